Context: an optimization exercise on an open-source flow, tuned for small area, a short achievable clock period and few clock cycles per item. The choices shown serve that exercise and are no tape-out recipe. RTL that was checked went through simulation tests only; none was proved equivalent to the original. Runs are listed by start time; runs that overlapped did not see each other's results, and the first one shown may already differ from the original design. Some runs may be left out. An edit can pass the tests and still lose a function that they never use. The RTL of runs 16, 17, 24 and 32 was laid out without a check of its function.

==> flow/config.mk <==
export PLATFORM = sky130hd
export DESIGN_NAME = des_core
export DESIGN_NICKNAME = des_core
export VERILOG_FILES = /design/flow/design.v
export SDC_FILE = /design/flow/constraint.sdc
export NUM_CORES = 4
export LEC_CHECK = 0
export CAP_MARGIN = 20
export CORE_MARGIN = 2
export CORE_UTILIZATION = 40
export SLEW_MARGIN = 20
==> flow/constraint.sdc <==
create_clock -name core_clock -period 4.0 [get_ports {clk}]
set_input_delay 0.8000 -clock core_clock [delete_from_list [all_inputs] [get_ports {clk}]]
set_output_delay 0.8000 -clock core_clock [all_outputs]
set_load 0.01 [all_outputs]
==> flow/design.v <==
package des_types_pkg;
	localparam int NUM_ROUNDS = 16;
	localparam logic MODE_ENCRYPT = 1'b0;
	localparam logic MODE_DECRYPT = 1'b1;
	localparam logic [1:0] ST_IDLE   = 2'd0;
	localparam logic [1:0] ST_ROUND  = 2'd1;
	localparam logic [1:0] ST_OUTPUT = 2'd2;
endpackage
package des_tables_pkg;
	localparam logic [64*7-1:0] IP_TABLE = {
		7'd58, 7'd50, 7'd42, 7'd34, 7'd26, 7'd18, 7'd10, 7'd2,
		7'd60, 7'd52, 7'd44, 7'd36, 7'd28, 7'd20, 7'd12, 7'd4,
		7'd62, 7'd54, 7'd46, 7'd38, 7'd30, 7'd22, 7'd14, 7'd6,
		7'd64, 7'd56, 7'd48, 7'd40, 7'd32, 7'd24, 7'd16, 7'd8,
		7'd57, 7'd49, 7'd41, 7'd33, 7'd25, 7'd17, 7'd9, 7'd1,
		7'd59, 7'd51, 7'd43, 7'd35, 7'd27, 7'd19, 7'd11, 7'd3,
		7'd61, 7'd53, 7'd45, 7'd37, 7'd29, 7'd21, 7'd13, 7'd5,
		7'd63, 7'd55, 7'd47, 7'd39, 7'd31, 7'd23, 7'd15, 7'd7
	};
	localparam logic [64*7-1:0] FP_TABLE = {
		7'd40, 7'd8, 7'd48, 7'd16, 7'd56, 7'd24, 7'd64, 7'd32,
		7'd39, 7'd7, 7'd47, 7'd15, 7'd55, 7'd23, 7'd63, 7'd31,
		7'd38, 7'd6, 7'd46, 7'd14, 7'd54, 7'd22, 7'd62, 7'd30,
		7'd37, 7'd5, 7'd45, 7'd13, 7'd53, 7'd21, 7'd61, 7'd29,
		7'd36, 7'd4, 7'd44, 7'd12, 7'd52, 7'd20, 7'd60, 7'd28,
		7'd35, 7'd3, 7'd43, 7'd11, 7'd51, 7'd19, 7'd59, 7'd27,
		7'd34, 7'd2, 7'd42, 7'd10, 7'd50, 7'd18, 7'd58, 7'd26,
		7'd33, 7'd1, 7'd41, 7'd9, 7'd49, 7'd17, 7'd57, 7'd25
	};
	localparam logic [56*7-1:0] PC1_TABLE = {
		7'd57, 7'd49, 7'd41, 7'd33, 7'd25, 7'd17, 7'd9, 7'd1,
		7'd58, 7'd50, 7'd42, 7'd34, 7'd26, 7'd18, 7'd10, 7'd2,
		7'd59, 7'd51, 7'd43, 7'd35, 7'd27, 7'd19, 7'd11, 7'd3,
		7'd60, 7'd52, 7'd44, 7'd36, 7'd63, 7'd55, 7'd47, 7'd39,
		7'd31, 7'd23, 7'd15, 7'd7, 7'd62, 7'd54, 7'd46, 7'd38,
		7'd30, 7'd22, 7'd14, 7'd6, 7'd61, 7'd53, 7'd45, 7'd37,
		7'd29, 7'd21, 7'd13, 7'd5, 7'd28, 7'd20, 7'd12, 7'd4
	};
	localparam logic [48*7-1:0] PC2_TABLE = {
		7'd14, 7'd17, 7'd11, 7'd24, 7'd1, 7'd5, 7'd3, 7'd28,
		7'd15, 7'd6, 7'd21, 7'd10, 7'd23, 7'd19, 7'd12, 7'd4,
		7'd26, 7'd8, 7'd16, 7'd7, 7'd27, 7'd20, 7'd13, 7'd2,
		7'd41, 7'd52, 7'd31, 7'd37, 7'd47, 7'd55, 7'd30, 7'd40,
		7'd51, 7'd45, 7'd33, 7'd48, 7'd44, 7'd49, 7'd39, 7'd56,
		7'd34, 7'd53, 7'd46, 7'd42, 7'd50, 7'd36, 7'd29, 7'd32
	};
	localparam logic [48*7-1:0] E_TABLE = {
		7'd32, 7'd1, 7'd2, 7'd3, 7'd4, 7'd5, 7'd4, 7'd5,
		7'd6, 7'd7, 7'd8, 7'd9, 7'd8, 7'd9, 7'd10, 7'd11,
		7'd12, 7'd13, 7'd12, 7'd13, 7'd14, 7'd15, 7'd16, 7'd17,
		7'd16, 7'd17, 7'd18, 7'd19, 7'd20, 7'd21, 7'd20, 7'd21,
		7'd22, 7'd23, 7'd24, 7'd25, 7'd24, 7'd25, 7'd26, 7'd27,
		7'd28, 7'd29, 7'd28, 7'd29, 7'd30, 7'd31, 7'd32, 7'd1
	};
	localparam logic [32*7-1:0] P_TABLE = {
		7'd16, 7'd7, 7'd20, 7'd21, 7'd29, 7'd12, 7'd28, 7'd17,
		7'd1, 7'd15, 7'd23, 7'd26, 7'd5, 7'd18, 7'd31, 7'd10,
		7'd2, 7'd8, 7'd24, 7'd14, 7'd32, 7'd27, 7'd3, 7'd9,
		7'd19, 7'd13, 7'd30, 7'd6, 7'd22, 7'd11, 7'd4, 7'd25
	};
	localparam logic [512*4-1:0] SBOX = {
		4'd14, 4'd4, 4'd13, 4'd1, 4'd2, 4'd15, 4'd11, 4'd8, 4'd3, 4'd10, 4'd6, 4'd12, 4'd5, 4'd9, 4'd0, 4'd7,
		4'd0, 4'd15, 4'd7, 4'd4, 4'd14, 4'd2, 4'd13, 4'd1, 4'd10, 4'd6, 4'd12, 4'd11, 4'd9, 4'd5, 4'd3, 4'd8,
		4'd4, 4'd1, 4'd14, 4'd8, 4'd13, 4'd6, 4'd2, 4'd11, 4'd15, 4'd12, 4'd9, 4'd7, 4'd3, 4'd10, 4'd5, 4'd0,
		4'd15, 4'd12, 4'd8, 4'd2, 4'd4, 4'd9, 4'd1, 4'd7, 4'd5, 4'd11, 4'd3, 4'd14, 4'd10, 4'd0, 4'd6, 4'd13,
		4'd15, 4'd1, 4'd8, 4'd14, 4'd6, 4'd11, 4'd3, 4'd4, 4'd9, 4'd7, 4'd2, 4'd13, 4'd12, 4'd0, 4'd5, 4'd10,
		4'd3, 4'd13, 4'd4, 4'd7, 4'd15, 4'd2, 4'd8, 4'd14, 4'd12, 4'd0, 4'd1, 4'd10, 4'd6, 4'd9, 4'd11, 4'd5,
		4'd0, 4'd14, 4'd7, 4'd11, 4'd10, 4'd4, 4'd13, 4'd1, 4'd5, 4'd8, 4'd12, 4'd6, 4'd9, 4'd3, 4'd2, 4'd15,
		4'd13, 4'd8, 4'd10, 4'd1, 4'd3, 4'd15, 4'd4, 4'd2, 4'd11, 4'd6, 4'd7, 4'd12, 4'd0, 4'd5, 4'd14, 4'd9,
		4'd10, 4'd0, 4'd9, 4'd14, 4'd6, 4'd3, 4'd15, 4'd5, 4'd1, 4'd13, 4'd12, 4'd7, 4'd11, 4'd4, 4'd2, 4'd8,
		4'd13, 4'd7, 4'd0, 4'd9, 4'd3, 4'd4, 4'd6, 4'd10, 4'd2, 4'd8, 4'd5, 4'd14, 4'd12, 4'd11, 4'd15, 4'd1,
		4'd13, 4'd6, 4'd4, 4'd9, 4'd8, 4'd15, 4'd3, 4'd0, 4'd11, 4'd1, 4'd2, 4'd12, 4'd5, 4'd10, 4'd14, 4'd7,
		4'd1, 4'd10, 4'd13, 4'd0, 4'd6, 4'd9, 4'd8, 4'd7, 4'd4, 4'd15, 4'd14, 4'd3, 4'd11, 4'd5, 4'd2, 4'd12,
		4'd7, 4'd13, 4'd14, 4'd3, 4'd0, 4'd6, 4'd9, 4'd10, 4'd1, 4'd2, 4'd8, 4'd5, 4'd11, 4'd12, 4'd4, 4'd15,
		4'd13, 4'd8, 4'd11, 4'd5, 4'd6, 4'd15, 4'd0, 4'd3, 4'd4, 4'd7, 4'd2, 4'd12, 4'd1, 4'd10, 4'd14, 4'd9,
		4'd10, 4'd6, 4'd9, 4'd0, 4'd12, 4'd11, 4'd7, 4'd13, 4'd15, 4'd1, 4'd3, 4'd14, 4'd5, 4'd2, 4'd8, 4'd4,
		4'd3, 4'd15, 4'd0, 4'd6, 4'd10, 4'd1, 4'd13, 4'd8, 4'd9, 4'd4, 4'd5, 4'd11, 4'd12, 4'd7, 4'd2, 4'd14,
		4'd2, 4'd12, 4'd4, 4'd1, 4'd7, 4'd10, 4'd11, 4'd6, 4'd8, 4'd5, 4'd3, 4'd15, 4'd13, 4'd0, 4'd14, 4'd9,
		4'd14, 4'd11, 4'd2, 4'd12, 4'd4, 4'd7, 4'd13, 4'd1, 4'd5, 4'd0, 4'd15, 4'd10, 4'd3, 4'd9, 4'd8, 4'd6,
		4'd4, 4'd2, 4'd1, 4'd11, 4'd10, 4'd13, 4'd7, 4'd8, 4'd15, 4'd9, 4'd12, 4'd5, 4'd6, 4'd3, 4'd0, 4'd14,
		4'd11, 4'd8, 4'd12, 4'd7, 4'd1, 4'd14, 4'd2, 4'd13, 4'd6, 4'd15, 4'd0, 4'd9, 4'd10, 4'd4, 4'd5, 4'd3,
		4'd12, 4'd1, 4'd10, 4'd15, 4'd9, 4'd2, 4'd6, 4'd8, 4'd0, 4'd13, 4'd3, 4'd4, 4'd14, 4'd7, 4'd5, 4'd11,
		4'd10, 4'd15, 4'd4, 4'd2, 4'd7, 4'd12, 4'd9, 4'd5, 4'd6, 4'd1, 4'd13, 4'd14, 4'd0, 4'd11, 4'd3, 4'd8,
		4'd9, 4'd14, 4'd15, 4'd5, 4'd2, 4'd8, 4'd12, 4'd3, 4'd7, 4'd0, 4'd4, 4'd10, 4'd1, 4'd13, 4'd11, 4'd6,
		4'd4, 4'd3, 4'd2, 4'd12, 4'd9, 4'd5, 4'd15, 4'd10, 4'd11, 4'd14, 4'd1, 4'd7, 4'd6, 4'd0, 4'd8, 4'd13,
		4'd4, 4'd11, 4'd2, 4'd14, 4'd15, 4'd0, 4'd8, 4'd13, 4'd3, 4'd12, 4'd9, 4'd7, 4'd5, 4'd10, 4'd6, 4'd1,
		4'd13, 4'd0, 4'd11, 4'd7, 4'd4, 4'd9, 4'd1, 4'd10, 4'd14, 4'd3, 4'd5, 4'd12, 4'd2, 4'd15, 4'd8, 4'd6,
		4'd1, 4'd4, 4'd11, 4'd13, 4'd12, 4'd3, 4'd7, 4'd14, 4'd10, 4'd15, 4'd6, 4'd8, 4'd0, 4'd5, 4'd9, 4'd2,
		4'd6, 4'd11, 4'd13, 4'd8, 4'd1, 4'd4, 4'd10, 4'd7, 4'd9, 4'd5, 4'd0, 4'd15, 4'd14, 4'd2, 4'd3, 4'd12,
		4'd13, 4'd2, 4'd8, 4'd4, 4'd6, 4'd15, 4'd11, 4'd1, 4'd10, 4'd9, 4'd3, 4'd14, 4'd5, 4'd0, 4'd12, 4'd7,
		4'd1, 4'd15, 4'd13, 4'd8, 4'd10, 4'd3, 4'd7, 4'd4, 4'd12, 4'd5, 4'd6, 4'd11, 4'd0, 4'd14, 4'd9, 4'd2,
		4'd7, 4'd11, 4'd4, 4'd1, 4'd9, 4'd12, 4'd14, 4'd2, 4'd0, 4'd6, 4'd10, 4'd13, 4'd15, 4'd3, 4'd5, 4'd8,
		4'd2, 4'd1, 4'd14, 4'd7, 4'd4, 4'd10, 4'd8, 4'd13, 4'd15, 4'd12, 4'd9, 4'd0, 4'd3, 4'd5, 4'd6, 4'd11
	};
	localparam logic [15:0] SHIFT_ONE_MASK = 16'b1000_0001_0000_0011;
endpackage
`timescale 1ns/1ps
module des_ctrl
(
	input  logic       clk,
	input  logic       rst,
	input  logic       i_start,
	input  logic       i_mode,
	output logic       o_load,
	output logic       o_active,
	output logic       o_decrypt,
	output logic [3:0] o_idx,      
	output logic       o_last,
	output logic       o_valid
);
	logic [1:0] state;
	logic       mode_q;
	logic [3:0] cnt;
	logic       at_end;
	assign at_end = (mode_q == des_types_pkg::MODE_DECRYPT) ? (cnt == 4'd0) :
		(cnt == 4'(des_types_pkg::NUM_ROUNDS - 1));
	always_ff @(posedge clk or posedge rst)
	begin
		if (rst)
		begin
			state  <= des_types_pkg::ST_IDLE;
			mode_q <= des_types_pkg::MODE_ENCRYPT;
			cnt    <= '0;
		end
		else
		begin
			case (state)
				des_types_pkg::ST_IDLE:
				begin
					if (i_start)
					begin
						state  <= des_types_pkg::ST_ROUND;
						mode_q <= i_mode;
						cnt    <= (i_mode == des_types_pkg::MODE_DECRYPT) ?
							4'(des_types_pkg::NUM_ROUNDS - 1) : 4'd0;
					end
				end
				des_types_pkg::ST_ROUND:
				begin
					if (at_end)
						state <= des_types_pkg::ST_OUTPUT;
					else if (mode_q == des_types_pkg::MODE_DECRYPT)
						cnt <= cnt - 4'd1;
					else
						cnt <= cnt + 4'd1;
				end
				des_types_pkg::ST_OUTPUT: state <= des_types_pkg::ST_IDLE;  
				default:   state <= des_types_pkg::ST_IDLE;
			endcase
		end
	end
	always_comb
	begin
		o_load    = (state == des_types_pkg::ST_IDLE) && i_start;  
		o_active  = (state == des_types_pkg::ST_ROUND);
		o_decrypt = (mode_q == des_types_pkg::MODE_DECRYPT);
		o_idx     = cnt;
		o_last    = (state == des_types_pkg::ST_ROUND) && at_end;
	end
	assign o_valid = (state == des_types_pkg::ST_OUTPUT);
endmodule
`timescale 1ns/1ps
module des_key_schedule
(
	input  logic        clk,
	input  logic        rst,
	input  logic        i_load,
	input  logic        i_active,
	input  logic        i_decrypt,
	input  logic [3:0]  i_idx,
	input  logic [63:0] i_key,
	output logic [47:0] o_subkey
);
	logic [55:0] cd_q;
	logic [55:0] pc1_key;
	logic [55:0] cd_rot_l;
	logic [55:0] cd_rot_r;
	logic [55:0] sub_src;
	logic [27:0] c_half;
	logic [27:0] d_half;
	logic        one_place;
	assign c_half    = cd_q[55:28];
	assign d_half    = cd_q[27:0];
	assign one_place = des_tables_pkg::SHIFT_ONE_MASK[i_idx];
	always_comb
	begin
		for (int i = 0; i < 56; i++)
			pc1_key[55 - i] = i_key[64 - des_tables_pkg::PC1_TABLE[7 * (55 - i) +: 7]];
	end
	assign cd_rot_l = one_place ?
		{c_half[26:0], c_half[27], d_half[26:0], d_half[27]} :
		{c_half[25:0], c_half[27:26], d_half[25:0], d_half[27:26]};
	assign cd_rot_r = one_place ?
		{c_half[0], c_half[27:1], d_half[0], d_half[27:1]} :
		{c_half[1:0], c_half[27:2], d_half[1:0], d_half[27:2]};
	assign sub_src = i_decrypt ? cd_q : cd_rot_l;
	always_comb
	begin
		for (int i = 0; i < 48; i++)
			o_subkey[47 - i] = sub_src[56 - des_tables_pkg::PC2_TABLE[7 * (47 - i) +: 7]];
	end
	always_ff @(posedge clk or posedge rst)
	begin
		if (rst)
			cd_q <= '0;
		else if (i_load)
			cd_q <= pc1_key;
		else if (i_active)
			cd_q <= i_decrypt ? cd_rot_r : cd_rot_l;
	end
endmodule
`timescale 1ns/1ps
module des_feistel
(
	input  logic [31:0] i_right,
	input  logic [47:0] i_subkey,
	output logic [31:0] o_f
);
	logic [47:0] expanded;
	logic [47:0] mixed;
	logic [31:0] sbox_out;
	always_comb
	begin
		for (int i = 0; i < 48; i++)
			expanded[47 - i] = i_right[32 - des_tables_pkg::E_TABLE[7 * (47 - i) +: 7]];
	end
	assign mixed = expanded ^ i_subkey;
	for (genvar b = 0; b < 8; b++)
	begin : g_sbox
		logic [5:0] grp;
		assign grp = mixed[47 - 6 * b -: 6];
		assign sbox_out[31 - 4 * b -: 4] =
			des_tables_pkg::SBOX[4 * (511 - 64 * b - {grp[5], grp[0], grp[4:1]}) +: 4];
	end
	always_comb
	begin
		for (int i = 0; i < 32; i++)
			o_f[31 - i] = sbox_out[32 - des_tables_pkg::P_TABLE[7 * (31 - i) +: 7]];
	end
endmodule
`timescale 1ns/1ps
module des_block_path
(
	input  logic        clk,
	input  logic        rst,
	input  logic        i_load,
	input  logic        i_active,
	input  logic        i_last,
	input  logic [63:0] i_block,
	input  logic [31:0] i_f,
	output logic [31:0] o_right,
	input  logic        o_valid_window,
	output logic [63:0] o_block
);
	logic [31:0] l_q;
	logic [31:0] r_q;
	logic [31:0] xor_f;
	logic [63:0] lr_q;
	logic [63:0] ip_block;
	logic [63:0] lr_fp;
	always_comb
	begin
		for (int i = 0; i < 64; i++)
			ip_block[63 - i] = i_block[64 - des_tables_pkg::IP_TABLE[7 * (63 - i) +: 7]];
	end
	assign lr_q = {l_q, r_q};
	always_comb
	begin
		for (int i = 0; i < 64; i++)
			lr_fp[63 - i] = lr_q[64 - des_tables_pkg::FP_TABLE[7 * (63 - i) +: 7]];
	end
	assign xor_f   = l_q ^ i_f;
	assign o_right = r_q;
	always_ff @(posedge clk or posedge rst)
	begin
		if (rst)
		begin
			l_q <= '0;
			r_q <= '0;
		end
		else if (i_load)
		begin
			l_q <= ip_block[63:32];
			r_q <= ip_block[31:0];
		end
		else if (i_active)
		begin
			if (i_last)
			begin
				l_q <= xor_f;  
			end
			else
			begin
				l_q <= r_q;
				r_q <= xor_f;
			end
		end
	end
	assign o_block = o_valid_window ? lr_fp : '0;
endmodule
`timescale 1ns/1ps
module des_core
(
	input  logic        clk,
	input  logic        rst,
	input  logic        i_start,
	input  logic        i_mode,
	input  logic [63:0] i_key,
	input  logic [63:0] i_block,
	output logic        o_valid,
	output logic [63:0] o_block
);
	logic        load;
	logic        active;
	logic        decrypt;
	logic [3:0]  idx;
	logic        last;
	logic [47:0] subkey;
	logic [31:0] right;
	logic [31:0] f_out;
	logic        valid;
	des_ctrl u_ctrl (
		.clk       (clk),
		.rst       (rst),
		.i_start   (i_start),
		.i_mode    (i_mode),
		.o_load    (load),
		.o_active  (active),
		.o_decrypt (decrypt),
		.o_idx     (idx),
		.o_last    (last),
		.o_valid   (valid)
	);
	des_key_schedule u_key_schedule (
		.clk       (clk),
		.rst       (rst),
		.i_load    (load),
		.i_active  (active),
		.i_decrypt (decrypt),
		.i_idx     (idx),
		.i_key     (i_key),
		.o_subkey  (subkey)
	);
	des_feistel u_feistel (
		.i_right  (right),
		.i_subkey (subkey),
		.o_f      (f_out)
	);
	des_block_path u_block_path (
		.clk            (clk),
		.rst            (rst),
		.i_load         (load),
		.i_active       (active),
		.i_last         (last),
		.i_block        (i_block),
		.i_f            (f_out),
		.o_right        (right),
		.o_valid_window (valid),
		.o_block        (o_block)
	);
	assign o_valid = valid;
endmodule
==> flow/run.sh <==
#!/bin/bash
# synth_recipe.tcl (not shown) runs the flow's synth.tcl, then flattens the netlist and writes it again
# the make line also repeats each setting of config.mk as NAME=value (left out here)
make -C /OpenROAD-flow-scripts/flow DESIGN_CONFIG=/design/flow/config.mk WORK_HOME=/design/flow/orfs CLKGATE_MAP_FILE= SYNTH_SCRIPT=/design/flow/synth_recipe.tcl finish
==> results of run 1 <==
state kept, by name, indices dropped and copies added (netlist names):
register	count
u_block_path.l_q	32
u_ctrl.state	2
u_key_schedule.cd_q	56
u_ctrl.mode_q	1
u_ctrl.cnt	4
u_block_path.r_q	32
through the flow:
step	setup WS (ps)	hold slack, ps	instances	area [um^2]	setup TNS, ps
final	243.6	514.8	2564	17860	0
after global routing	-36.43	576.4	2564	17860	-41.00
after CTS	16.55	512.6	2563	17800	0
after detailed placement	62.82	499.3	2534	17250	0
after global placement	120.8	498.9	2534	17250	0
after floorplan	217.6	471.0	1895	14210	0
cell type report:
cell class | count | area, um^2 | share of cell area, %
Tap cell | 461 | 576.8 | 3.229
Clock buffer | 24 | 521.8 | 2.921
Multi-Input combinational cell | 1555 | 10200 | 57.09
Clock inverter | 5 | 30.03 | 0.1681
Timing Repair Buffer | 338 | 3149 | 17.63
Sequential cell | 127 | 3179 | 17.80
Inverter | 54 | 206.4 | 1.156
synth_stat cells, types with 9 or more instances:
cell type	instances
nor2_1	237
a21oi_1	180
nand2_1	140
dfrtp_1	127
clkbuf_1	91
o21ai_0	89
and2_1	76
nand3_1	75
xnor2_1	65
ha_1	64
a2111oi_0	59
a211oi_1	48
a31oi_1	44
inv_1	44
mux2i_1	43
buf_2	41
nor3_1	39
xor2_1	36
o21ai_1	35
o22ai_1	34
and3_1	25
o211ai_1	25
a22oi_1	22
o31ai_1	15
buf_1	13
nor4_1	13
a311oi_1	12
buf_4	11
a211o_1	10
a221oi_1	9
a2bb2oi_1	9
mux2_2	9
or3_1	9
how the worst max path moves through the flow:
stage | from | end | slack [ps] | depth (start not counted)
2_1_floorplan | u_ctrl.cnt[3] | u_block_path.l_q[31] | 220 | 16
3_3_place_gp | u_ctrl.cnt[2] | u_block_path.r_q[11] | 120 | 15
3_5_place_dp | u_ctrl.cnt[2] | u_block_path.r_q[11] | 60 | 15
4_1_cts | u_ctrl.cnt[2] | u_block_path.r_q[11] | 20 | 15
5_1_grt | u_ctrl.cnt[0] | u_block_path.l_q[2] | -40 | 13
6_report | u_ctrl.cnt[3] | u_block_path.l_q[9] | 240 | 13
per-layer routing:
layer	up-vias	global-route usage (%)	routed length, um
met4	2	11.19	1766
met5	-	0	13
li1	7396	-	-
met3	85	5.656	5203
met1	7663	41.93	24570
met2	798	46.69	24820
repair_timing:
item | 4_1_cts | 5_1_grt
endpoints found under the setup margin | 0 | 42
endpoints found under the hold margin | 0 | 0
gates resized for setup | 0 | 14
hold buffers | 0 | 0
setup buffers | 0 | 1
cell families after synthesis:
kind of cell / after synthesis
AO/OA/AOI/OAI: 677
AND/OR/NAND/NOR: 643
buffers and inverters: 213
flip-flops: 127
XOR/XNOR: 117
adder cells (fa/ha/maj): 65
multiplexers: 53
critical path: cells and delay by family (launching register included):
family,cells,cell delay (ps)
AND/OR/NAND/NOR,1,230
adder cells (fa/ha/maj),1,270
AO/OA/AOI/OAI,7,1770
multiplexers,1,260
XOR/XNOR,1,190
buffers and inverters,2,430
flip-flops,1,450
==> key figures, run 1 <==
Cells and area
  – Nets@finish: 2290
  – Most frequent cells in the layout: 234 x nor2_1, 188 x clkdlybuf4s50_1, 179 x a21oi_1
  – ANT cells: 0
  – Commonest non-fill, non-tap cell in the layout: nor2_1
  – # fillers: 3464
  – Post-layout util: 50.58%
  – Area grow syn2layout: 25.72%
  – Share of post-route cells with drive strength above 1: 12.36%

Timing
  – Fmax: 266.2 MHz
  – Max_slew headroom: 31.17%
  – Hold Fails Final Rpt: 0
  – Final worst clock skew: 15.94 ps
  – Slew Viols, Final: 0
  – Final setup violation count: 0
  – Final worst path period share: 93.91%
  – Min Tclk post-route: 3756 ps
  – Worst slew pin tran: 1033 ps

Synthesis
  – Synth Register Bits: 127
  – XOR/XNOR Fraction of Synth Area: 8.296%
  – Post-synth top flop: dfrtp_1
  – Avg Cell Area, Syn: 7.497 um^2
  – Syn nets: 2092
  – Top-area cell type share of the netlist area: 22.37%
  – Async S/R FF share, synth: 100.0%
  – Ys Warns: 4
  – Sequential-to-total area share from yosys stat: 22.37%
  – Adder-Cell Fraction of Synth Area: 5.777%
  – Compound-Gate Fraction of Synth Area: 32.34%
  – Top cells by area, synth: dfrtp_1 22%, a21oi_1 6.3%, nor2_1 6.3%, ha_1 5.6%, xnor2_1 4.0%
  – Area leader, netlist: dfrtp_1
  – Yosys cell types: 87
  – Simple logic cell fraction of the synthesized area: 20.88%
  – Largest family of logic cells by synthesized area: compound AO/OA/AOI/OAI gates
  – Synth Instances: 1895
  – Mux cell area share after synthesis: 3.901%
  – Post-synth EDFFs: 0
  – Synth Cell Area: 14210 um^2

Route
  – Initial DRC Count: 1656
  – Detail-routed net length per standard cell: 21.98 um
  – ANT nets after route: 0
  – WL final: 56370 um
  – Via Count: 15944
  – DR DRC count: 0
  – DRT Pass-1 Iters: 6
  – Via-per-instance ratio: 6.218

Floorplanning
  – # IOs: 197
  – FP Rows: 69
  – Die area: 37040 um^2
  – Core Area: 35310 um^2
  – Die Wd: 192.5 um
  – Die H: 192.5 um
  – Initial core utilization: 40.24%

Min path
  – Hold Crit Class: flip-flop to flip-flop
  – Worst Hold Launch: u_key_schedule.cd_q[54]
  – WHS Path Cells: 2
  – Hold EP: u_key_schedule.cd_q[54]

Critical path
  – Critical-path cell list: a211o_1, buf_12, and3_1, o31ai_1, xnor2_1, clkinv_1, ha_1, mux2_2, a32oi_1, a31oi_1, a311o_1, a21o_1, a22o_1
  – Critical Path Max Stage Delay: 450 ps
  – R2R cell count: 13
  – Critical path peak fanout: 31
  – Data arrival, critical path: 4090 ps
  – Reg-to-Reg End: u_block_path.l_q[9]
  – CP Data Required Time: 4330 ps
  – Worst setup EP type: flip-flop
  – RR Startpoint: u_ctrl.cnt[3]
  – Nature of the critical path startpoint: flip-flop
  – Reg2reg setup slack: 240 ps
  – CP max stage cell: dfrtp_1
  – Critical setup path kind: flip-flop to flip-flop

Clock network
  – Num CTS Buffers: 17
  – Clk buf depth: 2
  – Clk latency of the worst-skew pair: 450 ps
  – Clock Pin Slew Worst Setup and Hold Paths: 60 ps
  – CTS tree: built
  – H-tree levels: 4
  – Clk sinks: 127
  – Clk root buf: clkbuf_16

Placement
  – Post-DP HPWL: 41000 um
  – Final Wtd Congestion: 0.9733
  – Port Buffers: 188

Global routing
  – Gr usage total: 30.26%
  – First-pass GRT wire length: 86280 um
  – Antenna violations before repair: 2
  – Largest net degree at the start of global routing: 77
  – GRT overflow: 0
  – Vias in the first global route: 14685

Outcome
  – Status: complete, no violations

Run
  – Number of max-cap violations: 0
Testbench counts, summed over its fixed seeds: cycles 43,200, items 2,400.
Power of run 1 is not shown: default switching activity piles up to over one toggle a cycle in this logic, so the estimate is an artifact.
==> run 2: changes to the inputs <==
--- a/flow/design.v
+++ b/flow/design.v
@@ -97,117 +97,2 @@
 `timescale 1ns/1ps
-module des_ctrl
-(
-	input  logic       clk,
-	input  logic       rst,
-	input  logic       i_start,
-	input  logic       i_mode,
-	output logic       o_load,
-	output logic       o_active,
-	output logic       o_decrypt,
-	output logic [3:0] o_idx,      
-	output logic       o_last,
-	output logic       o_valid
-);
-	logic [1:0] state;
-	logic       mode_q;
-	logic [3:0] cnt;
-	logic       at_end;
-	assign at_end = (mode_q == des_types_pkg::MODE_DECRYPT) ? (cnt == 4'd0) :
-		(cnt == 4'(des_types_pkg::NUM_ROUNDS - 1));
-	always_ff @(posedge clk or posedge rst)
-	begin
-		if (rst)
-		begin
-			state  <= des_types_pkg::ST_IDLE;
-			mode_q <= des_types_pkg::MODE_ENCRYPT;
-			cnt    <= '0;
-		end
-		else
-		begin
-			case (state)
-				des_types_pkg::ST_IDLE:
-				begin
-					if (i_start)
-					begin
-						state  <= des_types_pkg::ST_ROUND;
-						mode_q <= i_mode;
-						cnt    <= (i_mode == des_types_pkg::MODE_DECRYPT) ?
-							4'(des_types_pkg::NUM_ROUNDS - 1) : 4'd0;
-					end
-				end
-				des_types_pkg::ST_ROUND:
-				begin
-					if (at_end)
-						state <= des_types_pkg::ST_OUTPUT;
-					else if (mode_q == des_types_pkg::MODE_DECRYPT)
-						cnt <= cnt - 4'd1;
-					else
-						cnt <= cnt + 4'd1;
-				end
-				des_types_pkg::ST_OUTPUT: state <= des_types_pkg::ST_IDLE;  
-				default:   state <= des_types_pkg::ST_IDLE;
-			endcase
-		end
-	end
-	always_comb
-	begin
-		o_load    = (state == des_types_pkg::ST_IDLE) && i_start;  
-		o_active  = (state == des_types_pkg::ST_ROUND);
-		o_decrypt = (mode_q == des_types_pkg::MODE_DECRYPT);
-		o_idx     = cnt;
-		o_last    = (state == des_types_pkg::ST_ROUND) && at_end;
-	end
-	assign o_valid = (state == des_types_pkg::ST_OUTPUT);
-endmodule
-`timescale 1ns/1ps
-module des_key_schedule
-(
-	input  logic        clk,
-	input  logic        rst,
-	input  logic        i_load,
-	input  logic        i_active,
-	input  logic        i_decrypt,
-	input  logic [3:0]  i_idx,
-	input  logic [63:0] i_key,
-	output logic [47:0] o_subkey
-);
-	logic [55:0] cd_q;
-	logic [55:0] pc1_key;
-	logic [55:0] cd_rot_l;
-	logic [55:0] cd_rot_r;
-	logic [55:0] sub_src;
-	logic [27:0] c_half;
-	logic [27:0] d_half;
-	logic        one_place;
-	assign c_half    = cd_q[55:28];
-	assign d_half    = cd_q[27:0];
-	assign one_place = des_tables_pkg::SHIFT_ONE_MASK[i_idx];
-	always_comb
-	begin
-		for (int i = 0; i < 56; i++)
-			pc1_key[55 - i] = i_key[64 - des_tables_pkg::PC1_TABLE[7 * (55 - i) +: 7]];
-	end
-	assign cd_rot_l = one_place ?
-		{c_half[26:0], c_half[27], d_half[26:0], d_half[27]} :
-		{c_half[25:0], c_half[27:26], d_half[25:0], d_half[27:26]};
-	assign cd_rot_r = one_place ?
-		{c_half[0], c_half[27:1], d_half[0], d_half[27:1]} :
-		{c_half[1:0], c_half[27:2], d_half[1:0], d_half[27:2]};
-	assign sub_src = i_decrypt ? cd_q : cd_rot_l;
-	always_comb
-	begin
-		for (int i = 0; i < 48; i++)
-			o_subkey[47 - i] = sub_src[56 - des_tables_pkg::PC2_TABLE[7 * (47 - i) +: 7]];
-	end
-	always_ff @(posedge clk or posedge rst)
-	begin
-		if (rst)
-			cd_q <= '0;
-		else if (i_load)
-			cd_q <= pc1_key;
-		else if (i_active)
-			cd_q <= i_decrypt ? cd_rot_r : cd_rot_l;
-	end
-endmodule
-`timescale 1ns/1ps
 module des_feistel
@@ -241,3 +126,3 @@
 `timescale 1ns/1ps
-module des_block_path
+module des_core
 (
@@ -245,30 +130,16 @@
 	input  logic        rst,
-	input  logic        i_load,
-	input  logic        i_active,
-	input  logic        i_last,
+	input  logic        i_start,
+	input  logic        i_mode,
+	input  logic [63:0] i_key,
 	input  logic [63:0] i_block,
-	input  logic [31:0] i_f,
-	output logic [31:0] o_right,
-	input  logic        o_valid_window,
+	output logic        o_valid,
 	output logic [63:0] o_block
 );
-	logic [31:0] l_q;
-	logic [31:0] r_q;
-	logic [31:0] xor_f;
-	logic [63:0] lr_q;
-	logic [63:0] ip_block;
-	logic [63:0] lr_fp;
-	always_comb
-	begin
-		for (int i = 0; i < 64; i++)
-			ip_block[63 - i] = i_block[64 - des_tables_pkg::IP_TABLE[7 * (63 - i) +: 7]];
-	end
-	assign lr_q = {l_q, r_q};
-	always_comb
-	begin
-		for (int i = 0; i < 64; i++)
-			lr_fp[63 - i] = lr_q[64 - des_tables_pkg::FP_TABLE[7 * (63 - i) +: 7]];
-	end
-	assign xor_f   = l_q ^ i_f;
-	assign o_right = r_q;
+	logic       busy;
+	logic       vld;
+	logic [3:0] cnt;
+	logic       mode_q;
+	logic       load;
+	logic       one;
+	assign load = !busy && !vld && i_start;
 	always_ff @(posedge clk or posedge rst)
@@ -277,70 +148,72 @@
 		begin
-			l_q <= '0;
-			r_q <= '0;
+			busy <= 1'b0;
+			vld  <= 1'b0;
 		end
-		else if (i_load)
+		else
 		begin
-			l_q <= ip_block[63:32];
-			r_q <= ip_block[31:0];
+			vld <= busy && (cnt == 4'd15);
+			if (load)
+				busy <= 1'b1;
+			else if (cnt == 4'd15)
+				busy <= 1'b0;
 		end
-		else if (i_active)
+	end
+	always_ff @(posedge clk)
+	begin
+		if (load)
 		begin
-			if (i_last)
-			begin
-				l_q <= xor_f;  
-			end
-			else
-			begin
-				l_q <= r_q;
-				r_q <= xor_f;
-			end
+			cnt    <= 4'd0;
+			mode_q <= i_mode;
 		end
+		else
+			cnt <= cnt + 4'd1;
 	end
-	assign o_block = o_valid_window ? lr_fp : '0;
-endmodule
-`timescale 1ns/1ps
-module des_core
-(
-	input  logic        clk,
-	input  logic        rst,
-	input  logic        i_start,
-	input  logic        i_mode,
-	input  logic [63:0] i_key,
-	input  logic [63:0] i_block,
-	output logic        o_valid,
-	output logic [63:0] o_block
-);
-	logic        load;
-	logic        active;
-	logic        decrypt;
-	logic [3:0]  idx;
-	logic        last;
+	assign one = (cnt == 4'd0) || (cnt == 4'd7) || (cnt[3:1] == 3'b111);
+	logic [55:0] pc1_key;
+	logic [55:0] cd;
+	logic [55:0] cd_next;
+	logic [27:0] c;
+	logic [27:0] d;
 	logic [47:0] subkey;
-	logic [31:0] right;
+	always_comb
+	begin
+		for (int i = 0; i < 56; i++)
+			pc1_key[55 - i] = i_key[64 - des_tables_pkg::PC1_TABLE[7 * (55 - i) +: 7]];
+	end
+	assign c = cd[55:28];
+	assign d = cd[27:0];
+	logic s_ld_d, s_ld_e, s_l1, s_l2, s_r1, s_r2;
+	assign s_ld_d = load && i_mode;
+	assign s_ld_e = load && !i_mode;
+	assign s_l1   = !load && !mode_q && one;
+	assign s_l2   = !load && !mode_q && !one;
+	assign s_r1   = !load && mode_q && one;
+	assign s_r2   = !load && mode_q && !one;
+	assign cd_next =
+		({56{s_ld_d}} & pc1_key) |
+		({56{s_ld_e}} & {pc1_key[54:28], pc1_key[55], pc1_key[26:0], pc1_key[27]}) |
+		({56{s_l1}} & {c[26:0], c[27], d[26:0], d[27]}) |
+		({56{s_l2}} & {c[25:0], c[27:26], d[25:0], d[27:26]}) |
+		({56{s_r1}} & {c[0], c[27:1], d[0], d[27:1]}) |
+		({56{s_r2}} & {c[1:0], c[27:2], d[1:0], d[27:2]});
+	always_ff @(posedge clk)
+		cd <= cd_next;
+	always_comb
+	begin
+		for (int i = 0; i < 48; i++)
+			subkey[47 - i] = cd[56 - des_tables_pkg::PC2_TABLE[7 * (47 - i) +: 7]];
+	end
+	logic [31:0] l_q;
+	logic [31:0] r_q;
 	logic [31:0] f_out;
-	logic        valid;
-	des_ctrl u_ctrl (
-		.clk       (clk),
-		.rst       (rst),
-		.i_start   (i_start),
-		.i_mode    (i_mode),
-		.o_load    (load),
-		.o_active  (active),
-		.o_decrypt (decrypt),
-		.o_idx     (idx),
-		.o_last    (last),
-		.o_valid   (valid)
-	);
-	des_key_schedule u_key_schedule (
-		.clk       (clk),
-		.rst       (rst),
-		.i_load    (load),
-		.i_active  (active),
-		.i_decrypt (decrypt),
-		.i_idx     (idx),
-		.i_key     (i_key),
-		.o_subkey  (subkey)
-	);
+	logic [63:0] ip_block;
+	logic [63:0] pre;
+	logic [63:0] fp_block;
+	always_comb
+	begin
+		for (int i = 0; i < 64; i++)
+			ip_block[63 - i] = i_block[64 - des_tables_pkg::IP_TABLE[7 * (63 - i) +: 7]];
+	end
 	des_feistel u_feistel (
-		.i_right  (right),
+		.i_right  (r_q),
 		.i_subkey (subkey),
@@ -348,15 +221,23 @@
 	);
-	des_block_path u_block_path (
-		.clk            (clk),
-		.rst            (rst),
-		.i_load         (load),
-		.i_active       (active),
-		.i_last         (last),
-		.i_block        (i_block),
-		.i_f            (f_out),
-		.o_right        (right),
-		.o_valid_window (valid),
-		.o_block        (o_block)
-	);
-	assign o_valid = valid;
+	always_ff @(posedge clk)
+	begin
+		if (load)
+		begin
+			l_q <= ip_block[63:32];
+			r_q <= ip_block[31:0];
+		end
+		else
+		begin
+			l_q <= r_q;
+			r_q <= l_q ^ f_out;
+		end
+	end
+	assign pre = {r_q, l_q};
+	always_comb
+	begin
+		for (int i = 0; i < 64; i++)
+			fp_block[63 - i] = pre[64 - des_tables_pkg::FP_TABLE[7 * (63 - i) +: 7]];
+	end
+	assign o_valid = vld;
+	assign o_block = vld ? fp_block : 64'd0;
 endmodule
==> key figures, run 2 <==
Timing
  – Min Tclk post-route: 3158 ps (was 3756 ps)
  – Max_slew headroom: 28.17% (was 31.17%)
  – Final TNS setup: 0 ps (unchanged)
  – Final worst path period share: 78.94% (was 93.91%)
  – RSZ-0062 raised after global routing: false
  – Fmax: 316.7 MHz (was 266.2 MHz)
  – Worst slew pin tran: 1072 ps (was 1033 ps)
  – Slew Viols, Final: 0 (unchanged)
  – Hold Fails Final Rpt: 0 (unchanged)
  – Final worst clock skew: 11.59 ps (was 15.94 ps)
  – Final setup violation count: 0 (unchanged)

Synthesis
  – Most common library cells after synthesis: 309 x nand2_1, 131 x nor2_1, 124 x dfxtp_1 (was 237 x nor2_1, 180 x a21oi_1, 140 x nand2_1)
  – Synth Instances: 1581 (was 1895)
  – Post-synth EDFFs: 1 (was 0)
  – Most common cell in the netlist: nand2_1 (was nor2_1)
  – Sequential-to-total area share from yosys stat: 21.34% (was 22.37%)
  – Ys Warns: 2 (was 4)
  – Avg Cell Area, Syn: 7.593 um^2 (was 7.497 um^2)
  – Synth Cell Area: 12010 um^2 (was 14210 um^2)
  – Area leader, netlist: dfxtp_1 (was dfrtp_1)
  – Synth Register Bits: 127 (unchanged)
  – Yosys cell types: 71 (was 87)
  – Syn nets: 1776 (was 2092)
  – Top cells by area, synth: dfxtp_1 21%, nand2_1 9.7%, ha_1 6.6%, mux2i_1 6.4%, mux4_2 6.2% (was dfrtp_1 22%, a21oi_1 6.3%, nor2_1 6.3%, ha_1 5.6%, xnor2_1 4.0%)
  – Post-synth top flop: dfxtp_1 (was dfrtp_1)
  – Async S/R FF share, synth: 1.575% (was 100.0%)
  – Top-area cell type share of the netlist area: 20.68% (was 22.37%)

Floorplanning
  – Die area: 31420 um^2 (was 37040 um^2)
  – Initial core utilization: 40.61% (was 40.24%)
  – # IOs: 197 (unchanged)
  – Die Wd: 177.2 um (was 192.5 um)
  – Core Area: 29560 um^2 (was 35310 um^2)
  – FP Rows: 63 (was 69)
  – Die H: 177.2 um (was 192.5 um)

Critical path
  – Data arrival, critical path: 3440 ps (was 4090 ps)
  – Critical path peak fanout: 9 (was 31)
  – Nature of the critical path startpoint: flip-flop (unchanged)
  – CP delay by family, top: XOR/XNOR gates (was compound AO/OA/AOI/OAI gates)
  – CP max stage cell: dfxtp_1 (was dfrtp_1)
  – Worst Path Buf+Inv: 1 (was 2)
  – Critical-path cell list: xor2_2, inv_1, ha_1, nor2_1, a21oi_1, mux4_2, o221ai_1, xor2_1, a21oi_1 (was a211o_1, buf_12, and3_1, o31ai_1, xnor2_1, clkinv_1, ha_1, mux2_2, a32oi_1, a31oi_1, a311o_1, a21o_1, a22o_1)
  – Critical Path Max Stage Delay: 570 ps (was 450 ps)
  – CP Data Required Time: 4280 ps (was 4330 ps)
  – Critical setup path kind: flip-flop to flip-flop (unchanged)
  – Worst setup EP type: flip-flop (unchanged)
  – Most frequent CP cell: a21oi_1
  – Reg2reg setup slack: 840 ps (was 240 ps)

Cells and area
  – Most frequent cells in the layout: 309 x nand2_1, 187 x clkdlybuf4s50_1, 131 x nor2_1 (was 234 x nor2_1, 188 x clkdlybuf4s50_1, 179 x a21oi_1)
  – Share of post-route cells with drive strength above 1: 8.445% (was 12.36%)
  – Max FFs per register: 56 (unchanged)
  – ANT cells: 0 (unchanged)
  – Most flops, register: cd (was u_key_schedule.cd_q)
  – Commonest non-fill, non-tap cell in the layout: nand2_1 (was nor2_1)
  – Area grow syn2layout: 23.30% (was 25.72%)
  – Largest regs: cd: 56 flops, l_q: 32 flops, r_q: 32 flops (was u_key_schedule.cd_q: 56 flops, u_block_path.l_q: 32 flops, u_block_path.r_q: 32 flops)
  – Nets@finish: 1899 (was 2290)

Global routing
  – Gr usage total: 23.78% (was 30.26%)
  – Antenna violations before repair: 0 (was 2)
  – Largest net degree at the start of global routing: 64 (was 77)
  – GRT overflow: 0 (unchanged)
  – Vias in the first global route: 10761 (was 14685)
  – First-pass GRT wire length: 59040 um (was 86280 um)

Route
  – Detail-routed net length per standard cell: 18.01 um (was 21.98 um)
  – WL final: 37940 um (was 56370 um)
  – Via-per-instance ratio: 5.619 (was 6.218)
  – Via Count: 11840 (was 15944)
  – DRT Pass-1 Iters: 5 (was 6)
  – Initial DRC Count: 1094 (was 1656)
  – ANT nets after route: 0 (unchanged)
  – DR DRC count: 0 (unchanged)

Clock network
  – CTS tree: built (unchanged)
  – H-tree levels: 4 (unchanged)
  – Post_cts resized: 0 (unchanged)
  – Setup bufs post-CTS: 0 (unchanged)
  – Hold_buf cts: 0 (unchanged)
  – Num CTS Buffers: 17 (unchanged)
  – Clk root buf: clkbuf_16 (unchanged)
  – Clock Pin Slew Worst Setup and Hold Paths: 60 ps (about the same)
  – Clk latency of the worst-skew pair: 430 ps (was 450 ps)
  – Clk buf depth: 2 (unchanged)
  – Clk sinks: 127 (unchanged)

Outcome
  – Status: complete, no violations (unchanged)

Placement
  – Port Buffers: 188 (unchanged)
  – Final Wtd Congestion: 0.9160 (was 0.9733)
  – Post-DP HPWL: 28240 um (was 41000 um)

Run
  – Number of max-cap violations: 0 (unchanged)

Min path
  – Hold Crit Class: flip-flop to flip-flop (unchanged)
## run 2: metal layers
layer	wire length (um)	vias to the layer above	track usage [%]	share of wire [%]
met4	676	0	6.267	1.8
met5	0	-	0	0
met2	17020	420	37.06	45
met3	2681	33	4.446	7.1
li1	-	5798	-	-
met1	17570	5589	33.58	46
## run 2: metrics by stage
stage	hold WS, ps	setup slack [ps]	utilization (%)	instances	cell area [um^2]
after global placement	445.5	976.2	47.86	2075	14150
after global routing	501.5	689.8	50.08	2107	14800
after floorplan	430.0	1442	-	1581	12010
after CTS	486.5	816.7	50.05	2107	14800
after detailed placement	471.6	937.5	47.89	2075	14160
final	474.5	842.4	50.08	2107	14800
## run 2: worst reg2reg max path: stages, from the launching register on
cell and delay, ps:
dfxtp_1 570, xor2_2 460, inv_1 220, ha_1 290
nor2_1 320, a21oi_1 110, mux4_2 490, o221ai_1 280
xor2_1 190, a21oi_1 80
## run 2: worst paths after layout
| path | to | start | cells past startpoint |
|---|---|---|---|
| max in group asynchronous | vld | rst | 2 |
| worst max-delay path | r_q[30] | cd[35] | 9 |
| worst min register to register | cnt[0] | cnt[0] | 1 |
| min in group asynchronous | vld | rst | 2 |
| worst max register to register | r_q[30] | cd[35] | 9 |
| worst min-delay path | cnt[0] | cnt[0] | 1 |
## run 2: kinds of logic after synthesis
family / count (synthesis) / share of synthesized area, %
muxes: 118 / 13.74
adders and majority gates: 63 / 6.566
xor gates and xnor gates: 133 / 11.23
buffers and inverters: 155 / 5.336
DFF: 127 / 21.34
and+or+nand+nor: 572 / 20.15
AOI/OAI and AO/OA: 413 / 21.64
## run 2: layout make-up
cell class / count / area (um^2)
fillers: 2932 / 14760
multi-input cells: 1299 / 8822
flip-flops and latches: 127 / 2564
repair buffers: 222 / 2147
well taps: 390 / 488.0
clock buffers: 20 / 456.7
clock inverters: 12 / 182.7
inverters: 37 / 142.6
Testbench counts for the RTL of run 2, summed over its fixed seeds: cycles 43,200, items 2,400.
Power of run 2 is not shown: the default activity estimate is doubtful for this run.
==> run 3: changes to the inputs <==
--- a/flow/config.mk
+++ b/flow/config.mk
@@ -9,3 +9,3 @@
 export CORE_MARGIN = 2
-export CORE_UTILIZATION = 40
+export CORE_UTILIZATION = 65
 export SLEW_MARGIN = 20
==> key figures, run 3 <==
Outcome
  – Status: complete, no violations (unchanged)

Cells and area
  – # fillers: 1264 (was 2932)
  – ANT cells: 0 (unchanged)
  – Nets@finish: 1895 (was 1899)
  – Most frequent cells in the layout: 309 x nand2_1, 187 x clkdlybuf4s50_1, 131 x nor2_1 (unchanged)
  – Most flops, register: cd (unchanged)
  – Share of post-route cells with drive strength above 1: 8.173% (was 8.445%)
  – Max FFs per register: 56 (unchanged)
  – Area grow syn2layout: 21.01% (was 23.30%)
  – Largest regs: cd: 56 flops, l_q: 32 flops, r_q: 32 flops (unchanged)
  – Commonest non-fill, non-tap cell in the layout: nand2_1 (unchanged)

Floorplanning
  – Die Wd: 139.9 um (was 177.2 um)
  – Die area: 19570 um^2 (was 31420 um^2)
  – # IOs: 197 (unchanged)
  – FP Rows: 49 (was 63)
  – Die H: 139.9 um (was 177.2 um)
  – Initial core utilization: 66.60% (was 40.61%)
  – Core Area: 18020 um^2 (was 29560 um^2)

Synthesis
  – Compound-Gate Fraction of Synth Area: 21.64% (unchanged)
  – Sequential-to-total area share from yosys stat: 21.34% (unchanged)
  – Post-synth top flop: dfxtp_1 (unchanged)
  – Simple logic cell fraction of the synthesized area: 20.15% (unchanged)
  – Avg Cell Area, Syn: 7.593 um^2 (unchanged)
  – Synth Instances: 1581 (unchanged)
  – Mux cell area share after synthesis: 13.74% (unchanged)
  – Adder-Cell Fraction of Synth Area: 6.566% (unchanged)
  – Top-area cell type share of the netlist area: 20.68% (unchanged)
  – Async S/R FF share, synth: 1.575% (unchanged)
  – Yosys cell types: 71 (unchanged)
  – Synth Register Bits: 127 (unchanged)
  – Most common library cells after synthesis: 309 x nand2_1, 131 x nor2_1, 124 x dfxtp_1 (unchanged)
  – Top cells by area, synth: dfxtp_1 21%, nand2_1 9.7%, ha_1 6.6%, mux2i_1 6.4%, mux4_2 6.2% (unchanged)
  – Synth Cell Area: 12010 um^2 (unchanged)
  – Post-synth EDFFs: 1 (unchanged)
  – Most common cell in the netlist: nand2_1 (unchanged)
  – Area leader, netlist: dfxtp_1 (unchanged)
  – XOR/XNOR Fraction of Synth Area: 11.24% (unchanged)
  – Syn nets: 1776 (unchanged)
  – Largest family of logic cells by synthesized area: compound AO/OA/AOI/OAI gates (unchanged)
  – Ys Warns: 2 (unchanged)

Route
  – DR DRC count: 0 (unchanged)
  – WL final: 35890 um (was 37940 um)
  – Initial DRC Count: 1472 (was 1094)
  – ANT nets after route: 0 (unchanged)
  – Via Count: 12311 (was 11840)
  – Detail-routed net length per standard cell: 18.48 um (was 18.01 um)
  – Via-per-instance ratio: 6.339 (was 5.619)
  – DRT Pass-1 Iters: 6 (was 5)

Critical path
  – CP max stage cell: o31ai_1 (was dfxtp_1)
  – R2R cell count: 10 (was 9)
  – Critical Path Max Stage Delay: 530 ps (was 570 ps)
  – Nature of the critical path startpoint: flip-flop (unchanged)
  – Reg2reg setup slack: 890 ps (was 840 ps)
  – RR Startpoint: r_q[29] (was cd[35])
  – Most frequent CP cell: a21oi_1 (unchanged)
  – Critical-path cell list: xor2_2, inv_1, ha_1, nor2_1, nand2_1, a21oi_1, nor3_1, o31ai_1, xor2_1, a21oi_1 (was xor2_2, inv_1, ha_1, nor2_1, a21oi_1, mux4_2, o221ai_1, xor2_1, a21oi_1)
  – Critical path peak fanout: 11 (was 9)
  – Data arrival, critical path: 3410 ps (was 3440 ps)
  – Reg-to-Reg End: r_q[23] (was r_q[30])
  – CP Data Required Time: 4300 ps (was 4280 ps)
  – Launch point of the worst path: r_q[29] (was cd[35])
  – Critical setup path kind: flip-flop to flip-flop (unchanged)
  – Worst setup EP type: flip-flop (unchanged)

Global routing
  – First-pass GRT wire length: 58170 um (was 59040 um)
  – Gr usage total: 36.11% (was 23.78%)
  – Largest net degree at the start of global routing: 120 (was 64)
  – GRT overflow: 0 (unchanged)
  – Met3 Track Usage GR: 6.496% (was 4.446%)
  – Grt peak-use layer: met2 (unchanged)
  – Global routing usage on met1: 49.38% (was 33.58%)
  – Vias in the first global route: 11309 (was 10761)
  – Met2 usage: 59.23% (was 37.06%)
  – Antenna violations before repair: 0 (unchanged)

Clock network
  – Hold_buf cts: 0 (unchanged)
  – Post_cts resized: 0 (unchanged)
  – Setup bufs post-CTS: 0 (unchanged)
  – CTS tree: built (unchanged)
  – Clk sinks: 127 (unchanged)
  – H-tree levels: 4 (unchanged)
  – Clk latency of the worst-skew pair: 440 ps (was 430 ps)
  – Num CTS Buffers: 17 (unchanged)
  – Clk buf depth: 2 (unchanged)
  – Clk root buf: clkbuf_16 (unchanged)
  – Clock Pin Slew Worst Setup and Hold Paths: 70 ps (was 60 ps)

Timing
  – Fmax: 321.2 MHz (was 316.7 MHz)
  – Worst slew pin tran: 1126 ps (was 1072 ps)
  – Slew Viols, Final: 0 (unchanged)
  – Final worst path period share: 77.82% (was 78.94%)
  – Max_slew headroom: 24.40% (was 28.17%)
  – Min Tclk post-route: 3113 ps (was 3158 ps)
  – RSZ-0062 raised after global routing: false (unchanged)
  – Final TNS setup: 0 ps (unchanged)
  – Final worst clock skew: 16.38 ps (was 11.59 ps)
  – Hold Fails Final Rpt: 0 (unchanged)
  – Final setup violation count: 0 (unchanged)

Placement
  – Final Wtd Congestion: 0.9841 (was 0.9160)
  – Post-DP HPWL: 25570 um (was 28240 um)
  – Port Buffers: 188 (unchanged)

Run
  – Number of max-cap violations: 0 (unchanged)

Min path
  – WHS Path Cells: 1 (unchanged)
  – Hold Crit Class: flip-flop to flip-flop (unchanged)
  – Hold EP: cnt[0] (unchanged)
  – Worst Hold Launch: cnt[0] (unchanged)
## run 3: cell counts after synthesis
Identical to the previous run, type by type.
## run 3: metal layers
metal,wire (um),share of wire (%)
met4,756,2.1
met1,14670,41
met3,3464,9.7
met2,17000,47
met5,0,0
## run 3: worst max path at each step
stage,end,slack [ps],cells after the start
after global routing,r_q[19],690,9
after CTS,r_q[8],940,8
after floorplan,r_q[27],1440,9
final,r_q[23],890,10
after global placement,r_q[8],1010,8
after detailed placement,r_q[8],950,8
## run 3: cells by family (layout without fill, tap and decap cells)
| family | Yosys count | after routing |
|---|---|---|
| XOR/XNOR | 133 | 133 |
| multiplexers | 118 | 118 |
| buffers and inverters | 155 | 287 |
| AND/OR/NAND/NOR | 572 | 572 |
| AO/OA/AOI/OAI | 413 | 413 |
| flip-flops | 127 | 127 |
| adder cells (fa/ha/maj) | 63 | 63 |
## run 3: worst max-delay path, delay by kind of cell (launching register included)
family / cells / cell delay, ps
AOI/OAI and AO/OA: 3 / 770
xor gates and xnor gates: 2 / 650
adders and majority gates: 1 / 320
buffers and inverters: 1 / 320
DFF: 1 / 480
and+or+nand+nor: 3 / 430
## run 3: area by class of cell
cell class	instances	area [um^2]	share of cell area [%]
multi-input cells	1299	8815	60.68
flip-flops and latches	127	2562	17.64
repair buffers	218	2118	14.58
clock buffers	18	450.4	3.101
well taps	229	286.5	1.972
clock inverters	14	152.6	1.051
inverters	37	142.6	0.9818
## run 3: metrics by stage
step / instance area (um^2) / worst slack, ps / hold slack, ps / util (%) / instances
after CTS: 14510 / 940.3 / 469.5 / 80.49 / 1941
after global placement: 13910 / 1013 / 445.3 / 77.15 / 1909
after floorplan: 12010 / 1442 / 430.0 / - / 1581
final: 14530 / 887.1 / 466.1 / 80.60 / 1942
after detailed placement: 13910 / 950.2 / 452.1 / 77.15 / 1909
after global routing: 14530 / 690.9 / 514.7 / 80.60 / 1942
Power of run 3 is not shown: the default activity estimate is doubtful for this run.
==> run 4: changes to the inputs <==
--- a/flow/config.mk
+++ b/flow/config.mk
@@ -9,3 +9,4 @@
 export CORE_MARGIN = 2
-export CORE_UTILIZATION = 65
+export CORE_UTILIZATION = 55
+export SETUP_SLACK_MARGIN = 0.8
 export SLEW_MARGIN = 20
==> key figures, run 4 <==
Outcome
  – Status: complete, no violations (unchanged)

Placement
  – Final Wtd Congestion: 0.9404 (was 0.9841)
  – Post-DP HPWL: 27060 um (was 25570 um)
  – Port Buffers: 188 (unchanged)
  – Placement Cell Area: 14010 um^2 (was 13910 um^2)
  – Place WS: 747.6 ps (was 950.2 ps)

Global routing
  – Vias in the first global route: 10754 (was 11309)
  – GRT overflow: 0 (unchanged)
  – Antenna violations before repair: 0 (unchanged)
  – Largest net degree at the start of global routing: 68 (was 120)
  – Gr usage total: 31.81% (was 36.11%)
  – First-pass GRT wire length: 57500 um (was 58170 um)

Route
  – Detail-routed net length per standard cell: 18.44 um (was 18.48 um)
  – WL final: 36850 um (was 35890 um)
  – DR DRC count: 0 (unchanged)
  – Initial DRC Count: 929 (was 1472)
  – ANT nets after route: 0 (unchanged)
  – Via Count: 11905 (was 12311)
  – DRT Pass-1 Iters: 5 (was 6)
  – Via-per-instance ratio: 5.958 (was 6.339)

Synthesis
  – Post-synth EDFFs: 1 (unchanged)
  – Area leader, netlist: dfxtp_1 (unchanged)
  – Syn nets: 1776 (unchanged)
  – Sequential-to-total area share from yosys stat: 21.34% (unchanged)
  – Async S/R FF share, synth: 1.575% (unchanged)
  – Synth Cell Area: 12010 um^2 (unchanged)
  – Most common library cells after synthesis: 309 x nand2_1, 131 x nor2_1, 124 x dfxtp_1 (unchanged)
  – Yosys cell types: 71 (unchanged)
  – Most common cell in the netlist: nand2_1 (unchanged)
  – Post-synth top flop: dfxtp_1 (unchanged)
  – Ys Warns: 2 (unchanged)
  – Avg Cell Area, Syn: 7.593 um^2 (unchanged)
  – Top-area cell type share of the netlist area: 20.68% (unchanged)
  – Synth Register Bits: 127 (unchanged)
  – Synth Instances: 1581 (unchanged)
  – Top cells by area, synth: dfxtp_1 21%, nand2_1 9.7%, ha_1 6.6%, mux2i_1 6.4%, mux4_2 6.2% (unchanged)

Clock network
  – Clock Pin Slew Worst Setup and Hold Paths: 70 ps (about the same)
  – CTS tree: built (unchanged)
  – H-tree levels: 4 (unchanged)
  – Clk latency of the worst-skew pair: 430 ps (was 440 ps)
  – Num CTS Buffers: 17 (unchanged)
  – Clk root buf: clkbuf_16 (unchanged)
  – Clk buf depth: 2 (unchanged)
  – Hold_buf cts: 0 (unchanged)
  – Setup bufs post-CTS: 0 (unchanged)
  – Clk sinks: 127 (unchanged)

Cells and area
  – ANT cells: 0 (unchanged)
  – Max FFs per register: 56 (unchanged)
  – Most flops, register: cd (unchanged)
  – Post-layout util: 67.74% (was 80.60%)
  – Area grow syn2layout: 22.00% (was 21.01%)
  – Design area: 14650 um^2 (was 14530 um^2)
  – Nets@finish: 1900 (was 1895)
  – Commonest non-fill, non-tap cell in the layout: nand2_1 (unchanged)
  – Largest regs: cd: 56 flops, l_q: 32 flops, r_q: 32 flops (unchanged)
  – Most frequent cells in the layout: 309 x nand2_1, 187 x clkdlybuf4s50_1, 131 x nor2_1 (unchanged)
  – Share of post-route cells with drive strength above 1: 8.673% (was 8.173%)

Floorplanning
  – Initial core utilization: 55.53% (was 66.60%)
  – FP Rows: 54 (was 49)
  – Die Wd: 151.7 um (was 139.9 um)
  – Die area: 23030 um^2 (was 19570 um^2)
  – Core Area: 21620 um^2 (was 18020 um^2)
  – # IOs: 197 (unchanged)
  – Die H: 151.7 um (was 139.9 um)

Critical path
  – Critical Path Max Stage Delay: 520 ps (was 530 ps)
  – Critical setup path kind: flip-flop to flip-flop (unchanged)
  – CP Data Required Time: 4300 ps (about the same)
  – Launch point of the worst path: cd[9] (was r_q[29])
  – CP max stage cell: dfxtp_1 (was o31ai_1)
  – RR Startpoint: cd[9] (was r_q[29])
  – Data arrival, critical path: 3310 ps (was 3410 ps)
  – Worst setup EP type: flip-flop (unchanged)
  – Critical path peak fanout: 12 (was 11)
  – Nature of the critical path startpoint: flip-flop (unchanged)
  – R2R cell count: 9 (was 10)
  – Reg-to-Reg End: r_q[24] (was r_q[23])
  – Reg2reg setup slack: 990 ps (was 890 ps)
  – Worst Setup EP: r_q[24] (was r_q[23])
  – Critical-path cell list: xor2_2, ha_1, inv_1, mux2i_1, a2111oi_0, a21oi_1, o211ai_1, xnor2_1, o21ai_1 (was xor2_2, inv_1, ha_1, nor2_1, nand2_1, a21oi_1, nor3_1, o31ai_1, xor2_1, a21oi_1)

Min path
  – WHS Path Cells: 1 (unchanged)
  – Hold Crit Class: flip-flop to flip-flop (unchanged)

Timing
  – Hold Fails Final Rpt: 0 (unchanged)
  – Fmax: 332.7 MHz (was 321.2 MHz)
  – Worst slew pin tran: 1066 ps (was 1126 ps)
  – RSZ-0062 raised after global routing: true (was false)
  – Max_slew headroom: 28.58% (was 24.40%)
  – Final setup violation count: 0 (unchanged)
  – Slew Viols, Final: 0 (unchanged)
  – Final worst clock skew: 16.36 ps (was 16.38 ps)
  – Final worst path period share: 75.15% (was 77.82%)
  – Final TNS setup: 0 ps (unchanged)
  – Min Tclk post-route: 3006 ps (was 3113 ps)
  – Fin worst setup slack: 994.0 ps (was 887.1 ps)

Run
  – Number of max-cap violations: 0 (unchanged)
[run 4: cell counts after synthesis]
Identical to the previous run, type by type.
[run 4: timing repair]
item | in CTS | in global routing
resized for setup | 1 | 3
setup endpoints to repair | 1 | 7
pin swaps | 0 | 0
[run 4: cell type report]
cell class | count | area, um^2
sequential | 127 | 2564
multi-input combinational | 1299 | 8848
inverter | 37 | 142.6
clock inverter | 15 | 173.9
fill | 1928 | 6974
tap | 280 | 350.3
clock buffer | 17 | 425.4
timing repair buffer | 223 | 2142
[run 4: worst max-delay path: cells and delay by family, from the launching register on]
kind / cells / cell delay, ps
AO/OA/AOI/OAI: 4 / 930
XOR/XNOR: 2 / 690
flip-flops: 1 / 520
adder cells (fa/ha/maj): 1 / 460
buffers and inverters: 1 / 180
multiplexers: 1 / 90
[run 4: logic make-up (layout without fill, tap and decap cells)]
family | Yosys count | count (layout) | synth area share, %
and+or+nand+nor | 572 | 572 | 20.15
AOI/OAI and AO/OA | 413 | 413 | 21.64
buffers and inverters | 155 | 292 | 5.336
xor gates and xnor gates | 133 | 133 | 11.23
DFF | 127 | 127 | 21.34
muxes | 118 | 118 | 13.74
adders and majority gates | 63 | 63 | 6.566
[run 4: worst min-delay path by stage]
stage	startpoint	end
after floorplan	cnt[0]	cnt[0]
after global placement	cnt[0]	cnt[0]
after detailed placement	r_q[13]	l_q[13]
after CTS	cnt[0]	cnt[0]
after global routing	cnt[0]	cnt[0]
final	cnt[0]	cnt[0]
[run 4: through the flow]
| step | cells | hold slack, ps |
|---|---|---|
| 6_report | 1998 | 474.1 |
| 5_1_grt | 1998 | 494.7 |
| 4_1_cts | 1998 | 483.0 |
| 3_5_place_dp | 1966 | 463.9 |
| 3_3_place_gp | 1966 | 451.9 |
| 2_1_floorplan | 1581 | 430.0 |
[run 4: layer usage]
metal	track usage, %	vias to the layer above	wire length [um]
met5	0	-	0
met4	12.27	0	1305
met3	6.976	67	3034
met2	49.53	492	16840
met1	43.12	5531	15670
li1	-	5815	-
Power of run 4 is not shown: the default activity estimate is doubtful for this run.
==> run 5: changes to the inputs <==
--- a/flow/config.mk
+++ b/flow/config.mk
@@ -7,2 +7,3 @@
 export LEC_CHECK = 0
+export ABC_AREA = 1
 export CAP_MARGIN = 20
@@ -10,3 +11,2 @@
 export CORE_UTILIZATION = 55
-export SETUP_SLACK_MARGIN = 0.8
 export SLEW_MARGIN = 20
==> key figures, run 5 <==
Route
  – Via-per-instance ratio: 5.686 (was 5.958)
  – DR DRC count: 0 (unchanged)
  – WL final: 41630 um (was 36850 um)
  – Via Count: 14356 (was 11905)
  – Initial DRC Count: 1541 (was 929)
  – DRT Pass-1 Iters: 6 (was 5)
  – ANT nets after route: 0 (unchanged)
  – Detail-routed net length per standard cell: 16.49 um (was 18.44 um)

Synthesis
  – Sequential-to-total area share from yosys stat: 21.34% (about the same)
  – Area leader, netlist: nand2_1 (was dfxtp_1)
  – Ys Warns: 2 (unchanged)
  – Post-synth top flop: dfxtp_1 (unchanged)
  – Post-synth EDFFs: 1 (unchanged)
  – Synth Register Bits: 127 (unchanged)
  – Avg Cell Area, Syn: 5.727 um^2 (was 7.593 um^2)
  – Compound-Gate Fraction of Synth Area: 10.73% (was 21.64%)
  – Most common cell in the netlist: nand2_1 (unchanged)
  – Top-area cell type share of the netlist area: 26.19% (was 20.68%)
  – Top cells by area, synth: nand2_1 26%, dfxtp_1 21%, nand3_1 16%, inv_1 9.3%, ha_1 6.6% (was dfxtp_1 21%, nand2_1 9.7%, ha_1 6.6%, mux2i_1 6.4%, mux4_2 6.2%)
  – Most common library cells after synthesis: 838 x nand2_1, 387 x nand3_1, 297 x inv_1 (was 309 x nand2_1, 131 x nor2_1, 124 x dfxtp_1)
  – XOR/XNOR Fraction of Synth Area: 2.698% (was 11.24%)
  – Yosys cell types: 35 (was 71)
  – Simple logic cell fraction of the synthesized area: 45.16% (was 20.15%)
  – Largest family of logic cells by synthesized area: simple AND/OR/NAND/NOR gates (was compound AO/OA/AOI/OAI gates)
  – Mux cell area share after synthesis: 0% (was 13.74%)
  – Synth Cell Area: 12010 um^2 (about the same)
  – Adder-Cell Fraction of Synth Area: 6.563% (was 6.566%)
  – Synth Instances: 2097 (was 1581)
  – Syn nets: 2292 (was 1776)
  – Async S/R FF share, synth: 1.575% (unchanged)

Run
  – Number of max-cap violations: 0 (unchanged)

Outcome
  – Status: complete, no violations (unchanged)

Global routing
  – GRT overflow: 0 (unchanged)
  – Antenna violations before repair: 0 (unchanged)
  – Grt peak-use layer: met2 (unchanged)
  – Global routing usage on met1: 48.01% (was 43.12%)
  – Largest net degree at the start of global routing: 57 (was 68)
  – Met3 Track Usage GR: 7.814% (was 6.976%)
  – Gr usage total: 35.70% (was 31.81%)
  – Met2 usage: 56.24% (was 49.53%)
  – Vias in the first global route: 12452 (was 10754)
  – First-pass GRT wire length: 64350 um (was 57500 um)

Cells and area
  – Most frequent cells in the layout: 838 x nand2_1, 387 x nand3_1, 297 x inv_1 (was 309 x nand2_1, 187 x clkdlybuf4s50_1, 131 x nor2_1)
  – Largest regs: cd: 56 flops, l_q: 32 flops, r_q: 32 flops (unchanged)
  – Nets@finish: 2427 (was 1900)
  – Share of post-route cells with drive strength above 1: 3.920% (was 8.673%)
  – Max FFs per register: 56 (unchanged)
  – Commonest non-fill, non-tap cell in the layout: nand2_1 (unchanged)
  – Most flops, register: cd (unchanged)
  – ANT cells: 0 (unchanged)
  – Area grow syn2layout: 20.70% (was 22.00%)

Critical path
  – Critical setup path kind: flip-flop to output port (was flip-flop to flip-flop)
  – CP Data Required Time: 3200 ps (was 4300 ps)
  – Worst setup EP type: output port (was flip-flop)
  – Data arrival, critical path: 2210 ps (was 3310 ps)
  – Critical path peak fanout: 37 (was 12)
  – Nature of the critical path startpoint: flip-flop (unchanged)

Clock network
  – Clk root buf: clkbuf_16 (unchanged)
  – Clk buf depth: 2 (unchanged)
  – Post_cts resized: 0 (was 1)
  – Hold_buf cts: 0 (unchanged)
  – H-tree levels: 4 (unchanged)
  – CTS tree: built (unchanged)
  – Clk latency of the worst-skew pair: 440 ps (was 430 ps)
  – Clk sinks: 127 (unchanged)
  – Setup bufs post-CTS: 0 (unchanged)
  – Num CTS Buffers: 17 (unchanged)
  – Clock Pin Slew Worst Setup and Hold Paths: 60 ps (was 70 ps)

Placement
  – Port Buffers: 188 (unchanged)
  – Post-DP HPWL: 31980 um (was 27060 um)
  – Place WS: 1077 ps (was 747.6 ps)
  – Final Wtd Congestion: 0.9508 (was 0.9404)

Timing
  – Final TNS setup: 0 ps (unchanged)
  – Max_slew headroom: 28.93% (was 28.58%)
  – Min Tclk post-route: 3014 ps (was 3006 ps)
  – Slew Viols, Final: 0 (unchanged)
  – Worst slew pin tran: 1059 ps (was 1066 ps)
  – RSZ-0062 raised after global routing: false (was true)
  – Fin worst setup slack: 986.5 ps (was 994.0 ps)
  – Final worst path period share: 75.34% (was 75.15%)
  – Final setup violation count: 0 (unchanged)
  – Hold Fails Final Rpt: 0 (unchanged)
  – Final worst clock skew: 8.591 ps (was 16.36 ps)
  – Fmax: 331.8 MHz (was 332.7 MHz)

Floorplanning
  – Core Area: 21620 um^2 (unchanged)
  – Initial core utilization: 55.55% (was 55.53%)
  – FP Rows: 54 (unchanged)
  – # IOs: 197 (unchanged)
  – Die area: 23030 um^2 (about the same)
  – Die H: 151.8 um (was 151.7 um)
  – Die Wd: 151.8 um (was 151.7 um)

Min path
  – Hold Crit Class: flip-flop to flip-flop (unchanged)
run 5: changes by cell type in the layout (fill, tap and decap cells not counted), sizes merged, moves of 66 or more:
cell | before | now
a21oi | 118 | 45
mux2i | 77 | 0
inv | 43 | 314
and2 | 66 | 0
o21ai | 111 | 36
nand3 | 16 | 387
nand2 | 309 | 855
nor2 | 131 | 22
run 5: path summary, 6_finish.rpt:
path / slack, ps / depth (start not counted) / from / endpoint
max in group asynchronous: 3370 / 2 / rst / vld
worst max register to register: 1270 / 13 / r_q[20] / r_q[26]
worst min register to register: 470 / 1 / cnt[0] / cnt[0]
min in group asynchronous: 510 / 2 / rst / vld
worst max-delay path: 990 / 4 / vld / o_block[37]
worst min-delay path: 470 / 1 / cnt[0] / cnt[0]
run 5: cells by family (layout without fill, tap and decap cells):
family	count (synthesis)	after routing
simple gates	1287	1287
xor+xnor	25	25
fa+ha+maj	63	63
buf+inv	393	541
compound gates	202	202
flops	127	127
run 5: critical path: stages (launching register included):
cell	delay, ps
dfrtp_2	780
buf_12	280
nand2_1	90
inv_1	60
clkdlybuf4s50_1	520
run 5: final cells by class:
cell class                 count  area, um^2
multi-input combinational   1577        7846
fill                        2049        7124
sequential                   127        2564
timing repair buffer         201        1992
inverter                     308        1156
clock buffer                  18       439.2
tap                          280       350.3
clock inverter                14       148.9
run 5: metal layers:
layer	wire length, um	part of all wire [%]	vias up
met5	0	0	-
met4	1380	3.3	0
met3	4055	9.7	84
met2	18660	45	730
met1	17530	42	6523
li1	-	-	7019
run 5: per-stage QoR:
stage	utilization (%)	instances	area, um^2	hold slack (ps)
detailed placement	64.33	2493	13910	458.3
floorplan	-	2097	12010	430.0
CTS	67.05	2525	14500	473.4
finish	67.05	2525	14500	467.3
global route	67.05	2525	14500	519.2
global placement	64.33	2493	13910	447.0
Power of run 5 is not shown: the default activity estimate is doubtful for this run.
==> run 6: changes to the inputs <==
==> flow/flow/run.sh (new file) <==
#!/bin/bash
# Own layout flow: the standard ORFS flow with two changes.
#  1. Synthesis: ORFS's synthesis script unchanged, but with an area-oriented ABC
#     script (flow/abc_map.script) and without the half/full-adder extraction.
#  2. Port buffers: buffer_ports uses the smallest buffer (buf_1).
# Every tool's output goes to the ORFS logs under orfs/logs and to flow_*.log here.
set -euo pipefail
WORK=$(pwd)
R=$WORK/orfs/results/$FLOW_PLATFORM/des_core/base

# private copy of the ORFS scripts folder for synthesis, with our ABC script
rm -rf "$WORK/synth_scripts"
cp -r "$FLOW_HOME/scripts" "$WORK/synth_scripts"
cp "$WORK/flow/abc_map.script" "$WORK/synth_scripts/abc_area.script"

SCRIPTS_DIR="$WORK/synth_scripts" ABC_AREA=1 ADDER_MAP_FILE= \
	bash standard.sh synth > "$WORK/flow_synth.log" 2>&1

BUFFER_PORTS_ARGS="-buffer_cell sky130_fd_sc_hd__buf_1" \
	bash standard.sh > "$WORK/flow_layout.log" 2>&1
==> flow/flow/abc_map.script (new file) <==
strash; ifraig; dc2; dch -f; map -a; topo
==> flow/standard.sh (new file) <==
#!/bin/bash
# synth_recipe.tcl (not shown) runs the flow's synth.tcl, then flattens the netlist and writes it again
# the make line also repeats each setting of config.mk as NAME=value (left out here)
make -C /OpenROAD-flow-scripts/flow DESIGN_CONFIG=/design/flow/config.mk WORK_HOME=/design/flow/orfs CLKGATE_MAP_FILE= SYNTH_SCRIPT=/design/flow/synth_recipe.tcl "${@:-finish}"
--- a/flow/config.mk
+++ b/flow/config.mk
@@ -7,3 +7,2 @@
 export LEC_CHECK = 0
-export ABC_AREA = 1
 export CAP_MARGIN = 20
removed: flow/run.sh
==> key figures, run 6 <==
Cells and area
  – ANT cells: 0 (unchanged)
  – Nets@finish: 1787 (was 2427)
  – Most frequent cells in the layout: 277 x nor2_1, 229 x clkinv_1, 207 x nand2_1 (was 838 x nand2_1, 387 x nand3_1, 297 x inv_1)
  – Design area: 10700 um^2 (was 14500 um^2)
  – Reg area: 2562 um^2 (was 2564 um^2)
  – Share of post-route cells with drive strength above 1: 3.477% (was 3.920%)
  – Largest regs: cd: 56 flops, l_q: 32 flops, r_q: 32 flops (unchanged)
  – Most flops, register: cd (unchanged)
  – Area grow syn2layout: 18.74% (was 20.70%)
  – Post-Layout Cell Count: 1884 (was 2525)
  – Commonest non-fill, non-tap cell in the layout: nor2_1 (was nand2_1)
  – # fillers: 1508 (was 2049)
  – Max FFs per register: 56 (unchanged)
  – Multi-input logic area: 5594 um^2 (was 7846 um^2)

Timing
  – Slew Viols, Final: 0 (unchanged)
  – Final worst path period share: 73.69% (was 75.34%)
  – RSZ-0062 raised after global routing: false (unchanged)
  – Worst slew pin tran: 826.7 ps (was 1059 ps)
  – Final worst clock skew: 8.627 ps (was 8.591 ps)
  – Fmax: 339.3 MHz (was 331.8 MHz)
  – Hold Fails Final Rpt: 0 (unchanged)
  – Max_slew headroom: 44.68% (was 28.93%)
  – Min Tclk post-route: 2947 ps (was 3014 ps)
  – Final setup violation count: 0 (unchanged)
  – Fin worst setup slack: 1053 ps (was 986.5 ps)
  – Final TNS setup: 0 ps (unchanged)

Clock network
  – Post_cts resized: 0 (unchanged)
  – Setup bufs post-CTS: 0 (unchanged)
  – H-tree levels: 4 (unchanged)
  – Clk buf depth: 2 (unchanged)
  – Num CTS Buffers: 17 (unchanged)
  – Hold_buf cts: 0 (unchanged)
  – Clk latency of the worst-skew pair: 440 ps (about the same)
  – Clock Pin Slew Worst Setup and Hold Paths: 70 ps (was 60 ps)
  – Clk sinks: 127 (unchanged)
  – CTS tree: built (unchanged)
  – Clk root buf: clkbuf_16 (unchanged)

Route
  – DRT Pass-1 Iters: 9 (was 6)
  – DR WL met3: 3342 um (was 4055 um)
  – DR DRC count: 0 (unchanged)
  – WL met2: 13960 um (was 18660 um)
  – WL final: 31730 um (was 41630 um)
  – ANT nets after route: 0 (unchanged)
  – Via Count: 11400 (was 14356)
  – Initial DRC Count: 1404 (was 1541)
  – Met1 wire length: 13480 um (was 17530 um)
  – Detail-routed net length per standard cell: 16.84 um (was 16.49 um)
  – Top routing layer used: met4 (unchanged)
  – Via-per-instance ratio: 6.051 (was 5.686)

Floorplanning
  – FP Rows: 46 (was 54)
  – Initial core utilization: 56.53% (was 55.55%)
  – Die area: 17430 um^2 (was 23030 um^2)
  – Die Wd: 132.0 um (was 151.8 um)
  – Die H: 132.0 um (was 151.8 um)
  – Core Area: 15940 um^2 (was 21620 um^2)
  – # IOs: 197 (unchanged)

Global routing
  – Gr usage total: 35.35% (was 35.70%)
  – Vias in the first global route: 9952 (was 12452)
  – Largest net degree at the start of global routing: 81 (was 57)
  – Antenna violations before repair: 0 (unchanged)
  – First-pass GRT wire length: 50530 um (was 64350 um)
  – GRT overflow: 0 (unchanged)

Min path
  – Hold Crit Class: input port to async pin (was flip-flop to flip-flop)

Critical path
  – Critical Path Max Stage Delay: 620 ps (was 780 ps)
  – Critical path peak fanout: 10 (was 37)
  – Critical setup path kind: flip-flop to flip-flop (was flip-flop to output port)
  – CP Data Required Time: 4300 ps (was 3200 ps)
  – Data arrival, critical path: 3250 ps (was 2210 ps)
  – Worst setup EP type: flip-flop (was output port)
  – CP max stage cell: nor2_1 (was dfrtp_2)
  – Nature of the critical path startpoint: flip-flop (unchanged)
  – Critical-path cell list: clkinv_1, nor2_1, nor2_1, clkinv_1, a21oi_1, nand2_1, nand3_1, nand2_1, o21ai_0, xor2_1, o21ai_0 (was buf_12, nand2_1, inv_1, clkdlybuf4s50_1)

Placement
  – Inst Count DP: 1852 (was 2493)
  – Placement Cell Area: 10130 um^2 (was 13910 um^2)
  – Post-DP HPWL: 23130 um (was 31980 um)
  – Place WS: 880.8 ps (was 1077 ps)
  – Port Buffers: 188 (unchanged)
  – Final Wtd Congestion: 0.9792 (was 0.9508)

Synthesis
  – Syn nets: 1564 (was 2292)
  – Avg Cell Area, Syn: 6.294 um^2 (was 5.727 um^2)
  – Ys Warns: 2 (unchanged)
  – Area leader, netlist: dfxtp_1 (was nand2_1)
  – Synth Cell Area: 9012 um^2 (was 12010 um^2)
  – Synth Instances: 1432 (was 2097)
  – Async S/R FF share, synth: 1.575% (unchanged)
  – Post-synth top flop: dfxtp_1 (unchanged)
  – Most common cell in the netlist: nor2_1 (was nand2_1)
  – Top cells by area, synth: dfxtp_1 28%, nor2_1 12%, clkinv_1 9.7%, nand2_1 8.6%, a21oi_1 7.3% (was nand2_1 26%, dfxtp_1 21%, nand3_1 16%, inv_1 9.3%, ha_1 6.6%)
  – Synth Register Bits: 127 (unchanged)
  – Yosys cell types: 32 (was 35)
  – Most common library cells after synthesis: 278 x nor2_1, 232 x clkinv_1, 207 x nand2_1 (was 838 x nand2_1, 387 x nand3_1, 297 x inv_1)
  – Post-synth EDFFs: 1 (unchanged)
  – Top-area cell type share of the netlist area: 27.54% (was 26.19%)
  – Sequential-to-total area share from yosys stat: 28.43% (was 21.34%)

Run
  – Number of max-cap violations: 0 (unchanged)

Outcome
  – Status: complete, no violations (unchanged)
[run 6: metal layers]
metal | track usage [%] | vias up
met5 | 0 | -
met4 | 12.20 | 0
met3 | 6.805 | 90
met2 | 55.38 | 733
met1 | 48.69 | 5092
li1 | - | 5485
[run 6: worst paths after layout]
check,slack [ps],cells past startpoint,to,start
max,1050,11,r_q[3],cd[16]
min,160,2,busy,rst
max reg2reg,1050,11,r_q[3],cd[16]
min reg2reg,470,2,vld,cnt[3]
max in group asynchronous,3740,2,vld,rst
min in group core_clock,470,2,vld,cnt[3]
[run 6: final cells by class]
cell class	count	share of cell area, %
multi-input cells	1073	52.27
flip-flops and latches	127	23.94
inverters	232	8.173
repair buffers	204	7.717
clock buffers	17	3.975
well taps	216	2.525
clock inverters	15	1.391
[run 6: through the flow]
stage	utilization, %	hold slack (ps)
6_report	67.12	164.4
2_1_floorplan	-	438.2
4_1_cts	67.12	156.4
5_1_grt	67.12	182.9
3_5_place_dp	63.52	458.5
3_3_place_gp	63.52	455.0
[run 6: worst max-delay path, delay by kind of cell (launching register included)]
family                    cells  cell delay [ps]
AOI/OAI and AO/OA             3              770
buffers and inverters         2              570
and+or+nand+nor               5              950
DFF                           1              340
xor gates and xnor gates      1              190
[run 6: cell families (layout without fill, tap and decap cells)]
logic type	after synthesis	after routing	synth area share, %
AND/OR/NAND/NOR	545	545	23.64
AO/OA/AOI/OAI	479	479	33.50
buffers and inverters	232	468	9.663
flip-flops	127	127	28.43
XOR/XNOR	49	49	4.762
Power of run 6 is not shown: the default activity estimate is doubtful for this run.
==> run 7: changes to the inputs <==
--- a/flow/config.mk
+++ b/flow/config.mk
@@ -10,2 +10,3 @@
 export CORE_UTILIZATION = 55
+export SETUP_SLACK_MARGIN = 1.5
 export SLEW_MARGIN = 20
==> key figures, run 7 <==
Floorplanning
  – Die H: 132.0 um (unchanged)
  – FP Rows: 46 (unchanged)
  – Initial core utilization: 56.53% (unchanged)
  – # IOs: 197 (unchanged)
  – Die area: 17430 um^2 (unchanged)
  – Die Wd: 132.0 um (unchanged)
  – Core Area: 15940 um^2 (unchanged)

Route
  – Detail-routed net length per standard cell: 17.43 um (was 16.84 um)
  – Via Count: 11530 (was 11400)
  – ANT nets after route: 0 (unchanged)
  – Initial DRC Count: 1542 (was 1404)
  – WL final: 32910 um (was 31730 um)
  – DRT Pass-1 Iters: 6 (was 9)
  – DR DRC count: 0 (unchanged)
  – Via-per-instance ratio: 6.107 (was 6.051)

Clock network
  – Clk buf depth: 2 (unchanged)
  – Clk root buf: clkbuf_16 (unchanged)
  – H-tree levels: 4 (unchanged)
  – Num CTS Buffers: 17 (unchanged)
  – CTS tree: built (unchanged)
  – Clk latency of the worst-skew pair: 420 ps (was 440 ps)
  – Clk sinks: 127 (unchanged)
  – Clock Pin Slew Worst Setup and Hold Paths: 60 ps (was 70 ps)

Cells and area
  – Most frequent cells in the layout: 252 x nor2_1, 202 x clkinv_1, 188 x buf_1 (was 277 x nor2_1, 229 x clkinv_1, 207 x nand2_1)
  – Nets@finish: 1791 (was 1787)
  – ANT cells: 0 (unchanged)
  – Max FFs per register: 56 (unchanged)
  – Commonest non-fill, non-tap cell in the layout: nor2_1 (unchanged)
  – Area grow syn2layout: 25.17% (was 18.74%)
  – Most flops, register: cd (unchanged)
  – # fillers: 1429 (was 1508)
  – Largest regs: cd: 56 flops, l_q: 32 flops, r_q: 32 flops (unchanged)
  – Share of post-route cells with drive strength above 1: 8.911% (was 3.477%)
  – Post-Layout Cell Count: 1888 (was 1884)

Critical path
  – Worst setup EP type: flip-flop (unchanged)
  – Critical path peak fanout: 57 (was 10)
  – Data arrival, critical path: 2730 ps (was 3250 ps)
  – CP Data Required Time: 4280 ps (was 4300 ps)
  – Critical setup path kind: flip-flop to flip-flop (unchanged)
  – Nature of the critical path startpoint: flip-flop (unchanged)

Placement
  – Final Wtd Congestion: 0.9685 (was 0.9792)
  – Port Buffers: 188 (unchanged)
  – Inst Count DP: 1847 (was 1852)
  – Post-DP HPWL: 22820 um (was 23130 um)

Global routing
  – Vias in the first global route: 10213 (was 9952)
  – GRT overflow: 0 (unchanged)
  – Largest net degree at the start of global routing: 66 (was 81)
  – Antenna violations before repair: 0 (unchanged)
  – First-pass GRT wire length: 50050 um (was 50530 um)
  – Gr usage total: 35.13% (was 35.35%)

Synthesis
  – Avg Cell Area, Syn: 6.294 um^2 (unchanged)
  – Post-synth top flop: dfxtp_1 (unchanged)
  – Post-synth EDFFs: 1 (unchanged)
  – Most common cell in the netlist: nor2_1 (unchanged)
  – Sequential-to-total area share from yosys stat: 28.43% (unchanged)
  – Async S/R FF share, synth: 1.575% (unchanged)
  – Synth Cell Area: 9012 um^2 (unchanged)
  – Most common library cells after synthesis: 278 x nor2_1, 232 x clkinv_1, 207 x nand2_1 (unchanged)
  – Syn nets: 1564 (unchanged)
  – Synth Register Bits: 127 (unchanged)
  – Synth Instances: 1432 (unchanged)
  – Top-area cell type share of the netlist area: 27.54% (unchanged)
  – Area leader, netlist: dfxtp_1 (unchanged)
  – Ys Warns: 2 (unchanged)
  – Top cells by area, synth: dfxtp_1 28%, nor2_1 12%, clkinv_1 9.7%, nand2_1 8.6%, a21oi_1 7.3% (unchanged)
  – Yosys cell types: 32 (unchanged)

Timing
  – Hold Fails Final Rpt: 0 (unchanged)
  – Min Tclk post-route: 2454 ps (was 2947 ps)
  – Max_slew headroom: 47.67% (was 44.68%)
  – Fmax: 407.5 MHz (was 339.3 MHz)
  – Slew Viols, Final: 0 (unchanged)
  – Final worst clock skew: 5.795 ps (was 8.627 ps)
  – Worst slew pin tran: 782.3 ps (was 826.7 ps)
  – RSZ-0062 raised after global routing: true (was false)
  – Final worst path period share: 61.35% (was 73.69%)
  – Final TNS setup: 0 ps (unchanged)
  – Final setup violation count: 0 (unchanged)

Outcome
  – Status: complete, no violations (unchanged)

Min path
  – Hold Crit Class: input port to async pin (unchanged)

Run
  – Number of max-cap violations: 0 (unchanged)
run 7: layer usage:
| metal | vias to the layer above | global-route usage, % | wire length, um |
|---|---|---|---|
| met2 | 824 | 55.12 | 14410 |
| met3 | 102 | 6.690 | 3658 |
| met1 | 5111 | 47.44 | 13780 |
| li1 | 5493 | - | - |
| met5 | - | 0 | 0 |
| met4 | 0 | 14.49 | 1055 |
run 7: final cells by class:
| class | count | area (um^2) | area share [%] |
|---|---|---|---|
| Clock buffer | 22 | 484.2 | 4.292 |
| Multi-Input combinational cell | 1074 | 5883 | 52.15 |
| Clock inverter | 10 | 205.2 | 1.819 |
| Tap cell | 216 | 270.3 | 2.396 |
| Timing Repair Buffer | 205 | 837.1 | 7.420 |
| Timing Repair inverter | 2 | 17.52 | 0.1553 |
| Inverter | 232 | 1015 | 8.995 |
| Sequential cell | 127 | 2569 | 22.77 |
run 7: worst max-delay path, cell delays in order, from the launching register on:
cell and delay (ps):
dfrtp_2 510, bufinv_16 300, nand3_4 170, clkinv_16 190
nor2_4 90, nand2_8 220, clkinv_8 200, a221oi_1 420
o221ai_1 180
run 7: what timing repair did:
action                                  CTS  global route
setup buffers                             0             6
gates cloned                              0             3
endpoints found under the setup margin   10            42
pin swaps                                 0             7
hold buffers                              0             0
gates resized for setup                   9            87
run 7: path summary, 6_finish.rpt:
check / from / to / slack, ps / depth (start not counted)
setup / recovery: vld / cd[6] / 1550 / 8
hold / removal: rst / vld / 180 / 2
setup reg to reg: vld / cd[6] / 1550 / 8
hold reg to reg: r_q[21] / l_q[21] / 480 / 2
max in group asynchronous: rst / vld / 3710 / 2
min in group core_clock: r_q[21] / l_q[21] / 480 / 2
run 7: cell families after synthesis:
group / Yosys count / synth area share [%]
compound gates: 479 / 33.50
buf+inv: 232 / 9.663
xor+xnor: 49 / 4.762
flops: 127 / 28.43
simple gates: 545 / 23.64
run 7: per-stage QoR:
| stage | utilization (%) | setup slack [ps] | instance area [um^2] | hold WS, ps |
|---|---|---|---|---|
| 2_1_floorplan | - | 1363 | 9236 | 438.2 |
| 3_3_place_gp | 64.57 | 1362 | 10290 | 453.6 |
| 3_5_place_dp | 64.57 | 1385 | 10290 | 469.7 |
| 4_1_cts | 69.03 | 1428 | 11010 | 174.7 |
| 5_1_grt | 70.76 | 1415 | 11280 | 195.5 |
| 6_report | 70.76 | 1546 | 11280 | 183.2 |
Power of run 7 is not shown: the default activity estimate is doubtful for this run.
==> run 8: changes to the inputs <==
--- a/flow/design.v
+++ b/flow/design.v
@@ -137,2 +137,3 @@
 );
+	logic       idle;
 	logic       busy;
@@ -141,5 +142,5 @@
 	logic       mode_q;
-	logic       load;
 	logic       one;
-	assign load = !busy && !vld && i_start;
+	logic       last;
+	assign last = (cnt == 4'd15);
 	always_ff @(posedge clk or posedge rst)
@@ -148,2 +149,3 @@
 		begin
+			idle <= 1'b1;
 			busy <= 1'b0;
@@ -153,7 +155,5 @@
 		begin
-			vld <= busy && (cnt == 4'd15);
-			if (load)
-				busy <= 1'b1;
-			else if (cnt == 4'd15)
-				busy <= 1'b0;
+			idle <= (idle && !i_start) || vld;
+			busy <= (idle && i_start) || (busy && !last);
+			vld  <= busy && last;
 		end
@@ -162,3 +162,3 @@
 	begin
-		if (load)
+		if (idle)
 		begin
@@ -166,7 +166,10 @@
 			mode_q <= i_mode;
+			one    <= 1'b1;
 		end
 		else
+		begin
 			cnt <= cnt + 4'd1;
-	end
-	assign one = (cnt == 4'd0) || (cnt == 4'd7) || (cnt[3:1] == 3'b111);
+			one <= (cnt == 4'd6) || (cnt == 4'd13) || (cnt == 4'd14);
+		end
+	end
 	logic [55:0] pc1_key;
@@ -185,8 +188,8 @@
 	logic s_ld_d, s_ld_e, s_l1, s_l2, s_r1, s_r2;
-	assign s_ld_d = load && i_mode;
-	assign s_ld_e = load && !i_mode;
-	assign s_l1   = !load && !mode_q && one;
-	assign s_l2   = !load && !mode_q && !one;
-	assign s_r1   = !load && mode_q && one;
-	assign s_r2   = !load && mode_q && !one;
+	assign s_ld_d = idle && i_mode;
+	assign s_ld_e = idle && !i_mode;
+	assign s_l1   = !idle && !mode_q && one;
+	assign s_l2   = !idle && !mode_q && !one;
+	assign s_r1   = !idle && mode_q && one;
+	assign s_r2   = !idle && mode_q && !one;
 	assign cd_next =
@@ -223,3 +226,3 @@
 	begin
-		if (load)
+		if (idle)
 		begin
==> flow/flow/abc_map.script (replaced) <==
strash; &get -n; &fraig -x; &put; dc2; strash; &get -n; &dch -f; &nf -R 1000; &put
--- a/flow/config.mk
+++ b/flow/config.mk
@@ -10,2 +10,3 @@
 export CORE_UTILIZATION = 55
+export CTS_BUF_LIST = sky130_fd_sc_hd__clkbuf_4 sky130_fd_sc_hd__clkbuf_8
 export SETUP_SLACK_MARGIN = 1.5
==> key figures, run 8 <==
Run
  – Number of max-cap violations: 0 (unchanged)

Synthesis
  – Synth Register Bits: 129 (was 127)
  – Avg Cell Area, Syn: 7.977 um^2 (was 6.294 um^2)
  – Yosys cell types: 47 (was 32)
  – Top-area cell type share of the netlist area: 28.91% (was 27.54%)
  – Syn nets: 1217 (was 1564)
  – Most common cell in the netlist: nand2_1 (was nor2_1)
  – Top cells by area, synth: dfxtp_1 29%, a222oi_1 13%, nand2_1 7.7%, xnor2_1 7.1%, o21ai_0 6.7% (was dfxtp_1 28%, nor2_1 12%, clkinv_1 9.7%, nand2_1 8.6%, a21oi_1 7.3%)
  – Synth Instances: 1085 (was 1432)
  – Post-synth EDFFs: 1 (unchanged)
  – Synth Cell Area: 8655 um^2 (was 9012 um^2)
  – Most common library cells after synthesis: 178 x nand2_1, 125 x dfxtp_1, 116 x o21ai_0 (was 278 x nor2_1, 232 x clkinv_1, 207 x nand2_1)
  – Sequential-to-total area share from yosys stat: 30.14% (was 28.43%)
  – Post-synth top flop: dfxtp_1 (unchanged)
  – Area leader, netlist: dfxtp_1 (unchanged)
  – Async S/R FF share, synth: 2.326% (was 1.575%)
  – Ys Warns: 2 (unchanged)

Timing
  – Final worst path period share: 61.50% (was 61.35%)
  – Hold Fails Final Rpt: 0 (unchanged)
  – Fmax: 406.5 MHz (was 407.5 MHz)
  – Max_slew headroom: 29.46% (was 47.67%)
  – Worst slew pin tran: 1058 ps (was 782.3 ps)
  – Min Tclk post-route: 2460 ps (was 2454 ps)
  – Final setup violation count: 0 (unchanged)
  – RSZ-0062 raised after global routing: true (unchanged)
  – Final TNS setup: 0 ps (unchanged)
  – Slew Viols, Final: 0 (unchanged)
  – Final worst clock skew: 15.42 ps (was 5.795 ps)

Floorplanning
  – Die area: 16750 um^2 (was 17430 um^2)
  – Die Wd: 129.4 um (was 132.0 um)
  – FP Rows: 45 (was 46)
  – Initial core utilization: 56.51% (was 56.53%)
  – Core Area: 15310 um^2 (was 15940 um^2)
  – # IOs: 197 (unchanged)
  – Die H: 129.4 um (was 132.0 um)

Route
  – Initial DRC Count: 2150 (was 1542)
  – Detail-routed net length per standard cell: 18.39 um (was 17.43 um)
  – Via Count: 9820 (was 11530)
  – WL final: 28160 um (was 32910 um)
  – ANT nets after route: 0 (unchanged)
  – Via-per-instance ratio: 6.414 (was 6.107)
  – DRT Pass-1 Iters: 15 (was 6)
  – DR DRC count: 0 (unchanged)

Critical path
  – CP Data Required Time: 4340 ps (was 4280 ps)
  – Nature of the critical path startpoint: flip-flop (unchanged)
  – R2R cell count: 7 (was 8)
  – Reg2reg setup slack: 1540 ps (was 1550 ps)
  – Reg-to-Reg End: r_q[29] (was cd[6])
  – Worst setup EP type: flip-flop (unchanged)
  – Critical path peak fanout: 12 (was 57)
  – RR Startpoint: r_q[15] (was vld)
  – Data arrival, critical path: 2800 ps (was 2730 ps)
  – Critical setup path kind: flip-flop to flip-flop (unchanged)

Clock network
  – CTS tree: built (unchanged)
  – Clk buf depth: 2 (unchanged)
  – Clk sinks: 129 (was 127)
  – Hold_buf cts: 0 (unchanged)
  – Clock Pin Slew Worst Setup and Hold Paths: 100 ps (was 60 ps)
  – Clk latency of the worst-skew pair: 470 ps (was 420 ps)
  – H-tree levels: 4 (unchanged)
  – Num CTS Buffers: 17 (unchanged)
  – Clk root buf: clkbuf_8 (was clkbuf_16)

Cells and area
  – ANT cells: 0 (unchanged)
  – Commonest non-fill, non-tap cell in the layout: buf_1 (was nor2_1)
  – Most frequent cells in the layout: 188 x buf_1, 177 x nand2_1, 113 x o21ai_0 (was 252 x nor2_1, 202 x clkinv_1, 188 x buf_1)
  – Share of post-route cells with drive strength above 1: 9.242% (was 8.911%)
  – Max FFs per register: 56 (unchanged)
  – Area grow syn2layout: 22.31% (was 25.17%)
  – Most flops, register: cd (unchanged)
  – Largest regs: cd: 56 flops, l_q: 32 flops, r_q: 32 flops (unchanged)
  – Nets@finish: 1439 (was 1791)

Placement
  – Final Wtd Congestion: 0.9621 (was 0.9685)
  – Post-DP HPWL: 19680 um (was 22820 um)
  – Port Buffers: 188 (unchanged)

Outcome
  – Status: complete, no violations (unchanged)

Min path
  – Hold Crit Class: input port to async pin (unchanged)

Global routing
  – GRT overflow: 0 (unchanged)
  – First-pass GRT wire length: 43750 um (was 50050 um)
  – Vias in the first global route: 8459 (was 10213)
  – Largest net degree at the start of global routing: 59 (was 66)
  – Antenna violations before repair: 2 (was 0)
  – Gr usage total: 32.85% (was 35.13%)
[run 8: cell count changes in the layout (fill, tap and decap cells not counted), moves of 19 or more]
| cell | delta |
|---|---|
| a21oi_1 | -47 |
| and2_0 | +65 |
| xnor2_1 | +57 |
| nor2_1 | -174 |
| o22ai_1 | -33 |
| a31oi_1 | +19 |
| mux2_1 | +34 |
| clkinv_1 | -197 |
| o221ai_1 | -21 |
| nand3_1 | -21 |
| a222oi_1 | +112 |
| a22oi_1 | -65 |
[run 8: worst max path at each step]
stage / start / endpoint / slack, ps / cells past startpoint
after floorplan: idle / cd[11] / 1620 / 3
after global placement: cd[19] / r_q[29] / 1300 / 11
after detailed placement: cd[9] / r_q[29] / 1290 / 11
after CTS: r_q[15] / r_q[29] / 1430 / 7
after global routing: r_q[15] / r_q[29] / 1340 / 8
final: r_q[15] / r_q[29] / 1540 / 7
[run 8: timing repair]
action,in CTS,in global routing
endpoints found under the setup margin,79,96
pin swaps,0,3
gates resized for setup,20,58
setup buffers,2,3
[run 8: cell type report]
class | count | area, um^2
clock inverters | 15 | 157.7
well taps | 211 | 264.0
multi-input cells | 951 | 6416
clock buffers | 17 | 234.0
fillers | 1338 | 4730
inverters | 5 | 18.77
repair buffers | 203 | 850.8
flip-flops and latches | 129 | 2644
[run 8: routing by layer]
metal	global-route usage, %	part of all wire, %
met1	46.44	43
met5	0	0
met3	7.927	11
met2	49.88	44
met4	9.867	1.6
[run 8: worst max-delay path, stage by stage, from the launching register on]
cell,delay [ps]
dfxtp_1,690
xor2_2,460
nand2_1,190
o21ai_0,300
o22ai_1,150
a21oi_2,300
xor2_1,170
o21ai_0,80
[run 8: per-stage QoR]
| step | hold slack (ps) | cells | util, % | setup slack (ps) | cell area, um^2 |
|---|---|---|---|---|---|
| floorplan | 430.6 | 1085 | - | 1616 | 8701 |
| detailed placement | 472.1 | 1494 | 63.65 | 1287 | 9748 |
| global route | 138.0 | 1531 | 69.12 | 1340 | 10590 |
| global placement | 453.6 | 1494 | 63.65 | 1299 | 9748 |
| finish | 139.4 | 1531 | 69.12 | 1540 | 10590 |
| CTS | 124.8 | 1528 | 67.15 | 1432 | 10280 |
[run 8: kinds of logic (layout without fill, tap and decap cells)]
logic type      Yosys count  count (layout)  synth area share (%)
buf+inv                   5             240                0.2169
compound gates          403             403                 32.27
xor+xnor                129             129                 13.05
mux                      36              36                 4.655
flops                   129             129                 30.14
simple gates            383             383                 19.66
Testbench counts for the RTL of run 8, summed over its fixed seeds: cycles 43,200, items 2,400.
Power of run 8 is not shown: the default activity estimate is doubtful for this run.
==> run 9: changes to the inputs <==
==> flow/flow/abc_map.script (replaced) <==
strash; ifraig; dc2; dch -f; map -a; topo
--- a/flow/config.mk
+++ b/flow/config.mk
@@ -10,3 +10,2 @@
 export CORE_UTILIZATION = 55
-export CTS_BUF_LIST = sky130_fd_sc_hd__clkbuf_4 sky130_fd_sc_hd__clkbuf_8
 export SETUP_SLACK_MARGIN = 1.5
==> key figures, run 9 <==
Outcome
  – Status: complete, no violations (unchanged)

Route
  – DR DRC count: 0 (unchanged)
  – DRT Pass-1 Iters: 6 (was 15)
  – Via-per-instance ratio: 5.922 (was 6.414)
  – Detail-routed net length per standard cell: 16.23 um (was 18.39 um)
  – ANT nets after route: 0 (unchanged)
  – Initial DRC Count: 1405 (was 2150)
  – Via Count: 11198 (was 9820)
  – WL final: 30690 um (was 28160 um)

Cells and area
  – Area grow syn2layout: 21.95% (was 22.31%)
  – Commonest non-fill, non-tap cell in the layout: nand2_1 (was buf_1)
  – Post-Layout Cell Count: 1891 (was 1531)
  – Largest regs: cd: 56 flops, l_q: 32 flops, r_q: 32 flops (unchanged)
  – Max FFs per register: 56 (unchanged)
  – Most frequent cells in the layout: 220 x nand2_1, 215 x nor2_1, 188 x buf_1 (was 188 x buf_1, 177 x nand2_1, 113 x o21ai_0)
  – Design area: 11070 um^2 (was 10590 um^2)
  – Nets@finish: 1794 (was 1439)
  – Most flops, register: cd (unchanged)
  – Share of post-route cells with drive strength above 1: 9.916% (was 9.242%)
  – # fillers: 1457 (was 1338)

Synthesis
  – Most common library cells after synthesis: 248 x nor2_1, 235 x nand2_1, 202 x clkinv_1 (was 178 x nand2_1, 125 x dfxtp_1, 116 x o21ai_0)
  – Ys Warns: 2 (unchanged)
  – Most common cell in the netlist: nor2_1 (was nand2_1)
  – Sequential-to-total area share from yosys stat: 28.75% (was 30.14%)
  – Top cells by area, synth: dfxtp_1 28%, a22oi_1 12%, nor2_1 10%, nand2_1 9.7%, o21ai_0 9.2% (was dfxtp_1 29%, a222oi_1 13%, nand2_1 7.7%, xnor2_1 7.1%, o21ai_0 6.7%)
  – Top-area cell type share of the netlist area: 27.57% (was 28.91%)
  – Synth Cell Area: 9075 um^2 (was 8655 um^2)
  – Avg Cell Area, Syn: 6.302 um^2 (was 7.977 um^2)
  – Async S/R FF share, synth: 2.326% (unchanged)
  – Yosys cell types: 30 (was 47)
  – Synth Instances: 1440 (was 1085)
  – Area leader, netlist: dfxtp_1 (unchanged)
  – Post-synth top flop: dfxtp_1 (unchanged)
  – Syn nets: 1572 (was 1217)
  – Post-synth EDFFs: 1 (unchanged)
  – Synth Register Bits: 129 (unchanged)

Placement
  – Port Buffers: 188 (unchanged)
  – Inst Count DP: 1856 (was 1494)
  – Final Wtd Congestion: 1.022 (was 0.9621)
  – Placement Cell Area: 10200 um^2 (was 9748 um^2)
  – Post-DP HPWL: 21990 um (was 19680 um)

Global routing
  – First-pass GRT wire length: 48540 um (was 43750 um)
  – Vias in the first global route: 9748 (was 8459)
  – Largest net degree at the start of global routing: 70 (was 59)
  – GRT overflow: 0 (unchanged)
  – Antenna violations before repair: 1 (was 2)
  – Gr usage total: 33.69% (was 32.85%)

Clock network
  – Clk sinks: 129 (unchanged)
  – Clk root buf: clkbuf_16 (was clkbuf_8)
  – Clk buf depth: 2 (unchanged)
  – Num CTS Buffers: 17 (unchanged)
  – Clk latency of the worst-skew pair: 430 ps (was 470 ps)
  – Clock Pin Slew Worst Setup and Hold Paths: 60 ps (was 100 ps)
  – H-tree levels: 4 (unchanged)
  – CTS tree: built (unchanged)

Critical path
  – Critical Path Max Stage Delay: 350 ps (was 690 ps)
  – CP Data Required Time: 4310 ps (was 4340 ps)
  – Data arrival, critical path: 2720 ps (was 2800 ps)
  – R2R cell count: 12 (was 7)
  – Nature of the critical path startpoint: flip-flop (unchanged)
  – RR Startpoint: r_q[26] (was r_q[15])
  – Critical setup path kind: flip-flop to flip-flop (unchanged)
  – Critical path peak fanout: 8 (was 12)
  – Most frequent CP cell: nand2_1 (was o21ai_0)
  – CP max stage cell: dfxtp_1 (unchanged)
  – Worst Setup EP: r_q[14] (was r_q[29])
  – Reg-to-Reg End: r_q[14] (was r_q[29])
  – Worst setup EP type: flip-flop (unchanged)
  – Reg2reg setup slack: 1600 ps (was 1540 ps)
  – Critical-path cell list: or2_2, nand2_2, clkinvlp_4, nor2_2, clkinv_1, nand2_1, a21oi_1, nand2_1, nand2_1, o21ai_0, xor2_1, o21ai_1 (was xor2_2, nand2_1, o21ai_0, o22ai_1, a21oi_2, xor2_1, o21ai_0)
  – Launch point of the worst path: r_q[26] (was r_q[15])

Timing
  – Worst slew pin tran: 764.9 ps (was 1058 ps)
  – Final TNS setup: 0 ps (unchanged)
  – Min Tclk post-route: 2402 ps (was 2460 ps)
  – Final worst clock skew: 4.888 ps (was 15.42 ps)
  – Max_slew headroom: 48.83% (was 29.46%)
  – Slew Viols, Final: 0 (unchanged)
  – RSZ-0062 raised after global routing: true (unchanged)
  – Hold Fails Final Rpt: 0 (unchanged)
  – Fmax: 416.2 MHz (was 406.5 MHz)
  – Final worst path period share: 60.06% (was 61.50%)
  – Final setup violation count: 0 (unchanged)

Floorplanning
  – # IOs: 197 (unchanged)
  – Die Wd: 132.5 um (was 129.4 um)
  – Die area: 17540 um^2 (was 16750 um^2)
  – Die H: 132.5 um (was 129.4 um)
  – Initial core utilization: 56.72% (was 56.51%)
  – FP Rows: 46 (was 45)
  – Core Area: 16000 um^2 (was 15310 um^2)

Min path
  – Hold Crit Class: input port to async pin (unchanged)

Run
  – Number of max-cap violations: 0 (unchanged)
-- run 9: cell types whose count changed after synthesis, moves of 17 or more --
cell / change
a222oi_1: -112
clkinv_1: +197
o21ai_0: +50
a31oi_1: -17
nor2_1: +166
nand3_1: +46
mux2_1: -34
a22oi_1: +140
nand2_1: +57
xnor2_1: -69
and2_0: -66
-- run 9: through the flow --
| stage | util [%] | hold slack [ps] | setup WS (ps) |
|---|---|---|---|
| after floorplan | - | 414.3 | 1525 |
| after global placement | 63.76 | 432.4 | 1232 |
| after detailed placement | 63.76 | 435.9 | 1206 |
| after CTS | 67.70 | 186.5 | 1501 |
| after global routing | 69.17 | 189.7 | 1402 |
| final | 69.17 | 187.3 | 1598 |
-- run 9: metal layers --
layer	vias up	track usage, %	share of wire [%]
met4	0	12.60	3.2
li1	5492	-	-
met2	618	53.37	46
met5	-	0	0
met3	87	6.628	9.1
met1	5001	45.53	42
-- run 9: area by class of cell --
| type | instances | area, um^2 | area share [%] |
|---|---|---|---|
| sequential | 129 | 2618 | 23.65 |
| multi-input combinational | 1109 | 5968 | 53.93 |
| tap | 216 | 270.3 | 2.442 |
| timing repair buffer | 203 | 825.8 | 7.462 |
| clock inverter | 5 | 52.55 | 0.4748 |
| antenna | 1 | 2.502 | 0.02261 |
| clock buffer | 26 | 509.2 | 4.601 |
| inverter | 202 | 820.8 | 7.417 |
-- run 9: how the worst min path moves through the flow --
stage / from / to / slack (ps) / cells past startpoint
final: rst / vld / 190 / 2
after global routing: rst / vld / 190 / 2
after CTS: rst / vld / 190 / 2
after detailed placement: cnt[0] / cnt[0] / 440 / 1
after global placement: cnt[0] / cnt[0] / 430 / 1
after floorplan: cnt[0] / cnt[0] / 410 / 1
-- run 9: cell families after synthesis --
logic type      synth area share, %
buf+inv                       8.355
flops                         28.75
simple gates                  25.71
compound gates                32.84
xor+xnor                      4.343
-- run 9: worst max-delay path: cells and delay by family, from the launching register on --
kind / cells / cell delay, ps
XOR/XNOR: 1 / 100
AND/OR/NAND/NOR: 6 / 940
buffers and inverters: 2 / 290
AO/OA/AOI/OAI: 3 / 610
flip-flops: 1 / 350
-- run 9: what timing repair did --
action | 4_1_cts | 5_1_grt
hold endpoints to repair | 0 | 0
pin swaps | 1 | 4
setup endpoints to repair | 83 | 140
resized for setup | 35 | 94
setup buffers | 0 | 3
hold buffers | 0 | 0
Power of run 9 is not shown: the default activity estimate is doubtful for this run.
==> run 10: changes to the inputs <==
--- a/flow/config.mk
+++ b/flow/config.mk
@@ -10,3 +10,4 @@
 export CORE_UTILIZATION = 55
-export SETUP_SLACK_MARGIN = 1.5
+export CTS_BUF_LIST = sky130_fd_sc_hd__clkbuf_4 sky130_fd_sc_hd__clkbuf_8
+export SETUP_SLACK_MARGIN = 1.7
 export SLEW_MARGIN = 20
==> key figures, run 10 <==
Route
  – Via Count: 11882 (was 11198)
  – Initial DRC Count: 1388 (was 1405)
  – Via-per-instance ratio: 6.172 (was 5.922)
  – Detail-routed net length per standard cell: 17.89 um (was 16.23 um)
  – DR DRC count: 0 (unchanged)
  – WL final: 34450 um (was 30690 um)
  – ANT nets after route: 0 (unchanged)
  – DRT Pass-1 Iters: 6 (unchanged)

Critical path
  – CP Data Required Time: 4350 ps (was 4310 ps)
  – Reg-to-Reg End: cd[3] (was r_q[14])
  – Critical setup path kind: flip-flop to flip-flop (unchanged)
  – Critical Path Max Stage Delay: 930 ps (was 350 ps)
  – Worst setup EP type: flip-flop (unchanged)
  – Worst Setup EP: cd[3] (was r_q[14])
  – Critical-path cell list: nor2_1, nand2_2, clkinv_8, a221oi_1, nand2_1 (was or2_2, nand2_2, clkinvlp_4, nor2_2, clkinv_1, nand2_1, a21oi_1, nand2_1, nand2_1, o21ai_0, xor2_1, o21ai_1)
  – Data arrival, critical path: 2760 ps (was 2720 ps)
  – Nature of the critical path startpoint: flip-flop (unchanged)
  – Launch point of the worst path: idle (was r_q[26])
  – Reg2reg setup slack: 1580 ps (was 1600 ps)
  – Levels on crit path: 5 (was 12)
  – CP max stage cell: dfstp_4 (was dfxtp_1)
  – Worst Path Buf+Inv: 1 (was 2)
  – CP delay by family, top: flip-flops (was simple AND/OR/NAND/NOR gates)
  – R2R cell count: 5 (was 12)
  – RR Startpoint: idle (was r_q[26])
  – Critical path peak fanout: 47 (was 8)

Clock network
  – Num CTS Buffers: 17 (unchanged)
  – Clk buf depth: 2 (unchanged)
  – Clk latency of the worst-skew pair: 470 ps (was 430 ps)
  – Clock Pin Slew Worst Setup and Hold Paths: 90 ps (was 60 ps)
  – H-tree levels: 4 (unchanged)
  – Clk sinks: 129 (unchanged)
  – Clk root buf: clkbuf_8 (was clkbuf_16)
  – CTS tree: built (unchanged)

Timing
  – Max_slew headroom: 43.32% (was 48.83%)
  – Final setup violation count: 0 (unchanged)
  – Slew Viols, Final: 0 (unchanged)
  – Final worst path period share: 60.38% (was 60.06%)
  – RSZ-0062 raised after global routing: true (unchanged)
  – Hold Fails Final Rpt: 0 (unchanged)
  – Final TNS setup: 0 ps (unchanged)
  – Min Tclk post-route: 2415 ps (was 2402 ps)
  – Worst slew pin tran: 845.5 ps (was 764.9 ps)
  – Fmax: 414.1 MHz (was 416.2 MHz)
  – Final worst clock skew: 15.73 ps (was 4.888 ps)

Synthesis
  – Top cells by area, synth: dfxtp_1 28%, a22oi_1 12%, nor2_1 10%, nand2_1 9.7%, o21ai_0 9.2% (unchanged)
  – Most common cell in the netlist: nor2_1 (unchanged)
  – Synth Register Bits: 129 (unchanged)
  – Synth Instances: 1440 (unchanged)
  – Yosys cell types: 30 (unchanged)
  – Sequential-to-total area share from yosys stat: 28.75% (unchanged)
  – Post-synth top flop: dfxtp_1 (unchanged)
  – Avg Cell Area, Syn: 6.302 um^2 (unchanged)
  – Synth Cell Area: 9075 um^2 (unchanged)
  – Async S/R FF share, synth: 2.326% (unchanged)
  – Area leader, netlist: dfxtp_1 (unchanged)
  – Syn nets: 1572 (unchanged)
  – Post-synth EDFFs: 1 (unchanged)
  – Ys Warns: 2 (unchanged)
  – Most common library cells after synthesis: 248 x nor2_1, 235 x nand2_1, 202 x clkinv_1 (unchanged)
  – Top-area cell type share of the netlist area: 27.57% (unchanged)

Cells and area
  – ANT cells: 0 (was 1)
  – Area grow syn2layout: 31.90% (was 21.95%)
  – Nets@finish: 1828 (was 1794)
  – Share of post-route cells with drive strength above 1: 21.42% (was 9.916%)
  – Most flops, register: cd (unchanged)
  – Largest regs: cd: 56 flops, l_q: 32 flops, r_q: 32 flops (unchanged)
  – Max FFs per register: 56 (unchanged)
  – Commonest non-fill, non-tap cell in the layout: nand2_1 (unchanged)
  – # fillers: 1357 (was 1457)
  – Most frequent cells in the layout: 207 x nand2_1, 172 x nor2_1, 151 x buf_1 (was 220 x nand2_1, 215 x nor2_1, 188 x buf_1)

Global routing
  – Gr usage total: 35.97% (was 33.69%)
  – GRT overflow: 0 (unchanged)
  – First-pass GRT wire length: 51270 um (was 48540 um)
  – Antenna violations before repair: 0 (was 1)
  – Largest net degree at the start of global routing: 69 (was 70)
  – Vias in the first global route: 10279 (was 9748)

Run
  – Number of max-cap violations: 0 (unchanged)

Floorplanning
  – Die area: 17540 um^2 (unchanged)
  – Initial core utilization: 56.72% (unchanged)
  – FP Rows: 46 (unchanged)
  – # IOs: 197 (unchanged)
  – Die Wd: 132.5 um (unchanged)
  – Die H: 132.5 um (unchanged)
  – Core Area: 16000 um^2 (unchanged)

Placement
  – Final Wtd Congestion: 0.9661 (was 1.022)
  – Post-DP HPWL: 22450 um (was 21990 um)
  – Port Buffers: 188 (unchanged)

Outcome
  – Status: complete, no violations (unchanged)

Min path
  – Hold Crit Class: input port to async pin (unchanged)
==> run 10: layer usage <==
layer / share of wire [%] / global-route usage (%) / wire length, um
met1: 39 / 47.52 / 13280
met2: 46 / 56.71 / 15830
met3: 11 / 6.207 / 3755
met4: 4.6 / 18.10 / 1574
met5: 0 / 0 / 0
==> run 10: how the worst min path moves through the flow <==
stage               startpoint      to  slack [ps]  depth (start not counted)
floorplan               cnt[0]  cnt[0]         410                          1
global placement        cnt[0]  cnt[0]         430                          1
detailed placement      cnt[0]  cnt[0]         450                          1
CTS                        rst    busy         130                          2
global route               rst    busy         150                          2
finish                     rst    busy         150                          2
==> run 10: kinds of logic (layout without fill, tap and decap cells) <==
group                  after synthesis  after routing  share of synthesized area (%)
XOR/XNOR                            45             45                          4.343
buffers and inverters              202            468                          8.355
AO/OA/AOI/OAI                      481            481                          32.84
flip-flops                         129            129                          28.75
AND/OR/NAND/NOR                    583            586                          25.71
==> run 10: cell type report <==
class | count | area [um^2] | area share, %
multi-input combinational | 1112 | 6419 | 53.62
sequential | 129 | 2659 | 22.21
timing repair buffer | 233 | 1277 | 10.67
inverter | 202 | 890.9 | 7.442
tap | 216 | 270.3 | 2.258
clock buffer | 19 | 261.5 | 2.185
clock inverter | 13 | 183.9 | 1.537
timing repair inverter | 1 | 8.758 | 0.07317
==> run 10: through the flow <==
step | area [um^2] | cells | util [%] | worst slack (ps) | hold WS (ps)
detailed placement | 10210 | 1855 | 63.79 | 1278 | 445.3
global route | 11970 | 1925 | 74.81 | 1600 | 146.2
global placement | 10210 | 1855 | 63.79 | 1239 | 425.7
CTS | 11140 | 1898 | 69.62 | 1639 | 133.8
finish | 11970 | 1925 | 74.81 | 1585 | 149.6
floorplan | 9148 | 1440 | - | 1556 | 414.3
==> run 10: what timing repair did <==
item	4_1_cts	5_1_grt
setup buffers	7	23
gates resized for setup	149	241
endpoints found under the setup margin	149	120
hold buffers	0	0
gates cloned	4	4
pin swaps	9	33
Power of run 10 is not shown: the default activity estimate is doubtful for this run.
==> run 11: changes to the inputs <==
--- a/flow/design.v
+++ b/flow/design.v
@@ -137,4 +137,3 @@
 );
-	logic       idle;
-	logic       busy;
+	logic       act;
 	logic       vld;
@@ -142,5 +141,11 @@
 	logic       mode_q;
-	logic       one;
-	logic       last;
-	assign last = (cnt == 4'd15);
+	logic       act_next;
+	logic       vld_next;
+	logic       mode_next;
+	logic       one_next;
+	logic       sel_l1, sel_l2, sel_r1, sel_r2;
+	assign vld_next  = act && !vld && (cnt == 4'd15);
+	assign act_next  = act ? !vld : i_start;
+	assign mode_next = act ? mode_q : i_mode;
+	assign one_next  = !act || (cnt == 4'd6) || (cnt == 4'd13) || (cnt == 4'd14);
 	always_ff @(posedge clk or posedge rst)
@@ -149,5 +154,8 @@
 		begin
-			idle <= 1'b1;
-			busy <= 1'b0;
-			vld  <= 1'b0;
+			act    <= 1'b0;
+			vld    <= 1'b0;
+			sel_l1 <= 1'b0;
+			sel_l2 <= 1'b0;
+			sel_r1 <= 1'b0;
+			sel_r2 <= 1'b0;
 		end
@@ -155,5 +163,8 @@
 		begin
-			idle <= (idle && !i_start) || vld;
-			busy <= (idle && i_start) || (busy && !last);
-			vld  <= busy && last;
+			act    <= act_next;
+			vld    <= vld_next;
+			sel_l1 <= act_next && !mode_next && one_next;
+			sel_l2 <= act_next && !mode_next && !one_next;
+			sel_r1 <= act_next && mode_next && one_next;
+			sel_r2 <= act_next && mode_next && !one_next;
 		end
@@ -162,13 +173,4 @@
 	begin
-		if (idle)
-		begin
-			cnt    <= 4'd0;
-			mode_q <= i_mode;
-			one    <= 1'b1;
-		end
-		else
-		begin
-			cnt <= cnt + 4'd1;
-			one <= (cnt == 4'd6) || (cnt == 4'd13) || (cnt == 4'd14);
-		end
+		mode_q <= mode_next;
+		cnt    <= act ? cnt + 4'd1 : 4'd0;
 	end
@@ -187,9 +189,5 @@
 	assign d = cd[27:0];
-	logic s_ld_d, s_ld_e, s_l1, s_l2, s_r1, s_r2;
-	assign s_ld_d = idle && i_mode;
-	assign s_ld_e = idle && !i_mode;
-	assign s_l1   = !idle && !mode_q && one;
-	assign s_l2   = !idle && !mode_q && !one;
-	assign s_r1   = !idle && mode_q && one;
-	assign s_r2   = !idle && mode_q && !one;
+	logic s_ld_d, s_ld_e;
+	assign s_ld_d = !act && i_mode;
+	assign s_ld_e = !act && !i_mode;
 	assign cd_next =
@@ -197,6 +195,6 @@
 		({56{s_ld_e}} & {pc1_key[54:28], pc1_key[55], pc1_key[26:0], pc1_key[27]}) |
-		({56{s_l1}} & {c[26:0], c[27], d[26:0], d[27]}) |
-		({56{s_l2}} & {c[25:0], c[27:26], d[25:0], d[27:26]}) |
-		({56{s_r1}} & {c[0], c[27:1], d[0], d[27:1]}) |
-		({56{s_r2}} & {c[1:0], c[27:2], d[1:0], d[27:2]});
+		({56{sel_l1}} & {c[26:0], c[27], d[26:0], d[27]}) |
+		({56{sel_l2}} & {c[25:0], c[27:26], d[25:0], d[27:26]}) |
+		({56{sel_r1}} & {c[0], c[27:1], d[0], d[27:1]}) |
+		({56{sel_r2}} & {c[1:0], c[27:2], d[1:0], d[27:2]});
 	always_ff @(posedge clk)
@@ -226,3 +224,3 @@
 	begin
-		if (idle)
+		if (!act)
 		begin
--- a/flow/flow/run.sh
+++ b/flow/flow/run.sh
@@ -4,2 +4,3 @@
 #     script (flow/abc_map.script) and without the half/full-adder extraction.
+#     a222oi is not used: its pins are hard to reach for the router.
 #  2. Port buffers: buffer_ports uses the smallest buffer (buf_1).
@@ -14,2 +15,5 @@
 cp "$WORK/flow/abc_map.script" "$WORK/synth_scripts/abc_area.script"
+sed -i 's/^set lib_dont_use_args ""$/set lib_dont_use_args "-dont_use sky130_fd_sc_hd__a222oi_1"/' \
+	"$WORK/synth_scripts/synth_preamble.tcl"
+grep -q 'a222oi' "$WORK/synth_scripts/synth_preamble.tcl"
 
==> flow/flow/abc_map.script (replaced) <==
strash; &get -n; &fraig -x; &put; dc2; strash; &get -n; &dch -f; &nf -R 1000; &put
--- a/flow/config.mk
+++ b/flow/config.mk
@@ -11,3 +11,3 @@
 export CTS_BUF_LIST = sky130_fd_sc_hd__clkbuf_4 sky130_fd_sc_hd__clkbuf_8
-export SETUP_SLACK_MARGIN = 1.7
+export SETUP_SLACK_MARGIN = 1.5
 export SLEW_MARGIN = 20
==> key figures, run 11 <==
Cells and area
  – Most flops, register: cd (unchanged)
  – Max FFs per register: 56 (unchanged)
  – ANT cells: 0 (unchanged)
  – Reg area: 2684 um^2 (was 2659 um^2)
  – # fillers: 1377 (was 1357)
  – Most frequent cells in the layout: 188 x buf_1, 173 x a22oi_1, 115 x nor2_1 (was 207 x nand2_1, 172 x nor2_1, 151 x buf_1)
  – Multi-input logic area: 6591 um^2 (was 6419 um^2)
  – Share of post-route cells with drive strength above 1: 7.855% (was 21.42%)
  – Nets@finish: 1494 (was 1828)
  – Commonest non-fill, non-tap cell in the layout: buf_1 (was nand2_1)
  – Area grow syn2layout: 21.57% (was 31.90%)
  – Largest regs: cd: 56 flops, l_q: 32 flops, r_q: 32 flops (unchanged)

Route
  – ANT nets after route: 0 (unchanged)
  – Via-per-instance ratio: 6.303 (was 6.172)
  – Detail-routed net length per standard cell: 17.79 um (was 17.89 um)
  – Via Count: 10028 (was 11882)
  – DR DRC count: 0 (unchanged)
  – DRT Pass-1 Iters: 8 (was 6)
  – Initial DRC Count: 1275 (was 1388)
  – WL final: 28310 um (was 34450 um)

Critical path
  – Reg2reg setup slack: 1580 ps (about the same)
  – Critical Path Max Stage Delay: 530 ps (was 930 ps)
  – RR Startpoint: cd[19] (was idle)
  – Levels on crit path: 3 (was 5)
  – Data arrival, critical path: 1630 ps (was 2760 ps)
  – Worst Path Buf+Inv: 2 (was 1)
  – Nature of the critical path startpoint: flip-flop (unchanged)
  – Launch point of the worst path: vld (was idle)
  – CP delay by family, top: flip-flops (unchanged)
  – R2R cell count: 10 (was 5)
  – CP Data Required Time: 3200 ps (was 4350 ps)
  – Worst setup EP type: output port (was flip-flop)
  – Critical path peak fanout: 20 (was 47)
  – CP max stage cell: dfrtp_4 (was dfstp_4)
  – Critical setup path kind: flip-flop to output port (was flip-flop to flip-flop)
  – Critical-path cell list: buf_4, and2_0, buf_1 (was nor2_1, nand2_2, clkinv_8, a221oi_1, nand2_1)

Floorplanning
  – Die Wd: 131.1 um (was 132.5 um)
  – Core Area: 15830 um^2 (was 16000 um^2)
  – Die H: 131.1 um (was 132.5 um)
  – FP Rows: 46 (unchanged)
  – Die area: 17190 um^2 (was 17540 um^2)
  – Initial core utilization: 56.13% (was 56.72%)
  – # IOs: 197 (unchanged)

Min path
  – Hold Crit Class: input port to async pin (unchanged)

Timing
  – Slew Viols, Final: 0 (unchanged)
  – Final TNS setup: 0 ps (unchanged)
  – Fmax: 410.8 MHz (was 414.1 MHz)
  – Max_slew headroom: 31.06% (was 43.32%)
  – Hold Fails Final Rpt: 0 (unchanged)
  – Final worst clock skew: 16.92 ps (was 15.73 ps)
  – Final worst path period share: 60.86% (was 60.38%)
  – RSZ-0062 raised after global routing: false (was true)
  – Worst slew pin tran: 1034 ps (was 845.5 ps)
  – Min Tclk post-route: 2435 ps (was 2415 ps)
  – Final setup violation count: 0 (unchanged)

Synthesis
  – Async S/R FF share, synth: 4.580% (was 2.326%)
  – Synth Register Bits: 131 (was 129)
  – Yosys cell types: 42 (was 30)
  – Synth Instances: 1140 (was 1440)
  – Most common cell in the netlist: a22oi_1 (was nor2_1)
  – Synth Cell Area: 8885 um^2 (was 9075 um^2)
  – Syn nets: 1272 (was 1572)
  – Area leader, netlist: dfxtp_1 (unchanged)
  – Top cells by area, synth: dfxtp_1 28%, a22oi_1 15%, xor2_1 6.5%, xnor2_1 6.3%, a21oi_1 6.1% (was dfxtp_1 28%, a22oi_1 12%, nor2_1 10%, nand2_1 9.7%, o21ai_0 9.2%)
  – Most common library cells after synthesis: 173 x a22oi_1, 125 x dfxtp_1, 116 x nor2_1 (was 248 x nor2_1, 235 x nand2_1, 202 x clkinv_1)
  – Post-synth EDFFs: 0 (was 1)
  – Top-area cell type share of the netlist area: 28.17% (was 27.57%)
  – Ys Warns: 2 (unchanged)
  – Post-synth top flop: dfxtp_1 (unchanged)
  – Avg Cell Area, Syn: 7.794 um^2 (was 6.302 um^2)
  – Sequential-to-total area share from yosys stat: 29.85% (was 28.75%)

Clock network
  – H-tree levels: 4 (unchanged)
  – Clock Pin Slew Worst Setup and Hold Paths: 90 ps (about the same)
  – Num CTS Buffers: 17 (unchanged)
  – Clk latency of the worst-skew pair: 460 ps (was 470 ps)
  – Clk buf depth: 2 (unchanged)
  – Clk sinks: 131 (was 129)
  – CTS tree: built (unchanged)
  – Clk root buf: clkbuf_8 (unchanged)

Global routing
  – Gr usage total: 31.61% (was 35.97%)
  – Largest net degree at the start of global routing: 57 (was 69)
  – Antenna violations before repair: 0 (unchanged)
  – Vias in the first global route: 8859 (was 10279)
  – First-pass GRT wire length: 44580 um (was 51270 um)
  – GRT overflow: 0 (unchanged)

Run
  – Number of max-cap violations: 0 (unchanged)

Placement
  – Post-DP HPWL: 20290 um (was 22450 um)
  – Port Buffers: 188 (unchanged)
  – Final Wtd Congestion: 0.9641 (was 0.9661)

Outcome
  – Status: complete, no violations (unchanged)
run 11: cell types whose count changed in the layout (fill, tap and decap cells not counted), sizes merged, moves of 30 or more:
cell and delta:
a22oi +30, and2 +67, clkinv -159, inv -34
mux2 +32, nand2 -138, nor2 -134, o21ai -78
xnor2 +63
run 11: worst reg2reg max path, cell delays in order (launching register included):
cell and delay [ps]:
dfxtp_2 500, xnor2_4 190, nand2_1 170, and3_1 250, nor3_2 240, o22ai_1 120, a22oi_1 210, nor2_1 70
a21oi_1 200, xor2_1 220, a21oi_1 90
run 11: cell families (layout without fill, tap and decap cells):
kind of cell | count (synthesis) | count (layout) | share of synthesized area, %
mux | 35 | 35 | 4.535
simple gates | 391 | 391 | 20.22
flops | 131 | 131 | 29.85
xor+xnor | 130 | 130 | 12.82
buf+inv | 2 | 237 | 0.08453
compound gates | 451 | 451 | 32.49
run 11: timing repair:
item                                    CTS  global route
endpoints found under the setup margin   53            35
hold buffers                              0             0
resized for setup                        14            54
pin swaps                                 0             2
setup buffers                             1             2
run 11: worst paths after layout:
| kind | end |
|---|---|
| setup / recovery | o_block[35] |
| hold / removal | sel_r2 |
| setup reg to reg | r_q[29] |
| hold reg to reg | cnt[0] |
| max in group asynchronous | vld |
| min in group core_clock | cnt[0] |
run 11: cell type report:
class,instances,area share (%)
inverters,2,0.06950
well taps,216,2.502
clock buffers,17,2.166
repair buffers,203,7.796
clock inverters,15,1.599
multi-input cells,1007,61.02
flip-flops and latches,131,24.85
run 11: routing by layer:
metal | wire length, um | global-route usage, %
met5 | 0 | 0
met4 | 632 | 9.964
met3 | 2648 | 6.134
met2 | 12650 | 49.21
met1 | 12380 | 44.34
run 11: through the flow:
stage	setup WS, ps	hold slack (ps)	util (%)	instances	instance area [um^2]
2_1_floorplan	1663	439.2	-	1140	8901
3_3_place_gp	1322	450.4	62.95	1555	9963
3_5_place_dp	1357	457.7	63.12	1556	9991
4_1_cts	1480	160.0	66.33	1589	10500
5_1_grt	1424	178.3	68.25	1591	10800
6_report	1565	178.6	68.25	1591	10800
Testbench counts for the RTL of run 11, summed over its fixed seeds: cycles 43,200, items 2,400.
Power of run 11 is not shown: the default activity estimate is doubtful for this run.
==> run 12: changes to the inputs <==
--- a/flow/config.mk
+++ b/flow/config.mk
@@ -11,3 +11,3 @@
 export CTS_BUF_LIST = sky130_fd_sc_hd__clkbuf_4 sky130_fd_sc_hd__clkbuf_8
-export SETUP_SLACK_MARGIN = 1.5
+export SETUP_SLACK_MARGIN = 2.0
 export SLEW_MARGIN = 20
==> key figures, run 12 <==
Cells and area
  – Commonest non-fill, non-tap cell in the layout: buf_1 (unchanged)
  – Post-layout util: 86.33% (was 68.25%)
  – Max FFs per register: 56 (unchanged)
  – Largest regs: cd: 56 flops, l_q: 32 flops, r_q: 32 flops (unchanged)
  – Area grow syn2layout: 53.80% (was 21.57%)
  – Multi-input logic area: 8238 um^2 (was 6591 um^2)
  – Reg area: 2878 um^2 (was 2684 um^2)
  – Most flops, register: cd (unchanged)
  – ANT cells: 0 (unchanged)
  – Most frequent cells in the layout: 178 x buf_1, 171 x a22oi_1, 94 x buf_4 (was 188 x buf_1, 173 x a22oi_1, 115 x nor2_1)
  – Design area: 13660 um^2 (was 10800 um^2)
  – Share of post-route cells with drive strength above 1: 31.20% (was 7.855%)
  – Nets@finish: 1603 (was 1494)
  – # fillers: 857 (was 1377)

Route
  – Via Count: 11536 (was 10028)
  – DRT Pass-1 Iters: 10 (was 8)
  – ANT nets after route: 0 (unchanged)
  – Via-per-instance ratio: 6.786 (was 6.303)
  – DR DRC count: 0 (unchanged)
  – WL final: 37610 um (was 28310 um)
  – Detail-routed net length per standard cell: 22.12 um (was 17.79 um)
  – Initial DRC Count: 1548 (was 1275)

Placement
  – Final Wtd Congestion: 0.9537 (was 0.9641)
  – Post-DP HPWL: 19890 um (was 20290 um)
  – Port Buffers: 188 (unchanged)
  – Placement Cell Area: 10090 um^2 (was 9991 um^2)

Critical path
  – Critical setup path kind: flip-flop to output port (unchanged)
  – CP max stage cell: dfrtp_4 (unchanged)
  – Worst Path Buf+Inv: 2 (unchanged)
  – Data arrival, critical path: 1550 ps (was 1630 ps)
  – Critical path peak fanout: 17 (was 20)
  – Critical Path Max Stage Delay: 490 ps (was 530 ps)
  – Nature of the critical path startpoint: flip-flop (unchanged)
  – CP delay by family, top: flip-flops (unchanged)
  – CP Data Required Time: 3200 ps (about the same)
  – Worst setup EP type: output port (unchanged)
  – Critical-path cell list: buf_8, and2_0, buf_1 (was buf_4, and2_0, buf_1)

Floorplanning
  – Die H: 131.1 um (unchanged)
  – FP Rows: 46 (unchanged)
  – # IOs: 197 (unchanged)
  – Core Area: 15830 um^2 (unchanged)
  – Initial core utilization: 56.13% (unchanged)
  – Die area: 17190 um^2 (unchanged)
  – Die Wd: 131.1 um (unchanged)

Synthesis
  – Post-synth top flop: dfxtp_1 (unchanged)
  – Area leader, netlist: dfxtp_1 (unchanged)
  – Adder-Cell Fraction of Synth Area: 0% (unchanged)
  – Simple logic cell fraction of the synthesized area: 20.22% (unchanged)
  – XOR/XNOR Fraction of Synth Area: 12.82% (unchanged)
  – Most common library cells after synthesis: 173 x a22oi_1, 125 x dfxtp_1, 116 x nor2_1 (unchanged)
  – Top-area cell type share of the netlist area: 28.17% (unchanged)
  – Synth Cell Area: 8885 um^2 (unchanged)
  – Avg Cell Area, Syn: 7.794 um^2 (unchanged)
  – Synth Register Bits: 131 (unchanged)
  – Yosys cell types: 42 (unchanged)
  – Ys Warns: 2 (unchanged)
  – Largest family of logic cells by synthesized area: compound AO/OA/AOI/OAI gates (unchanged)
  – Top cells by area, synth: dfxtp_1 28%, a22oi_1 15%, xor2_1 6.5%, xnor2_1 6.3%, a21oi_1 6.1% (unchanged)
  – Post-synth EDFFs: 0 (unchanged)
  – Mux cell area share after synthesis: 4.535% (unchanged)
  – Syn nets: 1272 (unchanged)
  – Synth Instances: 1140 (unchanged)
  – Most common cell in the netlist: a22oi_1 (unchanged)
  – Compound-Gate Fraction of Synth Area: 32.49% (unchanged)
  – Sequential-to-total area share from yosys stat: 29.85% (unchanged)
  – Async S/R FF share, synth: 4.580% (unchanged)

Clock network
  – Clock Pin Slew Worst Setup and Hold Paths: 80 ps (was 90 ps)
  – Clk sinks: 131 (unchanged)
  – Num CTS Buffers: 17 (unchanged)
  – Clk root buf: clkbuf_8 (unchanged)
  – Clk latency of the worst-skew pair: 480 ps (was 460 ps)
  – CTS tree: built (unchanged)
  – Clk buf depth: 2 (unchanged)
  – H-tree levels: 4 (unchanged)

Min path
  – Hold Crit Class: input port to async pin (unchanged)

Timing
  – Final worst clock skew: 12.82 ps (was 16.92 ps)
  – Final TNS setup: 0 ps (unchanged)
  – Fmax: 424.7 MHz (was 410.8 MHz)
  – Min Tclk post-route: 2355 ps (was 2435 ps)
  – Hold Fails Final Rpt: 0 (unchanged)
  – Hold_ws: 179.1 ps (was 178.6 ps)
  – Final setup violation count: 0 (unchanged)
  – Worst slew pin tran: 1097 ps (was 1034 ps)
  – Slew Viols, Final: 0 (unchanged)
  – Final worst path period share: 58.86% (was 60.86%)
  – RSZ-0062 raised after global routing: true (was false)
  – Max_slew headroom: 26.32% (was 31.06%)

Outcome
  – Status: complete, no violations (unchanged)

Global routing
  – Largest net degree at the start of global routing: 57 (unchanged)
  – Gr usage total: 35.65% (was 31.61%)
  – Vias in the first global route: 9622 (was 8859)
  – Antenna violations before repair: 1 (was 0)
  – GRT overflow: 0 (unchanged)
  – First-pass GRT wire length: 50070 um (was 44580 um)

Run
  – Number of max-cap violations: 0 (unchanged)
-- run 12: cell counts after synthesis --
No cell type changed its count.
-- run 12: per-stage QoR --
| step | std cells | worst slack (ps) |
|---|---|---|
| after floorplan | 1140 | 1983 |
| after global placement | 1552 | 1433 |
| after detailed placement | 1552 | 1445 |
| after CTS | 1640 | 1708 |
| after global routing | 1700 | 1603 |
| final | 1700 | 1645 |
-- run 12: final timing paths --
kind                               from           to  slack [ps]  cells after the start
min in group core_clock          mode_q       mode_q         470                      1
worst min register to register   mode_q       mode_q         470                      1
worst max register to register  r_q[28]      r_q[15]        1820                     11
max in group asynchronous           rst          vld        3660                      2
worst max-delay path                vld  o_block[34]        1650                      3
worst min-delay path                rst          act         180                      2
-- run 12: repair_timing --
item | 4_1_cts | 5_1_grt
pin swaps | 46 | 127
resized for setup | 234 | 265
gates cloned | 3 | 0
setup endpoints to repair | 157 | 101
setup buffers | 53 | 60
hold buffers | 0 | 0
-- run 12: cells by family after synthesis --
| logic type | count (synthesis) |
|---|---|
| multiplexers | 35 |
| buffers and inverters | 2 |
| flip-flops | 131 |
| XOR/XNOR | 130 |
| AND/OR/NAND/NOR | 391 |
| AO/OA/AOI/OAI | 451 |
-- run 12: area by class of cell --
| class | count | share of cell area, % |
|---|---|---|
| Tap cell | 216 | 1.978 |
| Clock inverter | 15 | 1.502 |
| Sequential cell | 131 | 21.06 |
| Timing Repair Buffer | 309 | 13.41 |
| Multi-Input combinational cell | 1010 | 60.29 |
| Clock buffer | 17 | 1.712 |
| Inverter | 2 | 0.05494 |
-- run 12: per-layer routing --
layer  up-vias  global-route usage, %  part of all wire, %  wire length, um
li1       5002                      -                    -                -
met1      5420                  46.54                   37            13890
met2       922                  57.28                   47            17570
met3       192                  9.684                   11             4175
met4         0                  12.14                  5.2             1973
met5         -                      0                    0                0
Power of run 12 is left out: the tool's default activity adds up to more than one toggle a clock period on the data nets, which glitch-free logic cannot reach.
==> run 13: changes to the inputs <==
--- a/flow/config.mk
+++ b/flow/config.mk
@@ -11,3 +11,3 @@
 export CTS_BUF_LIST = sky130_fd_sc_hd__clkbuf_4 sky130_fd_sc_hd__clkbuf_8
-export SETUP_SLACK_MARGIN = 2.0
+export SETUP_SLACK_MARGIN = 1.3
 export SLEW_MARGIN = 20
==> key figures, run 13 <==
Outcome
  – Status: complete, no violations (unchanged)

Timing
  – Worst slew pin tran: 1047 ps (was 1097 ps)
  – Final worst path period share: 63.96% (was 58.86%)
  – Hold_ws: 182.4 ps (was 179.1 ps)
  – Hold Fails Final Rpt: 0 (unchanged)
  – RSZ-0062 raised after global routing: true (unchanged)
  – Max_slew headroom: 30.19% (was 26.32%)
  – Min Tclk post-route: 2558 ps (was 2355 ps)
  – Fmax: 390.9 MHz (was 424.7 MHz)
  – Final setup violation count: 0 (unchanged)
  – Slew Viols, Final: 0 (unchanged)
  – Final TNS setup: 0 ps (unchanged)
  – Final worst clock skew: 14.56 ps (was 12.82 ps)

Critical path
  – CP Data Required Time: 4390 ps (was 3200 ps)
  – Data arrival, critical path: 2950 ps (was 1550 ps)
  – Worst setup EP type: flip-flop (was output port)
  – Nature of the critical path startpoint: flip-flop (unchanged)
  – Critical path peak fanout: 6 (was 17)
  – Critical setup path kind: flip-flop to flip-flop (was flip-flop to output port)

Floorplanning
  – FP Rows: 46 (unchanged)
  – Die Wd: 131.1 um (unchanged)
  – # IOs: 197 (unchanged)
  – Die area: 17190 um^2 (unchanged)
  – Core Area: 15830 um^2 (unchanged)
  – Initial core utilization: 56.13% (unchanged)
  – Die H: 131.1 um (unchanged)

Synthesis
  – Avg Cell Area, Syn: 7.794 um^2 (unchanged)
  – Post-synth top flop: dfxtp_1 (unchanged)
  – Most common library cells after synthesis: 173 x a22oi_1, 125 x dfxtp_1, 116 x nor2_1 (unchanged)
  – Most common cell in the netlist: a22oi_1 (unchanged)
  – Sequential-to-total area share from yosys stat: 29.85% (unchanged)
  – Post-synth EDFFs: 0 (unchanged)
  – Synth Cell Area: 8885 um^2 (unchanged)
  – Ys Warns: 2 (unchanged)
  – Synth Instances: 1140 (unchanged)
  – Async S/R FF share, synth: 4.580% (unchanged)
  – Area leader, netlist: dfxtp_1 (unchanged)
  – Yosys cell types: 42 (unchanged)
  – Synth Register Bits: 131 (unchanged)
  – Top-area cell type share of the netlist area: 28.17% (unchanged)
  – Syn nets: 1272 (unchanged)
  – Top cells by area, synth: dfxtp_1 28%, a22oi_1 15%, xor2_1 6.5%, xnor2_1 6.3%, a21oi_1 6.1% (unchanged)

Placement
  – Post-DP HPWL: 19910 um (was 19890 um)
  – Inst Count DP: 1554 (was 1552)
  – Port Buffers: 188 (unchanged)
  – Final Wtd Congestion: 0.9546 (was 0.9537)

Min path
  – Hold Crit Class: input port to async pin (unchanged)

Cells and area
  – Largest regs: cd: 56 flops, l_q: 32 flops, r_q: 32 flops (unchanged)
  – ANT cells: 0 (unchanged)
  – Share of post-route cells with drive strength above 1: 4.668% (was 31.20%)
  – Area grow syn2layout: 18.49% (was 53.80%)
  – Most frequent cells in the layout: 188 x buf_1, 173 x a22oi_1, 125 x dfxtp_1 (was 178 x buf_1, 171 x a22oi_1, 94 x buf_4)
  – # fillers: 1429 (was 857)
  – Post-Layout Cell Count: 1587 (was 1700)
  – Commonest non-fill, non-tap cell in the layout: buf_1 (unchanged)
  – Nets@finish: 1490 (was 1603)
  – Most flops, register: cd (unchanged)
  – Max FFs per register: 56 (unchanged)

Route
  – Detail-routed net length per standard cell: 17.39 um (was 22.12 um)
  – WL final: 27600 um (was 37610 um)
  – DRT Pass-1 Iters: 5 (was 10)
  – WL met2: 12490 um (was 17570 um)
  – DR DRC count: 0 (unchanged)
  – Via Count: 9829 (was 11536)
  – Met1 wire length: 11820 um (was 13890 um)
  – DR WL met3: 2662 um (was 4175 um)
  – ANT nets after route: 0 (unchanged)
  – Top routing layer used: met4 (unchanged)
  – Initial DRC Count: 772 (was 1548)
  – Via-per-instance ratio: 6.193 (was 6.786)

Clock network
  – Clock Pin Slew Worst Setup and Hold Paths: 90 ps (was 80 ps)
  – CTS tree: built (unchanged)
  – Clk root buf: clkbuf_8 (unchanged)
  – Num CTS Buffers: 17 (unchanged)
  – Clk sinks: 131 (unchanged)
  – Clk buf depth: 2 (unchanged)
  – H-tree levels: 4 (unchanged)
  – Setup bufs post-CTS: 0 (was 53)
  – Clk latency of the worst-skew pair: 460 ps (was 480 ps)

Global routing
  – GRT overflow: 0 (unchanged)
  – First-pass GRT wire length: 43960 um (was 50070 um)
  – Vias in the first global route: 8717 (was 9622)
  – Largest net degree at the start of global routing: 68 (was 57)
  – Gr usage total: 31.04% (was 35.65%)
  – Antenna violations before repair: 1 (unchanged)

Run
  – Number of max-cap violations: 0 (unchanged)
-- run 13: per-stage QoR --
step | worst slack, ps | area, um^2 | utilization (%)
after detailed placement | 1227 | 9956 | 62.90
after floorplan | 1334 | 8891 | -
final | 1442 | 10530 | 66.51
after global placement | 1279 | 9956 | 62.90
after global routing | 1181 | 10530 | 66.51
after CTS | 1366 | 10390 | 65.63
-- run 13: cells by family after synthesis --
family	count (synthesis)	synth area share (%)
AOI/OAI and AO/OA	451	32.49
xor gates and xnor gates	130	12.82
buffers and inverters	2	0.08453
DFF	131	29.85
muxes	35	4.535
and+or+nand+nor	391	20.22
-- run 13: worst max-delay path, cell delays in order (launching register included) --
cell and delay [ps]:
dfxtp_1 540, xor2_1 410, nand2_1 150, nand2_1 150
nor2_1 60, o21ai_0 250, o21ai_0 130, mux4_2 500
xor2_1 160, a21oi_1 140
-- run 13: repair_timing --
item / in CTS / in global routing
pin swaps: 0 / 0
hold buffers: 0 / 0
gates resized for setup: 2 / 15
setup endpoints to repair: 67 / 14
-- run 13: layout make-up --
cell class | instances | area [um^2] | share of cell area [%]
multi-input combinational | 1007 | 6360 | 60.41
inverter | 2 | 7.507 | 0.07131
clock inverter | 15 | 187.7 | 1.783
timing repair buffer | 199 | 808.3 | 7.678
clock buffer | 17 | 234.0 | 2.222
tap | 216 | 270.3 | 2.567
sequential | 131 | 2660 | 25.27
-- run 13: path summary, 6_finish.rpt --
path / slack, ps / to / from / depth (start not counted)
max in group asynchronous: 3650 / act / rst / 2
min in group core_clock: 480 / cnt[3] / cnt[3] / 1
min reg2reg: 480 / cnt[3] / cnt[3] / 1
max: 1440 / r_q[27] / r_q[0] / 9
max reg2reg: 1440 / r_q[27] / r_q[0] / 9
min: 180 / sel_l1 / rst / 2
-- run 13: per-layer routing --
layer | track usage, % | vias up
met1 | 41.89 | 4524
met2 | 48.83 | 496
li1 | - | 4765
met5 | 0 | -
met4 | 9.300 | 0
met3 | 8.218 | 44
Power of run 13 is not shown: the default activity estimate is doubtful for this run.
==> run 14: changes to the inputs <==
--- a/flow/config.mk
+++ b/flow/config.mk
@@ -11,3 +11,3 @@
 export CTS_BUF_LIST = sky130_fd_sc_hd__clkbuf_4 sky130_fd_sc_hd__clkbuf_8
-export SETUP_SLACK_MARGIN = 1.3
+export SETUP_SLACK_MARGIN = 1.7
 export SLEW_MARGIN = 20
==> key figures, run 14 <==
Cells and area
  – Share of post-route cells with drive strength above 1: 18.31% (was 4.668%)
  – Design area: 11770 um^2 (was 10530 um^2)
  – Max FFs per register: 56 (unchanged)
  – Area grow syn2layout: 32.45% (was 18.49%)
  – Post-layout util: 74.35% (was 66.51%)
  – Nets@finish: 1512 (was 1490)
  – Commonest non-fill, non-tap cell in the layout: a22oi_1 (was buf_1)
  – Largest regs: cd: 56 flops, l_q: 32 flops, r_q: 32 flops (unchanged)
  – Most frequent cells in the layout: 173 x a22oi_1, 164 x buf_1, 111 x nor2_1 (was 188 x buf_1, 173 x a22oi_1, 125 x dfxtp_1)
  – ANT cells: 0 (unchanged)
  – Most flops, register: cd (unchanged)

Timing
  – Final TNS setup: 0 ps (unchanged)
  – Fmax: 409.9 MHz (was 390.9 MHz)
  – Final setup violation count: 0 (unchanged)
  – Slew Viols, Final: 0 (unchanged)
  – Hold Fails Final Rpt: 0 (unchanged)
  – Final worst path period share: 60.99% (was 63.96%)
  – Max_slew headroom: 34.11% (was 30.19%)
  – Final worst clock skew: 19.28 ps (was 14.56 ps)
  – Worst slew pin tran: 988.4 ps (was 1047 ps)
  – RSZ-0062 raised after global routing: true (unchanged)
  – Min Tclk post-route: 2440 ps (was 2558 ps)

Synthesis
  – Ys Warns: 2 (unchanged)
  – Area leader, netlist: dfxtp_1 (unchanged)
  – Most common cell in the netlist: a22oi_1 (unchanged)
  – Post-synth EDFFs: 0 (unchanged)
  – Avg Cell Area, Syn: 7.794 um^2 (unchanged)
  – Synth Cell Area: 8885 um^2 (unchanged)
  – Yosys cell types: 42 (unchanged)
  – Top-area cell type share of the netlist area: 28.17% (unchanged)
  – Sequential-to-total area share from yosys stat: 29.85% (unchanged)
  – Syn nets: 1272 (unchanged)
  – Async S/R FF share, synth: 4.580% (unchanged)
  – Synth Instances: 1140 (unchanged)
  – Synth Register Bits: 131 (unchanged)
  – Post-synth top flop: dfxtp_1 (unchanged)
  – Top cells by area, synth: dfxtp_1 28%, a22oi_1 15%, xor2_1 6.5%, xnor2_1 6.3%, a21oi_1 6.1% (unchanged)
  – Most common library cells after synthesis: 173 x a22oi_1, 125 x dfxtp_1, 116 x nor2_1 (unchanged)

Critical path
  – Critical path peak fanout: 7 (was 6)
  – Nature of the critical path startpoint: flip-flop (unchanged)
  – Data arrival, critical path: 1640 ps (was 2950 ps)
  – R2R cell count: 8 (was 9)
  – CP Data Required Time: 3200 ps (was 4390 ps)
  – RR Startpoint: r_q[31] (was r_q[0])
  – Reg2reg setup slack: 1780 ps (was 1440 ps)
  – Worst setup EP type: output port (was flip-flop)
  – Reg-to-Reg End: r_q[23] (was r_q[27])
  – Critical setup path kind: flip-flop to output port (was flip-flop to flip-flop)

Route
  – DR DRC count: 0 (unchanged)
  – DR WL met3: 2682 um (was 2662 um)
  – Top routing layer used: met4 (unchanged)
  – Met1 wire length: 12760 um (was 11820 um)
  – Via-per-instance ratio: 6.387 (was 6.193)
  – WL met2: 14100 um (was 12490 um)
  – DRT Pass-1 Iters: 8 (was 5)
  – Detail-routed net length per standard cell: 18.78 um (was 17.39 um)
  – Via Count: 10277 (was 9829)
  – Initial DRC Count: 1065 (was 772)
  – WL final: 30220 um (was 27600 um)
  – ANT nets after route: 0 (unchanged)

Clock network
  – Clk root buf: clkbuf_8 (unchanged)
  – H-tree levels: 4 (unchanged)
  – Clock Pin Slew Worst Setup and Hold Paths: 100 ps (was 90 ps)
  – Clk sinks: 131 (unchanged)
  – Clk buf depth: 2 (unchanged)
  – Clk latency of the worst-skew pair: 470 ps (was 460 ps)
  – Num CTS Buffers: 17 (unchanged)
  – CTS tree: built (unchanged)

Floorplanning
  – Initial core utilization: 56.13% (unchanged)
  – Die area: 17190 um^2 (unchanged)
  – # IOs: 197 (unchanged)
  – Die Wd: 131.1 um (unchanged)
  – FP Rows: 46 (unchanged)
  – Die H: 131.1 um (unchanged)
  – Core Area: 15830 um^2 (unchanged)

Outcome
  – Status: complete, no violations (unchanged)

Min path
  – Hold Crit Class: input port to async pin (unchanged)

Run
  – Number of max-cap violations: 0 (unchanged)

Global routing
  – First-pass GRT wire length: 47020 um (was 43960 um)
  – Antenna violations before repair: 0 (was 1)
  – Vias in the first global route: 9077 (was 8717)
  – GRT overflow: 0 (unchanged)
  – Largest net degree at the start of global routing: 57 (was 68)
  – Gr usage total: 33.50% (was 31.04%)

Placement
  – Placement Cell Area: 9971 um^2 (was 9956 um^2)
  – Post-DP HPWL: 20250 um (was 19910 um)
  – Final Wtd Congestion: 0.9636 (was 0.9546)
  – Port Buffers: 188 (unchanged)
==> run 14: kinds of logic (layout without fill, tap and decap cells) <==
| group | Yosys count | after routing | synth area share [%] |
|---|---|---|---|
| compound gates | 451 | 451 | 32.49 |
| simple gates | 391 | 391 | 20.22 |
| flops | 131 | 131 | 29.85 |
| xor+xnor | 130 | 130 | 12.82 |
| mux | 35 | 35 | 4.535 |
| buf+inv | 2 | 255 | 0.08453 |
==> run 14: routing by layer <==
metal	vias up	track usage [%]
met5	-	0
met3	57	6.443
met4	0	9.179
met1	4801	46.39
met2	603	53.63
li1	4816	-
==> run 14: worst max path at each step <==
stage                      from     endpoint  slack, ps
after detailed placement  cd[4]      r_q[24]       1250
final                       vld   o_block[2]       1560
after floorplan           cd[9]      r_q[29]       1730
after global routing        vld  o_block[16]       1530
after CTS                   vld   o_block[2]       1560
after global placement    cd[4]      r_q[24]       1230
==> run 14: repair_timing <==
item | CTS | global route
setup buffers | 8 | 12
setup endpoints to repair | 94 | 94
resized for setup | 117 | 160
cloned | 1 | 0
pin swaps | 15 | 13
hold buffers | 0 | 0
==> run 14: final cells by class <==
cell class | instances | area (um^2)
Timing Repair Buffer | 221 | 1199
Inverter | 2 | 7.507
Tap cell | 216 | 270.3
Clock inverter | 15 | 161.4
Clock buffer | 17 | 234.0
Sequential cell | 131 | 2773
Multi-Input combinational cell | 1007 | 7123
Fill cell | 1216 | 4060
==> run 14: metrics by stage <==
step                instances  hold slack [ps]  worst slack, ps
floorplan                1140            439.2             1731
global placement         1556            452.1             1231
detailed placement       1556            461.2             1248
CTS                      1597            164.7             1564
global route             1609            166.6             1531
finish                   1609            168.5             1560
==> run 14: worst max-delay path: stages, from the launching register on <==
cell	delay [ps]
dfrtp_4	590
buf_12	170
buf_12	130
and2_4	160
buf_6	110
Power of run 14 is not shown: the default activity estimate is doubtful for this run.
==> run 15: changes to the inputs <==
==> flow/design.v: back to that of run 8 <==
--- a/flow/config.mk
+++ b/flow/config.mk
@@ -11,3 +11,3 @@
 export CTS_BUF_LIST = sky130_fd_sc_hd__clkbuf_4 sky130_fd_sc_hd__clkbuf_8
-export SETUP_SLACK_MARGIN = 1.7
+export SETUP_SLACK_MARGIN = 1.5
 export SLEW_MARGIN = 20
==> key figures, run 15 <==
Global routing
  – Largest net degree at the start of global routing: 57 (unchanged)
  – First-pass GRT wire length: 45600 um (was 47020 um)
  – Vias in the first global route: 8831 (was 9077)
  – Antenna violations before repair: 1 (was 0)
  – GRT overflow: 0 (unchanged)
  – Gr usage total: 32.46% (was 33.50%)

Synthesis
  – Post-synth top flop: dfxtp_1 (unchanged)
  – Area leader, netlist: dfxtp_1 (unchanged)
  – Ys Warns: 2 (unchanged)
  – Synth Cell Area: 8894 um^2 (was 8885 um^2)
  – Top cells by area, synth: dfxtp_1 28%, a22oi_1 12%, xnor2_1 6.9%, nand2_1 6.8%, o21ai_0 6.5% (was dfxtp_1 28%, a22oi_1 15%, xor2_1 6.5%, xnor2_1 6.3%, a21oi_1 6.1%)
  – Yosys cell types: 46 (was 42)
  – Top-area cell type share of the netlist area: 28.14% (was 28.17%)
  – Most common cell in the netlist: nand2_1 (was a22oi_1)
  – Syn nets: 1290 (was 1272)
  – Most common library cells after synthesis: 160 x nand2_1, 143 x a22oi_1, 125 x dfxtp_1 (was 173 x a22oi_1, 125 x dfxtp_1, 116 x nor2_1)
  – Avg Cell Area, Syn: 7.680 um^2 (was 7.794 um^2)
  – Synth Register Bits: 129 (was 131)
  – Synth Instances: 1158 (was 1140)
  – Sequential-to-total area share from yosys stat: 29.33% (was 29.85%)
  – Async S/R FF share, synth: 2.326% (was 4.580%)
  – Post-synth EDFFs: 1 (was 0)

Timing
  – Final setup violation count: 0 (unchanged)
  – Worst slew pin tran: 1143 ps (was 988.4 ps)
  – Slew Viols, Final: 0 (unchanged)
  – Final TNS setup: 0 ps (unchanged)
  – Final worst path period share: 59.67% (was 60.99%)
  – Hold_ws: 142.4 ps (was 168.5 ps)
  – Final worst clock skew: 15.77 ps (was 19.28 ps)
  – Hold Fails Final Rpt: 0 (unchanged)
  – Fmax: 418.9 MHz (was 409.9 MHz)
  – RSZ-0062 raised after global routing: true (unchanged)
  – Max_slew headroom: 23.78% (was 34.11%)
  – Min Tclk post-route: 2387 ps (was 2440 ps)

Floorplanning
  – Initial core utilization: 56.19% (was 56.13%)
  – Core Area: 15830 um^2 (unchanged)
  – Die Wd: 131.2 um (was 131.1 um)
  – Die H: 131.2 um (was 131.1 um)
  – Die area: 17200 um^2 (was 17190 um^2)
  – # IOs: 197 (unchanged)
  – FP Rows: 46 (unchanged)

Cells and area
  – Reg area: 2654 um^2 (was 2773 um^2)
  – Share of post-route cells with drive strength above 1: 8.489% (was 18.31%)
  – Commonest non-fill, non-tap cell in the layout: buf_1 (was a22oi_1)
  – Design area: 10850 um^2 (was 11770 um^2)
  – ANT cells: 0 (unchanged)
  – Multi-input logic area: 6683 um^2 (was 7123 um^2)
  – # fillers: 1403 (was 1216)
  – Max FFs per register: 56 (unchanged)
  – Most flops, register: cd (unchanged)
  – Area grow syn2layout: 21.98% (was 32.45%)
  – Most frequent cells in the layout: 188 x buf_1, 158 x nand2_1, 143 x a22oi_1 (was 173 x a22oi_1, 164 x buf_1, 111 x nor2_1)
  – Largest regs: cd: 56 flops, l_q: 32 flops, r_q: 32 flops (unchanged)
  – Nets@finish: 1509 (was 1512)

Critical path
  – Critical setup path kind: flip-flop to flip-flop (was flip-flop to output port)
  – Critical path peak fanout: 5 (was 7)
  – RR Startpoint: r_q[24] (was r_q[31])
  – Launch point of the worst path: r_q[24] (was vld)
  – Nature of the critical path startpoint: flip-flop (unchanged)
  – Data arrival, critical path: 2720 ps (was 1640 ps)
  – Reg2reg setup slack: 1610 ps (was 1780 ps)
  – CP Data Required Time: 4340 ps (was 3200 ps)
  – Worst setup EP type: flip-flop (was output port)

Min path
  – Hold Crit Class: input port to async pin (unchanged)

Route
  – ANT nets after route: 0 (unchanged)
  – WL final: 29040 um (was 30220 um)
  – Via Count: 10081 (was 10277)
  – Top routing layer used: met5 (was met4)
  – Met1 wire length: 12980 um (was 12760 um)
  – WL met2: 12900 um (was 14100 um)
  – Initial DRC Count: 999 (was 1065)
  – DR DRC count: 0 (unchanged)
  – Detail-routed net length per standard cell: 18.08 um (was 18.78 um)
  – Via-per-instance ratio: 6.277 (was 6.387)
  – DR WL met3: 2590 um (was 2682 um)
  – DRT Pass-1 Iters: 6 (was 8)

Clock network
  – Clk root buf: clkbuf_8 (unchanged)
  – Clk buf depth: 2 (unchanged)
  – Num CTS Buffers: 17 (unchanged)
  – Clk sinks: 129 (was 131)
  – CTS tree: built (unchanged)
  – H-tree levels: 4 (unchanged)
  – Clock Pin Slew Worst Setup and Hold Paths: 90 ps (was 100 ps)
  – Clk latency of the worst-skew pair: 470 ps (about the same)

Placement
  – Post-DP HPWL: 20040 um (was 20250 um)
  – Placement Cell Area: 9986 um^2 (was 9971 um^2)
  – Final Wtd Congestion: 0.9600 (was 0.9636)
  – Port Buffers: 188 (unchanged)

Run
  – Number of max-cap violations: 0 (unchanged)

Outcome
  – Status: complete, no violations (unchanged)
==> run 15: cell count changes in the layout (fill, tap and decap cells not counted), sizes merged, moves of 23 or more <==
cell   delta
o21ai    +28
a21oi    -23
nand2    +63
nand3    -27
a22oi    -30
nor2     -34
==> run 15: cell families (layout without fill, tap and decap cells) <==
family / count (synthesis) / count (layout) / share of synthesized area (%)
AND/OR/NAND/NOR: 416 / 416 / 21.47
AO/OA/AOI/OAI: 443 / 443 / 31.75
multiplexers: 36 / 36 / 4.530
buffers and inverters: 5 / 237 / 0.2111
XOR/XNOR: 129 / 129 / 12.70
flip-flops: 129 / 129 / 29.33
==> run 15: per-stage QoR <==
step,std cells,worst slack [ps],util [%]
6_report,1606,1613,68.54
5_1_grt,1606,1395,68.54
4_1_cts,1605,1520,66.32
3_5_place_dp,1571,1307,63.09
3_3_place_gp,1571,1268,63.09
2_1_floorplan,1158,1626,-
==> run 15: final timing paths <==
kind,endpoint,depth (start not counted)
max,r_q[14],9
min,vld,2
max reg2reg,r_q[14],9
min reg2reg,cnt[0],1
max in group asynchronous,idle,2
min in group core_clock,cnt[0],1
==> run 15: cell type report <==
type | instances | area share [%]
tap | 216 | 2.491
sequential | 129 | 24.46
clock inverter | 15 | 1.476
multi-input combinational | 1024 | 61.60
timing repair buffer | 200 | 7.636
clock buffer | 17 | 2.157
inverter | 5 | 0.1730
==> run 15: per-layer routing <==
metal | GRT usage, % | up-vias
met5 | 0 | -
met4 | 9.843 | 2
met3 | 8.218 | 50
met2 | 49.97 | 546
met1 | 44.86 | 4674
li1 | - | 4809
==> run 15: what timing repair did <==
action,CTS,global route
hold buffers,0,0
setup buffers,2,1
setup endpoints to repair,78,49
pin swaps,0,4
cloned,0,0
gates resized for setup,17,66
==> run 15: critical path, stage by stage (launching register included) <==
cell and delay (ps):
dfxtp_2 400, xnor2_1 320, nor2_1 140, nor2_1 240, nand2_1 150, a221oi_1 330, a211oi_1 100, nor2_2 330
xor2_1 160, o21ai_0 80
Testbench counts for the RTL of run 15, summed over its fixed seeds: cycles 43,200, items 2,400.
Power of run 15 is not shown: the default activity estimate is doubtful for this run.
==> run 16: changes to the inputs <==
--- a/flow/design.v
+++ b/flow/design.v
@@ -97,31 +97,2 @@
 `timescale 1ns/1ps
-module des_feistel
-(
-	input  logic [31:0] i_right,
-	input  logic [47:0] i_subkey,
-	output logic [31:0] o_f
-);
-	logic [47:0] expanded;
-	logic [47:0] mixed;
-	logic [31:0] sbox_out;
-	always_comb
-	begin
-		for (int i = 0; i < 48; i++)
-			expanded[47 - i] = i_right[32 - des_tables_pkg::E_TABLE[7 * (47 - i) +: 7]];
-	end
-	assign mixed = expanded ^ i_subkey;
-	for (genvar b = 0; b < 8; b++)
-	begin : g_sbox
-		logic [5:0] grp;
-		assign grp = mixed[47 - 6 * b -: 6];
-		assign sbox_out[31 - 4 * b -: 4] =
-			des_tables_pkg::SBOX[4 * (511 - 64 * b - {grp[5], grp[0], grp[4:1]}) +: 4];
-	end
-	always_comb
-	begin
-		for (int i = 0; i < 32; i++)
-			o_f[31 - i] = sbox_out[32 - des_tables_pkg::P_TABLE[7 * (31 - i) +: 7]];
-	end
-endmodule
-`timescale 1ns/1ps
 module des_core
@@ -137,4 +108,3 @@
 );
-	logic       idle;
-	logic       busy;
+	logic       act;
 	logic       vld;
@@ -142,5 +112,11 @@
 	logic       mode_q;
-	logic       one;
-	logic       last;
-	assign last = (cnt == 4'd15);
+	logic       act_next;
+	logic       vld_next;
+	logic       mode_next;
+	logic       one_next;
+	logic       sel_l1, sel_l2, sel_r1, sel_r2;
+	assign vld_next  = act && !vld && (cnt == 4'd15);
+	assign act_next  = act ? !vld : i_start;
+	assign mode_next = act ? mode_q : i_mode;
+	assign one_next  = !act || (cnt == 4'd6) || (cnt == 4'd13) || (cnt == 4'd14);
 	always_ff @(posedge clk or posedge rst)
@@ -149,5 +125,8 @@
 		begin
-			idle <= 1'b1;
-			busy <= 1'b0;
-			vld  <= 1'b0;
+			act    <= 1'b0;
+			vld    <= 1'b0;
+			sel_l1 <= 1'b0;
+			sel_l2 <= 1'b0;
+			sel_r1 <= 1'b0;
+			sel_r2 <= 1'b0;
 		end
@@ -155,5 +134,8 @@
 		begin
-			idle <= (idle && !i_start) || vld;
-			busy <= (idle && i_start) || (busy && !last);
-			vld  <= busy && last;
+			act    <= act_next;
+			vld    <= vld_next;
+			sel_l1 <= act_next && !mode_next && one_next;
+			sel_l2 <= act_next && !mode_next && !one_next;
+			sel_r1 <= act_next && mode_next && one_next;
+			sel_r2 <= act_next && mode_next && !one_next;
 		end
@@ -162,13 +144,4 @@
 	begin
-		if (idle)
-		begin
-			cnt    <= 4'd0;
-			mode_q <= i_mode;
-			one    <= 1'b1;
-		end
-		else
-		begin
-			cnt <= cnt + 4'd1;
-			one <= (cnt == 4'd6) || (cnt == 4'd13) || (cnt == 4'd14);
-		end
+		mode_q <= mode_next;
+		cnt    <= act ? cnt + 4'd1 : 4'd0;
 	end
@@ -187,9 +160,5 @@
 	assign d = cd[27:0];
-	logic s_ld_d, s_ld_e, s_l1, s_l2, s_r1, s_r2;
-	assign s_ld_d = idle && i_mode;
-	assign s_ld_e = idle && !i_mode;
-	assign s_l1   = !idle && !mode_q && one;
-	assign s_l2   = !idle && !mode_q && !one;
-	assign s_r1   = !idle && mode_q && one;
-	assign s_r2   = !idle && mode_q && !one;
+	logic s_ld_d, s_ld_e;
+	assign s_ld_d = !act && i_mode;
+	assign s_ld_e = !act && !i_mode;
 	assign cd_next =
@@ -197,6 +166,6 @@
 		({56{s_ld_e}} & {pc1_key[54:28], pc1_key[55], pc1_key[26:0], pc1_key[27]}) |
-		({56{s_l1}} & {c[26:0], c[27], d[26:0], d[27]}) |
-		({56{s_l2}} & {c[25:0], c[27:26], d[25:0], d[27:26]}) |
-		({56{s_r1}} & {c[0], c[27:1], d[0], d[27:1]}) |
-		({56{s_r2}} & {c[1:0], c[27:2], d[1:0], d[27:2]});
+		({56{sel_l1}} & {c[26:0], c[27], d[26:0], d[27]}) |
+		({56{sel_l2}} & {c[25:0], c[27:26], d[25:0], d[27:26]}) |
+		({56{sel_r1}} & {c[0], c[27:1], d[0], d[27:1]}) |
+		({56{sel_r2}} & {c[1:0], c[27:2], d[1:0], d[27:2]});
 	always_ff @(posedge clk)
@@ -209,5 +178,12 @@
 	logic [31:0] l_q;
-	logic [31:0] r_q;
+	logic [47:0] x_q;
+	logic [31:0] r_cur;
 	logic [31:0] f_out;
+	logic [31:0] sbox_out;
 	logic [63:0] ip_block;
+	logic [47:0] subkey_next;
+	logic [47:0] e_ip;
+	logic [47:0] e_l;
+	logic [47:0] e_f;
+	logic [47:0] x_key;
 	logic [63:0] pre;
@@ -219,13 +195,39 @@
 	end
-	des_feistel u_feistel (
-		.i_right  (r_q),
-		.i_subkey (subkey),
-		.o_f      (f_out)
-	);
+	always_comb
+	begin
+		for (int i = 0; i < 48; i++)
+			subkey_next[47 - i] = cd_next[56 - des_tables_pkg::PC2_TABLE[7 * (47 - i) +: 7]];
+	end
+	for (genvar b = 0; b < 8; b++)
+	begin : g_rec
+		assign r_cur[31 - 4 * b -: 4] = x_q[46 - 6 * b -: 4] ^ subkey[46 - 6 * b -: 4];
+	end
+	always_comb
+	begin
+		for (int i = 0; i < 48; i++)
+		begin
+			e_ip[47 - i] = ip_block[32 - des_tables_pkg::E_TABLE[7 * (47 - i) +: 7]];
+			e_l[47 - i]  = l_q[32 - des_tables_pkg::E_TABLE[7 * (47 - i) +: 7]];
+			e_f[47 - i]  = f_out[32 - des_tables_pkg::E_TABLE[7 * (47 - i) +: 7]];
+		end
+	end
+	for (genvar b = 0; b < 8; b++)
+	begin : g_sbox
+		logic [5:0] grp;
+		assign grp = x_q[47 - 6 * b -: 6];
+		assign sbox_out[31 - 4 * b -: 4] =
+			des_tables_pkg::SBOX[4 * (511 - 64 * b - {grp[5], grp[0], grp[4:1]}) +: 4];
+	end
+	always_comb
+	begin
+		for (int i = 0; i < 32; i++)
+			f_out[31 - i] = sbox_out[32 - des_tables_pkg::P_TABLE[7 * (31 - i) +: 7]];
+	end
+	assign x_key = e_l ^ subkey_next;
 	always_ff @(posedge clk)
 	begin
-		if (idle)
+		if (!act)
 		begin
 			l_q <= ip_block[63:32];
-			r_q <= ip_block[31:0];
+			x_q <= e_ip ^ subkey_next;
 		end
@@ -233,7 +235,7 @@
 		begin
-			l_q <= r_q;
-			r_q <= l_q ^ f_out;
-		end
-	end
-	assign pre = {r_q, l_q};
+			l_q <= r_cur;
+			x_q <= e_f ^ x_key;
+		end
+	end
+	assign pre = {r_cur, l_q};
 	always_comb
==> key figures, run 16 <==
Cells and area
  – Design area: 11880 um^2 (was 10850 um^2)
  – Commonest non-fill, non-tap cell in the layout: buf_1 (unchanged)
  – Nets@finish: 1696 (was 1509)
  – Largest regs: cd: 56 flops, x_q: 48 flops, l_q: 32 flops (was cd: 56 flops, l_q: 32 flops, r_q: 32 flops)
  – Most frequent cells in the layout: 188 x buf_1, 160 x nor2_1, 138 x a22oi_1 (was 188 x buf_1, 158 x nand2_1, 143 x a22oi_1)
  – Area grow syn2layout: 17.67% (was 21.98%)
  – ANT cells: 0 (unchanged)
  – Post-layout util: 66.16% (was 68.54%)
  – Share of post-route cells with drive strength above 1: 6.595% (was 8.489%)
  – Most flops, register: cd (unchanged)
  – Max FFs per register: 56 (unchanged)

Synthesis
  – Sequential-to-total area share from yosys stat: 29.44% (was 29.33%)
  – Most common library cells after synthesis: 162 x nor2_1, 141 x dfxtp_1, 138 x a22oi_1 (was 160 x nand2_1, 143 x a22oi_1, 125 x dfxtp_1)
  – Synth Register Bits: 147 (was 129)
  – Synth Cell Area: 10100 um^2 (was 8894 um^2)
  – Post-synth top flop: dfxtp_1 (unchanged)
  – Async S/R FF share, synth: 4.082% (was 2.326%)
  – Avg Cell Area, Syn: 7.577 um^2 (was 7.680 um^2)
  – Area leader, netlist: dfxtp_1 (unchanged)
  – Ys Warns: 1 (was 2)
  – Most common cell in the netlist: nor2_1 (was nand2_1)
  – Top-area cell type share of the netlist area: 27.95% (was 28.14%)
  – Synth Instances: 1333 (was 1158)
  – Yosys cell types: 48 (was 46)
  – Syn nets: 1465 (was 1290)
  – Post-synth EDFFs: 0 (was 1)
  – Top cells by area, synth: dfxtp_1 28%, xnor2_1 11%, a22oi_1 10%, o21ai_0 6.2%, nor2_1 6.0% (was dfxtp_1 28%, a22oi_1 12%, xnor2_1 6.9%, nand2_1 6.8%, o21ai_0 6.5%)

Placement
  – Port Buffers: 188 (unchanged)
  – Final Wtd Congestion: 0.9457 (was 0.9600)
  – Post-DP HPWL: 23790 um (was 20040 um)
  – Placement Cell Area: 11330 um^2 (was 9986 um^2)

Global routing
  – GRT overflow: 0 (unchanged)
  – Vias in the first global route: 9773 (was 8831)
  – Antenna violations before repair: 0 (was 1)
  – Largest net degree at the start of global routing: 169 (was 57)
  – First-pass GRT wire length: 51120 um (was 45600 um)
  – Gr usage total: 32.41% (was 32.46%)

Critical path
  – Worst Setup EP: x_q[40] (was r_q[14])
  – Worst Path Buf+Inv: 2 (was 0)
  – CP max stage cell: a221oi_2 (was dfxtp_2)
  – R2R cell count: 7 (was 9)
  – Critical setup path kind: input port to flip-flop (was flip-flop to flip-flop)
  – Nature of the critical path startpoint: input port (was flip-flop)
  – Reg-to-Reg End: x_q[40] (was r_q[14])
  – Worst setup EP type: flip-flop (unchanged)
  – CP Data Required Time: 4330 ps (was 4340 ps)
  – Reg2reg setup slack: 1600 ps (was 1610 ps)
  – Levels on crit path: 8 (was 9)
  – Most frequent CP cell: xnor2_1 (was nor2_1)
  – Critical-path cell list: buf_1, nor2_4, buf_4, a221o_1, a221oi_2, xnor2_1, xnor2_1, a21oi_1 (was xnor2_1, nor2_1, nor2_1, nand2_1, a221oi_1, a211oi_1, nor2_2, xor2_1, o21ai_0)
  – Critical path peak fanout: 13 (was 5)
  – RR Startpoint: sel_l1 (was r_q[24])
  – CP delay by family, top: compound AO/OA/AOI/OAI gates (was simple AND/OR/NAND/NOR gates)
  – Critical Path Max Stage Delay: 480 ps (was 400 ps)
  – Launch point of the worst path: i_mode (was r_q[24])
  – Data arrival, critical path: 2780 ps (was 2720 ps)

Timing
  – Final worst path period share: 61.09% (was 59.67%)
  – Fmax: 409.2 MHz (was 418.9 MHz)
  – Final worst clock skew: 20.30 ps (was 15.77 ps)
  – Final setup violation count: 0 (unchanged)
  – Hold Fails Final Rpt: 0 (unchanged)
  – Slew Viols, Final: 0 (unchanged)
  – Hold_ws: 149.4 ps (was 142.4 ps)
  – Max_slew headroom: 46.65% (was 23.78%)
  – RSZ-0062 raised after global routing: true (unchanged)
  – Min Tclk post-route: 2444 ps (was 2387 ps)
  – Worst slew pin tran: 799.4 ps (was 1143 ps)
  – Final TNS setup: 0 ps (unchanged)

Min path
  – Hold Crit Class: input port to async pin (unchanged)

Route
  – WL final: 33020 um (was 29040 um)
  – ANT nets after route: 0 (unchanged)
  – DRT Pass-1 Iters: 6 (unchanged)
  – Initial DRC Count: 1067 (was 999)
  – Via-per-instance ratio: 6.119 (was 6.277)
  – Via Count: 11051 (was 10081)
  – Detail-routed net length per standard cell: 18.28 um (was 18.08 um)
  – DR DRC count: 0 (unchanged)

Floorplanning
  – Core Area: 17960 um^2 (was 15830 um^2)
  – Die H: 139.5 um (was 131.2 um)
  – Die area: 19460 um^2 (was 17200 um^2)
  – Die Wd: 139.5 um (was 131.2 um)
  – FP Rows: 49 (was 46)
  – # IOs: 197 (unchanged)
  – Initial core utilization: 56.22% (was 56.19%)

Clock network
  – Clock Pin Slew Worst Setup and Hold Paths: 110 ps (was 90 ps)
  – Clk buf depth: 2 (unchanged)
  – Clk root buf: clkbuf_8 (unchanged)
  – Clk sinks: 147 (was 129)
  – H-tree levels: 4 (unchanged)
  – Clk latency of the worst-skew pair: 480 ps (was 470 ps)
  – Num CTS Buffers: 17 (unchanged)
  – CTS tree: built (unchanged)

Run
  – Number of max-cap violations: 0 (unchanged)

Outcome
  – Status: complete, no violations (unchanged)
## run 16: cell types whose count changed in the layout (fill, tap and decap cells not counted), moves of 25 or more
cell / delta
and2_0: -28
clkinv_1: +31
mux2_1: -32
nand2_1: -30
nor2_1: +80
nor2b_1: +25
xnor2_1: +67
## run 16: what timing repair did
| action | 4_1_cts | 5_1_grt |
|---|---|---|
| endpoints found under the setup margin | 75 | 33 |
| resized for setup | 20 | 36 |
| pin swaps | 0 | 1 |
| setup buffers | 1 | 2 |
| hold buffers | 0 | 0 |
| gates cloned | 0 | 1 |
## run 16: area by class of cell
class	instances	area (um^2)
clock buffer	18	241.5
clock inverter	14	122.6
fill	1647	6080
inverter	37	151.4
multi-input combinational	1150	7137
sequential	147	3022
tap	229	286.5
timing repair buffer	211	923.4
## run 16: worst min-delay path by stage
stage	to	start	slack, ps
detailed placement	cnt[3]	cnt[3]	470
global placement	mode_q	mode_q	450
floorplan	mode_q	mode_q	440
finish	vld	rst	150
CTS	vld	rst	130
global route	sel_r1	rst	150
## run 16: routing by layer
layer	GRT usage (%)	routed length [um]
met5	0	0
met3	5.747	2833
met2	52.71	15400
met1	43.44	14020
met4	11.27	764
## run 16: stage by stage
step           std cells  setup slack [ps]
2_1_floorplan       1333              1228
3_3_place_gp        1770             928.2
3_5_place_dp        1770             923.6
4_1_cts             1803              1500
5_1_grt             1806              1486
6_report            1806              1556
## run 16: logic make-up (layout without fill, tap and decap cells)
| family | after synthesis | in the layout | share of synthesized area (%) |
|---|---|---|---|
| AO/OA/AOI/OAI | 506 | 506 | 32.43 |
| XOR/XNOR | 182 | 182 | 15.78 |
| buffers and inverters | 37 | 280 | 1.375 |
| flip-flops | 147 | 147 | 29.44 |
| multiplexers | 5 | 5 | 0.5203 |
| AND/OR/NAND/NOR | 456 | 457 | 20.45 |
Power of run 16 is not shown: the default activity estimate is doubtful for this run.
==> run 17: changes to the inputs <==
--- a/flow/config.mk
+++ b/flow/config.mk
@@ -11,3 +11,3 @@
 export CTS_BUF_LIST = sky130_fd_sc_hd__clkbuf_4 sky130_fd_sc_hd__clkbuf_8
-export SETUP_SLACK_MARGIN = 1.5
+export SETUP_SLACK_MARGIN = 1.9
 export SLEW_MARGIN = 20
==> key figures, run 17 <==
Placement
  – Port Buffers: 188 (unchanged)
  – Post-DP HPWL: 23650 um (was 23790 um)
  – Place WS: 1117 ps (was 923.6 ps)
  – Final Wtd Congestion: 0.9548 (was 0.9457)

Critical path
  – CP max stage cell: dfrtp_2 (was a221oi_2)
  – Worst setup EP type: output port (was flip-flop)
  – CP Data Required Time: 3200 ps (was 4330 ps)
  – Nature of the critical path startpoint: flip-flop (was input port)
  – CP delay by family, top: flip-flops (was compound AO/OA/AOI/OAI gates)
  – Critical path peak fanout: 8 (was 13)
  – Critical setup path kind: flip-flop to output port (was input port to flip-flop)
  – Data arrival, critical path: 1580 ps (was 2780 ps)
  – Critical-path cell list: buf_12, buf_16, and2_4, buf_6 (was buf_1, nor2_4, buf_4, a221o_1, a221oi_2, xnor2_1, xnor2_1, a21oi_1)
  – Critical Path Max Stage Delay: 450 ps (was 480 ps)
  – Worst Path Buf+Inv: 3 (was 2)

Route
  – WL final: 42380 um (was 33020 um)
  – Detail-routed net length per standard cell: 22.15 um (was 18.28 um)
  – Initial DRC Count: 1398 (was 1067)
  – DRT Pass-1 Iters: 8 (was 6)
  – ANT nets after route: 0 (unchanged)
  – Via Count: 12448 (was 11051)
  – Via-per-instance ratio: 6.507 (was 6.119)
  – DR DRC count: 0 (unchanged)

Clock network
  – Clock Pin Slew Worst Setup and Hold Paths: 100 ps (was 110 ps)
  – Clk latency of the worst-skew pair: 490 ps (was 480 ps)
  – Hold_buf cts: 0 (unchanged)
  – Clk sinks: 147 (unchanged)
  – H-tree levels: 4 (unchanged)
  – CTS tree: built (unchanged)
  – Clk buf depth: 2 (unchanged)
  – Clk root buf: clkbuf_8 (unchanged)
  – Num CTS Buffers: 17 (unchanged)

Global routing
  – Vias in the first global route: 10369 (was 9773)
  – First-pass GRT wire length: 57260 um (was 51120 um)
  – GRT overflow: 0 (unchanged)
  – Largest net degree at the start of global routing: 89 (was 169)
  – Antenna violations before repair: 0 (unchanged)
  – Gr usage total: 37.03% (was 32.41%)

Cells and area
  – Most frequent cells in the layout: 149 x nor2_1, 134 x a22oi_1, 126 x nand2_1 (was 188 x buf_1, 160 x nor2_1, 138 x a22oi_1)
  – Nets@finish: 1803 (was 1696)
  – Area grow syn2layout: 41.09% (was 17.67%)
  – Share of post-route cells with drive strength above 1: 24.05% (was 6.595%)
  – Largest regs: cd: 56 flops, x_q: 48 flops, l_q: 32 flops (unchanged)
  – Commonest non-fill, non-tap cell in the layout: nor2_1 (was buf_1)
  – Max FFs per register: 56 (unchanged)
  – Most flops, register: cd (unchanged)
  – ANT cells: 0 (unchanged)

Timing
  – Slew Viols, Final: 0 (unchanged)
  – Min Tclk post-route: 2379 ps (was 2444 ps)
  – Worst slew pin tran: 911.5 ps (was 799.4 ps)
  – Fin worst setup slack: 1621 ps (was 1556 ps)
  – RSZ-0062 raised after global routing: true (unchanged)
  – Hold Fails Final Rpt: 0 (unchanged)
  – Final TNS setup: 0 ps (unchanged)
  – Max_slew headroom: 39.23% (was 46.65%)
  – Final worst clock skew: 20.39 ps (was 20.30 ps)
  – Hold_ws: 138.6 ps (was 149.4 ps)
  – Final worst path period share: 59.48% (was 61.09%)
  – Fmax: 420.3 MHz (was 409.2 MHz)
  – Final setup violation count: 0 (unchanged)

Floorplanning
  – Initial core utilization: 56.22% (unchanged)
  – Die H: 139.5 um (unchanged)
  – FP Rows: 49 (unchanged)
  – # IOs: 197 (unchanged)
  – Die Wd: 139.5 um (unchanged)
  – Core Area: 17960 um^2 (unchanged)
  – Die area: 19460 um^2 (unchanged)

Synthesis
  – Post-synth EDFFs: 0 (unchanged)
  – Top cells by area, synth: dfxtp_1 28%, xnor2_1 11%, a22oi_1 10%, o21ai_0 6.2%, nor2_1 6.0% (unchanged)
  – Most common cell in the netlist: nor2_1 (unchanged)
  – Area leader, netlist: dfxtp_1 (unchanged)
  – Top-area cell type share of the netlist area: 27.95% (unchanged)
  – Syn nets: 1465 (unchanged)
  – Synth Register Bits: 147 (unchanged)
  – Sequential-to-total area share from yosys stat: 29.44% (unchanged)
  – Async S/R FF share, synth: 4.082% (unchanged)
  – Most common library cells after synthesis: 162 x nor2_1, 141 x dfxtp_1, 138 x a22oi_1 (unchanged)
  – Synth Cell Area: 10100 um^2 (unchanged)
  – Yosys cell types: 48 (unchanged)
  – Avg Cell Area, Syn: 7.577 um^2 (unchanged)
  – Post-synth top flop: dfxtp_1 (unchanged)
  – Ys Warns: 1 (unchanged)
  – Synth Instances: 1333 (unchanged)

Run
  – Number of max-cap violations: 0 (unchanged)

Outcome
  – Status: complete, no violations (unchanged)

Min path
  – Hold Crit Class: input port to async pin (unchanged)
==> run 17: cell counts after synthesis <==
Identical to the previous run, type by type.
==> run 17: timing repair <==
item,4_1_cts,5_1_grt
resized for setup,161,238
pin swaps,22,52
cloned,7,10
setup endpoints to repair,130,112
setup buffers,34,64
==> run 17: kinds of logic after synthesis <==
group / share of synthesized area [%]
compound gates: 32.43
flops: 29.44
mux: 0.5203
buf+inv: 1.375
simple gates: 20.45
xor+xnor: 15.78
==> run 17: path summary, 6_finish.rpt <==
check	start	endpoint	slack, ps	cells past startpoint
setup / recovery	vld	o_block[63]	1620	4
min in group core_clock	mode_q	mode_q	480	1
max in group asynchronous	rst	sel_r2	3690	2
hold reg to reg	mode_q	mode_q	480	1
setup reg to reg	x_q[14]	x_q[41]	1790	9
hold / removal	rst	sel_r1	140	2
==> run 17: through the flow <==
stage	utilization, %	cells	area, um^2
5_1_grt	79.33	1913	14250
2_1_floorplan	-	1333	10160
4_1_cts	70.59	1839	12680
3_3_place_gp	62.99	1766	11320
3_5_place_dp	62.99	1766	11320
6_report	79.33	1913	14250
==> run 17: final cells by class <==
type	count	area, um^2
Tap cell	229	286.5
Sequential cell	147	3084
Clock buffer	19	255.2
Timing Repair inverter	1	11.26
Multi-Input combinational cell	1151	7838
Clock inverter	13	196.4
Inverter	37	166.4
Timing Repair Buffer	316	2412
Fill cell	1266	3714
==> run 17: layer usage <==
metal,routed length [um],GRT usage (%),up-vias
met2,18950,61.12,918
met1,15460,47.67,5692
met4,2938,15.52,0
li1,-,-,5604
met3,5028,6.882,234
met5,0,0,-
Power of run 17 is not shown: the default activity estimate is doubtful for this run.
==> run 18: changes to the inputs <==
==> flow/design.v: back to that of run 11 <==
--- a/flow/config.mk
+++ b/flow/config.mk
@@ -9,5 +9,6 @@
 export CORE_MARGIN = 2
-export CORE_UTILIZATION = 55
+export CORE_UTILIZATION = 65
 export CTS_BUF_LIST = sky130_fd_sc_hd__clkbuf_4 sky130_fd_sc_hd__clkbuf_8
-export SETUP_SLACK_MARGIN = 1.9
+export PLACE_DENSITY = 0.75
+export SETUP_SLACK_MARGIN = 1.5
 export SLEW_MARGIN = 20
==> key figures, run 18 <==
Route
  – Via-per-instance ratio: 6.625 (was 6.507)
  – Via Count: 10282 (was 12448)
  – DRT Pass-1 Iters: 8 (unchanged)
  – WL met2: 13490 um (was 18950 um)
  – Met1 wire length: 11330 um (was 15460 um)
  – DR WL met3: 3284 um (was 5028 um)
  – Top routing layer used: met4 (unchanged)
  – DR DRC count: 0 (unchanged)
  – Initial DRC Count: 1554 (was 1398)
  – Detail-routed net length per standard cell: 18.67 um (was 22.15 um)
  – WL final: 28970 um (was 42380 um)
  – ANT nets after route: 0 (unchanged)

Timing
  – Slew Viols, Final: 0 (unchanged)
  – Hold_ws: 168.2 ps (was 138.6 ps)
  – Fmax: 395.0 MHz (was 420.3 MHz)
  – Hold Fails Final Rpt: 0 (unchanged)
  – Final TNS setup: 0 ps (unchanged)
  – Worst slew pin tran: 1044 ps (was 911.5 ps)
  – Min Tclk post-route: 2531 ps (was 2379 ps)
  – RSZ-0062 raised after global routing: true (unchanged)
  – Max_slew headroom: 30.22% (was 39.23%)
  – Final worst clock skew: 8.287 ps (was 20.39 ps)
  – Final setup violation count: 0 (unchanged)
  – Final worst path period share: 63.28% (was 59.48%)

Cells and area
  – Most frequent cells in the layout: 188 x buf_1, 173 x a22oi_1, 115 x nor2_1 (was 149 x nor2_1, 134 x a22oi_1, 126 x nand2_1)
  – Share of post-route cells with drive strength above 1: 8.140% (was 24.05%)
  – Max FFs per register: 56 (unchanged)
  – ANT cells: 0 (unchanged)
  – Most flops, register: cd (unchanged)
  – Area grow syn2layout: 22.00% (was 41.09%)
  – Post-layout util: 81.53% (was 79.33%)
  – Design area: 10840 um^2 (was 14250 um^2)
  – # fillers: 924 (was 1266)
  – Nets@finish: 1495 (was 1803)
  – Largest regs: cd: 56 flops, l_q: 32 flops, r_q: 32 flops (was cd: 56 flops, x_q: 48 flops, l_q: 32 flops)
  – Commonest non-fill, non-tap cell in the layout: buf_1 (was nor2_1)

Global routing
  – Vias in the first global route: 8953 (was 10369)
  – Gr usage total: 37.99% (was 37.03%)
  – Largest net degree at the start of global routing: 57 (was 89)
  – First-pass GRT wire length: 44320 um (was 57260 um)
  – Antenna violations before repair: 0 (unchanged)
  – GRT overflow: 0 (unchanged)

Synthesis
  – Yosys cell types: 42 (was 48)
  – Post-synth EDFFs: 0 (unchanged)
  – Sequential-to-total area share from yosys stat: 29.85% (was 29.44%)
  – Synth Cell Area: 8885 um^2 (was 10100 um^2)
  – Synth Register Bits: 131 (was 147)
  – Syn nets: 1272 (was 1465)
  – Ys Warns: 2 (was 1)
  – Area leader, netlist: dfxtp_1 (unchanged)
  – Most common cell in the netlist: a22oi_1 (was nor2_1)
  – Async S/R FF share, synth: 4.580% (was 4.082%)
  – Top-area cell type share of the netlist area: 28.17% (was 27.95%)
  – Avg Cell Area, Syn: 7.794 um^2 (was 7.577 um^2)
  – Top cells by area, synth: dfxtp_1 28%, a22oi_1 15%, xor2_1 6.5%, xnor2_1 6.3%, a21oi_1 6.1% (was dfxtp_1 28%, xnor2_1 11%, a22oi_1 10%, o21ai_0 6.2%, nor2_1 6.0%)
  – Synth Instances: 1140 (was 1333)
  – Post-synth top flop: dfxtp_1 (unchanged)
  – Most common library cells after synthesis: 173 x a22oi_1, 125 x dfxtp_1, 116 x nor2_1 (was 162 x nor2_1, 141 x dfxtp_1, 138 x a22oi_1)

Clock network
  – Clk sinks: 131 (was 147)
  – CTS tree: built (unchanged)
  – Clk root buf: clkbuf_8 (unchanged)
  – H-tree levels: 4 (unchanged)
  – Clk latency of the worst-skew pair: 470 ps (was 490 ps)
  – Num CTS Buffers: 17 (unchanged)
  – Clock Pin Slew Worst Setup and Hold Paths: 90 ps (was 100 ps)
  – Clk buf depth: 2 (unchanged)

Critical path
  – CP Data Required Time: 4320 ps (was 3200 ps)
  – CP max stage cell: xor2_1 (was dfrtp_2)
  – Data arrival, critical path: 2860 ps (was 1580 ps)
  – Worst Path Buf+Inv: 0 (was 3)
  – Critical setup path kind: flip-flop to flip-flop (was flip-flop to output port)
  – Worst setup EP type: flip-flop (was output port)
  – Critical Path Max Stage Delay: 820 ps (was 450 ps)
  – Critical path peak fanout: 13 (was 8)
  – Nature of the critical path startpoint: flip-flop (unchanged)
  – Most frequent CP cell: a21oi_1
  – CP delay by family, top: XOR/XNOR gates (was flip-flops)
  – Critical-path cell list: xor2_1, nor2_1, o21ai_0, a21oi_1, a311oi_1, a21oi_1, xor2_1, a21oi_1 (was buf_12, buf_16, and2_4, buf_6)

Floorplanning
  – FP Rows: 42 (was 49)
  – # IOs: 197 (unchanged)
  – Die area: 14620 um^2 (was 19460 um^2)
  – Initial core utilization: 66.83% (was 56.22%)
  – Core Area: 13300 um^2 (was 17960 um^2)
  – Die Wd: 120.9 um (was 139.5 um)
  – Die H: 120.9 um (was 139.5 um)

Min path
  – Hold Crit Class: input port to async pin (unchanged)

Placement
  – Placement Cell Area: 9913 um^2 (was 11320 um^2)
  – Post-DP HPWL: 19730 um (was 23650 um)
  – Port Buffers: 188 (unchanged)
  – Final Wtd Congestion: 1.016 (was 0.9548)

Outcome
  – Status: complete, no violations (unchanged)

Run
  – Number of max-cap violations: 0 (unchanged)
==> run 18: metal layers <==
layer | track usage [%] | up-vias
met1 | 49.57 | 4751
li1 | - | 4773
met5 | 0 | -
met2 | 60.25 | 671
met3 | 10.01 | 87
met4 | 14.24 | 0
==> run 18: timing repair <==
action	CTS	global route
gates resized for setup	14	62
hold buffers	0	0
setup buffers	2	2
endpoints found under the setup margin	72	50
pin swaps	0	2
cloned	0	0
==> run 18: final timing paths <==
| path | startpoint | endpoint | slack [ps] | cells past startpoint |
|---|---|---|---|---|
| worst max register to register | r_q[31] | r_q[23] | 1470 | 8 |
| worst min-delay path | rst | act | 170 | 2 |
| min in group core_clock | cnt[0] | cnt[0] | 490 | 1 |
| worst min register to register | cnt[0] | cnt[0] | 490 | 1 |
| max in group asynchronous | rst | vld | 3670 | 2 |
| worst max-delay path | r_q[31] | r_q[23] | 1470 | 8 |
==> run 18: area by class of cell <==
class                   instances  area, um^2  area share [%]
well taps                     176       220.2           2.032
multi-input cells            1007        6643           61.28
flip-flops and latches        131        2696           24.88
clock buffers                  17       234.0           2.159
inverters                       2       7.507         0.06926
clock inverters                15       163.9           1.512
repair buffers                204       874.6           8.069
==> run 18: cell families after synthesis <==
logic type	synth area share (%)
muxes	4.535
buffers and inverters	0.08453
DFF	29.85
AOI/OAI and AO/OA	32.49
and+or+nand+nor	20.22
xor gates and xnor gates	12.82
==> run 18: through the flow <==
step                worst slack (ps)  cells
detailed placement              1400   1515
finish                          1469   1552
global placement                1382   1515
floorplan                       1663   1140
global route                    1455   1552
CTS                             1503   1549
Testbench counts for the RTL of run 18, summed over its fixed seeds: cycles 43,200, items 2,400.
Power of run 18 is not shown: the default activity estimate is doubtful for this run.
==> run 19: changes to the inputs <==
--- a/flow/config.mk
+++ b/flow/config.mk
@@ -9,6 +9,6 @@
 export CORE_MARGIN = 2
-export CORE_UTILIZATION = 65
+export CORE_UTILIZATION = 55
 export CTS_BUF_LIST = sky130_fd_sc_hd__clkbuf_4 sky130_fd_sc_hd__clkbuf_8
-export PLACE_DENSITY = 0.75
-export SETUP_SLACK_MARGIN = 1.5
+export SETUP_SLACK_MARGIN = 1.6
 export SLEW_MARGIN = 20
+export TNS_END_PERCENT = 5
==> key figures, run 19 <==
Outcome
  – Status: complete, no violations (unchanged)

Placement
  – Final Wtd Congestion: 0.9641 (was 1.016)
  – Placement Cell Area: 9991 um^2 (was 9913 um^2)
  – Port Buffers: 188 (unchanged)
  – Post-DP HPWL: 20290 um (was 19730 um)
  – Inst Count DP: 1556 (was 1515)

Global routing
  – First-pass GRT wire length: 44660 um (was 44320 um)
  – GRT overflow: 0 (unchanged)
  – Largest net degree at the start of global routing: 57 (unchanged)
  – Met2 usage: 49.42% (was 60.25%)
  – Gr usage total: 31.68% (was 37.99%)
  – Antenna violations before repair: 0 (unchanged)
  – Met3 Track Usage GR: 6.134% (was 10.01%)
  – Grt peak-use layer: met2 (unchanged)
  – Global routing usage on met1: 44.37% (was 49.57%)
  – Vias in the first global route: 8866 (was 8953)

Route
  – Initial DRC Count: 1146 (was 1554)
  – Via Count: 10048 (was 10282)
  – Detail-routed net length per standard cell: 17.64 um (was 18.67 um)
  – DRT Pass-1 Iters: 7 (was 8)
  – Via-per-instance ratio: 6.316 (was 6.625)
  – DR DRC count: 0 (unchanged)
  – WL final: 28070 um (was 28970 um)
  – ANT nets after route: 0 (unchanged)

Critical path
  – CP Data Required Time: 3200 ps (was 4320 ps)
  – Critical-path cell list: buf_4, and2_0, buf_1 (was xor2_1, nor2_1, o21ai_0, a21oi_1, a311oi_1, a21oi_1, xor2_1, a21oi_1)
  – Critical Path Max Stage Delay: 540 ps (was 820 ps)
  – Data arrival, critical path: 1640 ps (was 2860 ps)
  – Reg2reg setup slack: 1570 ps (was 1470 ps)
  – Critical path peak fanout: 20 (was 13)
  – CP max stage cell: dfrtp_4 (was xor2_1)
  – Worst setup EP type: output port (was flip-flop)
  – RR Startpoint: cd[9] (was r_q[31])
  – Critical setup path kind: flip-flop to output port (was flip-flop to flip-flop)
  – R2R cell count: 10 (was 8)
  – Nature of the critical path startpoint: flip-flop (unchanged)
  – Reg-to-Reg End: r_q[29] (was r_q[23])

Clock network
  – Clock Pin Slew Worst Setup and Hold Paths: 90 ps (about the same)
  – Clk root buf: clkbuf_8 (unchanged)
  – Num CTS Buffers: 17 (unchanged)
  – CTS tree: built (unchanged)
  – Clk buf depth: 2 (unchanged)
  – Clk sinks: 131 (unchanged)
  – Hold_buf cts: 0 (unchanged)
  – Clk latency of the worst-skew pair: 470 ps (about the same)
  – H-tree levels: 4 (unchanged)

Timing
  – Worst slew pin tran: 995.9 ps (was 1044 ps)
  – RSZ-0062 raised after global routing: true (unchanged)
  – Max_slew headroom: 33.61% (was 30.22%)
  – Fmax: 409.6 MHz (was 395.0 MHz)
  – Final TNS setup: 0 ps (unchanged)
  – Final worst path period share: 61.04% (was 63.28%)
  – Final worst clock skew: 19.02 ps (was 8.287 ps)
  – Final setup violation count: 0 (unchanged)
  – Min Tclk post-route: 2442 ps (was 2531 ps)
  – Hold Fails Final Rpt: 0 (unchanged)
  – Slew Viols, Final: 0 (unchanged)

Cells and area
  – Post-Layout Cell Count: 1591 (was 1552)
  – Reg area: 2684 um^2 (was 2696 um^2)
  – Largest regs: cd: 56 flops, l_q: 32 flops, r_q: 32 flops (unchanged)
  – Max FFs per register: 56 (unchanged)
  – ANT cells: 0 (unchanged)
  – Most flops, register: cd (unchanged)
  – Nets@finish: 1494 (was 1495)
  – Share of post-route cells with drive strength above 1: 7.855% (was 8.140%)
  – # fillers: 1382 (was 924)
  – Area grow syn2layout: 21.56% (was 22.00%)
  – Design area: 10800 um^2 (was 10840 um^2)
  – Post-layout util: 68.24% (was 81.53%)
  – Commonest non-fill, non-tap cell in the layout: buf_1 (unchanged)
  – Most frequent cells in the layout: 188 x buf_1, 173 x a22oi_1, 115 x nor2_1 (unchanged)
  – Multi-input logic area: 6590 um^2 (was 6643 um^2)

Floorplanning
  – FP Rows: 46 (was 42)
  – Die Wd: 131.1 um (was 120.9 um)
  – Die H: 131.1 um (was 120.9 um)
  – Initial core utilization: 56.13% (was 66.83%)
  – Core Area: 15830 um^2 (was 13300 um^2)
  – Die area: 17190 um^2 (was 14620 um^2)
  – # IOs: 197 (unchanged)

Synthesis
  – Area leader, netlist: dfxtp_1 (unchanged)
  – Async S/R FF share, synth: 4.580% (unchanged)
  – Most common library cells after synthesis: 173 x a22oi_1, 125 x dfxtp_1, 116 x nor2_1 (unchanged)
  – Synth Instances: 1140 (unchanged)
  – Ys Warns: 2 (unchanged)
  – Yosys cell types: 42 (unchanged)
  – Syn nets: 1272 (unchanged)
  – Post-synth top flop: dfxtp_1 (unchanged)
  – Most common cell in the netlist: a22oi_1 (unchanged)
  – Synth Register Bits: 131 (unchanged)
  – Avg Cell Area, Syn: 7.794 um^2 (unchanged)
  – Synth Cell Area: 8885 um^2 (unchanged)
  – Top-area cell type share of the netlist area: 28.17% (unchanged)
  – Sequential-to-total area share from yosys stat: 29.85% (unchanged)
  – Post-synth EDFFs: 0 (unchanged)
  – Top cells by area, synth: dfxtp_1 28%, a22oi_1 15%, xor2_1 6.5%, xnor2_1 6.3%, a21oi_1 6.1% (unchanged)

Min path
  – Hold Crit Class: input port to async pin (unchanged)

Run
  – Number of max-cap violations: 0 (unchanged)
-- run 19: worst max-delay path by stage --
stage                        from          end  depth (start not counted)
final                         vld  o_block[35]                          3
after global routing      r_q[12]      r_q[29]                         10
after CTS                   cd[6]      r_q[17]                         10
after detailed placement   r_q[6]      r_q[25]                         10
after global placement     r_q[6]      r_q[25]                         10
after floorplan               act       sel_l2                          4
-- run 19: kinds of logic (layout without fill, tap and decap cells) --
group,after synthesis,after routing,synth area share (%)
XOR/XNOR,130,130,12.82
multiplexers,35,35,4.535
AO/OA/AOI/OAI,451,451,32.49
buffers and inverters,2,237,0.08453
AND/OR/NAND/NOR,391,391,20.22
flip-flops,131,131,29.85
-- run 19: per-stage QoR --
stage          hold slack, ps  setup WS [ps]
2_1_floorplan           439.2           1663
3_3_place_gp            450.4           1322
3_5_place_dp            457.7           1357
4_1_cts                 160.0           1464
5_1_grt                 178.3           1424
6_report                173.7           1558
-- run 19: what timing repair did --
item	4_1_cts	5_1_grt
endpoints found under the setup margin	62	79
resized for setup	19	46
setup buffers	1	2
pin swaps	0	2
gates cloned	0	0
hold endpoints to repair	0	0
-- run 19: critical path: cells and delay by family, from the launching register on --
kind          cells  cell delay, ps
buf+inv           2             440
simple gates      1             190
flops             1             540
-- run 19: per-layer routing --
metal	vias up	wire [um]
met5	-	0
met1	4651	12190
met4	0	684
li1	4777	-
met3	52	2678
met2	568	12520
-- run 19: layout make-up --
cell class | count | share of cell area [%]
multi-input cells | 1007 | 61.02
inverters | 2 | 0.06951
clock inverters | 15 | 1.599
repair buffers | 203 | 7.797
clock buffers | 17 | 2.166
flip-flops and latches | 131 | 24.85
well taps | 216 | 2.502
Power of run 19 is not shown: the default activity estimate is doubtful for this run.
==> run 20: changes to the inputs <==
--- a/flow/config.mk
+++ b/flow/config.mk
@@ -9,6 +9,5 @@
 export CORE_MARGIN = 2
-export CORE_UTILIZATION = 55
+export CORE_UTILIZATION = 45
 export CTS_BUF_LIST = sky130_fd_sc_hd__clkbuf_4 sky130_fd_sc_hd__clkbuf_8
-export SETUP_SLACK_MARGIN = 1.6
+export SETUP_SLACK_MARGIN = 1.5
 export SLEW_MARGIN = 20
-export TNS_END_PERCENT = 5
==> key figures, run 20 <==
Floorplanning
  – FP Rows: 51 (was 46)
  – Die H: 144.5 um (was 131.1 um)
  – Core Area: 19400 um^2 (was 15830 um^2)
  – Die Wd: 144.5 um (was 131.1 um)
  – Initial core utilization: 45.80% (was 56.13%)
  – Die area: 20880 um^2 (was 17190 um^2)
  – # IOs: 197 (unchanged)

Placement
  – Port Buffers: 188 (unchanged)
  – Post-DP HPWL: 20860 um (was 20290 um)
  – Final Wtd Congestion: 0.9394 (was 0.9641)

Global routing
  – Antenna violations before repair: 1 (was 0)
  – Largest net degree at the start of global routing: 57 (unchanged)
  – GRT overflow: 0 (unchanged)
  – Gr usage total: 28.09% (was 31.68%)
  – Vias in the first global route: 8742 (was 8866)
  – First-pass GRT wire length: 46210 um (was 44660 um)

Synthesis
  – Avg Cell Area, Syn: 7.794 um^2 (unchanged)
  – Sequential-to-total area share from yosys stat: 29.85% (unchanged)
  – Area leader, netlist: dfxtp_1 (unchanged)
  – Yosys cell types: 42 (unchanged)
  – Ys Warns: 2 (unchanged)
  – Most common cell in the netlist: a22oi_1 (unchanged)
  – Post-synth EDFFs: 0 (unchanged)
  – Async S/R FF share, synth: 4.580% (unchanged)
  – Top-area cell type share of the netlist area: 28.17% (unchanged)
  – Synth Instances: 1140 (unchanged)
  – Most common library cells after synthesis: 173 x a22oi_1, 125 x dfxtp_1, 116 x nor2_1 (unchanged)
  – Synth Register Bits: 131 (unchanged)
  – Syn nets: 1272 (unchanged)
  – Synth Cell Area: 8885 um^2 (unchanged)
  – Top cells by area, synth: dfxtp_1 28%, a22oi_1 15%, xor2_1 6.5%, xnor2_1 6.3%, a21oi_1 6.1% (unchanged)
  – Post-synth top flop: dfxtp_1 (unchanged)

Clock network
  – Num CTS Buffers: 17 (unchanged)
  – Clock Pin Slew Worst Setup and Hold Paths: 90 ps (about the same)
  – CTS tree: built (unchanged)
  – Clk sinks: 131 (unchanged)
  – Clk buf depth: 2 (unchanged)
  – Clk root buf: clkbuf_8 (unchanged)
  – Clk latency of the worst-skew pair: 470 ps (about the same)
  – H-tree levels: 4 (unchanged)

Cells and area
  – Post-layout util: 56.30% (was 68.24%)
  – Share of post-route cells with drive strength above 1: 8.297% (was 7.855%)
  – Commonest non-fill, non-tap cell in the layout: buf_1 (unchanged)
  – # fillers: 1900 (was 1382)
  – Most frequent cells in the layout: 188 x buf_1, 173 x a22oi_1, 115 x nor2_1 (unchanged)
  – Largest regs: cd: 56 flops, l_q: 32 flops, r_q: 32 flops (unchanged)
  – Nets@finish: 1493 (was 1494)
  – Max FFs per register: 56 (unchanged)
  – Area grow syn2layout: 22.93% (was 21.56%)
  – Most flops, register: cd (unchanged)
  – ANT cells: 0 (unchanged)

Critical path
  – RR Startpoint: r_q[7] (was cd[9])
  – Data arrival, critical path: 2800 ps (was 1640 ps)
  – Worst setup EP type: flip-flop (was output port)
  – R2R cell count: 7 (was 10)
  – Nature of the critical path startpoint: flip-flop (unchanged)
  – CP Data Required Time: 4400 ps (was 3200 ps)
  – Launch point of the worst path: r_q[7] (was vld)
  – Reg2reg setup slack: 1610 ps (was 1570 ps)
  – Reg-to-Reg End: r_q[25] (was r_q[29])
  – Critical setup path kind: flip-flop to flip-flop (was flip-flop to output port)
  – Critical path peak fanout: 8 (was 20)

Timing
  – Max_slew headroom: 37.52% (was 33.61%)
  – Worst slew pin tran: 930.6 ps (was 995.9 ps)
  – Fmax: 417.7 MHz (was 409.6 MHz)
  – Final setup violation count: 0 (unchanged)
  – Min Tclk post-route: 2394 ps (was 2442 ps)
  – Slew Viols, Final: 0 (unchanged)
  – Final worst clock skew: 14.40 ps (was 19.02 ps)
  – Final worst path period share: 59.85% (was 61.04%)
  – Hold Fails Final Rpt: 0 (unchanged)
  – Final TNS setup: 0 ps (unchanged)
  – RSZ-0062 raised after global routing: true (unchanged)

Route
  – DRT Pass-1 Iters: 6 (was 7)
  – WL final: 29820 um (was 28070 um)
  – Initial DRC Count: 949 (was 1146)
  – Via-per-instance ratio: 5.969 (was 6.316)
  – ANT nets after route: 0 (unchanged)
  – DR DRC count: 0 (unchanged)
  – Via Count: 9784 (was 10048)
  – Detail-routed net length per standard cell: 18.19 um (was 17.64 um)

Outcome
  – Status: complete, no violations (unchanged)

Min path
  – Hold Crit Class: input port to async pin (unchanged)

Run
  – Number of max-cap violations: 0 (unchanged)
[run 20: cell count changes in the layout (fill, tap and decap cells not counted), sizes merged]
cell,before,now
clkinvlp,1,2
inv,6,12
buf,203,202
clkinv,8,3
bufinv,2,0
[run 20: how the worst max path moves through the flow]
stage                     endpoint  slack (ps)
after floorplan             sel_l2        1660
final                      r_q[25]        1610
after global routing       r_q[21]        1440
after global placement     r_q[25]        1300
after detailed placement   r_q[25]        1300
after CTS                  r_q[27]        1520
[run 20: through the flow]
step / worst slack [ps] / hold WS [ps] / cell area, um^2 / instances
2_1_floorplan: 1663 / 439.2 / 8901 / 1140
3_3_place_gp: 1302 / 453.5 / 10020 / 1603
3_5_place_dp: 1296 / 465.3 / 10020 / 1603
4_1_cts: 1515 / 157.2 / 10570 / 1638
5_1_grt: 1441 / 167.0 / 10920 / 1639
6_report: 1606 / 175.2 / 10920 / 1639
[run 20: kinds of logic (layout without fill, tap and decap cells)]
family | after synthesis | in the layout | share of synthesized area, %
compound gates | 451 | 451 | 32.49
buf+inv | 2 | 236 | 0.08453
flops | 131 | 131 | 29.85
simple gates | 391 | 391 | 20.22
mux | 35 | 35 | 4.535
xor+xnor | 130 | 130 | 12.82
[run 20: layout make-up]
cell class,instances,area (um^2),area share (%)
inverter,2,7.507,0.06874
sequential,131,2696,24.69
multi-input combinational,1007,6625,60.66
tap,265,331.6,3.036
clock inverter,15,151.4,1.386
timing repair buffer,202,875.8,8.019
clock buffer,17,234.0,2.142
[run 20: worst max-delay path: stages (launching register included)]
cell and delay [ps]:
dfxtp_1 630, xor2_1 570, nor3_1 170, a211o_1 330, a21oi_1 170, a31oi_2 100, xor2_1 220, a21oi_1 140
[run 20: layer usage]
metal / track usage, % / routed length [um]
met5: 0 / 0
met4: 6.132 / 431
met3: 5.132 / 2285
met2: 44.08 / 13390
met1: 40.20 / 13720
[run 20: repair_timing]
| action | CTS | global route |
|---|---|---|
| gates cloned | 0 | 0 |
| setup buffers | 3 | 0 |
| hold buffers | 0 | 0 |
| gates resized for setup | 15 | 61 |
| setup endpoints to repair | 77 | 26 |
Power of run 20 is not shown: the default activity estimate is doubtful for this run.
==> run 21: changes to the inputs <==
--- a/flow/flow/run.sh
+++ b/flow/flow/run.sh
@@ -6,2 +6,3 @@
 #  2. Port buffers: buffer_ports uses the smallest buffer (buf_1).
+#  3. Clock tree: clkbuf_4/clkbuf_8 only, and no dummy loads.
 # Every tool's output goes to the ORFS logs under orfs/logs and to flow_*.log here.
@@ -23,2 +24,3 @@
 BUFFER_PORTS_ARGS="-buffer_cell sky130_fd_sc_hd__buf_1" \
+	CTS_ARGS="-sink_clustering_enable -repair_clock_nets -buf_list {sky130_fd_sc_hd__clkbuf_4 sky130_fd_sc_hd__clkbuf_8} -dont_use_dummy_load" \
 	bash standard.sh > "$WORK/flow_layout.log" 2>&1
--- a/flow/config.mk
+++ b/flow/config.mk
@@ -9,3 +9,3 @@
 export CORE_MARGIN = 2
-export CORE_UTILIZATION = 45
+export CORE_UTILIZATION = 55
 export CTS_BUF_LIST = sky130_fd_sc_hd__clkbuf_4 sky130_fd_sc_hd__clkbuf_8
==> key figures, run 21 <==
Outcome
  – Status: complete, no violations (unchanged)

Timing
  – Min Tclk post-route: 2417 ps (was 2394 ps)
  – Final worst path period share: 60.42% (was 59.85%)
  – Fin worst setup slack: 1583 ps (was 1606 ps)
  – Slew Viols, Final: 0 (unchanged)
  – Final TNS setup: 0 ps (unchanged)
  – Worst slew pin tran: 983.3 ps (was 930.6 ps)
  – Final setup violation count: 0 (unchanged)
  – Fmax: 413.8 MHz (was 417.7 MHz)
  – Hold_ws: 182.2 ps (was 175.2 ps)
  – Hold Fails Final Rpt: 0 (unchanged)
  – Final worst clock skew: 40.72 ps (was 14.40 ps)
  – RSZ-0062 raised after global routing: true (unchanged)
  – Max_slew headroom: 34.44% (was 37.52%)

Critical path
  – CP max stage cell: dfrtp_4 (was dfxtp_1)
  – Critical path peak fanout: 20 (was 8)
  – Data arrival, critical path: 1620 ps (was 2800 ps)
  – Critical-path cell list: buf_4, and2_0, buf_1 (was xor2_1, nor3_1, a211o_1, a21oi_1, a31oi_2, xor2_1, a21oi_1)
  – Nature of the critical path startpoint: flip-flop (unchanged)
  – CP Data Required Time: 3200 ps (was 4400 ps)
  – Worst setup EP type: output port (was flip-flop)
  – Worst Path Buf+Inv: 2 (was 0)
  – CP delay by family, top: flip-flops (was XOR/XNOR gates)
  – Critical Path Max Stage Delay: 530 ps (was 630 ps)
  – Critical setup path kind: flip-flop to output port (was flip-flop to flip-flop)

Floorplanning
  – Initial core utilization: 56.13% (was 45.80%)
  – Die H: 131.1 um (was 144.5 um)
  – FP Rows: 46 (was 51)
  – Die area: 17190 um^2 (was 20880 um^2)
  – Die Wd: 131.1 um (was 144.5 um)
  – # IOs: 197 (unchanged)
  – Core Area: 15830 um^2 (was 19400 um^2)

Synthesis
  – Area leader, netlist: dfxtp_1 (unchanged)
  – Synth Instances: 1140 (unchanged)
  – Most common cell in the netlist: a22oi_1 (unchanged)
  – Avg Cell Area, Syn: 7.794 um^2 (unchanged)
  – Synth Cell Area: 8885 um^2 (unchanged)
  – Post-synth EDFFs: 0 (unchanged)
  – Post-synth top flop: dfxtp_1 (unchanged)
  – Most common library cells after synthesis: 173 x a22oi_1, 125 x dfxtp_1, 116 x nor2_1 (unchanged)
  – Yosys cell types: 42 (unchanged)
  – Sequential-to-total area share from yosys stat: 29.85% (unchanged)
  – Top-area cell type share of the netlist area: 28.17% (unchanged)
  – Syn nets: 1272 (unchanged)
  – Top cells by area, synth: dfxtp_1 28%, a22oi_1 15%, xor2_1 6.5%, xnor2_1 6.3%, a21oi_1 6.1% (unchanged)
  – Synth Register Bits: 131 (unchanged)
  – Ys Warns: 2 (unchanged)
  – Async S/R FF share, synth: 4.580% (unchanged)

Clock network
  – Clk latency of the worst-skew pair: 450 ps (was 470 ps)
  – Clk sinks: 131 (unchanged)
  – Clk root buf: clkbuf_8 (unchanged)
  – H-tree levels: 4 (unchanged)
  – Clk buf depth: 2 (unchanged)
  – CTS tree: built (unchanged)
  – Num CTS Buffers: 17 (unchanged)
  – Clock Pin Slew Worst Setup and Hold Paths: 90 ps (about the same)

Cells and area
  – Most flops, register: cd (unchanged)
  – Commonest non-fill, non-tap cell in the layout: buf_1 (unchanged)
  – Max FFs per register: 56 (unchanged)
  – Largest regs: cd: 56 flops, l_q: 32 flops, r_q: 32 flops (unchanged)
  – ANT cells: 0 (unchanged)
  – Nets@finish: 1494 (was 1493)
  – Most frequent cells in the layout: 188 x buf_1, 173 x a22oi_1, 115 x nor2_1 (unchanged)
  – Share of post-route cells with drive strength above 1: 6.838% (was 8.297%)
  – Area grow syn2layout: 19.86% (was 22.93%)

Min path
  – Hold Crit Class: input port to async pin (unchanged)

Global routing
  – Vias in the first global route: 8814 (was 8742)
  – Antenna violations before repair: 0 (was 1)
  – Gr usage total: 31.29% (was 28.09%)
  – First-pass GRT wire length: 44130 um (was 46210 um)
  – GRT overflow: 0 (unchanged)
  – Largest net degree at the start of global routing: 57 (unchanged)

Route
  – DR DRC count: 0 (unchanged)
  – Via Count: 10021 (was 9784)
  – DRT Pass-1 Iters: 8 (was 6)
  – Via-per-instance ratio: 6.359 (was 5.969)
  – ANT nets after route: 0 (unchanged)
  – Initial DRC Count: 1145 (was 949)
  – Detail-routed net length per standard cell: 17.67 um (was 18.19 um)
  – WL final: 27850 um (was 29820 um)

Placement
  – Final Wtd Congestion: 0.9641 (was 0.9394)
  – Place WS: 1357 ps (was 1296 ps)
  – Post-DP HPWL: 20290 um (was 20860 um)
  – Port Buffers: 188 (unchanged)

Run
  – Number of max-cap violations: 0 (unchanged)
==> run 21: final timing paths <==
path / start / end / slack (ps) / depth (start not counted)
max: vld / o_block[35] / 1580 / 3
min: rst / vld / 180 / 2
max reg2reg: r_q[13] / r_q[29] / 1600 / 10
min reg2reg: cnt[0] / cnt[0] / 470 / 1
max in group asynchronous: rst / act / 3650 / 2
min in group core_clock: cnt[0] / cnt[0] / 470 / 1
==> run 21: cell type report <==
class / instances / area (um^2)
clock buffers: 17 / 234.0
well taps: 216 / 270.3
multi-input cells: 1007 / 6613
repair buffers: 203 / 842.1
inverters: 2 / 7.507
fillers: 1412 / 5179
flip-flops and latches: 131 / 2683
==> run 21: per-stage QoR <==
step / instances / utilization (%) / cell area, um^2
after CTS: 1574 / 65.29 / 10330
after global routing: 1576 / 67.28 / 10650
after floorplan: 1140 / - / 8901
after global placement: 1555 / 62.95 / 9963
final: 1576 / 67.28 / 10650
after detailed placement: 1556 / 63.12 / 9991
==> run 21: timing repair <==
item                                    in CTS  in global routing
resized for setup                           15                 53
hold buffers                                 0                  0
pin swaps                                    0                  1
endpoints found under the hold margin        0                  0
endpoints found under the setup margin      54                 30
setup buffers                                1                  2
==> run 21: per-layer routing <==
metal | vias up | GRT usage [%] | wire (um)
met4 | 0 | 10.87 | 808
li1 | 4768 | - | -
met1 | 4595 | 43.44 | 11980
met3 | 66 | 7.176 | 2823
met2 | 592 | 47.95 | 12240
met5 | - | 0 | 0
==> run 21: logic make-up after synthesis <==
group                     Yosys count  share of synthesized area, %
AOI/OAI and AO/OA                 451                         32.49
and+or+nand+nor                   391                         20.22
DFF                               131                         29.85
xor gates and xnor gates          130                         12.82
muxes                              35                         4.535
buffers and inverters               2                       0.08453
==> run 21: worst reg2reg max path, stage by stage (launching register included) <==
cell and delay [ps]:
dfxtp_1 360, xnor2_2 320, nand2_1 200, and3_1 250, nor3_1 290, o22ai_1 140
a22oi_1 210, nor2_1 70, a21oi_1 170, xor2_1 180, a21oi_1 80
Power of run 21 is not shown: the default activity estimate is doubtful for this run.
==> run 22: changes to the inputs <==
--- a/flow/config.mk
+++ b/flow/config.mk
@@ -9,3 +9,3 @@
 export CORE_MARGIN = 2
-export CORE_UTILIZATION = 55
+export CORE_UTILIZATION = 45
 export CTS_BUF_LIST = sky130_fd_sc_hd__clkbuf_4 sky130_fd_sc_hd__clkbuf_8
==> key figures, run 22 <==
Outcome
  – Status: complete, no violations (unchanged)

Synthesis
  – Async S/R FF share, synth: 4.580% (unchanged)
  – Ys Warns: 2 (unchanged)
  – Syn nets: 1272 (unchanged)
  – Synth Instances: 1140 (unchanged)
  – Avg Cell Area, Syn: 7.794 um^2 (unchanged)
  – Yosys cell types: 42 (unchanged)
  – Synth Cell Area: 8885 um^2 (unchanged)
  – Post-synth EDFFs: 0 (unchanged)
  – Most common cell in the netlist: a22oi_1 (unchanged)
  – Most common library cells after synthesis: 173 x a22oi_1, 125 x dfxtp_1, 116 x nor2_1 (unchanged)
  – Synth Register Bits: 131 (unchanged)
  – Top cells by area, synth: dfxtp_1 28%, a22oi_1 15%, xor2_1 6.5%, xnor2_1 6.3%, a21oi_1 6.1% (unchanged)
  – Sequential-to-total area share from yosys stat: 29.85% (unchanged)
  – Top-area cell type share of the netlist area: 28.17% (unchanged)
  – Post-synth top flop: dfxtp_1 (unchanged)
  – Area leader, netlist: dfxtp_1 (unchanged)

Cells and area
  – Most frequent cells in the layout: 188 x buf_1, 173 x a22oi_1, 115 x nor2_1 (unchanged)
  – Area grow syn2layout: 21.43% (was 19.86%)
  – Commonest non-fill, non-tap cell in the layout: buf_1 (unchanged)
  – Max FFs per register: 56 (unchanged)
  – Share of post-route cells with drive strength above 1: 6.990% (was 6.838%)
  – Nets@finish: 1493 (was 1494)
  – Design area: 10790 um^2 (was 10650 um^2)
  – ANT cells: 0 (unchanged)
  – Largest regs: cd: 56 flops, l_q: 32 flops, r_q: 32 flops (unchanged)
  – Most flops, register: cd (unchanged)

Route
  – Via-per-instance ratio: 6.022 (was 6.359)
  – Via Count: 9779 (was 10021)
  – ANT nets after route: 0 (unchanged)
  – WL final: 29770 um (was 27850 um)
  – DR DRC count: 0 (unchanged)
  – DRT Pass-1 Iters: 6 (was 8)
  – Initial DRC Count: 857 (was 1145)
  – Detail-routed net length per standard cell: 18.33 um (was 17.67 um)

Critical path
  – Levels on crit path: 8 (was 3)
  – Reg2reg setup slack: 1580 ps (was 1600 ps)
  – Data arrival, critical path: 2730 ps (was 1620 ps)
  – Worst Path Buf+Inv: 0 (was 2)
  – R2R cell count: 8 (was 10)
  – Critical-path cell list: xor2_2, nor2_1, xnor2_1, a211o_1, nor3b_1, a21oi_1, xnor2_1, a21oi_1 (was buf_4, and2_0, buf_1)
  – Critical Path Max Stage Delay: 570 ps (was 530 ps)
  – Critical setup path kind: flip-flop to flip-flop (was flip-flop to output port)
  – CP Data Required Time: 4310 ps (was 3200 ps)
  – Critical path peak fanout: 5 (was 20)
  – CP max stage cell: dfxtp_1 (was dfrtp_4)
  – CP delay by family, top: compound AO/OA/AOI/OAI gates (was flip-flops)
  – Worst setup EP type: flip-flop (was output port)
  – Nature of the critical path startpoint: flip-flop (unchanged)

Timing
  – Final worst path period share: 60.44% (was 60.42%)
  – Worst slew pin tran: 924.0 ps (was 983.3 ps)
  – RSZ-0062 raised after global routing: true (unchanged)
  – Slew Viols, Final: 0 (unchanged)
  – Final worst clock skew: 32.25 ps (was 40.72 ps)
  – Fmax: 413.6 MHz (was 413.8 MHz)
  – Final TNS setup: 0 ps (unchanged)
  – Max_slew headroom: 37.95% (was 34.44%)
  – Hold Fails Final Rpt: 0 (unchanged)
  – Final setup violation count: 0 (unchanged)
  – Min Tclk post-route: 2418 ps (was 2417 ps)

Clock network
  – Clk latency of the worst-skew pair: 460 ps (was 450 ps)
  – Clk root buf: clkbuf_8 (unchanged)
  – Clk buf depth: 2 (unchanged)
  – Hold_buf cts: 0 (unchanged)
  – H-tree levels: 4 (unchanged)
  – CTS tree: built (unchanged)
  – Clk sinks: 131 (unchanged)
  – Clock Pin Slew Worst Setup and Hold Paths: 100 ps (was 90 ps)
  – Num CTS Buffers: 17 (unchanged)

Floorplanning
  – FP Rows: 51 (was 46)
  – Core Area: 19400 um^2 (was 15830 um^2)
  – Die H: 144.5 um (was 131.1 um)
  – Die Wd: 144.5 um (was 131.1 um)
  – # IOs: 197 (unchanged)
  – Initial core utilization: 45.80% (was 56.13%)
  – Die area: 20880 um^2 (was 17190 um^2)

Global routing
  – Largest net degree at the start of global routing: 57 (unchanged)
  – First-pass GRT wire length: 45990 um (was 44130 um)
  – Antenna violations before repair: 1 (was 0)
  – GRT overflow: 0 (unchanged)
  – Gr usage total: 28.02% (was 31.29%)
  – Vias in the first global route: 8741 (was 8814)

Run
  – Number of max-cap violations: 0 (unchanged)

Placement
  – Placement Cell Area: 10020 um^2 (was 9991 um^2)
  – Post-DP HPWL: 20860 um (was 20290 um)
  – Port Buffers: 188 (unchanged)
  – Final Wtd Congestion: 0.9394 (was 0.9641)

Min path
  – Hold Crit Class: input port to async pin (unchanged)
run 22: per-layer routing:
layer | global-route usage [%] | routed length (um) | up-vias
met5 | 0 | 0 | -
met4 | 7.358 | 382 | 0
met3 | 4.470 | 2238 | 29
met2 | 43.83 | 13520 | 416
met1 | 40.12 | 13620 | 4572
li1 | - | - | 4762
run 22: final cells by class:
| type | count | area [um^2] |
|---|---|---|
| Clock buffer | 17 | 234.0 |
| Fill cell | 1913 | 8610 |
| Inverter | 2 | 7.507 |
| Multi-Input combinational cell | 1007 | 6655 |
| Sequential cell | 131 | 2685 |
| Tap cell | 265 | 331.6 |
| Timing Repair Buffer | 202 | 875.8 |
run 22: cell families after synthesis:
logic type | synth area share, %
buffers and inverters | 0.08453
muxes | 4.535
and+or+nand+nor | 20.22
DFF | 29.85
xor gates and xnor gates | 12.82
AOI/OAI and AO/OA | 32.49
run 22: what timing repair did:
item | in CTS | in global routing
endpoints found under the setup margin | 76 | 27
hold endpoints to repair | 0 | 0
setup buffers | 3 | 0
gates resized for setup | 14 | 58
run 22: final timing paths:
kind / start / endpoint
hold / removal: rst / vld
setup reg to reg: r_q[25] / r_q[4]
max in group asynchronous: rst / act
min in group core_clock: cnt[0] / cnt[0]
setup / recovery: r_q[25] / r_q[4]
hold reg to reg: cnt[0] / cnt[0]
run 22: metrics by stage:
step	utilization [%]	worst slack (ps)	cells	hold WS, ps
detailed placement	51.64	1296	1603	465.3
global placement	51.64	1302	1603	453.5
finish	55.62	1582	1624	174.9
floorplan	-	1663	1140	439.2
global route	55.62	1453	1624	169.1
CTS	53.70	1507	1623	158.7
Power of run 22 is not shown: the default activity estimate is doubtful for this run.
==> run 23: changes to the inputs <==
--- a/flow/config.mk
+++ b/flow/config.mk
@@ -9,3 +9,3 @@
 export CORE_MARGIN = 2
-export CORE_UTILIZATION = 45
+export CORE_UTILIZATION = 40
 export CTS_BUF_LIST = sky130_fd_sc_hd__clkbuf_4 sky130_fd_sc_hd__clkbuf_8
==> key figures, run 23 <==
Outcome
  – Status: complete, no violations (unchanged)

Clock network
  – Clk sinks: 131 (unchanged)
  – Clock Pin Slew Worst Setup and Hold Paths: 100 ps (about the same)
  – Clk root buf: clkbuf_8 (unchanged)
  – Num CTS Buffers: 17 (unchanged)
  – CTS tree: built (unchanged)
  – Clk buf depth: 2 (unchanged)
  – H-tree levels: 4 (unchanged)
  – Hold_buf cts: 0 (unchanged)
  – Clk latency of the worst-skew pair: 470 ps (was 460 ps)

Critical path
  – Critical Path Max Stage Delay: 590 ps (was 570 ps)
  – CP delay by family, top: compound AO/OA/AOI/OAI gates (unchanged)
  – CP Data Required Time: 4320 ps (was 4310 ps)
  – Critical-path cell list: xor2_1, buf_4, xnor2_1, a211o_1, nor3b_1, a21oi_1, xnor2_1, a21oi_1 (was xor2_2, nor2_1, xnor2_1, a211o_1, nor3b_1, a21oi_1, xnor2_1, a21oi_1)
  – Worst setup EP type: flip-flop (unchanged)
  – Worst Path Buf+Inv: 1 (was 0)
  – Data arrival, critical path: 2710 ps (was 2730 ps)
  – Critical path peak fanout: 16 (was 5)
  – Critical setup path kind: flip-flop to flip-flop (unchanged)
  – Nature of the critical path startpoint: flip-flop (unchanged)
  – CP max stage cell: dfxtp_1 (unchanged)

Synthesis
  – Yosys cell types: 42 (unchanged)
  – Post-synth top flop: dfxtp_1 (unchanged)
  – Async S/R FF share, synth: 4.580% (unchanged)
  – Most common cell in the netlist: a22oi_1 (unchanged)
  – Ys Warns: 2 (unchanged)
  – Synth Register Bits: 131 (unchanged)
  – Post-synth EDFFs: 0 (unchanged)
  – Top-area cell type share of the netlist area: 28.17% (unchanged)
  – Synth Cell Area: 8885 um^2 (unchanged)
  – Area leader, netlist: dfxtp_1 (unchanged)
  – Most common library cells after synthesis: 173 x a22oi_1, 125 x dfxtp_1, 116 x nor2_1 (unchanged)
  – Sequential-to-total area share from yosys stat: 29.85% (unchanged)
  – Synth Instances: 1140 (unchanged)
  – Syn nets: 1272 (unchanged)
  – Top cells by area, synth: dfxtp_1 28%, a22oi_1 15%, xor2_1 6.5%, xnor2_1 6.3%, a21oi_1 6.1% (unchanged)
  – Avg Cell Area, Syn: 7.794 um^2 (unchanged)

Global routing
  – Largest net degree at the start of global routing: 59 (was 57)
  – Vias in the first global route: 8670 (was 8741)
  – Antenna violations before repair: 0 (was 1)
  – Gr usage total: 24.76% (was 28.02%)
  – First-pass GRT wire length: 46820 um (was 45990 um)
  – GRT overflow: 0 (unchanged)

Route
  – Via Count: 9898 (was 9779)
  – DR DRC count: 0 (unchanged)
  – ANT nets after route: 0 (unchanged)
  – Initial DRC Count: 987 (was 857)
  – DRT Pass-1 Iters: 10 (was 6)
  – WL final: 30080 um (was 29770 um)
  – Detail-routed net length per standard cell: 18.32 um (was 18.33 um)
  – Via-per-instance ratio: 6.028 (was 6.022)

Timing
  – Final TNS setup: 0 ps (unchanged)
  – Final worst path period share: 59.82% (was 60.44%)
  – Min Tclk post-route: 2393 ps (was 2418 ps)
  – Max_slew headroom: 40.72% (was 37.95%)
  – Final worst clock skew: 45.10 ps (was 32.25 ps)
  – Final setup violation count: 0 (unchanged)
  – Slew Viols, Final: 0 (unchanged)
  – Worst slew pin tran: 882.8 ps (was 924.0 ps)
  – RSZ-0062 raised after global routing: true (unchanged)
  – Hold Fails Final Rpt: 0 (unchanged)
  – Fmax: 417.9 MHz (was 413.6 MHz)
  – Fin worst setup slack: 1607 ps (was 1582 ps)

Placement
  – Final Wtd Congestion: 0.9388 (was 0.9394)
  – Post-DP HPWL: 21100 um (was 20860 um)
  – Placement Cell Area: 10030 um^2 (was 10020 um^2)
  – Port Buffers: 188 (unchanged)
  – Place WS: 1225 ps (was 1296 ps)
  – Inst Count DP: 1617 (was 1603)

Cells and area
  – Design area: 10870 um^2 (was 10790 um^2)
  – # fillers: 2165 (was 1913)
  – Post-Layout Cell Count: 1642 (was 1624)
  – Area grow syn2layout: 22.39% (was 21.43%)
  – Most flops, register: cd (unchanged)
  – Most frequent cells in the layout: 188 x buf_1, 173 x a22oi_1, 115 x nor2_1 (unchanged)
  – Nets@finish: 1495 (was 1493)
  – Share of post-route cells with drive strength above 1: 7.788% (was 6.990%)
  – Commonest non-fill, non-tap cell in the layout: buf_1 (unchanged)
  – Largest regs: cd: 56 flops, l_q: 32 flops, r_q: 32 flops (unchanged)
  – Max FFs per register: 56 (unchanged)

Floorplanning
  – # IOs: 197 (unchanged)
  – Die area: 23420 um^2 (was 20880 um^2)
  – Die H: 153.0 um (was 144.5 um)
  – Core Area: 21820 um^2 (was 19400 um^2)
  – Die Wd: 153.0 um (was 144.5 um)
  – Initial core utilization: 40.71% (was 45.80%)
  – FP Rows: 54 (was 51)

Min path
  – Hold Crit Class: input port to async pin (unchanged)

Run
  – Number of max-cap violations: 0 (unchanged)
-- run 23: cell counts after synthesis --
No cell type changed its count.
-- run 23: what timing repair did --
item	4_1_cts	5_1_grt
setup endpoints to repair	78	29
resized for setup	16	66
setup buffers	3	2
pin swaps	0	1
-- run 23: final timing paths --
check,depth (start not counted),slack (ps),to,startpoint
setup / recovery,8,1610,r_q[4],r_q[27]
hold / removal,2,170,sel_l1,rst
setup reg to reg,8,1610,r_q[4],r_q[27]
hold reg to reg,1,480,cnt[0],cnt[0]
max in group asynchronous,2,3660,vld,rst
min in group core_clock,1,480,cnt[0],cnt[0]
-- run 23: layout make-up --
| type | instances | area, um^2 | share of cell area [%] |
|---|---|---|---|
| diodes | 1 | 2.502 | 0.02301 |
| repair buffers | 204 | 910.9 | 8.376 |
| multi-input cells | 1007 | 6683 | 61.45 |
| well taps | 280 | 350.3 | 3.222 |
| inverters | 2 | 7.507 | 0.06904 |
| flip-flops and latches | 131 | 2686 | 24.70 |
| clock buffers | 17 | 234.0 | 2.152 |
-- run 23: metal layers --
layer  vias up  routed length [um]  part of all wire, %  track usage, %
met3        35                2377                  7.9           3.771
met5         -                   0                    0               0
met2       487               13820                   46           38.84
met4         0                 414                  1.4           6.129
li1       4767                   -                    -               -
met1      4609               13460                   45           35.67
-- run 23: logic make-up after synthesis --
family	count (synthesis)	share of synthesized area [%]
xor+xnor	130	12.82
mux	35	4.535
flops	131	29.85
compound gates	451	32.49
simple gates	391	20.22
buf+inv	2	0.08453
-- run 23: through the flow --
stage | hold slack, ps | utilization [%]
finish | 167.2 | 49.83
global route | 154.4 | 49.82
CTS | 153.0 | 47.83
detailed placement | 459.1 | 45.95
global placement | 453.1 | 45.95
floorplan | 439.2 | -
-- run 23: worst reg2reg max path, delay by kind of cell (launching register included) --
family          cells  cell delay [ps]
compound gates      3              830
flops               1              590
xor+xnor            3              460
buf+inv             1              220
simple gates        1              140
Power of run 23 is not shown: the default activity estimate is doubtful for this run.
==> run 24: changes to the inputs <==
--- a/flow/design.v
+++ b/flow/design.v
@@ -222,14 +222,10 @@
 	);
+	logic [31:0] r_base;
+	logic [31:0] f_masked;
+	assign r_base   = act ? l_q : ip_block[31:0];
+	assign f_masked = act ? f_out : 32'd0;
 	always_ff @(posedge clk)
 	begin
-		if (!act)
-		begin
-			l_q <= ip_block[63:32];
-			r_q <= ip_block[31:0];
-		end
-		else
-		begin
-			l_q <= r_q;
-			r_q <= l_q ^ f_out;
-		end
+		l_q <= act ? r_q : ip_block[63:32];
+		r_q <= r_base ^ f_masked;
 	end
--- a/flow/config.mk
+++ b/flow/config.mk
@@ -9,3 +9,3 @@
 export CORE_MARGIN = 2
-export CORE_UTILIZATION = 40
+export CORE_UTILIZATION = 45
 export CTS_BUF_LIST = sky130_fd_sc_hd__clkbuf_4 sky130_fd_sc_hd__clkbuf_8
==> key figures, run 24 <==
Outcome
  – Status: complete, no violations (unchanged)

Route
  – Detail-routed net length per standard cell: 18.64 um (was 18.32 um)
  – DR WL met3: 2294 um (was 2377 um)
  – DRT Pass-1 Iters: 6 (was 10)
  – Via Count: 9803 (was 9898)
  – Initial DRC Count: 993 (was 987)
  – WL met2: 13450 um (was 13820 um)
  – Top routing layer used: met4 (unchanged)
  – ANT nets after route: 0 (unchanged)
  – WL final: 30170 um (was 30080 um)
  – DR DRC count: 0 (unchanged)
  – Met1 wire length: 13890 um (was 13460 um)
  – Via-per-instance ratio: 6.055 (was 6.028)

Cells and area
  – Max FFs per register: 56 (unchanged)
  – Largest regs: cd: 56 flops, l_q: 32 flops, r_q: 32 flops (unchanged)
  – Area grow syn2layout: 19.91% (was 22.39%)
  – Most flops, register: cd (unchanged)
  – Most frequent cells in the layout: 188 x buf_1, 170 x a22oi_1, 112 x nor2_1 (was 188 x buf_1, 173 x a22oi_1, 115 x nor2_1)
  – # fillers: 1964 (was 2165)
  – ANT cells: 0 (was 1)
  – Share of post-route cells with drive strength above 1: 6.942% (was 7.788%)
  – Post-layout util: 55.30% (was 49.83%)
  – Post-Layout Cell Count: 1619 (was 1642)
  – Commonest non-fill, non-tap cell in the layout: buf_1 (unchanged)
  – Nets@finish: 1488 (was 1495)

Timing
  – Final setup violation count: 0 (unchanged)
  – Final TNS setup: 0 ps (unchanged)
  – Min Tclk post-route: 2513 ps (was 2393 ps)
  – Slew Viols, Final: 0 (unchanged)
  – Max_slew headroom: 27.36% (was 40.72%)
  – Final worst path period share: 62.83% (was 59.82%)
  – Hold Fails Final Rpt: 0 (unchanged)
  – Fin worst setup slack: 1487 ps (was 1607 ps)
  – Worst slew pin tran: 1090 ps (was 882.8 ps)
  – Fmax: 397.9 MHz (was 417.9 MHz)
  – RSZ-0062 raised after global routing: true (unchanged)
  – Final worst clock skew: 24.94 ps (was 45.10 ps)

Clock network
  – CTS tree: built (unchanged)
  – Clk buf depth: 2 (unchanged)
  – Clk sinks: 131 (unchanged)
  – Hold_buf cts: 0 (unchanged)
  – Clk latency of the worst-skew pair: 460 ps (was 470 ps)
  – Clk root buf: clkbuf_8 (unchanged)
  – Clock Pin Slew Worst Setup and Hold Paths: 90 ps (was 100 ps)
  – H-tree levels: 4 (unchanged)
  – Num CTS Buffers: 17 (unchanged)

Floorplanning
  – Die Wd: 145.5 um (was 153.0 um)
  – # IOs: 197 (unchanged)
  – FP Rows: 51 (was 54)
  – Core Area: 19530 um^2 (was 21820 um^2)
  – Initial core utilization: 46.12% (was 40.71%)
  – Die H: 145.5 um (was 153.0 um)
  – Die area: 21160 um^2 (was 23420 um^2)

Critical path
  – Critical path peak fanout: 7 (was 16)
  – Critical setup path kind: flip-flop to flip-flop (unchanged)
  – Data arrival, critical path: 2840 ps (was 2710 ps)
  – CP Data Required Time: 4330 ps (was 4320 ps)
  – Nature of the critical path startpoint: flip-flop (unchanged)
  – Worst setup EP type: flip-flop (unchanged)

Synthesis
  – Syn nets: 1266 (was 1272)
  – Synth Instances: 1134 (was 1140)
  – Most common cell in the netlist: a22oi_1 (unchanged)
  – Ys Warns: 2 (unchanged)
  – Post-synth EDFFs: 0 (unchanged)
  – Area leader, netlist: dfxtp_1 (unchanged)
  – Avg Cell Area, Syn: 7.941 um^2 (was 7.794 um^2)
  – Synth Register Bits: 131 (unchanged)
  – Synth Cell Area: 9005 um^2 (was 8885 um^2)
  – Async S/R FF share, synth: 4.580% (unchanged)
  – Post-synth top flop: dfxtp_1 (unchanged)
  – Most common library cells after synthesis: 170 x a22oi_1, 125 x dfxtp_1, 118 x nor2_1 (was 173 x a22oi_1, 125 x dfxtp_1, 116 x nor2_1)
  – Sequential-to-total area share from yosys stat: 29.46% (was 29.85%)
  – Top cells by area, synth: dfxtp_1 28%, a22oi_1 14%, xnor2_1 7.2%, xor2_1 6.2%, a21oi_1 5.9% (was dfxtp_1 28%, a22oi_1 15%, xor2_1 6.5%, xnor2_1 6.3%, a21oi_1 6.1%)
  – Top-area cell type share of the netlist area: 27.79% (was 28.17%)
  – Yosys cell types: 44 (was 42)

Global routing
  – GRT overflow: 0 (unchanged)
  – Vias in the first global route: 8863 (was 8670)
  – Gr usage total: 27.71% (was 24.76%)
  – Antenna violations before repair: 0 (unchanged)
  – First-pass GRT wire length: 47680 um (was 46820 um)
  – Largest net degree at the start of global routing: 65 (was 59)

Min path
  – Hold Crit Class: input port to async pin (unchanged)

Placement
  – Post-DP HPWL: 21380 um (was 21100 um)
  – Inst Count DP: 1599 (was 1617)
  – Place WS: 1224 ps (was 1225 ps)
  – Final Wtd Congestion: 0.9631 (was 0.9388)
  – Port Buffers: 188 (unchanged)

Run
  – Number of max-cap violations: 0 (unchanged)
==> run 24: changes by cell type in the layout (fill, tap and decap cells not counted), sizes merged, moves of 3 or more <==
cell	previous run	this run
a211oi	5	14
a22oi	173	170
a31oi	20	14
mux2i	2	18
nand2	97	74
nand3	83	67
nor3	15	24
o211ai	17	11
o311ai	3	7
xnor2	64	74
==> run 24: what timing repair did <==
action,in CTS,in global routing
hold endpoints to repair,0,0
setup buffers,2,1
pin swaps,0,3
setup endpoints to repair,74,47
resized for setup,12,56
==> run 24: kinds of logic after synthesis <==
logic type / synth area share [%]
flops: 29.46
xor+xnor: 13.42
mux: 6.128
buf+inv: 0.1250
simple gates: 18.49
compound gates: 32.37
==> run 24: worst max-delay path, stage by stage (launching register included) <==
cell and delay (ps):
dfxtp_1 400, xnor2_1 540, a21oi_1 160, o21bai_1 200, xnor2_1 230, nor2_1 70, o311ai_1 650, xor2_1 130
==> run 24: final cells by class <==
cell class	count	area (um^2)	share of cell area [%]
clock buffer	17	234.0	2.167
sequential	131	2688	24.89
multi-input combinational	1000	6670	61.77
tap	265	331.6	3.071
inverter	3	11.26	0.1043
timing repair buffer	203	863.3	7.995
==> run 24: worst paths after layout <==
kind	endpoint	from	depth (start not counted)	slack [ps]
setup / recovery	r_q[11]	r_q[0]	7	1490
hold / removal	act	rst	2	180
setup reg to reg	r_q[11]	r_q[0]	7	1490
hold reg to reg	cnt[3]	cnt[3]	1	480
max in group asynchronous	vld	rst	2	3640
min in group core_clock	cnt[3]	cnt[3]	1	480
==> run 24: layer usage <==
layer	vias to the layer above	global-route usage, %
met5	-	0
met4	0	7.745
met3	40	4.671
met2	439	43.13
met1	4552	39.59
li1	4772	-
==> run 24: metrics by stage <==
stage	instance area [um^2]	hold slack [ps]
6_report	10800	183.4
5_1_grt	10800	190.2
4_1_cts	10500	167.7
3_5_place_dp	10150	458.4
3_3_place_gp	10150	448.6
2_1_floorplan	9014	439.1
Power of run 24 is not shown: the default activity estimate is doubtful for this run.
==> run 25: changes to the inputs <==
--- a/flow/design.v
+++ b/flow/design.v
@@ -222,10 +222,14 @@
 	);
-	logic [31:0] r_base;
-	logic [31:0] f_masked;
-	assign r_base   = act ? l_q : ip_block[31:0];
-	assign f_masked = act ? f_out : 32'd0;
 	always_ff @(posedge clk)
 	begin
-		l_q <= act ? r_q : ip_block[63:32];
-		r_q <= r_base ^ f_masked;
+		if (!act)
+		begin
+			l_q <= ip_block[63:32];
+			r_q <= ip_block[31:0];
+		end
+		else
+		begin
+			l_q <= r_q;
+			r_q <= l_q ^ f_out;
+		end
 	end
--- a/flow/config.mk
+++ b/flow/config.mk
@@ -7,7 +7,7 @@
 export LEC_CHECK = 0
-export CAP_MARGIN = 20
+export CAP_MARGIN = 5
 export CORE_MARGIN = 2
-export CORE_UTILIZATION = 45
+export CORE_UTILIZATION = 40
 export CTS_BUF_LIST = sky130_fd_sc_hd__clkbuf_4 sky130_fd_sc_hd__clkbuf_8
 export SETUP_SLACK_MARGIN = 1.5
-export SLEW_MARGIN = 20
+export SLEW_MARGIN = 5
==> key figures, run 25 <==
Global routing
  – GRT overflow: 0 (unchanged)
  – Vias in the first global route: 8670 (was 8863)
  – Gr usage total: 24.76% (was 27.71%)
  – First-pass GRT wire length: 46820 um (was 47680 um)
  – Antenna violations before repair: 0 (unchanged)
  – Largest net degree at the start of global routing: 59 (was 65)

Min path
  – Hold Crit Class: input port to async pin (unchanged)

Synthesis
  – Post-synth EDFFs: 0 (unchanged)
  – Synth Cell Area: 8885 um^2 (was 9005 um^2)
  – Most common library cells after synthesis: 173 x a22oi_1, 125 x dfxtp_1, 116 x nor2_1 (was 170 x a22oi_1, 125 x dfxtp_1, 118 x nor2_1)
  – Synth Instances: 1140 (was 1134)
  – Top-area cell type share of the netlist area: 28.17% (was 27.79%)
  – Async S/R FF share, synth: 4.580% (unchanged)
  – Sequential-to-total area share from yosys stat: 29.85% (was 29.46%)
  – Synth Register Bits: 131 (unchanged)
  – Ys Warns: 2 (unchanged)
  – Top cells by area, synth: dfxtp_1 28%, a22oi_1 15%, xor2_1 6.5%, xnor2_1 6.3%, a21oi_1 6.1% (was dfxtp_1 28%, a22oi_1 14%, xnor2_1 7.2%, xor2_1 6.2%, a21oi_1 5.9%)
  – Post-synth top flop: dfxtp_1 (unchanged)
  – Syn nets: 1272 (was 1266)
  – Avg Cell Area, Syn: 7.794 um^2 (was 7.941 um^2)
  – Area leader, netlist: dfxtp_1 (unchanged)
  – Most common cell in the netlist: a22oi_1 (unchanged)
  – Yosys cell types: 42 (was 44)

Timing
  – Fin worst setup slack: 1611 ps (was 1487 ps)
  – Final worst path period share: 59.73% (was 62.83%)
  – Min Tclk post-route: 2389 ps (was 2513 ps)
  – Fmax: 418.5 MHz (was 397.9 MHz)
  – Max_slew headroom: 17.92% (was 27.36%)
  – Final worst clock skew: 41.97 ps (was 24.94 ps)
  – RSZ-0062 raised after global routing: true (unchanged)
  – Final TNS setup: 0 ps (unchanged)
  – Worst slew pin tran: 1228 ps (was 1090 ps)
  – Final setup violation count: 0 (unchanged)
  – Hold Fails Final Rpt: 0 (unchanged)
  – Slew Viols, Final: 0 (unchanged)

Critical path
  – Critical path peak fanout: 56 (was 7)
  – Critical setup path kind: flip-flop to flip-flop (unchanged)
  – Data arrival, critical path: 2750 ps (was 2840 ps)
  – Worst setup EP type: flip-flop (unchanged)
  – R2R cell count: 3 (was 7)
  – Reg2reg setup slack: 1610 ps (was 1490 ps)
  – Nature of the critical path startpoint: flip-flop (unchanged)
  – CP Data Required Time: 4360 ps (was 4330 ps)

Clock network
  – Clk sinks: 131 (unchanged)
  – CTS tree: built (unchanged)
  – H-tree levels: 4 (unchanged)
  – Clk latency of the worst-skew pair: 470 ps (was 460 ps)
  – Clk root buf: clkbuf_8 (unchanged)
  – Num CTS Buffers: 17 (unchanged)
  – Clk buf depth: 2 (unchanged)
  – Clock Pin Slew Worst Setup and Hold Paths: 100 ps (was 90 ps)

Cells and area
  – ANT cells: 0 (unchanged)
  – Area grow syn2layout: 21.74% (was 19.91%)
  – Design area: 10820 um^2 (was 10800 um^2)
  – Most flops, register: cd (unchanged)
  – Largest regs: cd: 56 flops, l_q: 32 flops, r_q: 32 flops (unchanged)
  – Most frequent cells in the layout: 188 x buf_1, 173 x a22oi_1, 115 x nor2_1 (was 188 x buf_1, 170 x a22oi_1, 112 x nor2_1)
  – Max FFs per register: 56 (unchanged)
  – Share of post-route cells with drive strength above 1: 7.653% (was 6.942%)
  – # fillers: 2164 (was 1964)
  – Nets@finish: 1493 (was 1488)
  – Commonest non-fill, non-tap cell in the layout: buf_1 (unchanged)
  – Post-layout util: 49.56% (was 55.30%)

Placement
  – Post-DP HPWL: 21100 um (was 21380 um)
  – Final Wtd Congestion: 0.9388 (was 0.9631)
  – Place WS: 1225 ps (was 1224 ps)
  – Port Buffers: 188 (unchanged)
  – Placement Cell Area: 10030 um^2 (was 10150 um^2)

Route
  – ANT nets after route: 0 (unchanged)
  – Initial DRC Count: 955 (was 993)
  – DR DRC count: 0 (unchanged)
  – Via-per-instance ratio: 6.042 (was 6.055)
  – DRT Pass-1 Iters: 7 (was 6)
  – Detail-routed net length per standard cell: 18.28 um (was 18.64 um)
  – Via Count: 9903 (was 9803)
  – WL final: 29960 um (was 30170 um)

Floorplanning
  – Die area: 23420 um^2 (was 21160 um^2)
  – Die H: 153.0 um (was 145.5 um)
  – FP Rows: 54 (was 51)
  – Die Wd: 153.0 um (was 145.5 um)
  – Core Area: 21820 um^2 (was 19530 um^2)
  – # IOs: 197 (unchanged)
  – Initial core utilization: 40.71% (was 46.12%)

Outcome
  – Status: complete, no violations (unchanged)

Run
  – Number of max-cap violations: 0 (unchanged)
## run 25: cell count changes after synthesis, sizes merged, moves of 3 or more
cell    delta
nand2     +23
mux2i     -16
nand3     +16
xnor2     -10
a211oi     -9
nor3       -9
a31oi      +6
o211ai     +6
o311ai     -4
a22oi      +3
## run 25: path summary, 6_finish.rpt
check                        from      to
max reg2reg                   act  cd[29]
min in group core_clock    cnt[0]  cnt[0]
min                           rst     act
max                           act  cd[29]
max in group asynchronous     rst     vld
min reg2reg                cnt[0]  cnt[0]
## run 25: cell families after synthesis
group | count (synthesis) | share of synthesized area [%]
AOI/OAI and AO/OA | 451 | 32.49
and+or+nand+nor | 391 | 20.22
DFF | 131 | 29.85
xor gates and xnor gates | 130 | 12.82
muxes | 35 | 4.535
buffers and inverters | 2 | 0.08453
## run 25: layer usage
layer | part of all wire, % | wire [um] | up-vias | GRT usage (%)
met3 | 7.7 | 2308 | 42 | 3.771
met1 | 45 | 13570 | 4573 | 35.67
met2 | 45 | 13610 | 520 | 38.84
met5 | 0 | 0 | - | 0
met4 | 1.6 | 468 | 0 | 6.129
li1 | - | - | 4768 | -
## run 25: metrics by stage
stage | hold slack [ps] | std cells
after global placement | 453.1 | 1617
after global routing | 154.4 | 1639
final | 171.8 | 1639
after detailed placement | 459.1 | 1617
after CTS | 153.0 | 1637
after floorplan | 439.2 | 1140
## run 25: worst max-delay path: stages (launching register included)
cell	delay, ps
dfrtp_4	740
nor2_4	1030
a22oi_1	310
nand3_1	170
## run 25: timing repair
| action | in CTS | in global routing |
|---|---|---|
| setup buffers | 3 | 2 |
| endpoints found under the setup margin | 78 | 37 |
| hold buffers | 0 | 0 |
| gates resized for setup | 16 | 66 |
| pin swaps | 0 | 1 |
## run 25: layout make-up
type                            count  area, um^2  share of cell area (%)
Sequential cell                   131        2686                   24.84
Tap cell                          280       350.3                   3.239
Multi-Input combinational cell   1007        6683                   61.78
Inverter                            2       7.507                 0.06940
Clock buffer                       17       234.0                   2.163
Timing Repair Buffer              202       855.8                   7.912
Testbench counts for the RTL of run 25, summed over its fixed seeds: cycles 43,200, items 2,400.
Power of run 25 is not shown: the default activity estimate is doubtful for this run.
==> run 26: changes to the inputs <==
--- a/flow/flow/run.sh
+++ b/flow/flow/run.sh
@@ -24,3 +24,3 @@
 BUFFER_PORTS_ARGS="-buffer_cell sky130_fd_sc_hd__buf_1" \
-	CTS_ARGS="-sink_clustering_enable -repair_clock_nets -buf_list {sky130_fd_sc_hd__clkbuf_4 sky130_fd_sc_hd__clkbuf_8} -dont_use_dummy_load" \
+	CTS_ARGS="-sink_clustering_enable -repair_clock_nets -buf_list {sky130_fd_sc_hd__clkbuf_4 sky130_fd_sc_hd__clkbuf_8} -dont_use_dummy_load -sink_clustering_size 35 -sink_clustering_max_diameter 150" \
 	bash standard.sh > "$WORK/flow_layout.log" 2>&1
==> key figures, run 26 <==
Synthesis
  – Post-synth EDFFs: 0 (unchanged)
  – Area leader, netlist: dfxtp_1 (unchanged)
  – Synth Register Bits: 131 (unchanged)
  – Top cells by area, synth: dfxtp_1 28%, a22oi_1 15%, xor2_1 6.5%, xnor2_1 6.3%, a21oi_1 6.1% (unchanged)
  – Top-area cell type share of the netlist area: 28.17% (unchanged)
  – Sequential-to-total area share from yosys stat: 29.85% (unchanged)
  – Synth Instances: 1140 (unchanged)
  – Ys Warns: 2 (unchanged)
  – Most common cell in the netlist: a22oi_1 (unchanged)
  – Syn nets: 1272 (unchanged)
  – Most common library cells after synthesis: 173 x a22oi_1, 125 x dfxtp_1, 116 x nor2_1 (unchanged)
  – Yosys cell types: 42 (unchanged)
  – Async S/R FF share, synth: 4.580% (unchanged)
  – Post-synth top flop: dfxtp_1 (unchanged)
  – Synth Cell Area: 8885 um^2 (unchanged)
  – Avg Cell Area, Syn: 7.794 um^2 (unchanged)

Route
  – DRT Pass-1 Iters: 7 (unchanged)
  – Via Count: 9903 (unchanged)
  – DR DRC count: 0 (unchanged)
  – Detail-routed net length per standard cell: 18.28 um (unchanged)
  – ANT nets after route: 0 (unchanged)
  – WL final: 29960 um (unchanged)
  – Via-per-instance ratio: 6.042 (unchanged)
  – Initial DRC Count: 955 (unchanged)

Run
  – Number of max-cap violations: 0 (unchanged)

Cells and area
  – Design area: 10820 um^2 (unchanged)
  – Share of post-route cells with drive strength above 1: 7.653% (unchanged)
  – Largest regs: cd: 56 flops, l_q: 32 flops, r_q: 32 flops (unchanged)
  – ANT cells: 0 (unchanged)
  – Nets@finish: 1493 (unchanged)
  – Max FFs per register: 56 (unchanged)
  – Most frequent cells in the layout: 188 x buf_1, 173 x a22oi_1, 115 x nor2_1 (unchanged)
  – Commonest non-fill, non-tap cell in the layout: buf_1 (unchanged)
  – Most flops, register: cd (unchanged)
  – Area grow syn2layout: 21.74% (unchanged)

Floorplanning
  – Initial core utilization: 40.71% (unchanged)
  – Die H: 153.0 um (unchanged)
  – Die Wd: 153.0 um (unchanged)
  – FP Rows: 54 (unchanged)
  – Die area: 23420 um^2 (unchanged)
  – # IOs: 197 (unchanged)
  – Core Area: 21820 um^2 (unchanged)

Placement
  – Post-DP HPWL: 21100 um (unchanged)
  – Placement Cell Area: 10030 um^2 (unchanged)
  – Port Buffers: 188 (unchanged)
  – Final Wtd Congestion: 0.9388 (unchanged)

Critical path
  – Data arrival, critical path: 2750 ps (about the same)
  – Worst Path Buf+Inv: 0 (unchanged)
  – Critical Path Max Stage Delay: 1030 ps (about the same)
  – Nature of the critical path startpoint: flip-flop (unchanged)
  – Critical path peak fanout: 56 (unchanged)
  – Critical setup path kind: flip-flop to flip-flop (unchanged)
  – Critical-path cell list: nor2_4, a22oi_1, nand3_1 (unchanged)
  – CP max stage cell: nor2_4 (unchanged)
  – CP delay by family, top: simple AND/OR/NAND/NOR gates (unchanged)
  – Reg2reg setup slack: 1610 ps (about the same)
  – CP Data Required Time: 4360 ps (about the same)
  – Worst setup EP type: flip-flop (unchanged)

Global routing
  – Gr usage total: 24.76% (unchanged)
  – Antenna violations before repair: 0 (unchanged)
  – Vias in the first global route: 8670 (unchanged)
  – GRT overflow: 0 (unchanged)
  – Largest net degree at the start of global routing: 59 (unchanged)
  – First-pass GRT wire length: 46820 um (unchanged)

Timing
  – Fmax: 418.5 MHz (unchanged)
  – Worst slew pin tran: 1228 ps (unchanged)
  – RSZ-0062 raised after global routing: true (unchanged)
  – Min Tclk post-route: 2389 ps (unchanged)
  – Final worst clock skew: 41.97 ps (unchanged)
  – Final TNS setup: 0 ps (unchanged)
  – Hold Fails Final Rpt: 0 (unchanged)
  – Final setup violation count: 0 (unchanged)
  – Final worst path period share: 59.73% (unchanged)
  – Slew Viols, Final: 0 (unchanged)
  – Max_slew headroom: 17.92% (unchanged)
  – Hold_ws: 171.8 ps (unchanged)

Clock network
  – Clock Pin Slew Worst Setup and Hold Paths: 100 ps (about the same)
  – Clk root buf: clkbuf_8 (unchanged)
  – Num CTS Buffers: 17 (unchanged)
  – CTS tree: built (unchanged)
  – Clk sinks: 131 (unchanged)
  – Clk latency of the worst-skew pair: 470 ps (about the same)
  – Clk buf depth: 2 (unchanged)
  – H-tree levels: 4 (unchanged)

Outcome
  – Status: complete, no violations (unchanged)

Min path
  – Hold Crit Class: input port to async pin (unchanged)
-- run 26: cell counts after synthesis --
Identical to the previous run, type by type.
-- run 26: worst paths after layout --
kind,startpoint,endpoint,cells past startpoint
worst max-delay path,act,cd[29],3
worst min-delay path,rst,act,2
worst max register to register,act,cd[29],3
worst min register to register,cnt[0],cnt[0],1
max in group asynchronous,rst,vld,2
min in group core_clock,cnt[0],cnt[0],1
-- run 26: logic make-up after synthesis --
| group | count (synthesis) | share of synthesized area (%) |
|---|---|---|
| AOI/OAI and AO/OA | 451 | 32.49 |
| DFF | 131 | 29.85 |
| and+or+nand+nor | 391 | 20.22 |
| buffers and inverters | 2 | 0.08453 |
| muxes | 35 | 4.535 |
| xor gates and xnor gates | 130 | 12.82 |
-- run 26: final cells by class --
| cell class | count | area, um^2 |
|---|---|---|
| Fill cell | 2164 | 11010 |
| Multi-Input combinational cell | 1007 | 6683 |
| Sequential cell | 131 | 2686 |
| Timing Repair Buffer | 202 | 855.8 |
| Tap cell | 280 | 350.3 |
| Clock buffer | 17 | 234.0 |
| Inverter | 2 | 7.507 |
-- run 26: layer usage --
metal | global-route usage [%] | vias to the layer above | share of wire [%]
li1 | - | 4768 | -
met1 | 35.67 | 4573 | 45
met2 | 38.84 | 520 | 45
met3 | 3.771 | 42 | 7.7
met4 | 6.129 | 0 | 1.6
met5 | 0 | - | 0
-- run 26: per-stage QoR --
step | std cells | worst slack (ps) | utilization (%)
floorplan | 1140 | 1663 | -
global placement | 1617 | 1262 | 45.95
detailed placement | 1617 | 1225 | 45.95
CTS | 1637 | 1503 | 47.83
global route | 1639 | 1434 | 49.56
finish | 1639 | 1611 | 49.56
-- run 26: what timing repair did --
| action | 4_1_cts | 5_1_grt |
|---|---|---|
| setup buffers | 3 | 2 |
| gates resized for setup | 16 | 66 |
| endpoints found under the setup margin | 78 | 37 |
| hold buffers | 0 | 0 |
| pin swaps | 0 | 1 |
Power of run 26 is not shown: the default activity estimate is doubtful for this run.
==> run 27: changes to the inputs <==
--- a/flow/flow/run.sh
+++ b/flow/flow/run.sh
@@ -24,3 +24,3 @@
 BUFFER_PORTS_ARGS="-buffer_cell sky130_fd_sc_hd__buf_1" \
-	CTS_ARGS="-sink_clustering_enable -repair_clock_nets -buf_list {sky130_fd_sc_hd__clkbuf_4 sky130_fd_sc_hd__clkbuf_8} -dont_use_dummy_load -sink_clustering_size 35 -sink_clustering_max_diameter 150" \
+	CTS_ARGS="-sink_clustering_enable -repair_clock_nets -buf_list {sky130_fd_sc_hd__clkbuf_4 sky130_fd_sc_hd__clkbuf_8} -dont_use_dummy_load" \
 	bash standard.sh > "$WORK/flow_layout.log" 2>&1
==> flow/flow/abc_map.script (replaced) <==
strash; &get -n; &fraig -x; &put; dc2; strash; &get -n; &dch -f; &nf -R 0; &put
==> key figures, run 27 <==
Outcome
  – Status: complete, no violations (unchanged)

Synthesis
  – Synth Cell Area: 9087 um^2 (was 8885 um^2)
  – Sequential-to-total area share from yosys stat: 29.19% (was 29.85%)
  – Avg Cell Area, Syn: 8.092 um^2 (was 7.794 um^2)
  – Synth Register Bits: 131 (unchanged)
  – Async S/R FF share, synth: 4.580% (unchanged)
  – Synth Instances: 1123 (was 1140)
  – Yosys cell types: 49 (was 42)
  – Most common library cells after synthesis: 173 x a22oi_1, 125 x dfxtp_1, 107 x a21oi_1 (was 173 x a22oi_1, 125 x dfxtp_1, 116 x nor2_1)
  – Syn nets: 1255 (was 1272)
  – Post-synth EDFFs: 0 (unchanged)
  – Area leader, netlist: dfxtp_1 (unchanged)
  – Post-synth top flop: dfxtp_1 (unchanged)
  – Top cells by area, synth: dfxtp_1 28%, a22oi_1 14%, xnor2_1 8.3%, a21oi_1 5.9%, xor2_1 5.4% (was dfxtp_1 28%, a22oi_1 15%, xor2_1 6.5%, xnor2_1 6.3%, a21oi_1 6.1%)
  – Most common cell in the netlist: a22oi_1 (unchanged)
  – Top-area cell type share of the netlist area: 27.54% (was 28.17%)
  – Ys Warns: 2 (unchanged)

Clock network
  – Clock Pin Slew Worst Setup and Hold Paths: 80 ps (was 100 ps)
  – Num CTS Buffers: 17 (unchanged)
  – Clk latency of the worst-skew pair: 470 ps (about the same)
  – Clk root buf: clkbuf_8 (unchanged)
  – H-tree levels: 4 (unchanged)
  – Hold_buf cts: 0 (unchanged)
  – Clk sinks: 131 (unchanged)
  – Clk buf depth: 2 (unchanged)
  – CTS tree: built (unchanged)

Cells and area
  – Design area: 10920 um^2 (was 10820 um^2)
  – # fillers: 2278 (was 2164)
  – Max FFs per register: 56 (unchanged)
  – Commonest non-fill, non-tap cell in the layout: buf_1 (unchanged)
  – Share of post-route cells with drive strength above 1: 6.166% (was 7.653%)
  – Most flops, register: cd (unchanged)
  – Post-layout util: 48.55% (was 49.56%)
  – Most frequent cells in the layout: 188 x buf_1, 173 x a22oi_1, 119 x dfxtp_1 (was 188 x buf_1, 173 x a22oi_1, 115 x nor2_1)
  – Area grow syn2layout: 20.21% (was 21.74%)
  – Largest regs: cd: 56 flops, l_q: 32 flops, r_q: 32 flops (unchanged)
  – ANT cells: 0 (unchanged)
  – Post-Layout Cell Count: 1631 (was 1639)
  – Nets@finish: 1480 (was 1493)

Route
  – WL met2: 14190 um (was 13610 um)
  – ANT nets after route: 0 (unchanged)
  – DR WL met3: 2304 um (was 2308 um)
  – Via Count: 9980 (was 9903)
  – Met1 wire length: 14260 um (was 13570 um)
  – Via-per-instance ratio: 6.119 (was 6.042)
  – DR DRC count: 0 (unchanged)
  – Top routing layer used: met4 (unchanged)
  – Detail-routed net length per standard cell: 19.13 um (was 18.28 um)
  – Initial DRC Count: 1101 (was 955)
  – DRT Pass-1 Iters: 6 (was 7)
  – WL final: 31200 um (was 29960 um)

Floorplanning
  – Core Area: 22500 um^2 (was 21820 um^2)
  – Die Wd: 154.7 um (was 153.0 um)
  – # IOs: 197 (unchanged)
  – Initial core utilization: 40.38% (was 40.71%)
  – Die area: 23940 um^2 (was 23420 um^2)
  – Die H: 154.7 um (was 153.0 um)
  – FP Rows: 55 (was 54)

Critical path
  – CP Data Required Time: 4330 ps (was 4360 ps)
  – Worst setup EP type: flip-flop (unchanged)
  – Data arrival, critical path: 2750 ps (about the same)
  – Critical path peak fanout: 7 (was 56)
  – R2R cell count: 8 (was 3)
  – Nature of the critical path startpoint: flip-flop (unchanged)
  – Launch point of the worst path: r_q[0] (was act)
  – Critical setup path kind: flip-flop to flip-flop (unchanged)
  – Reg2reg setup slack: 1580 ps (was 1610 ps)
  – Reg-to-Reg End: r_q[27] (was cd[29])
  – RR Startpoint: r_q[0] (was act)
  – Worst Setup EP: r_q[27] (was cd[29])

Timing
  – Fmax: 413.5 MHz (was 418.5 MHz)
  – Min Tclk post-route: 2418 ps (was 2389 ps)
  – Hold Fails Final Rpt: 0 (unchanged)
  – Final setup violation count: 0 (unchanged)
  – Final TNS setup: 0 ps (unchanged)
  – Final worst clock skew: 26.43 ps (was 41.97 ps)
  – Final worst path period share: 60.46% (was 59.73%)
  – Slew Viols, Final: 0 (unchanged)
  – RSZ-0062 raised after global routing: true (unchanged)
  – Worst slew pin tran: 1137 ps (was 1228 ps)
  – Max_slew headroom: 24.02% (was 17.92%)

Run
  – Number of max-cap violations: 0 (unchanged)

Placement
  – Placement Cell Area: 10270 um^2 (was 10030 um^2)
  – Post-DP HPWL: 22010 um (was 21100 um)
  – Port Buffers: 188 (unchanged)
  – Final Wtd Congestion: 0.9572 (was 0.9388)
  – Inst Count DP: 1610 (was 1617)

Global routing
  – Antenna violations before repair: 0 (unchanged)
  – First-pass GRT wire length: 48110 um (was 46820 um)
  – Vias in the first global route: 8924 (was 8670)
  – Gr usage total: 25.20% (was 24.76%)
  – GRT overflow: 0 (unchanged)
  – Largest net degree at the start of global routing: 55 (was 59)

Min path
  – Hold Crit Class: input port to async pin (unchanged)
run 27: kinds of logic after synthesis:
logic type / after synthesis / share of synthesized area (%)
AOI/OAI and AO/OA: 471 / 34.12
buffers and inverters: 2 / 0.08264
DFF: 131 / 29.19
muxes: 38 / 4.764
and+or+nand+nor: 336 / 17.42
xor gates and xnor gates: 145 / 14.43
run 27: per-layer routing:
metal  global-route usage (%)  up-vias
met5                        0        -
met4                    6.702        0
met3                    4.147       31
met2                    39.84      478
met1                    35.66     4697
li1                         -     4774
run 27: area by class of cell:
| class | instances | area (um^2) | share of cell area, % |
|---|---|---|---|
| tap | 285 | 356.6 | 3.264 |
| clock buffer | 17 | 234.0 | 2.142 |
| sequential | 131 | 2668 | 24.42 |
| inverter | 2 | 7.507 | 0.06872 |
| timing repair buffer | 206 | 873.3 | 7.995 |
| multi-input combinational | 990 | 6785 | 62.11 |
run 27: per-stage QoR:
stage               hold slack, ps  worst slack, ps
finish                       173.1             1582
global route                 172.9             1394
CTS                          158.5             1502
detailed placement           458.0             1231
global placement             449.9             1241
floorplan                    439.2             1663
run 27: worst min-delay path by stage:
stage	depth (start not counted)	endpoint	slack, ps	from
after floorplan	1	cnt[3]	440	cnt[3]
after global placement	1	mode_q	450	mode_q
after detailed placement	1	mode_q	460	mode_q
after CTS	2	act	160	rst
after global routing	2	act	170	rst
final	2	act	170	rst
run 27: repair_timing:
item / CTS / global route
cloned: 0 / 0
setup endpoints to repair: 82 / 25
setup buffers: 4 / 0
pin swaps: 0 / 1
resized for setup: 16 / 34
run 27: worst max-delay path: stages (launching register included):
cell and delay [ps]:
dfxtp_1 580, xnor2_2 210, xnor2_1 350, nor2_1 70, o21ai_0 230, o21ai_0 140
mux4_2 510, xor2_1 150, a21oi_1 70
Power of run 27 is not shown: the default activity estimate is doubtful for this run.
==> run 28: changes to the inputs <==
==> flow/flow/abc_map.script (replaced) <==
strash; &get -n; &fraig -x; &put; dc2; strash; &get -n; &dch -f; &nf -R 30; &put
==> key figures, run 28 <==
Placement
  – Inst Count DP: 1610 (unchanged)
  – Post-DP HPWL: 21540 um (was 22010 um)
  – Final Wtd Congestion: 0.9489 (was 0.9572)
  – Port Buffers: 188 (unchanged)
  – Place WS: 1218 ps (was 1231 ps)

Synthesis
  – Top-area cell type share of the netlist area: 28.14% (was 27.54%)
  – Async S/R FF share, synth: 4.580% (unchanged)
  – Area leader, netlist: dfxtp_1 (unchanged)
  – Synth Instances: 1130 (was 1123)
  – Synth Cell Area: 8892 um^2 (was 9087 um^2)
  – Avg Cell Area, Syn: 7.869 um^2 (was 8.092 um^2)
  – Top cells by area, synth: dfxtp_1 28%, a22oi_1 15%, xnor2_1 6.9%, xor2_1 6.5%, a21oi_1 6.4% (was dfxtp_1 28%, a22oi_1 14%, xnor2_1 8.3%, a21oi_1 5.9%, xor2_1 5.4%)
  – Most common library cells after synthesis: 172 x a22oi_1, 125 x dfxtp_1, 113 x a21oi_1 (was 173 x a22oi_1, 125 x dfxtp_1, 107 x a21oi_1)
  – Synth Register Bits: 131 (unchanged)
  – Sequential-to-total area share from yosys stat: 29.83% (was 29.19%)
  – Most common cell in the netlist: a22oi_1 (unchanged)
  – Post-synth EDFFs: 0 (unchanged)
  – Yosys cell types: 47 (was 49)
  – Ys Warns: 2 (unchanged)
  – Post-synth top flop: dfxtp_1 (unchanged)
  – Syn nets: 1262 (was 1255)

Route
  – Initial DRC Count: 836 (was 1101)
  – ANT nets after route: 0 (unchanged)
  – Via-per-instance ratio: 5.928 (was 6.119)
  – DRT Pass-1 Iters: 8 (was 6)
  – Via Count: 9674 (was 9980)
  – DR DRC count: 0 (unchanged)
  – WL final: 29770 um (was 31200 um)
  – Detail-routed net length per standard cell: 18.24 um (was 19.13 um)

Cells and area
  – Largest regs: cd: 56 flops, l_q: 32 flops, r_q: 32 flops (unchanged)
  – Most flops, register: cd (unchanged)
  – Nets@finish: 1486 (was 1480)
  – Max FFs per register: 56 (unchanged)
  – Most frequent cells in the layout: 188 x buf_1, 172 x a22oi_1, 112 x a21oi_1 (was 188 x buf_1, 173 x a22oi_1, 119 x dfxtp_1)
  – Share of post-route cells with drive strength above 1: 7.027% (was 6.166%)
  – Commonest non-fill, non-tap cell in the layout: buf_1 (unchanged)
  – ANT cells: 0 (unchanged)
  – Post-Layout Cell Count: 1632 (was 1631)
  – Area grow syn2layout: 20.99% (was 20.21%)

Floorplanning
  – Initial core utilization: 40.75% (was 40.38%)
  – Die area: 23440 um^2 (was 23940 um^2)
  – Die H: 153.1 um (was 154.7 um)
  – Die Wd: 153.1 um (was 154.7 um)
  – FP Rows: 54 (was 55)
  – Core Area: 21820 um^2 (was 22500 um^2)
  – # IOs: 197 (unchanged)

Clock network
  – Num CTS Buffers: 17 (unchanged)
  – Clock Pin Slew Worst Setup and Hold Paths: 90 ps (was 80 ps)
  – Clk sinks: 131 (unchanged)
  – Hold_buf cts: 0 (unchanged)
  – CTS tree: built (unchanged)
  – Clk latency of the worst-skew pair: 460 ps (was 470 ps)
  – Clk buf depth: 2 (unchanged)
  – Clk root buf: clkbuf_8 (unchanged)
  – H-tree levels: 4 (unchanged)

Timing
  – Max_slew headroom: 21.58% (was 24.02%)
  – Slew Viols, Final: 0 (unchanged)
  – Final setup violation count: 0 (unchanged)
  – Fin worst setup slack: 1580 ps (was 1582 ps)
  – Hold Fails Final Rpt: 0 (unchanged)
  – Final worst path period share: 60.50% (was 60.46%)
  – Worst slew pin tran: 1176 ps (was 1137 ps)
  – RSZ-0062 raised after global routing: true (unchanged)
  – Final TNS setup: 0 ps (unchanged)
  – Min Tclk post-route: 2420 ps (was 2418 ps)
  – Final worst clock skew: 31.71 ps (was 26.43 ps)
  – Fmax: 413.2 MHz (was 413.5 MHz)

Global routing
  – Gr usage total: 24.84% (was 25.20%)
  – Vias in the first global route: 8838 (was 8924)
  – Antenna violations before repair: 0 (unchanged)
  – First-pass GRT wire length: 47110 um (was 48110 um)
  – Largest net degree at the start of global routing: 58 (was 55)
  – GRT overflow: 0 (unchanged)

Critical path
  – Data arrival, critical path: 2740 ps (was 2750 ps)
  – Critical setup path kind: flip-flop to flip-flop (unchanged)
  – Nature of the critical path startpoint: flip-flop (unchanged)
  – Critical path peak fanout: 5 (was 7)
  – Worst setup EP type: flip-flop (unchanged)
  – CP Data Required Time: 4320 ps (was 4330 ps)

Run
  – Number of max-cap violations: 0 (unchanged)

Min path
  – Hold Crit Class: input port to async pin (unchanged)

Outcome
  – Status: complete, no violations (unchanged)
[run 28: cell count changes after synthesis, sizes merged, moves of 5 or more]
| cell | before | now |
|---|---|---|
| a21oi | 107 | 113 |
| a21o | 6 | 1 |
| nand2 | 73 | 89 |
| a32oi | 9 | 2 |
| xor2 | 56 | 66 |
| o211ai | 23 | 18 |
| o31ai | 10 | 2 |
| nor3 | 8 | 15 |
| o21ai | 73 | 82 |
| nor2 | 94 | 112 |
| a21boi | 6 | 1 |
| xnor2 | 86 | 70 |
[run 28: layout make-up]
cell class	count	area, um^2
clock buffers	17	234.0
fillers	2251	11060
inverters	2	7.507
multi-input cells	997	6604
flip-flops and latches	131	2685
well taps	280	350.3
repair buffers	205	878.3
[run 28: worst max-delay path, stage by stage (launching register included)]
cell and delay (ps):
dfxtp_1 550, xnor2_1 220, nor2_1 260, nand2b_1 200, a21oi_1 80, a2111oi_0 410, a21oi_1 90, o21ai_1 250
xnor2_1 150, a21oi_1 80
[run 28: per-stage QoR]
| stage | hold slack, ps | area, um^2 | utilization, % |
|---|---|---|---|
| after global placement | 454.1 | 10060 | 46.09 |
| after global routing | 166.9 | 10760 | 49.30 |
| after detailed placement | 461.5 | 10060 | 46.09 |
| after CTS | 166.7 | 10470 | 47.95 |
| final | 191.0 | 10760 | 49.30 |
| after floorplan | 439.2 | 8909 | - |
[run 28: logic make-up after synthesis]
logic type	count (synthesis)	synth area share [%]
AO/OA/AOI/OAI	449	32.52
AND/OR/NAND/NOR	376	19.52
XOR/XNOR	136	13.40
flip-flops	131	29.83
multiplexers	36	4.657
buffers and inverters	2	0.08446
[run 28: path summary, 6_finish.rpt]
kind | startpoint | endpoint | slack [ps] | cells after the start
hold reg to reg | cnt[0] | cnt[0] | 480 | 1
hold / removal | rst | act | 190 | 2
min in group core_clock | cnt[0] | cnt[0] | 480 | 1
setup / recovery | r_q[24] | r_q[30] | 1580 | 9
setup reg to reg | r_q[24] | r_q[30] | 1580 | 9
max in group asynchronous | rst | vld | 3640 | 2
[run 28: what timing repair did]
| item | 4_1_cts | 5_1_grt |
|---|---|---|
| setup buffers | 4 | 1 |
| endpoints found under the hold margin | 0 | 0 |
| gates resized for setup | 16 | 56 |
| setup endpoints to repair | 78 | 26 |
| pin swaps | 0 | 1 |
[run 28: per-layer routing]
layer / vias up / part of all wire (%) / GRT usage (%) / wire length, um
li1: 4731 / - / - / -
met1: 4479 / 45 / 34.11 / 13370
met2: 425 / 46 / 39.77 / 13610
met3: 39 / 6.8 / 3.714 / 2033
met4: 0 / 2.5 / 8.774 / 756
met5: - / 0 / 0 / 0
Power of run 28 is not shown: the default activity estimate is doubtful for this run.
==> run 29: changes to the inputs <==
--- a/flow/flow/run.sh
+++ b/flow/flow/run.sh
@@ -4,3 +4,2 @@
 #     script (flow/abc_map.script) and without the half/full-adder extraction.
-#     a222oi is not used: its pins are hard to reach for the router.
 #  2. Port buffers: buffer_ports uses the smallest buffer (buf_1).
@@ -16,5 +15,2 @@
 cp "$WORK/flow/abc_map.script" "$WORK/synth_scripts/abc_area.script"
-sed -i 's/^set lib_dont_use_args ""$/set lib_dont_use_args "-dont_use sky130_fd_sc_hd__a222oi_1"/' \
-	"$WORK/synth_scripts/synth_preamble.tcl"
-grep -q 'a222oi' "$WORK/synth_scripts/synth_preamble.tcl"
 
==> flow/flow/abc_map.script (replaced) <==
strash; &get -n; &fraig -x; &put; dc2; strash; &get -n; &dch -f; &nf -R 1000; &put
--- a/flow/config.mk
+++ b/flow/config.mk
@@ -8,2 +8,4 @@
 export CAP_MARGIN = 5
+export CELL_PAD_IN_SITES_DETAIL_PLACEMENT = 1
+export CELL_PAD_IN_SITES_GLOBAL_PLACEMENT = 1
 export CORE_MARGIN = 2
==> key figures, run 29 <==
Outcome
  – Status: complete, no violations (unchanged)

Clock network
  – Num CTS Buffers: 17 (unchanged)
  – H-tree levels: 4 (unchanged)
  – Clk sinks: 131 (unchanged)
  – Clk latency of the worst-skew pair: 460 ps (about the same)
  – Hold_buf cts: 0 (unchanged)
  – Clock Pin Slew Worst Setup and Hold Paths: 100 ps (was 90 ps)
  – Clk root buf: clkbuf_8 (unchanged)
  – CTS tree: built (unchanged)
  – Clk buf depth: 2 (unchanged)

Synthesis
  – Sequential-to-total area share from yosys stat: 30.26% (was 29.83%)
  – Top cells by area, synth: dfxtp_1 29%, a222oi_1 8.4%, xor2_1 6.6%, nand2_1 6.4%, xnor2_1 6.4% (was dfxtp_1 28%, a22oi_1 15%, xnor2_1 6.9%, xor2_1 6.5%, a21oi_1 6.4%)
  – Post-synth top flop: dfxtp_1 (unchanged)
  – Async S/R FF share, synth: 4.580% (unchanged)
  – Synth Cell Area: 8766 um^2 (was 8892 um^2)
  – Most common library cells after synthesis: 150 x nand2_1, 125 x dfxtp_1, 116 x nor2_1 (was 172 x a22oi_1, 125 x dfxtp_1, 113 x a21oi_1)
  – Ys Warns: 2 (unchanged)
  – Avg Cell Area, Syn: 7.834 um^2 (was 7.869 um^2)
  – Post-synth EDFFs: 0 (unchanged)
  – Area leader, netlist: dfxtp_1 (unchanged)
  – Synth Register Bits: 131 (unchanged)
  – Synth Instances: 1119 (was 1130)
  – Syn nets: 1251 (was 1262)
  – Yosys cell types: 43 (was 47)
  – Most common cell in the netlist: nand2_1 (was a22oi_1)
  – Top-area cell type share of the netlist area: 28.55% (was 28.14%)

Route
  – Initial DRC Count: 1213 (was 836)
  – Via-per-instance ratio: 6.147 (was 5.928)
  – ANT nets after route: 0 (unchanged)
  – Detail-routed net length per standard cell: 20.47 um (was 18.24 um)
  – Via Count: 9989 (was 9674)
  – DR DRC count: 0 (unchanged)
  – WL final: 33270 um (was 29770 um)
  – DRT Pass-1 Iters: 9 (was 8)

Cells and area
  – Most flops, register: cd (unchanged)
  – Share of post-route cells with drive strength above 1: 9.091% (was 7.027%)
  – Largest regs: cd: 56 flops, l_q: 32 flops, r_q: 32 flops (unchanged)
  – Most frequent cells in the layout: 188 x buf_1, 149 x nand2_1, 115 x nor2_1 (was 188 x buf_1, 172 x a22oi_1, 112 x a21oi_1)
  – Commonest non-fill, non-tap cell in the layout: buf_1 (unchanged)
  – # fillers: 2741 (was 2251)
  – Max FFs per register: 56 (unchanged)
  – Nets@finish: 1476 (was 1486)
  – Area grow syn2layout: 23.69% (was 20.99%)

Floorplanning
  – Die area: 23110 um^2 (was 23440 um^2)
  – FP Rows: 54 (unchanged)
  – Core Area: 21690 um^2 (was 21820 um^2)
  – Initial core utilization: 40.42% (was 40.75%)
  – # IOs: 197 (unchanged)
  – Die Wd: 152.0 um (was 153.1 um)
  – Die H: 152.0 um (was 153.1 um)

Placement
  – Place WS: 1144 ps (was 1218 ps)
  – Port Buffers: 188 (unchanged)
  – Post-DP HPWL: 23480 um (was 21540 um)
  – Final Wtd Congestion: 0.9005 (was 0.9489)

Timing
  – Max_slew headroom: 39.51% (was 21.58%)
  – Final worst clock skew: 42.01 ps (was 31.71 ps)
  – Fmax: 409.1 MHz (was 413.2 MHz)
  – Final worst path period share: 61.12% (was 60.50%)
  – Min Tclk post-route: 2445 ps (was 2420 ps)
  – Slew Viols, Final: 0 (unchanged)
  – RSZ-0062 raised after global routing: true (unchanged)
  – Fin worst setup slack: 1555 ps (was 1580 ps)
  – Final TNS setup: 0 ps (unchanged)
  – Hold_ws: 213.3 ps (was 191.0 ps)
  – Hold Fails Final Rpt: 0 (unchanged)
  – Worst slew pin tran: 900.9 ps (was 1176 ps)
  – Final setup violation count: 0 (unchanged)

Critical path
  – Nature of the critical path startpoint: flip-flop (unchanged)
  – Critical path peak fanout: 5 (unchanged)
  – Data arrival, critical path: 2740 ps (about the same)
  – Worst setup EP type: flip-flop (unchanged)
  – CP Data Required Time: 4300 ps (was 4320 ps)
  – Critical setup path kind: flip-flop to flip-flop (unchanged)

Global routing
  – Vias in the first global route: 9737 (was 8838)
  – GRT overflow: 0 (unchanged)
  – Gr usage total: 27.94% (was 24.84%)
  – First-pass GRT wire length: 52540 um (was 47110 um)
  – Largest net degree at the start of global routing: 58 (unchanged)
  – Antenna violations before repair: 5 (was 0)

Run
  – Number of max-cap violations: 0 (unchanged)

Min path
  – Hold Crit Class: input port to async pin (unchanged)
-- run 29: cell count changes after synthesis, sizes merged, moves of 2 or more --
cell    delta
a22oi    -126
a21oi      -4
nand2b     -2
nand2     +61
a31oi      +3
o311ai     -2
nand3     -18
xnor2      -6
o21ai      +6
a222oi    +74
nor2       +4
-- run 29: per-stage QoR --
stage	util, %	instance area (um^2)	instances
floorplan	-	8782	1119
global route	49.96	10840	1622
finish	49.99	10840	1625
detailed placement	45.79	9932	1599
CTS	47.88	10390	1620
global placement	45.79	9932	1599
-- run 29: kinds of logic (layout without fill, tap and decap cells) --
| logic type | after synthesis | count (layout) | synth area share, % |
|---|---|---|---|
| buf+inv | 2 | 225 | 0.08567 |
| other cells | 0 | 3 | 0 |
| compound gates | 398 | 398 | 30.50 |
| flops | 131 | 131 | 30.26 |
| xor+xnor | 130 | 130 | 12.99 |
| simple gates | 423 | 423 | 21.57 |
| mux | 35 | 35 | 4.596 |
-- run 29: layer usage --
layer / GRT usage [%] / wire (um)
met1: 37.98 / 14900
met2: 43.65 / 15160
met3: 5.562 / 2205
met4: 11.13 / 978
met5: 0 / 24
-- run 29: path summary, 6_finish.rpt --
kind / startpoint / end / slack (ps) / depth (start not counted)
max: r_q[6] / r_q[25] / 1560 / 10
min: rst / vld / 210 / 2
max reg2reg: r_q[6] / r_q[25] / 1560 / 10
min reg2reg: cnt[3] / cnt[3] / 480 / 1
max in group asynchronous: rst / act / 3610 / 2
min in group core_clock: cnt[3] / cnt[3] / 480 / 1
-- run 29: timing repair --
action                                  CTS  global route
setup buffers                             4             2
cloned                                    0             0
gates resized for setup                  24            79
endpoints found under the setup margin   84            32
pin swaps                                 1             3
-- run 29: layout make-up --
class / count / area (um^2) / area share [%]
Inverter: 2 / 7.507 / 0.06924
Clock buffer: 17 / 234.0 / 2.158
Multi-Input combinational cell: 986 / 6669 / 61.50
Tap cell: 280 / 350.3 / 3.231
Sequential cell: 131 / 2701 / 24.91
Antenna cell: 3 / 7.507 / 0.06924
Timing Repair Buffer: 206 / 873.3 / 8.054
-- run 29: critical path: stages (launching register included) --
cell,delay [ps]
dfxtp_1,540
xnor2_2,220
nand2_1,180
nand2_1,180
nor2_1,80
nor3_1,300
a211o_1,190
a21oi_1,90
a31oi_2,280
xor2_1,170
a21oi_1,80
Power of run 29 is not shown: the default activity estimate is doubtful for this run.
==> run 30: changes to the inputs <==
--- a/flow/flow/run.sh
+++ b/flow/flow/run.sh
@@ -4,2 +4,3 @@
 #     script (flow/abc_map.script) and without the half/full-adder extraction.
+#     a222oi is not used: its pins are hard to reach for the router.
 #  2. Port buffers: buffer_ports uses the smallest buffer (buf_1).
@@ -15,2 +16,5 @@
 cp "$WORK/flow/abc_map.script" "$WORK/synth_scripts/abc_area.script"
+sed -i 's/^set lib_dont_use_args ""$/set lib_dont_use_args "-dont_use sky130_fd_sc_hd__a222oi_1"/' \
+	"$WORK/synth_scripts/synth_preamble.tcl"
+grep -q 'a222oi' "$WORK/synth_scripts/synth_preamble.tcl"
 
==> key figures, run 30 <==
Global routing
  – Met3 Track Usage GR: 5.500% (was 5.562%)
  – Global routing usage on met1: 39.43% (was 37.98%)
  – First-pass GRT wire length: 52030 um (was 52540 um)
  – Largest net degree at the start of global routing: 60 (was 58)
  – GRT overflow: 0 (unchanged)
  – Met2 usage: 43.07% (was 43.65%)
  – Antenna violations before repair: 4 (was 5)
  – Gr usage total: 27.64% (was 27.94%)
  – Vias in the first global route: 9417 (was 9737)
  – Grt peak-use layer: met2 (unchanged)

Floorplanning
  – Die H: 153.0 um (was 152.0 um)
  – Initial core utilization: 40.71% (was 40.42%)
  – Core Area: 21820 um^2 (was 21690 um^2)
  – Die Wd: 153.0 um (was 152.0 um)
  – Die area: 23420 um^2 (was 23110 um^2)
  – FP Rows: 54 (unchanged)
  – # IOs: 197 (unchanged)

Cells and area
  – Max FFs per register: 56 (unchanged)
  – Share of post-route cells with drive strength above 1: 8.664% (was 9.091%)
  – Nets@finish: 1496 (was 1476)
  – Area grow syn2layout: 22.57% (was 23.69%)
  – Commonest non-fill, non-tap cell in the layout: buf_1 (unchanged)
  – Most flops, register: cd (unchanged)
  – Largest regs: cd: 56 flops, l_q: 32 flops, r_q: 32 flops (unchanged)
  – Most frequent cells in the layout: 188 x buf_1, 173 x a22oi_1, 115 x nor2_1 (was 188 x buf_1, 149 x nand2_1, 115 x nor2_1)
  – # fillers: 2777 (was 2741)

Timing
  – Final setup violation count: 0 (unchanged)
  – Slew Viols, Final: 0 (unchanged)
  – Min Tclk post-route: 2372 ps (was 2445 ps)
  – Fmax: 421.6 MHz (was 409.1 MHz)
  – Worst slew pin tran: 900.1 ps (was 900.9 ps)
  – Max_slew headroom: 39.56% (was 39.51%)
  – Final worst path period share: 59.30% (was 61.12%)
  – Final TNS setup: 0 ps (unchanged)
  – RSZ-0062 raised after global routing: true (unchanged)
  – Hold Fails Final Rpt: 0 (unchanged)
  – Final worst clock skew: 48.99 ps (was 42.01 ps)

Synthesis
  – Synth Cell Area: 8885 um^2 (was 8766 um^2)
  – Avg Cell Area, Syn: 7.794 um^2 (was 7.834 um^2)
  – Ys Warns: 2 (unchanged)
  – Most common library cells after synthesis: 173 x a22oi_1, 125 x dfxtp_1, 116 x nor2_1 (was 150 x nand2_1, 125 x dfxtp_1, 116 x nor2_1)
  – Area leader, netlist: dfxtp_1 (unchanged)
  – Sequential-to-total area share from yosys stat: 29.85% (was 30.26%)
  – Synth Register Bits: 131 (unchanged)
  – Synth Instances: 1140 (was 1119)
  – Async S/R FF share, synth: 4.580% (unchanged)
  – Post-synth top flop: dfxtp_1 (unchanged)
  – Top cells by area, synth: dfxtp_1 28%, a22oi_1 15%, xor2_1 6.5%, xnor2_1 6.3%, a21oi_1 6.1% (was dfxtp_1 29%, a222oi_1 8.4%, xor2_1 6.6%, nand2_1 6.4%, xnor2_1 6.4%)
  – Most common cell in the netlist: a22oi_1 (was nand2_1)
  – Post-synth EDFFs: 0 (unchanged)
  – Syn nets: 1272 (was 1251)
  – Top-area cell type share of the netlist area: 28.17% (was 28.55%)
  – Yosys cell types: 42 (was 43)

Clock network
  – Clk sinks: 131 (unchanged)
  – Clock Pin Slew Worst Setup and Hold Paths: 100 ps (about the same)
  – Clk latency of the worst-skew pair: 470 ps (was 460 ps)
  – Clk root buf: clkbuf_8 (unchanged)
  – Num CTS Buffers: 17 (unchanged)
  – CTS tree: built (unchanged)
  – Clk buf depth: 2 (unchanged)
  – H-tree levels: 4 (unchanged)

Route
  – DR DRC count: 0 (unchanged)
  – Via-per-instance ratio: 5.980 (was 6.147)
  – Via Count: 9831 (was 9989)
  – ANT nets after route: 0 (unchanged)
  – DRT Pass-1 Iters: 6 (was 9)
  – WL final: 33140 um (was 33270 um)
  – Initial DRC Count: 719 (was 1213)
  – Detail-routed net length per standard cell: 20.16 um (was 20.47 um)

Critical path
  – R2R cell count: 9 (was 10)
  – Critical Path Max Stage Delay: 550 ps (was 540 ps)
  – Critical path peak fanout: 6 (was 5)
  – Reg-to-Reg End: r_q[2] (was r_q[25])
  – CP Data Required Time: 4290 ps (was 4300 ps)
  – Critical-path cell list: xor2_1, nor2_1, nor2b_2, o211ai_1, o211ai_1, nand2_1, o21ai_2, xor2_1, a21oi_1 (was xnor2_2, nand2_1, nand2_1, nor2_1, nor3_1, a211o_1, a21oi_1, a31oi_2, xor2_1, a21oi_1)
  – Nature of the critical path startpoint: flip-flop (unchanged)
  – CP max stage cell: dfxtp_1 (unchanged)
  – Critical setup path kind: flip-flop to flip-flop (unchanged)
  – RR Startpoint: cd[44] (was r_q[6])
  – Data arrival, critical path: 2660 ps (was 2740 ps)
  – Reg2reg setup slack: 1630 ps (was 1560 ps)
  – Worst setup EP type: flip-flop (unchanged)

Min path
  – Hold Crit Class: input port to async pin (unchanged)

Placement
  – Post-DP HPWL: 23780 um (was 23480 um)
  – Final Wtd Congestion: 0.9114 (was 0.9005)
  – Port Buffers: 188 (unchanged)

Run
  – Number of max-cap violations: 0 (unchanged)

Outcome
  – Status: complete, no violations (unchanged)
run 30: changes by cell type after synthesis, sizes merged:
cell and change:
a22oi +127, nand3 +21, a222oi -74, nand2 -53
run 30: cells by family (layout without fill, tap and decap cells):
kind of cell | count (synthesis) | count (layout) | share of synthesized area (%)
DFF | 131 | 131 | 29.85
AOI/OAI and AO/OA | 451 | 451 | 32.49
and+or+nand+nor | 391 | 391 | 20.22
xor gates and xnor gates | 130 | 130 | 12.82
muxes | 35 | 35 | 4.535
buffers and inverters | 2 | 224 | 0.08453
other | 0 | 2 | 0
run 30: worst max-delay path by stage:
| stage | cells past startpoint | end | from | slack (ps) |
|---|---|---|---|---|
| 2_1_floorplan | 4 | sel_l2 | act | 1660 |
| 3_3_place_gp | 8 | r_q[29] | r_q[15] | 1190 |
| 3_5_place_dp | 10 | r_q[25] | cd[17] | 1170 |
| 4_1_cts | 9 | r_q[27] | r_q[0] | 1510 |
| 5_1_grt | 10 | r_q[30] | r_q[27] | 1440 |
| 6_report | 9 | r_q[2] | cd[44] | 1630 |
run 30: layout make-up:
class                           instances  area [um^2]  area share (%)
Antenna cell                            2        5.005         0.04596
Clock buffer                           17        234.0           2.148
Inverter                                2        7.507         0.06893
Multi-Input combinational cell       1007         6725           61.75
Sequential cell                       131         2703           24.82
Tap cell                              280        350.3           3.217
Timing Repair Buffer                  205        865.8           7.950
run 30: per-layer routing:
layer / share of wire (%) / vias up
li1: - / 4754
met1: 47 / 4746
met2: 46 / 308
met3: 6.2 / 23
met4: 1.1 / 0
met5: 0 / -
run 30: critical path: cells and delay by family (launching register included):
family           cells  cell delay, ps
AO/OA/AOI/OAI        4             640
XOR/XNOR             2             550
flip-flops           1             550
AND/OR/NAND/NOR      3             470
run 30: stage by stage:
step           utilization [%]  setup slack [ps]  hold WS (ps)  cells  cell area (um^2)
2_1_floorplan                -              1663         439.2   1140              8901
3_5_place_dp             46.09              1173         468.6   1621             10060
3_3_place_gp             46.09              1189         453.5   1621             10060
5_1_grt                  49.89              1444         146.4   1643             10890
4_1_cts                  48.03              1506         149.0   1642             10480
6_report                 49.90              1628         168.9   1644             10890
run 30: timing repair:
item,in CTS,in global routing
gates resized for setup,24,73
pin swaps,2,1
setup buffers,4,0
hold buffers,0,0
cloned,0,0
setup endpoints to repair,79,30
Power of run 30 is not shown: the default activity estimate is doubtful for this run.
==> run 31: changes to the inputs <==
==> flow/design.v: back to that of run 8 <==
--- a/flow/config.mk
+++ b/flow/config.mk
@@ -8,4 +8,2 @@
 export CAP_MARGIN = 5
-export CELL_PAD_IN_SITES_DETAIL_PLACEMENT = 1
-export CELL_PAD_IN_SITES_GLOBAL_PLACEMENT = 1
 export CORE_MARGIN = 2
==> key figures, run 31 <==
Outcome
  – Status: complete, no violations (unchanged)

Synthesis
  – Mux cell area share after synthesis: 4.530% (was 4.535%)
  – Sequential-to-total area share from yosys stat: 29.33% (was 29.85%)
  – Largest family of logic cells by synthesized area: compound AO/OA/AOI/OAI gates (unchanged)
  – Post-synth EDFFs: 1 (was 0)
  – Compound-Gate Fraction of Synth Area: 31.75% (was 32.49%)
  – Synth Register Bits: 129 (was 131)
  – Ys Warns: 2 (unchanged)
  – Area leader, netlist: dfxtp_1 (unchanged)
  – Post-synth top flop: dfxtp_1 (unchanged)
  – Synth Cell Area: 8894 um^2 (was 8885 um^2)
  – XOR/XNOR Fraction of Synth Area: 12.70% (was 12.82%)
  – Simple logic cell fraction of the synthesized area: 21.47% (was 20.22%)
  – Async S/R FF share, synth: 2.326% (was 4.580%)
  – Top cells by area, synth: dfxtp_1 28%, a22oi_1 12%, xnor2_1 6.9%, nand2_1 6.8%, o21ai_0 6.5% (was dfxtp_1 28%, a22oi_1 15%, xor2_1 6.5%, xnor2_1 6.3%, a21oi_1 6.1%)
  – Yosys cell types: 46 (was 42)
  – Avg Cell Area, Syn: 7.680 um^2 (was 7.794 um^2)
  – Most common library cells after synthesis: 160 x nand2_1, 143 x a22oi_1, 125 x dfxtp_1 (was 173 x a22oi_1, 125 x dfxtp_1, 116 x nor2_1)
  – Most common cell in the netlist: nand2_1 (was a22oi_1)
  – Synth Instances: 1158 (was 1140)
  – Top-area cell type share of the netlist area: 28.14% (was 28.17%)
  – Adder-Cell Fraction of Synth Area: 0% (unchanged)
  – Syn nets: 1290 (was 1272)

Critical path
  – CP Data Required Time: 4310 ps (was 4290 ps)
  – Worst setup EP type: flip-flop (unchanged)
  – Reg2reg setup slack: 1540 ps (was 1630 ps)
  – Nature of the critical path startpoint: flip-flop (unchanged)
  – CP max stage cell: xnor2_1 (was dfxtp_1)
  – Critical-path cell list: xnor2_1, xnor2_1, a21oi_1, nand2_1, a21oi_1, a31oi_1, xnor2_1, o21ai_0 (was xor2_1, nor2_1, nor2b_2, o211ai_1, o211ai_1, nand2_1, o21ai_2, xor2_1, a21oi_1)
  – R2R cell count: 8 (was 9)
  – Data arrival, critical path: 2770 ps (was 2660 ps)
  – Critical path peak fanout: 9 (was 6)
  – Most frequent CP cell: xnor2_1
  – Critical setup path kind: flip-flop to flip-flop (unchanged)
  – RR Startpoint: r_q[27] (was cd[44])
  – CP delay by family, top: XOR/XNOR gates (was compound AO/OA/AOI/OAI gates)
  – Critical Path Max Stage Delay: 720 ps (was 550 ps)
  – Reg-to-Reg End: r_q[4] (was r_q[2])
  – Worst Path Buf+Inv: 0 (unchanged)

Min path
  – Hold Crit Class: input port to async pin (unchanged)

Placement
  – Placement Cell Area: 10070 um^2 (was 10060 um^2)
  – Place WS: 1224 ps (was 1173 ps)
  – Post-DP HPWL: 21660 um (was 23780 um)
  – Final Wtd Congestion: 0.9173 (was 0.9114)
  – Port Buffers: 188 (unchanged)
  – Inst Count DP: 1635 (was 1621)

Cells and area
  – ANT cells: 0 (was 2)
  – Area grow syn2layout: 21.38% (was 22.57%)
  – Largest regs: cd: 56 flops, l_q: 32 flops, r_q: 32 flops (unchanged)
  – Commonest non-fill, non-tap cell in the layout: buf_1 (unchanged)
  – Most flops, register: cd (unchanged)
  – Most frequent cells in the layout: 188 x buf_1, 159 x nand2_1, 143 x a22oi_1 (was 188 x buf_1, 173 x a22oi_1, 115 x nor2_1)
  – Nets@finish: 1511 (was 1496)
  – Max FFs per register: 56 (unchanged)
  – Design area: 10800 um^2 (was 10890 um^2)
  – # fillers: 2232 (was 2777)
  – Post-Layout Cell Count: 1657 (was 1644)
  – Share of post-route cells with drive strength above 1: 7.988% (was 8.664%)

Clock network
  – Hold_buf cts: 0 (unchanged)
  – CTS tree: built (unchanged)
  – Clk sinks: 129 (was 131)
  – H-tree levels: 4 (unchanged)
  – Clk buf depth: 2 (unchanged)
  – Clock Pin Slew Worst Setup and Hold Paths: 80 ps (was 100 ps)
  – Clk latency of the worst-skew pair: 450 ps (was 470 ps)
  – Clk root buf: clkbuf_8 (unchanged)
  – Num CTS Buffers: 17 (unchanged)

Timing
  – Final TNS setup: 0 ps (unchanged)
  – Fin worst setup slack: 1540 ps (was 1628 ps)
  – Max_slew headroom: 24.27% (was 39.56%)
  – Min Tclk post-route: 2460 ps (was 2372 ps)
  – Worst slew pin tran: 1136 ps (was 900.1 ps)
  – Hold Fails Final Rpt: 0 (unchanged)
  – Fmax: 406.6 MHz (was 421.6 MHz)
  – Slew Viols, Final: 0 (unchanged)
  – Final worst clock skew: 29.26 ps (was 48.99 ps)
  – RSZ-0062 raised after global routing: true (unchanged)
  – Final setup violation count: 0 (unchanged)
  – Final worst path period share: 61.49% (was 59.30%)

Route
  – WL final: 30850 um (was 33140 um)
  – Via-per-instance ratio: 5.987 (was 5.980)
  – Initial DRC Count: 878 (was 719)
  – Detail-routed net length per standard cell: 18.62 um (was 20.16 um)
  – DR DRC count: 0 (unchanged)
  – Via Count: 9921 (was 9831)
  – DRT Pass-1 Iters: 6 (unchanged)
  – ANT nets after route: 0 (unchanged)

Floorplanning
  – Core Area: 21820 um^2 (unchanged)
  – Die area: 23440 um^2 (was 23420 um^2)
  – Die Wd: 153.1 um (was 153.0 um)
  – # IOs: 197 (unchanged)
  – FP Rows: 54 (unchanged)
  – Die H: 153.1 um (was 153.0 um)
  – Initial core utilization: 40.75% (was 40.71%)

Global routing
  – First-pass GRT wire length: 48240 um (was 52030 um)
  – Gr usage total: 25.31% (was 27.64%)
  – Vias in the first global route: 8819 (was 9417)
  – Antenna violations before repair: 2 (was 4)
  – Largest net degree at the start of global routing: 61 (was 60)
  – GRT overflow: 0 (unchanged)

Run
  – Number of max-cap violations: 0 (unchanged)
run 31: cell count changes in the layout (fill, tap and decap cells not counted), sizes merged, moves of 23 or more:
| cell | delta |
|---|---|
| nand2 | +63 |
| nor2 | -34 |
| a22oi | -30 |
| o21ai | +28 |
| nand3 | -27 |
| a21oi | -23 |
run 31: layout make-up:
type	count	area, um^2	area share, %
Clock buffer	17	234.0	2.167
Sequential cell	129	2659	24.63
Timing Repair Buffer	202	847.1	7.847
Tap cell	280	350.3	3.245
Inverter	5	18.77	0.1739
Multi-Input combinational cell	1024	6686	61.94
run 31: worst max path at each step:
stage	slack (ps)	start	depth (start not counted)	endpoint
final	1540	r_q[27]	8	r_q[4]
after CTS	1490	vld	3	o_block[7]
after global routing	1440	r_q[27]	7	r_q[14]
after detailed placement	1220	r_q[12]	11	r_q[24]
after floorplan	1630	idle	4	cd[49]
after global placement	1220	r_q[12]	11	r_q[24]
run 31: kinds of logic (layout without fill, tap and decap cells):
| logic type | count (synthesis) | count (layout) |
|---|---|---|
| AO/OA/AOI/OAI | 443 | 443 |
| AND/OR/NAND/NOR | 416 | 416 |
| XOR/XNOR | 129 | 129 |
| flip-flops | 129 | 129 |
| multiplexers | 36 | 36 |
| buffers and inverters | 5 | 224 |
run 31: timing repair:
action                     4_1_cts  5_1_grt
pin swaps                        1        5
setup buffers                    2        3
setup endpoints to repair      109       54
gates resized for setup         26       63
run 31: stage by stage:
| stage | hold slack, ps | utilization, % |
|---|---|---|
| after global placement | 454.8 | 46.12 |
| after floorplan | 430.6 | - |
| final | 162.6 | 49.47 |
| after CTS | 140.6 | 47.90 |
| after global routing | 135.5 | 49.47 |
| after detailed placement | 475.0 | 46.12 |
run 31: per-layer routing:
metal | track usage [%] | routed length, um | vias up
met2 | 38.52 | 13640 | 464
li1 | - | - | 4801
met1 | 35.85 | 13990 | 4610
met4 | 7.496 | 692 | 2
met3 | 5.557 | 2506 | 44
met5 | 0 | 13 | -
Testbench counts for the RTL of run 31, summed over its fixed seeds: cycles 43,200, items 2,400.
Power of run 31 is not shown: the default activity estimate is doubtful for this run.
==> run 32: changes to the inputs <==
--- a/flow/design.v
+++ b/flow/design.v
@@ -137,4 +137,3 @@
 );
-	logic       idle;
-	logic       busy;
+	logic       act;
 	logic       vld;
@@ -142,5 +141,12 @@
 	logic       mode_q;
+	logic       act_next;
+	logic       vld_next;
+	logic       mode_next;
+	logic       one_next;
 	logic       one;
-	logic       last;
-	assign last = (cnt == 4'd15);
+	logic       sel_l1, sel_l2, sel_r1, sel_r2;
+	assign vld_next  = act && !vld && (cnt == 4'd15);
+	assign act_next  = act ? !vld : i_start;
+	assign mode_next = act ? mode_q : i_mode;
+	assign one_next  = !act || (cnt == 4'd6) || (cnt == 4'd13) || (cnt == 4'd14);
 	always_ff @(posedge clk or posedge rst)
@@ -149,5 +155,4 @@
 		begin
-			idle <= 1'b1;
-			busy <= 1'b0;
-			vld  <= 1'b0;
+			act <= 1'b0;
+			vld <= 1'b0;
 		end
@@ -155,20 +160,15 @@
 		begin
-			idle <= (idle && !i_start) || vld;
-			busy <= (idle && i_start) || (busy && !last);
-			vld  <= busy && last;
-		end
-	end
+			act <= act_next;
+			vld <= vld_next;
+		end
+	end
+	assign sel_l1 = act && !mode_q && one;
+	assign sel_l2 = act && !mode_q && !one;
+	assign sel_r1 = act && mode_q && one;
+	assign sel_r2 = act && mode_q && !one;
 	always_ff @(posedge clk)
 	begin
-		if (idle)
-		begin
-			cnt    <= 4'd0;
-			mode_q <= i_mode;
-			one    <= 1'b1;
-		end
-		else
-		begin
-			cnt <= cnt + 4'd1;
-			one <= (cnt == 4'd6) || (cnt == 4'd13) || (cnt == 4'd14);
-		end
+		mode_q <= mode_next;
+		one    <= one_next;
+		cnt    <= act ? cnt + 4'd1 : 4'd0;
 	end
@@ -187,9 +187,5 @@
 	assign d = cd[27:0];
-	logic s_ld_d, s_ld_e, s_l1, s_l2, s_r1, s_r2;
-	assign s_ld_d = idle && i_mode;
-	assign s_ld_e = idle && !i_mode;
-	assign s_l1   = !idle && !mode_q && one;
-	assign s_l2   = !idle && !mode_q && !one;
-	assign s_r1   = !idle && mode_q && one;
-	assign s_r2   = !idle && mode_q && !one;
+	logic s_ld_d, s_ld_e;
+	assign s_ld_d = !act && i_mode;
+	assign s_ld_e = !act && !i_mode;
 	assign cd_next =
@@ -197,6 +193,6 @@
 		({56{s_ld_e}} & {pc1_key[54:28], pc1_key[55], pc1_key[26:0], pc1_key[27]}) |
-		({56{s_l1}} & {c[26:0], c[27], d[26:0], d[27]}) |
-		({56{s_l2}} & {c[25:0], c[27:26], d[25:0], d[27:26]}) |
-		({56{s_r1}} & {c[0], c[27:1], d[0], d[27:1]}) |
-		({56{s_r2}} & {c[1:0], c[27:2], d[1:0], d[27:2]});
+		({56{sel_l1}} & {c[26:0], c[27], d[26:0], d[27]}) |
+		({56{sel_l2}} & {c[25:0], c[27:26], d[25:0], d[27:26]}) |
+		({56{sel_r1}} & {c[0], c[27:1], d[0], d[27:1]}) |
+		({56{sel_r2}} & {c[1:0], c[27:2], d[1:0], d[27:2]});
 	always_ff @(posedge clk)
@@ -226,3 +222,3 @@
 	begin
-		if (idle)
+		if (!act)
 		begin
==> key figures, run 32 <==
Outcome
  – Status: complete, no violations (unchanged)

Placement
  – Post-DP HPWL: 21420 um (was 21660 um)
  – Port Buffers: 188 (unchanged)
  – Place WS: 1244 ps (was 1224 ps)
  – Final Wtd Congestion: 0.9920 (was 0.9173)
  – Placement Cell Area: 10040 um^2 (was 10070 um^2)

Cells and area
  – ANT cells: 0 (unchanged)
  – Most frequent cells in the layout: 188 x buf_1, 130 x nand2_1, 128 x a22oi_1 (was 188 x buf_1, 159 x nand2_1, 143 x a22oi_1)
  – Most flops, register: cd (unchanged)
  – Largest regs: cd: 56 flops, l_q: 32 flops, r_q: 32 flops (unchanged)
  – Commonest non-fill, non-tap cell in the layout: buf_1 (unchanged)
  – Max FFs per register: 56 (unchanged)
  – Nets@finish: 1502 (was 1511)
  – Area grow syn2layout: 21.93% (was 21.38%)
  – Share of post-route cells with drive strength above 1: 7.822% (was 7.988%)
  – Design area: 10770 um^2 (was 10800 um^2)

Timing
  – Final setup violation count: 0 (unchanged)
  – Worst slew pin tran: 1124 ps (was 1136 ps)
  – Fmax: 406.1 MHz (was 406.6 MHz)
  – Fin worst setup slack: 1537 ps (was 1540 ps)
  – Min Tclk post-route: 2463 ps (was 2460 ps)
  – Final worst path period share: 61.57% (was 61.49%)
  – RSZ-0062 raised after global routing: true (unchanged)
  – Max_slew headroom: 24.53% (was 24.27%)
  – Final TNS setup: 0 ps (unchanged)
  – Hold Fails Final Rpt: 0 (unchanged)
  – Slew Viols, Final: 0 (unchanged)
  – Final worst clock skew: 24.74 ps (was 29.26 ps)

Global routing
  – Antenna violations before repair: 0 (was 2)
  – Largest net degree at the start of global routing: 58 (was 61)
  – Vias in the first global route: 8984 (was 8819)
  – Gr usage total: 24.90% (was 25.31%)
  – GRT overflow: 0 (unchanged)
  – First-pass GRT wire length: 47670 um (was 48240 um)

Route
  – Via-per-instance ratio: 5.996 (was 5.987)
  – Initial DRC Count: 809 (was 878)
  – WL final: 30380 um (was 30850 um)
  – Via Count: 9881 (was 9921)
  – DR DRC count: 0 (unchanged)
  – ANT nets after route: 0 (unchanged)
  – DRT Pass-1 Iters: 6 (unchanged)
  – Detail-routed net length per standard cell: 18.43 um (was 18.62 um)

Critical path
  – Critical path peak fanout: 9 (unchanged)
  – Critical-path cell list: xor2_1, o21ai_0, o221ai_1, o21ai_0, a21oi_2, xnor2_1, a21oi_1 (was xnor2_1, xnor2_1, a21oi_1, nand2_1, a21oi_1, a31oi_1, xnor2_1, o21ai_0)
  – Data arrival, critical path: 2780 ps (was 2770 ps)
  – Nature of the critical path startpoint: flip-flop (unchanged)
  – Critical setup path kind: flip-flop to flip-flop (unchanged)
  – Worst setup EP type: flip-flop (unchanged)
  – Launch point of the worst path: r_q[11] (was r_q[27])
  – Critical Path Max Stage Delay: 600 ps (was 720 ps)
  – CP Data Required Time: 4320 ps (was 4310 ps)
  – RR Startpoint: r_q[11] (was r_q[27])
  – CP max stage cell: xor2_1 (was xnor2_1)
  – Most frequent CP cell: o21ai_0 (was xnor2_1)

Floorplanning
  – Core Area: 21760 um^2 (was 21820 um^2)
  – FP Rows: 54 (unchanged)
  – # IOs: 197 (unchanged)
  – Die H: 152.6 um (was 153.1 um)
  – Die Wd: 152.6 um (was 153.1 um)
  – Initial core utilization: 40.61% (was 40.75%)
  – Die area: 23290 um^2 (was 23440 um^2)

Clock network
  – Clk sinks: 128 (was 129)
  – Clk buf depth: 2 (unchanged)
  – Clk root buf: clkbuf_8 (unchanged)
  – Clock Pin Slew Worst Setup and Hold Paths: 70 ps (was 80 ps)
  – Clk latency of the worst-skew pair: 440 ps (was 450 ps)
  – CTS tree: built (unchanged)
  – H-tree levels: 4 (unchanged)
  – Num CTS Buffers: 17 (unchanged)

Synthesis
  – Post-synth EDFFs: 1 (unchanged)
  – Synth Cell Area: 8836 um^2 (was 8894 um^2)
  – Top cells by area, synth: dfxtp_1 28%, a22oi_1 11%, a21oi_1 7.2%, xnor2_1 7.1%, xor2_1 6.0% (was dfxtp_1 28%, a22oi_1 12%, xnor2_1 6.9%, nand2_1 6.8%, o21ai_0 6.5%)
  – Syn nets: 1278 (was 1290)
  – Sequential-to-total area share from yosys stat: 29.23% (was 29.33%)
  – Avg Cell Area, Syn: 7.710 um^2 (was 7.680 um^2)
  – Synth Register Bits: 128 (was 129)
  – Mux cell area share after synthesis: 4.333% (was 4.530%)
  – Largest family of logic cells by synthesized area: compound AO/OA/AOI/OAI gates (unchanged)
  – Yosys cell types: 43 (was 46)
  – Adder-Cell Fraction of Synth Area: 0% (unchanged)
  – Ys Warns: 2 (unchanged)
  – Simple logic cell fraction of the synthesized area: 20.40% (was 21.47%)
  – Top-area cell type share of the netlist area: 28.32% (was 28.14%)
  – Post-synth top flop: dfxtp_1 (unchanged)
  – Area leader, netlist: dfxtp_1 (unchanged)
  – Synth Instances: 1146 (was 1158)
  – Most common cell in the netlist: nand2_1 (unchanged)
  – XOR/XNOR Fraction of Synth Area: 13.18% (was 12.70%)
  – Compound-Gate Fraction of Synth Area: 32.77% (was 31.75%)
  – Most common library cells after synthesis: 132 x nand2_1, 128 x a22oi_1, 127 x a21oi_1 (was 160 x nand2_1, 143 x a22oi_1, 125 x dfxtp_1)
  – Async S/R FF share, synth: 1.563% (was 2.326%)

Min path
  – Hold Crit Class: input port to async pin (unchanged)

Run
  – Number of max-cap violations: 0 (unchanged)
[run 32: cell type report]
type | instances | area, um^2
Fill cell | 2218 | 10980
Timing Repair Buffer | 205 | 873.3
Tap cell | 280 | 350.3
Clock buffer | 17 | 234.0
Sequential cell | 128 | 2620
Multi-Input combinational cell | 1016 | 6684
Inverter | 2 | 12.51
[run 32: worst max-delay path, delay by kind of cell, from the launching register on]
family                    cells  cell delay (ps)
AOI/OAI and AO/OA             5             1070
xor gates and xnor gates      2              750
DFF                           1              530
[run 32: logic make-up (layout without fill, tap and decap cells)]
kind of cell | Yosys count | after routing
simple gates | 400 | 400
buf+inv | 2 | 224
compound gates | 450 | 450
mux | 33 | 33
flops | 128 | 128
xor+xnor | 133 | 133
[run 32: per-layer routing]
metal / GRT usage, % / vias to the layer above / routed length (um)
li1: - / 4772 / -
met1: 34.30 / 4608 / 13390
met2: 39.38 / 449 / 13760
met3: 5.404 / 52 / 2465
met4: 6.878 / 0 / 769
met5: 0 / - / 0
[run 32: final timing paths]
| check | depth (start not counted) | end | slack (ps) |
|---|---|---|---|
| min in group core_clock | 1 | cnt[0] | 460 |
| worst min-delay path | 2 | act | 160 |
| worst max-delay path | 7 | r_q[3] | 1540 |
| max in group asynchronous | 2 | vld | 3730 |
| worst max register to register | 7 | r_q[3] | 1540 |
| worst min register to register | 1 | cnt[0] | 460 |
[run 32: per-stage QoR]
step,hold WS [ps],util [%],instances
detailed placement,449.5,46.14,1626
finish,160.7,49.52,1648
global placement,431.1,46.14,1626
floorplan,417.0,-,1146
CTS,132.9,47.83,1645
global route,132.1,49.52,1648
[run 32: timing repair]
item | CTS | global route
pin swaps | 1 | 2
hold buffers | 0 | 0
setup buffers | 2 | 3
endpoints found under the setup margin | 77 | 75
resized for setup | 16 | 61
Power of run 32 is not shown: the default activity estimate is doubtful for this run.

## port drivers added, routing unchanged
No port has a modelled driver above. Below, the same layouts with a new extraction and two added sets of constraints.
Step 1 (the two cells are an assumption about what drives the block):
set clk [get_ports {clk}]
set_driving_cell -lib_cell sky130_fd_sc_hd__clkbuf_16 $clk
set_driving_cell -lib_cell sky130_fd_sc_hd__buf_2 [delete_from_list [all_inputs] $clk]
Step 2 adds t to the input delays and takes it off the output delays; t is the mean of the earliest and latest rising clock arrival at the registers after step 1. Input paths then give back, and output paths get back, about the clock's delay inside the block.
Slacks: ideal ports / drivers / drivers and shift; pairs: ideal ports / drivers.
| run | shift t [ns] | slack for setup (ns) | worst hold slack (ns) |
|---|---|---|---|
| run 1 | 0.496 | 0.244 / 0.244 / 0.244 | 0.515 / 0.515 / 0.515 |
| run 2 | 0.475 | 0.842 / 0.832 / 0.842 | 0.475 / 0.475 / 0.475 |
| run 3 | 0.473 | 0.887 / 0.887 / 0.887 | 0.466 / 0.466 / 0.466 |
| run 4 | 0.475 | 0.994 / 0.961 / 0.994 | 0.474 / 0.474 / 0.474 |
| run 5 | 0.482 | 0.986 / 0.936 / 1.004 | 0.467 / 0.467 / 0.467 |
| run 6 | 0.474 | 1.053 / 1.053 / 0.674 | 0.164 / 0.144 / 0.470 |
| run 7 | 0.469 | 1.546 / 1.546 / 1.425 | 0.183 / 0.156 / 0.478 |
| run 8 | 0.503 | 1.540 / 1.540 / 1.540 | 0.139 / 0.115 / 0.493 |
| run 9 | 0.472 | 1.598 / 1.598 / 1.598 | 0.187 / 0.160 / 0.454 |
| run 10 | 0.502 | 1.585 / 1.585 / 1.585 | 0.150 / 0.128 / 0.456 |
| run 11 | 0.494 | 1.565 / 1.525 / 1.524 | 0.179 / 0.160 / 0.473 |
| run 12 | 0.516 | 1.645 / 1.600 / 1.524 | 0.179 / 0.154 / 0.475 |
| run 13 | 0.489 | 1.442 / 1.402 / 1.441 | 0.182 / 0.162 / 0.479 |
| run 14 | 0.502 | 1.560 / 1.521 / 1.576 | 0.168 / 0.150 / 0.487 |
| run 15 | 0.504 | 1.613 / 1.613 / 1.613 | 0.142 / 0.120 / 0.497 |
| run 16 | 0.518 | 1.556 / 1.571 / 1.052 | 0.149 / 0.124 / 0.482 |
| run 17 | 0.529 | 1.621 / 1.574 / 1.351 | 0.139 / 0.112 / 0.479 |
| run 18 | 0.506 | 1.469 / 1.469 / 1.469 | 0.168 / 0.145 / 0.493 |
| run 19 | 0.497 | 1.558 / 1.519 / 1.531 | 0.174 / 0.156 / 0.473 |
| run 20 | 0.504 | 1.606 / 1.606 / 1.606 | 0.175 / 0.152 / 0.485 |
| run 21 | 0.474 | 1.583 / 1.543 / 1.549 | 0.182 / 0.164 / 0.474 |
| run 22 | 0.489 | 1.582 / 1.582 / 1.582 | 0.175 / 0.151 / 0.486 |
| run 23 | 0.492 | 1.607 / 1.607 / 1.607 | 0.167 / 0.143 / 0.481 |
| run 24 | 0.491 | 1.487 / 1.487 / 1.487 | 0.183 / 0.161 / 0.476 |
| run 25 | 0.489 | 1.611 / 1.611 / 1.439 | 0.172 / 0.147 / 0.481 |
| run 26 | 0.489 | 1.611 / 1.611 / 1.439 | 0.172 / 0.147 / 0.481 |
| run 27 | 0.494 | 1.582 / 1.582 / 1.511 | 0.173 / 0.157 / 0.475 |
| run 28 | 0.487 | 1.580 / 1.580 / 1.580 | 0.191 / 0.174 / 0.480 |
| run 29 | 0.486 | 1.555 / 1.555 / 1.555 | 0.213 / 0.187 / 0.483 |
| run 30 | 0.487 | 1.628 / 1.602 / 1.611 | 0.169 / 0.149 / 0.491 |
| run 31 | 0.477 | 1.540 / 1.540 / 1.540 | 0.163 / 0.143 / 0.491 |
| run 32 | 0.471 | 1.537 / 1.537 / 1.524 | 0.161 / 0.140 / 0.456 |
After both steps setup and hold are still met in every run listed. For run 16, which loses most, drivers alone change the setup slack by +0.015 ns; drivers and shift together by -0.504 ns.
